Source: an optimization exercise on an open RTL-to-GDS flow (aim: small area, a short achievable clock period and few clock cycles). Production flows keep margins and buffers that such runs may drop.
Where RTL was checked, it was by simulation tests only, not by an equivalence proof against the original.
Order is by start time. A run may have started before the one above it ended, and the first run may already hold edits.
Not every run is shown, and edits may drop behaviour that the tests do not exercise.
For runs 8 to 10, 13, 14, 16, 20 and 21, only the layout was checked, not whether the RTL still works.

==> flow/design.v <==
package ccfr_pkg;
  typedef enum logic [3:0] {
    ST_OK       = 4'd0,
    ST_RSP1     = 4'd1,
    ST_RSP2     = 4'd2,
    ST_RSP3     = 4'd3,
    ST_RSP4     = 4'd4,
    ST_COBS     = 4'd5,
    ST_FRAMING  = 4'd6,
    ST_CRC      = 4'd7,
    ST_OVERFLOW = 4'd8
  } status_t;
  typedef enum logic [4:0] {
    S_IDLE,
    S_D_ADDR,
    S_D_CODE,
    S_D_READ,
    S_D_WRITE,
    S_D_GAP,
    S_T_START,
    S_T_ADDR,
    S_T_CMP,
    S_K_ADDR,
    S_K_CHK,
    S_C_ADDR,
    S_C_STEP,
    S_R_LO,
    S_R_HI,
    S_R_CMP,
    S_E_ADDR,
    S_E_OUT,
    S_EMIT
  } state_t;
  typedef struct packed {
    logic [3:0] status;
    logic [2:0] kind;
    logic [7:0] data;
    logic       byte_valid;
    logic       last;
  } res_t;
  typedef struct packed {
    logic       init;
    logic       step;
    logic [7:0] data;
  } crc_cmd_t;
  localparam logic [15:0] CRC_INIT = 16'hFFFF;
  localparam logic [15:0] CRC_POLY = 16'hA2EB;
  localparam logic [7:0]  COBS_MAX_CODE = 8'hFF;
  localparam logic [1:0]  RSP_LAST_SEL = 2'd3;
  localparam logic [18*8-1:0] RSP1_STR = "Command succeed.\r\n";
  localparam logic [17*8-1:0] RSP2_STR = "Command failed.\r\n";
  localparam logic [28*8-1:0] RSP3_STR = "This command is erroneous.\r\n";
  localparam logic [38*8-1:0] RSP4_STR = "This command is not implemented yet.\r\n";
  function automatic logic [5:0] rsp_len(input logic [1:0] sel);
    logic [5:0] r;
    unique case (sel)
      2'd0: r = 6'd18;
      2'd1: r = 6'd17;
      2'd2: r = 6'd28;
      default: r = 6'd38;
    endcase
    rsp_len = r;
  endfunction
  function automatic logic [7:0] rsp_char(input logic [1:0] sel, input logic [5:0] i);
    int p;
    logic [7:0] c;
    p = rsp_len(sel);
    p = p - 1 - i;
    if (p < 0) p = 0;
    unique case (sel)
      2'd0: c = RSP1_STR[p*8 +: 8];
      2'd1: c = RSP2_STR[p*8 +: 8];
      2'd2: c = RSP3_STR[p*8 +: 8];
      default: c = RSP4_STR[p*8 +: 8];
    endcase
    rsp_char = c;
  endfunction
  function automatic logic [3:0] rsp_status(input logic [1:0] sel);
    rsp_status = {2'b00, sel} + 4'd1;
  endfunction
  function automatic logic [7:0] kind_len(input logic [2:0] kind);
    logic [7:0] r;
    unique case (kind)
      3'd0: r = 8'd61;
      3'd1: r = 8'd25;
      3'd2: r = 8'd29;
      3'd3: r = 8'd49;
      3'd4: r = 8'd64;
      3'd5: r = 8'd58;
      3'd6: r = 8'd58;
      default: r = 8'd40;
    endcase
    kind_len = r;
  endfunction
  function automatic logic [15:0] crc_byte(input logic [15:0] crc, input logic [7:0] b);
    logic [15:0] c;
    c = crc ^ {b, 8'h00};
    for (int k = 0; k < 8; k++) begin
      if (c[15]) c = {c[14:0], 1'b0} ^ CRC_POLY;
      else c = {c[14:0], 1'b0};
    end
    crc_byte = c;
  endfunction
endpackage
module ccfr_crc (
  input  logic               clk,
  input  ccfr_pkg::crc_cmd_t cmd,
  output logic [15:0]        crc
);
  always_ff @(posedge clk) begin
    if (cmd.init) begin
      crc <= ccfr_pkg::CRC_INIT;
    end else if (cmd.step) begin
      crc <= ccfr_pkg::crc_byte(crc, cmd.data);
    end
  end
endmodule
module ccfr_ram #(
  parameter int WIDTH = 8,
  parameter int DEPTH = 128
) (
  input  logic                     clk,
  input  logic                     we,
  input  logic [$clog2(DEPTH)-1:0] waddr,
  input  logic [WIDTH-1:0]         wdata,
  input  logic [$clog2(DEPTH)-1:0] raddr,
  output logic [WIDTH-1:0]         rdata
);
  logic [WIDTH-1:0] mem [DEPTH];
  always_ff @(posedge clk) begin
    if (we) begin
      mem[waddr] <= wdata;
    end
    rdata <= mem[raddr];
  end
endmodule
module ccfr_ctrl #(
  parameter int BUFFER_BYTES = 128
) (
  input  logic                            clk,
  input  logic                            rst,
  input  logic                            in_valid,
  output logic                            in_ready,
  input  logic                            in_action,
  input  logic [7:0]                      in_byte,
  input  logic                            out_free,
  output logic                            push,
  output ccfr_pkg::res_t                  res,
  output logic                            enc_we,
  output logic [$clog2(BUFFER_BYTES)-1:0] enc_waddr,
  output logic [7:0]                      enc_wdata,
  output logic [$clog2(BUFFER_BYTES)-1:0] enc_raddr,
  input  logic [7:0]                      enc_rdata,
  output logic                            dec_we,
  output logic [$clog2(BUFFER_BYTES)-1:0] dec_waddr,
  output logic [7:0]                      dec_wdata,
  output logic [$clog2(BUFFER_BYTES)-1:0] dec_raddr,
  input  logic [7:0]                      dec_rdata,
  output ccfr_pkg::crc_cmd_t              crc_cmd,
  input  logic [15:0]                     crc
);
  localparam int AW = $clog2(BUFFER_BYTES);
  localparam int LW = $clog2(BUFFER_BYTES + 1);
  localparam int CW = LW + 8;
  ccfr_pkg::state_t  state, state_next;
  logic              sync;
  logic [LW-1:0]     enc_len;
  logic [LW-1:0]     flen;
  logic [LW-1:0]     in_ptr;
  logic [LW-1:0]     out_ptr;
  logic [LW-1:0]     idx;
  logic [7:0]        remain;
  logic [7:0]        code;
  logic [1:0]        sel;
  logic [7:0]        rx_lo;
  logic [3:0]        st;
  logic [2:0]        st_kind;
  logic          accept;
  logic          buf_full;
  logic [LW-1:0] in_new;
  logic [7:0]    code_n;
  logic          cobs_err;
  logic [LW-1:0] rlen;
  logic [LW-1:0] tail_addr;
  logic          char_hit;
  logic          len_ok;
  logic          crc_ok;
  logic          crc_done;
  logic          emit_last;
  assign in_ready  = (state == ccfr_pkg::S_IDLE);
  assign accept    = in_valid && in_ready;
  assign buf_full  = (enc_len == LW'(BUFFER_BYTES));
  assign in_new    = in_ptr + LW'(1);
  assign code_n    = enc_rdata - 8'd1;
  assign cobs_err  = (enc_rdata == 8'd0) || (CW'(code_n) > CW'(flen - in_new));
  assign rlen      = LW'(ccfr_pkg::rsp_len(sel));
  assign tail_addr = out_ptr - rlen + idx;
  assign char_hit  = (dec_rdata == ccfr_pkg::rsp_char(sel, idx[5:0]));
  assign len_ok    = (out_ptr == LW'(ccfr_pkg::kind_len(dec_rdata[2:0])));
  assign crc_ok    = (crc == {dec_rdata, rx_lo});
  assign crc_done  = (idx == out_ptr - LW'(3));
  assign emit_last = (idx == out_ptr - LW'(1));
  always_comb begin
    state_next = state;
    unique case (state)
      ccfr_pkg::S_IDLE: begin
        if (accept && !in_action) begin
          if (in_byte == 8'd0) begin
            if (sync && enc_len != '0) state_next = ccfr_pkg::S_D_ADDR;
          end else if (sync && buf_full) begin
            state_next = ccfr_pkg::S_EMIT;
          end
        end
      end
      ccfr_pkg::S_D_ADDR: state_next = ccfr_pkg::S_D_CODE;
      ccfr_pkg::S_D_CODE: begin
        if (cobs_err) state_next = ccfr_pkg::S_EMIT;
        else if (code_n == 8'd0) state_next = ccfr_pkg::S_D_GAP;
        else state_next = ccfr_pkg::S_D_READ;
      end
      ccfr_pkg::S_D_READ: state_next = ccfr_pkg::S_D_WRITE;
      ccfr_pkg::S_D_WRITE: begin
        if (remain == 8'd1) state_next = ccfr_pkg::S_D_GAP;
        else state_next = ccfr_pkg::S_D_READ;
      end
      ccfr_pkg::S_D_GAP: begin
        if (in_ptr >= flen) state_next = ccfr_pkg::S_T_START;
        else state_next = ccfr_pkg::S_D_ADDR;
      end
      ccfr_pkg::S_T_START: begin
        if (out_ptr >= rlen) state_next = ccfr_pkg::S_T_ADDR;
        else if (sel == ccfr_pkg::RSP_LAST_SEL) state_next = ccfr_pkg::S_K_ADDR;
      end
      ccfr_pkg::S_T_ADDR: state_next = ccfr_pkg::S_T_CMP;
      ccfr_pkg::S_T_CMP: begin
        if (!char_hit) begin
          if (sel == ccfr_pkg::RSP_LAST_SEL) state_next = ccfr_pkg::S_K_ADDR;
          else state_next = ccfr_pkg::S_T_START;
        end else if (idx == rlen - LW'(1)) begin
          state_next = ccfr_pkg::S_EMIT;
        end else begin
          state_next = ccfr_pkg::S_T_ADDR;
        end
      end
      ccfr_pkg::S_K_ADDR: begin
        if (out_ptr == '0) state_next = ccfr_pkg::S_EMIT;
        else state_next = ccfr_pkg::S_K_CHK;
      end
      ccfr_pkg::S_K_CHK: begin
        if (len_ok) state_next = ccfr_pkg::S_C_ADDR;
        else state_next = ccfr_pkg::S_EMIT;
      end
      ccfr_pkg::S_C_ADDR: state_next = ccfr_pkg::S_C_STEP;
      ccfr_pkg::S_C_STEP: begin
        if (crc_done) state_next = ccfr_pkg::S_R_LO;
        else state_next = ccfr_pkg::S_C_ADDR;
      end
      ccfr_pkg::S_R_LO: state_next = ccfr_pkg::S_R_HI;
      ccfr_pkg::S_R_HI: state_next = ccfr_pkg::S_R_CMP;
      ccfr_pkg::S_R_CMP: begin
        if (crc_ok) state_next = ccfr_pkg::S_E_ADDR;
        else state_next = ccfr_pkg::S_EMIT;
      end
      ccfr_pkg::S_E_ADDR: state_next = ccfr_pkg::S_E_OUT;
      ccfr_pkg::S_E_OUT: begin
        if (out_free) begin
          if (emit_last) state_next = ccfr_pkg::S_IDLE;
          else state_next = ccfr_pkg::S_E_ADDR;
        end
      end
      ccfr_pkg::S_EMIT: begin
        if (out_free) state_next = ccfr_pkg::S_IDLE;
      end
      default: state_next = ccfr_pkg::S_IDLE;
    endcase
  end
  always_comb begin
    enc_we    = accept && !in_action && (in_byte != 8'd0) && sync && !buf_full;
    enc_waddr = enc_len[AW-1:0];
    enc_wdata = in_byte;
    enc_raddr = in_ptr[AW-1:0];
    dec_we    = 1'b0;
    dec_waddr = out_ptr[AW-1:0];
    dec_wdata = 8'd0;
    dec_raddr = idx[AW-1:0];
    crc_cmd.init = 1'b0;
    crc_cmd.step = 1'b0;
    crc_cmd.data = dec_rdata;
    push      = 1'b0;
    res.status     = st;
    res.kind       = st_kind;
    res.data       = 8'd0;
    res.byte_valid = 1'b0;
    res.last       = 1'b1;
    unique case (state)
      ccfr_pkg::S_D_WRITE: begin
        dec_we    = 1'b1;
        dec_wdata = enc_rdata;
      end
      ccfr_pkg::S_D_GAP: begin
        dec_we = (in_ptr < flen) && (code != ccfr_pkg::COBS_MAX_CODE);
      end
      ccfr_pkg::S_T_ADDR: dec_raddr = tail_addr[AW-1:0];
      ccfr_pkg::S_K_ADDR: dec_raddr = '0;
      ccfr_pkg::S_K_CHK:  crc_cmd.init = len_ok;
      ccfr_pkg::S_C_STEP: crc_cmd.step = 1'b1;
      ccfr_pkg::S_R_LO:   dec_raddr = AW'(out_ptr - LW'(2));
      ccfr_pkg::S_R_HI:   dec_raddr = AW'(out_ptr - LW'(1));
      ccfr_pkg::S_E_OUT: begin
        push = out_free;
        res.status     = ccfr_pkg::ST_OK;
        res.kind       = st_kind;
        res.data       = dec_rdata;
        res.byte_valid = 1'b1;
        res.last       = emit_last;
      end
      ccfr_pkg::S_EMIT: push = out_free;
      default: ;
    endcase
  end
  always_ff @(posedge clk) begin
    if (rst) begin
      state   <= ccfr_pkg::S_IDLE;
      sync    <= 1'b0;
      enc_len <= '0;
    end else begin
      state <= state_next;
      if (accept) begin
        if (in_action) begin
          enc_len <= '0;
          sync    <= 1'b0;
        end else if (in_byte == 8'd0) begin
          enc_len <= '0;
          sync    <= 1'b1;
        end else if (sync && buf_full) begin
          enc_len <= '0;
          sync    <= 1'b0;
        end else if (sync) begin
          enc_len <= enc_len + LW'(1);
        end
      end
    end
  end
  always_ff @(posedge clk) begin
    unique case (state)
      ccfr_pkg::S_IDLE: begin
        flen    <= enc_len;
        in_ptr  <= '0;
        out_ptr <= '0;
        sel     <= '0;
        st      <= ccfr_pkg::ST_OVERFLOW;
        st_kind <= '0;
      end
      ccfr_pkg::S_D_CODE: begin
        code   <= enc_rdata;
        remain <= code_n;
        in_ptr <= in_new;
        st     <= ccfr_pkg::ST_COBS;
      end
      ccfr_pkg::S_D_WRITE: begin
        in_ptr  <= in_new;
        out_ptr <= out_ptr + LW'(1);
        remain  <= remain - 8'd1;
      end
      ccfr_pkg::S_D_GAP: begin
        idx <= '0;
        if (dec_we) out_ptr <= out_ptr + LW'(1);
      end
      ccfr_pkg::S_T_START: begin
        idx <= '0;
        if (out_ptr < rlen && sel != ccfr_pkg::RSP_LAST_SEL) sel <= sel + 2'd1;
      end
      ccfr_pkg::S_T_CMP: begin
        st  <= ccfr_pkg::rsp_status(sel);
        idx <= idx + LW'(1);
        if (!char_hit && sel != ccfr_pkg::RSP_LAST_SEL) sel <= sel + 2'd1;
      end
      ccfr_pkg::S_K_ADDR: st <= ccfr_pkg::ST_FRAMING;
      ccfr_pkg::S_K_CHK: begin
        st_kind <= dec_rdata[2:0];
        idx     <= '0;
      end
      ccfr_pkg::S_C_STEP: idx <= idx + LW'(1);
      ccfr_pkg::S_R_HI: rx_lo <= dec_rdata;
      ccfr_pkg::S_R_CMP: begin
        st  <= ccfr_pkg::ST_CRC;
        idx <= '0;
      end
      ccfr_pkg::S_E_OUT: begin
        if (out_free) idx <= idx + LW'(1);
      end
      default: ;
    endcase
  end
endmodule
module cobs_crc_frame_receiver_core #(
  parameter int BUFFER_BYTES = 128
) (
  input  logic       clk,
  input  logic       rst,
  input  logic       s_axis_tvalid,
  output logic       s_axis_tready,
  input  logic [7:0] s_axis_tdata,   
  input  logic [0:0] s_axis_tuser,   
  output logic       m_axis_tvalid,
  input  logic       m_axis_tready,
  output logic [7:0] m_axis_tdata,   
  output logic [7:0] m_axis_tuser,   
  output logic       m_axis_tlast
);
  localparam int AW = $clog2(BUFFER_BYTES);
  logic               out_free;
  logic               push;
  ccfr_pkg::res_t     res_c;
  ccfr_pkg::res_t     res;
  logic               enc_we;
  logic [AW-1:0]      enc_waddr;
  logic [7:0]         enc_wdata;
  logic [AW-1:0]      enc_raddr;
  logic [7:0]         enc_rdata;
  logic               dec_we;
  logic [AW-1:0]      dec_waddr;
  logic [7:0]         dec_wdata;
  logic [AW-1:0]      dec_raddr;
  logic [7:0]         dec_rdata;
  ccfr_pkg::crc_cmd_t crc_cmd;
  logic [15:0]        crc;
  assign out_free = !m_axis_tvalid || m_axis_tready;
  ccfr_ctrl #(.BUFFER_BYTES(BUFFER_BYTES)) u_ctrl (
    .clk       (clk),
    .rst       (rst),
    .in_valid  (s_axis_tvalid),
    .in_ready  (s_axis_tready),
    .in_action (s_axis_tuser[0]),
    .in_byte   (s_axis_tdata),
    .out_free  (out_free),
    .push      (push),
    .res       (res_c),
    .enc_we    (enc_we),
    .enc_waddr (enc_waddr),
    .enc_wdata (enc_wdata),
    .enc_raddr (enc_raddr),
    .enc_rdata (enc_rdata),
    .dec_we    (dec_we),
    .dec_waddr (dec_waddr),
    .dec_wdata (dec_wdata),
    .dec_raddr (dec_raddr),
    .dec_rdata (dec_rdata),
    .crc_cmd   (crc_cmd),
    .crc       (crc)
  );
  ccfr_ram #(.WIDTH(8), .DEPTH(BUFFER_BYTES)) u_enc_ram (
    .clk   (clk),
    .we    (enc_we),
    .waddr (enc_waddr),
    .wdata (enc_wdata),
    .raddr (enc_raddr),
    .rdata (enc_rdata)
  );
  ccfr_ram #(.WIDTH(8), .DEPTH(BUFFER_BYTES)) u_dec_ram (
    .clk   (clk),
    .we    (dec_we),
    .waddr (dec_waddr),
    .wdata (dec_wdata),
    .raddr (dec_raddr),
    .rdata (dec_rdata)
  );
  ccfr_crc u_crc (
    .clk (clk),
    .cmd (crc_cmd),
    .crc (crc)
  );
  always_ff @(posedge clk) begin
    if (rst) begin
      m_axis_tvalid <= 1'b0;
    end else if (push) begin
      m_axis_tvalid <= 1'b1;
    end else if (m_axis_tready) begin
      m_axis_tvalid <= 1'b0;
    end
  end
  always_ff @(posedge clk) begin
    if (push) begin
      res <= res_c;
    end
  end
  assign m_axis_tdata = res.data;
  assign m_axis_tuser = {res.byte_valid, res.kind, res.status};
  assign m_axis_tlast = res.last;
endmodule
==> flow/run.sh <==
#!/bin/bash
# synth_recipe.tcl (not shown) runs the flow's synth.tcl, then flattens the netlist and writes it again
# the make line also repeats each setting of config.mk as NAME=value (left out here)
make -C /OpenROAD-flow-scripts/flow DESIGN_CONFIG=/design/flow/config.mk WORK_HOME=/design/flow/orfs CLKGATE_MAP_FILE= SYNTH_SCRIPT=/design/flow/synth_recipe.tcl finish
==> flow/config.mk <==
export PLATFORM = sky130hd
export DESIGN_NAME = cobs_crc_frame_receiver_core
export DESIGN_NICKNAME = cobs_crc_frame_receiver_core
export VERILOG_FILES = /design/flow/design.v
export SDC_FILE = /design/flow/constraint.sdc
export NUM_CORES = 4
export LEC_CHECK = 0
export CAP_MARGIN = 20
export CORE_MARGIN = 2
export CORE_UTILIZATION = 40
export SLEW_MARGIN = 20
==> flow/constraint.sdc <==
create_clock -name core_clock -period 8.0 [get_ports {clk}]
set_input_delay 1.6000 -clock core_clock [delete_from_list [all_inputs] [get_ports {clk}]]
set_output_delay 1.6000 -clock core_clock [all_outputs]
set_load 0.01 [all_outputs]
==> run summary, run 1 <==
* Final cycle utilization of the critical path at 0.738
* Die span in x at 479 um
* Unrepaired setup endpoints after global routing: no
* Initial DRC Count at 5718
* Final Wtd Congestion at 0.898
* Maximum number of buffers from clock root to sink at 3
* Share of flip-flops with an asynchronous set or reset after synthesis at 0
* DRC Markers at 0
* Starting density of the core at 0.402
* Via total after detailed routing at about 50000
* Count of hold buffers inserted by post-cts repair at 0
* Maximum Capacitance Violations at 0
* Cell count after placement at 8393
* Full die area at 0.230 mm2
* Wire length per cell after detailed routing at ~26 um
* Layout cell share with drive strength beyond 1 at 0.137
* Worst slack at placement at 2.13 ns
* Largest net degree at the start of global routing at 201
* Number of storage elements in the synthesis netlist at 2177
* Clock buffers created by TritonCTS at 212
* Vias per cell at approximately 5.7
* Worst-skew pair later-pin latency at 0.87 ns
* Total Negative Setup Slacks at 0 ns
* Count of final max-slew check failures at 0
* Share of the yosys chip area belonging to registers at 0.718
* Number of detailed-route iterations in the first pass at 6
* Number of flops mapped to enable cells by yosys at approximately 2100
* Post-synth top flop: edfxtp_1
* Number of top-level pins at 32
* Number of instances resized during post-cts repair at 0
* Yosys warnings at 4
* Antenna-violating nets left at 0
* Max FO, Critical Path at 134
* Final Hold Viols at 0
* Post-CTS setup repair buffer count at 0
* Reg clk slew, reported paths at 0.06 ns
* Transition time of the tightest slew-check pin at 1.13 ns
* Status: complete, no violations
* Final cell count without fillers at 8788
* Worst Setup End Kind: flip-flop
* HPWL after detailed placement at ~130000 um
* Total routing usage reported by global routing at 0.192
* Setup Crit Path Kind: reg -> reg
* Synthesized area at 0.0903 mm2
* Global-route congestion overflow total at 0
* Global-route wire length before repair at approximately 330000 um
* Net count after synthesis at 5727
* Final net count at 5704
* Worst clock skew on the final layout at 0.0539 ns
* Number of setup violations in the final report at 0
* TritonCTS clock tree: built
* Hold Path Class: reg -> reg
* Gate count after technology mapping at between 5000 and 6000
* Data required time of the critical path at approximately 8.8 ns
* Max-Slew Margin vs Limit at 0.244
* Startpoint types: flip-flop
* Fmax at 0.169 GHz
* Number of unique standard cell types used by synthesis at 96
* Port bufs at 31
* Clock root buffer master: clkbuf_16
* Post-detailed-routing wire length at 224000 um
* H-tree depth at 4
* Signal arrival time at the worst endpoint at 6.65 ns
* Via count of the first global-routing pass at 49800
* Minimum setup slack in the final design at ~2.1 ns
* # rows at 174
* Number of clock sinks seen by CTS at 2177
* Clock period minus final worst setup slack at 5.90 ns
* Placeable core region at 0.225 mm2
* Vertical die dimension at 479 um
* Area growth syn-to-layout at 11.4%
* Post-Synthesis Mean Instance Area at 16.0 um2
* Antenna violations before repair at 7
[worst max-delay path, stage by stage, from the launching register on]
cell	delay (ns)
edfxtp_1	0.54
inv_1	0.18
ha_1	0.36
or2_2	0.41
inv_1	0.29
fa_1	0.49
ha_1	0.33
xor2_1	0.18
a22oi_1	0.13
o211ai_1	0.23
buf_12	0.45
nor2b_4	0.87
a32oi_1	0.27
a31oi_1	0.43
a32oi_1	0.19
and4_1	0.27
[routing by layer]
layer	up-vias	track usage	routed length [um]
met3	355	0.0313	15200
met2	1896	0.306	107000
li1	22200	-	-
met4	0	0.0567	6110
met1	25900	0.272	96100
met5	-	0	0
[synthesized netlist by cell type (all sizes together), types with 6 or more instances]
master	count	area, um2
nand2	680	2550
a211oi	266	2000
a311oi	66	578
a31oi	158	988
nor4	32	215
or2	10	65.1
o22ai	14	93.8
a21o	13	105
nand4	31	194
edfxtp	2130	64000
xnor2	85	759
o21ai	51	259
o21a	7	52.6
and3	23	144
nand2b	14	87.6
a32oi	68	596
nor2b	33	206
or4	8	63.8
inv	65	244
nor2	395	1490
ha	68	851
mux4	336	7570
and4	10	87.6
a22oi	24	180
nor3b	6	45.0
o211ai	10	80.1
buf	102	465
o221ai	20	175
fa	8	160
o311ai	9	78.8
mux2	9	101
dfxtp	47	941
nor3	30	160
o31ai	9	67.6
mux2i	52	521
a21oi	77	404
nand3	80	400
a22o	17	149
clkbuf	255	957
and2	206	1290
xor2	44	385
or3	6	37.5
[final timing paths]
check / startpoint / endpoint / slack [ns] / depth (start not counted)
worst max-delay path: u_ctrl.sel[0] / u_dec_ram.rdata[5] / 2.10 / 15
worst min-delay path: u_ctrl.st_kind[1] / res[11] / 0.43 / 0
worst max register to register: u_ctrl.sel[0] / u_dec_ram.rdata[5] / 2.10 / 15
worst min register to register: u_ctrl.st_kind[1] / res[11] / 0.43 / 0
[registers in the layout, summed over array words and instances, names as in the netlist, 5 cells and up]
| name | flops |
|---|---|
| u_ctrl.rx_lo | 8 |
| u_ctrl.out_ptr | 8 |
| u_enc_ram.rdata | 8 |
| u_ctrl.idx | 8 |
| u_ctrl.in_ptr | 8 |
| u_dec_ram.rdata | 8 |
| u_dec_ram.mem | 1024 |
| u_crc.crc | 16 |
| u_enc_ram.mem | 1024 |
| u_ctrl.code | 8 |
| u_ctrl.state | 5 |
| u_ctrl.remain | 8 |
| res | 17 |
| u_ctrl.enc_len | 8 |
| u_ctrl.flen | 8 |
[cell families (layout without fill, tap and decap cells)]
| logic type | Yosys count | after routing | share of synthesized area |
|---|---|---|---|
| DFF | 2177 | 2177 | 0.718 |
| and+or+nand+nor | 1575 | 1575 | 0.0790 |
| AOI/OAI and AO/OA | 861 | 861 | 0.0697 |
| buffers and inverters | 423 | 576 | 0.0185 |
| muxes | 397 | 397 | 0.0906 |
| xor gates and xnor gates | 129 | 129 | 0.0127 |
| adders and majority gates | 76 | 76 | 0.0112 |
| other | 0 | 5 | 0 |
[layout make-up]
cell class / instances / area [um2]
Timing Repair Buffer: 120 / 1170
Fill cell: 19500 / 124000
Sequential cell: 2177 / 64900
Tap cell: 2992 / 3740
Antenna cell: 5 / 12.5
Clock buffer: 254 / 5510
Multi-Input combinational cell: 3038 / 23900
Clock inverter: 136 / 1140
Inverter: 66 / 248
[per-stage QoR]
step                      instance area, um2  utilization  hold slack (ns)
after detailed placement               94000        0.418            0.411
after global routing                  101000        0.448            0.439
after global placement                 93900        0.418            0.426
after floorplan                        90300            -            0.400
final                                 101000        0.448            0.434
after CTS                             101000        0.448            0.426
[cells in the final DEF (no fill, tap or decap), types with 11 or more instances in the layout]
| master | n |
|---|---|
| o221ai_1 | 20 |
| nor3_1 | 28 |
| a21oi_1 | 73 |
| clkbuf_16 | 213 |
| nor4_1 | 30 |
| a21o_1 | 11 |
| clkdlybuf4s50_1 | 23 |
| nand2b_1 | 14 |
| a311oi_1 | 66 |
| clkbuf_1 | 38 |
| and2_1 | 133 |
| inv_1 | 64 |
| nor2_1 | 388 |
| dfxtp_1 | 47 |
| a31oi_1 | 158 |
| o21ai_0 | 46 |
| nand4_1 | 31 |
| clkinv_1 | 55 |
| nand2_1 | 675 |
| nand3_1 | 80 |
| mux4_2 | 336 |
| and2_0 | 73 |
| xor2_1 | 44 |
| buf_4 | 81 |
| a22oi_1 | 24 |
| xnor2_1 | 83 |
| and3_1 | 17 |
| a22o_1 | 17 |
| a211oi_1 | 265 |
| o22ai_1 | 13 |
| clkinv_2 | 48 |
| edfxtp_1 | 2130 |
| buf_12 | 14 |
| ha_1 | 68 |
| mux2i_1 | 52 |
| a32oi_1 | 68 |
| bufinv_16 | 13 |
| nor2b_1 | 30 |
Testbench counts, summed over its fixed seeds: cycles 100,298.
Power of run 1 is not shown: the default activity estimate is doubtful for this run.
==> run 2: changes to the inputs <==
==> flow/design.v (replaced) <==
package ccfr_pkg;
  localparam logic [15:0] CRC_INIT = 16'hFFFF;
  localparam logic [15:0] CRC_POLY = 16'hA2EB;
  function automatic logic [5:0] kind_len_m1(input logic [2:0] kind);
    logic [5:0] r;
    case (kind)
      3'd0: r = 6'd60;
      3'd1: r = 6'd24;
      3'd2: r = 6'd28;
      3'd3: r = 6'd48;
      3'd4: r = 6'd63;
      3'd5: r = 6'd57;
      3'd6: r = 6'd57;
      default: r = 6'd39;
    endcase
    kind_len_m1 = r;
  endfunction
  function automatic logic [15:0] crc_byte(input logic [15:0] crc, input logic [7:0] b);
    logic [15:0] c;
    c = crc ^ {b, 8'h00};
    for (int k = 0; k < 8; k++) begin
      if (c[15]) c = {c[14:0], 1'b0} ^ CRC_POLY;
      else c = {c[14:0], 1'b0};
    end
    crc_byte = c;
  endfunction
  localparam logic [4:0] M12_DONE_A = 5'd18;
  localparam logic [4:0] M12_DONE_B = 5'd27;
  function automatic logic [4:0] m12_next(input logic [4:0] s, input logic [7:0] b);
    logic [4:0] r;
    r = (b == 8'h43) ? 5'd1 : 5'd0;
    case (s)
      5'd0: begin if (b == 8'h43) r = 5'd1; end
      5'd1: begin if (b == 8'h6F) r = 5'd2; end
      5'd2: begin if (b == 8'h6D) r = 5'd3; end
      5'd3: begin if (b == 8'h6D) r = 5'd4; end
      5'd4: begin if (b == 8'h61) r = 5'd5; end
      5'd5: begin if (b == 8'h6E) r = 5'd6; end
      5'd6: begin if (b == 8'h64) r = 5'd7; end
      5'd7: begin if (b == 8'h20) r = 5'd8; end
      5'd8: begin if (b == 8'h73) r = 5'd9; else if (b == 8'h66) r = 5'd19; end
      5'd9: begin if (b == 8'h75) r = 5'd10; end
      5'd10: begin if (b == 8'h63) r = 5'd11; end
      5'd11: begin if (b == 8'h63) r = 5'd12; end
      5'd12: begin if (b == 8'h65) r = 5'd13; end
      5'd13: begin if (b == 8'h65) r = 5'd14; end
      5'd14: begin if (b == 8'h64) r = 5'd15; end
      5'd15: begin if (b == 8'h2E) r = 5'd16; end
      5'd16: begin if (b == 8'h0D) r = 5'd17; end
      5'd17: begin if (b == 8'h0A) r = 5'd18; end
      5'd19: begin if (b == 8'h61) r = 5'd20; end
      5'd20: begin if (b == 8'h69) r = 5'd21; end
      5'd21: begin if (b == 8'h6C) r = 5'd22; end
      5'd22: begin if (b == 8'h65) r = 5'd23; end
      5'd23: begin if (b == 8'h64) r = 5'd24; end
      5'd24: begin if (b == 8'h2E) r = 5'd25; end
      5'd25: begin if (b == 8'h0D) r = 5'd26; end
      5'd26: begin if (b == 8'h0A) r = 5'd27; end
      default: ;
    endcase
    m12_next = r;
  endfunction
  localparam logic [5:0] M34_DONE_A = 6'd28;
  localparam logic [5:0] M34_DONE_B = 6'd50;
  function automatic logic [5:0] m34_next(input logic [5:0] s, input logic [7:0] b);
    logic [5:0] r;
    r = (b == 8'h54) ? 6'd1 : 6'd0;
    case (s)
      6'd0: begin if (b == 8'h54) r = 6'd1; end
      6'd1: begin if (b == 8'h68) r = 6'd2; end
      6'd2: begin if (b == 8'h69) r = 6'd3; end
      6'd3: begin if (b == 8'h73) r = 6'd4; end
      6'd4: begin if (b == 8'h20) r = 6'd5; end
      6'd5: begin if (b == 8'h63) r = 6'd6; end
      6'd6: begin if (b == 8'h6F) r = 6'd7; end
      6'd7: begin if (b == 8'h6D) r = 6'd8; end
      6'd8: begin if (b == 8'h6D) r = 6'd9; end
      6'd9: begin if (b == 8'h61) r = 6'd10; end
      6'd10: begin if (b == 8'h6E) r = 6'd11; end
      6'd11: begin if (b == 8'h64) r = 6'd12; end
      6'd12: begin if (b == 8'h20) r = 6'd13; end
      6'd13: begin if (b == 8'h69) r = 6'd14; end
      6'd14: begin if (b == 8'h73) r = 6'd15; end
      6'd15: begin if (b == 8'h20) r = 6'd16; end
      6'd16: begin if (b == 8'h65) r = 6'd17; else if (b == 8'h6E) r = 6'd29; end
      6'd17: begin if (b == 8'h72) r = 6'd18; end
      6'd18: begin if (b == 8'h72) r = 6'd19; end
      6'd19: begin if (b == 8'h6F) r = 6'd20; end
      6'd20: begin if (b == 8'h6E) r = 6'd21; end
      6'd21: begin if (b == 8'h65) r = 6'd22; end
      6'd22: begin if (b == 8'h6F) r = 6'd23; end
      6'd23: begin if (b == 8'h75) r = 6'd24; end
      6'd24: begin if (b == 8'h73) r = 6'd25; end
      6'd25: begin if (b == 8'h2E) r = 6'd26; end
      6'd26: begin if (b == 8'h0D) r = 6'd27; end
      6'd27: begin if (b == 8'h0A) r = 6'd28; end
      6'd29: begin if (b == 8'h6F) r = 6'd30; end
      6'd30: begin if (b == 8'h74) r = 6'd31; end
      6'd31: begin if (b == 8'h20) r = 6'd32; end
      6'd32: begin if (b == 8'h69) r = 6'd33; end
      6'd33: begin if (b == 8'h6D) r = 6'd34; end
      6'd34: begin if (b == 8'h70) r = 6'd35; end
      6'd35: begin if (b == 8'h6C) r = 6'd36; end
      6'd36: begin if (b == 8'h65) r = 6'd37; end
      6'd37: begin if (b == 8'h6D) r = 6'd38; end
      6'd38: begin if (b == 8'h65) r = 6'd39; end
      6'd39: begin if (b == 8'h6E) r = 6'd40; end
      6'd40: begin if (b == 8'h74) r = 6'd41; end
      6'd41: begin if (b == 8'h65) r = 6'd42; end
      6'd42: begin if (b == 8'h64) r = 6'd43; end
      6'd43: begin if (b == 8'h20) r = 6'd44; end
      6'd44: begin if (b == 8'h79) r = 6'd45; end
      6'd45: begin if (b == 8'h65) r = 6'd46; end
      6'd46: begin if (b == 8'h74) r = 6'd47; end
      6'd47: begin if (b == 8'h2E) r = 6'd48; end
      6'd48: begin if (b == 8'h0D) r = 6'd49; end
      6'd49: begin if (b == 8'h0A) r = 6'd50; end
      default: ;
    endcase
    m34_next = r;
  endfunction
endpackage
module ccfr_crc (
  input  logic        clk,
  input  logic        init,
  input  logic        step,
  input  logic [7:0]  data,
  output logic [15:0] crc
);
  always_ff @(posedge clk) begin
    if (init) begin
      crc <= ccfr_pkg::CRC_INIT;
    end else if (step) begin
      crc <= ccfr_pkg::crc_byte(crc, data);
    end
  end
endmodule
module ccfr_ram #(
  parameter int WIDTH = 8,
  parameter int DEPTH = 64
) (
  input  logic                     clk,
  input  logic                     we,
  input  logic [$clog2(DEPTH)-1:0] waddr,
  input  logic [WIDTH-1:0]         wdata,
  input  logic [$clog2(DEPTH)-1:0] raddr,
  output logic [WIDTH-1:0]         rdata
);
  logic [WIDTH-1:0] mem [DEPTH];
  always_ff @(posedge clk) begin
    if (we) begin
      mem[waddr] <= wdata;
    end
  end
  assign rdata = mem[raddr];
endmodule
module ccfr_ctrl (
  input  logic       clk,
  input  logic       rst,
  input  logic       in_v,
  input  logic       buf_full,     
  input  logic       q_full,       
  output logic       hold,         
  input  logic       in_r,
  input  logic [7:0] in_b,
  output logic       wr_en,        
  output logic [7:0] wr_data,
  output logic       commit,       
  output logic       drop,         
  output logic       push,         
  output logic [6:0] desc
);
  logic        sync;
  logic [7:0]  ecnt;     
  logic [7:0]  rem;      
  logic        ff;       
  logic        dst;      
  logic [2:0]  kind;
  logic [5:0]  lrem;     
  logic        over;     
  logic        cok;      
  logic [4:0]  m12;
  logic [5:0]  m34;
  logic [15:0] crc;
  logic v, wr_need, push_need;
  logic is_zero, ev_resync, ev_delim, ev_data, ev_ovf, ev_store, ev_close;
  logic is_code, d_emit, frame_rst, crc_feed;
  logic [7:0] d;
  logic [3:0] st;
  logic [2:0] st_kind;
  assign is_zero   = (in_b == 8'd0);
  assign wr_need   = !in_r && !is_zero && sync && !ecnt[7] &&
                     (!is_code || ((ecnt != 8'd0) && !ff)) && (!dst || (lrem != 6'd0));
  assign push_need = !in_r && ((is_zero && sync && (ecnt != 8'd0)) || (!is_zero && sync && ecnt[7]));
  assign hold      = in_v && ((wr_need && buf_full) || (push_need && q_full));
  assign v         = in_v && !hold;
  assign ev_resync = v && in_r;
  assign ev_delim  = v && !in_r && is_zero;
  assign ev_data   = v && !in_r && !is_zero && sync;
  assign ev_ovf    = ev_data && ecnt[7];
  assign ev_store  = ev_data && !ecnt[7];
  assign ev_close  = ev_delim && sync && (ecnt != 8'd0);
  assign frame_rst = ev_resync || ev_delim || ev_ovf;
  assign is_code   = (rem == 8'd0);
  assign d_emit    = ev_store && (!is_code || ((ecnt != 8'd0) && !ff));
  assign d         = is_code ? 8'd0 : in_b;
  assign crc_feed  = d_emit && (!dst || (lrem > 6'd2));
  assign wr_en     = d_emit && (!dst || (lrem != 6'd0));
  assign wr_data   = d;
  always_comb begin
    st_kind = 3'd0;
    if (!is_code)                                   st = 4'd5;
    else if (m12 == ccfr_pkg::M12_DONE_A)           st = 4'd1;
    else if (m12 == ccfr_pkg::M12_DONE_B)           st = 4'd2;
    else if (m34 == ccfr_pkg::M34_DONE_A)           st = 4'd3;
    else if (m34 == ccfr_pkg::M34_DONE_B)           st = 4'd4;
    else if (!dst)                                  st = 4'd6;
    else begin
      st_kind = kind;
      if (over || (lrem != 6'd0))                   st = 4'd6;
      else if (!cok)                                st = 4'd7;
      else                                          st = 4'd0;
    end
  end
  assign push   = ev_close || ev_ovf;
  assign desc   = ev_ovf ? {3'd0, 4'd8} : {st_kind, st};
  assign commit = ev_close && (st == 4'd0);
  assign drop   = ev_resync || ev_ovf || (ev_close && (st != 4'd0));
  ccfr_crc u_crc (
    .clk  (clk),
    .init (rst || frame_rst),
    .step (crc_feed),
    .data (d),
    .crc  (crc)
  );
  always_ff @(posedge clk) begin
    if (rst) begin
      sync <= 1'b0;
    end else if (ev_resync || ev_ovf) begin
      sync <= 1'b0;
    end else if (ev_delim) begin
      sync <= 1'b1;
    end
  end
  always_ff @(posedge clk) begin
    if (rst || frame_rst) begin
      ecnt <= 8'd0;
      rem  <= 8'd0;
      dst  <= 1'b0;
      over <= 1'b0;
      m12  <= '0;
      m34  <= '0;
    end else if (ev_store) begin
      ecnt <= ecnt + 8'd1;
      if (is_code) begin
        rem <= in_b - 8'd1;
        ff  <= (in_b == 8'hFF);
      end else begin
        rem <= rem - 8'd1;
      end
      if (d_emit) begin
        m12 <= ccfr_pkg::m12_next(m12, d);
        m34 <= ccfr_pkg::m34_next(m34, d);
        if (!dst) begin
          dst  <= 1'b1;
          kind <= d[2:0];
          lrem <= ccfr_pkg::kind_len_m1(d[2:0]);
        end else if (lrem == 6'd0) begin
          over <= 1'b1;
        end else begin
          lrem <= lrem - 6'd1;
        end
        if (dst && (lrem == 6'd2)) cok <= (d == crc[7:0]);
        if (dst && (lrem == 6'd1)) cok <= cok && (d == crc[15:8]);
      end
    end
  end
endmodule
module cobs_crc_frame_receiver_core (
  input  logic       clk,
  input  logic       rst,
  input  logic       s_axis_tvalid,
  output logic       s_axis_tready,
  input  logic [7:0] s_axis_tdata,   
  input  logic [0:0] s_axis_tuser,   
  output logic       m_axis_tvalid,
  input  logic       m_axis_tready,
  output logic [7:0] m_axis_tdata,   
  output logic [7:0] m_axis_tuser,   
  output logic       m_axis_tlast
);
  logic       rdy_q;
  logic       acc;
  logic       in_v;
  logic       in_r;
  logic [7:0] in_b;
  logic       sk_v;
  logic       sk_r;
  logic [7:0] sk_b;
  logic       hold;
  logic       proc;
  logic       in_v_n;
  logic       sk_v_n;
  assign s_axis_tready = rdy_q;
  assign acc  = s_axis_tvalid && rdy_q;
  assign proc = in_v && !hold;
  always_comb begin
    in_v_n = in_v;
    sk_v_n = sk_v;
    if (proc || !in_v) begin
      in_v_n = sk_v || acc;
      sk_v_n = sk_v && acc;
    end else if (acc) begin
      sk_v_n = 1'b1;
    end
  end
  always_ff @(posedge clk) begin
    if (rst) begin
      in_v  <= 1'b0;
      sk_v  <= 1'b0;
      rdy_q <= 1'b1;
    end else begin
      in_v  <= in_v_n;
      sk_v  <= sk_v_n;
      rdy_q <= !(in_v_n && sk_v_n);
    end
    if (proc || !in_v) begin
      in_b <= sk_v ? sk_b : s_axis_tdata;
      in_r <= sk_v ? sk_r : s_axis_tuser[0];
    end
    if (!sk_v || proc) begin
      sk_b <= s_axis_tdata;
      sk_r <= s_axis_tuser[0];
    end
  end
  logic       wr_en;
  logic [7:0] wr_data;
  logic       commit;
  logic       drop;
  logic       push;
  logic [6:0] desc;
  logic       buf_full;
  logic       q_full;
  ccfr_ctrl u_ctrl (
    .clk       (clk),
    .rst       (rst),
    .in_v      (in_v),
    .buf_full  (buf_full),
    .q_full    (q_full),
    .hold      (hold),
    .in_r      (in_r),
    .in_b      (in_b),
    .wr_en     (wr_en),
    .wr_data   (wr_data),
    .commit    (commit),
    .drop      (drop),
    .push      (push),
    .desc      (desc)
  );
  logic [6:0] ws;        
  logic [6:0] fs;        
  logic [6:0] rd;        
  logic [7:0] rd_data;
  ccfr_ram #(.WIDTH(8), .DEPTH(64)) u_ram (
    .clk   (clk),
    .we    (wr_en),
    .waddr (ws[5:0]),
    .wdata (wr_data),
    .raddr (rd[5:0]),
    .rdata (rd_data)
  );
  logic [6:0] ws_n;
  always_comb begin
    ws_n = ws;
    if (drop)       ws_n = fs;
    else if (wr_en) ws_n = ws + 7'd1;
  end
  always_ff @(posedge clk) begin
    if (rst) begin
      ws <= '0;
      fs <= '0;
    end else begin
      ws <= ws_n;
      if (commit) fs <= ws;
    end
  end
  logic [6:0] dq0, dq1;
  logic [1:0] dcnt;
  logic       pop;
  always_ff @(posedge clk) begin
    if (rst) begin
      dcnt <= 2'd0;
    end else begin
      dcnt <= dcnt + {1'b0, push} - {1'b0, pop};
    end
    if (pop) begin
      dq0 <= (push && dcnt == 2'd1) ? desc : dq1;
    end else if (push && dcnt == 2'd0) begin
      dq0 <= desc;
    end
    if (push && (dcnt == (pop ? 2'd2 : 2'd1))) dq1 <= desc;
  end
  logic       adv;
  logic       oact;
  logic [5:0] orem;
  logic       start_frame;
  logic       rd_inc;
  assign adv         = !m_axis_tvalid || m_axis_tready;
  assign pop         = adv && !oact && (dcnt != 2'd0);
  assign start_frame = pop && (dq0[3:0] == 4'd0);
  assign rd_inc      = adv && oact || start_frame;
  always_ff @(posedge clk) begin
    if (rst) begin
      m_axis_tvalid <= 1'b0;
      oact          <= 1'b0;
      rd            <= '0;
    end else if (adv) begin
      if (oact) begin
        m_axis_tvalid <= 1'b1;
        rd            <= rd + 7'd1;
        if (orem == 6'd1) oact <= 1'b0;
      end else if (dcnt != 2'd0) begin
        m_axis_tvalid <= 1'b1;
        if (start_frame) begin
          rd   <= rd + 7'd1;
          oact <= 1'b1;
        end
      end else begin
        m_axis_tvalid <= 1'b0;
      end
    end
  end
  always_ff @(posedge clk) begin
    if (adv) begin
      if (oact) begin
        m_axis_tdata <= rd_data;
        m_axis_tlast <= (orem == 6'd1);
        orem         <= orem - 6'd1;
      end else if (dcnt != 2'd0) begin
        if (start_frame) begin
          m_axis_tdata <= rd_data;
          m_axis_tuser <= {1'b1, dq0[6:4], 4'd0};
          m_axis_tlast <= 1'b0;
          orem         <= ccfr_pkg::kind_len_m1(dq0[6:4]);
        end else begin
          m_axis_tdata <= 8'd0;
          m_axis_tuser <= {1'b0, dq0};
          m_axis_tlast <= 1'b1;
        end
      end
    end
  end
  assign buf_full = (ws[6] != rd[6]) && (ws[5:0] == rd[5:0]);
  assign q_full   = dcnt[1];
endmodule
==> run 2 against run 1 <==
Net effect: non-clock buffer count decreased by 58; first-iteration DRC count decreased by 67%; setup slack improved by 1.3 ns; global-route usage increased by 0.65 points; worst hold slack improved by 0.0095 ns; via count decreased by 66%; sequential cell count decreased by 1519; sequential share of layout area decreased by 6.5 points.
==> run summary, run 2 <==
* Instance count on the critical path at 6 (-9)
* Busiest metal layer after global routing: met2
* Most Frequent Cell on Critical Path: nor2_1
* Reg2Reg Depth at 6 (-9)
* Number of detailed-route iterations in the first pass at 6 (unchanged)
* Post-detailed-routing wire length at 73800 um (-67%)
* Yosys top cell area share at 0.594 (-0.114)
* Global-route congestion overflow total at 0 (unchanged)
* Via total after detailed routing at 17100 (-66%)
* H-tree depth at 3 (-1)
* Final net count at 1945 (-66%)
* Hold Path Class: reg -> reg
* Clock period minus final worst setup slack at 4.59 ns (-1.31 ns)
* Antenna-violating nets left at 0 (unchanged)
* Signal arrival time at the worst endpoint at 4.85 ns (-1.80 ns)
* Vertical die dimension at 274 um (-43%)
* Number of top-level pins at 32 (unchanged)
* Reg clk slew, reported paths at 0.06 ns (about the same)
* Final cycle utilization of the critical path at 0.574 (-0.164)
* Worst hold start: dq0[2]
* Critical-path top delay cell: nor2_1
* Hold Crit Depth at 0 (unchanged)
* Antenna violations before repair at 0 (-7)
* Synthesized area at 0.0292 mm2 (-68%)
* Maximum Capacitance Violations at 0 (unchanged)
* Net count after synthesis at 1929 (-66%)
* Area growth syn-to-layout at 11.9%
* Biggest area consumer among synthesized cells: edfxtp_1
* Setup Crit Path Kind: reg -> reg
* Share of the yosys chip area belonging to registers at 0.649 (-0.0696)
* Clock buffers created by TritonCTS at 69 (-67%)
* Slack of the worst reg-to-reg path at 3.41 ns (+1.31 ns)
* Source of the worst register-to-register timing path: in_b[5]
* Status: complete, no violations
* Layout cell share with drive strength beyond 1 at 0.186 (+0.0489)
* Placeable core region at 0.0726 mm2 (-68%)
* Port bufs at 31 (unchanged)
* Synth area leaders: edfxtp_1 (59%), mux4_2 (13%), dfxtp_1 (5.5%)
* Cell with the most instances after synthesis: edfxtp_1
* Max-Slew Margin vs Limit at 0.308 (+0.0640)
* Yosys warnings at 4 (unchanged)
* Die span in x at 274 um (-43%)
* Final Hold Viols at 0 (unchanged)
* TritonCTS clock tree: built
* Largest net degree at the start of global routing at 69 (-66%)
* Wire length per cell after detailed routing at 25.2 um (-1.3%)
* GRT met1 Usage at 0.275 (+0.00354)
* Number of unique standard cell types used by synthesis at 98 (+2.1%)
* Transition time of the tightest slew-check pin at 1.04 ns (-0.0949 ns)
* Met2 Track Usage GR at 0.323 (+0.0176)
* Largest Register: u_ram.mem
* Combined buffer and inverter count along the critical path at 0 (-3)
* Full die area at 0.0752 mm2 (-67%)
* Max FFs per register at roughly 510
* Max FO, Critical Path at 19 (-86%)
* Unrepaired setup endpoints after global routing: no
* Number of storage elements in the synthesis netlist at 658 (-70%)
* Worst clock skew on the final layout at 0.0230 ns (-0.0309 ns)
* Worst-skew pair later-pin latency at 0.63 ns (-0.24 ns)
* Clock root buffer master: clkbuf_16
* Number of instances resized during post-cts repair at 0 (unchanged)
* Cell-by-cell trace of the critical path: nor4_2 -> a211oi_1 -> nand4b_1 -> nor2_1 -> nand3_1 -> nor2_1
* Top delay family on crit path: simple AND/OR/NAND/NOR gates
* CP peak stage delay at 0.81 ns (-0.06 ns)
* Vias per cell at 5.83 (+1.8%)
* # rows at 99 (-43%)
* Total Negative Setup Slacks at 0 ns (unchanged)
* Via count of the first global-routing pass at 17300 (-65%)
* Synth cell count leaders: edfxtp_1 (578), nor2_1 (177), mux4_2 (168)
* Maximum number of buffers from clock root to sink at 3 (unchanged)
* Biggest regs: u_ram.mem: 512 flops, u_ctrl.u_crc.crc: 16 flops
* Data required time of the critical path at 8.26 ns (-0.49 ns)
* Post-synth top flop: edfxtp_1
* Worst Setup End Kind: flip-flop
* Fmax at 0.218 GHz (+29%)
* Crit Reg-Reg Endpoint: u_ram.mem[22][3]
* HPWL after detailed placement at 47500 um (-65%)
* Final Wtd Congestion at 0.969 (+7.9%)
* Gate count after technology mapping at 1903 (-66%)
* Number of flops mapped to enable cells by yosys at 578 (-73%)
* Post-Synthesis Mean Instance Area at 15.4 um2 (-4.2%)
* Count of final max-slew check failures at 0 (unchanged)
* Share of flip-flops with an asynchronous set or reset after synthesis at 0 (unchanged)
* Routing usage on met3 at 0.0292 (-0.00206)
* Initial DRC Count at 1890 (-67%)
* Starting density of the core at 0.403 (+0.000466)
* Hold path endpoint: m_axis_tuser[2]
* Post-CTS setup repair buffer count at 0 (unchanged)
* Count of hold buffers inserted by post-cts repair at 0 (unchanged)
* Commonest cells after routing, fill and taps aside: edfxtp_1 (578), nor2_1 (177), mux4_2 (168)
* DRC Markers at 0 (unchanged)
* Global-route wire length before repair at 112000 um (-67%)
* Commonest non-fill, non-tap cell in the layout: edfxtp_1
* Total routing usage reported by global routing at 0.198 (+0.00646)
* Number of clock sinks seen by CTS at 658 (-70%)
* Number of antenna diodes at 0 (-5)
* Startpoint types: flip-flop
* Number of setup violations in the final report at 0 (unchanged)
==> run 2: cell types whose count changed after synthesis, moves of 141 or more <==
| cell | previous run | this run |
|---|---|---|
| nor2_1 | 394 | 177 |
| a211oi_1 | 265 | 14 |
| a31oi_1 | 158 | 17 |
| edfxtp_1 | 2130 | 578 |
| nand2_1 | 679 | 111 |
| clkbuf_1 | 255 | 82 |
| mux4_2 | 336 | 168 |
==> run 2: area by class of cell <==
type | instances | area, um2
sequential | 658 | 19000
fill | 6440 | 39900
clock inverter | 35 | 322
multi-input combinational | 1092 | 9710
inverter | 36 | 140
timing repair buffer | 62 | 543
tap | 959 | 1200
clock buffer | 88 | 1830
==> run 2: worst register-to-register path, cell delays in order (launching register included) <==
cell and delay [ns]:
edfxtp_1 0.80, nor4_2 0.21, a211oi_1 0.50, nand4b_1 0.58, nor2_1 0.81, nand3_1 0.57, nor2_1 0.77
==> run 2: logic make-up (layout without fill, tap and decap cells) <==
logic type                 count (synthesis)  in the layout  synth area share
DFF                                      658            658             0.649
AOI/OAI and AO/OA                        255            255            0.0610
adders and majority gates                 14             14           0.00591
xor gates and xnor gates                  91             91            0.0307
and+or+nand+nor                          525            525            0.0894
buffers and inverters                    153            221            0.0205
muxes                                    207            207             0.144
==> run 2: worst max-delay path by stage <==
stage	from	to	slack (ns)
final	in_b[5]	u_ram.mem[22][3]	3.41
after global routing	in_b[0]	u_ram.mem[22][7]	3.16
after CTS	in_b[5]	u_ram.mem[22][7]	3.43
after detailed placement	in_b[5]	u_ram.mem[22][4]	3.41
after global placement	m_axis_tready	flip-flop	3.59
after floorplan	u_ctrl.rem[3]	u_ctrl.u_crc.crc[13]	4.02
==> run 2: stage by stage <==
| step | cells | util | setup WS [ns] | cell area, um2 | hold WS, ns |
|---|---|---|---|---|---|
| after CTS | 2930 | 0.451 | 3.43 | 32700 | 0.446 |
| after detailed placement | 2807 | 0.421 | 3.41 | 30600 | 0.428 |
| after global placement | 2807 | 0.421 | 3.59 | 30500 | 0.431 |
| after floorplan | 1903 | - | 4.02 | 29200 | 0.456 |
| final | 2930 | 0.451 | 3.41 | 32700 | 0.444 |
| after global routing | 2930 | 0.451 | 3.16 | 32700 | 0.452 |
==> run 2: metal layers <==
layer | part of all wire | routed length, um | vias to the layer above
met4 | 0.023 | 1730 | 0
met3 | 0.069 | 5060 | 137
met1 | 0.43 | 31500 | 8718
met2 | 0.48 | 35500 | 706
li1 | - | - | 7532
met5 | 0 | 0 | -
Testbench counts for the RTL of run 2, summed over its fixed seeds: cycles 15,301.
Power of run 2 is not shown: the default activity estimate is doubtful for this run.
==> run 3: changes to the inputs <==
--- a/flow/design.v
+++ b/flow/design.v
@@ -137,43 +137,43 @@
 endmodule
 module ccfr_ram #(
   parameter int WIDTH = 8,
-  parameter int DEPTH = 64
+  parameter int DEPTH = 66
 ) (
-  input  logic                     clk,
-  input  logic                     we,
-  input  logic [$clog2(DEPTH)-1:0] waddr,
-  input  logic [WIDTH-1:0]         wdata,
-  input  logic [$clog2(DEPTH)-1:0] raddr,
-  output logic [WIDTH-1:0]         rdata
+  input  logic             clk,
+  input  logic             we,
+  input  logic [WIDTH-1:0] wdata,
+  output logic [WIDTH-1:0] rdata
 );
-  logic [WIDTH-1:0] mem [DEPTH];
+  logic [WIDTH-1:0] ring [DEPTH];
   always_ff @(posedge clk) begin
-    if (we) begin
-      mem[waddr] <= wdata;
+    ring[0] <= we ? wdata : ring[DEPTH-1];
+    for (int i = 1; i < DEPTH; i++) begin
+      ring[i] <= ring[i-1];
     end
   end
-  assign rdata = mem[raddr];
+  assign rdata = ring[DEPTH-2];
 endmodule
 module ccfr_ctrl (
   input  logic       clk,
   input  logic       rst,
   input  logic       in_v,
-  input  logic       buf_full,     
+  input  logic       wr_ok,        
   input  logic       q_full,       
   output logic       hold,         
   input  logic       in_r,
   input  logic [7:0] in_b,
   output logic       wr_en,        
+  output logic       wr_start,     
   output logic [7:0] wr_data,
   output logic       commit,       
   output logic       drop,         
+  output logic       doom,         
   output logic       push,         
   output logic [6:0] desc
 );
   logic        sync;
   logic [7:0]  ecnt;     
   logic [7:0]  rem;      
-  logic        ff;       
   logic        dst;      
   logic [2:0]  kind;
   logic [5:0]  lrem;     
@@ -190,9 +190,9 @@
   logic [2:0] st_kind;
   assign is_zero   = (in_b == 8'd0);
   assign wr_need   = !in_r && !is_zero && sync && !ecnt[7] &&
-                     (!is_code || ((ecnt != 8'd0) && !ff)) && (!dst || (lrem != 6'd0));
+                     (!is_code || (ecnt != 8'd0)) && (!dst || (lrem != 6'd0));
   assign push_need = !in_r && ((is_zero && sync && (ecnt != 8'd0)) || (!is_zero && sync && ecnt[7]));
-  assign hold      = in_v && ((wr_need && buf_full) || (push_need && q_full));
+  assign hold      = in_v && ((wr_need && !wr_ok) || (push_need && q_full));
   assign v         = in_v && !hold;
   assign ev_resync = v && in_r;
   assign ev_delim  = v && !in_r && is_zero;
@@ -202,11 +202,13 @@
   assign ev_close  = ev_delim && sync && (ecnt != 8'd0);
   assign frame_rst = ev_resync || ev_delim || ev_ovf;
   assign is_code   = (rem == 8'd0);
-  assign d_emit    = ev_store && (!is_code || ((ecnt != 8'd0) && !ff));
+  assign d_emit    = ev_store && (!is_code || (ecnt != 8'd0));
   assign d         = is_code ? 8'd0 : in_b;
   assign crc_feed  = d_emit && (!dst || (lrem > 6'd2));
   assign wr_en     = d_emit && (!dst || (lrem != 6'd0));
   assign wr_data   = d;
+  assign wr_start  = !dst;
+  assign doom      = d_emit && dst && (lrem == 6'd0);
   always_comb begin
     st_kind = 3'd0;
     if (!is_code)                                   st = 4'd5;
@@ -254,7 +256,6 @@
       ecnt <= ecnt + 8'd1;
       if (is_code) begin
         rem <= in_b - 8'd1;
-        ff  <= (in_b == 8'hFF);
       end else begin
         rem <= rem - 8'd1;
       end
@@ -333,60 +334,54 @@
       sk_r <= s_axis_tuser[0];
     end
   end
+  logic       wr_ok;
   logic       wr_en;
+  logic       wr_start;
   logic [7:0] wr_data;
   logic       commit;
   logic       drop;
+  logic       doom;
   logic       push;
   logic [6:0] desc;
-  logic       buf_full;
   logic       q_full;
   ccfr_ctrl u_ctrl (
     .clk       (clk),
     .rst       (rst),
     .in_v      (in_v),
-    .buf_full  (buf_full),
+    .wr_ok     (wr_ok),
     .q_full    (q_full),
     .hold      (hold),
     .in_r      (in_r),
     .in_b      (in_b),
     .wr_en     (wr_en),
+    .wr_start  (wr_start),
     .wr_data   (wr_data),
     .commit    (commit),
     .drop      (drop),
+    .doom      (doom),
     .push      (push),
     .desc      (desc)
   );
-  logic [6:0] ws;        
+  localparam int N = 66;
+  logic [6:0] ph;        
+  logic [6:0] ph_n;      
+  logic [6:0] head;      
   logic [6:0] fs;        
-  logic [6:0] rd;        
+  logic       fw;        
   logic [7:0] rd_data;
-  ccfr_ram #(.WIDTH(8), .DEPTH(64)) u_ram (
+  function automatic logic [6:0] inc(input logic [6:0] a);
+    inc = (a == 7'(N - 1)) ? 7'd0 : a + 7'd1;
+  endfunction
+  assign ph_n = inc(ph);
+  ccfr_ram #(.WIDTH(8), .DEPTH(N)) u_ram (
     .clk   (clk),
     .we    (wr_en),
-    .waddr (ws[5:0]),
     .wdata (wr_data),
-    .raddr (rd[5:0]),
     .rdata (rd_data)
   );
-  logic [6:0] ws_n;
-  always_comb begin
-    ws_n = ws;
-    if (drop)       ws_n = fs;
-    else if (wr_en) ws_n = ws + 7'd1;
-  end
-  always_ff @(posedge clk) begin
-    if (rst) begin
-      ws <= '0;
-      fs <= '0;
-    end else begin
-      ws <= ws_n;
-      if (commit) fs <= ws;
-    end
-  end
-  logic [6:0] dq0, dq1;
-  logic [1:0] dcnt;
-  logic       pop;
+  logic [13:0] dq0, dq1;
+  logic [1:0]  dcnt;
+  logic        pop;
   always_ff @(posedge clk) begin
     if (rst) begin
       dcnt <= 2'd0;
@@ -394,62 +389,72 @@
       dcnt <= dcnt + {1'b0, push} - {1'b0, pop};
     end
     if (pop) begin
-      dq0 <= (push && dcnt == 2'd1) ? desc : dq1;
+      dq0 <= (push && dcnt == 2'd1) ? {fs, desc} : dq1;
     end else if (push && dcnt == 2'd0) begin
-      dq0 <= desc;
+      dq0 <= {fs, desc};
     end
-    if (push && (dcnt == (pop ? 2'd2 : 2'd1))) dq1 <= desc;
+    if (push && (dcnt == (pop ? 2'd2 : 2'd1))) dq1 <= {fs, desc};
   end
+  assign q_full = dcnt[1];
   logic       adv;
-  logic       oact;
-  logic [5:0] orem;
+  logic       oact;      
+  logic [6:0] rs;        
+  logic [5:0] orem;      
+  logic       g0, g1;
   logic       start_frame;
-  logic       rd_inc;
+  logic       emit;
+  assign g0          = (dcnt != 2'd0) && (dq0[3:0] == 4'd0);
+  assign g1          = dcnt[1] && (dq1[3:0] == 4'd0);
   assign adv         = !m_axis_tvalid || m_axis_tready;
-  assign pop         = adv && !oact && (dcnt != 2'd0);
-  assign start_frame = pop && (dq0[3:0] == 4'd0);
-  assign rd_inc      = adv && oact || start_frame;
+  assign start_frame = adv && !oact && g0 && (dq0[13:7] == ph_n);
+  assign emit        = adv && oact && (rs == ph_n);
+  assign pop         = adv && !oact && (dcnt != 2'd0) && (!g0 || (dq0[13:7] == ph_n));
   always_ff @(posedge clk) begin
     if (rst) begin
       m_axis_tvalid <= 1'b0;
       oact          <= 1'b0;
-      rd            <= '0;
     end else if (adv) begin
-      if (oact) begin
-        m_axis_tvalid <= 1'b1;
-        rd            <= rd + 7'd1;
-        if (orem == 6'd1) oact <= 1'b0;
-      end else if (dcnt != 2'd0) begin
-        m_axis_tvalid <= 1'b1;
-        if (start_frame) begin
-          rd   <= rd + 7'd1;
-          oact <= 1'b1;
-        end
-      end else begin
-        m_axis_tvalid <= 1'b0;
-      end
+      m_axis_tvalid <= pop || emit;
+      if (start_frame) oact <= 1'b1;
+      else if (emit && orem == 6'd1) oact <= 1'b0;
     end
   end
   always_ff @(posedge clk) begin
-    if (adv) begin
-      if (oact) begin
-        m_axis_tdata <= rd_data;
-        m_axis_tlast <= (orem == 6'd1);
-        orem         <= orem - 6'd1;
-      end else if (dcnt != 2'd0) begin
-        if (start_frame) begin
-          m_axis_tdata <= rd_data;
-          m_axis_tuser <= {1'b1, dq0[6:4], 4'd0};
-          m_axis_tlast <= 1'b0;
-          orem         <= ccfr_pkg::kind_len_m1(dq0[6:4]);
-        end else begin
-          m_axis_tdata <= 8'd0;
-          m_axis_tuser <= {1'b0, dq0};
-          m_axis_tlast <= 1'b1;
-        end
-      end
+    if (emit) begin
+      m_axis_tdata <= rd_data;
+      m_axis_tlast <= (orem == 6'd1);
+      orem         <= orem - 6'd1;
+      rs           <= inc(rs);
+    end else if (start_frame) begin
+      m_axis_tdata <= rd_data;
+      m_axis_tuser <= {1'b1, dq0[6:4], 4'd0};
+      m_axis_tlast <= 1'b0;
+      orem         <= ccfr_pkg::kind_len_m1(dq0[6:4]);
+      rs           <= inc(ph_n);
+    end else if (pop) begin
+      m_axis_tdata <= 8'd0;
+      m_axis_tuser <= {1'b0, dq0[6:0]};
+      m_axis_tlast <= 1'b1;
+    end
+  end
+  logic live;
+  logic full;
+  logic sync_w;
+  assign live   = oact || g0 || g1 || fw;
+  assign full   = oact ? (head == rs) : g0 ? (head == dq0[13:7]) : g1 ? (head == dq1[13:7]) : 1'b0;
+  assign sync_w = (ph == head) && !full;
+  assign wr_ok  = sync_w || (wr_start && !live);
+  always_ff @(posedge clk) begin
+    if (rst) begin
+      ph   <= '0;
+      head <= '0;
+      fw   <= 1'b0;
+    end else begin
+      ph <= ph_n;
+      if (drop || commit || doom) fw <= 1'b0;
+      else if (wr_en)     fw <= 1'b1;
+      if (wr_en || ((!fw || drop || commit || doom) && (sync_w || !live))) head <= ph_n;
     end
+    if (wr_en && wr_start) fs <= ph;
   end
-  assign buf_full = (ws[6] != rd[6]) && (ws[5:0] == rd[5:0]);
-  assign q_full   = dcnt[1];
 endmodule
==> run 3 against run 2 <==
Net effect: largest cell class unchanged; global-route usage decreased by 3.7 points; clock skew decreased by 0.0046 ns; highest routed layer unchanged; design area decreased by 24%; critical endpoint is now u_ctrl.lrem[2]; non-clock buffer count is 14 lower; register-to-register slack better by 0.34 ns; routed wire length down 39%.
==> run summary, run 3 <==
* Total routing usage reported by global routing at 0.161 (-0.0375)
* Number of inserted filler cells in the final layout at 4766 (-26%)
* Global-route congestion overflow total at 0 (unchanged)
* Maximum Capacitance Violations at 0 (unchanged)
* Data required time of the critical path at 8.30 ns (+0.04 ns)
* Worst-skew pair later-pin latency at 0.62 ns (about the same)
* HPWL after detailed placement at 30200 um (-36%)
* Number of unique standard cell types used by synthesis at 104 (+6.1%)
* H-tree depth at 2 (-1)
* Final net count at 1822 (-6.3%)
* Area growth syn-to-layout at 14.3%
* Wire length per cell after detailed routing at 17.7 um (-30%)
* Worst slack at placement at 3.43 ns (+0.0149 ns)
* Worst clock skew on the final layout at 0.0184 ns (-0.00463 ns)
* Via count of the first global-routing pass at 12700 (-27%)
* Biggest area consumer among synthesized cells: dfxtp_1
* Final Wtd Congestion at 0.889 (-8.2%)
* Unrepaired setup endpoints after global routing: no
* Yosys top cell area share at 0.547 (-0.0465)
* Final Hold Viols at 0 (unchanged)
* Biggest regs: u_ram.ring: 528 flops, u_ctrl.u_crc.crc: 16 flops
* Cell with the most instances after synthesis: dfxtp_1
* CP peak stage delay at 0.86 ns (+0.05 ns)
* Post-CTS setup repair buffer count at 0 (unchanged)
* Startpoint types: flip-flop
* Area taken by flip-flops and latches at 0.0147 mm2 (-22%)
* Largest Register: u_ram.ring
* Via total after detailed routing at 13000 (-24%)
* Clock buffers created by TritonCTS at 61 (-12%)
* Clock period minus final worst setup slack at 4.26 ns (-0.337 ns)
* Gate count after technology mapping at 1767 (-7.1%)
* Starting density of the core at 0.405 (+0.00238)
* Fmax at 0.235 GHz (+7.9%)
* Yosys warnings at 5 (+1)
* Vias per cell at 5.10 (-13%)
* Total Negative Setup Slacks at 0 ns (unchanged)
* Full die area at 0.0564 mm2 (-25%)
* Commonest cells after routing, fill and taps aside: dfxtp_1 (596), nor2_1 (113), nand2_1 (105)
* Antenna-violating nets left at 0 (unchanged)
* Number of setup violations in the final report at 0 (unchanged)
* Max-Slew Margin vs Limit at 0.269 (-0.0383)
* Status: complete, no violations
* Number of flops mapped to enable cells by yosys at 93 (-84%)
* Critical-path top delay cell: edfxtp_1
* Number of detailed-route iterations in the first pass at 6 (unchanged)
* Die span in x at 237 um (-13%)
* Placeable core region at 0.0538 mm2 (-26%)
* Max FO, Critical Path at 20 (+1)
* Count of hold buffers inserted by post-cts repair at 0 (unchanged)
* Port bufs at 31 (unchanged)
* Signal arrival time at the worst endpoint at 4.55 ns (-0.30 ns)
* Maximum number of buffers from clock root to sink at 3 (unchanged)
* Max FFs per register at 528 (+3.1%)
* Net count after synthesis at 1798 (-6.8%)
* DRC Markers at 0 (unchanged)
* Commonest non-fill, non-tap cell in the layout: dfxtp_1
* Synth area leaders: dfxtp_1 (55%), edfxtp_1 (13%), xnor2_1 (2.9%)
* Area of the multi-input gates at 0.00654 mm2 (-33%)
* TritonCTS clock tree: built
* Vertical die dimension at 237 um (-13%)
* Cell-by-cell trace of the critical path: nor4_2 -> a211o_1 -> o21bai_1 -> nor2_1 -> a21boi_2 -> or2_1 -> o21a_1 -> and3_1
* Post-Synthesis Mean Instance Area at 12.3 um2 (-20%)
* Layout cell share with drive strength beyond 1 at 0.110 (-0.0761)
* Combined buffer and inverter count along the critical path at 0 (unchanged)
* Count of final max-slew check failures at 0 (unchanged)
* Antenna violations before repair at 0 (unchanged)
* Post-detailed-routing wire length at 44900 um (-39%)
* Number of antenna diodes at 0 (unchanged)
* Number of storage elements in the synthesis netlist at 689 (+4.7%)
* Transition time of the tightest slew-check pin at 1.09 ns (+0.0546 ns)
* Worst Setup End Kind: flip-flop
* Reg clk slew, reported paths at 0.08 ns (+0.02 ns)
* Synthesized area at 0.0218 mm2 (-25%)
* Largest net degree at the start of global routing at 31 (-55%)
* Minimum setup slack in the final design at 3.74 ns (+0.337 ns)
* Synth cell count leaders: dfxtp_1 (596), nor2_1 (113), nand2_1 (105)
* Number of top-level pins at 32 (unchanged)
* Setup Crit Path Kind: reg -> reg
* Hold Path Class: reg -> reg
* Post-synth top flop: dfxtp_1
* Number of instances resized during post-cts repair at 0 (unchanged)
* Number of clock sinks seen by CTS at 689 (+4.7%)
* Final cycle utilization of the critical path at 0.532 (-0.0421)
* Initial DRC Count at 973 (-49%)
* Clock root buffer master: clkbuf_16
* # rows at 85 (-14%)
* Top delay family on crit path: compound AO/OA/AOI/OAI gates
* Global-route wire length before repair at 72000 um (-35%)
* Share of the yosys chip area belonging to registers at 0.676 (+0.0269)
* Share of flip-flops with an asynchronous set or reset after synthesis at 0 (unchanged)
-- run 3: through the flow --
stage               hold WS [ns]  instance area (um2)  std cells   util
global route               0.322                24900       2540  0.463
CTS                        0.318                24900       2540  0.463
global placement           0.310                22700       2423  0.422
floorplan                  0.310                21800       1767      -
finish                     0.311                24900       2540  0.463
detailed placement         0.312                22700       2424  0.422
-- run 3: path summary, 6_finish.rpt --
| kind | from | endpoint | slack [ns] | cells after the start |
|---|---|---|---|---|
| min reg2reg | u_ram.ring[41][0] | u_ram.ring[42][0] | 0.31 | 0 |
| max | in_b[5] | u_ctrl.lrem[2] | 3.74 | 8 |
| max reg2reg | in_b[5] | u_ctrl.lrem[2] | 3.74 | 8 |
| min | u_ram.ring[41][0] | u_ram.ring[42][0] | 0.31 | 0 |
-- run 3: final cells by class --
class                      instances  area share
inverter                          39     0.00588
sequential                       689       0.591
timing repair buffer              48      0.0175
clock inverter                    32      0.0148
multi-input combinational        952       0.262
tap                              696      0.0350
clock buffer                      84      0.0734
-- run 3: kinds of logic after synthesis --
family / after synthesis / share of synthesized area
adders and majority gates: 19 / 0.0108
AOI/OAI and AO/OA: 251 / 0.0806
xor gates and xnor gates: 137 / 0.0614
buffers and inverters: 126 / 0.0254
muxes: 48 / 0.0255
DFF: 689 / 0.676
and+or+nand+nor: 497 / 0.121
-- run 3: layer usage --
layer	GRT usage	up-vias	share of wire
met2	0.243	359	0.43
met1	0.230	6336	0.49
met4	0.0614	0	0.030
met5	0	-	0
met3	0.0291	86	0.051
li1	-	6182	-
Testbench counts for the RTL of run 3, summed over its fixed seeds: cycles 15,433.
Power of run 3 is not shown: the default activity estimate is doubtful for this run.
==> run 4: changes to the inputs <==
--- a/flow/config.mk
+++ b/flow/config.mk
@@ -8,4 +8,5 @@
 export CAP_MARGIN = 20
 export CORE_MARGIN = 2
 export CORE_UTILIZATION = 40
+export SETUP_SLACK_MARGIN = 4
 export SLEW_MARGIN = 20
==> run 4 against run 3 <==
Net effect: setup slack improved by 0.56 ns; maximum frequency up 15%; core utilization rose by 0.18 points; worst hold slack lost 0.0010 ns; non-clock buffer count is 8 higher; sequential share of layout area shrank 0.23 points.
==> run summary, run 4 <==
* Status: complete, no violations
* Placeable core region at 0.0538 mm2 (unchanged)
* Gate count after technology mapping at 1767 (unchanged)
* Basic-gate share of the synthesized area counting and, or, nand and nor cells at 0.121 (unchanged)
* Mux cell area share after synthesis at 0.0255 (unchanged)
* Starting density of the core at 0.405 (unchanged)
* Vias per cell at 5.09 (-0.35%)
* Area growth syn-to-layout at 14.8%
* Largest net degree at the start of global routing at 31 (unchanged)
* Full die area at 0.0564 mm2 (unchanged)
* Die span in x at 237 um (unchanged)
* Wire length on met1 at 21900 um (+0.17%)
* Share of flip-flops with an asynchronous set or reset after synthesis at 0 (unchanged)
* Signal arrival time at the worst endpoint at 3.99 ns (-0.56 ns)
* Biggest area consumer among synthesized cells: dfxtp_1
* Global-route congestion overflow total at 0 (unchanged)
* DRC Markers at 0 (unchanged)
* Clock root buffer master: clkbuf_16
* Max FO, Critical Path at 18 (-10%)
* Final cycle utilization of the critical path at 0.462 (-0.0701)
* TritonCTS clock tree: built
* Final Hold Viols at 0 (unchanged)
* Post-detailed-routing wire length at 45100 um (+0.51%)
* Via count of the first global-routing pass at 12700 (+0.087%)
* Post-Synthesis Mean Instance Area at 12.3 um2 (unchanged)
* Area taken by flip-flops and latches at 0.0147 mm2 (about the same)
* Commonest cells after routing, fill and taps aside: dfxtp_1 (595), nor2_1 (113), nand2_1 (105)
* Worst Setup End Kind: flip-flop
* Worst clock skew on the final layout at 0.0193 ns (+0.000922 ns)
* Count of final max-slew check failures at 0 (unchanged)
* Port bufs at 31 (unchanged)
* Total routing usage reported by global routing at 0.161 (+0.000227)
* Wire length per cell after detailed routing at 17.7 um (+0.20%)
* Vertical die dimension at 237 um (unchanged)
* Worst-skew pair later-pin latency at 0.62 ns (about the same)
* Dominant combinational cell family by area after synthesis: simple AND/OR/NAND/NOR gates
* Via total after detailed routing at 13000 (-0.039%)
* Number of storage elements in the synthesis netlist at 689 (unchanged)
* Number of detailed-route iterations in the first pass at 5 (-1)
* Launch point of the critical path: in_b[3]
* Data required time of the critical path at 8.30 ns (about the same)
* Top Metal Used: met4
* Number of top-level pins at 32 (unchanged)
* Net count after synthesis at 1798 (unchanged)
* Max FFs per register at 528 (unchanged)
* Transition time of the tightest slew-check pin at 1.10 ns (+0.00722 ns)
* Max-Slew Margin vs Limit at 0.264 (-0.00484)
* # rows at 85 (unchanged)
* H-tree depth at 2 (unchanged)
* Met3 routed WL at 2450 um (+7.0%)
* Number of antenna diodes at 0 (unchanged)
* Largest Register: u_ram.ring
* Number of flops mapped to enable cells by yosys at 93 (unchanged)
* Number of inserted filler cells in the final layout at 4760 (-0.13%)
* Number of unique standard cell types used by synthesis at 104 (unchanged)
* Antenna-violating nets left at 0 (unchanged)
* Reg clk slew, reported paths at 0.07 ns (about the same)
* Worst hold start: u_ram.ring[41][0]
* Maximum number of buffers from clock root to sink at 3 (unchanged)
* Number of clock sinks seen by CTS at 689 (unchanged)
* Synth area leaders: dfxtp_1 (55%), edfxtp_1 (13%), xnor2_1 (2.9%)
* Clock buffers created by TritonCTS at 61 (unchanged)
* Global-route wire length before repair at 72100 um (+0.14%)
* Initial DRC Count at 999 (+2.7%)
* Final Wtd Congestion at 0.889 (unchanged)
* XOR/XNOR Fraction of Synth Area at 0.0614 (unchanged)
* Number of setup violations in the final report at 0 (unchanged)
* Area of the multi-input gates at 0.00657 mm2 (+0.55%)
* Unrepaired setup endpoints after global routing: no
* Yosys warnings at 5 (unchanged)
* Antenna violations before repair at 0 (unchanged)
* Cell with the most instances after synthesis: dfxtp_1
* Layout cell share with drive strength beyond 1 at 0.116 (+0.00655)
* Source of the worst register-to-register timing path: in_b[3]
* Setup Crit Path Kind: reg -> reg
* Post-synth top flop: dfxtp_1
* Routed met2 length at 19400 um (+0.20%)
* Total Negative Setup Slacks at 0 ns (unchanged)
* Maximum Capacitance Violations at 0 (unchanged)
* Biggest regs: u_ram.ring: 528 flops, u_ctrl.u_crc.crc: 16 flops
* Fmax at 0.271 GHz (+15%)
* Synthesized-area fraction occupied by ao, oa, aoi and oai cells at 0.0806 (unchanged)
* Commonest non-fill, non-tap cell in the layout: dfxtp_1
* Count of hold buffers inserted by post-cts repair at 0 (unchanged)
* Clock period minus final worst setup slack at 3.70 ns (-0.561 ns)
* Synthesized area at 0.0218 mm2 (unchanged)
* Hold Path Class: reg -> reg
* Area share of fa/ha/maj cells after synthesis at 0.0108 (unchanged)
* Startpoint types: flip-flop
* HPWL after detailed placement at 30200 um (unchanged)
* Final net count at 1830 (+0.44%)
* Share of the yosys chip area belonging to registers at 0.676 (unchanged)
* Synth cell count leaders: dfxtp_1 (596), nor2_1 (113), nand2_1 (105)
* Yosys top cell area share at 0.547 (unchanged)
[run 4: cell type report]
class / count / area share
sequential: 689 / 0.589
multi-input combinational: 952 / 0.263
clock buffer: 84 / 0.0731
tap: 696 / 0.0348
timing repair buffer: 56 / 0.0198
clock inverter: 32 / 0.0148
inverter: 39 / 0.00585
[run 4: final timing paths]
kind | to | slack, ns | depth (start not counted)
worst min-delay path | u_ram.ring[42][0] | 0.31 | 0
worst max register to register | u_ctrl.lrem[2] | 4.30 | 9
worst max-delay path | u_ctrl.lrem[2] | 4.30 | 9
worst min register to register | u_ram.ring[42][0] | 0.31 | 0
[run 4: routing by layer]
metal,vias up,track usage
met3,87,0.0291
met2,377,0.243
li1,6199,-
met4,0,0.0614
met5,-,0
met1,6295,0.230
[run 4: kinds of logic (layout without fill, tap and decap cells)]
| logic type | Yosys count | in the layout |
|---|---|---|
| and+or+nand+nor | 497 | 497 |
| xor gates and xnor gates | 137 | 137 |
| adders and majority gates | 19 | 19 |
| buffers and inverters | 126 | 211 |
| DFF | 689 | 689 |
| AOI/OAI and AO/OA | 251 | 251 |
| muxes | 48 | 48 |
[run 4: per-stage QoR]
| stage | setup WS [ns] | utilization | hold slack [ns] | cell area [um2] | cells |
|---|---|---|---|---|---|
| floorplan | 4.45 | - | 0.310 | 21800 | 1767 |
| global placement | 3.63 | 0.422 | 0.310 | 22700 | 2423 |
| detailed placement | 3.43 | 0.422 | 0.312 | 22700 | 2424 |
| CTS | 4.00 | 0.463 | 0.318 | 24900 | 2542 |
| global route | 4.01 | 0.465 | 0.322 | 25000 | 2548 |
| finish | 4.30 | 0.465 | 0.310 | 25000 | 2548 |
[run 4: timing repair]
item	in CTS	in global routing
setup buffers	2	6
pin swaps	2	0
gates resized for setup	3	6
endpoints found under the setup margin	44	53
[run 4: critical path, cell delays in order, from the launching register on]
cell and delay, ns:
edfxtp_1 0.71, nor4_2 0.09, buf_4 0.18, a211o_1 0.41, o21bai_1 0.26, nor2_1 0.12
a21boi_4 0.42, or2_1 0.34, o21a_2 0.45, and3_1 0.38
Power of run 4 is not shown: the default activity estimate is doubtful for this run.
==> run 5: changes to the inputs <==
--- a/flow/config.mk
+++ b/flow/config.mk
@@ -8,5 +8,5 @@
 export CAP_MARGIN = 20
 export CORE_MARGIN = 2
 export CORE_UTILIZATION = 40
-export SETUP_SLACK_MARGIN = 4
+export SETUP_SLACK_MARGIN = 5
 export SLEW_MARGIN = 20
==> run 5 against run 4 <==
Net effect: via count grew 3.3%; critical path depth fell by 1; still clean on timing, DRC and antenna; clock skew increased by 0.0016 ns; maximum frequency is 18% higher; area after synthesis did not move; critical endpoint is now dq0[0]; non-clock buffer count is 58 higher; register-to-register slack improved by 0.58 ns; cell count up 2.6%.
==> run summary, run 5 <==
* Status: complete, no violations
* HPWL after detailed placement at 30400 um (+0.36%)
* Count of hold buffers inserted by post-cts repair at 0 (unchanged)
* Final Wtd Congestion at 0.896 (+0.78%)
* Maximum number of buffers from clock root to sink at 3 (unchanged)
* Vertical die dimension at 237 um (unchanged)
* Yosys warnings at 5 (unchanged)
* Biggest area consumer among synthesized cells: dfxtp_1
* Unrepaired setup endpoints after global routing: yes
* Commonest non-fill, non-tap cell in the layout: dfxtp_1
* Antenna violations before repair at 0 (unchanged)
* Placeable core region at 0.0538 mm2 (unchanged)
* Share of the yosys chip area belonging to registers at 0.676 (unchanged)
* Biggest regs: u_ram.ring: 528 flops, u_ctrl.u_crc.crc: 16 flops
* Number of unique standard cell types used by synthesis at 104 (unchanged)
* H-tree depth at 3 (+1)
* Setup Crit Path Kind: reg -> reg
* Reg2Reg Depth at 8 (-1)
* Layout cell share with drive strength beyond 1 at 0.185 (+0.0690)
* CP peak stage delay at 0.71 ns (about the same)
* Hold Crit Depth at 0 (unchanged)
* Transition time of the tightest slew-check pin at 0.918 ns (-0.179 ns)
* Share of flip-flops with an asynchronous set or reset after synthesis at 0 (unchanged)
* # rows at 85 (unchanged)
* Synth cell count leaders: dfxtp_1 (596), nor2_1 (113), nand2_1 (105)
* Global-route congestion overflow total at 0 (unchanged)
* Post-Synthesis Mean Instance Area at 12.3 um2 (unchanged)
* Largest Register: u_ram.ring
* TritonCTS clock tree: built
* Vias per cell at 5.12 (+0.69%)
* Synthesized area at 0.0218 mm2 (unchanged)
* Area growth syn-to-layout at 20.5%
* Number of detailed-route iterations in the first pass at 5 (unchanged)
* Final net count at 1896 (+3.6%)
* Worst-skew pair later-pin latency at 0.60 ns (-0.02 ns)
* Signal arrival time at the worst endpoint at 3.47 ns (-0.52 ns)
* Startpoint types: flip-flop
* Cell with the most instances after synthesis: dfxtp_1
* Number of inserted filler cells in the final layout at 4664 (-2.0%)
* Max FO, Critical Path at 18 (unchanged)
* Post-synth top flop: dfxtp_1
* Clock period minus final worst setup slack at 3.12 ns (-0.576 ns)
* Synth area leaders: dfxtp_1 (55%), edfxtp_1 (13%), xnor2_1 (2.9%)
* Combined buffer and inverter count along the critical path at 0 (-1)
* Final cycle utilization of the critical path at 0.390 (-0.0720)
* Fmax at 0.320 GHz (+18%)
* Synthesized-area fraction occupied by ao, oa, aoi and oai cells at 0.0806 (unchanged)
* Total routing usage reported by global routing at 0.168 (+0.00671)
* DRC Markers at 0 (unchanged)
* Gate count after technology mapping at 1767 (unchanged)
* Number of storage elements in the synthesis netlist at 689 (unchanged)
* Hold Path Class: reg -> reg
* Wire length per cell after detailed routing at 18.0 um (+1.6%)
* Max-Slew Margin vs Limit at 0.387 (+0.122)
* Top delay family on crit path: simple AND/OR/NAND/NOR gates
* Commonest cells after routing, fill and taps aside: dfxtp_1 (584), nor2_1 (110), nand2_1 (101)
* Data required time of the critical path at 8.35 ns (+0.05 ns)
* XOR/XNOR Fraction of Synth Area at 0.0614 (unchanged)
* Die span in x at 237 um (unchanged)
* Area share of fa/ha/maj cells after synthesis at 0.0108 (unchanged)
* Full die area at 0.0564 mm2 (unchanged)
* Maximum Capacitance Violations at 0 (unchanged)
* Starting density of the core at 0.405 (unchanged)
* Worst clock skew on the final layout at 0.0209 ns (+0.00159 ns)
* Cell-by-cell trace of the critical path: nor2b_1 -> nand2_1 -> nor2_1 -> o41ai_1 -> a21oi_1 -> a21o_1 -> a21oi_1 -> mux2_4
* Global-route wire length before repair at 74500 um (+3.3%)
* Critical-path top delay cell: dfxtp_1
* Clock buffers created by TritonCTS at 67 (+9.8%)
* Final Hold Viols at 0 (unchanged)
* Reg clk slew, reported paths at 0.06 ns (about the same)
* Max FFs per register at 528 (unchanged)
* Largest net degree at the start of global routing at 27 (-13%)
* Dominant combinational cell family by area after synthesis: simple AND/OR/NAND/NOR gates
* Number of top-level pins at 32 (unchanged)
* Via total after detailed routing at 13400 (+3.3%)
* Antenna-violating nets left at 0 (unchanged)
* Number of flops mapped to enable cells by yosys at 93 (unchanged)
* Net count after synthesis at 1798 (unchanged)
* Number of setup violations in the final report at 0 (unchanged)
* Basic-gate share of the synthesized area counting and, or, nand and nor cells at 0.121 (unchanged)
* Count of final max-slew check failures at 0 (unchanged)
* Yosys top cell area share at 0.547 (unchanged)
* Clock root buffer master: clkbuf_16
* Number of clock sinks seen by CTS at 689 (unchanged)
* Worst Setup End Kind: flip-flop
* Most Frequent Cell on Critical Path: a21oi_1
* Initial DRC Count at 1182 (+18%)
* Via count of the first global-routing pass at 13300 (+4.2%)
* Port bufs at 31 (unchanged)
* Number of antenna diodes at 0 (unchanged)
* Instance count on the critical path at 8 (-1)
* Total Negative Setup Slacks at 0 ns (unchanged)
* Post-detailed-routing wire length at 47000 um (+4.2%)
* Mux cell area share after synthesis at 0.0255 (unchanged)
[run 5: cell counts after synthesis]
No cell type changed its count.
[run 5: logic make-up after synthesis]
logic type               after synthesis
buffers and inverters                126
XOR/XNOR                             137
multiplexers                          48
AND/OR/NAND/NOR                      497
adder cells (fa/ha/maj)               19
flip-flops                           689
AO/OA/AOI/OAI                        251
[run 5: stage by stage]
| stage | hold slack (ns) | std cells | setup WS [ns] | cell area, um2 | utilization |
|---|---|---|---|---|---|
| floorplan | 0.310 | 1767 | 4.73 | 21900 | - |
| global placement | 0.310 | 2420 | 3.71 | 22800 | 0.423 |
| detailed placement | 0.312 | 2421 | 3.58 | 22800 | 0.423 |
| CTS | 0.320 | 2599 | 4.85 | 25900 | 0.482 |
| global route | 0.320 | 2614 | 4.81 | 26300 | 0.488 |
| finish | 0.321 | 2614 | 4.88 | 26300 | 0.488 |
[run 5: final cells by class]
class	instances	area, um2	area share
well taps	696	871	0.0331
multi-input cells	954	7190	0.274
clock buffers	87	1860	0.0710
clock inverters	35	463	0.0176
repair buffers	114	977	0.0372
inverters	39	158	0.00600
flip-flops and latches	689	14700	0.561
[run 5: what timing repair did]
item | in CTS | in global routing
setup buffers | 53 | 15
cloned | 3 | 0
endpoints found under the setup margin | 223 | 123
pin swaps | 35 | 20
resized for setup | 101 | 43
hold endpoints to repair | 0 | 0
[run 5: worst paths after layout]
kind / from / to / slack [ns]
worst max-delay path: u_ctrl.m34[1] / dq0[0] / 4.88
worst max register to register: u_ctrl.m34[1] / dq0[0] / 4.88
worst min-delay path: u_ram.ring[27][2] / u_ram.ring[28][2] / 0.32
worst min register to register: u_ram.ring[27][2] / u_ram.ring[28][2] / 0.32
[run 5: worst reg2reg max path: cells and delay by family (launching register included)]
family / cells / cell delay, ns
AOI/OAI and AO/OA: 4 / 0.63
DFF: 1 / 0.71
muxes: 1 / 0.31
and+or+nand+nor: 3 / 1.22
[run 5: per-layer routing]
metal	vias up	part of all wire	global-route usage
met4	0	0.030	0.0764
met5	-	0	0
met1	6485	0.47	0.233
met2	454	0.45	0.256
li1	6348	-	-
met3	98	0.058	0.0310
Power of run 5 is not shown: the default activity estimate is doubtful for this run.
==> run 6: changes to the inputs <==
--- a/flow/design.v
+++ b/flow/design.v
@@ -162,6 +162,8 @@
   output logic       hold,         
   input  logic       in_r,
   input  logic [7:0] in_b,
+  input  logic       in_z,         
+  input  logic       in_one,       
   output logic       wr_en,        
   output logic       wr_start,     
   output logic [7:0] wr_data,
@@ -174,6 +176,9 @@
   logic        sync;
   logic [7:0]  ecnt;     
   logic [7:0]  rem;      
+  logic        rem_z;    
+  logic        ecnt_nz;  
+  logic        lrem_nz;  
   logic        dst;      
   logic [2:0]  kind;
   logic [5:0]  lrem;     
@@ -188,10 +193,10 @@
   logic [7:0] d;
   logic [3:0] st;
   logic [2:0] st_kind;
-  assign is_zero   = (in_b == 8'd0);
+  assign is_zero   = in_z;
   assign wr_need   = !in_r && !is_zero && sync && !ecnt[7] &&
-                     (!is_code || (ecnt != 8'd0)) && (!dst || (lrem != 6'd0));
-  assign push_need = !in_r && ((is_zero && sync && (ecnt != 8'd0)) || (!is_zero && sync && ecnt[7]));
+                     (!is_code || ecnt_nz) && (!dst || lrem_nz);
+  assign push_need = !in_r && sync && (is_zero ? ecnt_nz : ecnt[7]);
   assign hold      = in_v && ((wr_need && !wr_ok) || (push_need && q_full));
   assign v         = in_v && !hold;
   assign ev_resync = v && in_r;
@@ -199,16 +204,16 @@
   assign ev_data   = v && !in_r && !is_zero && sync;
   assign ev_ovf    = ev_data && ecnt[7];
   assign ev_store  = ev_data && !ecnt[7];
-  assign ev_close  = ev_delim && sync && (ecnt != 8'd0);
+  assign ev_close  = ev_delim && sync && ecnt_nz;
   assign frame_rst = ev_resync || ev_delim || ev_ovf;
-  assign is_code   = (rem == 8'd0);
-  assign d_emit    = ev_store && (!is_code || (ecnt != 8'd0));
+  assign is_code   = rem_z;
+  assign d_emit    = ev_store && (!is_code || ecnt_nz);
   assign d         = is_code ? 8'd0 : in_b;
   assign crc_feed  = d_emit && (!dst || (lrem > 6'd2));
-  assign wr_en     = d_emit && (!dst || (lrem != 6'd0));
+  assign wr_en     = d_emit && (!dst || lrem_nz);
   assign wr_data   = d;
   assign wr_start  = !dst;
-  assign doom      = d_emit && dst && (lrem == 6'd0);
+  assign doom      = d_emit && dst && !lrem_nz;
   always_comb begin
     st_kind = 3'd0;
     if (!is_code)                                   st = 4'd5;
@@ -219,7 +224,7 @@
     else if (!dst)                                  st = 4'd6;
     else begin
       st_kind = kind;
-      if (over || (lrem != 6'd0))                   st = 4'd6;
+      if (over || lrem_nz)                          st = 4'd6;
       else if (!cok)                                st = 4'd7;
       else                                          st = 4'd0;
     end
@@ -246,18 +251,23 @@
   end
   always_ff @(posedge clk) begin
     if (rst || frame_rst) begin
-      ecnt <= 8'd0;
-      rem  <= 8'd0;
+      ecnt    <= 8'd0;
+      ecnt_nz <= 1'b0;
+      rem     <= 8'd0;
+      rem_z   <= 1'b1;
       dst  <= 1'b0;
       over <= 1'b0;
       m12  <= '0;
       m34  <= '0;
     end else if (ev_store) begin
-      ecnt <= ecnt + 8'd1;
+      ecnt    <= ecnt + 8'd1;
+      ecnt_nz <= 1'b1;
       if (is_code) begin
-        rem <= in_b - 8'd1;
+        rem   <= in_b - 8'd1;
+        rem_z <= in_one;
       end else begin
-        rem <= rem - 8'd1;
+        rem   <= rem - 8'd1;
+        rem_z <= (rem == 8'd1);
       end
       if (d_emit) begin
         m12 <= ccfr_pkg::m12_next(m12, d);
@@ -265,11 +275,13 @@
         if (!dst) begin
           dst  <= 1'b1;
           kind <= d[2:0];
-          lrem <= ccfr_pkg::kind_len_m1(d[2:0]);
-        end else if (lrem == 6'd0) begin
+          lrem    <= ccfr_pkg::kind_len_m1(d[2:0]);
+          lrem_nz <= 1'b1;
+        end else if (!lrem_nz) begin
           over <= 1'b1;
         end else begin
-          lrem <= lrem - 6'd1;
+          lrem    <= lrem - 6'd1;
+          lrem_nz <= (lrem != 6'd1);
         end
         if (dst && (lrem == 6'd2)) cok <= (d == crc[7:0]);
         if (dst && (lrem == 6'd1)) cok <= cok && (d == crc[15:8]);
@@ -295,6 +307,9 @@
   logic       in_v;
   logic       in_r;
   logic [7:0] in_b;
+  logic       in_z;
+  logic       in_one;
+  logic [7:0] in_b_n;
   logic       sk_v;
   logic       sk_r;
   logic [7:0] sk_b;
@@ -315,6 +330,7 @@
       sk_v_n = 1'b1;
     end
   end
+  assign in_b_n = sk_v ? sk_b : s_axis_tdata;
   always_ff @(posedge clk) begin
     if (rst) begin
       in_v  <= 1'b0;
@@ -326,8 +342,10 @@
       rdy_q <= !(in_v_n && sk_v_n);
     end
     if (proc || !in_v) begin
-      in_b <= sk_v ? sk_b : s_axis_tdata;
-      in_r <= sk_v ? sk_r : s_axis_tuser[0];
+      in_b   <= in_b_n;
+      in_z   <= (in_b_n == 8'd0);
+      in_one <= (in_b_n == 8'd1);
+      in_r   <= sk_v ? sk_r : s_axis_tuser[0];
     end
     if (!sk_v || proc) begin
       sk_b <= s_axis_tdata;
@@ -353,6 +371,8 @@
     .hold      (hold),
     .in_r      (in_r),
     .in_b      (in_b),
+    .in_z      (in_z),
+    .in_one    (in_one),
     .wr_en     (wr_en),
     .wr_start  (wr_start),
     .wr_data   (wr_data),
@@ -441,7 +461,7 @@
   logic full;
   logic sync_w;
   assign live   = oact || g0 || g1 || fw;
-  assign full   = oact ? (head == rs) : g0 ? (head == dq0[13:7]) : g1 ? (head == dq1[13:7]) : 1'b0;
+  assign full   = (oact && (rs == ph)) || (g0 && (dq0[13:7] == ph)) || (g1 && (dq1[13:7] == ph));
   assign sync_w = (ph == head) && !full;
   assign wr_ok  = sync_w || (wr_start && !live);
   always_ff @(posedge clk) begin
==> run 6 against run 5 <==
Net effect: global-route usage shrank 0.16 points; synthesized cell count grew 0.45%; clock-buffer cell count grew 6; die area shrank 0.24%; first-iteration DRC count grew 3.0%; worst hold slack lost 0.0013 ns; critical endpoint is now u_ctrl.m34[2].
==> run summary, run 6 <==
* Worst hold start: u_ram.ring[57][3]
* Full die area at 0.0562 mm2 (-0.24%)
* Setup Crit Path Kind: reg -> reg
* HPWL after detailed placement at 29500 um (-2.8%)
* Reg clk slew, reported paths at 0.07 ns (about the same)
* Hold Path Class: reg -> reg
* Worst clock skew on the final layout at 0.0194 ns (-0.00156 ns)
* Wire length per cell after detailed routing at 18.0 um (-0.11%)
* Data required time of the critical path at 8.53 ns (+0.18 ns)
* Final Hold Viols at 0 (unchanged)
* Max FFs per register at 528 (unchanged)
* Clock root buffer master: clkbuf_16
* Synth area leaders: dfxtp_1 (55%), edfxtp_1 (13%), xnor2_1 (3.9%)
* Antenna violations before repair at 0 (unchanged)
* Antenna-violating nets left at 0 (unchanged)
* Worst-skew pair later-pin latency at 0.60 ns (about the same)
* Clock period minus final worst setup slack at 3.00 ns (-0.122 ns)
* Post-synth top flop: dfxtp_1
* Number of antenna diodes at 0 (unchanged)
* Global-route congestion overflow total at 0 (unchanged)
* Startpoint types: flip-flop
* Layout cell share with drive strength beyond 1 at 0.150 (-0.0347)
* Post-Synthesis Mean Instance Area at 12.2 um2 (-0.69%)
* Reg2Reg Depth at 10 (+2)
* Count of hold buffers inserted by post-cts repair at 0 (unchanged)
* Number of unique standard cell types used by synthesis at 95 (-8.7%)
* Via count of the first global-routing pass at 13100 (-0.88%)
* Hold Crit Depth at 0 (unchanged)
* Cell with the most instances after synthesis: dfxtp_1
* Biggest regs: u_ram.ring: 528 flops, u_ctrl.u_crc.crc: 16 flops
* Transition time of the tightest slew-check pin at 0.827 ns (-0.0912 ns)
* Biggest area consumer among synthesized cells: dfxtp_1
* Worst slack at placement at 3.51 ns (-0.0746 ns)
* Final cycle utilization of the critical path at 0.375 (-0.0153)
* Number of clock sinks seen by CTS at 694 (+0.73%)
* Starting density of the core at 0.404 (-0.000977)
* Number of top-level pins at 32 (unchanged)
* Max FO, Critical Path at 45 (+27)
* Placeable core region at 0.0538 mm2 (unchanged)
* Number of setup violations in the final report at 0 (unchanged)
* Unrepaired setup endpoints after global routing: yes
* Crit Reg-Reg Endpoint: u_ctrl.m34[2]
* Number of storage elements in the synthesis netlist at 694 (+0.73%)
* Total Negative Setup Slacks at 0 ns (unchanged)
* Total routing usage reported by global routing at 0.166 (-0.00158)
* Gate count after technology mapping at 1775 (+0.45%)
* Worst Setup End Kind: flip-flop
* Synthesized area at 0.0217 mm2 (-0.24%)
* Status: complete, no violations
* Number of flops mapped to enable cells by yosys at 96 (+3.2%)
* Port bufs at 31 (unchanged)
* Initial DRC Count at 1217 (+3.0%)
* Source of the worst register-to-register timing path: u_ctrl.rem_z
* Commonest cells after routing, fill and taps aside: dfxtp_1 (590), nor2_1 (120), nand2_1 (96), edfxtp_1 (96), xnor2_1 (95)
* Largest net degree at the start of global routing at 46 (+70%)
* # rows at 85 (unchanged)
* Share of the yosys chip area belonging to registers at 0.683 (+0.00762)
* Count of final max-slew check failures at 0 (unchanged)
* Slack of the worst reg-to-reg path at 5.00 ns (+0.12 ns)
* Clock buffers created by TritonCTS at 67 (unchanged)
* TritonCTS clock tree: built
* Maximum number of buffers from clock root to sink at 3 (unchanged)
* Yosys top cell area share at 0.551 (+0.00316)
* Post-Route Hold Slack at 0.320 ns (-0.00135 ns)
* Final Wtd Congestion at 0.911 (+1.7%)
* Fmax at 0.334 GHz (+4.1%)
* Vertical die dimension at 237 um (-0.12%)
* Hold path endpoint: u_ram.ring[58][3]
* Share of flip-flops with an asynchronous set or reset after synthesis at 0 (unchanged)
* Largest Register: u_ram.ring
* Signal arrival time at the worst endpoint at 3.53 ns (+0.06 ns)
* Post-detailed-routing wire length at 46800 um (-0.49%)
* Yosys warnings at 5 (unchanged)
* Commonest non-fill, non-tap cell in the layout: dfxtp_1
* H-tree depth at 3 (unchanged)
* Number of detailed-route iterations in the first pass at 5 (unchanged)
* Minimum setup slack in the final design at 5.00 ns (+0.122 ns)
* Core utilization of the finished layout at 0.479 (-0.00916)
* Maximum Capacitance Violations at 0 (unchanged)
* Die span in x at 237 um (-0.12%)
* Global-route wire length before repair at 73600 um (-1.2%)
* DRC Markers at 0 (unchanged)
* Via total after detailed routing at 13300 (-0.61%)
* Synth cell count leaders: dfxtp_1 (598), nor2_1 (124), nand2_1 (98), xnor2_1 (98), edfxtp_1 (96)
* Final net count at 1885 (-0.58%)
* Area growth syn-to-layout at 18.6%
* Net count after synthesis at 1806 (+0.44%)
* Vias per cell at 5.11 (-0.22%)
* Max-Slew Margin vs Limit at 0.448 (+0.0609)
## run 6: final cells by class
cell class | count | area [um2]
repair buffers | 96 | 895
well taps | 696 | 871
multi-input cells | 962 | 6710
clock buffers | 93 | 1940
inverters | 33 | 130
clock inverters | 30 | 363
fillers | 4758 | 28000
flip-flops and latches | 694 | 14900
## run 6: cells by family (layout without fill, tap and decap cells)
kind of cell / Yosys count / count (layout) / synth area share
flip-flops: 694 / 694 / 0.683
buffers and inverters: 119 / 252 / 0.0224
AND/OR/NAND/NOR: 513 / 513 / 0.124
AO/OA/AOI/OAI: 257 / 257 / 0.0831
multiplexers: 45 / 45 / 0.0241
XOR/XNOR: 129 / 129 / 0.0523
adder cells (fa/ha/maj): 18 / 18 / 0.0104
## run 6: worst max-delay path by stage
stage                        startpoint            end  slack, ns
final                      u_ctrl.rem_z  u_ctrl.m34[2]       5.00
after floorplan                   ph[1]         dq1[0]       4.80
after global routing              ph[1]        dcnt[1]       4.91
after detailed placement  m_axis_tready          rs[3]       3.51
after global placement    m_axis_tready          rs[3]       3.57
after CTS                         ph[1]         dq0[0]       4.98
## run 6: timing repair
| item | in CTS | in global routing |
|---|---|---|
| pin swaps | 17 | 13 |
| resized for setup | 67 | 27 |
| cloned | 2 | 0 |
| endpoints found under the setup margin | 208 | 75 |
| setup buffers | 38 | 11 |
## run 6: stage by stage
step	std cells	area (um2)
after floorplan	1775	21800
after global placement	2430	22700
after detailed placement	2430	22700
after CTS	2593	25600
after global routing	2604	25800
final	2604	25800
## run 6: routing by layer
layer	up-vias	part of all wire	routed length [um]	global-route usage
li1	6392	-	-	-
met1	6426	0.48	22300	0.232
met2	398	0.45	20900	0.257
met3	88	0.054	2550	0.0325
met4	0	0.023	1060	0.0619
met5	-	0	0	0
## run 6: critical path, cell delays in order, from the launching register on
cell and delay [ns]:
dfxtp_1 0.30, clkbuf_8 0.25, nand2b_1 0.22, inv_1 0.44, nand4_1 0.44, nor3_1 0.25, a31oi_1 0.08, o41ai_2 0.45
a2111oi_0 0.14, nand4_1 0.16, o2111a_1 0.18
Testbench counts for the RTL of run 6, summed over its fixed seeds: cycles 15,433.
Power of run 6 is not shown: the default activity estimate is doubtful for this run.
==> run 7: changes to the inputs <==
--- a/flow/config.mk
+++ b/flow/config.mk
@@ -8,5 +8,8 @@
 export CAP_MARGIN = 20
 export CORE_MARGIN = 2
 export CORE_UTILIZATION = 40
+export CTS_BUF_LIST = sky130_fd_sc_hd__clkbuf_8
+export CTS_CLUSTER_DIAMETER = 50
+export CTS_CLUSTER_SIZE = 15
 export SETUP_SLACK_MARGIN = 5
 export SLEW_MARGIN = 20
==> run 7 against run 6 <==
Net effect: still clean on timing, DRC and antenna; cell count decreased by 0.61%; clock skew increased by 0.032 ns; first-iteration DRC count increased by 3.3%.
==> run summary, run 7 <==
* Largest net degree at the start of global routing at 46 (unchanged)
* Unrepaired setup endpoints after global routing: yes
* Post-synth top flop: dfxtp_1
* Gate count after technology mapping at 1775 (unchanged)
* Vias per cell at 5.13 (+0.44%)
* Max FFs per register at 528 (unchanged)
* Reg clk slew, reported paths at 0.10 ns (+0.03 ns)
* Number of clock sinks seen by CTS at 694 (unchanged)
* Status: complete, no violations
* Number of setup violations in the final report at 0 (unchanged)
* Via total after detailed routing at 13300 (-0.18%)
* Port bufs at 31 (unchanged)
* Final net count at 1894 (+0.48%)
* Antenna violations before repair at 1 (+1)
* H-tree depth at 2 (-1)
* Cell count after placement at 2430 (unchanged)
* Source of the worst register-to-register timing path: ph[2]
* Synth area leaders: dfxtp_1 (55%), edfxtp_1 (13%), xnor2_1 (3.9%)
* Number of flops mapped to enable cells by yosys at 96 (unchanged)
* Global-route congestion overflow total at 0 (unchanged)
* Clock buffers created by TritonCTS at 60 (-10%)
* Reg2Reg Depth at 11 (+1)
* Vertical die dimension at 237 um (unchanged)
* Area growth syn-to-layout at 13.9%
* Cell with the most instances after synthesis: dfxtp_1
* Crit Reg-Reg Endpoint: dq0[0]
* DRC Markers at 0 (unchanged)
* Launch point of the critical path: ph[2]
* Worst clock skew on the final layout at 0.0514 ns (+0.0320 ns)
* Cell-by-cell trace of the critical path: or4b_4 -> buf_6 -> nor2_4 -> a32o_1 -> o211ai_2 -> a211oi_4 -> o221ai_4 -> buf_4 -> nor2_4 -> buf_12 -> mux2_1
* Post-detailed-placement cell area at 0.0227 mm2 (unchanged)
* HPWL after detailed placement at 29500 um (unchanged)
* Share of flip-flops with an asynchronous set or reset after synthesis at 0 (unchanged)
* Initial DRC Count at 1257 (+3.3%)
* Setup Crit Path Kind: reg -> reg
* Number of unique standard cell types used by synthesis at 95 (unchanged)
* Yosys warnings at 5 (unchanged)
* Startpoint types: flip-flop
* Layout cell share with drive strength beyond 1 at 0.154 (+0.00347)
* Yosys top cell area share at 0.551 (unchanged)
* Net count after synthesis at 1806 (unchanged)
* Post-detailed-routing wire length at 46700 um (-0.15%)
* CP peak stage delay at 0.61 ns (+0.16 ns)
* Fmax at 0.333 GHz (-0.17%)
* Hold Path Class: reg -> reg
* Final Wtd Congestion at 0.911 (unchanged)
* TritonCTS clock tree: built
* Number of inserted filler cells in the final layout at 4857 (+2.1%)
* Commonest non-fill, non-tap cell in the layout: dfxtp_1
* Final cell count without fillers at 2588 (-0.61%)
* Synthesized area at 0.0217 mm2 (unchanged)
* Wire length per cell after detailed routing at 18.0 um (+0.47%)
* Number of storage elements in the synthesis netlist at 694 (unchanged)
* # rows at 85 (unchanged)
* Number of top-level pins at 32 (unchanged)
* Count of hold buffers inserted by post-cts repair at 0 (unchanged)
* Placeable core region at 0.0538 mm2 (unchanged)
* Biggest regs: u_ram.ring: 528 flops, u_ctrl.u_crc.crc: 16 flops
* Worst-skew pair later-pin latency at 0.70 ns (+0.10 ns)
* Signal arrival time at the worst endpoint at 3.44 ns (-0.09 ns)
* GRT met1 Usage at 0.231 (-0.00101)
* Antenna-violating nets left at 0 (unchanged)
* Met2 Track Usage GR at 0.251 (-0.00624)
* Slack of the worst reg-to-reg path at 5.00 ns (about the same)
* Number of detailed-route iterations in the first pass at 7 (+2)
* Biggest area consumer among synthesized cells: dfxtp_1
* Die span in x at 237 um (unchanged)
* Count of final max-slew check failures at 0 (unchanged)
* Clock root buffer master: clkbuf_8
* Maximum number of buffers from clock root to sink at 3 (unchanged)
* Global-route wire length before repair at 72700 um (-1.3%)
* Final Hold Viols at 0 (unchanged)
* Area of the multi-input gates at 0.00671 mm2 (about the same)
* Final design area excluding fillers at 0.0248 mm2 (-3.9%)
* Total routing usage reported by global routing at 0.163 (-0.00334)
* Transition time of the tightest slew-check pin at 0.883 ns (+0.0557 ns)
* Final cycle utilization of the critical path at 0.375 (+0.000648)
* Post-Route Hold Slack at 0.310 ns (-0.00966 ns)
* Total Negative Setup Slacks at 0 ns (unchanged)
* Busiest metal layer after global routing: met2
* Most Frequent Cell on Critical Path: nor2_4
* Via count of the first global-routing pass at 13000 (-1.4%)
* Worst Setup End Kind: flip-flop
* Largest Register: u_ram.ring
* Max FO, Critical Path at 14 (-69%)
* Commonest cells after routing, fill and taps aside: dfxtp_1 (590), nor2_1 (120), nand2_1 (96), edfxtp_1 (96), xnor2_1 (95)
* Share of the yosys chip area belonging to registers at 0.683 (unchanged)
* Starting density of the core at 0.404 (unchanged)
* Max-Slew Margin vs Limit at 0.411 (-0.0372)
* Routing usage on met3 at 0.0336 (+0.00105)
* Clock period minus final worst setup slack at 3.00 ns (+0.00518 ns)
* Full die area at 0.0562 mm2 (unchanged)
* Data required time of the critical path at 8.44 ns (-0.09 ns)
* Maximum Capacitance Violations at 0 (unchanged)
* Synth cell count leaders: dfxtp_1 (598), nor2_1 (124), nand2_1 (98), xnor2_1 (98), edfxtp_1 (96)
* Area taken by flip-flops and latches at 0.0149 mm2 (about the same)
* Endpoint of the most critical setup path: dq0[0]
* Post-Synthesis Mean Instance Area at 12.2 um2 (unchanged)
* Critical-path top delay cell: or4b_4
==> run 7: area by class of cell <==
| type | instances | share of cell area |
|---|---|---|
| Antenna cell | 1 | 0.000101 |
| Tap cell | 696 | 0.0352 |
| Inverter | 33 | 0.00541 |
| Clock buffer | 63 | 0.0350 |
| Clock inverter | 27 | 0.0117 |
| Timing Repair Buffer | 112 | 0.0410 |
| Sequential cell | 694 | 0.601 |
| Multi-Input combinational cell | 962 | 0.271 |
==> run 7: how the worst min path moves through the flow <==
stage                       from                 to  depth (start not counted)
2_1_floorplan   u_ram.ring[9][0]  u_ram.ring[10][0]                          0
3_3_place_gp   u_ram.ring[46][1]  u_ram.ring[47][1]                          0
3_5_place_dp    u_ram.ring[9][7]  u_ram.ring[10][7]                          0
4_1_cts        u_ram.ring[10][3]  u_ram.ring[11][3]                          0
5_1_grt        u_ram.ring[41][6]  u_ram.ring[42][6]                          0
6_report       u_ram.ring[63][0]  u_ram.ring[64][0]                          0
==> run 7: logic make-up after synthesis <==
logic type,synth area share
simple gates,0.124
flops,0.683
compound gates,0.0831
xor+xnor,0.0523
mux,0.0241
fa+ha+maj,0.0104
buf+inv,0.0224
==> run 7: per-stage QoR <==
stage,util,worst slack (ns)
global placement,0.422,3.57
floorplan,-,4.80
global route,0.460,4.90
CTS,0.453,4.95
detailed placement,0.422,3.51
finish,0.460,5.00
==> run 7: repair_timing <==
| item | CTS | global route |
|---|---|---|
| setup endpoints to repair | 208 | 108 |
| setup buffers | 40 | 24 |
| resized for setup | 96 | 33 |
| gates cloned | 1 | 2 |
| pin swaps | 19 | 15 |
==> run 7: layer usage <==
layer	wire length, um	vias to the layer above	part of all wire
met5	0	-	0
met4	1080	0	0.023
met3	2490	100	0.053
met2	20800	390	0.44
met1	22400	6410	0.48
li1	-	6380	-
==> run 7: critical path: cells and delay by family (launching register included) <==
family / cells / cell delay (ns)
buf+inv: 3 / 0.49
simple gates: 3 / 0.82
flops: 1 / 0.42
mux: 1 / 0.34
compound gates: 4 / 0.67
Power of run 7 is not shown: the default activity estimate is doubtful for this run.
==> run 8: changes to the inputs <==
--- a/flow/design.v
+++ b/flow/design.v
@@ -24,100 +24,103 @@
     end
     crc_byte = c;
   endfunction
-  localparam logic [4:0] M12_DONE_A = 5'd18;
-  localparam logic [4:0] M12_DONE_B = 5'd27;
-  function automatic logic [4:0] m12_next(input logic [4:0] s, input logic [7:0] b);
-    logic [4:0] r;
-    r = (b == 8'h43) ? 5'd1 : 5'd0;
+  localparam logic [6:0] RSP1_DONE = 7'd18;
+  localparam logic [6:0] RSP2_DONE = 7'd27;
+  localparam logic [6:0] RSP3_DONE = 7'd55;
+  localparam logic [6:0] RSP4_DONE = 7'd77;
+  function automatic logic [8:0] rsp_exp(input logic [6:0] s);
+    logic [8:0] r;
     case (s)
-      5'd0: begin if (b == 8'h43) r = 5'd1; end
-      5'd1: begin if (b == 8'h6F) r = 5'd2; end
-      5'd2: begin if (b == 8'h6D) r = 5'd3; end
-      5'd3: begin if (b == 8'h6D) r = 5'd4; end
-      5'd4: begin if (b == 8'h61) r = 5'd5; end
-      5'd5: begin if (b == 8'h6E) r = 5'd6; end
-      5'd6: begin if (b == 8'h64) r = 5'd7; end
-      5'd7: begin if (b == 8'h20) r = 5'd8; end
-      5'd8: begin if (b == 8'h73) r = 5'd9; else if (b == 8'h66) r = 5'd19; end
-      5'd9: begin if (b == 8'h75) r = 5'd10; end
-      5'd10: begin if (b == 8'h63) r = 5'd11; end
-      5'd11: begin if (b == 8'h63) r = 5'd12; end
-      5'd12: begin if (b == 8'h65) r = 5'd13; end
-      5'd13: begin if (b == 8'h65) r = 5'd14; end
-      5'd14: begin if (b == 8'h64) r = 5'd15; end
-      5'd15: begin if (b == 8'h2E) r = 5'd16; end
-      5'd16: begin if (b == 8'h0D) r = 5'd17; end
-      5'd17: begin if (b == 8'h0A) r = 5'd18; end
-      5'd19: begin if (b == 8'h61) r = 5'd20; end
-      5'd20: begin if (b == 8'h69) r = 5'd21; end
-      5'd21: begin if (b == 8'h6C) r = 5'd22; end
-      5'd22: begin if (b == 8'h65) r = 5'd23; end
-      5'd23: begin if (b == 8'h64) r = 5'd24; end
-      5'd24: begin if (b == 8'h2E) r = 5'd25; end
-      5'd25: begin if (b == 8'h0D) r = 5'd26; end
-      5'd26: begin if (b == 8'h0A) r = 5'd27; end
-      default: ;
+      7'd1: r = {1'b1, 8'h6F};
+      7'd2: r = {1'b1, 8'h6D};
+      7'd3: r = {1'b1, 8'h6D};
+      7'd4: r = {1'b1, 8'h61};
+      7'd5: r = {1'b1, 8'h6E};
+      7'd6: r = {1'b1, 8'h64};
+      7'd7: r = {1'b1, 8'h20};
+      7'd9: r = {1'b1, 8'h75};
+      7'd10: r = {1'b1, 8'h63};
+      7'd11: r = {1'b1, 8'h63};
+      7'd12: r = {1'b1, 8'h65};
+      7'd13: r = {1'b1, 8'h65};
+      7'd14: r = {1'b1, 8'h64};
+      7'd15: r = {1'b1, 8'h2E};
+      7'd16: r = {1'b1, 8'h0D};
+      7'd17: r = {1'b1, 8'h0A};
+      7'd19: r = {1'b1, 8'h61};
+      7'd20: r = {1'b1, 8'h69};
+      7'd21: r = {1'b1, 8'h6C};
+      7'd22: r = {1'b1, 8'h65};
+      7'd23: r = {1'b1, 8'h64};
+      7'd24: r = {1'b1, 8'h2E};
+      7'd25: r = {1'b1, 8'h0D};
+      7'd26: r = {1'b1, 8'h0A};
+      7'd28: r = {1'b1, 8'h68};
+      7'd29: r = {1'b1, 8'h69};
+      7'd30: r = {1'b1, 8'h73};
+      7'd31: r = {1'b1, 8'h20};
+      7'd32: r = {1'b1, 8'h63};
+      7'd33: r = {1'b1, 8'h6F};
+      7'd34: r = {1'b1, 8'h6D};
+      7'd35: r = {1'b1, 8'h6D};
+      7'd36: r = {1'b1, 8'h61};
+      7'd37: r = {1'b1, 8'h6E};
+      7'd38: r = {1'b1, 8'h64};
+      7'd39: r = {1'b1, 8'h20};
+      7'd40: r = {1'b1, 8'h69};
+      7'd41: r = {1'b1, 8'h73};
+      7'd42: r = {1'b1, 8'h20};
+      7'd44: r = {1'b1, 8'h72};
+      7'd45: r = {1'b1, 8'h72};
+      7'd46: r = {1'b1, 8'h6F};
+      7'd47: r = {1'b1, 8'h6E};
+      7'd48: r = {1'b1, 8'h65};
+      7'd49: r = {1'b1, 8'h6F};
+      7'd50: r = {1'b1, 8'h75};
+      7'd51: r = {1'b1, 8'h73};
+      7'd52: r = {1'b1, 8'h2E};
+      7'd53: r = {1'b1, 8'h0D};
+      7'd54: r = {1'b1, 8'h0A};
+      7'd56: r = {1'b1, 8'h6F};
+      7'd57: r = {1'b1, 8'h74};
+      7'd58: r = {1'b1, 8'h20};
+      7'd59: r = {1'b1, 8'h69};
+      7'd60: r = {1'b1, 8'h6D};
+      7'd61: r = {1'b1, 8'h70};
+      7'd62: r = {1'b1, 8'h6C};
+      7'd63: r = {1'b1, 8'h65};
+      7'd64: r = {1'b1, 8'h6D};
+      7'd65: r = {1'b1, 8'h65};
+      7'd66: r = {1'b1, 8'h6E};
+      7'd67: r = {1'b1, 8'h74};
+      7'd68: r = {1'b1, 8'h65};
+      7'd69: r = {1'b1, 8'h64};
+      7'd70: r = {1'b1, 8'h20};
+      7'd71: r = {1'b1, 8'h79};
+      7'd72: r = {1'b1, 8'h65};
+      7'd73: r = {1'b1, 8'h74};
+      7'd74: r = {1'b1, 8'h2E};
+      7'd75: r = {1'b1, 8'h0D};
+      7'd76: r = {1'b1, 8'h0A};
+      default: r = 9'h000;
     endcase
-    m12_next = r;
+    rsp_exp = r;
   endfunction
-  localparam logic [5:0] M34_DONE_A = 6'd28;
-  localparam logic [5:0] M34_DONE_B = 6'd50;
-  function automatic logic [5:0] m34_next(input logic [5:0] s, input logic [7:0] b);
-    logic [5:0] r;
-    r = (b == 8'h54) ? 6'd1 : 6'd0;
-    case (s)
-      6'd0: begin if (b == 8'h54) r = 6'd1; end
-      6'd1: begin if (b == 8'h68) r = 6'd2; end
-      6'd2: begin if (b == 8'h69) r = 6'd3; end
-      6'd3: begin if (b == 8'h73) r = 6'd4; end
-      6'd4: begin if (b == 8'h20) r = 6'd5; end
-      6'd5: begin if (b == 8'h63) r = 6'd6; end
-      6'd6: begin if (b == 8'h6F) r = 6'd7; end
-      6'd7: begin if (b == 8'h6D) r = 6'd8; end
-      6'd8: begin if (b == 8'h6D) r = 6'd9; end
-      6'd9: begin if (b == 8'h61) r = 6'd10; end
-      6'd10: begin if (b == 8'h6E) r = 6'd11; end
-      6'd11: begin if (b == 8'h64) r = 6'd12; end
-      6'd12: begin if (b == 8'h20) r = 6'd13; end
-      6'd13: begin if (b == 8'h69) r = 6'd14; end
-      6'd14: begin if (b == 8'h73) r = 6'd15; end
-      6'd15: begin if (b == 8'h20) r = 6'd16; end
-      6'd16: begin if (b == 8'h65) r = 6'd17; else if (b == 8'h6E) r = 6'd29; end
-      6'd17: begin if (b == 8'h72) r = 6'd18; end
-      6'd18: begin if (b == 8'h72) r = 6'd19; end
-      6'd19: begin if (b == 8'h6F) r = 6'd20; end
-      6'd20: begin if (b == 8'h6E) r = 6'd21; end
-      6'd21: begin if (b == 8'h65) r = 6'd22; end
-      6'd22: begin if (b == 8'h6F) r = 6'd23; end
-      6'd23: begin if (b == 8'h75) r = 6'd24; end
-      6'd24: begin if (b == 8'h73) r = 6'd25; end
-      6'd25: begin if (b == 8'h2E) r = 6'd26; end
-      6'd26: begin if (b == 8'h0D) r = 6'd27; end
-      6'd27: begin if (b == 8'h0A) r = 6'd28; end
-      6'd29: begin if (b == 8'h6F) r = 6'd30; end
-      6'd30: begin if (b == 8'h74) r = 6'd31; end
-      6'd31: begin if (b == 8'h20) r = 6'd32; end
-      6'd32: begin if (b == 8'h69) r = 6'd33; end
-      6'd33: begin if (b == 8'h6D) r = 6'd34; end
-      6'd34: begin if (b == 8'h70) r = 6'd35; end
-      6'd35: begin if (b == 8'h6C) r = 6'd36; end
-      6'd36: begin if (b == 8'h65) r = 6'd37; end
-      6'd37: begin if (b == 8'h6D) r = 6'd38; end
-      6'd38: begin if (b == 8'h65) r = 6'd39; end
-      6'd39: begin if (b == 8'h6E) r = 6'd40; end
-      6'd40: begin if (b == 8'h74) r = 6'd41; end
-      6'd41: begin if (b == 8'h65) r = 6'd42; end
-      6'd42: begin if (b == 8'h64) r = 6'd43; end
-      6'd43: begin if (b == 8'h20) r = 6'd44; end
-      6'd44: begin if (b == 8'h79) r = 6'd45; end
-      6'd45: begin if (b == 8'h65) r = 6'd46; end
-      6'd46: begin if (b == 8'h74) r = 6'd47; end
-      6'd47: begin if (b == 8'h2E) r = 6'd48; end
-      6'd48: begin if (b == 8'h0D) r = 6'd49; end
-      6'd49: begin if (b == 8'h0A) r = 6'd50; end
-      default: ;
-    endcase
-    m34_next = r;
+  function automatic logic [6:0] rsp_next(input logic [6:0] s, input logic [7:0] b);
+    logic [6:0] r;
+    logic [8:0] e;
+    e = rsp_exp(s);
+    r = (b == 8'h43) ? 7'd1 : (b == 8'h54) ? 7'd28 : 7'd0;
+    if (s == 7'd8) begin
+      if (b == 8'h73) r = 7'd9;
+      else if (b == 8'h66) r = 7'd19;
+    end else if (s == 7'd43) begin
+      if (b == 8'h65) r = 7'd44;
+      else if (b == 8'h6E) r = 7'd56;
+    end else if (e[8] && (b == e[7:0])) begin
+      r = s + 7'd1;
+    end
+    rsp_next = r;
   endfunction
 endpackage
 module ccfr_crc (
@@ -184,8 +187,7 @@
   logic [5:0]  lrem;     
   logic        over;     
   logic        cok;      
-  logic [4:0]  m12;
-  logic [5:0]  m34;
+  logic [6:0]  rsp;      
   logic [15:0] crc;
   logic v, wr_need, push_need;
   logic is_zero, ev_resync, ev_delim, ev_data, ev_ovf, ev_store, ev_close;
@@ -217,10 +219,10 @@
   always_comb begin
     st_kind = 3'd0;
     if (!is_code)                                   st = 4'd5;
-    else if (m12 == ccfr_pkg::M12_DONE_A)           st = 4'd1;
-    else if (m12 == ccfr_pkg::M12_DONE_B)           st = 4'd2;
-    else if (m34 == ccfr_pkg::M34_DONE_A)           st = 4'd3;
-    else if (m34 == ccfr_pkg::M34_DONE_B)           st = 4'd4;
+    else if (rsp == ccfr_pkg::RSP1_DONE)            st = 4'd1;
+    else if (rsp == ccfr_pkg::RSP2_DONE)            st = 4'd2;
+    else if (rsp == ccfr_pkg::RSP3_DONE)            st = 4'd3;
+    else if (rsp == ccfr_pkg::RSP4_DONE)            st = 4'd4;
     else if (!dst)                                  st = 4'd6;
     else begin
       st_kind = kind;
@@ -257,8 +259,7 @@
       rem_z   <= 1'b1;
       dst  <= 1'b0;
       over <= 1'b0;
-      m12  <= '0;
-      m34  <= '0;
+      rsp  <= '0;
     end else if (ev_store) begin
       ecnt    <= ecnt + 8'd1;
       ecnt_nz <= 1'b1;
@@ -270,8 +271,7 @@
         rem_z <= (rem == 8'd1);
       end
       if (d_emit) begin
-        m12 <= ccfr_pkg::m12_next(m12, d);
-        m34 <= ccfr_pkg::m34_next(m34, d);
+        rsp <= is_code ? 7'd0 : ccfr_pkg::rsp_next(rsp, in_b);
         if (!dst) begin
           dst  <= 1'b1;
           kind <= d[2:0];
--- a/flow/config.mk
+++ b/flow/config.mk
@@ -8,8 +8,5 @@
 export CAP_MARGIN = 20
 export CORE_MARGIN = 2
 export CORE_UTILIZATION = 40
-export CTS_BUF_LIST = sky130_fd_sc_hd__clkbuf_8
-export CTS_CLUSTER_DIAMETER = 50
-export CTS_CLUSTER_SIZE = 15
 export SETUP_SLACK_MARGIN = 5
 export SLEW_MARGIN = 20
==> run 8 against run 7 <==
Net effect: routed wire length is 16% lower; maximum frequency fell by 15%; critical path depth grew 3; cell count decreased by 4.0%; register-to-register slack worse by 0.52 ns; sequential share of layout area shrank 1.8 points; clock-buffer cell count rose by 31; synthesized cell count down 9.0%; clock skew shrank 0.031 ns; largest cell class unchanged.
==> run summary, run 8 <==
* Status: complete, no violations
* Via count of the first global-routing pass at 11700 (-10%)
* Maximum Capacitance Violations at 0 (unchanged)
* Startpoint types: flip-flop
* Largest Register: u_ram.ring
* H-tree depth at 3 (+1)
* Number of antenna diodes at 0 (-1)
* Worst-skew pair later-pin latency at 0.59 ns (-0.11 ns)
* Port bufs at 31 (unchanged)
* Vias per cell at 4.79 (-6.7%)
* Final cycle utilization of the critical path at 0.440 (+0.0645)
* Synth cell count leaders: dfxtp_1 (602), edfxtp_1 (96), nor2_1 (96), xnor2_1 (96), nand2_1 (86)
* Full die area at 0.0543 mm2 (-3.5%)
* Wire length per cell after detailed routing at 15.7 um (-13%)
* # rows at 83 (-2.4%)
* Area of the multi-input gates at 0.00628 mm2 (-6.4%)
* Area growth syn-to-layout at 22.5%
* Antenna-violating nets left at 0 (unchanged)
* Global-route wire length before repair at 62600 um (-14%)
* Number of storage elements in the synthesis netlist at 698 (+0.58%)
* Area taken by flip-flops and latches at 0.0150 mm2 (+0.56%)
* Total Negative Setup Slacks at 0 ns (unchanged)
* Antenna violations before repair at 0 (-1)
* Final Wtd Congestion at 0.840 (-7.8%)
* Number of unique standard cell types used by synthesis at 86 (-9.5%)
* Post-synth top flop: dfxtp_1
* Final Hold Viols at 0 (unchanged)
* Hold Path Class: reg -> reg
* Total routing usage reported by global routing at 0.146 (-0.0170)
* Post-Synthesis Mean Instance Area at 13.0 um2 (+5.9%)
* Max FFs per register at 528 (unchanged)
* HPWL after detailed placement at 23500 um (-20%)
* Share of the yosys chip area belonging to registers at 0.712 (+0.0292)
* Count of final max-slew check failures at 0 (unchanged)
* Final net count at 1800 (-5.0%)
* Share of flip-flops with an asynchronous set or reset after synthesis at 0 (unchanged)
* Count of hold buffers inserted by post-cts repair at 0 (unchanged)
* Via total after detailed routing at 11900 (-10%)
* Max FO, Critical Path at 6 (-8)
* Die span in x at 233 um (-1.8%)
* Vertical die dimension at 233 um (-1.8%)
* Yosys top cell area share at 0.575 (+0.0243)
* TritonCTS clock tree: built
* Maximum number of buffers from clock root to sink at 3 (unchanged)
* Number of clock sinks seen by CTS at 698 (+0.58%)
* Slack of the worst reg-to-reg path at 4.48 ns (-0.52 ns)
* Signal arrival time at the worst endpoint at 4.04 ns (+0.60 ns)
* Number of setup violations in the final report at 0 (unchanged)
* Commonest non-fill, non-tap cell in the layout: dfxtp_1
* Starting density of the core at 0.406 (+0.00215)
* Number of detailed-route iterations in the first pass at 5 (-2)
* Placeable core region at 0.0516 mm2 (-4.1%)
* Layout cell share with drive strength beyond 1 at 0.212 (+0.0577)
* Biggest area consumer among synthesized cells: dfxtp_1
* Synthesized area at 0.0210 mm2 (-3.6%)
* Data required time of the critical path at 8.52 ns (+0.08 ns)
* Transition time of the tightest slew-check pin at 0.712 ns (-0.171 ns)
* Post-detailed-routing wire length at 39000 um (-16%)
* Yosys warnings at 5 (unchanged)
* Initial DRC Count at 688 (-45%)
* Largest net degree at the start of global routing at 39 (-15%)
* Number of top-level pins at 32 (unchanged)
* Global-route congestion overflow total at 0 (unchanged)
* Number of inserted filler cells in the final layout at 4374 (-9.9%)
* Clock period minus final worst setup slack at 3.52 ns (+0.516 ns)
* Biggest regs: u_ram.ring: 528 flops, u_ctrl.u_crc.crc: 16 flops
* Reg clk slew, reported paths at 0.06 ns (-0.04 ns)
* Clock buffers created by TritonCTS at 68 (+13%)
* Synth area leaders: dfxtp_1 (57%), edfxtp_1 (14%), xnor2_1 (4.0%)
* Gate count after technology mapping at 1616 (-9.0%)
* Fmax at 0.284 GHz (-15%)
* Cell count after placement at 2269 (-6.6%)
* Final cell count without fillers at 2485 (-4.0%)
* Max-Slew Margin vs Limit at 0.522 (+0.111)
* Commonest cells after routing, fill and taps aside: dfxtp_1 (593), edfxtp_1 (96), xnor2_1 (92)
* DRC Markers at 0 (unchanged)
* Net count after synthesis at 1662 (-8.0%)
* Number of flops mapped to enable cells by yosys at 96 (unchanged)
* Clock root buffer master: clkbuf_16
* Setup Crit Path Kind: reg -> reg
* Unrepaired setup endpoints after global routing: yes
* Worst clock skew on the final layout at 0.0200 ns (-0.0314 ns)
* Cell with the most instances after synthesis: dfxtp_1
* Worst Setup End Kind: flip-flop
## run 8: cell families (layout without fill, tap and decap cells)
group                      after synthesis  after routing  share of synthesized area
adders and majority gates               33             33                     0.0197
buffers and inverters                   99            288                     0.0221
DFF                                    698            698                      0.712
muxes                                   36             36                     0.0189
and+or+nand+nor                        393            393                     0.0984
xor gates and xnor gates               143            143                     0.0608
AOI/OAI and AO/OA                      214            214                     0.0677
## run 8: per-stage QoR
step | area, um2 | util | worst slack, ns | hold slack (ns)
after floorplan | 21100 | - | 4.75 | 0.310
after global placement | 22000 | 0.425 | 2.93 | 0.310
after detailed placement | 22000 | 0.425 | 2.90 | 0.312
after CTS | 25200 | 0.489 | 4.54 | 0.308
after global routing | 25700 | 0.497 | 4.30 | 0.318
final | 25700 | 0.497 | 4.48 | 0.305
## run 8: worst max-delay path: stages (launching register included)
cell	delay, ns
edfxtp_1	0.42
nor4_4	0.38
o21ai_2	0.14
nor4_2	0.31
nand3_2	0.17
buf_4	0.18
a31o_4	0.27
nand4_1	0.20
a21oi_4	0.12
buf_6	0.15
ha_4	0.26
or3_1	0.38
a21oi_2	0.19
o221a_1	0.19
a211o_1	0.09
## run 8: path summary, 6_finish.rpt
path | from | depth (start not counted) | end
hold / removal | u_ram.ring[36][6] | 0 | u_ram.ring[37][6]
setup / recovery | dq0[1] | 14 | flip-flop
hold reg to reg | u_ram.ring[36][6] | 0 | u_ram.ring[37][6]
setup reg to reg | dq0[1] | 14 | flip-flop
## run 8: cell type report
class                   count  area share
multi-input cells         819       0.245
repair buffers            130      0.0437
flip-flops and latches    698       0.583
well taps                 680      0.0331
clock inverters            27      0.0123
clock buffers              94      0.0765
inverters                  37     0.00687
## run 8: what timing repair did
item / 4_1_cts / 5_1_grt
setup endpoints to repair: 207 / 118
setup buffers: 69 / 26
gates resized for setup: 126 / 54
pin swaps: 33 / 22
## run 8: layer usage
metal / track usage / share of wire / vias up
met5: 0 / 0 / -
met1: 0.205 / 0.49 / 5697
li1: - / - / 5848
met4: 0.0661 / 0.030 / 0
met3: 0.0277 / 0.044 / 79
met2: 0.218 / 0.44 / 277
Power of run 8 is not shown: the default activity estimate is doubtful for this run.
==> run 9: changes to the inputs <==
--- a/flow/config.mk
+++ b/flow/config.mk
@@ -8,5 +8,8 @@
 export CAP_MARGIN = 20
 export CORE_MARGIN = 2
 export CORE_UTILIZATION = 40
+export CTS_BUF_LIST = sky130_fd_sc_hd__clkbuf_8
+export CTS_CLUSTER_DIAMETER = 60
+export CTS_CLUSTER_SIZE = 20
 export SETUP_SLACK_MARGIN = 5
 export SLEW_MARGIN = 20
==> run 9 against run 8 <==
Net effect: design area is 5.5% lower; cell count is 2.0% lower; worst hold slack better by 0.0096 ns; clock skew is 0.030 ns higher.
==> run summary, run 9 <==
* Status: complete, no violations
* Total Negative Setup Slacks at 0 ns (unchanged)
* Wire length per cell after detailed routing at 15.9 um (+1.3%)
* Count of final max-slew check failures at 0 (unchanged)
* Max FFs per register at 528 (unchanged)
* Final cycle utilization of the critical path at 0.446 (+0.00632)
* Biggest area consumer among synthesized cells: dfxtp_1
* Initial DRC Count at 779 (+13%)
* Commonest cells after routing, fill and taps aside: dfxtp_1 (590), edfxtp_1 (96), xnor2_1 (93)
* # rows at 83 (unchanged)
* Starting density of the core at 0.406 (unchanged)
* Reg clk slew, reported paths at 0.11 ns (+0.05 ns)
* Worst-skew pair later-pin latency at 0.67 ns (+0.08 ns)
* Post-detailed-routing wire length at 38700 um (-0.68%)
* Vertical die dimension at 233 um (unchanged)
* Worst Setup End Kind: flip-flop
* Max-Slew Margin vs Limit at 0.523 (+0.00156)
* Yosys warnings at 5 (unchanged)
* Synth cell count leaders: dfxtp_1 (602), edfxtp_1 (96), nor2_1 (96), xnor2_1 (96), nand2_1 (86)
* Number of flops mapped to enable cells by yosys at 96 (unchanged)
* Share of the yosys chip area belonging to registers at 0.712 (unchanged)
* Synthesized area at 0.0210 mm2 (unchanged)
* Post-Synthesis Mean Instance Area at 13.0 um2 (unchanged)
* Max FO, Critical Path at 6 (unchanged)
* Number of storage elements in the synthesis netlist at 698 (unchanged)
* Core utilization of the finished layout at 0.470 (-0.0273)
* Port bufs at 31 (unchanged)
* Net count after synthesis at 1662 (unchanged)
* Full die area at 0.0543 mm2 (unchanged)
* Maximum number of buffers from clock root to sink at 3 (unchanged)
* Area of the multi-input gates at 0.00625 mm2 (-0.42%)
* Hold Path Class: reg -> reg
* Unrepaired setup endpoints after global routing: yes
* Setup Crit Path Kind: reg -> reg
* Worst clock skew on the final layout at 0.0501 ns (+0.0301 ns)
* Count of hold buffers inserted by post-cts repair at 0 (unchanged)
* Total routing usage reported by global routing at 0.142 (-0.00362)
* Antenna-violating nets left at 0 (unchanged)
* TritonCTS clock tree: built
* Number of clock sinks seen by CTS at 698 (unchanged)
* Number of inserted filler cells in the final layout at 4554 (+4.1%)
* Clock period minus final worst setup slack at 3.57 ns (+0.0506 ns)
* Layout cell share with drive strength beyond 1 at 0.194 (-0.0173)
* Transition time of the tightest slew-check pin at 0.715 ns (+0.00269 ns)
* Biggest regs: u_ram.ring: 528 flops, u_ctrl.u_crc.crc: 16 flops
* Clock buffers created by TritonCTS at 46 (-32%)
* Final Wtd Congestion at 0.840 (unchanged)
* Gate count after technology mapping at 1616 (unchanged)
* Yosys top cell area share at 0.575 (unchanged)
* Final Hold Viols at 0 (unchanged)
* Global-route wire length before repair at 61300 um (-2.1%)
* Placeable core region at 0.0516 mm2 (unchanged)
* H-tree depth at 2 (-1)
* Final net count at 1781 (-1.1%)
* Die span in x at 233 um (unchanged)
* Number of setup violations in the final report at 0 (unchanged)
* Area taken by flip-flops and latches at 0.0150 mm2 (about the same)
* DRC Markers at 0 (unchanged)
* Fmax at 0.280 GHz (-1.4%)
* Number of top-level pins at 32 (unchanged)
* Largest Register: u_ram.ring
* Cell with the most instances after synthesis: dfxtp_1
* Data required time of the critical path at 8.59 ns (+0.07 ns)
* Vias per cell at 4.84 (+1.1%)
* Antenna violations before repair at 1 (+1)
* Number of detailed-route iterations in the first pass at 5 (unchanged)
* Via total after detailed routing at 11800 (-0.94%)
* Global-route congestion overflow total at 0 (unchanged)
* Via count of the first global-routing pass at 11300 (-3.4%)
* Commonest non-fill, non-tap cell in the layout: dfxtp_1
* Largest net degree at the start of global routing at 39 (unchanged)
* Startpoint types: flip-flop
* Maximum Capacitance Violations at 0 (unchanged)
* Clock root buffer master: clkbuf_8
* Post-synth top flop: dfxtp_1
* HPWL after detailed placement at 23500 um (unchanged)
* Area growth syn-to-layout at 15.7%
* Signal arrival time at the worst endpoint at 4.16 ns (+0.12 ns)
* Number of unique standard cell types used by synthesis at 86 (unchanged)
* Share of flip-flops with an asynchronous set or reset after synthesis at 0 (unchanged)
* Synth area leaders: dfxtp_1 (57%), edfxtp_1 (14%), xnor2_1 (4.0%)
-- run 9: cell counts after synthesis --
Identical to the previous run, type by type.
-- run 9: worst paths after layout --
check             slack [ns]         startpoint  cells after the start           endpoint
setup reg to reg        4.43            in_b[0]                     15          flip-flop
setup / recovery        4.43            in_b[0]                     15          flip-flop
hold / removal          0.31  u_ram.ring[48][0]                      0  u_ram.ring[49][0]
hold reg to reg         0.31  u_ram.ring[48][0]                      0  u_ram.ring[49][0]
-- run 9: kinds of logic (layout without fill, tap and decap cells) --
logic type                 Yosys count  after routing  share of synthesized area
other                                0              1                          0
xor gates and xnor gates           143            143                     0.0608
adders and majority gates           33             33                     0.0197
muxes                               36             36                     0.0189
buffers and inverters               99            237                     0.0221
AOI/OAI and AO/OA                  214            215                     0.0677
DFF                                698            698                      0.712
and+or+nand+nor                    393            393                     0.0984
-- run 9: per-stage QoR --
step,setup slack [ns],cells,cell area [um2],hold WS [ns]
6_report,4.43,2436,24300,0.315
5_1_grt,4.24,2436,24300,0.314
4_1_cts,4.56,2402,23700,0.294
3_5_place_dp,2.90,2269,22000,0.312
3_3_place_gp,2.93,2269,22000,0.310
2_1_floorplan,4.75,1616,21100,0.310
-- run 9: per-layer routing --
layer,share of wire,vias to the layer above,routed length (um),GRT usage
met2,0.44,236,16900,0.213
met4,0.030,0,1150,0.0541
met1,0.49,5720,19100,0.203
li1,-,5765,-,-
met3,0.040,68,1560,0.0272
met5,0,-,0,0
-- run 9: timing repair --
| item | CTS | global route |
|---|---|---|
| endpoints found under the hold margin | 0 | 0 |
| setup buffers | 63 | 32 |
| resized for setup | 140 | 63 |
| cloned | 2 | 1 |
| endpoints found under the setup margin | 208 | 123 |
| pin swaps | 35 | 29 |
-- run 9: cell type report --
cell class	count	share of cell area
multi-input combinational	820	0.258
tap	680	0.0351
clock inverter	22	0.00763
timing repair buffer	132	0.0494
inverter	37	0.00712
antenna	1	0.000103
clock buffer	46	0.0261
sequential	698	0.617
-- run 9: worst max-delay path, cell delays in order, from the launching register on --
cell	delay (ns)
edfxtp_1	0.45
buf_6	0.16
buf_6	0.12
xnor2_2	0.12
nand4_1	0.13
or2_4	0.27
or2_4	0.26
o32ai_4	0.11
nand4_1	0.29
a21oi_4	0.36
buf_6	0.15
ha_4	0.22
or3_1	0.39
a21oi_2	0.19
o221a_1	0.21
a211o_1	0.09
Power of run 9 is not shown: the default activity estimate is doubtful for this run.
==> run 10: changes to the inputs <==
--- a/flow/config.mk
+++ b/flow/config.mk
@@ -9,7 +9,7 @@
 export CORE_MARGIN = 2
 export CORE_UTILIZATION = 40
 export CTS_BUF_LIST = sky130_fd_sc_hd__clkbuf_8
-export CTS_CLUSTER_DIAMETER = 60
-export CTS_CLUSTER_SIZE = 20
+export CTS_CLUSTER_DIAMETER = 50
+export CTS_CLUSTER_SIZE = 15
 export SETUP_SLACK_MARGIN = 5
 export SLEW_MARGIN = 20
==> run 10 against run 9 <==
Net effect: maximum frequency up 4.2%; non-clock buffer count rose by 18; design area up 2.5%; setup slack improved by 0.14 ns; area after synthesis stayed put; critical path depth is 1 lower; die area did not move; global-route usage grew 0.21 points; cell count is 1.4% higher; routed wire length increased by 0.93%; highest routed layer unchanged.
==> run summary, run 10 <==
* Largest net degree at the start of global routing at 39 (unchanged)
* Worst-skew pair later-pin latency at 0.71 ns (+0.04 ns)
* Met2 Track Usage GR at 0.220 (+0.00614)
* Number of clock sinks seen by CTS at 698 (unchanged)
* Biggest regs: u_ram.ring: 528 flops, u_ctrl.u_crc.crc: 16 flops
* Commonest cells after routing, fill and taps aside: dfxtp_1 (590), buf_4 (103), edfxtp_1 (96)
* Post-detailed-routing wire length at 39100 um (+0.93%)
* Via total after detailed routing at 11900 (+0.75%)
* Maximum Capacitance Violations at 0 (unchanged)
* Setup Crit Path Kind: reg -> reg
* Vertical die dimension at 233 um (unchanged)
* Hold Path Class: reg -> reg
* Yosys top cell area share at 0.575 (unchanged)
* Worst clock skew on the final layout at 0.0574 ns (+0.00727 ns)
* DRC Markers at 0 (unchanged)
* # rows at 83 (unchanged)
* Reg clk slew, reported paths at 0.10 ns (about the same)
* Synth cell count leaders: dfxtp_1 (602), edfxtp_1 (96), nor2_1 (96), xnor2_1 (96), nand2_1 (86)
* Busiest metal layer after global routing: met2
* Post-synth top flop: dfxtp_1
* Port bufs at 31 (unchanged)
* Hold Crit Depth at 0 (unchanged)
* Reg2Reg Depth at 14 (-1)
* H-tree depth at 2 (unchanged)
* Die span in x at 233 um (unchanged)
* Number of top-level pins at 32 (unchanged)
* Global-route wire length before repair at 62200 um (+1.5%)
* Unrepaired setup endpoints after global routing: yes
* Net count after synthesis at 1662 (unchanged)
* Maximum number of buffers from clock root to sink at 3 (unchanged)
* Number of flops mapped to enable cells by yosys at 96 (unchanged)
* Routing usage on met3 at 0.0278 (+0.000613)
* Startpoint types: flip-flop
* Synthesized area at 0.0210 mm2 (unchanged)
* HPWL after detailed placement at 23500 um (unchanged)
* Cell with the most instances after synthesis: dfxtp_1
* Antenna violations before repair at 1 (unchanged)
* Starting density of the core at 0.406 (unchanged)
* Largest Register: u_ram.ring
* Number of setup violations in the final report at 0 (unchanged)
* Worst Setup End Kind: flip-flop
* Total Negative Setup Slacks at 0 ns (unchanged)
* TritonCTS clock tree: built
* Area growth syn-to-layout at 18.6%
* Clock buffers created by TritonCTS at 58 (+26%)
* Status: complete, no violations
* Share of flip-flops with an asynchronous set or reset after synthesis at 0 (unchanged)
* Number of storage elements in the synthesis netlist at 698 (unchanged)
* Full die area at 0.0543 mm2 (unchanged)
* Clock root buffer master: clkbuf_8
* Fmax at 0.292 GHz (+4.2%)
* Initial DRC Count at 625 (-20%)
* Max FO, Critical Path at 7 (+1)
* Number of unique standard cell types used by synthesis at 86 (unchanged)
* Number of detailed-route iterations in the first pass at 5 (unchanged)
* Via count of the first global-routing pass at 11500 (+2.1%)
* Placeable core region at 0.0516 mm2 (unchanged)
* Clock period minus final worst setup slack at 3.43 ns (-0.143 ns)
* Count of final max-slew check failures at 0 (unchanged)
* Final cycle utilization of the critical path at 0.428 (-0.0178)
* Share of the yosys chip area belonging to registers at 0.712 (unchanged)
* Biggest area consumer among synthesized cells: dfxtp_1
* Commonest non-fill, non-tap cell in the layout: dfxtp_1
* Max-Slew Margin vs Limit at 0.514 (-0.00958)
* Gate count after technology mapping at 1616 (unchanged)
* GRT met1 Usage at 0.203 (-0.000441)
* Vias per cell at 4.81 (-0.63%)
* Post-Synthesis Mean Instance Area at 13.0 um2 (unchanged)
* Total routing usage reported by global routing at 0.144 (+0.00208)
* Transition time of the tightest slew-check pin at 0.724 ns (+0.00927 ns)
* Number of inserted filler cells in the final layout at 4494 (-1.3%)
* Wire length per cell after detailed routing at 15.8 um (-0.46%)
* Synth area leaders: dfxtp_1 (57%), edfxtp_1 (14%), xnor2_1 (4.0%)
* Global-route congestion overflow total at 0 (unchanged)
* Antenna-violating nets left at 0 (unchanged)
* Max FFs per register at 528 (unchanged)
* Final Hold Viols at 0 (unchanged)
* Final net count at 1811 (+1.7%)
* Layout cell share with drive strength beyond 1 at 0.221 (+0.0265)
* Final Wtd Congestion at 0.840 (unchanged)
* Data required time of the critical path at 8.57 ns (-0.02 ns)
* Yosys warnings at 5 (unchanged)
* Signal arrival time at the worst endpoint at 4.00 ns (-0.16 ns)
run 10: cell counts after synthesis:
Identical to the previous run, type by type.
run 10: layer usage:
| layer | vias to the layer above | part of all wire | routed length, um |
|---|---|---|---|
| met5 | - | 0 | 0 |
| met4 | 0 | 0.032 | 1260 |
| met3 | 91 | 0.041 | 1600 |
| met2 | 229 | 0.44 | 17200 |
| met1 | 5721 | 0.49 | 19100 |
| li1 | 5837 | - | - |
run 10: final timing paths:
kind	startpoint	endpoint	slack, ns
worst max-delay path	in_b[0]	flip-flop	4.57
worst min-delay path	u_ram.ring[3][0]	u_ram.ring[4][0]	0.27
worst max register to register	in_b[0]	flip-flop	4.57
worst min register to register	u_ram.ring[3][0]	u_ram.ring[4][0]	0.27
run 10: cell families after synthesis:
kind of cell,share of synthesized area
xor+xnor,0.0608
compound gates,0.0677
flops,0.712
buf+inv,0.0221
mux,0.0189
fa+ha+maj,0.0197
simple gates,0.0984
run 10: stage by stage:
step                instances  hold slack (ns)  worst slack (ns)  area [um2]   util
CTS                      2433            0.285              4.58       24200  0.469
detailed placement       2269            0.312              2.90       22000  0.425
floorplan                1616            0.310              4.75       21100      -
global placement         2269            0.310              2.93       22000  0.425
global route             2470            0.310              4.42       24900  0.482
finish                   2470            0.271              4.57       24900  0.482
run 10: worst max-delay path, cell delays in order, from the launching register on:
cell	delay [ns]
edfxtp_1	0.51
buf_6	0.18
xnor2_2	0.14
nand4_1	0.13
or2_4	0.28
or2_4	0.27
o32ai_2	0.09
nand4_1	0.27
a21oi_4	0.32
inv_2	0.11
ha_4	0.22
nor2_4	0.13
a211oi_1	0.10
o41ai_2	0.43
o211ai_1	0.12
run 10: area by class of cell:
class	count	area [um2]	share of cell area
inverter	37	183	0.00735
clock buffer	60	826	0.0332
sequential	698	15000	0.602
antenna	1	2.50	0.000101
tap	680	851	0.0342
clock inverter	24	273	0.0110
multi-input combinational	820	6460	0.260
timing repair buffer	150	1300	0.0523
run 10: timing repair:
action / 4_1_cts / 5_1_grt
resized for setup: 161 / 93
setup buffers: 78 / 36
cloned: 2 / 0
hold buffers: 0 / 0
endpoints found under the setup margin: 207 / 140
pin swaps: 46 / 33
Power of run 10 is not shown: the default activity estimate is doubtful for this run.
==> run 11: changes to the inputs <==
--- a/flow/design.v
+++ b/flow/design.v
@@ -30,80 +30,78 @@
   localparam logic [6:0] RSP4_DONE = 7'd77;
   function automatic logic [8:0] rsp_exp(input logic [6:0] s);
     logic [8:0] r;
-    case (s)
-      7'd1: r = {1'b1, 8'h6F};
-      7'd2: r = {1'b1, 8'h6D};
-      7'd3: r = {1'b1, 8'h6D};
-      7'd4: r = {1'b1, 8'h61};
-      7'd5: r = {1'b1, 8'h6E};
-      7'd6: r = {1'b1, 8'h64};
-      7'd7: r = {1'b1, 8'h20};
-      7'd9: r = {1'b1, 8'h75};
-      7'd10: r = {1'b1, 8'h63};
-      7'd11: r = {1'b1, 8'h63};
-      7'd12: r = {1'b1, 8'h65};
-      7'd13: r = {1'b1, 8'h65};
-      7'd14: r = {1'b1, 8'h64};
-      7'd15: r = {1'b1, 8'h2E};
-      7'd16: r = {1'b1, 8'h0D};
-      7'd17: r = {1'b1, 8'h0A};
-      7'd19: r = {1'b1, 8'h61};
-      7'd20: r = {1'b1, 8'h69};
-      7'd21: r = {1'b1, 8'h6C};
-      7'd22: r = {1'b1, 8'h65};
-      7'd23: r = {1'b1, 8'h64};
-      7'd24: r = {1'b1, 8'h2E};
-      7'd25: r = {1'b1, 8'h0D};
-      7'd26: r = {1'b1, 8'h0A};
-      7'd28: r = {1'b1, 8'h68};
-      7'd29: r = {1'b1, 8'h69};
-      7'd30: r = {1'b1, 8'h73};
-      7'd31: r = {1'b1, 8'h20};
-      7'd32: r = {1'b1, 8'h63};
-      7'd33: r = {1'b1, 8'h6F};
-      7'd34: r = {1'b1, 8'h6D};
-      7'd35: r = {1'b1, 8'h6D};
-      7'd36: r = {1'b1, 8'h61};
-      7'd37: r = {1'b1, 8'h6E};
-      7'd38: r = {1'b1, 8'h64};
-      7'd39: r = {1'b1, 8'h20};
-      7'd40: r = {1'b1, 8'h69};
-      7'd41: r = {1'b1, 8'h73};
-      7'd42: r = {1'b1, 8'h20};
-      7'd44: r = {1'b1, 8'h72};
-      7'd45: r = {1'b1, 8'h72};
-      7'd46: r = {1'b1, 8'h6F};
-      7'd47: r = {1'b1, 8'h6E};
-      7'd48: r = {1'b1, 8'h65};
-      7'd49: r = {1'b1, 8'h6F};
-      7'd50: r = {1'b1, 8'h75};
-      7'd51: r = {1'b1, 8'h73};
-      7'd52: r = {1'b1, 8'h2E};
-      7'd53: r = {1'b1, 8'h0D};
-      7'd54: r = {1'b1, 8'h0A};
-      7'd56: r = {1'b1, 8'h6F};
-      7'd57: r = {1'b1, 8'h74};
-      7'd58: r = {1'b1, 8'h20};
-      7'd59: r = {1'b1, 8'h69};
-      7'd60: r = {1'b1, 8'h6D};
-      7'd61: r = {1'b1, 8'h70};
-      7'd62: r = {1'b1, 8'h6C};
-      7'd63: r = {1'b1, 8'h65};
-      7'd64: r = {1'b1, 8'h6D};
-      7'd65: r = {1'b1, 8'h65};
-      7'd66: r = {1'b1, 8'h6E};
-      7'd67: r = {1'b1, 8'h74};
-      7'd68: r = {1'b1, 8'h65};
-      7'd69: r = {1'b1, 8'h64};
-      7'd70: r = {1'b1, 8'h20};
-      7'd71: r = {1'b1, 8'h79};
-      7'd72: r = {1'b1, 8'h65};
-      7'd73: r = {1'b1, 8'h74};
-      7'd74: r = {1'b1, 8'h2E};
-      7'd75: r = {1'b1, 8'h0D};
-      7'd76: r = {1'b1, 8'h0A};
-      default: r = 9'h000;
-    endcase
+    r = 9'h000;
+    r = r | ({9{s == 7'd1}} & {1'b1, 8'h6F});
+    r = r | ({9{s == 7'd2}} & {1'b1, 8'h6D});
+    r = r | ({9{s == 7'd3}} & {1'b1, 8'h6D});
+    r = r | ({9{s == 7'd4}} & {1'b1, 8'h61});
+    r = r | ({9{s == 7'd5}} & {1'b1, 8'h6E});
+    r = r | ({9{s == 7'd6}} & {1'b1, 8'h64});
+    r = r | ({9{s == 7'd7}} & {1'b1, 8'h20});
+    r = r | ({9{s == 7'd9}} & {1'b1, 8'h75});
+    r = r | ({9{s == 7'd10}} & {1'b1, 8'h63});
+    r = r | ({9{s == 7'd11}} & {1'b1, 8'h63});
+    r = r | ({9{s == 7'd12}} & {1'b1, 8'h65});
+    r = r | ({9{s == 7'd13}} & {1'b1, 8'h65});
+    r = r | ({9{s == 7'd14}} & {1'b1, 8'h64});
+    r = r | ({9{s == 7'd15}} & {1'b1, 8'h2E});
+    r = r | ({9{s == 7'd16}} & {1'b1, 8'h0D});
+    r = r | ({9{s == 7'd17}} & {1'b1, 8'h0A});
+    r = r | ({9{s == 7'd19}} & {1'b1, 8'h61});
+    r = r | ({9{s == 7'd20}} & {1'b1, 8'h69});
+    r = r | ({9{s == 7'd21}} & {1'b1, 8'h6C});
+    r = r | ({9{s == 7'd22}} & {1'b1, 8'h65});
+    r = r | ({9{s == 7'd23}} & {1'b1, 8'h64});
+    r = r | ({9{s == 7'd24}} & {1'b1, 8'h2E});
+    r = r | ({9{s == 7'd25}} & {1'b1, 8'h0D});
+    r = r | ({9{s == 7'd26}} & {1'b1, 8'h0A});
+    r = r | ({9{s == 7'd28}} & {1'b1, 8'h68});
+    r = r | ({9{s == 7'd29}} & {1'b1, 8'h69});
+    r = r | ({9{s == 7'd30}} & {1'b1, 8'h73});
+    r = r | ({9{s == 7'd31}} & {1'b1, 8'h20});
+    r = r | ({9{s == 7'd32}} & {1'b1, 8'h63});
+    r = r | ({9{s == 7'd33}} & {1'b1, 8'h6F});
+    r = r | ({9{s == 7'd34}} & {1'b1, 8'h6D});
+    r = r | ({9{s == 7'd35}} & {1'b1, 8'h6D});
+    r = r | ({9{s == 7'd36}} & {1'b1, 8'h61});
+    r = r | ({9{s == 7'd37}} & {1'b1, 8'h6E});
+    r = r | ({9{s == 7'd38}} & {1'b1, 8'h64});
+    r = r | ({9{s == 7'd39}} & {1'b1, 8'h20});
+    r = r | ({9{s == 7'd40}} & {1'b1, 8'h69});
+    r = r | ({9{s == 7'd41}} & {1'b1, 8'h73});
+    r = r | ({9{s == 7'd42}} & {1'b1, 8'h20});
+    r = r | ({9{s == 7'd44}} & {1'b1, 8'h72});
+    r = r | ({9{s == 7'd45}} & {1'b1, 8'h72});
+    r = r | ({9{s == 7'd46}} & {1'b1, 8'h6F});
+    r = r | ({9{s == 7'd47}} & {1'b1, 8'h6E});
+    r = r | ({9{s == 7'd48}} & {1'b1, 8'h65});
+    r = r | ({9{s == 7'd49}} & {1'b1, 8'h6F});
+    r = r | ({9{s == 7'd50}} & {1'b1, 8'h75});
+    r = r | ({9{s == 7'd51}} & {1'b1, 8'h73});
+    r = r | ({9{s == 7'd52}} & {1'b1, 8'h2E});
+    r = r | ({9{s == 7'd53}} & {1'b1, 8'h0D});
+    r = r | ({9{s == 7'd54}} & {1'b1, 8'h0A});
+    r = r | ({9{s == 7'd56}} & {1'b1, 8'h6F});
+    r = r | ({9{s == 7'd57}} & {1'b1, 8'h74});
+    r = r | ({9{s == 7'd58}} & {1'b1, 8'h20});
+    r = r | ({9{s == 7'd59}} & {1'b1, 8'h69});
+    r = r | ({9{s == 7'd60}} & {1'b1, 8'h6D});
+    r = r | ({9{s == 7'd61}} & {1'b1, 8'h70});
+    r = r | ({9{s == 7'd62}} & {1'b1, 8'h6C});
+    r = r | ({9{s == 7'd63}} & {1'b1, 8'h65});
+    r = r | ({9{s == 7'd64}} & {1'b1, 8'h6D});
+    r = r | ({9{s == 7'd65}} & {1'b1, 8'h65});
+    r = r | ({9{s == 7'd66}} & {1'b1, 8'h6E});
+    r = r | ({9{s == 7'd67}} & {1'b1, 8'h74});
+    r = r | ({9{s == 7'd68}} & {1'b1, 8'h65});
+    r = r | ({9{s == 7'd69}} & {1'b1, 8'h64});
+    r = r | ({9{s == 7'd70}} & {1'b1, 8'h20});
+    r = r | ({9{s == 7'd71}} & {1'b1, 8'h79});
+    r = r | ({9{s == 7'd72}} & {1'b1, 8'h65});
+    r = r | ({9{s == 7'd73}} & {1'b1, 8'h74});
+    r = r | ({9{s == 7'd74}} & {1'b1, 8'h2E});
+    r = r | ({9{s == 7'd75}} & {1'b1, 8'h0D});
+    r = r | ({9{s == 7'd76}} & {1'b1, 8'h0A});
     rsp_exp = r;
   endfunction
   function automatic logic [6:0] rsp_next(input logic [6:0] s, input logic [7:0] b);
--- a/flow/config.mk
+++ b/flow/config.mk
@@ -9,7 +9,7 @@
 export CORE_MARGIN = 2
 export CORE_UTILIZATION = 40
 export CTS_BUF_LIST = sky130_fd_sc_hd__clkbuf_8
-export CTS_CLUSTER_DIAMETER = 50
-export CTS_CLUSTER_SIZE = 15
+export CTS_CLUSTER_DIAMETER = 55
+export CTS_CLUSTER_SIZE = 18
 export SETUP_SLACK_MARGIN = 5
 export SLEW_MARGIN = 20
==> run 11 against run 10 <==
Net effect: maximum frequency up 12%; cell count down 2.2%; clock skew down 0.022 ns; register-to-register slack better by 0.36 ns; sequential cell count down 8; die area down 0.33%; global-route usage up 0.21 points; non-clock buffer count down 34; sequential share of layout area up 1.7 points; design area down 3.8%; clock-buffer cell count down 13.
==> run summary, run 11 <==
* Status: complete, no violations
* Biggest regs: u_ram.ring: 528 flops, u_ctrl.u_crc.crc: 16 flops
* DRC Markers at 0 (unchanged)
* Post-detailed-placement cell area at 0.0218 mm2 (-0.64%)
* Max-Slew Margin vs Limit at 0.543 (+0.0289)
* Count of hold buffers inserted by post-cts repair at 0 (unchanged)
* Antenna-violating nets left at 0 (unchanged)
* Transition time of the tightest slew-check pin at 0.685 ns (-0.0391 ns)
* Synthesized area at 0.0209 mm2 (-0.33%)
* Core utilization of the finished layout at 0.464 (-0.0175)
* Startpoint types: flip-flop
* Number of detailed-route iterations in the first pass at 5 (unchanged)
* Largest Register: u_ram.ring
* Number of setup violations in the final report at 0 (unchanged)
* Worst Setup End Kind: flip-flop
* Number of flops mapped to enable cells by yosys at 96 (unchanged)
* Placeable core region at 0.0515 mm2 (-0.20%)
* Number of antenna diodes at 0 (-1)
* Final cycle utilization of the critical path at 0.383 (-0.0454)
* Yosys top cell area share at 0.569 (-0.00574)
* Number of top-level pins at 32 (unchanged)
* Worst clock skew on the final layout at 0.0357 ns (-0.0217 ns)
* Post-Route Hold Slack at 0.318 ns (+0.0478 ns)
* Commonest cells after routing, fill and taps aside: dfxtp_1 (583), edfxtp_1 (96), nand2_1 (90)
* Full die area at 0.0541 mm2 (-0.33%)
* Final Wtd Congestion at 0.874 (+4.2%)
* Final net count at 1755 (-3.1%)
* Total Negative Setup Slacks at 0 ns (unchanged)
* Commonest non-fill, non-tap cell in the layout: dfxtp_1
* Maximum Capacitance Violations at 0 (unchanged)
* Final design area excluding fillers at 0.0239 mm2 (-3.8%)
* Number of inserted filler cells in the final layout at 4622 (+2.8%)
* Worst-skew pair later-pin latency at 0.63 ns (-0.08 ns)
* TritonCTS clock tree: built
* Maximum number of buffers from clock root to sink at 3 (unchanged)
* Data required time of the critical path at 8.58 ns (about the same)
* Share of the yosys chip area belonging to registers at 0.707 (-0.00528)
* Net count after synthesis at 1665 (+0.18%)
* Hold Crit Depth at 0 (unchanged)
* Initial DRC Count at 957 (+53%)
* Count of final max-slew check failures at 0 (unchanged)
* Setup Crit Path Kind: reg -> reg
* Cell with the most instances after synthesis: dfxtp_1
* H-tree depth at 2 (unchanged)
* Via total after detailed routing at 11900 (-0.24%)
* Synth cell count leaders: dfxtp_1 (594), edfxtp_1 (96), xnor2_1 (95)
* Via count of the first global-routing pass at 11700 (+1.7%)
* Global-route congestion overflow total at 0 (unchanged)
* Area growth syn-to-layout at 14.5%
* Number of unique standard cell types used by synthesis at 92 (+7.0%)
* Biggest area consumer among synthesized cells: dfxtp_1
* Vertical die dimension at 233 um (-0.17%)
* Post-detailed-routing wire length at 39700 um (+1.5%)
* Vias per cell at 4.91 (+2.0%)
* Starting density of the core at 0.406 (-0.000541)
* Clock buffers created by TritonCTS at 47 (-19%)
* Total routing usage reported by global routing at 0.146 (+0.00209)
* Port bufs at 31 (unchanged)
* Signal arrival time at the worst endpoint at 3.64 ns (-0.36 ns)
* Die span in x at 233 um (-0.17%)
* Largest net degree at the start of global routing at 40 (+2.6%)
* Antenna violations before repair at 0 (-1)
* Max FFs per register at 528 (unchanged)
* Number of clock sinks seen by CTS at 690 (-1.1%)
* Final Hold Viols at 0 (unchanged)
* Hold Path Class: reg -> reg
* Wire length per cell after detailed routing at 16.4 um (+3.8%)
* Yosys warnings at 5 (unchanged)
* HPWL after detailed placement at 24700 um (+5.0%)
* Synth area leaders: dfxtp_1 (57%), edfxtp_1 (14%), xnor2_1 (4.0%)
* Fmax at 0.326 GHz (+12%)
* Max FO, Critical Path at 9 (+2)
* Share of flip-flops with an asynchronous set or reset after synthesis at 0 (unchanged)
* Number of storage elements in the synthesis netlist at 690 (-1.1%)
* Global-route wire length before repair at 63300 um (+1.7%)
* Reg2Reg Depth at 12 (-2)
* Gate count after technology mapping at 1626 (+0.62%)
* # rows at 83 (unchanged)
* Post-Synthesis Mean Instance Area at 12.8 um2 (-0.95%)
* Unrepaired setup endpoints after global routing: yes
* Clock root buffer master: clkbuf_8
* Clock period minus final worst setup slack at 3.06 ns (-0.363 ns)
* Layout cell share with drive strength beyond 1 at 0.180 (-0.0404)
* Reg clk slew, reported paths at 0.11 ns (about the same)
* Post-synth top flop: dfxtp_1
## run 11: kinds of logic (layout without fill, tap and decap cells)
group | count (synthesis) | count (layout) | share of synthesized area
AND/OR/NAND/NOR | 401 | 401 | 0.0995
adder cells (fa/ha/maj) | 27 | 27 | 0.0160
AO/OA/AOI/OAI | 211 | 212 | 0.0695
XOR/XNOR | 142 | 142 | 0.0605
multiplexers | 40 | 40 | 0.0214
flip-flops | 690 | 690 | 0.707
buffers and inverters | 115 | 223 | 0.0259
## run 11: cell type report
cell class                      count  area (um2)  area share
Sequential cell                   690       14800       0.619
Clock buffer                       47         647      0.0271
Clock inverter                     21         179     0.00748
Tap cell                          680         851      0.0356
Inverter                           39         165     0.00691
Multi-Input combinational cell    822        6230       0.261
Timing Repair Buffer              116        1030      0.0430
## run 11: through the flow
step	worst slack, ns	std cells
finish	4.94	2415
global placement	3.78	2271
detailed placement	3.56	2271
CTS	4.91	2395
floorplan	4.86	1626
global route	4.78	2415
## run 11: path summary, 6_finish.rpt
check	from	to	slack, ns
max	u_ctrl.rsp[1]	u_ctrl.rsp[3]	4.94
min	u_ram.ring[58][7]	u_ram.ring[59][7]	0.32
max reg2reg	u_ctrl.rsp[1]	u_ctrl.rsp[3]	4.94
min reg2reg	u_ram.ring[58][7]	u_ram.ring[59][7]	0.32
## run 11: metal layers
metal	up-vias	global-route usage	wire, um
met5	-	0	0
met4	0	0.0422	924
met3	78	0.0265	1970
met2	307	0.229	17800
met1	5740	0.208	19000
li1	5725	-	-
## run 11: worst max-delay path, cell delays in order, from the launching register on
cell,delay [ns]
dfxtp_4,0.38
buf_12,0.13
ha_4,0.21
buf_6,0.16
nor2b_1,0.13
and3_1,0.19
or4_4,0.56
o41a_1,0.33
o211ai_1,0.21
o21ai_2,0.13
buf_4,0.18
a311o_1,0.28
o21ai_1,0.14
## run 11: what timing repair did
action / in CTS / in global routing
setup buffers: 55 / 20
setup endpoints to repair: 197 / 145
gates cloned: 1 / 0
resized for setup: 131 / 58
pin swaps: 30 / 35
Testbench counts for the RTL of run 11, summed over its fixed seeds: cycles 15,433.
Power of run 11 is not shown: the default activity estimate is doubtful for this run.
==> run 12: changes to the inputs <==
--- a/flow/config.mk
+++ b/flow/config.mk
@@ -9,7 +9,7 @@
 export CORE_MARGIN = 2
 export CORE_UTILIZATION = 40
 export CTS_BUF_LIST = sky130_fd_sc_hd__clkbuf_8
-export CTS_CLUSTER_DIAMETER = 55
-export CTS_CLUSTER_SIZE = 18
+export CTS_CLUSTER_DIAMETER = 50
+export CTS_CLUSTER_SIZE = 15
 export SETUP_SLACK_MARGIN = 5
 export SLEW_MARGIN = 20
==> run 12 against run 11 <==
Net effect: still clean on timing, DRC and antenna; setup slack improved by 0.010 ns; routed wire length up 0.68%; synthesized cell count unchanged; clock skew up 0.021 ns; maximum frequency grew 0.34%; sequential cell count unchanged; register-to-register slack is essentially flat; worst hold slack got worse by 0.013 ns; critical path type unchanged.
==> run summary, run 12 <==
* Gate count after technology mapping at 1626 (unchanged)
* Worst clock skew on the final layout at 0.0571 ns (+0.0214 ns)
* H-tree depth at 2 (unchanged)
* Number of clock sinks seen by CTS at 690 (unchanged)
* Synthesized-area fraction occupied by ao, oa, aoi and oai cells at 0.0695 (unchanged)
* Initial DRC Count at 818 (-15%)
* Net count after synthesis at 1665 (unchanged)
* Starting density of the core at 0.406 (unchanged)
* Number of flops mapped to enable cells by yosys at 96 (unchanged)
* Global-route congestion overflow total at 0 (unchanged)
* Area share of fa/ha/maj cells after synthesis at 0.0160 (unchanged)
* Status: complete, no violations
* Basic-gate share of the synthesized area counting and, or, nand and nor cells at 0.0995 (unchanged)
* Worst Setup End Kind: flip-flop
* Synth cell count leaders: dfxtp_1 (594), edfxtp_1 (96), xnor2_1 (95)
* Final Hold Viols at 0 (unchanged)
* CP peak stage delay at 0.37 ns (-0.19 ns)
* Max-Slew Margin vs Limit at 0.541 (-0.00199)
* Via total after detailed routing at 12000 (+0.89%)
* Antenna violations before repair at 0 (unchanged)
* Hold Path Class: reg -> reg
* Startpoint types: flip-flop
* Crit Reg-Reg Endpoint: u_ctrl.rsp[4]
* Max FO, Critical Path at 8 (-1)
* HPWL after detailed placement at 24700 um (unchanged)
* Share of the yosys chip area belonging to registers at 0.707 (unchanged)
* # rows at 83 (unchanged)
* Vias per cell at 4.93 (+0.43%)
* Number of inserted filler cells in the final layout at 4628 (+0.13%)
* Post-synth top flop: dfxtp_1
* GRT met1 Usage at 0.208 (+0.000690)
* Number of storage elements in the synthesis netlist at 690 (unchanged)
* Signal arrival time at the worst endpoint at 3.61 ns (-0.03 ns)
* Layout cell share with drive strength beyond 1 at 0.187 (+0.00688)
* Biggest area consumer among synthesized cells: dfxtp_1
* Final Wtd Congestion at 0.874 (unchanged)
* Number of top-level pins at 32 (unchanged)
* Number of unique standard cell types used by synthesis at 92 (unchanged)
* Number of detailed-route iterations in the first pass at 6 (+1)
* Reg2Reg Depth at 13 (+1)
* Dominant combinational cell family by area after synthesis: simple AND/OR/NAND/NOR gates
* Clock period minus final worst setup slack at 3.05 ns (-0.0104 ns)
* Clock buffers created by TritonCTS at 54 (+15%)
* Cell-by-cell trace of the critical path: buf_12 -> ha_4 -> buf_6 -> nand2b_1 -> a21oi_1 -> a32oi_2 -> nand4_1 -> or3_1 -> a211oi_2 -> nor4b_4 -> buf_4 -> a41oi_2 -> a2111oi_2
* Post-detailed-placement cell area at 0.0218 mm2 (unchanged)
* Largest Register: u_ram.ring
* Yosys warnings at 5 (unchanged)
* DRC Markers at 0 (unchanged)
* Final cycle utilization of the critical path at 0.382 (-0.00131)
* Critical-path top delay cell: dfxtp_4
* Launch point of the critical path: u_ctrl.rsp[1]
* Final net count at 1765 (+0.57%)
* Commonest non-fill, non-tap cell in the layout: dfxtp_1
* Maximum Capacitance Violations at 0 (unchanged)
* Total routing usage reported by global routing at 0.149 (+0.00273)
* Global-route wire length before repair at 64100 um (+1.3%)
* Via count of the first global-routing pass at 11800 (+1.1%)
* Antenna-violating nets left at 0 (unchanged)
* Routing usage on met3 at 0.0325 (+0.00600)
* TritonCTS clock tree: built
* Placeable core region at 0.0515 mm2 (unchanged)
* Share of flip-flops with an asynchronous set or reset after synthesis at 0 (unchanged)
* Count of final max-slew check failures at 0 (unchanged)
* Area of the multi-input gates at 0.00624 mm2 (+0.12%)
* Slack of the worst reg-to-reg path at 4.95 ns (about the same)
* Fmax at 0.327 GHz (+0.34%)
* Max FFs per register at 528 (unchanged)
* Final design area excluding fillers at 0.0240 mm2 (+0.31%)
* Vertical die dimension at 233 um (unchanged)
* Synth area leaders: dfxtp_1 (57%), edfxtp_1 (14%), xnor2_1 (4.0%)
* Number of setup violations in the final report at 0 (unchanged)
* Unrepaired setup endpoints after global routing: yes
* XOR/XNOR Fraction of Synth Area at 0.0605 (unchanged)
* Commonest cells after routing, fill and taps aside: dfxtp_1 (582), edfxtp_1 (96), nand2_1 (90)
* Biggest regs: u_ram.ring: 528 flops, u_ctrl.u_crc.crc: 16 flops
* Setup Crit Path Kind: reg -> reg
* Total Negative Setup Slacks at 0 ns (unchanged)
* Worst-skew pair later-pin latency at 0.68 ns (+0.05 ns)
* Yosys top cell area share at 0.569 (unchanged)
* Synthesized area at 0.0209 mm2 (unchanged)
* Post-Synthesis Mean Instance Area at 12.8 um2 (unchanged)
* Source of the worst register-to-register timing path: u_ctrl.rsp[1]
* Post-detailed-routing wire length at 40000 um (+0.68%)
* Maximum number of buffers from clock root to sink at 3 (unchanged)
* Largest net degree at the start of global routing at 40 (unchanged)
* Full die area at 0.0541 mm2 (unchanged)
* Reg clk slew, reported paths at 0.09 ns (-0.02 ns)
* Area growth syn-to-layout at 14.8%
* Port bufs at 31 (unchanged)
* Die span in x at 233 um (unchanged)
* Transition time of the tightest slew-check pin at 0.688 ns (+0.00298 ns)
* Number of antenna diodes at 0 (unchanged)
* Met2 Track Usage GR at 0.231 (+0.00214)
* Clock root buffer master: clkbuf_8
* Cell with the most instances after synthesis: dfxtp_1
* Wire length per cell after detailed routing at 16.5 um (+0.22%)
* Data required time of the critical path at 8.55 ns (-0.03 ns)
* Endpoint of the most critical setup path: u_ctrl.rsp[4]
* Busiest metal layer after global routing: met2
* Area taken by flip-flops and latches at 0.0148 mm2 (about the same)
* Mux cell area share after synthesis at 0.0214 (unchanged)
run 12: area by class of cell:
cell class                 instances  area share
sequential                       690       0.617
multi-input combinational        822       0.260
timing repair buffer             119      0.0421
tap                              680      0.0355
clock buffer                      55      0.0316
inverter                          39     0.00678
clock inverter                    21     0.00647
run 12: cells by family (layout without fill, tap and decap cells):
logic type      Yosys count  in the layout
flops                   690            690
simple gates            401            401
compound gates          211            212
xor+xnor                142            142
buf+inv                 115            234
mux                      40             40
fa+ha+maj                27             27
run 12: per-stage QoR:
step	hold WS [ns]	util	worst slack, ns	std cells
6_report	0.305	0.466	4.95	2426
5_1_grt	0.322	0.466	4.79	2426
4_1_cts	0.298	0.458	4.94	2410
3_5_place_dp	0.312	0.423	3.56	2271
3_3_place_gp	0.310	0.423	3.78	2271
2_1_floorplan	0.310	-	4.86	1626
run 12: critical path: cells and delay by family (launching register included):
kind                       cells  cell delay, ns
DFF                            1            0.37
buffers and inverters          3            0.46
and+or+nand+nor                4            0.97
adders and majority gates      1            0.21
AOI/OAI and AO/OA              5            0.93
run 12: worst min path at each step:
stage                            from           endpoint  cells after the start
floorplan            u_ram.ring[9][0]  u_ram.ring[10][0]                      0
global placement    u_ram.ring[60][1]  u_ram.ring[61][1]                      0
detailed placement  u_ram.ring[18][6]  u_ram.ring[19][6]                      0
CTS                 u_ram.ring[55][6]  u_ram.ring[56][6]                      0
global route         u_ram.ring[9][0]  u_ram.ring[10][0]                      0
finish              u_ram.ring[63][3]  u_ram.ring[64][3]                      0
run 12: per-layer routing:
metal	part of all wire	vias up	wire, um
met2	0.45	345	17800
met5	0	-	0
met1	0.47	5770	18800
li1	-	5755	-
met4	0.026	0	1030
met3	0.057	85	2270
run 12: repair_timing:
item | 4_1_cts | 5_1_grt
setup buffers | 62 | 16
resized for setup | 144 | 63
pin swaps | 31 | 36
hold buffers | 0 | 0
cloned | 1 | 0
setup endpoints to repair | 197 | 134
hold endpoints to repair | 0 | 0
Power of run 12 is not shown: the default activity estimate is doubtful for this run.
==> run 13: changes to the inputs <==
--- a/flow/design.v
+++ b/flow/design.v
@@ -442,7 +442,7 @@
       m_axis_tdata <= rd_data;
       m_axis_tlast <= (orem == 6'd1);
       orem         <= orem - 6'd1;
-      rs           <= inc(rs);
+      rs           <= inc(ph_n);
     end else if (start_frame) begin
       m_axis_tdata <= rd_data;
       m_axis_tuser <= {1'b1, dq0[6:4], 4'd0};
--- a/flow/config.mk
+++ b/flow/config.mk
@@ -7,9 +7,10 @@
 export LEC_CHECK = 0
 export CAP_MARGIN = 20
 export CORE_MARGIN = 2
-export CORE_UTILIZATION = 40
+export CORE_UTILIZATION = 65
 export CTS_BUF_LIST = sky130_fd_sc_hd__clkbuf_8
 export CTS_CLUSTER_DIAMETER = 50
 export CTS_CLUSTER_SIZE = 15
+export PLACE_DENSITY = 0.75
 export SETUP_SLACK_MARGIN = 5
 export SLEW_MARGIN = 20
==> run 13 against run 12 <==
Net effect: area after synthesis down 0.56%; via count rose by 0.27%; sequential share of layout area grew 0.69 points; maximum frequency shrank 6.9%; global-route usage up 7.7 points; critical path depth grew 2; core utilization grew 29 points; non-clock buffer count is 3 lower; synthesized cell count shrank 0.62%; first-iteration DRC count is 19% higher; setup slack got worse by 0.23 ns; clock skew decreased by 0.022 ns; highest routed layer unchanged.
==> run summary, run 13 <==
* Number of clock sinks seen by CTS at 690 (unchanged)
* Cell with the most instances after synthesis: dfxtp_1
* Final net count at 1756 (-0.51%)
* Fmax at 0.305 GHz (-6.9%)
* H-tree depth at 2 (unchanged)
* Total routing usage reported by global routing at 0.226 (+0.0768)
* Global-route wire length before repair at 60300 um (-6.0%)
* Post-synth top flop: dfxtp_1
* Via count of the first global-routing pass at 11600 (-2.2%)
* Share of the yosys chip area belonging to registers at 0.711 (+0.00396)
* Antenna-violating nets left at 0 (unchanged)
* Reg clk slew, reported paths at 0.08 ns (about the same)
* Share of flip-flops with an asynchronous set or reset after synthesis at 0 (unchanged)
* Area taken by flip-flops and latches at 0.0148 mm2 (about the same)
* Via total after detailed routing at 12000 (+0.27%)
* Clock buffers created by TritonCTS at 56 (+3.7%)
* Number of setup violations in the final report at 0 (unchanged)
* Wire length per cell after detailed routing at 17.9 um (+8.6%)
* Die span in x at 183 um (-21%)
* Reg2Reg Depth at 15 (+2)
* TritonCTS clock tree: built
* Full die area at 0.0334 mm2 (-38%)
* GRT met1 Usage at 0.327 (+0.119)
* Net count after synthesis at 1653 (-0.72%)
* Synth cell count leaders: dfxtp_1 (594), nor2_1 (105), nand2_1 (99)
* Biggest area consumer among synthesized cells: dfxtp_1
* Final Hold Viols at 0 (unchanged)
* Data required time of the critical path at 8.34 ns (-0.21 ns)
* Commonest cells after routing, fill and taps aside: dfxtp_1 (580), nor2_1 (98), edfxtp_1 (96)
* Final cycle utilization of the critical path at 0.410 (+0.0282)
* Minimum setup slack in the final design at 4.72 ns (-0.226 ns)
* HPWL after detailed placement at 22800 um (-7.5%)
* Worst slack at placement at 3.92 ns (+0.362 ns)
* Post-detailed-routing wire length at 38400 um (-3.9%)
* Area growth syn-to-layout at 14.2%
* Starting density of the core at 0.658 (+0.253)
* Yosys warnings at 5 (unchanged)
* Initial DRC Count at 976 (+19%)
* Area of the multi-input gates at 0.00621 mm2 (-0.46%)
* Busiest metal layer after global routing: met2
* Number of storage elements in the synthesis netlist at 690 (unchanged)
* # rows at 65 (-22%)
* Clock root buffer master: clkbuf_8
* Number of top-level pins at 32 (unchanged)
* Number of flops mapped to enable cells by yosys at 96 (unchanged)
* Largest net degree at the start of global routing at 44 (+10%)
* Number of inserted filler cells in the final layout at 1973 (-57%)
* Count of final max-slew check failures at 0 (unchanged)
* Hold Path Class: reg -> reg
* Post-Synthesis Mean Instance Area at 12.9 um2 (about the same)
* Unrepaired setup endpoints after global routing: yes
* Placeable core region at 0.0316 mm2 (-39%)
* Max FFs per register at 528 (unchanged)
* Startpoint types: flip-flop
* Synth area leaders: dfxtp_1 (57%), edfxtp_1 (14%), xnor2_1 (4.0%)
* Maximum Capacitance Violations at 0 (unchanged)
* Worst clock skew on the final layout at 0.0349 ns (-0.0222 ns)
* Clock period minus final worst setup slack at 3.28 ns (+0.226 ns)
* Biggest regs: u_ram.ring: 528 flops, u_ctrl.u_crc.crc: 16 flops
* Worst-skew pair later-pin latency at 0.63 ns (-0.05 ns)
* Commonest non-fill, non-tap cell in the layout: dfxtp_1
* Vertical die dimension at 183 um (-21%)
* Port bufs at 31 (unchanged)
* Transition time of the tightest slew-check pin at 1.07 ns (+0.383 ns)
* Worst Setup End Kind: flip-flop
* Number of unique standard cell types used by synthesis at 93 (+1.1%)
* Max FO, Critical Path at 7 (-1)
* Max-Slew Margin vs Limit at 0.278 (-0.263)
* Total Negative Setup Slacks at 0 ns (unchanged)
* Maximum number of buffers from clock root to sink at 3 (unchanged)
* Signal arrival time at the worst endpoint at 3.62 ns (about the same)
* Synthesized area at 0.0208 mm2 (-0.56%)
* Gate count after technology mapping at 1616 (-0.62%)
* Yosys top cell area share at 0.572 (+0.00319)
* DRC Markers at 0 (unchanged)
* Hold Crit Depth at 0 (unchanged)
* Global-route congestion overflow total at 0 (unchanged)
* Final Wtd Congestion at 0.918 (+4.9%)
* Largest Register: u_ram.ring
* Setup Crit Path Kind: reg -> reg
* Vias per cell at 5.59 (+13%)
* Routing usage on met3 at 0.0353 (+0.00287)
* Status: complete, no violations
* Layout cell share with drive strength beyond 1 at 0.181 (-0.00588)
* Number of detailed-route iterations in the first pass at 5 (-1)
* Antenna violations before repair at 1 (+1)
* Met2 Track Usage GR at 0.357 (+0.126)
[run 13: cell count changes after synthesis, moves of 8 or more]
cell	delta
o21ai_0	-8
mux2_2	-12
nand3_1	-14
nor2_1	+21
nor3_1	-8
[run 13: path summary, 6_finish.rpt]
| kind | startpoint | slack, ns | endpoint |
|---|---|---|---|
| max | ph[1] | 4.72 | dq1[13] |
| min reg2reg | u_ram.ring[16][6] | 0.32 | u_ram.ring[17][6] |
| min | u_ram.ring[16][6] | 0.32 | u_ram.ring[17][6] |
| max reg2reg | ph[1] | 4.72 | dq1[13] |
[run 13: critical path, stage by stage, from the launching register on]
cell,delay (ns)
dfxtp_4,0.37
inv_4,0.08
ha_4,0.12
nand4bb_1,0.12
or3_4,0.38
and2_4,0.16
xor2_1,0.14
nor3_1,0.15
nand4b_1,0.17
a211o_1,0.34
or2_4,0.25
inv_4,0.07
ha_4,0.21
nor3_4,0.17
buf_4,0.14
buf_12,0.12
[run 13: through the flow]
stage,hold WS [ns],utilization,cells,instance area (um2)
floorplan,0.310,-,1616,20900
global placement,0.310,0.678,1984,21400
detailed placement,0.312,0.678,1984,21400
CTS,0.293,0.733,2105,23100
global route,0.299,0.752,2144,23700
finish,0.316,0.752,2145,23700
[run 13: layout make-up]
cell class                      count  share of cell area
Antenna cell                        1            0.000105
Multi-Input combinational cell    819               0.262
Clock buffer                       57              0.0331
Tap cell                          402              0.0212
Inverter                           36             0.00664
Timing Repair Buffer              116              0.0435
Clock inverter                     24             0.00928
Sequential cell                   690               0.624
[run 13: metal layers]
metal,share of wire,up-vias
met5,0,-
met4,0.023,0
met3,0.066,88
met2,0.46,432
met1,0.45,5756
li1,-,5711
[run 13: repair_timing]
| item | CTS | global route |
|---|---|---|
| resized for setup | 111 | 64 |
| pin swaps | 16 | 23 |
| setup buffers | 39 | 36 |
| hold buffers | 0 | 0 |
| gates cloned | 1 | 3 |
| endpoints found under the setup margin | 175 | 107 |
[run 13: cells by family after synthesis]
family / Yosys count / synth area share
fa+ha+maj: 25 / 0.0149
xor+xnor: 134 / 0.0569
mux: 41 / 0.0217
simple gates: 416 / 0.104
buf+inv: 109 / 0.0221
flops: 690 / 0.711
compound gates: 201 / 0.0692
Power of run 13 is not shown: the default activity estimate is doubtful for this run.
==> run 14: changes to the inputs <==
--- a/flow/config.mk
+++ b/flow/config.mk
@@ -7,10 +7,9 @@
 export LEC_CHECK = 0
 export CAP_MARGIN = 20
 export CORE_MARGIN = 2
-export CORE_UTILIZATION = 65
+export CORE_UTILIZATION = 40
 export CTS_BUF_LIST = sky130_fd_sc_hd__clkbuf_8
 export CTS_CLUSTER_DIAMETER = 50
 export CTS_CLUSTER_SIZE = 15
-export PLACE_DENSITY = 0.75
 export SETUP_SLACK_MARGIN = 5
 export SLEW_MARGIN = 20
==> run 14 against run 13 <==
Net effect: global-route usage decreased by 8.2 points; worst hold slack got worse by 0.019 ns; first-iteration DRC count decreased by 12%; design area rose by 2.7%; die area up 61%; clock-buffer cell count is 2 higher; synthesized cell count stayed put; via count hardly changed; non-clock buffer count up 15; core utilization shrank 28 points.
==> run summary, run 14 <==
* Status: complete, no violations
* Worst-skew pair later-pin latency at 0.71 ns (+0.08 ns)
* Setup Crit Path Kind: reg -> reg
* Post-synth top flop: dfxtp_1
* Max FFs per register at 528 (unchanged)
* TritonCTS clock tree: built
* Starting density of the core at 0.405 (-0.253)
* Biggest area consumer among synthesized cells: dfxtp_1
* H-tree depth at 2 (unchanged)
* Share of flip-flops with an asynchronous set or reset after synthesis at 0 (unchanged)
* Commonest non-fill, non-tap cell in the layout: dfxtp_1
* Global-route wire length before repair at 62800 um (+4.1%)
* Via total after detailed routing at 12000 (-0.017%)
* # rows at 83 (+28%)
* Count of final max-slew check failures at 0 (unchanged)
* Final Hold Viols at 0 (unchanged)
* Largest net degree at the start of global routing at 45 (+2.3%)
* Yosys top cell area share at 0.572 (unchanged)
* Worst slack at placement at 3.84 ns (-0.0781 ns)
* Clock root buffer master: clkbuf_8
* Number of storage elements in the synthesis netlist at 690 (unchanged)
* Synthesized area at 0.0208 mm2 (unchanged)
* Maximum Capacitance Violations at 0 (unchanged)
* CP peak stage delay at 0.53 ns (+0.15 ns)
* DRC Markers at 0 (unchanged)
* Final cell count without fillers at 2444 (+14%)
* Port bufs at 31 (unchanged)
* Commonest cells after routing, fill and taps aside: dfxtp_1 (582), nand2_1 (97), nor2_1 (97)
* Gate count after technology mapping at 1616 (unchanged)
* Fmax at 0.310 GHz (+1.6%)
* Synth area leaders: dfxtp_1 (57%), edfxtp_1 (14%), xnor2_1 (4.0%)
* Reg clk slew, reported paths at 0.08 ns (about the same)
* Full die area at 0.0538 mm2 (+61%)
* Die span in x at 232 um (+27%)
* Initial DRC Count at 855 (-12%)
* Worst clock skew on the final layout at 0.0584 ns (+0.0235 ns)
* Max FO, Critical Path at 12 (+5)
* Layout cell share with drive strength beyond 1 at 0.198 (+0.0170)
* HPWL after detailed placement at 23700 um (+3.6%)
* Antenna-violating nets left at 0 (unchanged)
* Signal arrival time at the worst endpoint at 3.65 ns (+0.03 ns)
* Number of detailed-route iterations in the first pass at 5 (unchanged)
* Number of antenna diodes at 0 (-1)
* Post-Synthesis Mean Instance Area at 12.9 um2 (unchanged)
* Vias per cell at 4.90 (-12%)
* Vertical die dimension at 232 um (+27%)
* Number of unique standard cell types used by synthesis at 93 (unchanged)
* Worst Setup End Kind: flip-flop
* Startpoint types: flip-flop
* Transition time of the tightest slew-check pin at 0.928 ns (-0.143 ns)
* Number of top-level pins at 32 (unchanged)
* Total Negative Setup Slacks at 0 ns (unchanged)
* Synth cell count leaders: dfxtp_1 (594), nor2_1 (105), nand2_1 (99)
* Max-Slew Margin vs Limit at 0.375 (+0.0966)
* Maximum number of buffers from clock root to sink at 3 (unchanged)
* Post-detailed-routing wire length at 39700 um (+3.5%)
* Unrepaired setup endpoints after global routing: yes
* Clock period minus final worst setup slack at 3.23 ns (-0.0523 ns)
* Largest Register: u_ram.ring
* Critical-path top delay cell: dfxtp_2
* Slack of the worst reg-to-reg path at 4.77 ns (+0.05 ns)
* Data required time of the critical path at 8.43 ns (+0.09 ns)
* Total routing usage reported by global routing at 0.144 (-0.0816)
* Final cycle utilization of the critical path at 0.403 (-0.00653)
* Cell-by-cell trace of the critical path: and3_1 -> and3_1 -> xor2_1 -> xnor2_1 -> nand4b_1 -> a211o_1 -> buf_4 -> buf_6 -> a21oi_4 -> buf_6 -> buf_12 -> mux2_4
* Cell count after placement at 2262 (+14%)
* Area growth syn-to-layout at 17.3%
* Cell with the most instances after synthesis: dfxtp_1
* Global-route congestion overflow total at 0 (unchanged)
* Top delay family on crit path: XOR/XNOR gates
* Yosys warnings at 5 (unchanged)
* Net count after synthesis at 1653 (unchanged)
* Minimum setup slack in the final design at 4.77 ns (+0.0523 ns)
* Number of setup violations in the final report at 0 (unchanged)
* Placeable core region at 0.0513 mm2 (+63%)
* Share of the yosys chip area belonging to registers at 0.711 (unchanged)
* Number of clock sinks seen by CTS at 690 (unchanged)
* Clock buffers created by TritonCTS at 59 (+5.4%)
* Biggest regs: u_ram.ring: 528 flops, u_ctrl.u_crc.crc: 16 flops
* Final net count at 1774 (+1.0%)
* Number of flops mapped to enable cells by yosys at 96 (unchanged)
* Wire length per cell after detailed routing at 16.3 um (-9.1%)
* Hold Path Class: reg -> reg
* Antenna violations before repair at 2 (+1)
* Post-Route Hold Slack at 0.297 ns (-0.0190 ns)
* Combined buffer and inverter count along the critical path at 4 (unchanged)
* Final Wtd Congestion at 0.865 (-5.7%)
* Via count of the first global-routing pass at 11800 (+1.5%)
==> run 14: repair_timing <==
item / 4_1_cts / 5_1_grt
setup buffers: 47 / 43
pin swaps: 21 / 31
gates resized for setup: 141 / 85
gates cloned: 1 / 3
hold buffers: 0 / 0
endpoints found under the hold margin: 0 / 0
setup endpoints to repair: 175 / 131
==> run 14: final cells by class <==
type	count	area [um2]
fillers	4557	26900
flip-flops and latches	690	14800
multi-input cells	819	6280
repair buffers	131	1190
well taps	680	851
clock buffers	59	812
clock inverters	29	259
inverters	36	161
==> run 14: metal layers <==
layer,global-route usage,part of all wire,wire (um)
met5,0,0,0
met4,0.0567,0.028,1120
met3,0.0320,0.053,2090
met2,0.214,0.43,17300
met1,0.205,0.48,19300
==> run 14: per-stage QoR <==
stage | util | cell area [um2]
after floorplan | - | 20900
after global placement | 0.424 | 21700
after detailed placement | 0.424 | 21700
after CTS | 0.460 | 23600
after global routing | 0.475 | 24400
final | 0.475 | 24400
==> run 14: worst paths after layout <==
kind,to,cells after the start,startpoint
worst max-delay path,dq0[13],12,ph[2]
worst min register to register,u_ram.ring[60][4],0,u_ram.ring[59][4]
worst max register to register,dq0[13],12,ph[2]
worst min-delay path,u_ram.ring[60][4],0,u_ram.ring[59][4]
==> run 14: kinds of logic after synthesis <==
kind of cell | share of synthesized area
DFF | 0.711
AOI/OAI and AO/OA | 0.0692
xor gates and xnor gates | 0.0569
muxes | 0.0217
adders and majority gates | 0.0149
and+or+nand+nor | 0.104
buffers and inverters | 0.0221
Power of run 14 is not shown: the default activity estimate is doubtful for this run.
==> run 15: changes to the inputs <==
--- a/flow/design.v
+++ b/flow/design.v
@@ -164,7 +164,6 @@
   input  logic       in_r,
   input  logic [7:0] in_b,
   input  logic       in_z,         
-  input  logic       in_one,       
   output logic       wr_en,        
   output logic       wr_start,     
   output logic [7:0] wr_data,
@@ -263,7 +262,7 @@
       ecnt_nz <= 1'b1;
       if (is_code) begin
         rem   <= in_b - 8'd1;
-        rem_z <= in_one;
+        rem_z <= (in_b == 8'd1);
       end else begin
         rem   <= rem - 8'd1;
         rem_z <= (rem == 8'd1);
@@ -306,7 +305,6 @@
   logic       in_r;
   logic [7:0] in_b;
   logic       in_z;
-  logic       in_one;
   logic [7:0] in_b_n;
   logic       sk_v;
   logic       sk_r;
@@ -342,7 +340,6 @@
     if (proc || !in_v) begin
       in_b   <= in_b_n;
       in_z   <= (in_b_n == 8'd0);
-      in_one <= (in_b_n == 8'd1);
       in_r   <= sk_v ? sk_r : s_axis_tuser[0];
     end
     if (!sk_v || proc) begin
@@ -370,7 +367,6 @@
     .in_r      (in_r),
     .in_b      (in_b),
     .in_z      (in_z),
-    .in_one    (in_one),
     .wr_en     (wr_en),
     .wr_start  (wr_start),
     .wr_data   (wr_data),
@@ -390,7 +386,6 @@
   function automatic logic [6:0] inc(input logic [6:0] a);
     inc = (a == 7'(N - 1)) ? 7'd0 : a + 7'd1;
   endfunction
-  assign ph_n = inc(ph);
   ccfr_ram #(.WIDTH(8), .DEPTH(N)) u_ram (
     .clk   (clk),
     .we    (wr_en),
@@ -465,10 +460,12 @@
   always_ff @(posedge clk) begin
     if (rst) begin
       ph   <= '0;
+      ph_n <= 7'd1;
       head <= '0;
       fw   <= 1'b0;
     end else begin
-      ph <= ph_n;
+      ph   <= ph_n;
+      ph_n <= inc(ph_n);
       if (drop || commit || doom) fw <= 1'b0;
       else if (wr_en)     fw <= 1'b1;
       if (wr_en || ((!fw || drop || commit || doom) && (sync_w || !live))) head <= ph_n;
==> run 15 against run 14 <==
Net effect: worst hold slack improved by 0.013 ns; routed wire length is 1.3% higher; core utilization is 0.84 points lower; critical endpoint is now u_ctrl.rsp[1].
==> run summary, run 15 <==
* Layout cell share with drive strength beyond 1 at 0.174 (-0.0247)
* Synthesized area at 0.0207 mm2 (-0.54%)
* Number of flops mapped to enable cells by yosys at 95 (-1.0%)
* Number of detailed-route iterations in the first pass at 5 (unchanged)
* Number of top-level pins at 32 (unchanged)
* Commonest cells after routing, fill and taps aside: dfxtp_1 (589), nor2_1 (97), edfxtp_1 (95)
* Final cycle utilization of the critical path at 0.380 (-0.0235)
* Wire length per cell after detailed routing at 16.9 um (+3.6%)
* Number of unique standard cell types used by synthesis at 79 (-15%)
* Cell with the most instances after synthesis: dfxtp_1
* Full die area at 0.0535 mm2 (-0.53%)
* Status: complete, no violations
* Setup Crit Path Kind: reg -> reg
* Number of clock sinks seen by CTS at 696 (+0.87%)
* Post-detailed-routing wire length at 40300 um (+1.3%)
* Synth cell count leaders: dfxtp_1 (601), nor2_1 (101), edfxtp_1 (95)
* HPWL after detailed placement at 23800 um (+0.57%)
* Maximum Capacitance Violations at 0 (unchanged)
* Commonest non-fill, non-tap cell in the layout: dfxtp_1
* Final Wtd Congestion at 0.856 (-1.0%)
* Count of final max-slew check failures at 0 (unchanged)
* Worst hold start: u_ram.ring[40][3]
* TritonCTS clock tree: built
* Fmax at 0.329 GHz (+6.2%)
* Clock buffers created by TritonCTS at 57 (-3.4%)
* Total Negative Setup Slacks at 0 ns (unchanged)
* Biggest area consumer among synthesized cells: dfxtp_1
* Top Metal Used: met4
* Reg clk slew, reported paths at 0.10 ns (+0.02 ns)
* Synth area leaders: dfxtp_1 (58%), edfxtp_1 (14%), xnor2_1 (3.5%)
* Core utilization of the finished layout at 0.466 (-0.00842)
* Crit Reg-Reg Endpoint: u_ctrl.rsp[1]
* Port bufs at 31 (unchanged)
* Initial DRC Count at 913 (+6.8%)
* Startpoint types: flip-flop
* Slack of the worst reg-to-reg path at 4.96 ns (+0.19 ns)
* Unrepaired setup endpoints after global routing: yes
* Die span in x at 231 um (-0.27%)
* Final net count at 1720 (-3.0%)
* Yosys warnings at 5 (unchanged)
* Global-route wire length before repair at 62800 um (about the same)
* Total routing usage reported by global routing at 0.147 (+0.00277)
* Max FFs per register at 528 (unchanged)
* Largest Register: u_ram.ring
* Hold Crit Depth at 0 (unchanged)
* Antenna violations before repair at 1 (-1)
* Maximum number of buffers from clock root to sink at 3 (unchanged)
* Count of hold buffers inserted by post-cts repair at 0 (unchanged)
* Area growth syn-to-layout at 15.6%
* Number of setup violations in the final report at 0 (unchanged)
* Starting density of the core at 0.404 (-0.00135)
* Number of antenna diodes at 0 (unchanged)
* Max FO, Critical Path at 7 (-5)
* Hold path endpoint: u_ram.ring[41][3]
* Data required time of the critical path at 8.59 ns (+0.16 ns)
* Global-route congestion overflow total at 0 (unchanged)
* Worst clock skew on the final layout at 0.0386 ns (-0.0199 ns)
* Routed met2 length at 17000 um (-1.7%)
* Worst Setup End Kind: flip-flop
* Biggest regs: u_ram.ring: 528 flops, u_ctrl.u_crc.crc: 16 flops
* DRC Markers at 0 (unchanged)
* Net count after synthesis at 1637 (-0.97%)
* Post-Synthesis Mean Instance Area at 12.9 um2 (+0.33%)
* Number of inserted filler cells in the final layout at 4521 (-0.79%)
* Post-synth top flop: dfxtp_1
* Hold Path Class: reg -> reg
* Yosys top cell area share at 0.582 (+0.00987)
* Wire length on met1 at 19700 um (+2.2%)
* Antenna-violating nets left at 0 (unchanged)
* Share of flip-flops with an asynchronous set or reset after synthesis at 0 (unchanged)
* H-tree depth at 2 (unchanged)
* Worst-skew pair later-pin latency at 0.68 ns (-0.03 ns)
* Cell-by-cell trace of the critical path: inv_6 -> ha_4 -> buf_6 -> nor2_4 -> nor3_2 -> a211oi_2 -> nand2_1 -> nor4_4 -> mux2i_2 -> a2111oi_4 -> buf_4 -> nand3_2 -> a311oi_2
* CP peak stage delay at 0.44 ns (-0.09 ns)
* Vertical die dimension at 231 um (-0.27%)
* Number of storage elements in the synthesis netlist at 696 (+0.87%)
* Transition time of the tightest slew-check pin at 0.815 ns (-0.113 ns)
* Placeable core region at 0.0512 mm2 (-0.20%)
* Via total after detailed routing at 11800 (-1.3%)
* Gate count after technology mapping at 1602 (-0.87%)
* Final Hold Viols at 0 (unchanged)
* Max-Slew Margin vs Limit at 0.451 (+0.0762)
* Clock root buffer master: clkbuf_8
* Met3 routed WL at 2290 um (+9.4%)
* Via count of the first global-routing pass at 11600 (-1.6%)
* Source of the worst register-to-register timing path: u_ctrl.rsp[0]
* Signal arrival time at the worst endpoint at 3.63 ns (-0.02 ns)
* Reg2Reg Depth at 13 (+1)
* Clock period minus final worst setup slack at 3.04 ns (-0.188 ns)
* Share of the yosys chip area belonging to registers at 0.720 (+0.00916)
* Largest net degree at the start of global routing at 42 (-6.7%)
* # rows at 83 (unchanged)
* Vias per cell at 4.95 (+0.96%)
* Critical-path top delay cell: nor4_4
-- run 15: cell types whose count changed in the layout (fill, tap and decap cells not counted), sizes merged, moves of 10 or more --
cell    previous run  this run
buf              107        77
nand2             99        70
nand3             28        46
xnor2             96        83
and2               4        16
inv               51        39
nand4             22        10
xor2              38        49
o211ai            15        25
-- run 15: metrics by stage --
stage               cells  setup WS (ns)  cell area (um2)  hold slack (ns)
detailed placement   2240           3.22            21600            0.312
global placement     2240           3.35            21600            0.311
finish               2390           4.96            23900            0.310
CTS                  2356           4.89            23300            0.316
global route         2390           4.81            23900            0.329
floorplan            1602           4.78            20700            0.310
-- run 15: logic make-up (layout without fill, tap and decap cells) --
group                    count (synthesis)  after routing  share of synthesized area
flip-flops                             696            696                      0.720
AO/OA/AOI/OAI                          203            205                     0.0664
multiplexers                            40             40                     0.0213
AND/OR/NAND/NOR                        402            403                      0.101
adder cells (fa/ha/maj)                 23             23                     0.0138
buffers and inverters                  106            211                     0.0209
XOR/XNOR                               132            132                     0.0559
-- run 15: critical path, delay by kind of cell (launching register included) --
kind	cells	cell delay, ns
AOI/OAI and AO/OA	3	0.92
adders and majority gates	1	0.20
buffers and inverters	3	0.40
DFF	1	0.42
muxes	1	0.15
and+or+nand+nor	5	0.86
-- run 15: how the worst max path moves through the flow --
stage | depth (start not counted) | slack (ns) | startpoint | end
6_report | 13 | 4.96 | u_ctrl.rsp[0] | u_ctrl.rsp[1]
5_1_grt | 13 | 4.81 | u_ctrl.rsp[1] | u_ctrl.rsp[1]
4_1_cts | 11 | 4.89 | u_ctrl.rem_z | u_ctrl.u_crc.crc[13]
3_5_place_dp | 6 | 3.22 | m_axis_tready | m_axis_tdata[3]
3_3_place_gp | 6 | 3.35 | m_axis_tready | m_axis_tdata[2]
2_1_floorplan | 8 | 4.78 | m_axis_tready | dq1[0]
-- run 15: layout make-up --
type                    count  area, um2  share of cell area
flip-flops and latches    696      14900               0.625
well taps                 680        851              0.0356
repair buffers            101        937              0.0392
clock inverters            22        228             0.00954
clock buffers              62        853              0.0357
inverters                  26        111             0.00466
multi-input cells         803       5980               0.251
-- run 15: per-layer routing --
metal / up-vias / track usage
met1: 5706 / 0.216
met5: - / 0
met4: 0 / 0.0546
met2: 381 / 0.213
met3: 105 / 0.0298
li1: 5641 / -
-- run 15: what timing repair did --
action                     CTS  global route
resized for setup          149            68
gates cloned                 0             6
pin swaps                   22            34
setup endpoints to repair  189            82
setup buffers               32            28
Testbench counts for the RTL of run 15, summed over its fixed seeds: cycles 15,433.
Power of run 15 is not shown: the default activity estimate is doubtful for this run.
==> run 16: changes to the inputs <==
--- a/flow/design.v
+++ b/flow/design.v
@@ -392,7 +392,11 @@
     .wdata (wr_data),
     .rdata (rd_data)
   );
-  logic [13:0] dq0, dq1;
+  logic [10:0] dq0, dq1;
+  logic [10:0] qin;
+  logic        qgood;
+  assign qgood = (desc[3:0] == 4'd0);
+  assign qin   = {qgood, desc[6:4], qgood ? fs : {3'd0, desc[3:0]}};
   logic [1:0]  dcnt;
   logic        pop;
   always_ff @(posedge clk) begin
@@ -402,11 +406,11 @@
       dcnt <= dcnt + {1'b0, push} - {1'b0, pop};
     end
     if (pop) begin
-      dq0 <= (push && dcnt == 2'd1) ? {fs, desc} : dq1;
+      dq0 <= (push && dcnt == 2'd1) ? qin : dq1;
     end else if (push && dcnt == 2'd0) begin
-      dq0 <= {fs, desc};
+      dq0 <= qin;
     end
-    if (push && (dcnt == (pop ? 2'd2 : 2'd1))) dq1 <= {fs, desc};
+    if (push && (dcnt == (pop ? 2'd2 : 2'd1))) dq1 <= qin;
   end
   assign q_full = dcnt[1];
   logic       adv;
@@ -416,12 +420,12 @@
   logic       g0, g1;
   logic       start_frame;
   logic       emit;
-  assign g0          = (dcnt != 2'd0) && (dq0[3:0] == 4'd0);
-  assign g1          = dcnt[1] && (dq1[3:0] == 4'd0);
+  assign g0          = (dcnt != 2'd0) && dq0[10];
+  assign g1          = dcnt[1] && dq1[10];
   assign adv         = !m_axis_tvalid || m_axis_tready;
-  assign start_frame = adv && !oact && g0 && (dq0[13:7] == ph_n);
+  assign start_frame = adv && !oact && g0 && (dq0[6:0] == ph_n);
   assign emit        = adv && oact && (rs == ph_n);
-  assign pop         = adv && !oact && (dcnt != 2'd0) && (!g0 || (dq0[13:7] == ph_n));
+  assign pop         = adv && !oact && (dcnt != 2'd0) && (!g0 || (dq0[6:0] == ph_n));
   always_ff @(posedge clk) begin
     if (rst) begin
       m_axis_tvalid <= 1'b0;
@@ -440,13 +444,13 @@
       rs           <= inc(ph_n);
     end else if (start_frame) begin
       m_axis_tdata <= rd_data;
-      m_axis_tuser <= {1'b1, dq0[6:4], 4'd0};
+      m_axis_tuser <= {1'b1, dq0[9:7], 4'd0};
       m_axis_tlast <= 1'b0;
-      orem         <= ccfr_pkg::kind_len_m1(dq0[6:4]);
+      orem         <= ccfr_pkg::kind_len_m1(dq0[9:7]);
       rs           <= inc(ph_n);
     end else if (pop) begin
       m_axis_tdata <= 8'd0;
-      m_axis_tuser <= {1'b0, dq0[6:0]};
+      m_axis_tuser <= {1'b0, dq0[9:7], dq0[3:0]};
       m_axis_tlast <= 1'b1;
     end
   end
@@ -454,7 +458,7 @@
   logic full;
   logic sync_w;
   assign live   = oact || g0 || g1 || fw;
-  assign full   = (oact && (rs == ph)) || (g0 && (dq0[13:7] == ph)) || (g1 && (dq1[13:7] == ph));
+  assign full   = (oact && (rs == ph)) || (g0 && (dq0[6:0] == ph)) || (g1 && (dq1[6:0] == ph));
   assign sync_w = (ph == head) && !full;
   assign wr_ok  = sync_w || (wr_start && !live);
   always_ff @(posedge clk) begin
==> run 16 against run 15 <==
Net effect: clock skew shrank 0.011 ns; sequential cell count fell by 6; area after synthesis is 1.7% lower; global-route usage is 0.95 points lower; first-iteration DRC count decreased by 33%; design area fell by 2.1%; clock-buffer cell count did not move; via count down 5.1%; maximum frequency down 6.2%; sequential share of layout area rose by 0.59 points.
==> run summary, run 16 <==
* Status: complete, no violations
* Port bufs at 31 (unchanged)
* Number of flops mapped to enable cells by yosys at 89 (-6.3%)
* Final design area excluding fillers at 0.0234 mm2 (-2.1%)
* Clock buffers created by TritonCTS at 61 (+7.0%)
* Die span in x at 229 um (-0.84%)
* Number of unique standard cell types used by synthesis at 75 (-5.1%)
* Endpoint of the most critical setup path: u_ctrl.rsp[3]
* Number of top-level pins at 32 (unchanged)
* Worst-skew pair later-pin latency at 0.68 ns (about the same)
* Setup Crit Path Kind: reg -> reg
* Worst Setup End Kind: flip-flop
* Clock root buffer master: clkbuf_8
* Crit Reg-Reg Endpoint: u_ctrl.rsp[3]
* Vertical die dimension at 229 um (-0.84%)
* Fmax at 0.309 GHz (-6.2%)
* Final net count at 1682 (-2.2%)
* Placeable core region at 0.0502 mm2 (-2.0%)
* Number of clock sinks seen by CTS at 690 (-0.86%)
* Global-route congestion overflow total at 0 (unchanged)
* Antenna-violating nets left at 0 (unchanged)
* Post-detailed-placement cell area at 0.0213 mm2 (-1.3%)
* Post-Route Hold Slack at 0.311 ns (+0.00128 ns)
* Initial DRC Count at 616 (-33%)
* Transition time of the tightest slew-check pin at 0.868 ns (+0.0527 ns)
* Biggest regs: u_ram.ring: 528 flops, u_ctrl.u_crc.crc: 16 flops
* TritonCTS clock tree: built
* Reg clk slew, reported paths at 0.09 ns (about the same)
* Maximum Capacitance Violations at 0 (unchanged)
* Count of final max-slew check failures at 0 (unchanged)
* Post-Synthesis Mean Instance Area at 13.0 um2 (+1.1%)
* Data required time of the critical path at 8.61 ns (+0.02 ns)
* Commonest cells after routing, fill and taps aside: dfxtp_1 (589), nor2_1 (97), edfxtp_1 (89)
* DRC Markers at 0 (unchanged)
* Post-synth top flop: dfxtp_1
* Starting density of the core at 0.405 (+0.00126)
* HPWL after detailed placement at 21900 um (-7.8%)
* Total Negative Setup Slacks at 0 ns (unchanged)
* Hold Path Class: reg -> reg
* Reg2Reg Depth at 14 (+1)
* Gate count after technology mapping at 1558 (-2.7%)
* Yosys top cell area share at 0.592 (+0.0101)
* Count of hold buffers inserted by post-cts repair at 0 (unchanged)
* Unrepaired setup endpoints after global routing: yes
* Post-detailed-routing wire length at 36400 um (-9.7%)
* Commonest non-fill, non-tap cell in the layout: dfxtp_1
* Via count of the first global-routing pass at 11000 (-5.0%)
* Max FFs per register at 528 (unchanged)
* Wire length per cell after detailed routing at 15.5 um (-8.1%)
* Signal arrival time at the worst endpoint at 3.85 ns (+0.22 ns)
* Share of the yosys chip area belonging to registers at 0.724 (+0.00360)
* Number of detailed-route iterations in the first pass at 5 (unchanged)
* Number of setup violations in the final report at 0 (unchanged)
* Net count after synthesis at 1593 (-2.7%)
* Yosys warnings at 5 (unchanged)
* Share of flip-flops with an asynchronous set or reset after synthesis at 0 (unchanged)
* Cell with the most instances after synthesis: dfxtp_1
* # rows at 82 (-1.2%)
* Synthesized area at 0.0203 mm2 (-1.7%)
* Final Wtd Congestion at 0.865 (+1.1%)
* Worst clock skew on the final layout at 0.0274 ns (-0.0112 ns)
* Full die area at 0.0526 mm2 (-1.7%)
* Via total after detailed routing at 11200 (-5.1%)
* Global-route wire length before repair at 58400 um (-7.1%)
* Antenna violations before repair at 2 (+1)
* Largest net degree at the start of global routing at 35 (-17%)
* Startpoint types: flip-flop
* Synth cell count leaders: dfxtp_1 (601), nor2_1 (105), edfxtp_1 (89)
* Clock period minus final worst setup slack at 3.24 ns (+0.200 ns)
* Max FO, Critical Path at 6 (-1)
* Final Hold Viols at 0 (unchanged)
* Area growth syn-to-layout at 15.1%
* Number of storage elements in the synthesis netlist at 690 (-0.86%)
* Max-Slew Margin vs Limit at 0.420 (-0.0307)
* Source of the worst register-to-register timing path: u_ctrl.rsp[0]
* Vias per cell at 4.78 (-3.4%)
* Number of antenna diodes at 0 (unchanged)
* Final cycle utilization of the critical path at 0.405 (+0.0250)
* Biggest area consumer among synthesized cells: dfxtp_1
* Maximum number of buffers from clock root to sink at 3 (unchanged)
* Synth area leaders: dfxtp_1 (59%), edfxtp_1 (13%), xnor2_1 (3.6%)
* Largest Register: u_ram.ring
* H-tree depth at 2 (unchanged)
* Slack of the worst reg-to-reg path at 4.76 ns (-0.20 ns)
* Total routing usage reported by global routing at 0.138 (-0.00950)
* Launch point of the critical path: u_ctrl.rsp[0]
* Layout cell share with drive strength beyond 1 at 0.165 (-0.00891)
run 16: cell types whose count changed in the layout (fill, tap and decap cells not counted), sizes merged, moves of 6 or more:
cell,previous run,this run
nand4,10,18
o22ai,10,4
mux2i,9,20
xor2,49,43
nand2,70,60
a22o,0,6
nand3,46,28
inv,39,47
o211ai,25,17
buf,77,68
edfxtp,95,89
run 16: cells by family (layout without fill, tap and decap cells):
group / count (synthesis) / in the layout / synth area share
AND/OR/NAND/NOR: 374 / 374 / 0.0962
multiplexers: 49 / 49 / 0.0259
adder cells (fa/ha/maj): 23 / 23 / 0.0140
AO/OA/AOI/OAI: 194 / 194 / 0.0649
flip-flops: 690 / 690 / 0.724
buffers and inverters: 101 / 218 / 0.0203
XOR/XNOR: 127 / 127 / 0.0548
run 16: timing repair:
action,4_1_cts,5_1_grt
pin swaps,12,19
resized for setup,113,37
setup buffers,32,20
setup endpoints to repair,148,86
cloned,3,0
run 16: final cells by class:
class	instances	area, um2
Clock inverter	29	300
Timing Repair Buffer	99	917
Fill cell	4465	26800
Sequential cell	690	14700
Inverter	28	110
Clock buffer	62	853
Multi-Input combinational cell	767	5620
Tap cell	672	841
run 16: routing by layer:
| layer | global-route usage | share of wire | vias up |
|---|---|---|---|
| met5 | 0 | 0.00036 | - |
| met4 | 0.0493 | 0.024 | 2 |
| met3 | 0.0337 | 0.051 | 82 |
| met2 | 0.207 | 0.44 | 261 |
| met1 | 0.193 | 0.48 | 5391 |
| li1 | - | - | 5488 |
run 16: critical path, stage by stage, from the launching register on:
cell and delay, ns:
dfxtp_4 0.40, inv_6 0.05, ha_4 0.17, mux2_4 0.25, a32o_2 0.25, nand2b_4 0.13
or3_4 0.34, xor2_1 0.15, or4_4 0.43, a2111oi_4 0.35, buf_6 0.18, buf_6 0.09
mux2i_1 0.18, o221ai_1 0.12, nand2_1 0.08
run 16: per-stage QoR:
stage	util	std cells	setup WS [ns]
2_1_floorplan	-	1558	4.68
3_3_place_gp	0.425	2201	3.98
3_5_place_dp	0.425	2201	3.89
4_1_cts	0.460	2327	4.76
5_1_grt	0.466	2347	4.59
6_report	0.466	2347	4.76
run 16: worst min path at each step:
stage,cells past startpoint,from,endpoint
after global placement,0,u_ram.ring[54][1],u_ram.ring[55][1]
after floorplan,0,u_ram.ring[9][0],u_ram.ring[10][0]
final,0,u_ram.ring[23][0],u_ram.ring[24][0]
after detailed placement,0,u_ram.ring[41][0],u_ram.ring[42][0]
after global routing,0,u_ram.ring[26][1],u_ram.ring[27][1]
after CTS,0,u_ram.ring[26][1],u_ram.ring[27][1]
Power of run 16 is not shown: the default activity estimate is doubtful for this run.
==> run 17: changes to the inputs <==
--- a/flow/design.v
+++ b/flow/design.v
@@ -24,98 +24,124 @@
     end
     crc_byte = c;
   endfunction
+  function automatic logic [4:0] rsp_cls(input logic [7:0] b);
+    logic [4:0] r;
+    r = 5'd0;
+    r = r | ({5{b == 8'h0A}} & 5'd1);
+    r = r | ({5{b == 8'h0D}} & 5'd2);
+    r = r | ({5{b == 8'h20}} & 5'd3);
+    r = r | ({5{b == 8'h2E}} & 5'd4);
+    r = r | ({5{b == 8'h43}} & 5'd5);
+    r = r | ({5{b == 8'h54}} & 5'd6);
+    r = r | ({5{b == 8'h61}} & 5'd7);
+    r = r | ({5{b == 8'h63}} & 5'd8);
+    r = r | ({5{b == 8'h64}} & 5'd9);
+    r = r | ({5{b == 8'h65}} & 5'd10);
+    r = r | ({5{b == 8'h66}} & 5'd11);
+    r = r | ({5{b == 8'h68}} & 5'd12);
+    r = r | ({5{b == 8'h69}} & 5'd13);
+    r = r | ({5{b == 8'h6C}} & 5'd14);
+    r = r | ({5{b == 8'h6D}} & 5'd15);
+    r = r | ({5{b == 8'h6E}} & 5'd16);
+    r = r | ({5{b == 8'h6F}} & 5'd17);
+    r = r | ({5{b == 8'h70}} & 5'd18);
+    r = r | ({5{b == 8'h72}} & 5'd19);
+    r = r | ({5{b == 8'h73}} & 5'd20);
+    r = r | ({5{b == 8'h74}} & 5'd21);
+    r = r | ({5{b == 8'h75}} & 5'd22);
+    r = r | ({5{b == 8'h79}} & 5'd23);
+    rsp_cls = r;
+  endfunction
   localparam logic [6:0] RSP1_DONE = 7'd18;
   localparam logic [6:0] RSP2_DONE = 7'd27;
   localparam logic [6:0] RSP3_DONE = 7'd55;
   localparam logic [6:0] RSP4_DONE = 7'd77;
-  function automatic logic [8:0] rsp_exp(input logic [6:0] s);
-    logic [8:0] r;
-    r = 9'h000;
-    r = r | ({9{s == 7'd1}} & {1'b1, 8'h6F});
-    r = r | ({9{s == 7'd2}} & {1'b1, 8'h6D});
-    r = r | ({9{s == 7'd3}} & {1'b1, 8'h6D});
-    r = r | ({9{s == 7'd4}} & {1'b1, 8'h61});
-    r = r | ({9{s == 7'd5}} & {1'b1, 8'h6E});
-    r = r | ({9{s == 7'd6}} & {1'b1, 8'h64});
-    r = r | ({9{s == 7'd7}} & {1'b1, 8'h20});
-    r = r | ({9{s == 7'd9}} & {1'b1, 8'h75});
-    r = r | ({9{s == 7'd10}} & {1'b1, 8'h63});
-    r = r | ({9{s == 7'd11}} & {1'b1, 8'h63});
-    r = r | ({9{s == 7'd12}} & {1'b1, 8'h65});
-    r = r | ({9{s == 7'd13}} & {1'b1, 8'h65});
-    r = r | ({9{s == 7'd14}} & {1'b1, 8'h64});
-    r = r | ({9{s == 7'd15}} & {1'b1, 8'h2E});
-    r = r | ({9{s == 7'd16}} & {1'b1, 8'h0D});
-    r = r | ({9{s == 7'd17}} & {1'b1, 8'h0A});
-    r = r | ({9{s == 7'd19}} & {1'b1, 8'h61});
-    r = r | ({9{s == 7'd20}} & {1'b1, 8'h69});
-    r = r | ({9{s == 7'd21}} & {1'b1, 8'h6C});
-    r = r | ({9{s == 7'd22}} & {1'b1, 8'h65});
-    r = r | ({9{s == 7'd23}} & {1'b1, 8'h64});
-    r = r | ({9{s == 7'd24}} & {1'b1, 8'h2E});
-    r = r | ({9{s == 7'd25}} & {1'b1, 8'h0D});
-    r = r | ({9{s == 7'd26}} & {1'b1, 8'h0A});
-    r = r | ({9{s == 7'd28}} & {1'b1, 8'h68});
-    r = r | ({9{s == 7'd29}} & {1'b1, 8'h69});
-    r = r | ({9{s == 7'd30}} & {1'b1, 8'h73});
-    r = r | ({9{s == 7'd31}} & {1'b1, 8'h20});
-    r = r | ({9{s == 7'd32}} & {1'b1, 8'h63});
-    r = r | ({9{s == 7'd33}} & {1'b1, 8'h6F});
-    r = r | ({9{s == 7'd34}} & {1'b1, 8'h6D});
-    r = r | ({9{s == 7'd35}} & {1'b1, 8'h6D});
-    r = r | ({9{s == 7'd36}} & {1'b1, 8'h61});
-    r = r | ({9{s == 7'd37}} & {1'b1, 8'h6E});
-    r = r | ({9{s == 7'd38}} & {1'b1, 8'h64});
-    r = r | ({9{s == 7'd39}} & {1'b1, 8'h20});
-    r = r | ({9{s == 7'd40}} & {1'b1, 8'h69});
-    r = r | ({9{s == 7'd41}} & {1'b1, 8'h73});
-    r = r | ({9{s == 7'd42}} & {1'b1, 8'h20});
-    r = r | ({9{s == 7'd44}} & {1'b1, 8'h72});
-    r = r | ({9{s == 7'd45}} & {1'b1, 8'h72});
-    r = r | ({9{s == 7'd46}} & {1'b1, 8'h6F});
-    r = r | ({9{s == 7'd47}} & {1'b1, 8'h6E});
-    r = r | ({9{s == 7'd48}} & {1'b1, 8'h65});
-    r = r | ({9{s == 7'd49}} & {1'b1, 8'h6F});
-    r = r | ({9{s == 7'd50}} & {1'b1, 8'h75});
-    r = r | ({9{s == 7'd51}} & {1'b1, 8'h73});
-    r = r | ({9{s == 7'd52}} & {1'b1, 8'h2E});
-    r = r | ({9{s == 7'd53}} & {1'b1, 8'h0D});
-    r = r | ({9{s == 7'd54}} & {1'b1, 8'h0A});
-    r = r | ({9{s == 7'd56}} & {1'b1, 8'h6F});
-    r = r | ({9{s == 7'd57}} & {1'b1, 8'h74});
-    r = r | ({9{s == 7'd58}} & {1'b1, 8'h20});
-    r = r | ({9{s == 7'd59}} & {1'b1, 8'h69});
-    r = r | ({9{s == 7'd60}} & {1'b1, 8'h6D});
-    r = r | ({9{s == 7'd61}} & {1'b1, 8'h70});
-    r = r | ({9{s == 7'd62}} & {1'b1, 8'h6C});
-    r = r | ({9{s == 7'd63}} & {1'b1, 8'h65});
-    r = r | ({9{s == 7'd64}} & {1'b1, 8'h6D});
-    r = r | ({9{s == 7'd65}} & {1'b1, 8'h65});
-    r = r | ({9{s == 7'd66}} & {1'b1, 8'h6E});
-    r = r | ({9{s == 7'd67}} & {1'b1, 8'h74});
-    r = r | ({9{s == 7'd68}} & {1'b1, 8'h65});
-    r = r | ({9{s == 7'd69}} & {1'b1, 8'h64});
-    r = r | ({9{s == 7'd70}} & {1'b1, 8'h20});
-    r = r | ({9{s == 7'd71}} & {1'b1, 8'h79});
-    r = r | ({9{s == 7'd72}} & {1'b1, 8'h65});
-    r = r | ({9{s == 7'd73}} & {1'b1, 8'h74});
-    r = r | ({9{s == 7'd74}} & {1'b1, 8'h2E});
-    r = r | ({9{s == 7'd75}} & {1'b1, 8'h0D});
-    r = r | ({9{s == 7'd76}} & {1'b1, 8'h0A});
+  function automatic logic [4:0] rsp_exp(input logic [6:0] s);
+    logic [4:0] r;
+    r = 5'd0;
+    r = r | ({5{s == 7'd1}} & 5'd17);
+    r = r | ({5{s == 7'd2}} & 5'd15);
+    r = r | ({5{s == 7'd3}} & 5'd15);
+    r = r | ({5{s == 7'd4}} & 5'd7);
+    r = r | ({5{s == 7'd5}} & 5'd16);
+    r = r | ({5{s == 7'd6}} & 5'd9);
+    r = r | ({5{s == 7'd7}} & 5'd3);
+    r = r | ({5{s == 7'd9}} & 5'd22);
+    r = r | ({5{s == 7'd10}} & 5'd8);
+    r = r | ({5{s == 7'd11}} & 5'd8);
+    r = r | ({5{s == 7'd12}} & 5'd10);
+    r = r | ({5{s == 7'd13}} & 5'd10);
+    r = r | ({5{s == 7'd14}} & 5'd9);
+    r = r | ({5{s == 7'd15}} & 5'd4);
+    r = r | ({5{s == 7'd16}} & 5'd2);
+    r = r | ({5{s == 7'd17}} & 5'd1);
+    r = r | ({5{s == 7'd19}} & 5'd7);
+    r = r | ({5{s == 7'd20}} & 5'd13);
+    r = r | ({5{s == 7'd21}} & 5'd14);
+    r = r | ({5{s == 7'd22}} & 5'd10);
+    r = r | ({5{s == 7'd23}} & 5'd9);
+    r = r | ({5{s == 7'd24}} & 5'd4);
+    r = r | ({5{s == 7'd25}} & 5'd2);
+    r = r | ({5{s == 7'd26}} & 5'd1);
+    r = r | ({5{s == 7'd28}} & 5'd12);
+    r = r | ({5{s == 7'd29}} & 5'd13);
+    r = r | ({5{s == 7'd30}} & 5'd20);
+    r = r | ({5{s == 7'd31}} & 5'd3);
+    r = r | ({5{s == 7'd32}} & 5'd8);
+    r = r | ({5{s == 7'd33}} & 5'd17);
+    r = r | ({5{s == 7'd34}} & 5'd15);
+    r = r | ({5{s == 7'd35}} & 5'd15);
+    r = r | ({5{s == 7'd36}} & 5'd7);
+    r = r | ({5{s == 7'd37}} & 5'd16);
+    r = r | ({5{s == 7'd38}} & 5'd9);
+    r = r | ({5{s == 7'd39}} & 5'd3);
+    r = r | ({5{s == 7'd40}} & 5'd13);
+    r = r | ({5{s == 7'd41}} & 5'd20);
+    r = r | ({5{s == 7'd42}} & 5'd3);
+    r = r | ({5{s == 7'd44}} & 5'd19);
+    r = r | ({5{s == 7'd45}} & 5'd19);
+    r = r | ({5{s == 7'd46}} & 5'd17);
+    r = r | ({5{s == 7'd47}} & 5'd16);
+    r = r | ({5{s == 7'd48}} & 5'd10);
+    r = r | ({5{s == 7'd49}} & 5'd17);
+    r = r | ({5{s == 7'd50}} & 5'd22);
+    r = r | ({5{s == 7'd51}} & 5'd20);
+    r = r | ({5{s == 7'd52}} & 5'd4);
+    r = r | ({5{s == 7'd53}} & 5'd2);
+    r = r | ({5{s == 7'd54}} & 5'd1);
+    r = r | ({5{s == 7'd56}} & 5'd17);
+    r = r | ({5{s == 7'd57}} & 5'd21);
+    r = r | ({5{s == 7'd58}} & 5'd3);
+    r = r | ({5{s == 7'd59}} & 5'd13);
+    r = r | ({5{s == 7'd60}} & 5'd15);
+    r = r | ({5{s == 7'd61}} & 5'd18);
+    r = r | ({5{s == 7'd62}} & 5'd14);
+    r = r | ({5{s == 7'd63}} & 5'd10);
+    r = r | ({5{s == 7'd64}} & 5'd15);
+    r = r | ({5{s == 7'd65}} & 5'd10);
+    r = r | ({5{s == 7'd66}} & 5'd16);
+    r = r | ({5{s == 7'd67}} & 5'd21);
+    r = r | ({5{s == 7'd68}} & 5'd10);
+    r = r | ({5{s == 7'd69}} & 5'd9);
+    r = r | ({5{s == 7'd70}} & 5'd3);
+    r = r | ({5{s == 7'd71}} & 5'd23);
+    r = r | ({5{s == 7'd72}} & 5'd10);
+    r = r | ({5{s == 7'd73}} & 5'd21);
+    r = r | ({5{s == 7'd74}} & 5'd4);
+    r = r | ({5{s == 7'd75}} & 5'd2);
+    r = r | ({5{s == 7'd76}} & 5'd1);
     rsp_exp = r;
   endfunction
-  function automatic logic [6:0] rsp_next(input logic [6:0] s, input logic [7:0] b);
+  function automatic logic [6:0] rsp_next(input logic [6:0] s, input logic [4:0] c);
     logic [6:0] r;
-    logic [8:0] e;
-    e = rsp_exp(s);
-    r = (b == 8'h43) ? 7'd1 : (b == 8'h54) ? 7'd28 : 7'd0;
+    r = (c == 5'd5) ? 7'd1 : (c == 5'd6) ? 7'd28 : 7'd0;
     if (s == 7'd8) begin
-      if (b == 8'h73) r = 7'd9;
-      else if (b == 8'h66) r = 7'd19;
+      if (c == 5'd20) r = 7'd9;
+      else if (c == 5'd11) r = 7'd19;
     end else if (s == 7'd43) begin
-      if (b == 8'h65) r = 7'd44;
-      else if (b == 8'h6E) r = 7'd56;
-    end else if (e[8] && (b == e[7:0])) begin
+      if (c == 5'd10) r = 7'd44;
+      else if (c == 5'd16) r = 7'd56;
+    end else if ((c != 5'd0) && (c == rsp_exp(s))) begin
       r = s + 7'd1;
     end
     rsp_next = r;
@@ -164,6 +190,7 @@
   input  logic       in_r,
   input  logic [7:0] in_b,
   input  logic       in_z,         
+  input  logic [4:0] in_cls,       
   output logic       wr_en,        
   output logic       wr_start,     
   output logic [7:0] wr_data,
@@ -268,7 +295,7 @@
         rem_z <= (rem == 8'd1);
       end
       if (d_emit) begin
-        rsp <= is_code ? 7'd0 : ccfr_pkg::rsp_next(rsp, in_b);
+        rsp <= is_code ? 7'd0 : ccfr_pkg::rsp_next(rsp, in_cls);
         if (!dst) begin
           dst  <= 1'b1;
           kind <= d[2:0];
@@ -305,6 +332,7 @@
   logic       in_r;
   logic [7:0] in_b;
   logic       in_z;
+  logic [4:0] in_cls;
   logic [7:0] in_b_n;
   logic       sk_v;
   logic       sk_r;
@@ -340,6 +368,7 @@
     if (proc || !in_v) begin
       in_b   <= in_b_n;
       in_z   <= (in_b_n == 8'd0);
+      in_cls <= ccfr_pkg::rsp_cls(in_b_n);
       in_r   <= sk_v ? sk_r : s_axis_tuser[0];
     end
     if (!sk_v || proc) begin
@@ -367,6 +396,7 @@
     .in_r      (in_r),
     .in_b      (in_b),
     .in_z      (in_z),
+    .in_cls    (in_cls),
     .wr_en     (wr_en),
     .wr_start  (wr_start),
     .wr_data   (wr_data),
==> run 17 against run 16 <==
Net effect: maximum frequency rose by 6.3%; setup slack improved by 0.19 ns; global-route usage rose by 0.087 points; area after synthesis rose by 3.0%; clock skew fell by 0.0015 ns; via count rose by 3.4%; register-to-register slack improved by 0.21 ns; critical path depth fell by 4.
==> run summary, run 17 <==
* Number of flops mapped to enable cells by yosys at 94 (+5.6%)
* Status: complete, no violations
* Worst Setup End Kind: flip-flop
* Post-detailed-routing wire length at 37000 um (+1.8%)
* Wire length per cell after detailed routing at 15.5 um (-0.26%)
* GRT met1 Usage at 0.199 (+0.00580)
* Vias per cell at 4.85 (+1.3%)
* Post-detailed-placement cell area at 0.0219 mm2 (+2.8%)
* H-tree depth at 2 (unchanged)
* Largest net degree at the start of global routing at 36 (+2.9%)
* Die span in x at 233 um (+1.4%)
* Worst clock skew on the final layout at 0.0259 ns (-0.00150 ns)
* Clock buffers created by TritonCTS at 57 (-6.6%)
* Max FFs per register at 528 (unchanged)
* Global-route congestion overflow total at 0 (unchanged)
* Reg clk slew, reported paths at 0.09 ns (about the same)
* Via count of the first global-routing pass at 11200 (+2.1%)
* Fmax at 0.328 GHz (+6.3%)
* Final cycle utilization of the critical path at 0.381 (-0.0241)
* Max FO, Critical Path at 5 (-1)
* Final net count at 1726 (+2.6%)
* HPWL after detailed placement at 23400 um (+6.6%)
* Setup Crit Path Kind: in -> reg
* Clock root buffer master: clkbuf_8
* Mux cell area share after synthesis at 0.0230 (-0.00290)
* Net count after synthesis at 1658 (+4.1%)
* Area share of fa/ha/maj cells after synthesis at 0.0118 (-0.00220)
* Transition time of the tightest slew-check pin at 0.925 ns (+0.0569 ns)
* Share of the yosys chip area belonging to registers at 0.710 (-0.0136)
* Area growth syn-to-layout at 12.9%
* Placeable core region at 0.0515 mm2 (+2.7%)
* Number of storage elements in the synthesis netlist at 695 (+0.72%)
* Number of antenna diodes at 0 (unchanged)
* Count of final max-slew check failures at 0 (unchanged)
* Initial DRC Count at 970 (+57%)
* CP peak stage delay at 0.35 ns (-0.08 ns)
* Cell count after placement at 2277 (+3.5%)
* XOR/XNOR Fraction of Synth Area at 0.0596 (+0.00483)
* Commonest non-fill, non-tap cell in the layout: dfxtp_1
* Layout cell share with drive strength beyond 1 at 0.142 (-0.0231)
* Post-synth top flop: dfxtp_1
* Number of clock sinks seen by CTS at 695 (+0.72%)
* Post-Synthesis Mean Instance Area at 12.9 um2 (-1.4%)
* Total Negative Setup Slacks at 0 ns (unchanged)
* Top delay family on crit path: compound AO/OA/AOI/OAI gates
* Yosys warnings at 5 (unchanged)
* Vertical die dimension at 233 um (+1.4%)
* Largest Register: u_ram.ring
* Maximum Capacitance Violations at 0 (unchanged)
* Met2 Track Usage GR at 0.205 (-0.00211)
* Synth area leaders: dfxtp_1 (58%), edfxtp_1 (13%), xnor2_1 (2.8%)
* Number of unique standard cell types used by synthesis at 89 (+19%)
* DRC Markers at 0 (unchanged)
* Hold Path Class: reg -> reg
* Startpoint types: primary input
* Signal arrival time at the worst endpoint at 3.44 ns (-0.41 ns)
* Number of inserted filler cells in the final layout at 4637 (+3.9%)
* Biggest regs: u_ram.ring: 528 flops, u_ctrl.u_crc.crc: 16 flops
* Full die area at 0.0541 mm2 (+2.9%)
* Basic-gate share of the synthesized area counting and, or, nand and nor cells at 0.108 (+0.0117)
* Busiest metal layer after global routing: met2
* Number of detailed-route iterations in the first pass at 5 (unchanged)
* Port bufs at 31 (unchanged)
* Commonest cells after routing, fill and taps aside: dfxtp_1 (586), nor2_1 (94), edfxtp_1 (94)
* TritonCTS clock tree: built
* Final Wtd Congestion at 0.828 (-4.3%)
* Via total after detailed routing at 11600 (+3.4%)
* Antenna-violating nets left at 0 (unchanged)
* Maximum number of buffers from clock root to sink at 3 (unchanged)
* Final cell count without fillers at 2395 (+2.0%)
* Synth cell count leaders: dfxtp_1 (601), nor2_1 (101), edfxtp_1 (94)
* Biggest area consumer among synthesized cells: dfxtp_1
* Final Hold Viols at 0 (unchanged)
* Synthesized area at 0.0209 mm2 (+3.0%)
* Max-Slew Margin vs Limit at 0.383 (-0.0375)
* Yosys top cell area share at 0.575 (-0.0170)
* Synthesized-area fraction occupied by ao, oa, aoi and oai cells at 0.0653 (+0.000413)
* Final design area excluding fillers at 0.0236 mm2 (+1.0%)
* Unrepaired setup endpoints after global routing: yes
* Clock period minus final worst setup slack at 3.05 ns (-0.193 ns)
* Cell with the most instances after synthesis: dfxtp_1
* Critical-path top delay cell: a211oi_4
* Share of flip-flops with an asynchronous set or reset after synthesis at 0 (unchanged)
* Data required time of the critical path at 8.39 ns (-0.22 ns)
* # rows at 83 (+1.2%)
* Number of setup violations in the final report at 0 (unchanged)
* Combined buffer and inverter count along the critical path at 4 (+1)
* Number of top-level pins at 32 (unchanged)
* Core utilization of the finished layout at 0.458 (-0.00754)
* Total routing usage reported by global routing at 0.139 (+0.000874)
* Cell-by-cell trace of the critical path: dlygate4sd2_1 -> nor2b_4 -> a211o_4 -> or2_4 -> inv_2 -> ha_4 -> inv_4 -> o31ai_4 -> a211oi_4 -> clkbuf_16
* Worst-skew pair later-pin latency at 0.67 ns (about the same)
* Global-route wire length before repair at 60000 um (+2.8%)
* Antenna violations before repair at 1 (-1)
* Gate count after technology mapping at 1626 (+4.4%)
* Starting density of the core at 0.406 (+0.00111)
* Routing usage on met3 at 0.0332 (-0.000529)
* Dominant combinational cell family by area after synthesis: simple AND/OR/NAND/NOR gates
==> run 17: cells by family after synthesis <==
| kind of cell | after synthesis |
|---|---|
| fa+ha+maj | 20 |
| xor+xnor | 132 |
| compound gates | 197 |
| simple gates | 429 |
| mux | 45 |
| flops | 695 |
| buf+inv | 108 |
==> run 17: metal layers <==
metal / part of all wire / wire length [um]
met1: 0.50 / 18400
met2: 0.43 / 15800
met3: 0.053 / 1970
met4: 0.025 / 928
met5: 0 / 0
==> run 17: cell type report <==
type / count / area (um2) / share of cell area
Timing Repair Buffer: 81 / 747 / 0.0316
Clock buffer: 57 / 785 / 0.0332
Sequential cell: 695 / 14900 / 0.630
Tap cell: 680 / 851 / 0.0360
Multi-Input combinational cell: 823 / 6010 / 0.255
Clock inverter: 23 / 194 / 0.00821
Inverter: 36 / 143 / 0.00604
==> run 17: worst reg2reg max path: cells and delay by family, from the launching register on <==
family / cells / cell delay, ns
simple gates: 3 / 0.92
mux: 1 / 0.26
fa+ha+maj: 1 / 0.22
compound gates: 4 / 0.76
buf+inv: 2 / 0.36
flops: 1 / 0.39
==> run 17: what timing repair did <==
item	CTS	global route
setup buffers	10	27
pin swaps	5	19
hold buffers	0	0
setup endpoints to repair	174	96
resized for setup	89	55
cloned	1	0
==> run 17: worst paths after layout <==
check	start	end	slack [ns]	cells past startpoint
setup / recovery	m_axis_tready	dq1[4]	4.95	10
setup reg to reg	u_ctrl.rsp[0]	u_ctrl.rsp[0]	4.97	11
hold / removal	u_ram.ring[2][5]	u_ram.ring[3][5]	0.31	0
hold reg to reg	u_ram.ring[2][5]	u_ram.ring[3][5]	0.31	0
==> run 17: per-stage QoR <==
step | setup slack (ns) | hold WS (ns)
global route | 4.89 | 0.331
floorplan | 4.60 | 0.310
detailed placement | 3.83 | 0.312
finish | 4.95 | 0.312
global placement | 3.87 | 0.310
CTS | 4.98 | 0.325
Testbench counts for the RTL of run 17, summed over its fixed seeds: cycles 15,433.
Power of run 17 is not shown: the default activity estimate is doubtful for this run.
==> run 18: changes to the inputs <==
--- a/flow/config.mk
+++ b/flow/config.mk
@@ -7,9 +7,10 @@
 export LEC_CHECK = 0
 export CAP_MARGIN = 20
 export CORE_MARGIN = 2
-export CORE_UTILIZATION = 40
+export CORE_UTILIZATION = 55
 export CTS_BUF_LIST = sky130_fd_sc_hd__clkbuf_8
 export CTS_CLUSTER_DIAMETER = 50
 export CTS_CLUSTER_SIZE = 15
+export PLACE_DENSITY = 0.7
 export SETUP_SLACK_MARGIN = 5
 export SLEW_MARGIN = 20
==> run 18 against run 17 <==
Net effect: die area decreased by 27%; area after synthesis unchanged; routed wire length increased by 1.5%; core utilization increased by 17 points; sequential share of layout area about the same; highest routed layer unchanged; global-route usage increased by 5.5 points; first-iteration DRC count decreased by 9.6%.
==> run summary, run 18 <==
* Final Wtd Congestion at 0.854 (+3.1%)
* # rows at 71 (-14%)
* Area growth syn-to-layout at 12.9% (about the same)
* Reg clk slew, reported paths at 0.10 ns (about the same)
* Wire length per cell after detailed routing at 16.8 um (+8.5%)
* Worst clock skew on the final layout at 0.0298 ns (+0.00387 ns)
* Vertical die dimension at 199 um (-14%)
* Worst Setup End Kind: flip-flop
* Unrepaired setup endpoints after global routing: yes
* Clock root buffer master: clkbuf_8
* Launch point of the critical path: m_axis_tready
* Global-route congestion overflow total at 0 (unchanged)
* Placeable core region at 0.0376 mm2 (-27%)
* Biggest regs: u_ram.ring: 528 flops, u_ctrl.u_crc.crc: 16 flops
* Cell count after placement at 2110 (-7.3%)
* Signal arrival time at the worst endpoint at 3.40 ns (-0.04 ns)
* Commonest cells after routing, fill and taps aside: dfxtp_1 (585), nor2_1 (95), edfxtp_1 (94)
* Number of flops mapped to enable cells by yosys at 94 (unchanged)
* Largest Register: u_ram.ring
* Maximum Capacitance Violations at 0 (unchanged)
* Number of top-level pins at 32 (unchanged)
* Port bufs at 31 (unchanged)
* Endpoint of the most critical setup path: dq1[1]
* Final Hold Viols at 0 (unchanged)
* H-tree depth at 2 (unchanged)
* Hold Path Class: reg -> reg
* Post-synth top flop: dfxtp_1
* Post-detailed-routing wire length at 37600 um (+1.5%)
* DRC Markers at 0 (unchanged)
* Post-Synthesis Mean Instance Area at 12.9 um2 (unchanged)
* Gate count after technology mapping at 1626 (unchanged)
* Number of storage elements in the synthesis netlist at 695 (unchanged)
* Total routing usage reported by global routing at 0.193 (+0.0548)
* Clock buffers created by TritonCTS at 59 (+3.5%)
* Final net count at 1735 (+0.52%)
* Reg2Reg Depth at 12 (+1)
* Layout cell share with drive strength beyond 1 at 0.146 (+0.00406)
* Clock period minus final worst setup slack at 3.01 ns (-0.0374 ns)
* Share of the yosys chip area belonging to registers at 0.710 (unchanged)
* Synthesized area at 0.0209 mm2 (unchanged)
* Die span in x at 199 um (-14%)
* Yosys warnings at 5 (unchanged)
* Antenna-violating nets left at 0 (unchanged)
* Via count of the first global-routing pass at 11300 (+0.67%)
* Slack of the worst reg-to-reg path at 5.06 ns (+0.09 ns)
* Count of final max-slew check failures at 0 (unchanged)
* Crit Reg-Reg Endpoint: dq1[1]
* Synth area leaders: dfxtp_1 (58%), edfxtp_1 (13%), xnor2_1 (2.8%)
* Data required time of the critical path at 8.40 ns (about the same)
* Max-Slew Margin vs Limit at 0.387 (+0.00447)
* Initial DRC Count at 877 (-9.6%)
* Vias per cell at 5.25 (+8.3%)
* Startpoint types: primary input
* Total Negative Setup Slacks at 0 ns (unchanged)
* Commonest non-fill, non-tap cell in the layout: dfxtp_1
* Max FFs per register at 528 (unchanged)
* Max FO, Critical Path at 5 (unchanged)
* Source of the worst register-to-register timing path: dq0[4]
* Starting density of the core at 0.557 (+0.151)
* Net count after synthesis at 1658 (unchanged)
* Status: complete, no violations
* Number of clock sinks seen by CTS at 695 (unchanged)
* Worst-skew pair later-pin latency at 0.68 ns (about the same)
* Number of unique standard cell types used by synthesis at 89 (unchanged)
* Final cycle utilization of the critical path at 0.376 (-0.00467)
* Count of hold buffers inserted by post-cts repair at 0 (unchanged)
* HPWL after detailed placement at 23600 um (+0.82%)
* Cell with the most instances after synthesis: dfxtp_1
* Number of detailed-route iterations in the first pass at 6 (+1)
* Global-route wire length before repair at 60300 um (+0.40%)
* Final cell count without fillers at 2240 (-6.5%)
* Number of antenna diodes at 0 (unchanged)
* Maximum number of buffers from clock root to sink at 3 (unchanged)
* Fmax at 0.332 GHz (+1.2%)
* Yosys top cell area share at 0.575 (unchanged)
* Via total after detailed routing at 11800 (+1.3%)
* Synth cell count leaders: dfxtp_1 (601), nor2_1 (101), edfxtp_1 (94)
* Share of flip-flops with an asynchronous set or reset after synthesis at 0 (unchanged)
* Full die area at 0.0396 mm2 (-27%)
* Biggest area consumer among synthesized cells: dfxtp_1
* Setup Crit Path Kind: in -> reg
* Number of setup violations in the final report at 0 (unchanged)
* Largest net degree at the start of global routing at 36 (unchanged)
* Antenna violations before repair at 0 (-1)
* Transition time of the tightest slew-check pin at 0.918 ns (-0.00670 ns)
* TritonCTS clock tree: built
[run 18: worst max-delay path, stage by stage]
cell and delay (ns):
dlygate4sd2_1 0.24, nor2b_4 0.07, a211o_4 0.32, or2_4 0.24, inv_2 0.06, ha_4 0.19, inv_4 0.06, o31ai_4 0.07
a211oi_4 0.27, buf_4 0.17, buf_12 0.11
[run 18: area by class of cell]
class,instances,area (um2)
flip-flops and latches,695,14900
fillers,2872,14000
multi-input cells,823,6040
clock buffers,60,826
repair buffers,88,798
well taps,511,639
clock inverters,27,297
inverters,36,139
[run 18: logic make-up (layout without fill, tap and decap cells)]
family	count (synthesis)	after routing	share of synthesized area
DFF	695	695	0.710
and+or+nand+nor	429	429	0.108
AOI/OAI and AO/OA	197	197	0.0653
xor gates and xnor gates	132	132	0.0596
buffers and inverters	108	211	0.0220
muxes	45	45	0.0230
adders and majority gates	20	20	0.0118
[run 18: stage by stage]
| stage | setup slack, ns | cell area, um2 | util | hold slack [ns] |
|---|---|---|---|---|
| 3_5_place_dp | 3.86 | 21700 | 0.578 | 0.312 |
| 6_report | 4.99 | 23600 | 0.629 | 0.310 |
| 3_3_place_gp | 3.90 | 21700 | 0.578 | 0.311 |
| 4_1_cts | 4.97 | 23100 | 0.616 | 0.325 |
| 5_1_grt | 4.92 | 23600 | 0.629 | 0.325 |
| 2_1_floorplan | 4.60 | 21000 | - | 0.310 |
[run 18: how the worst min path moves through the flow]
stage	start	endpoint	slack [ns]	depth (start not counted)
2_1_floorplan	u_ram.ring[9][0]	u_ram.ring[10][0]	0.31	0
3_3_place_gp	u_ram.ring[58][6]	u_ram.ring[59][6]	0.31	0
3_5_place_dp	u_ram.ring[22][5]	u_ram.ring[23][5]	0.31	0
4_1_cts	u_ram.ring[2][3]	u_ram.ring[3][3]	0.33	0
5_1_grt	u_ram.ring[28][5]	u_ram.ring[29][5]	0.33	0
6_report	u_ram.ring[63][4]	u_ram.ring[64][4]	0.31	0
[run 18: metal layers]
layer  routed length, um  GRT usage
met5                   0          0
met4                 968     0.0768
met3                1950     0.0402
met2               16100      0.276
met1               18500      0.287
[run 18: repair_timing]
item	CTS	global route
setup endpoints to repair	143	97
gates resized for setup	76	61
cloned	1	1
setup buffers	12	29
pin swaps	6	17
Power of run 18 is not shown: the default activity estimate is doubtful for this run.
==> run 19: changes to the inputs <==
--- a/flow/config.mk
+++ b/flow/config.mk
@@ -7,10 +7,9 @@
 export LEC_CHECK = 0
 export CAP_MARGIN = 20
 export CORE_MARGIN = 2
-export CORE_UTILIZATION = 55
+export CORE_UTILIZATION = 40
 export CTS_BUF_LIST = sky130_fd_sc_hd__clkbuf_8
-export CTS_CLUSTER_DIAMETER = 50
-export CTS_CLUSTER_SIZE = 15
-export PLACE_DENSITY = 0.7
+export CTS_CLUSTER_DIAMETER = 55
+export CTS_CLUSTER_SIZE = 18
 export SETUP_SLACK_MARGIN = 5
 export SLEW_MARGIN = 20
==> run 19 against run 18 <==
Net effect: critical endpoint is now dq1[10]; still clean on timing, DRC and antenna; critical path depth shrank 1; area after synthesis stayed put; core utilization is 17 points lower; non-clock buffer count decreased by 10; global-route usage fell by 5.6 points; setup slack lost 0.039 ns; synthesized cell count did not move; via count decreased by 1.6%; routed wire length down 1.4%; worst hold slack lost 0.0069 ns; design area shrank 0.58%.
==> run summary, run 19 <==
* Status: complete, no violations
* Number of unique standard cell types used by synthesis at 89 (unchanged)
* Final net count at 1717 (-1.0%)
* Antenna-violating nets left at 0 (unchanged)
* Max FO, Critical Path at 6 (+1)
* Biggest area consumer among synthesized cells: dfxtp_1
* Synth cell count leaders: dfxtp_1 (601), nor2_1 (101), edfxtp_1 (94)
* Die span in x at 233 um (+17%)
* Unrepaired setup endpoints after global routing: yes
* Max-Slew Margin vs Limit at 0.405 (+0.0180)
* Top delay family on crit path: compound AO/OA/AOI/OAI gates
* Reg2Reg Depth at 11 (-1)
* Yosys warnings at 5 (unchanged)
* Setup Crit Path Kind: in -> reg
* Dominant combinational cell family by area after synthesis: simple AND/OR/NAND/NOR gates
* Biggest regs: u_ram.ring: 528 flops, u_ctrl.u_crc.crc: 16 flops
* Mux cell area share after synthesis at 0.0230 (unchanged)
* Reg clk slew, reported paths at 0.11 ns (about the same)
* Maximum Capacitance Violations at 0 (unchanged)
* Global-route wire length before repair at 59700 um (-1.0%)
* Startpoint types: primary input
* Initial DRC Count at 1011 (+15%)
* Maximum number of buffers from clock root to sink at 3 (unchanged)
* Number of storage elements in the synthesis netlist at 695 (unchanged)
* Transition time of the tightest slew-check pin at 0.891 ns (-0.0269 ns)
* Fmax at 0.328 GHz (-1.3%)
* Port bufs at 31 (unchanged)
* Vertical die dimension at 233 um (+17%)
* Area growth syn-to-layout at 12.3%
* Wire length per cell after detailed routing at 15.5 um (-7.4%)
* Post-Synthesis Mean Instance Area at 12.9 um2 (unchanged)
* Commonest cells after routing, fill and taps aside: dfxtp_1 (587), nor2_1 (95), edfxtp_1 (94)
* Instance count on the critical path at 10 (-1)
* Number of antenna diodes at 0 (unchanged)
* HPWL after detailed placement at 23400 um (-0.81%)
* Cell count after placement at 2277 (+7.9%)
* Source of the worst register-to-register timing path: u_ctrl.rsp[0]
* Placeable core region at 0.0515 mm2 (+37%)
* Slack of the worst reg-to-reg path at 4.99 ns (-0.07 ns)
* DRC Markers at 0 (unchanged)
* Number of top-level pins at 32 (unchanged)
* Final Hold Viols at 0 (unchanged)
* Data required time of the critical path at 8.39 ns (about the same)
* TritonCTS clock tree: built
* CP peak stage delay at 0.40 ns (+0.08 ns)
* Final Wtd Congestion at 0.828 (-3.0%)
* Worst Setup End Kind: flip-flop
* Synth area leaders: dfxtp_1 (58%), edfxtp_1 (13%), xnor2_1 (2.8%)
* Area share of fa/ha/maj cells after synthesis at 0.0118 (unchanged)
* Clock buffers created by TritonCTS at 50 (-15%)
* XOR/XNOR Fraction of Synth Area at 0.0596 (unchanged)
* Final cell count without fillers at 2386 (+6.5%)
* Share of the yosys chip area belonging to registers at 0.710 (unchanged)
* Synthesized area at 0.0209 mm2 (unchanged)
* Yosys top cell area share at 0.575 (unchanged)
* Critical-path top delay cell: a211oi_4
* Final cycle utilization of the critical path at 0.381 (+0.00488)
* Net count after synthesis at 1658 (unchanged)
* Post-detailed-routing wire length at 37000 um (-1.4%)
* Full die area at 0.0541 mm2 (+37%)
* Basic-gate share of the synthesized area counting and, or, nand and nor cells at 0.108 (unchanged)
* Number of detailed-route iterations in the first pass at 7 (+1)
* Launch point of the critical path: m_axis_tready
* Endpoint of the most critical setup path: dq1[10]
* Cell with the most instances after synthesis: dfxtp_1
* Hold Path Class: reg -> reg
* Total routing usage reported by global routing at 0.137 (-0.0561)
* H-tree depth at 2 (unchanged)
* Number of flops mapped to enable cells by yosys at 94 (unchanged)
* Number of setup violations in the final report at 0 (unchanged)
* Starting density of the core at 0.406 (-0.151)
* Post-synth top flop: dfxtp_1
* Number of clock sinks seen by CTS at 695 (unchanged)
* Max FFs per register at 528 (unchanged)
* Synthesized-area fraction occupied by ao, oa, aoi and oai cells at 0.0653 (unchanged)
* Layout cell share with drive strength beyond 1 at 0.134 (-0.0115)
* Clock period minus final worst setup slack at 3.05 ns (+0.0390 ns)
* Vias per cell at 4.85 (-7.6%)
* Total Negative Setup Slacks at 0 ns (unchanged)
* Clock root buffer master: clkbuf_8
* Count of final max-slew check failures at 0 (unchanged)
* Via count of the first global-routing pass at 11100 (-1.4%)
* Global-route congestion overflow total at 0 (unchanged)
* Antenna violations before repair at 1 (+1)
* Cell-by-cell trace of the critical path: dlygate4sd2_1 -> nor2b_4 -> a211o_4 -> or2_4 -> inv_2 -> ha_4 -> inv_4 -> o31ai_4 -> a211oi_4 -> buf_12
* Worst clock skew on the final layout at 0.0528 ns (+0.0230 ns)
* Commonest non-fill, non-tap cell in the layout: dfxtp_1
* Worst-skew pair later-pin latency at 0.67 ns (about the same)
* Signal arrival time at the worst endpoint at 3.44 ns (+0.04 ns)
* Combined buffer and inverter count along the critical path at 4 (-1)
* Largest net degree at the start of global routing at 36 (unchanged)
* Largest Register: u_ram.ring
* Crit Reg-Reg Endpoint: u_ctrl.rsp[0]
* Via total after detailed routing at 11600 (-1.6%)
* # rows at 83 (+17%)
* Gate count after technology mapping at 1626 (unchanged)
* Share of flip-flops with an asynchronous set or reset after synthesis at 0 (unchanged)
==> run 19: cell counts after synthesis <==
Identical to the previous run, type by type.
==> run 19: layer usage <==
metal | GRT usage | vias to the layer above | wire [um]
met4 | 0.0500 | 0 | 921
met1 | 0.200 | 5527 | 18700
met3 | 0.0273 | 60 | 1720
met5 | 0 | - | 0
li1 | - | 5708 | -
met2 | 0.202 | 270 | 15700
==> run 19: cell type report <==
cell class | count | area (um2)
fill | 4671 | 28000
sequential | 695 | 14900
multi-input combinational | 824 | 5990
tap | 680 | 851
clock buffer | 55 | 757
timing repair buffer | 78 | 703
clock inverter | 18 | 161
inverter | 36 | 139
==> run 19: cell families (layout without fill, tap and decap cells) <==
logic type,count (synthesis),after routing
AO/OA/AOI/OAI,197,197
XOR/XNOR,132,132
adder cells (fa/ha/maj),20,20
buffers and inverters,108,187
flip-flops,695,695
multiplexers,45,45
AND/OR/NAND/NOR,429,430
==> run 19: worst reg2reg max path, cell delays in order, from the launching register on <==
cell and delay [ns]:
dfxtp_4 0.40, inv_1 0.13, ha_4 0.23, mux2_2 0.27, a32o_1 0.29, a211oi_2 0.24, nor4bb_4 0.34, a21o_1 0.19
nand4_1 0.17, buf_4 0.20, nor4_1 0.32, a211oi_1 0.10
==> run 19: worst min path at each step <==
stage | startpoint | end | slack [ns] | cells after the start
floorplan | u_ram.ring[9][0] | u_ram.ring[10][0] | 0.31 | 0
global placement | u_ram.ring[60][6] | u_ram.ring[61][6] | 0.31 | 0
detailed placement | u_ram.ring[30][3] | u_ram.ring[31][3] | 0.31 | 0
CTS | u_ram.ring[13][0] | u_ram.ring[14][0] | 0.30 | 0
global route | u_ram.ring[35][6] | u_ram.ring[36][6] | 0.33 | 0
finish | u_ram.ring[13][0] | u_ram.ring[14][0] | 0.30 | 0
==> run 19: stage by stage <==
stage	instance area, um2	hold WS, ns	utilization	setup slack, ns
6_report	23500	0.303	0.456	4.95
5_1_grt	23500	0.327	0.456	4.92
4_1_cts	23100	0.302	0.449	4.97
3_5_place_dp	21900	0.312	0.426	3.83
3_3_place_gp	21900	0.310	0.426	3.87
2_1_floorplan	21000	0.310	-	4.60
==> run 19: what timing repair did <==
| action | CTS | global route |
|---|---|---|
| gates cloned | 1 | 1 |
| pin swaps | 5 | 15 |
| setup buffers | 10 | 24 |
| gates resized for setup | 93 | 36 |
| endpoints found under the setup margin | 170 | 78 |
| hold buffers | 0 | 0 |
Power of run 19 is not shown: the default activity estimate is doubtful for this run.
==> run 20: changes to the inputs <==
--- a/flow/design.v
+++ b/flow/design.v
@@ -440,7 +440,7 @@
     end else if (push && dcnt == 2'd0) begin
       dq0 <= qin;
     end
-    if (push && (dcnt == (pop ? 2'd2 : 2'd1))) dq1 <= qin;
+    if (push && (dcnt != 2'd0)) dq1 <= qin;
   end
   assign q_full = dcnt[1];
   logic       adv;
==> run 20 against run 19 <==
Net effect: core utilization fell by 0.27 points; clock-buffer cell count shrank 2; area after synthesis decreased by 1.4%; maximum frequency shrank 1.4%; synthesized cell count decreased by 1.9%; die area shrank 1.4%; highest routed layer unchanged; still clean; largest cell class unchanged; setup slack got worse by 0.044 ns; first-iteration DRC count is 19% lower; clock skew up 0.021 ns; worst hold slack gained 0.0049 ns.
==> run summary, run 20 <==
* Wire length per cell after detailed routing at 14.9 um (-4.2%)
* Total routing usage reported by global routing at 0.133 (-0.00459)
* Via count of the first global-routing pass at 10800 (-2.9%)
* Vertical die dimension at 231 um (-0.68%)
* Biggest area consumer among synthesized cells: dfxtp_1
* Worst Setup End Kind: flip-flop
* Clock period minus final worst setup slack at 3.09 ns (+0.0439 ns)
* Post-detailed-routing wire length at 35200 um (-4.9%)
* Max FFs per register at 528 (unchanged)
* Biggest regs: u_ram.ring: 528 flops, u_ctrl.u_crc.crc: 16 flops
* Commonest cells after routing, fill and taps aside: dfxtp_1 (590), nor2_1 (94), edfxtp_1 (94)
* Clock buffers created by TritonCTS at 53 (+6.0%)
* Share of the yosys chip area belonging to registers at 0.720 (+0.00995)
* Cell with the most instances after synthesis: dfxtp_1
* Share of flip-flops with an asynchronous set or reset after synthesis at 0 (unchanged)
* Via total after detailed routing at 11100 (-3.6%)
* Status: complete, no violations
* Total Negative Setup Slacks at 0 ns (unchanged)
* Initial DRC Count at 815 (-19%)
* Number of detailed-route iterations in the first pass at 5 (-2)
* Synthesized-area fraction occupied by ao, oa, aoi and oai cells at 0.0657 (+0.000370)
* Gate count after technology mapping at 1595 (-1.9%)
* Transition time of the tightest slew-check pin at 0.964 ns (+0.0728 ns)
* Yosys top cell area share at 0.583 (+0.00806)
* Signal arrival time at the worst endpoint at 3.63 ns (+0.19 ns)
* Yosys warnings at 5 (unchanged)
* Data required time of the critical path at 8.53 ns (+0.14 ns)
* Largest Register: u_ram.ring
* Synthesized area at 0.0206 mm2 (-1.4%)
* Fmax at 0.323 GHz (-1.4%)
* Max FO, Critical Path at 6 (unchanged)
* Maximum Capacitance Violations at 0 (unchanged)
* Die span in x at 231 um (-0.68%)
* H-tree depth at 2 (unchanged)
* Max-Slew Margin vs Limit at 0.357 (-0.0486)
* Commonest non-fill, non-tap cell in the layout: dfxtp_1
* Final Hold Viols at 0 (unchanged)
* Post-synth top flop: dfxtp_1
* Worst clock skew on the final layout at 0.0737 ns (+0.0209 ns)
* Full die area at 0.0534 mm2 (-1.4%)
* Number of top-level pins at 32 (unchanged)
* Final Wtd Congestion at 0.829 (about the same)
* Hold Path Class: reg -> reg
* Port bufs at 31 (unchanged)
* HPWL after detailed placement at 21600 um (-7.4%)
* DRC Markers at 0 (unchanged)
* XOR/XNOR Fraction of Synth Area at 0.0552 (-0.00438)
* Startpoint types: flip-flop
* Area growth syn-to-layout at 12.3% (about the same)
* Maximum number of buffers from clock root to sink at 3 (unchanged)
* Net count after synthesis at 1627 (-1.9%)
* Synth cell count leaders: dfxtp_1 (601), nor2_1 (96), edfxtp_1 (94)
* Final net count at 1693 (-1.4%)
* Final cycle utilization of the critical path at 0.386 (+0.00548)
* Number of antenna diodes at 0 (unchanged)
* Number of storage elements in the synthesis netlist at 695 (unchanged)
* Antenna violations before repair at 0 (-1)
* Setup Crit Path Kind: reg -> reg
* Vias per cell at 4.71 (-2.9%)
* Reg clk slew, reported paths at 0.11 ns (about the same)
* # rows at 83 (unchanged)
* TritonCTS clock tree: built
* Clock root buffer master: clkbuf_8
* Basic-gate share of the synthesized area counting and, or, nand and nor cells at 0.101 (-0.00674)
* Dominant combinational cell family by area after synthesis: simple AND/OR/NAND/NOR gates
* Starting density of the core at 0.404 (-0.00236)
* Placeable core region at 0.0511 mm2 (-0.81%)
* Worst-skew pair later-pin latency at 0.69 ns (+0.02 ns)
* Number of flops mapped to enable cells by yosys at 94 (unchanged)
* Synth area leaders: dfxtp_1 (58%), edfxtp_1 (14%), xnor2_1 (3.4%)
* Number of setup violations in the final report at 0 (unchanged)
* Global-route congestion overflow total at 0 (unchanged)
* Mux cell area share after synthesis at 0.0240 (+0.000990)
* Number of unique standard cell types used by synthesis at 83 (-6.7%)
* Global-route wire length before repair at 57400 um (-3.8%)
* Unrepaired setup endpoints after global routing: yes
* Area share of fa/ha/maj cells after synthesis at 0.0120 (+0.000166)
* Post-Synthesis Mean Instance Area at 12.9 um2 (+0.53%)
* Largest net degree at the start of global routing at 38 (+5.6%)
* Count of final max-slew check failures at 0 (unchanged)
* Antenna-violating nets left at 0 (unchanged)
* Layout cell share with drive strength beyond 1 at 0.138 (+0.00380)
* Number of clock sinks seen by CTS at 695 (unchanged)
==> run 20: cell count changes in the layout (fill, tap and decap cells not counted), moves of 10 or more <==
cell | previous run | this run
nor2b_1 | 30 | 19
mux2_4 | 0 | 10
o21ai_0 | 29 | 40
xnor2_1 | 65 | 81
mux2_1 | 11 | 0
xor2_1 | 58 | 48
==> run 20: kinds of logic after synthesis <==
group,after synthesis
AO/OA/AOI/OAI,201
multiplexers,43
adder cells (fa/ha/maj),20
AND/OR/NAND/NOR,400
flip-flops,695
XOR/XNOR,130
buffers and inverters,106
==> run 20: timing repair <==
action,4_1_cts,5_1_grt
hold buffers,0,0
resized for setup,95,47
pin swaps,16,26
setup endpoints to repair,155,124
cloned,1,0
setup buffers,20,18
hold endpoints to repair,0,0
==> run 20: path summary, 6_finish.rpt <==
path / end / depth (start not counted) / slack [ns] / startpoint
max: u_ctrl.rsp[4] / 12 / 4.91 / u_ctrl.rsp[1]
min: u_ram.ring[3][6] / 0 / 0.31 / u_ram.ring[2][6]
max reg2reg: u_ctrl.rsp[4] / 12 / 4.91 / u_ctrl.rsp[1]
min reg2reg: u_ram.ring[3][6] / 0 / 0.31 / u_ram.ring[2][6]
==> run 20: layout make-up <==
class                           count  area (um2)
Fill cell                        4591       27900
Sequential cell                   695       14900
Multi-Input combinational cell    795        5630
Tap cell                          680         851
Clock buffer                       53         729
Timing Repair Buffer               78         641
Clock inverter                     29         269
Inverter                           38         149
==> run 20: per-stage QoR <==
stage | std cells | hold slack, ns | area [um2] | worst slack [ns] | util
after global routing | 2368 | 0.296 | 23200 | 4.84 | 0.453
after global placement | 2247 | 0.311 | 21600 | 4.16 | 0.422
after CTS | 2350 | 0.290 | 22800 | 4.92 | 0.447
after floorplan | 1595 | 0.310 | 20600 | 4.88 | -
after detailed placement | 2247 | 0.312 | 21600 | 4.14 | 0.422
final | 2368 | 0.308 | 23200 | 4.91 | 0.453
==> run 20: metal layers <==
| metal | GRT usage | vias up | part of all wire |
|---|---|---|---|
| met5 | 0 | - | 0 |
| met4 | 0.0423 | 0 | 0.024 |
| met3 | 0.0282 | 60 | 0.046 |
| met2 | 0.200 | 223 | 0.43 |
| met1 | 0.190 | 5302 | 0.50 |
| li1 | - | 5561 | - |
==> run 20: worst max-delay path, cell delays in order (launching register included) <==
cell and delay [ns]:
dfxtp_4 0.42, inv_4 0.06, ha_4 0.17, buf_6 0.13, o21ai_2 0.13, o32ai_2 0.09, a222oi_1 0.37, nand2_1 0.15
or4_4 0.55, a211oi_4 0.30, and2_4 0.23, mux2i_2 0.23, a211oi_2 0.08
Power of run 20 is not shown: the default activity estimate is doubtful for this run.
==> run 21: changes to the inputs <==
--- a/flow/design.v
+++ b/flow/design.v
@@ -52,99 +52,112 @@
     r = r | ({5{b == 8'h79}} & 5'd23);
     rsp_cls = r;
   endfunction
-  localparam logic [6:0] RSP1_DONE = 7'd18;
-  localparam logic [6:0] RSP2_DONE = 7'd27;
-  localparam logic [6:0] RSP3_DONE = 7'd55;
-  localparam logic [6:0] RSP4_DONE = 7'd77;
-  function automatic logic [4:0] rsp_exp(input logic [6:0] s);
+  localparam logic [4:0] M12_DONE_A = 5'd18;
+  localparam logic [4:0] M12_DONE_B = 5'd27;
+  function automatic logic [4:0] m12_exp(input logic [4:0] s);
     logic [4:0] r;
     r = 5'd0;
-    r = r | ({5{s == 7'd1}} & 5'd17);
-    r = r | ({5{s == 7'd2}} & 5'd15);
-    r = r | ({5{s == 7'd3}} & 5'd15);
-    r = r | ({5{s == 7'd4}} & 5'd7);
-    r = r | ({5{s == 7'd5}} & 5'd16);
-    r = r | ({5{s == 7'd6}} & 5'd9);
-    r = r | ({5{s == 7'd7}} & 5'd3);
-    r = r | ({5{s == 7'd9}} & 5'd22);
-    r = r | ({5{s == 7'd10}} & 5'd8);
-    r = r | ({5{s == 7'd11}} & 5'd8);
-    r = r | ({5{s == 7'd12}} & 5'd10);
-    r = r | ({5{s == 7'd13}} & 5'd10);
-    r = r | ({5{s == 7'd14}} & 5'd9);
-    r = r | ({5{s == 7'd15}} & 5'd4);
-    r = r | ({5{s == 7'd16}} & 5'd2);
-    r = r | ({5{s == 7'd17}} & 5'd1);
-    r = r | ({5{s == 7'd19}} & 5'd7);
-    r = r | ({5{s == 7'd20}} & 5'd13);
-    r = r | ({5{s == 7'd21}} & 5'd14);
-    r = r | ({5{s == 7'd22}} & 5'd10);
-    r = r | ({5{s == 7'd23}} & 5'd9);
-    r = r | ({5{s == 7'd24}} & 5'd4);
-    r = r | ({5{s == 7'd25}} & 5'd2);
-    r = r | ({5{s == 7'd26}} & 5'd1);
-    r = r | ({5{s == 7'd28}} & 5'd12);
-    r = r | ({5{s == 7'd29}} & 5'd13);
-    r = r | ({5{s == 7'd30}} & 5'd20);
-    r = r | ({5{s == 7'd31}} & 5'd3);
-    r = r | ({5{s == 7'd32}} & 5'd8);
-    r = r | ({5{s == 7'd33}} & 5'd17);
-    r = r | ({5{s == 7'd34}} & 5'd15);
-    r = r | ({5{s == 7'd35}} & 5'd15);
-    r = r | ({5{s == 7'd36}} & 5'd7);
-    r = r | ({5{s == 7'd37}} & 5'd16);
-    r = r | ({5{s == 7'd38}} & 5'd9);
-    r = r | ({5{s == 7'd39}} & 5'd3);
-    r = r | ({5{s == 7'd40}} & 5'd13);
-    r = r | ({5{s == 7'd41}} & 5'd20);
-    r = r | ({5{s == 7'd42}} & 5'd3);
-    r = r | ({5{s == 7'd44}} & 5'd19);
-    r = r | ({5{s == 7'd45}} & 5'd19);
-    r = r | ({5{s == 7'd46}} & 5'd17);
-    r = r | ({5{s == 7'd47}} & 5'd16);
-    r = r | ({5{s == 7'd48}} & 5'd10);
-    r = r | ({5{s == 7'd49}} & 5'd17);
-    r = r | ({5{s == 7'd50}} & 5'd22);
-    r = r | ({5{s == 7'd51}} & 5'd20);
-    r = r | ({5{s == 7'd52}} & 5'd4);
-    r = r | ({5{s == 7'd53}} & 5'd2);
-    r = r | ({5{s == 7'd54}} & 5'd1);
-    r = r | ({5{s == 7'd56}} & 5'd17);
-    r = r | ({5{s == 7'd57}} & 5'd21);
-    r = r | ({5{s == 7'd58}} & 5'd3);
-    r = r | ({5{s == 7'd59}} & 5'd13);
-    r = r | ({5{s == 7'd60}} & 5'd15);
-    r = r | ({5{s == 7'd61}} & 5'd18);
-    r = r | ({5{s == 7'd62}} & 5'd14);
-    r = r | ({5{s == 7'd63}} & 5'd10);
-    r = r | ({5{s == 7'd64}} & 5'd15);
-    r = r | ({5{s == 7'd65}} & 5'd10);
-    r = r | ({5{s == 7'd66}} & 5'd16);
-    r = r | ({5{s == 7'd67}} & 5'd21);
-    r = r | ({5{s == 7'd68}} & 5'd10);
-    r = r | ({5{s == 7'd69}} & 5'd9);
-    r = r | ({5{s == 7'd70}} & 5'd3);
-    r = r | ({5{s == 7'd71}} & 5'd23);
-    r = r | ({5{s == 7'd72}} & 5'd10);
-    r = r | ({5{s == 7'd73}} & 5'd21);
-    r = r | ({5{s == 7'd74}} & 5'd4);
-    r = r | ({5{s == 7'd75}} & 5'd2);
-    r = r | ({5{s == 7'd76}} & 5'd1);
-    rsp_exp = r;
+    r = r | ({5{s == 5'd1}} & 5'd17);
+    r = r | ({5{s == 5'd2}} & 5'd15);
+    r = r | ({5{s == 5'd3}} & 5'd15);
+    r = r | ({5{s == 5'd4}} & 5'd7);
+    r = r | ({5{s == 5'd5}} & 5'd16);
+    r = r | ({5{s == 5'd6}} & 5'd9);
+    r = r | ({5{s == 5'd7}} & 5'd3);
+    r = r | ({5{s == 5'd9}} & 5'd22);
+    r = r | ({5{s == 5'd10}} & 5'd8);
+    r = r | ({5{s == 5'd11}} & 5'd8);
+    r = r | ({5{s == 5'd12}} & 5'd10);
+    r = r | ({5{s == 5'd13}} & 5'd10);
+    r = r | ({5{s == 5'd14}} & 5'd9);
+    r = r | ({5{s == 5'd15}} & 5'd4);
+    r = r | ({5{s == 5'd16}} & 5'd2);
+    r = r | ({5{s == 5'd17}} & 5'd1);
+    r = r | ({5{s == 5'd19}} & 5'd7);
+    r = r | ({5{s == 5'd20}} & 5'd13);
+    r = r | ({5{s == 5'd21}} & 5'd14);
+    r = r | ({5{s == 5'd22}} & 5'd10);
+    r = r | ({5{s == 5'd23}} & 5'd9);
+    r = r | ({5{s == 5'd24}} & 5'd4);
+    r = r | ({5{s == 5'd25}} & 5'd2);
+    r = r | ({5{s == 5'd26}} & 5'd1);
+    m12_exp = r;
   endfunction
-  function automatic logic [6:0] rsp_next(input logic [6:0] s, input logic [4:0] c);
-    logic [6:0] r;
-    r = (c == 5'd5) ? 7'd1 : (c == 5'd6) ? 7'd28 : 7'd0;
-    if (s == 7'd8) begin
-      if (c == 5'd20) r = 7'd9;
-      else if (c == 5'd11) r = 7'd19;
-    end else if (s == 7'd43) begin
-      if (c == 5'd10) r = 7'd44;
-      else if (c == 5'd16) r = 7'd56;
-    end else if ((c != 5'd0) && (c == rsp_exp(s))) begin
-      r = s + 7'd1;
+  function automatic logic [4:0] m12_next(input logic [4:0] s, input logic [4:0] c);
+    logic [4:0] r;
+    r = (c == 5'd5) ? 5'd1 : 5'd0;
+    if (s == 5'd8) begin
+      if (c == 5'd20) r = 5'd9;
+      else if (c == 5'd11) r = 5'd19;
+    end else if ((c != 5'd0) && (c == m12_exp(s))) begin
+      r = s + 5'd1;
+    end
+    m12_next = r;
+  endfunction
+  localparam logic [5:0] M34_DONE_A = 6'd28;
+  localparam logic [5:0] M34_DONE_B = 6'd50;
+  function automatic logic [4:0] m34_exp(input logic [5:0] s);
+    logic [4:0] r;
+    r = 5'd0;
+    r = r | ({5{s == 6'd1}} & 5'd12);
+    r = r | ({5{s == 6'd2}} & 5'd13);
+    r = r | ({5{s == 6'd3}} & 5'd20);
+    r = r | ({5{s == 6'd4}} & 5'd3);
+    r = r | ({5{s == 6'd5}} & 5'd8);
+    r = r | ({5{s == 6'd6}} & 5'd17);
+    r = r | ({5{s == 6'd7}} & 5'd15);
+    r = r | ({5{s == 6'd8}} & 5'd15);
+    r = r | ({5{s == 6'd9}} & 5'd7);
+    r = r | ({5{s == 6'd10}} & 5'd16);
+    r = r | ({5{s == 6'd11}} & 5'd9);
+    r = r | ({5{s == 6'd12}} & 5'd3);
+    r = r | ({5{s == 6'd13}} & 5'd13);
+    r = r | ({5{s == 6'd14}} & 5'd20);
+    r = r | ({5{s == 6'd15}} & 5'd3);
+    r = r | ({5{s == 6'd17}} & 5'd19);
+    r = r | ({5{s == 6'd18}} & 5'd19);
+    r = r | ({5{s == 6'd19}} & 5'd17);
+    r = r | ({5{s == 6'd20}} & 5'd16);
+    r = r | ({5{s == 6'd21}} & 5'd10);
+    r = r | ({5{s == 6'd22}} & 5'd17);
+    r = r | ({5{s == 6'd23}} & 5'd22);
+    r = r | ({5{s == 6'd24}} & 5'd20);
+    r = r | ({5{s == 6'd25}} & 5'd4);
+    r = r | ({5{s == 6'd26}} & 5'd2);
+    r = r | ({5{s == 6'd27}} & 5'd1);
+    r = r | ({5{s == 6'd29}} & 5'd17);
+    r = r | ({5{s == 6'd30}} & 5'd21);
+    r = r | ({5{s == 6'd31}} & 5'd3);
+    r = r | ({5{s == 6'd32}} & 5'd13);
+    r = r | ({5{s == 6'd33}} & 5'd15);
+    r = r | ({5{s == 6'd34}} & 5'd18);
+    r = r | ({5{s == 6'd35}} & 5'd14);
+    r = r | ({5{s == 6'd36}} & 5'd10);
+    r = r | ({5{s == 6'd37}} & 5'd15);
+    r = r | ({5{s == 6'd38}} & 5'd10);
+    r = r | ({5{s == 6'd39}} & 5'd16);
+    r = r | ({5{s == 6'd40}} & 5'd21);
+    r = r | ({5{s == 6'd41}} & 5'd10);
+    r = r | ({5{s == 6'd42}} & 5'd9);
+    r = r | ({5{s == 6'd43}} & 5'd3);
+    r = r | ({5{s == 6'd44}} & 5'd23);
+    r = r | ({5{s == 6'd45}} & 5'd10);
+    r = r | ({5{s == 6'd46}} & 5'd21);
+    r = r | ({5{s == 6'd47}} & 5'd4);
+    r = r | ({5{s == 6'd48}} & 5'd2);
+    r = r | ({5{s == 6'd49}} & 5'd1);
+    m34_exp = r;
+  endfunction
+  function automatic logic [5:0] m34_next(input logic [5:0] s, input logic [4:0] c);
+    logic [5:0] r;
+    r = (c == 5'd6) ? 6'd1 : 6'd0;
+    if (s == 6'd16) begin
+      if (c == 5'd10) r = 6'd17;
+      else if (c == 5'd16) r = 6'd29;
+    end else if ((c != 5'd0) && (c == m34_exp(s))) begin
+      r = s + 6'd1;
     end
-    rsp_next = r;
+    m34_next = r;
   endfunction
 endpackage
 module ccfr_crc (
@@ -211,7 +224,8 @@
   logic [5:0]  lrem;     
   logic        over;     
   logic        cok;      
-  logic [6:0]  rsp;      
+  logic [4:0]  m12;      
+  logic [5:0]  m34;
   logic [15:0] crc;
   logic v, wr_need, push_need;
   logic is_zero, ev_resync, ev_delim, ev_data, ev_ovf, ev_store, ev_close;
@@ -243,10 +257,10 @@
   always_comb begin
     st_kind = 3'd0;
     if (!is_code)                                   st = 4'd5;
-    else if (rsp == ccfr_pkg::RSP1_DONE)            st = 4'd1;
-    else if (rsp == ccfr_pkg::RSP2_DONE)            st = 4'd2;
-    else if (rsp == ccfr_pkg::RSP3_DONE)            st = 4'd3;
-    else if (rsp == ccfr_pkg::RSP4_DONE)            st = 4'd4;
+    else if (m12 == ccfr_pkg::M12_DONE_A)           st = 4'd1;
+    else if (m12 == ccfr_pkg::M12_DONE_B)           st = 4'd2;
+    else if (m34 == ccfr_pkg::M34_DONE_A)           st = 4'd3;
+    else if (m34 == ccfr_pkg::M34_DONE_B)           st = 4'd4;
     else if (!dst)                                  st = 4'd6;
     else begin
       st_kind = kind;
@@ -283,7 +297,8 @@
       rem_z   <= 1'b1;
       dst  <= 1'b0;
       over <= 1'b0;
-      rsp  <= '0;
+      m12  <= '0;
+      m34  <= '0;
     end else if (ev_store) begin
       ecnt    <= ecnt + 8'd1;
       ecnt_nz <= 1'b1;
@@ -295,7 +310,8 @@
         rem_z <= (rem == 8'd1);
       end
       if (d_emit) begin
-        rsp <= is_code ? 7'd0 : ccfr_pkg::rsp_next(rsp, in_cls);
+        m12 <= is_code ? 5'd0 : ccfr_pkg::m12_next(m12, in_cls);
+        m34 <= is_code ? 6'd0 : ccfr_pkg::m34_next(m34, in_cls);
         if (!dst) begin
           dst  <= 1'b1;
           kind <= d[2:0];
==> run 21 against run 20 <==
Net effect: cell count is 0.63% higher; synthesized cell count is 2.4% higher; worst hold slack better by 0.0079 ns; register-to-register slack better by 0.16 ns; via count is 2.9% higher; maximum frequency is 1.3% higher; area after synthesis is 1.5% higher; clock-buffer cell count is 3 higher; core utilization is 0.21 points higher; setup slack better by 0.039 ns; critical path depth is 6 lower; sequential cell count is 4 higher; critical path type is now in -> reg; critical endpoint is now in_cls[0]; highest routed layer unchanged.
==> run summary, run 21 <==
* Status: complete, no violations
* Via total after detailed routing at 11500 (+2.9%)
* Maximum number of buffers from clock root to sink at 3 (unchanged)
* Wire length per cell after detailed routing at 15.2 um (+2.4%)
* Clock period minus final worst setup slack at 3.05 ns (-0.0388 ns)
* Largest net degree at the start of global routing at 49 (+29%)
* Via count of the first global-routing pass at 11300 (+4.4%)
* H-tree depth at 2 (unchanged)
* Count of hold buffers inserted by post-cts repair at 0 (unchanged)
* Reg clk slew, reported paths at 0.10 ns (about the same)
* Commonest cells after routing, fill and taps aside: dfxtp_1 (595), nor2_1 (107), edfxtp_1 (94)
* Transition time of the tightest slew-check pin at 1.06 ns (+0.0973 ns)
* Startpoint types: primary input
* Net count after synthesis at 1671 (+2.7%)
* Synth area leaders: dfxtp_1 (58%), edfxtp_1 (13%), xnor2_1 (3.7%)
* Max-Slew Margin vs Limit at 0.292 (-0.0650)
* Post-Synthesis Mean Instance Area at 12.8 um2 (-0.95%)
* HPWL after detailed placement at 22500 um (+3.9%)
* Clock buffers created by TritonCTS at 54 (+1.9%)
* Total Negative Setup Slacks at 0 ns (unchanged)
* Vertical die dimension at 233 um (+0.72%)
* Worst Setup End Kind: flip-flop
* Setup Crit Path Kind: in -> reg
* DRC Markers at 0 (unchanged)
* Total routing usage reported by global routing at 0.136 (+0.00314)
* Gate count after technology mapping at 1634 (+2.4%)
* Final Wtd Congestion at 0.844 (+1.8%)
* Worst-skew pair later-pin latency at 0.66 ns (-0.03 ns)
* Yosys top cell area share at 0.579 (-0.00461)
* Starting density of the core at 0.406 (+0.00262)
* Antenna violations before repair at 0 (unchanged)
* Largest Register: u_ram.ring
* Synth cell count leaders: dfxtp_1 (605), nor2_1 (113), edfxtp_1 (94)
* # rows at 83 (unchanged)
* Number of antenna diodes at 0 (unchanged)
* Die span in x at 233 um (+0.72%)
* Share of flip-flops with an asynchronous set or reset after synthesis at 0 (unchanged)
* Count of final max-slew check failures at 0 (unchanged)
* Biggest regs: u_ram.ring: 528 flops, u_ctrl.u_crc.crc: 16 flops
* Port bufs at 31 (unchanged)
* Number of clock sinks seen by CTS at 699 (+0.58%)
* Cell with the most instances after synthesis: dfxtp_1
* Placeable core region at 0.0515 mm2 (+0.81%)
* Post-detailed-routing wire length at 36300 um (+3.0%)
* Yosys warnings at 5 (unchanged)
* Number of detailed-route iterations in the first pass at 5 (unchanged)
* Number of top-level pins at 32 (unchanged)
* Synthesized area at 0.0209 mm2 (+1.5%)
* Post-synth top flop: dfxtp_1
* Hold Path Class: reg -> reg
* Max FO, Critical Path at 6 (unchanged)
* Data required time of the critical path at 8.40 ns (-0.13 ns)
* Final Hold Viols at 0 (unchanged)
* Signal arrival time at the worst endpoint at 3.45 ns (-0.18 ns)
* Area growth syn-to-layout at 12.1%
* Share of the yosys chip area belonging to registers at 0.714 (-0.00660)
* Full die area at 0.0542 mm2 (+1.4%)
* Layout cell share with drive strength beyond 1 at 0.128 (-0.0100)
* Number of flops mapped to enable cells by yosys at 94 (unchanged)
* Maximum Capacitance Violations at 0 (unchanged)
* Max FFs per register at 528 (unchanged)
* Clock root buffer master: clkbuf_8
* Number of setup violations in the final report at 0 (unchanged)
* Worst clock skew on the final layout at 0.0289 ns (-0.0448 ns)
* Commonest non-fill, non-tap cell in the layout: dfxtp_1
* Vias per cell at 4.81 (+2.3%)
* TritonCTS clock tree: built
* Final net count at 1713 (+1.2%)
* Initial DRC Count at 845 (+3.7%)
* Number of storage elements in the synthesis netlist at 699 (+0.58%)
* Final cycle utilization of the critical path at 0.382 (-0.00485)
* Number of unique standard cell types used by synthesis at 79 (-4.8%)
* Biggest area consumer among synthesized cells: dfxtp_1
* Antenna-violating nets left at 0 (unchanged)
* Global-route wire length before repair at 59700 um (+3.9%)
* Fmax at 0.328 GHz (+1.3%)
* Global-route congestion overflow total at 0 (unchanged)
* Unrepaired setup endpoints after global routing: yes
==> run 21: through the flow <==
step	cells	setup slack, ns	cell area (um2)	util	hold slack, ns
final	2383	4.95	23500	0.455	0.316
after global routing	2383	4.90	23500	0.455	0.320
after CTS	2366	4.90	23100	0.448	0.319
after detailed placement	2280	4.18	21900	0.425	0.312
after global placement	2280	4.21	21900	0.425	0.310
after floorplan	1634	5.02	21000	-	0.310
==> run 21: layout make-up <==
| class | count | area, um2 |
|---|---|---|
| sequential | 699 | 15000 |
| fill | 4642 | 28100 |
| clock inverter | 27 | 292 |
| inverter | 41 | 160 |
| timing repair buffer | 54 | 468 |
| clock buffer | 56 | 771 |
| tap | 680 | 851 |
| multi-input combinational | 826 | 5960 |
==> run 21: critical path: stages <==
cell	delay, ns
clkdlybuf4s50_1	0.48
mux2i_4	0.33
nor2_1	0.16
a221oi_1	0.35
o21ai_0	0.16
a221o_1	0.38
==> run 21: logic make-up after synthesis <==
logic type               share of synthesized area
AND/OR/NAND/NOR                              0.101
multiplexers                                0.0248
XOR/XNOR                                    0.0560
AO/OA/AOI/OAI                               0.0682
adder cells (fa/ha/maj)                     0.0148
buffers and inverters                       0.0212
flip-flops                                   0.714
==> run 21: repair_timing <==
| item | 4_1_cts | 5_1_grt |
|---|---|---|
| setup buffers | 3 | 16 |
| pin swaps | 4 | 9 |
| cloned | 0 | 1 |
| resized for setup | 81 | 52 |
| endpoints found under the setup margin | 128 | 88 |
==> run 21: path summary, 6_finish.rpt <==
| kind | startpoint | endpoint | slack (ns) | cells after the start |
|---|---|---|---|---|
| min | u_ram.ring[62][4] | u_ram.ring[63][4] | 0.32 | 0 |
| max | s_axis_tdata[0] | in_cls[0] | 4.95 | 6 |
| min reg2reg | u_ram.ring[62][4] | u_ram.ring[63][4] | 0.32 | 0 |
| max reg2reg | u_ctrl.m34[0] | u_ctrl.m34[2] | 5.07 | 11 |
==> run 21: layer usage <==
layer  vias up  wire length [um]  share of wire  global-route usage
met3        62              1740          0.048              0.0237
met4         0               790          0.022              0.0444
met5         -                 0              0                   0
met1      5505             18100           0.50               0.197
li1       5678                 -              -                   -
met2       226             15700           0.43               0.205
Power of run 21 is not shown: the default activity estimate is doubtful for this run.
==> run 22: changes to the inputs <==
--- a/flow/design.v
+++ b/flow/design.v
@@ -203,7 +203,6 @@
   input  logic       in_r,
   input  logic [7:0] in_b,
   input  logic       in_z,         
-  input  logic [4:0] in_cls,       
   output logic       wr_en,        
   output logic       wr_start,     
   output logic [7:0] wr_data,
@@ -224,6 +223,7 @@
   logic [5:0]  lrem;     
   logic        over;     
   logic        cok;      
+  logic [4:0]  in_cls;   
   logic [4:0]  m12;      
   logic [5:0]  m34;
   logic [15:0] crc;
@@ -234,6 +234,7 @@
   logic [3:0] st;
   logic [2:0] st_kind;
   assign is_zero   = in_z;
+  assign in_cls    = ccfr_pkg::rsp_cls(in_b);
   assign wr_need   = !in_r && !is_zero && sync && !ecnt[7] &&
                      (!is_code || ecnt_nz) && (!dst || lrem_nz);
   assign push_need = !in_r && sync && (is_zero ? ecnt_nz : ecnt[7]);
@@ -348,7 +349,6 @@
   logic       in_r;
   logic [7:0] in_b;
   logic       in_z;
-  logic [4:0] in_cls;
   logic [7:0] in_b_n;
   logic       sk_v;
   logic       sk_r;
@@ -384,7 +384,6 @@
     if (proc || !in_v) begin
       in_b   <= in_b_n;
       in_z   <= (in_b_n == 8'd0);
-      in_cls <= ccfr_pkg::rsp_cls(in_b_n);
       in_r   <= sk_v ? sk_r : s_axis_tuser[0];
     end
     if (!sk_v || proc) begin
@@ -412,7 +411,6 @@
     .in_r      (in_r),
     .in_b      (in_b),
     .in_z      (in_z),
-    .in_cls    (in_cls),
     .wr_en     (wr_en),
     .wr_start  (wr_start),
     .wr_data   (wr_data),
==> run 22 against run 21 <==
Net effect: still clean on timing, DRC and antenna; critical path depth decreased by 5; register-to-register slack got worse by 0.04 ns; design area is essentially flat; worst hold slack about the same; global-route usage down 0.16 points; area after synthesis down 0.18%; largest cell class unchanged; highest routed layer is now met5.
==> run summary, run 22 <==
* Vias per cell at 4.73 (-1.8%)
* Total routing usage reported by global routing at 0.134 (-0.00159)
* Cell with the most instances after synthesis: dfxtp_1
* Clock buffers created by TritonCTS at 52 (-3.7%)
* Top delay family on crit path: flip-flops
* Max FFs per register at 528 (unchanged)
* Signal arrival time at the worst endpoint at 1.40 ns (-2.05 ns)
* Count of final max-slew check failures at 0 (unchanged)
* Startpoint types: flip-flop
* Post-detailed-routing wire length at 35900 um (-1.1%)
* Wire length per cell after detailed routing at 15.1 um (-0.96%)
* Number of antenna diodes at 0 (unchanged)
* Largest Register: u_ram.ring
* Cell-by-cell trace of the critical path: buf_2
* Number of storage elements in the synthesis netlist at 694 (-0.72%)
* Via total after detailed routing at 11200 (-2.0%)
* Initial DRC Count at 662 (-22%)
* # rows at 83 (unchanged)
* Port bufs at 31 (unchanged)
* Final cycle utilization of the critical path at 0.375 (-0.00618)
* Maximum number of buffers from clock root to sink at 3 (unchanged)
* Worst Setup End Kind: output port
* Maximum Capacitance Violations at 0 (unchanged)
* Net count after synthesis at 1641 (-1.8%)
* Post-Synthesis Mean Instance Area at 13.0 um2 (+1.9%)
* Critical-path top delay cell: edfxtp_1
* Fmax at 0.333 GHz (+1.6%)
* Full die area at 0.0541 mm2 (-0.18%)
* Transition time of the tightest slew-check pin at 0.816 ns (-0.245 ns)
* Area growth syn-to-layout at 12.2%
* Number of detailed-route iterations in the first pass at 5 (unchanged)
* Biggest regs: u_ram.ring: 528 flops, u_ctrl.u_crc.crc: 16 flops
* Antenna-violating nets left at 0 (unchanged)
* Number of unique standard cell types used by synthesis at 101 (+28%)
* Area of the multi-input gates at 0.00596 mm2 (+0.15%)
* Yosys top cell area share at 0.580 (+0.00104)
* Unrepaired setup endpoints after global routing: yes
* Commonest non-fill, non-tap cell in the layout: dfxtp_1
* Antenna violations before repair at 1 (+1)
* Data required time of the critical path at 6.40 ns (-2.00 ns)
* Final Wtd Congestion at 0.871 (+3.2%)
* Synth cell count leaders: dfxtp_1 (605), nor2_1 (106), edfxtp_1 (89)
* Count of hold buffers inserted by post-cts repair at 0 (unchanged)
* Post-synth top flop: dfxtp_1
* Clock root buffer master: clkbuf_8
* Max-Slew Margin vs Limit at 0.447 (+0.156)
* Commonest cells after routing, fill and taps aside: dfxtp_1 (588), nor2_1 (97), edfxtp_1 (89)
* Worst-skew pair later-pin latency at 0.67 ns (about the same)
* H-tree depth at 2 (unchanged)
* Synth area leaders: dfxtp_1 (58%), edfxtp_1 (13%), xnor2_1 (3.2%)
* Layout cell share with drive strength beyond 1 at 0.157 (+0.0286)
* Share of flip-flops with an asynchronous set or reset after synthesis at 0 (unchanged)
* Placeable core region at 0.0515 mm2 (unchanged)
* Number of top-level pins at 32 (unchanged)
* Clock period minus final worst setup slack at 3.00 ns (-0.0494 ns)
* Final Hold Viols at 0 (unchanged)
* Starting density of the core at 0.406 (-0.000729)
* Total Negative Setup Slacks at 0 ns (unchanged)
* Number of clock sinks seen by CTS at 694 (-0.72%)
* TritonCTS clock tree: built
* Status: complete, no violations
* Max FO, Critical Path at 1 (-5)
* Largest net degree at the start of global routing at 42 (-14%)
* Vertical die dimension at 233 um (about the same)
* Number of flops mapped to enable cells by yosys at 89 (-5.3%)
* Final net count at 1715 (+0.12%)
* Combined buffer and inverter count along the critical path at 1 (unchanged)
* Number of inserted filler cells in the final layout at 4673 (+0.67%)
* Worst clock skew on the final layout at 0.0532 ns (+0.0243 ns)
* DRC Markers at 0 (unchanged)
* Number of setup violations in the final report at 0 (unchanged)
* Gate count after technology mapping at 1601 (-2.0%)
* Area taken by flip-flops and latches at 0.0148 mm2 (-0.94%)
* Global-route congestion overflow total at 0 (unchanged)
* Hold Path Class: reg -> reg
* Reg clk slew, reported paths at 0.11 ns (about the same)
* Share of the yosys chip area belonging to registers at 0.708 (-0.00591)
* Via count of the first global-routing pass at 10800 (-4.7%)
* Global-route wire length before repair at 58000 um (-2.8%)
* Synthesized area at 0.0209 mm2 (-0.18%)
* HPWL after detailed placement at 22500 um (about the same)
* Yosys warnings at 5 (unchanged)
* Die span in x at 233 um (about the same)
* Setup Crit Path Kind: reg -> out
* CP peak stage delay at 0.54 ns (+0.06 ns)
* Biggest area consumer among synthesized cells: dfxtp_1
==> run 22: cell types whose count changed after synthesis, sizes merged, moves of 9 or more <==
cell	delta
buf	+15
nand3	+9
mux2i	-10
mux2	+11
xor2	+9
inv	-9
clkbuf	-22
nand2b	+10
==> run 22: stage by stage <==
stage                     cell area [um2]  setup slack (ns)  hold WS [ns]  cells  utilization
after floorplan                     21000              4.91         0.310   1601            -
after global placement              21800              3.93         0.310   2256        0.424
after detailed placement            21800              3.88         0.312   2256        0.424
after CTS                           23100              4.91         0.323   2352        0.448
after global routing                23400              4.88         0.324   2379        0.455
final                               23400              5.00         0.316   2379        0.455
==> run 22: layout make-up <==
type | instances | area share
repair buffers | 82 | 0.0284
flip-flops and latches | 694 | 0.632
clock inverters | 23 | 0.0117
inverters | 31 | 0.00496
well taps | 680 | 0.0363
multi-input cells | 814 | 0.254
clock buffers | 55 | 0.0323
==> run 22: kinds of logic after synthesis <==
| kind of cell | share of synthesized area |
|---|---|
| compound gates | 0.0665 |
| xor+xnor | 0.0583 |
| fa+ha+maj | 0.0167 |
| buf+inv | 0.0225 |
| flops | 0.708 |
| mux | 0.0256 |
| simple gates | 0.103 |
==> run 22: worst paths after layout <==
kind | from | end | slack, ns | cells after the start
worst max-delay path | m_axis_tdata[0] | m_axis_tdata[0] | 5.00 | 1
worst min-delay path | u_ram.ring[57][5] | u_ram.ring[58][5] | 0.32 | 0
worst max register to register | in_b[0] | u_ctrl.m34[1] | 5.03 | 11
worst min register to register | u_ram.ring[57][5] | u_ram.ring[58][5] | 0.32 | 0
==> run 22: routing by layer <==
metal,vias to the layer above,part of all wire,GRT usage
li1,5616,-,-
met1,5362,0.50,0.192
met2,200,0.43,0.198
met3,62,0.049,0.0331
met4,2,0.024,0.0450
met5,-,0.00022,0
==> run 22: what timing repair did <==
action / CTS / global route
pin swaps: 4 / 15
endpoints found under the setup margin: 102 / 90
setup buffers: 18 / 27
resized for setup: 79 / 49
Testbench counts for the RTL of run 22, summed over its fixed seeds: cycles 15,433.
Power of run 22 is not shown: the default activity estimate is doubtful for this run.
==> run 23: changes to the inputs <==
--- a/flow/config.mk
+++ b/flow/config.mk
@@ -7,9 +7,10 @@
 export LEC_CHECK = 0
 export CAP_MARGIN = 20
 export CORE_MARGIN = 2
-export CORE_UTILIZATION = 40
+export CORE_UTILIZATION = 55
 export CTS_BUF_LIST = sky130_fd_sc_hd__clkbuf_8
 export CTS_CLUSTER_DIAMETER = 55
 export CTS_CLUSTER_SIZE = 18
+export PLACE_DENSITY = 0.7
 export SETUP_SLACK_MARGIN = 5
 export SLEW_MARGIN = 20
==> run 23 against run 22 <==
Net effect: clock skew is 0.020 ns lower; synthesized cell count stayed put; non-clock buffer count is 4 lower; critical path depth is 5 higher; global-route usage is 4.3 points higher; first-iteration DRC count is 10% higher; setup slack worse by 0.022 ns; routed wire length is 3.7% lower; sequential share of layout area is 1.2 points higher; die area is 27% lower; sequential cell count stayed put; via count hardly changed.
==> run summary, run 23 <==
* Status: complete, no violations
* Number of clock sinks seen by CTS at 694 (unchanged)
* Commonest non-fill, non-tap cell in the layout: dfxtp_1
* Post-Route Hold Slack at 0.313 ns (-0.00256 ns)
* Yosys warnings at 5 (unchanged)
* Signal arrival time at the worst endpoint at 3.54 ns (+2.14 ns)
* Source of the worst register-to-register timing path: in_b[0]
* XOR/XNOR Fraction of Synth Area at 0.0583 (unchanged)
* Vias per cell at 5.10 (+8.0%)
* Synth cell count leaders: dfxtp_1 (605), nor2_1 (106), edfxtp_1 (89)
* Count of hold buffers inserted by post-cts repair at 0 (unchanged)
* Largest Register: u_ram.ring
* Number of antenna diodes at 0 (unchanged)
* # rows at 71 (-14%)
* Yosys top cell area share at 0.580 (unchanged)
* Starting density of the core at 0.556 (+0.150)
* Worst slack at placement at 3.84 ns (-0.0421 ns)
* Dominant combinational cell family by area after synthesis: simple AND/OR/NAND/NOR gates
* Antenna-violating nets left at 0 (unchanged)
* Via count of the first global-routing pass at 10800 (+0.26%)
* Area growth syn-to-layout at 10.1%
* Worst clock skew on the final layout at 0.0332 ns (-0.0200 ns)
* Port bufs at 31 (unchanged)
* Full die area at 0.0396 mm2 (-27%)
* Maximum Capacitance Violations at 0 (unchanged)
* Commonest cells after routing, fill and taps aside: dfxtp_1 (588), nor2_1 (99), edfxtp_1 (89)
* Synthesized area at 0.0209 mm2 (unchanged)
* Total Negative Setup Slacks at 0 ns (unchanged)
* Largest net degree at the start of global routing at 33 (-21%)
* Global-route congestion overflow total at 0 (unchanged)
* Fmax at 0.330 GHz (-0.74%)
* Final Hold Viols at 0 (unchanged)
* TritonCTS clock tree: built
* Max FFs per register at 528 (unchanged)
* Cell count after placement at 2087 (-7.5%)
* Global-route wire length before repair at 55700 um (-4.0%)
* Area share of fa/ha/maj cells after synthesis at 0.0167 (unchanged)
* Transition time of the tightest slew-check pin at 0.799 ns (-0.0173 ns)
* Placeable core region at 0.0376 mm2 (-27%)
* Synthesized-area fraction occupied by ao, oa, aoi and oai cells at 0.0665 (unchanged)
* Mux cell area share after synthesis at 0.0256 (unchanged)
* Number of flops mapped to enable cells by yosys at 89 (unchanged)
* Final cycle utilization of the critical path at 0.378 (+0.00280)
* Number of top-level pins at 32 (unchanged)
* Post-Synthesis Mean Instance Area at 13.0 um2 (unchanged)
* Clock period minus final worst setup slack at 3.03 ns (+0.0224 ns)
* Initial DRC Count at 730 (+10%)
* Number of storage elements in the synthesis netlist at 694 (unchanged)
* Final cell count without fillers at 2203 (-7.4%)
* Max FO, Critical Path at 32 (+31)
* Count of final max-slew check failures at 0 (unchanged)
* Worst-skew pair later-pin latency at 0.67 ns (about the same)
* Number of setup violations in the final report at 0 (unchanged)
* Number of detailed-route iterations in the first pass at 5 (unchanged)
* Biggest regs: u_ram.ring: 528 flops, u_ctrl.u_crc.crc: 16 flops
* Post-detailed-routing wire length at 34600 um (-3.7%)
* Gate count after technology mapping at 1601 (unchanged)
* Max-Slew Margin vs Limit at 0.459 (+0.0117)
* Wire length per cell after detailed routing at 15.7 um (+4.0%)
* Share of flip-flops with an asynchronous set or reset after synthesis at 0 (unchanged)
* Synth area leaders: dfxtp_1 (58%), edfxtp_1 (13%), xnor2_1 (3.2%)
* Net count after synthesis at 1641 (unchanged)
* Via total after detailed routing at 11200 (-0.0089%)
* Antenna violations before repair at 0 (-1)
* Reg clk slew, reported paths at 0.10 ns (about the same)
* Biggest area consumer among synthesized cells: dfxtp_1
* Total routing usage reported by global routing at 0.177 (+0.0432)
* HPWL after detailed placement at 21800 um (-3.3%)
* Maximum number of buffers from clock root to sink at 3 (unchanged)
* Unrepaired setup endpoints after global routing: yes
* Cell with the most instances after synthesis: dfxtp_1
* Clock root buffer master: clkbuf_8
* Startpoint types: primary input
* Launch point of the critical path: rst
* Minimum setup slack in the final design at 4.97 ns (-0.0224 ns)
* Basic-gate share of the synthesized area counting and, or, nand and nor cells at 0.103 (unchanged)
* DRC Markers at 0 (unchanged)
* Data required time of the critical path at 8.51 ns (+2.11 ns)
* Number of inserted filler cells in the final layout at 2910 (-38%)
* Hold Path Class: reg -> reg
* H-tree depth at 2 (unchanged)
* Number of unique standard cell types used by synthesis at 101 (unchanged)
* Worst hold start: u_ram.ring[9][2]
* Vertical die dimension at 199 um (-14%)
* Share of the yosys chip area belonging to registers at 0.708 (unchanged)
* Worst Setup End Kind: flip-flop
* Final net count at 1709 (-0.35%)
* Die span in x at 199 um (-14%)
* Post-synth top flop: dfxtp_1
* Clock buffers created by TritonCTS at 50 (-3.8%)
* Layout cell share with drive strength beyond 1 at 0.147 (-0.00999)
* Setup Crit Path Kind: in -> reg
* Final Wtd Congestion at 0.858 (-1.5%)
[run 23: cell counts after synthesis]
No cell type changed its count.
[run 23: metal layers]
| layer | track usage | share of wire | up-vias |
|---|---|---|---|
| met5 | 0 | 0 | - |
| met3 | 0.0400 | 0.045 | 62 |
| met1 | 0.249 | 0.48 | 5358 |
| li1 | - | - | 5599 |
| met4 | 0.0580 | 0.024 | 0 |
| met2 | 0.274 | 0.45 | 222 |
[run 23: cell type report]
cell class	count	area [um2]	area share
flip-flops and latches	694	14800	0.644
repair buffers	78	627	0.0273
multi-input cells	814	5900	0.256
clock buffers	52	716	0.0311
well taps	511	639	0.0278
clock inverters	23	191	0.00833
inverters	31	118	0.00511
[run 23: critical path: stages]
cell and delay, ns:
clkdlybuf4s50_1 0.45, buf_4 0.32, a31o_2 0.60, nor3_1 0.21, a31oi_1 0.25, o32ai_2 0.11
[run 23: path summary, 6_finish.rpt]
check / to / slack [ns] / depth (start not counted)
setup reg to reg: u_ctrl.m12[0] / 5.01 / 11
hold / removal: u_ram.ring[10][2] / 0.31 / 0
hold reg to reg: u_ram.ring[10][2] / 0.31 / 0
setup / recovery: u_ctrl.m12[3] / 4.97 / 6
[run 23: stage by stage]
stage | cell area (um2) | util
floorplan | 21000 | -
global placement | 21600 | 0.575
detailed placement | 21600 | 0.575
CTS | 22700 | 0.604
global route | 23000 | 0.612
finish | 23000 | 0.612
[run 23: timing repair]
item,in CTS,in global routing
setup endpoints to repair,114,66
setup buffers,17,24
pin swaps,5,5
resized for setup,70,34
[run 23: kinds of logic (layout without fill, tap and decap cells)]
| family | count (synthesis) | count (layout) |
|---|---|---|
| compound gates | 202 | 202 |
| xor+xnor | 134 | 134 |
| fa+ha+maj | 28 | 28 |
| buf+inv | 93 | 184 |
| flops | 694 | 694 |
| mux | 49 | 49 |
| simple gates | 401 | 401 |
Power of run 23 is not shown: the default activity estimate is doubtful for this run.
==> run 24: changes to the inputs <==
--- a/flow/config.mk
+++ b/flow/config.mk
@@ -7,10 +7,9 @@
 export LEC_CHECK = 0
 export CAP_MARGIN = 20
 export CORE_MARGIN = 2
-export CORE_UTILIZATION = 55
-export CTS_BUF_LIST = sky130_fd_sc_hd__clkbuf_8
-export CTS_CLUSTER_DIAMETER = 55
-export CTS_CLUSTER_SIZE = 18
-export PLACE_DENSITY = 0.7
+export CORE_UTILIZATION = 40
+export CTS_BUF_LIST = sky130_fd_sc_hd__clkbuf_16
+export CTS_CLUSTER_DIAMETER = 80
+export CTS_CLUSTER_SIZE = 35
 export SETUP_SLACK_MARGIN = 5
 export SLEW_MARGIN = 20
==> run 24 against run 23 <==
Net effect: sequential cell count unchanged; global-route usage fell by 4.7 points; worst hold slack got worse by 0.027 ns; die area grew 37%; cell count is 6.4% higher; critical path type is now reg -> out; largest cell class unchanged.
==> run summary, run 24 <==
* Antenna violations before repair at 1 (+1)
* Data required time of the critical path at 6.40 ns (-2.11 ns)
* Wire length per cell after detailed routing at 15.1 um (-3.7%)
* Gate count after technology mapping at 1601 (unchanged)
* Critical-path top delay cell: edfxtp_1
* Number of detailed-route iterations in the first pass at 5 (unchanged)
* Largest Register: u_ram.ring
* Via total after detailed routing at 11100 (-1.3%)
* Transition time of the tightest slew-check pin at 0.870 ns (+0.0714 ns)
* Area taken by flip-flops and latches at 0.0148 mm2 (about the same)
* Reg clk slew, reported paths at 0.12 ns (+0.02 ns)
* Top delay family on crit path: flip-flops
* Full die area at 0.0541 mm2 (+37%)
* Yosys top cell area share at 0.580 (unchanged)
* Clock root buffer master: clkbuf_16
* Post-Synthesis Mean Instance Area at 13.0 um2 (unchanged)
* Number of storage elements in the synthesis netlist at 694 (unchanged)
* Biggest area consumer among synthesized cells: dfxtp_1
* Yosys warnings at 5 (unchanged)
* Area growth syn-to-layout at 12.2%
* Layout cell share with drive strength beyond 1 at 0.137 (-0.00955)
* Total routing usage reported by global routing at 0.130 (-0.0470)
* Max FFs per register at 528 (unchanged)
* Number of unique standard cell types used by synthesis at 101 (unchanged)
* Worst Setup End Kind: output port
* Synth cell count leaders: dfxtp_1 (605), nor2_1 (106), edfxtp_1 (89)
* Clock buffers created by TritonCTS at 30 (-40%)
* Post-detailed-placement cell area at 0.0218 mm2 (+0.98%)
* Maximum Capacitance Violations at 0 (unchanged)
* CP peak stage delay at 0.56 ns (-0.04 ns)
* Largest net degree at the start of global routing at 42 (+27%)
* Status: complete, no violations
* HPWL after detailed placement at 22500 um (+3.4%)
* Share of flip-flops with an asynchronous set or reset after synthesis at 0 (unchanged)
* Count of hold buffers inserted by post-cts repair at 0 (unchanged)
* Via count of the first global-routing pass at 10500 (-2.7%)
* Unrepaired setup endpoints after global routing: yes
* Die span in x at 233 um (+17%)
* DRC Markers at 0 (unchanged)
* Number of inserted filler cells in the final layout at 4638 (+59%)
* Number of flops mapped to enable cells by yosys at 89 (unchanged)
* Cell with the most instances after synthesis: dfxtp_1
* Clock period minus final worst setup slack at 3.01 ns (-0.0157 ns)
* Placeable core region at 0.0515 mm2 (+37%)
* Commonest cells after routing, fill and taps aside: dfxtp_1 (589), nor2_1 (97), edfxtp_1 (89)
* Number of clock sinks seen by CTS at 694 (unchanged)
* Final Hold Viols at 0 (unchanged)
* # rows at 83 (+17%)
* Count of final max-slew check failures at 0 (unchanged)
* Hold Path Class: reg -> reg
* Final cycle utilization of the critical path at 0.376 (-0.00196)
* Antenna-violating nets left at 0 (unchanged)
* Maximum number of buffers from clock root to sink at 3 (unchanged)
* Worst hold start: u_ram.ring[0][2]
* Max-Slew Margin vs Limit at 0.411 (-0.0484)
* Port bufs at 31 (unchanged)
* Commonest non-fill, non-tap cell in the layout: dfxtp_1
* Combined buffer and inverter count along the critical path at 1 (-1)
* Area of the multi-input gates at 0.00595 mm2 (+0.87%)
* Fmax at 0.332 GHz (+0.52%)
* Global-route congestion overflow total at 0 (unchanged)
* Global-route wire length before repair at 57200 um (+2.8%)
* Vias per cell at 4.73 (-7.3%)
* Cell-by-cell trace of the critical path: buf_2
* Final net count at 1689 (-1.2%)
* Synthesized area at 0.0209 mm2 (unchanged)
* Worst-skew pair later-pin latency at 0.64 ns (-0.03 ns)
* Max FO, Critical Path at 1 (-97%)
* Number of setup violations in the final report at 0 (unchanged)
* H-tree depth at 1 (-1)
* Setup Crit Path Kind: reg -> out
* Net count after synthesis at 1641 (unchanged)
* Number of top-level pins at 32 (unchanged)
* Total Negative Setup Slacks at 0 ns (unchanged)
* Initial DRC Count at 763 (+4.5%)
* TritonCTS clock tree: built
* Number of antenna diodes at 0 (unchanged)
* Share of the yosys chip area belonging to registers at 0.708 (unchanged)
* Synth area leaders: dfxtp_1 (58%), edfxtp_1 (13%), xnor2_1 (3.2%)
* Final Wtd Congestion at 0.871 (+1.5%)
* Source of the worst register-to-register timing path: in_b[0]
* Startpoint types: flip-flop
* Worst clock skew on the final layout at 0.0616 ns (+0.0284 ns)
* Post-synth top flop: dfxtp_1
* Final design area excluding fillers at 0.0234 mm2 (+1.9%)
* Starting density of the core at 0.406 (-0.150)
* Post-detailed-routing wire length at 35400 um (+2.5%)
* Biggest regs: u_ram.ring: 528 flops, u_ctrl.u_crc.crc: 16 flops
* Vertical die dimension at 233 um (+17%)
* Signal arrival time at the worst endpoint at 1.41 ns (-2.13 ns)
* Launch point of the critical path: m_axis_tdata[0]
[run 24: cell count changes in the layout (fill, tap and decap cells not counted), moves of 3 or more]
cell | previous run | this run
buf_4 | 46 | 43
clkbuf_16 | 0 | 30
clkinv_16 | 0 | 6
dlygate4sd2_1 | 7 | 11
clkinv_4 | 3 | 0
inv_1 | 37 | 32
inv_16 | 0 | 3
clkbuf_8 | 52 | 0
[run 24: repair_timing]
item / CTS / global route
pin swaps: 4 / 7
setup buffers: 19 / 22
endpoints found under the setup margin: 109 / 84
resized for setup: 69 / 42
[run 24: routing by layer]
metal  track usage  up-vias  routed length [um]
met2         0.196      194               15200
li1              -     5561                   -
met5             0        -                   0
met4        0.0332        0                 663
met3        0.0196       44                1400
met1         0.195     5294               18200
[run 24: cell type report]
class / instances / share of cell area
sequential: 694 / 0.632
tap: 680 / 0.0363
timing repair buffer: 78 / 0.0279
multi-input combinational: 814 / 0.254
clock inverter: 17 / 0.0132
clock buffer: 30 / 0.0320
inverter: 31 / 0.00496
[run 24: stage by stage]
stage               hold slack, ns   util  instances  worst slack, ns
floorplan                    0.310      -       1601             4.91
CTS                          0.273  0.448       2322             4.96
detailed placement           0.312  0.424       2256             3.88
global route                 0.282  0.455       2344             4.88
global placement             0.310  0.424       2256             3.93
finish                       0.286  0.455       2344             4.99
[run 24: kinds of logic after synthesis]
kind of cell             share of synthesized area
XOR/XNOR                                    0.0583
buffers and inverters                       0.0225
flip-flops                                   0.708
multiplexers                                0.0256
AO/OA/AOI/OAI                               0.0665
AND/OR/NAND/NOR                              0.103
adder cells (fa/ha/maj)                     0.0167
[run 24: worst paths after layout]
| check | endpoint | slack (ns) | cells after the start |
|---|---|---|---|
| max | m_axis_tdata[0] | 4.99 | 1 |
| min | u_ram.ring[1][2] | 0.29 | 0 |
| max reg2reg | u_ctrl.m12[0] | 5.04 | 12 |
| min reg2reg | u_ram.ring[1][2] | 0.29 | 0 |
Power of run 24 is not shown: the default activity estimate is doubtful for this run.
==> run 25: changes to the inputs <==
--- a/flow/config.mk
+++ b/flow/config.mk
@@ -8,8 +8,8 @@
 export CAP_MARGIN = 20
 export CORE_MARGIN = 2
 export CORE_UTILIZATION = 40
-export CTS_BUF_LIST = sky130_fd_sc_hd__clkbuf_16
-export CTS_CLUSTER_DIAMETER = 80
-export CTS_CLUSTER_SIZE = 35
+export CTS_BUF_LIST = sky130_fd_sc_hd__clkbuf_8 sky130_fd_sc_hd__clkbuf_16
+export CTS_CLUSTER_DIAMETER = 60
+export CTS_CLUSTER_SIZE = 25
 export SETUP_SLACK_MARGIN = 5
 export SLEW_MARGIN = 20
==> run 25 against run 24 <==
Net effect: still clean; first-iteration DRC count down 0.26%; sequential share of layout area down 0.96 points; worst hold slack better by 0.026 ns; synthesized cell count unchanged; critical path depth up 10; setup slack better by 0.052 ns; cell count up 1.2%; largest cell class unchanged; highest routed layer unchanged.
==> run summary, run 25 <==
* Status: complete, no violations
* # rows at 83 (unchanged)
* Post-Synthesis Mean Instance Area at 13.0 um2 (unchanged)
* Number of top-level pins at 32 (unchanged)
* Placeable core region at 0.0515 mm2 (unchanged)
* Max FFs per register at 528 (unchanged)
* Biggest regs: u_ram.ring: 528 flops, u_ctrl.u_crc.crc: 16 flops
* Transition time of the tightest slew-check pin at 0.842 ns (-0.0286 ns)
* Yosys top cell area share at 0.580 (unchanged)
* Net count after synthesis at 1641 (unchanged)
* Setup Crit Path Kind: reg -> reg
* Startpoint types: flip-flop
* Source of the worst register-to-register timing path: in_b[0]
* Largest net degree at the start of global routing at 42 (unchanged)
* Worst hold start: u_ram.ring[21][0]
* Count of final max-slew check failures at 0 (unchanged)
* Post-detailed-routing wire length at 36000 um (+1.6%)
* TritonCTS clock tree: built
* Vertical die dimension at 233 um (unchanged)
* Cell with the most instances after synthesis: dfxtp_1
* Number of clock sinks seen by CTS at 694 (unchanged)
* Hold Path Class: reg -> reg
* Worst Setup End Kind: flip-flop
* Final Wtd Congestion at 0.871 (unchanged)
* Synth area leaders: dfxtp_1 (58%), edfxtp_1 (13%), xnor2_1 (3.2%)
* Largest Register: u_ram.ring
* H-tree depth at 2 (+1)
* HPWL after detailed placement at 22500 um (unchanged)
* Number of flops mapped to enable cells by yosys at 89 (unchanged)
* Share of the yosys chip area belonging to registers at 0.708 (unchanged)
* Commonest cells after routing, fill and taps aside: dfxtp_1 (590), nor2_1 (97), edfxtp_1 (89)
* Number of detailed-route iterations in the first pass at 5 (unchanged)
* Vias per cell at 4.72 (-0.25%)
* Number of setup violations in the final report at 0 (unchanged)
* DRC Markers at 0 (unchanged)
* Area share of fa/ha/maj cells after synthesis at 0.0167 (unchanged)
* Final Hold Viols at 0 (unchanged)
* Met2 Track Usage GR at 0.199 (+0.00233)
* Hold path endpoint: u_ram.ring[22][0]
* Max FO, Critical Path at 6 (+5)
* Routing usage on met3 at 0.0311 (+0.0115)
* Slack of the worst reg-to-reg path at 5.04 ns (about the same)
* Clock buffers created by TritonCTS at 42 (+40%)
* Die span in x at 233 um (unchanged)
* Maximum number of buffers from clock root to sink at 3 (unchanged)
* Number of storage elements in the synthesis netlist at 694 (unchanged)
* Initial DRC Count at 761 (-0.26%)
* Wire length per cell after detailed routing at 15.2 um (+0.48%)
* Maximum Capacitance Violations at 0 (unchanged)
* Count of hold buffers inserted by post-cts repair at 0 (unchanged)
* Hold Crit Depth at 0 (unchanged)
* Busiest metal layer after global routing: met2
* Final net count at 1710 (+1.2%)
* Number of antenna diodes at 0 (unchanged)
* Worst clock skew on the final layout at 0.0313 ns (-0.0303 ns)
* Synthesized area at 0.0209 mm2 (unchanged)
* Via total after detailed routing at 11200 (+0.90%)
* Synthesized-area fraction occupied by ao, oa, aoi and oai cells at 0.0665 (unchanged)
* Basic-gate share of the synthesized area counting and, or, nand and nor cells at 0.103 (unchanged)
* Global-route congestion overflow total at 0 (unchanged)
* Antenna-violating nets left at 0 (unchanged)
* Reg2Reg Depth at 11 (-1)
* Port bufs at 31 (unchanged)
* Commonest non-fill, non-tap cell in the layout: dfxtp_1
* Final cycle utilization of the critical path at 0.370 (-0.00650)
* Antenna violations before repair at 1 (unchanged)
* Worst-skew pair later-pin latency at 0.60 ns (-0.04 ns)
* Synth cell count leaders: dfxtp_1 (605), nor2_1 (106), edfxtp_1 (89)
* Signal arrival time at the worst endpoint at 3.46 ns (+2.05 ns)
* Data required time of the critical path at 8.50 ns (+2.10 ns)
* Number of unique standard cell types used by synthesis at 101 (unchanged)
* Clock period minus final worst setup slack at 2.96 ns (-0.0520 ns)
* Full die area at 0.0541 mm2 (unchanged)
* Max-Slew Margin vs Limit at 0.430 (+0.0193)
* Global-route wire length before repair at 57800 um (+1.1%)
* GRT met1 Usage at 0.193 (-0.00199)
* Clock root buffer master: clkbuf_16
* Crit Reg-Reg Endpoint: u_ctrl.m34[1]
* Unrepaired setup endpoints after global routing: yes
* Layout cell share with drive strength beyond 1 at 0.152 (+0.0150)
* Fmax at 0.338 GHz (+1.8%)
* XOR/XNOR Fraction of Synth Area at 0.0583 (unchanged)
* Share of flip-flops with an asynchronous set or reset after synthesis at 0 (unchanged)
* Total Negative Setup Slacks at 0 ns (unchanged)
* Post-synth top flop: dfxtp_1
* Biggest area consumer among synthesized cells: dfxtp_1
* Gate count after technology mapping at 1601 (unchanged)
* Via count of the first global-routing pass at 10600 (+1.4%)
* Number of inserted filler cells in the final layout at 4624 (-0.30%)
* Dominant combinational cell family by area after synthesis: simple AND/OR/NAND/NOR gates
* Area growth syn-to-layout at 13.9%
* Mux cell area share after synthesis at 0.0256 (unchanged)
* Reg clk slew, reported paths at 0.09 ns (-0.03 ns)
* Yosys warnings at 5 (unchanged)
* Starting density of the core at 0.406 (unchanged)
* Total routing usage reported by global routing at 0.134 (+0.00338)
==> run 25: changes by cell type in the layout (fill, tap and decap cells not counted), sizes merged <==
cell           before  now
inv                41   44
dlymetal6s2s        1    0
clkbuf             30   43
clkdlybuf4s15       2    1
buf                53   61
clkinv              7    8
dlygate4sd2        11   13
clkinvlp            0    1
clkdlybuf4s50      11   12
==> run 25: layer usage <==
metal	part of all wire	vias to the layer above
li1	-	5611
met1	0.50	5321
met2	0.43	198
met3	0.047	63
met4	0.024	0
met5	0	-
==> run 25: metrics by stage <==
step	cells	hold WS [ns]	instance area [um2]	setup slack, ns	utilization
2_1_floorplan	1601	0.310	21000	4.91	-
3_3_place_gp	2256	0.310	21800	3.93	0.424
3_5_place_dp	2256	0.312	21800	3.88	0.424
4_1_cts	2340	0.307	23400	5.00	0.454
5_1_grt	2371	0.305	23800	4.92	0.462
6_report	2371	0.312	23800	5.04	0.462
==> run 25: cells by family (layout without fill, tap and decap cells) <==
logic type,count (synthesis),count (layout)
simple gates,401,401
fa+ha+maj,28,28
mux,49,49
compound gates,202,202
buf+inv,93,183
flops,694,694
xor+xnor,134,134
==> run 25: worst max path at each step <==
stage                   from             to  slack [ns]  cells past startpoint
6_report             in_b[0]  u_ctrl.m34[1]        5.04                     11
5_1_grt              in_b[0]  u_ctrl.m34[1]        4.92                     11
3_5_place_dp   m_axis_tready   m_axis_tlast        3.88                      8
4_1_cts                ph[2]         dq0[7]        5.00                     11
3_3_place_gp   m_axis_tready   m_axis_tlast        3.93                      8
2_1_floorplan  m_axis_tready         dq0[0]        4.91                      6
==> run 25: repair_timing <==
| item | in CTS | in global routing |
|---|---|---|
| endpoints found under the setup margin | 109 | 54 |
| pin swaps | 4 | 19 |
| setup buffers | 19 | 31 |
| resized for setup | 70 | 38 |
| hold endpoints to repair | 0 | 0 |
==> run 25: critical path, cell delays in order, from the launching register on <==
cell       delay [ns]
edfxtp_1         0.45
inv_2            0.17
ha_4             0.15
or3b_4           0.39
a2111oi_4        0.36
nor2_2           0.10
and3_4           0.23
xnor2_2          0.13
nor3_2           0.26
nand4b_4         0.18
or3_1            0.35
a21oi_2          0.12
==> run 25: final cells by class <==
class                   instances  area, um2  area share
flip-flops and latches        694      14800       0.622
multi-input cells             814       5960       0.251
clock buffers                  43       1060      0.0448
well taps                     680        851      0.0358
repair buffers                 87        723      0.0304
clock inverters                22        265      0.0111
inverters                      31        119     0.00500
Power of run 25 is not shown: the default activity estimate is doubtful for this run.

==> static timing again, ports no longer ideal <==
The results above use ideal ports. As a check the final layouts listed here were re-extracted and re-timed, cells and wires unchanged. Step 1 sets driving cells, clkbuf_16 on the clock port and buf_2 on the other inputs (assumed; they add their load-dependent delay and slew). Step 2 adds t to the input delays and takes it off the output delays; t is the mean of the earliest and latest rising clock arrival at the registers after step 1. Input paths then give back, and output paths get back, about the clock's delay inside the block. Three values: ideal, step 1, step 2; two values: the first two.
| run | t (ns) | setup slack, ns | clock arrival spread, ns | worst slew at a driven data input, ns | cell pins on the clock port's net |
|---|---|---|---|---|---|
| run 1 | 0.932 | 2.096 / 2.096 / 2.096 | 0.058 / 0.057 | 0.07 | 1 |
| run 2 | 0.676 | 3.407 / 3.407 / 3.407 | 0.024 / 0.025 | 0.03 | 1 |
| run 3 | 0.665 | 3.743 / 3.743 / 3.743 | 0.021 / 0.021 | 0.04 | 1 |
| run 4 | 0.665 | 4.304 / 4.304 / 4.086 | 0.021 / 0.022 | 0.04 | 1 |
| run 5 | 0.643 | 4.880 / 4.880 / 4.476 | 0.021 / 0.021 | 0.03 | 1 |
| run 6 | 0.642 | 5.002 / 4.997 / 4.503 | 0.020 / 0.020 | 0.03 | 1 |
| run 7 | 0.721 | 4.997 / 4.997 / 4.412 | 0.054 / 0.054 | 0.03 | 1 |
| run 8 | 0.635 | 4.480 / 4.480 / 3.936 | 0.025 / 0.025 | 0.03 | 1 |
| run 9 | 0.696 | 4.430 / 4.430 / 3.874 | 0.051 / 0.051 | 0.03 | 1 |
| run 10 | 0.729 | 4.572 / 4.572 / 4.004 | 0.061 / 0.060 | 0.03 | 1 |
| run 11 | 0.665 | 4.936 / 4.936 / 4.432 | 0.036 / 0.035 | 0.07 | 1 |
| run 12 | 0.696 | 4.946 / 4.946 / 4.432 | 0.063 / 0.062 | 0.07 | 1 |
| run 13 | 0.663 | 4.720 / 4.720 / 4.252 | 0.036 / 0.036 | 0.05 | 1 |
| run 14 | 0.738 | 4.773 / 4.773 / 4.271 | 0.061 / 0.061 | 0.04 | 1 |
| run 15 | 0.712 | 4.960 / 4.957 / 4.437 | 0.040 / 0.039 | 0.06 | 1 |
| run 16 | 0.720 | 4.761 / 4.761 / 4.216 | 0.028 / 0.028 | 0.05 | 1 |
| run 17 | 0.710 | 4.954 / 4.971 / 4.276 | 0.026 / 0.027 | 0.03 | 1 |
| run 18 | 0.716 | 4.991 / 4.978 / 4.281 | 0.034 / 0.034 | 0.04 | 1 |
| run 19 | 0.696 | 4.952 / 4.985 / 4.289 | 0.053 / 0.052 | 0.03 | 1 |
| run 20 | 0.703 | 4.908 / 4.908 / 4.368 | 0.073 / 0.073 | 0.05 | 1 |
| run 21 | 0.691 | 4.947 / 4.971 / 4.281 | 0.030 / 0.031 | 0.03 | 1 |
| run 22 | 0.696 | 4.997 / 4.942 / 4.416 | 0.054 / 0.054 | 0.04 | 1 |
| run 23 | 0.701 | 4.974 / 4.954 / 4.301 | 0.038 / 0.038 | 0.03 | 1 |
| run 24 | 0.669 | 4.990 / 4.932 / 4.505 | 0.062 / 0.062 | 0.04 | 1 |
| run 25 | 0.640 | 5.042 / 4.991 / 4.522 | 0.040 / 0.040 | 0.04 | 1 |
After both steps setup and hold are still met in every run listed. For run 18, which loses most, drivers alone change the setup slack by -0.013 ns; drivers and shift together by -0.710 ns.
